Source: an optimization exercise on an open RTL-to-GDS flow (aim: small area, a short achievable clock period and few clock cycles per item). Production flows keep margins and buffers that such runs may drop. RTL that was checked went through simulation tests only; none was proved equivalent to the original. Order is by start time. A run may have started before the one above it ended, and the first run may already hold edits. Some runs may be left out. An edit can pass the tests and still lose a function that they never use. The RTL of run 17 was laid out without a check of its function. Power is estimated from default activity; no workload was simulated.

### run.sh
#!/bin/bash
# synth_recipe.tcl (not shown) runs the flow's synth.tcl, then flattens the netlist and writes it again
# the make line also repeats each setting of config.mk as NAME=value (left out here)
make -C /OpenROAD-flow-scripts/flow DESIGN_CONFIG=/design/flow/config.mk WORK_HOME=/design/flow/orfs CLKGATE_MAP_FILE= SYNTH_SCRIPT=/design/flow/synth_recipe.tcl finish
### config.mk
export PLATFORM = sky130hd
export DESIGN_NAME = vector_exe_unit
export DESIGN_NICKNAME = vector_exe_unit
export VERILOG_FILES = /design/flow/design.v
export SDC_FILE = /design/flow/constraint.sdc
export NUM_CORES = 4
export LEC_CHECK = 0
export CAP_MARGIN = 20
export CORE_MARGIN = 2
export CORE_UTILIZATION = 40
export SLEW_MARGIN = 20
### constraint.sdc
create_clock -name core_clock -period 4.0 [get_ports {clk}]
set_input_delay 0.8000 -clock core_clock [delete_from_list [all_inputs] [get_ports {clk}]]
set_output_delay 0.8000 -clock core_clock [all_outputs]
set_load 0.01 [all_outputs]
### design.v
package exe_pkg;
   localparam int FIFO_DEPTH = 4;
   localparam int FIFO_PTR_W = $clog2(FIFO_DEPTH);
   localparam int SCALAR_REGS = 16;
   typedef logic [31:0] instr_word_t;
   typedef logic [7:0] instr_field_t;
   typedef logic [31:0] scalar_t;
   typedef logic [3:0] sreg_idx_t;
   typedef logic [4:0] vreg_idx_t;
   typedef logic [31:0] vec_len_t;
   typedef enum logic [7:0] {
      NO_OP   = 8'h00,
      LV      = 8'h10,
      SV      = 8'h11,
      MTC1    = 8'h20,
      MFC1    = 8'h21,
      MOV_IMM = 8'h30
   } vopcode_t;
   typedef enum logic {
      DEC_INSTR = 1'b0,
      DEC_IMM   = 1'b1
   } decode_state_t;
endpackage
`timescale 1ns/1ps
module opcode_fifo (
   input  logic        clk,
   input  logic        reset,
   input  logic        push,
   input  exe_pkg::instr_word_t push_data,
   input  logic        pop,
   output exe_pkg::instr_word_t head,
   output logic        empty,
   output logic        full
);
   exe_pkg::instr_word_t mem [exe_pkg::FIFO_DEPTH];
   logic [exe_pkg::FIFO_PTR_W-1:0] wr_ptr;
   logic [exe_pkg::FIFO_PTR_W-1:0] rd_ptr;
   logic [exe_pkg::FIFO_PTR_W:0]   count;
   logic do_push;
   logic do_pop;
   assign do_push = push && !full;
   assign do_pop  = pop && !empty;
   assign head  = mem[rd_ptr];
   assign empty = (count == '0);
   assign full  = (count == (exe_pkg::FIFO_PTR_W + 1)'(exe_pkg::FIFO_DEPTH));
   always_ff @(posedge clk) begin
      if (do_push) begin
         mem[wr_ptr] <= push_data;
      end
   end
   always_ff @(posedge clk or negedge reset) begin
      if (!reset) begin
         wr_ptr <= '0;
         rd_ptr <= '0;
         count  <= '0;
      end else begin
         if (do_push) begin
            wr_ptr <= wr_ptr + 1'b1;
         end
         if (do_pop) begin
            rd_ptr <= rd_ptr + 1'b1;
         end
         case ({do_push, do_pop})
            2'b10:   count <= count + 1'b1;
            2'b01:   count <= count - 1'b1;
            default: count <= count;
         endcase
      end
   end
endmodule
`timescale 1ns/1ps
module instr_decode (
   input  logic        clk,
   input  logic        reset,
   input  exe_pkg::instr_word_t head0,
   input  logic        empty0,
   input  exe_pkg::instr_word_t head1,
   input  logic        empty1,
   output logic        pop0,
   output logic        pop1,
   output logic         issue_valid,
   output exe_pkg::vopcode_t     issue_op,
   output exe_pkg::instr_field_t issue_r1,
   output exe_pkg::instr_field_t issue_r2,
   output exe_pkg::instr_word_t  issue_imm,
   input  logic         issue_ready
);
   exe_pkg::decode_state_t state;
   logic        rr_ptr;
   exe_pkg::instr_word_t sel_word;
   logic        sel_empty;
   logic        reg_free;
   logic        pop;
   exe_pkg::vopcode_t    sel_op;
   assign sel_word  = rr_ptr ? head1 : head0;
   assign sel_empty = rr_ptr ? empty1 : empty0;
   assign sel_op    = exe_pkg::vopcode_t'(sel_word[31:24]);
   assign reg_free = !issue_valid || issue_ready;
   assign pop      = !sel_empty && reg_free;
   assign pop0     = pop && !rr_ptr;
   assign pop1     = pop && rr_ptr;
   always_ff @(posedge clk or negedge reset) begin
      if (!reset) begin
         state       <= exe_pkg::DEC_INSTR;
         rr_ptr      <= 1'b0;
         issue_valid <= 1'b0;
      end else begin
         if (issue_valid && issue_ready) begin
            issue_valid <= 1'b0;
         end
         if (pop) begin
            rr_ptr <= ~rr_ptr;
            if (state == exe_pkg::DEC_INSTR) begin
               if (sel_op == exe_pkg::MOV_IMM) begin
                  state       <= exe_pkg::DEC_IMM;
                  issue_valid <= 1'b0;
               end else begin
                  issue_valid <= 1'b1;
               end
            end else begin
               state       <= exe_pkg::DEC_INSTR;
               issue_valid <= 1'b1;
            end
         end
      end
   end
   always_ff @(posedge clk) begin
      if (pop) begin
         if (state == exe_pkg::DEC_INSTR) begin
            issue_op <= sel_op;
            issue_r1 <= sel_word[23:16];
            issue_r2 <= sel_word[15:8];
         end else begin
            issue_imm <= sel_word;
         end
      end
   end
endmodule
`timescale 1ns/1ps
module scalar_regfile (
   input  logic      clk,
   input  logic      reset,
   input  exe_pkg::sreg_idx_t rd_idx,
   output exe_pkg::scalar_t   rd_data,
   input  logic      wr_en,
   input  exe_pkg::sreg_idx_t wr_idx,
   input  exe_pkg::scalar_t   wr_data
);
   exe_pkg::scalar_t regs [exe_pkg::SCALAR_REGS];
   assign rd_data = regs[rd_idx];
   always_ff @(posedge clk or negedge reset) begin
      if (!reset) begin
         for (int i = 0; i < exe_pkg::SCALAR_REGS; i++) begin
            regs[i] <= '0;
         end
      end else if (wr_en) begin
         regs[wr_idx] <= wr_data;
      end
   end
endmodule
`timescale 1ns/1ps
module exe_control (
   input  logic      clk,
   input  logic      reset,
   input  logic         issue_valid,
   input  exe_pkg::vopcode_t     issue_op,
   input  exe_pkg::instr_field_t issue_r1,
   input  exe_pkg::instr_field_t issue_r2,
   input  exe_pkg::instr_word_t  issue_imm,
   output logic         issue_ready,
   output exe_pkg::sreg_idx_t rd_idx,
   input  exe_pkg::scalar_t   rd_data,
   output logic      wr_en,
   output exe_pkg::sreg_idx_t wr_idx,
   output exe_pkg::scalar_t   wr_data,
   input  logic      ls_busy,
   output logic      ls_req_valid,
   output logic      ls_req_write,
   output exe_pkg::vreg_idx_t ls_req_vreg,
   output exe_pkg::scalar_t   ls_req_addr,
   output exe_pkg::vec_len_t  ls_req_length
);
   exe_pkg::vec_len_t vec_len;
   logic     fire;
   logic     is_mem;
   assign issue_ready = !ls_req_valid;
   assign fire        = issue_valid && issue_ready;
   assign is_mem      = (issue_op == exe_pkg::LV) || (issue_op == exe_pkg::SV);
   assign rd_idx = issue_r2[3:0];
   assign wr_idx = issue_r1[3:0];
   always_comb begin
      wr_en   = 1'b0;
      wr_data = issue_imm;
      case (issue_op)
         exe_pkg::MFC1: begin
            wr_en   = fire;
            wr_data = vec_len;
         end
         exe_pkg::MOV_IMM: begin
            wr_en = fire;
         end
         default: begin
            wr_en = 1'b0;
         end
      endcase
   end
   always_ff @(posedge clk or negedge reset) begin
      if (!reset) begin
         vec_len      <= '0;
         ls_req_valid <= 1'b0;
      end else begin
         if (fire && (issue_op == exe_pkg::MTC1)) begin
            vec_len <= rd_data;
         end
         if (fire && is_mem) begin
            ls_req_valid <= 1'b1;
         end else if (ls_req_valid && !ls_busy) begin
            ls_req_valid <= 1'b0;
         end
      end
   end
   always_ff @(posedge clk) begin
      if (fire && is_mem) begin
         ls_req_write  <= (issue_op == exe_pkg::SV);
         ls_req_vreg   <= issue_r1[4:0];
         ls_req_addr   <= rd_data;
         ls_req_length <= vec_len;
      end
   end
endmodule
`timescale 1ns/1ps
module vector_exe_unit (
   input  logic        clk,
   input  logic        reset,
   input  logic        opcode_vld,
   input  exe_pkg::instr_word_t opcode0,
   input  exe_pkg::instr_word_t opcode1,
   input  logic        ls_busy,
   output logic        inst_buff_full,
   output logic        ls_req_valid,
   output logic        ls_req_write,
   output exe_pkg::vreg_idx_t   ls_req_vreg,
   output exe_pkg::scalar_t     ls_req_addr,
   output exe_pkg::vec_len_t    ls_req_length
);
   exe_pkg::instr_word_t head0;
   exe_pkg::instr_word_t head1;
   logic        empty0;
   logic        empty1;
   logic        full0;
   logic        full1;
   logic        pop0;
   logic        pop1;
   exe_pkg::sreg_idx_t   rd_idx;
   exe_pkg::scalar_t     rd_data;
   logic        wr_en;
   exe_pkg::sreg_idx_t   wr_idx;
   exe_pkg::scalar_t     wr_data;
   logic         issue_valid;
   exe_pkg::vopcode_t     issue_op;
   exe_pkg::instr_field_t issue_r1;
   exe_pkg::instr_field_t issue_r2;
   exe_pkg::instr_word_t  issue_imm;
   logic         issue_ready;
   assign inst_buff_full = full0 || full1;
   opcode_fifo buffer0 (.clk(clk), .reset(reset), .push(opcode_vld), .push_data(opcode0),
      .pop(pop0), .head(head0), .empty(empty0), .full(full0));
   opcode_fifo buffer1 (.clk(clk), .reset(reset), .push(opcode_vld), .push_data(opcode1),
      .pop(pop1), .head(head1), .empty(empty1), .full(full1));
   instr_decode decoder (.clk(clk), .reset(reset), .head0(head0), .empty0(empty0),
      .head1(head1), .empty1(empty1), .pop0(pop0), .pop1(pop1), .issue_valid(issue_valid),
      .issue_op(issue_op), .issue_r1(issue_r1), .issue_r2(issue_r2), .issue_imm(issue_imm),
      .issue_ready(issue_ready));
   scalar_regfile sregs (.clk(clk), .reset(reset), .rd_idx(rd_idx), .rd_data(rd_data),
      .wr_en(wr_en), .wr_idx(wr_idx), .wr_data(wr_data));
   exe_control executor (.clk(clk), .reset(reset), .issue_valid(issue_valid),
      .issue_op(issue_op), .issue_r1(issue_r1), .issue_r2(issue_r2), .issue_imm(issue_imm),
      .issue_ready(issue_ready),
      .rd_idx(rd_idx), .rd_data(rd_data), .wr_en(wr_en), .wr_idx(wr_idx), .wr_data(wr_data),
      .ls_busy(ls_busy), .ls_req_valid(ls_req_valid), .ls_req_write(ls_req_write),
      .ls_req_vreg(ls_req_vreg), .ls_req_addr(ls_req_addr), .ls_req_length(ls_req_length));
endmodule
==> out/results.tsv, run 1 <==
stage	metric	value	unit
outcome	run status	finished clean	
detailed_routing	Iter 0 DRT Violations	2718	
cells_and_area	nets@finish	3305	
timing	final setup fails	0	
synth	Synth Net Count	3178	
hold_path	HP Class	in -> async	
pwr	leakage power	0.0181	uW
cells_and_area	share of layout cells above drive strength 1	0.145	
grt	total gr overflow	0	
setup_path	reg2reg start	decoder.issue_op[1]	
floorplan	IO Pins	140	
timing	Setup Skew	29.4	ps
clock_network	Clock Path Buffers	3	
timing	fin crit share	0.833	
synth	area leader, netlist	dfrtp_1	
timing	unrepaired setup endpoints after global routing	false	
clock_network	clk sinks	937	
grt	vias in the first global route	25500	
setup_path	CP arrival	3830	ps
cells_and_area	Fillers	8718	
pwr	VDD IR max	0.000561	V
grt	largest net degree at the start of global routing	111	
placement	dpl ws	716	ps
timing	final worst slack	669	ps
synth	synth cell count leaders	dfrtp_1, nand2_1, edfxtp_1	
synth	Seq/Total Area, Yosys	0.653	
setup_path	worst-path fanout max	27	
detailed_routing	Pre-antenna DRT Iters	7	
timing	Slew Limit Headroom	0.183	
setup_path	worst stage delay on the critical path	730	ps
setup_path	Slowest-stage cell, CP	or3_4	
cells_and_area	synthesis-to-finish area growth	16.1	%
clock_network	CTS tree	done	
synth	#FFs+latches synth	937	
synth	count leader, synth	dfrtp_1	
clock_network	Num CTS Buffers	93	
grt	first-pass GRT wire length	174	mm
synth	synthesized area per cell	12.5	um^2
detailed_routing	via count	26000	
grt	initial antenna violation count	3	
setup_path	Worst Path Required	4500	ps
pwr	power per cell area	686	nW/um^2
setup_path	CP endpoint kind	flop	
synth	asr flop ratio synth	0.600	
synth	Post-Synthesis Cells	3098	
clock_network	Worst-path clk slew	60	ps
clock_network	H-tree depth	3	
synth	Synth area leaders	dfrtp_1, edfxtp_1, o21ai_0	
clock_network	CTS-repair resized insts	0	
timing	minimum clock period	3330	ps
synth	YS warnings	5	
detailed_routing	Final ANT Viol Nets	0	
detailed_routing	Avg WL per Cell	25.6	um
timing	Max Clk Rate	300	MHz
clock_network	hold-fix buffers at CTS	0	
setup_path	register-to-register setup slack	670	ps
timing	Final Slew Violations	0	
floorplan	Die ar.	99500	um^2
cells_and_area	area of the multi-input gates	12400	um^2
floorplan	Die H	315	um
clock_network	Clock Latency Late Sink	680	ps
timing	Fin Setup TNS	0	ps
placement	Final HPWL DP	74.6	mm
grt	gr usage total	0.237	
floorplan	starting density of the core	0.402	
synth	Synth top area share	0.363	
synth	Top FF cell, synth	dfrtp_1	
setup_path	CP Cell Sequence	or4_1 -> or3b_4 -> or3_4 -> buf_4 -> mux2i_4 -> o21ai_0	
placement	global placement routability congestion	0.857	
placement	Port Buffers	139	
cells_and_area	Register Area	25300	um^2
synth	Post-synth EDFFs	375	
floorplan	chip width	315	um
cells_and_area	Final Core Density	0.467	
setup_path	reg-to-reg endpoint	sregs.regs[1][9]	
clock_network	Root Driver	clkbuf_16	
clock_network	setup bufs post-CTS	0	
synth	post-synthesis cell area	38800	um^2
detailed_routing	Via density	5.68	
setup_path	R2R cell count	6	
detailed_routing	detailed-route DRC error count	0	
timing	Worst Max-Slew Pin Slew	1220	ps
setup_path	CP startpoint kind	flop	
floorplan	Rows	114	
setup_path	CP top delay family	simple AND/OR/NAND/NOR gates	
setup_path	Buf+Inv Stages, Crit Path	1	
detailed_routing	WL final	117	mm
run	Max-Cap Viols	0	
timing	Hold Fails Final Rpt	0	
synth	Netlist cell types	76	
setup_path	CP Class	reg -> reg	
floorplan	Floorplan Core Area	96400	um^2
cells by family after synthesis:
family,Yosys count,synth area share
XOR/XNOR,13,0.00294
flip-flops,937,0.653
buffers and inverters,264,0.0299
adder cells (fa/ha/maj),12,0.00426
AND/OR/NAND/NOR,776,0.0859
AO/OA/AOI/OAI,869,0.133
multiplexers,227,0.0911
layout make-up:
| cell class | count | area share |
|---|---|---|
| timing repair buffer | 278 | 0.0589 |
| clock inverter | 44 | 0.0112 |
| inverter | 18 | 0.00150 |
| tap | 1276 | 0.0354 |
| clock buffer | 129 | 0.0560 |
| sequential | 937 | 0.562 |
| antenna | 1 | 0.0000556 |
| multi-input combinational | 1897 | 0.274 |
layout by cell type, fill, tap and decap left out, types with 19 or more instances in the layout:
cell type,n
clkbuf_16,94
o22ai_1,19
mux4_2,63
edfxtp_1,375
a221oi_1,32
mux2i_4,30
nand3_1,25
nand2_1,381
clkdlybuf4s50_1,138
o21ai_0,369
nor2_1,255
dfrtp_1,557
mux2i_1,55
buf_4,122
clkbuf_1,31
a22oi_1,52
mux2_2,79
a22o_1,30
a21oi_1,238
metrics by stage:
| stage | hold slack, ps | power, uW | instance area, um^2 | instances |
|---|---|---|---|---|
| 5_1_grt | 106 | 32000 | 45000 | 4579 |
| 2_1_floorplan | 400 | 18000 | 38800 | 3098 |
| 3_3_place_gp | 454 | 22100 | 42000 | 4406 |
| 3_5_place_dp | 464 | 22200 | 42000 | 4406 |
| 6_report | 80.3 | 30900 | 45000 | 4580 |
| 4_1_cts | 70.5 | 30900 | 45000 | 4579 |
worst register-to-register path, stage by stage, from the launching register on:
cell and delay, ps:
edfxtp_1 350, or4_1 540, or3b_4 430, or3_4 730
buf_4 460, mux2i_4 470, o21ai_0 190
flip-flops by register name, summed over array words and instances (netlist names), 2 cells and up:
name / flops
executor.vec_len: 32
buffer0.mem: 128
buffer0.rd_ptr: 2
executor.ls_req_addr: 32
decoder.issue_op: 8
buffer1.rd_ptr: 2
executor.ls_req_length: 32
decoder.issue_imm: 32
decoder.issue_r1: 5
buffer1.count: 3
sregs.regs: 512
decoder.issue_r2: 4
buffer1.mem: 128
buffer0.count: 3
buffer0.wr_ptr: 2
executor.ls_req_vreg: 5
buffer1.wr_ptr: 2
per-layer routing:
metal / vias to the layer above / routed length [um] / GRT usage
met5: - / 15 / 0
met4: 2 / 4380 / 0.0904
met3: 240 / 8370 / 0.0393
met2: 1073 / 53900 / 0.367
met1: 13200 / 50700 / 0.336
li1: 11500 / - / -
where the power goes:
group          switching (uW)  total, uW  internal, uW
clock network            3770       8780          5010
logic                    5820       9080          3260
registers                1080      13000         12000
worst max-delay path by stage:
| stage | slack, ps | end | depth (start not counted) | from |
|---|---|---|---|---|
| after floorplan | 200 | executor.ls_req_addr[0] | 3 | decoder.issue_op[1] |
| after global placement | 730 | sregs.regs[9][9] | 6 | decoder.issue_op[1] |
| after detailed placement | 720 | sregs.regs[9][9] | 6 | decoder.issue_op[1] |
| after CTS | 690 | sregs.regs[4][9] | 6 | decoder.issue_op[1] |
| after global routing | 550 | sregs.regs[8][9] | 6 | decoder.issue_op[1] |
| final | 670 | sregs.regs[1][9] | 6 | decoder.issue_op[1] |
Testbench counts, summed over its fixed seeds: cycles 35,483, items 19,384.
==> run 2, diff against run 1 <==
==> design.v (replaced) <==
package exe_pkg;
   localparam logic [7:0] OP_LV      = 8'h10;
   localparam logic [7:0] OP_SV      = 8'h11;
   localparam logic [7:0] OP_MTC1    = 8'h20;
   localparam logic [7:0] OP_MFC1    = 8'h21;
   localparam logic [7:0] OP_MOV_IMM = 8'h30;
   localparam int E_DVAL  = 0;     
   localparam int E_SMEM  = 32;    
   localparam int E_SSV   = 33;    
   localparam int E_SMTC1 = 34;    
   localparam int E_SWEN  = 35;    
   localparam int E_SWVL  = 36;    
   localparam int E_SVREG = 37;    
   localparam int E_SRIDX = 42;    
   localparam int E_SWIDX = 46;    
   localparam int E_SPLIT = 50;    
   localparam int E_NMEM  = 51;    
   localparam int E_NSV   = 52;
   localparam int E_NMTC1 = 53;
   localparam int E_NWEN  = 54;    
   localparam int E_NVREG = 55;    
   localparam int E_NRIDX = 60;    
   localparam int E_W     = 64;
endpackage
`timescale 1ns/1ps
module opcode_fifo (
   input  logic        clk,
   input  logic        reset,
   input  logic        push,
   input  logic [exe_pkg::E_W-1:0] push_data,
   input  logic        step,
   output logic [exe_pkg::E_W-1:0] head,
   output logic        head_valid,
   output logic        full
);
   logic [exe_pkg::E_W-1:0] e0, e1;
   logic v0, v1;
   logic do_push, pop, adv;
   logic ld0_in, ld0_e1, ld1;
   assign head       = e0;
   assign head_valid = v0;
   assign full       = v1;
   assign do_push = push && !v1;
   assign pop     = step && !e0[exe_pkg::E_SPLIT];
   assign adv     = step && e0[exe_pkg::E_SPLIT];
   assign ld0_in  = do_push && (!v0 || pop);
   assign ld0_e1  = pop && v1;
   assign ld1     = do_push && v0 && !pop;
   always_ff @(posedge clk or negedge reset) begin
      if (!reset) begin
         v0 <= 1'b0;
         v1 <= 1'b0;
      end else begin
         v0 <= ld0_in || ld0_e1 || (v0 && !pop);
         v1 <= ld1 || (v1 && !pop);
      end
   end
   always_ff @(posedge clk) begin
      if (ld0_e1) begin
         e0 <= e1;
      end else if (ld0_in) begin
         e0 <= push_data;
      end else if (adv) begin
         e0[exe_pkg::E_SMEM]       <= e0[exe_pkg::E_NMEM];
         e0[exe_pkg::E_SSV]        <= e0[exe_pkg::E_NSV];
         e0[exe_pkg::E_SMTC1]      <= e0[exe_pkg::E_NMTC1];
         e0[exe_pkg::E_SWEN]       <= e0[exe_pkg::E_NWEN];
         e0[exe_pkg::E_SWVL]       <= 1'b1;
         e0[exe_pkg::E_SVREG +: 5] <= e0[exe_pkg::E_NVREG +: 5];
         e0[exe_pkg::E_SRIDX +: 4] <= e0[exe_pkg::E_NRIDX +: 4];
         e0[exe_pkg::E_SWIDX +: 4] <= e0[exe_pkg::E_NVREG +: 4];
         e0[exe_pkg::E_SPLIT]      <= 1'b0;
      end
      if (ld1) begin
         e1 <= push_data;
      end
   end
endmodule
`timescale 1ns/1ps
module instr_decode (
   input  logic [31:0] w0,
   input  logic [31:0] w1,
   input  logic        pend,
   input  logic [3:0]  pend_dst,
   output logic [exe_pkg::E_W-1:0] entry,
   output logic        pend_next,
   output logic [3:0]  pend_dst_next
);
   logic [7:0] op0, op1;
   logic movi0, i0, i1;
   logic mem0, sv0, mtc1_0, mfc1_0, rd0, wr0;
   logic mem1, sv1, mtc1_1, mfc1_1, rd1, wr1;
   logic [3:0] wdst0;
   logic split;
   assign op0 = w0[31:24];
   assign op1 = w1[31:24];
   assign movi0 = !pend && (op0 == exe_pkg::OP_MOV_IMM);
   assign i0    = !pend && !movi0;
   assign i1    = !movi0;
   assign mem0   = i0 && (op0[7:1] == exe_pkg::OP_LV[7:1]);
   assign sv0    = op0[0];
   assign mtc1_0 = i0 && (op0 == exe_pkg::OP_MTC1);
   assign mfc1_0 = i0 && (op0 == exe_pkg::OP_MFC1);
   assign rd0    = mem0 || mtc1_0;
   assign wr0    = !i0 || mfc1_0;
   assign wdst0  = pend ? pend_dst : w0[19:16];
   assign mem1   = i1 && (op1[7:1] == exe_pkg::OP_LV[7:1]);
   assign sv1    = op1[0];
   assign mtc1_1 = i1 && (op1 == exe_pkg::OP_MTC1);
   assign mfc1_1 = i1 && (op1 == exe_pkg::OP_MFC1);
   assign rd1    = mem1 || mtc1_1;
   assign wr1    = mfc1_1;
   assign split = (rd0 && rd1) || (wr0 && wr1) || (mtc1_0 && (mem1 || mfc1_1)) ||
                  (rd1 && wr0 && (wdst0 == w1[11:8]));
   assign pend_next     = i1 && (op1 == exe_pkg::OP_MOV_IMM);
   assign pend_dst_next = w1[19:16];
   always_comb begin
      entry = '0;
      entry[exe_pkg::E_DVAL +: 32] = pend ? w0 : w1;
      entry[exe_pkg::E_SMEM]       = mem0 || (mem1 && !split);
      entry[exe_pkg::E_SSV]        = mem0 ? sv0 : sv1;
      entry[exe_pkg::E_SMTC1]      = mtc1_0 || (mtc1_1 && !split);
      entry[exe_pkg::E_SWEN]       = wr0 || (wr1 && !split);
      entry[exe_pkg::E_SWVL]       = wr0 ? mfc1_0 : 1'b1;
      entry[exe_pkg::E_SVREG +: 5] = mem0 ? w0[20:16] : w1[20:16];
      entry[exe_pkg::E_SRIDX +: 4] = rd0 ? w0[11:8] : w1[11:8];
      entry[exe_pkg::E_SWIDX +: 4] = wr0 ? wdst0 : w1[19:16];
      entry[exe_pkg::E_SPLIT]      = split;
      entry[exe_pkg::E_NMEM]       = mem1;
      entry[exe_pkg::E_NSV]        = sv1;
      entry[exe_pkg::E_NMTC1]      = mtc1_1;
      entry[exe_pkg::E_NWEN]       = mfc1_1;
      entry[exe_pkg::E_NVREG +: 5] = w1[20:16];
      entry[exe_pkg::E_NRIDX +: 4] = w1[11:8];
   end
endmodule
`timescale 1ns/1ps
module scalar_regfile (
   input  logic        clk,
   input  logic        reset,
   input  logic [3:0]  rd_idx,
   output logic [31:0] rd_data,
   input  logic        wr_en,
   input  logic [3:0]  wr_idx,
   input  logic [31:0] wr_data
);
   logic [31:0] regs [16];
   logic [15:0] written;
   assign rd_data = written[rd_idx] ? regs[rd_idx] : 32'h0;
   always_ff @(posedge clk or negedge reset) begin
      if (!reset) begin
         written <= '0;
      end else if (wr_en) begin
         written[wr_idx] <= 1'b1;
      end
   end
   always_ff @(posedge clk) begin
      if (wr_en) begin
         regs[wr_idx] <= wr_data;
      end
   end
endmodule
`timescale 1ns/1ps
module exe_control (
   input  logic        clk,
   input  logic        reset,
   input  logic [exe_pkg::E_W-1:0] head,
   input  logic        head_valid,
   output logic        step,
   output logic [3:0]  rd_idx,
   input  logic [31:0] rd_data,
   output logic        wr_en,
   output logic [3:0]  wr_idx,
   output logic [31:0] wr_data,
   input  logic        ls_busy,
   output logic        ls_req_valid,
   output logic        ls_req_write,
   output logic [4:0]  ls_req_vreg,
   output logic [31:0] ls_req_addr,
   output logic [31:0] ls_req_length
);
   logic [31:0] vec_len;
   logic        s_mem;
   logic        accept;
   logic        new_req;
   logic        out_load;
   logic        skid_load;
   logic        sk_valid;
   logic        sk_write;
   logic [4:0]  sk_vreg;
   logic [31:0] sk_addr;
   logic [31:0] sk_length;
   assign s_mem   = head[exe_pkg::E_SMEM];
   assign accept  = ls_req_valid && !ls_busy;
   assign step    = head_valid && (!s_mem || !sk_valid || accept);
   assign new_req = step && s_mem;
   assign rd_idx  = head[exe_pkg::E_SRIDX +: 4];
   assign wr_en   = step && head[exe_pkg::E_SWEN];
   assign wr_idx  = head[exe_pkg::E_SWIDX +: 4];
   assign wr_data = head[exe_pkg::E_SWVL] ? vec_len : head[exe_pkg::E_DVAL +: 32];
   assign out_load  = (!ls_req_valid || accept) && (sk_valid || new_req);
   assign skid_load = new_req && ls_req_valid && (sk_valid || !accept);
   always_ff @(posedge clk or negedge reset) begin
      if (!reset) begin
         vec_len      <= '0;
         ls_req_valid <= 1'b0;
         sk_valid     <= 1'b0;
      end else begin
         if (step && head[exe_pkg::E_SMTC1]) begin
            vec_len <= rd_data;
         end
         ls_req_valid <= (ls_req_valid && !accept) || sk_valid || new_req;
         sk_valid     <= (sk_valid && !accept) || skid_load;
      end
   end
   always_ff @(posedge clk) begin
      if (out_load) begin
         if (sk_valid) begin
            ls_req_write  <= sk_write;
            ls_req_vreg   <= sk_vreg;
            ls_req_addr   <= sk_addr;
            ls_req_length <= sk_length;
         end else begin
            ls_req_write  <= head[exe_pkg::E_SSV];
            ls_req_vreg   <= head[exe_pkg::E_SVREG +: 5];
            ls_req_addr   <= rd_data;
            ls_req_length <= vec_len;
         end
      end
      if (skid_load) begin
         sk_write  <= head[exe_pkg::E_SSV];
         sk_vreg   <= head[exe_pkg::E_SVREG +: 5];
         sk_addr   <= rd_data;
         sk_length <= vec_len;
      end
   end
endmodule
`timescale 1ns/1ps
module vector_exe_unit (
   input  logic        clk,
   input  logic        reset,
   input  logic        opcode_vld,
   input  logic [31:0] opcode0,
   input  logic [31:0] opcode1,
   input  logic        ls_busy,
   output logic        inst_buff_full,
   output logic        ls_req_valid,
   output logic        ls_req_write,
   output logic [4:0]  ls_req_vreg,
   output logic [31:0] ls_req_addr,
   output logic [31:0] ls_req_length
);
   logic        pend;
   logic [3:0]  pend_dst;
   logic        pend_next;
   logic [3:0]  pend_dst_next;
   logic [exe_pkg::E_W-1:0] entry;
   logic [exe_pkg::E_W-1:0] head;
   logic        head_valid;
   logic        push;
   logic        step;
   logic [3:0]  rd_idx;
   logic [31:0] rd_data;
   logic        wr_en;
   logic [3:0]  wr_idx;
   logic [31:0] wr_data;
   assign push = opcode_vld && !inst_buff_full;
   always_ff @(posedge clk or negedge reset) begin
      if (!reset) begin
         pend <= 1'b0;
      end else if (push) begin
         pend <= pend_next;
      end
   end
   always_ff @(posedge clk) begin
      if (push) begin
         pend_dst <= pend_dst_next;
      end
   end
   instr_decode decoder (.w0(opcode0), .w1(opcode1), .pend(pend), .pend_dst(pend_dst),
      .entry(entry), .pend_next(pend_next), .pend_dst_next(pend_dst_next));
   opcode_fifo buffer (.clk(clk), .reset(reset), .push(push), .push_data(entry),
      .step(step), .head(head), .head_valid(head_valid), .full(inst_buff_full));
   scalar_regfile sregs (.clk(clk), .reset(reset), .rd_idx(rd_idx), .rd_data(rd_data),
      .wr_en(wr_en), .wr_idx(wr_idx), .wr_data(wr_data));
   exe_control executor (.clk(clk), .reset(reset), .head(head), .head_valid(head_valid),
      .step(step), .rd_idx(rd_idx), .rd_data(rd_data), .wr_en(wr_en), .wr_idx(wr_idx),
      .wr_data(wr_data), .ls_busy(ls_busy), .ls_req_valid(ls_req_valid),
      .ls_req_write(ls_req_write), .ls_req_vreg(ls_req_vreg), .ls_req_addr(ls_req_addr),
      .ls_req_length(ls_req_length));
endmodule
==> run 2 against run 1 <==
  * Clock skew up 4.5 ps
  * Global-route usage down 5.4 points
  * Synthesized cell count down 44%
  * Worst hold slack better by 210 ps
  * Critical path type unchanged
==> out/results.tsv, run 2 <==
stage	metric	value	unit	change
clock_network	Clock Path Buffers	3		unchanged
pwr	switch share	0.320		-0.0252
detailed_routing	via count	16900		-35%
cells_and_area	Most flops, register	sregs.regs		
pwr	power per cell area	763	nW/um^2	+11%
synth	Synth Net Count	1818		-43%
setup_path	CP startpoint kind	flop		
synth	Post-synth EDFFs	784		+110%
grt	vias in the first global route	17400		-32%
floorplan	Die ar.	84900	um^2	-15%
floorplan	Floorplan Core Area	82000	um^2	-15%
timing	Fin Setup TNS	0	ps	unchanged
pwr	P_int	20300	uW	+0.12%
setup_path	CP arrival	3160	ps	-670 ps
cells_and_area	Top Registers	sregs.regs x512, buffer.e0 x64, buffer.e1 x64		
synth	YS warnings	5		unchanged
synth	#FFs+latches synth	841		-10%
clock_network	Worst-path clk slew	60	ps	about the same
synth	Synth area leaders	edfxtp_1, mux4_2, mux2_2		
detailed_routing	Iter 0 DRT Violations	1311		-52%
cells_and_area	Ant. Diodes	0		-1
cells_and_area	most common cell after layout, fill and taps aside	edfxtp_1		
pwr	total power after layout	29800	uW	-3.6%
setup_path	worst stage delay on the critical path	600	ps	-130 ps
setup_path	CP top delay family	buffers and inverters		
grt	largest net degree at the start of global routing	66		-41%
grt	initial antenna violation count	2		-1
clock_network	H-tree depth	3		unchanged
setup_path	critical path depth in cells	7		+1
grt	gr usage total	0.183		-0.0538
cells_and_area	most frequent cells in the layout	edfxtp_1, mux2_2, clkdlybuf4s50_1		
pwr	Reg power frac	0.440		+0.018
synth	Post-Synthesis Cells	1745		-44%
setup_path	worst-path fanout max	28		+3.7%
synth	synthesized area per cell	18.9	um^2	+51%
clock_network	clk sinks	841		-10%
floorplan	IO Pins	140		unchanged
setup_path	Worst Path Required	4330	ps	-170 ps
synth	Seq/Total Area, Yosys	0.755		+0.102
floorplan	starting density of the core	0.403		+0.000814
timing	Max Clk Rate	354	MHz	+18%
detailed_routing	detailed-route DRC error count	0		unchanged
synth	Synth top area share	0.712		+0.350
synth	asr flop ratio synth	0.0630		-0.537
outcome	run status	finished clean		
cells_and_area	nets@finish	2015		-39%
pwr	VDD IR max	0.000517	V	-7.8%
hold_path	HP Class	in -> async		
setup_path	CP endpoint kind	flop		
cells_and_area	Final Core Density	0.476		+0.00914
timing	Final Slew Violations	0		unchanged
clock_network	Num CTS Buffers	86		-7.5%
setup_path	Slowest-stage cell, CP	dfxtp_4		
clock_network	setup bufs post-CTS	0		unchanged
timing	unrepaired setup endpoints after global routing	false		
setup_path	CP Cell Sequence	buf_12 -> buf_4 -> buf_4 -> mux4_2 -> a22oi_1 -> a21o_1 -> o21ai_0		
cells_and_area	share of layout cells above drive strength 1	0.253		+0.108
grt	total gr overflow	0		unchanged
synth	count leader, synth	edfxtp_1		
grt	first-pass GRT wire length	115	mm	-34%
floorplan	Die H	291	um	-7.6%
setup_path	Buf+Inv Stages, Crit Path	3		+2
timing	Slew Limit Headroom	0.381		+0.198
floorplan	Rows	105		-7.9%
timing	fin crit share	0.707		-0.126
synth	area leader, netlist	edfxtp_1		
placement	Inst Count DP	2924		-34%
timing	Worst Max-Slew Pin Slew	928	ps	-292 ps
detailed_routing	Final ANT Viol Nets	0		unchanged
setup_path	R2R cell count	7		+1
cells_and_area	design area	39000	um^2	-13%
placement	Port Buffers	139		unchanged
clock_network	Clock Latency Late Sink	650	ps	-30 ps
cells_and_area	non-filler cells, final	3085		-33%
setup_path	most used cell, CP	buf_4		
timing	minimum clock period	2830	ps	-504 ps
detailed_routing	Pre-antenna DRT Iters	6		-1
placement	Final HPWL DP	49.1	mm	-34%
placement	global placement routability congestion	0.823		-4.0%
floorplan	chip width	291	um	-7.6%
pwr	Clk pwr share	0.263		-0.021
clock_network	Root Driver	clkbuf_16		
setup_path	CP Class	reg -> reg		
detailed_routing	Via density	5.48		-3.4%
pwr	leakage power	0.0132	uW	-27%
pwr	Sw Pwr	9540	uW	-11%
timing	final setup fails	0		unchanged
pwr	power share of the combinational group	0.297		+0.003
cells_and_area	Largest register FFs	512		unchanged
clock_network	hold-fix buffers at CTS	0		unchanged
run	Max-Cap Viols	0		unchanged
clock_network	CTS-repair resized insts	0		unchanged
synth	Top FF cell, synth	edfxtp_1		
timing	Hold Fails Final Rpt	0		unchanged
detailed_routing	WL final	77.4	mm	-34%
timing	Setup Skew	33.9	ps	+4.47 ps
cells_and_area	synthesis-to-finish area growth	18.1	%	
placement	dpl cell area	36300	um^2	-14%
synth	post-synthesis cell area	33000	um^2	-15%
detailed_routing	Avg WL per Cell	25.1	um	-2.1%
synth	Netlist cell types	56		-26%
synth	synth cell count leaders	edfxtp_1, mux2_2, nand2_1		
clock_network	CTS tree	done		
run 2: layer usage:
metal | wire (um) | vias up | GRT usage
met5 | 0 | - | 0
met4 | 2700 | 0 | 0.0674
met3 | 4090 | 130 | 0.0268
met2 | 38200 | 575 | 0.302
met1 | 32400 | 8825 | 0.247
li1 | - | 7384 | -
run 2: path summary, 6_finish.rpt:
path	to	slack [ps]
max in group asynchronous	sregs.written[0]	2920
min in group core_clock	sregs.written[15]	460
max reg2reg	executor.ls_req_addr[19]	1170
max	executor.ls_req_addr[19]	1170
min reg2reg	sregs.written[15]	460
min	executor.vec_len[4]	290
run 2: stage by stage:
stage | hold slack [ps] | setup WS, ps
floorplan | 422 | 405
global placement | 437 | 698
detailed placement | 440 | 645
CTS | 277 | 1100
global route | 319 | 957
finish | 287 | 1170
run 2: cell type report:
type	instances	area (um^2)
fill	6882	42900
clock inverter	43	403
timing repair buffer	203	2100
inverter	48	180
sequential	841	25000
clock buffer	118	2370
tap	1070	1340
multi-input combinational	762	7680
run 2: cell families (layout without fill, tap and decap cells):
kind of cell	after synthesis	after routing	share of synthesized area
flops	841	841	0.755
mux	284	284	0.142
xor+xnor	6	6	0.00159
fa+ha+maj	5	5	0.00189
simple gates	218	218	0.0297
buf+inv	142	412	0.0179
compound gates	249	249	0.0524
run 2: power by group through the flow:
stage               clock [uW]  combinational, uW  sequential [uW]
floorplan                    0               5330            12900
global placement             0               8820            13200
detailed placement           0               8960            13300
CTS                       7990               9010            13100
global route              8340               9510            13300
finish                    7840               8860            13100
Testbench counts for the RTL of run 2, summed over its fixed seeds: cycles 17,014, items 19,384.
==> run 3, diff against run 2 <==
--- a/design.v
+++ b/design.v
@@ -11,16 +11,16 @@
    localparam int E_SWEN  = 35;    
    localparam int E_SWVL  = 36;    
    localparam int E_SVREG = 37;    
-   localparam int E_SRIDX = 42;    
-   localparam int E_SWIDX = 46;    
-   localparam int E_SPLIT = 50;    
-   localparam int E_NMEM  = 51;    
-   localparam int E_NSV   = 52;
-   localparam int E_NMTC1 = 53;
-   localparam int E_NWEN  = 54;    
-   localparam int E_NVREG = 55;    
-   localparam int E_NRIDX = 60;    
-   localparam int E_W     = 64;
+   localparam int E_SWIDX = 42;    
+   localparam int E_SPLIT = 46;    
+   localparam int E_NMEM  = 47;    
+   localparam int E_NSV   = 48;
+   localparam int E_NMTC1 = 49;
+   localparam int E_NWEN  = 50;    
+   localparam int E_NVREG = 51;    
+   localparam int E_NRIDX = 56;    
+   localparam int E_SRSEL = 60;    
+   localparam int E_W     = 76;
 endpackage
 `timescale 1ns/1ps
 module opcode_fifo (
@@ -29,36 +29,43 @@
    input  logic        push,
    input  logic [exe_pkg::E_W-1:0] push_data,
    input  logic        step,
+   input  logic        skid_full_next,
    output logic [exe_pkg::E_W-1:0] head,
    output logic        head_valid,
    output logic        full
 );
-   logic [exe_pkg::E_W-1:0] e0, e1;
-   logic v0, v1;
-   logic do_push, pop, adv;
-   logic ld0_in, ld0_e1, ld1;
+   logic [exe_pkg::E_W-1:0] e0;
+   logic v0;
+   logic pop, adv;
+   logic v0_next, split_next, mem_next;
    assign head       = e0;
    assign head_valid = v0;
-   assign full       = v1;
-   assign do_push = push && !v1;
-   assign pop     = step && !e0[exe_pkg::E_SPLIT];
-   assign adv     = step && e0[exe_pkg::E_SPLIT];
-   assign ld0_in  = do_push && (!v0 || pop);
-   assign ld0_e1  = pop && v1;
-   assign ld1     = do_push && v0 && !pop;
+   assign pop = step && !e0[exe_pkg::E_SPLIT];
+   assign adv = step && e0[exe_pkg::E_SPLIT];
+   assign v0_next = push || (v0 && !pop);
+   always_comb begin
+      if (push) begin
+         split_next = push_data[exe_pkg::E_SPLIT];
+         mem_next   = push_data[exe_pkg::E_SMEM];
+      end else if (adv) begin
+         split_next = 1'b0;
+         mem_next   = e0[exe_pkg::E_NMEM];
+      end else begin
+         split_next = e0[exe_pkg::E_SPLIT];
+         mem_next   = e0[exe_pkg::E_SMEM];
+      end
+   end
    always_ff @(posedge clk or negedge reset) begin
       if (!reset) begin
-         v0 <= 1'b0;
-         v1 <= 1'b0;
+         v0   <= 1'b0;
+         full <= 1'b0;
       end else begin
-         v0 <= ld0_in || ld0_e1 || (v0 && !pop);
-         v1 <= ld1 || (v1 && !pop);
+         v0   <= v0_next;
+         full <= v0_next && (split_next || (mem_next && skid_full_next));
       end
    end
    always_ff @(posedge clk) begin
-      if (ld0_e1) begin
-         e0 <= e1;
-      end else if (ld0_in) begin
+      if (push) begin
          e0 <= push_data;
       end else if (adv) begin
          e0[exe_pkg::E_SMEM]       <= e0[exe_pkg::E_NMEM];
@@ -67,12 +74,9 @@
          e0[exe_pkg::E_SWEN]       <= e0[exe_pkg::E_NWEN];
          e0[exe_pkg::E_SWVL]       <= 1'b1;
          e0[exe_pkg::E_SVREG +: 5] <= e0[exe_pkg::E_NVREG +: 5];
-         e0[exe_pkg::E_SRIDX +: 4] <= e0[exe_pkg::E_NRIDX +: 4];
+         e0[exe_pkg::E_SRSEL +: 16] <= 16'b1 << e0[exe_pkg::E_NRIDX +: 4];
          e0[exe_pkg::E_SWIDX +: 4] <= e0[exe_pkg::E_NVREG +: 4];
          e0[exe_pkg::E_SPLIT]      <= 1'b0;
-      end
-      if (ld1) begin
-         e1 <= push_data;
       end
    end
 endmodule
@@ -123,7 +127,7 @@
       entry[exe_pkg::E_SWEN]       = wr0 || (wr1 && !split);
       entry[exe_pkg::E_SWVL]       = wr0 ? mfc1_0 : 1'b1;
       entry[exe_pkg::E_SVREG +: 5] = mem0 ? w0[20:16] : w1[20:16];
-      entry[exe_pkg::E_SRIDX +: 4] = rd0 ? w0[11:8] : w1[11:8];
+      entry[exe_pkg::E_SRSEL +: 16] = 16'b1 << (rd0 ? w0[11:8] : w1[11:8]);
       entry[exe_pkg::E_SWIDX +: 4] = wr0 ? wdst0 : w1[19:16];
       entry[exe_pkg::E_SPLIT]      = split;
       entry[exe_pkg::E_NMEM]       = mem1;
@@ -138,7 +142,7 @@
 module scalar_regfile (
    input  logic        clk,
    input  logic        reset,
-   input  logic [3:0]  rd_idx,
+   input  logic [15:0] rd_sel,
    output logic [31:0] rd_data,
    input  logic        wr_en,
    input  logic [3:0]  wr_idx,
@@ -146,7 +150,12 @@
 );
    logic [31:0] regs [16];
    logic [15:0] written;
-   assign rd_data = written[rd_idx] ? regs[rd_idx] : 32'h0;
+   always_comb begin
+      rd_data = 32'h0;
+      for (int i = 0; i < 16; i++) begin
+         rd_data = rd_data | (regs[i] & {32{rd_sel[i] && written[i]}});
+      end
+   end
    always_ff @(posedge clk or negedge reset) begin
       if (!reset) begin
          written <= '0;
@@ -167,7 +176,8 @@
    input  logic [exe_pkg::E_W-1:0] head,
    input  logic        head_valid,
    output logic        step,
-   output logic [3:0]  rd_idx,
+   output logic        skid_full_next,
+   output logic [15:0] rd_sel,
    input  logic [31:0] rd_data,
    output logic        wr_en,
    output logic [3:0]  wr_idx,
@@ -194,12 +204,13 @@
    assign accept  = ls_req_valid && !ls_busy;
    assign step    = head_valid && (!s_mem || !sk_valid || accept);
    assign new_req = step && s_mem;
-   assign rd_idx  = head[exe_pkg::E_SRIDX +: 4];
+   assign rd_sel  = head[exe_pkg::E_SRSEL +: 16];
    assign wr_en   = step && head[exe_pkg::E_SWEN];
    assign wr_idx  = head[exe_pkg::E_SWIDX +: 4];
    assign wr_data = head[exe_pkg::E_SWVL] ? vec_len : head[exe_pkg::E_DVAL +: 32];
    assign out_load  = (!ls_req_valid || accept) && (sk_valid || new_req);
    assign skid_load = new_req && ls_req_valid && (sk_valid || !accept);
+   assign skid_full_next = (sk_valid && !accept) || skid_load;
    always_ff @(posedge clk or negedge reset) begin
       if (!reset) begin
          vec_len      <= '0;
@@ -210,7 +221,7 @@
             vec_len <= rd_data;
          end
          ls_req_valid <= (ls_req_valid && !accept) || sk_valid || new_req;
-         sk_valid     <= (sk_valid && !accept) || skid_load;
+         sk_valid     <= skid_full_next;
       end
    end
    always_ff @(posedge clk) begin
@@ -259,7 +270,8 @@
    logic        head_valid;
    logic        push;
    logic        step;
-   logic [3:0]  rd_idx;
+   logic        skid_full_next;
+   logic [15:0] rd_sel;
    logic [31:0] rd_data;
    logic        wr_en;
    logic [3:0]  wr_idx;
@@ -280,11 +292,11 @@
    instr_decode decoder (.w0(opcode0), .w1(opcode1), .pend(pend), .pend_dst(pend_dst),
       .entry(entry), .pend_next(pend_next), .pend_dst_next(pend_dst_next));
    opcode_fifo buffer (.clk(clk), .reset(reset), .push(push), .push_data(entry),
-      .step(step), .head(head), .head_valid(head_valid), .full(inst_buff_full));
-   scalar_regfile sregs (.clk(clk), .reset(reset), .rd_idx(rd_idx), .rd_data(rd_data),
+      .step(step), .skid_full_next(skid_full_next), .head(head), .head_valid(head_valid), .full(inst_buff_full));
+   scalar_regfile sregs (.clk(clk), .reset(reset), .rd_sel(rd_sel), .rd_data(rd_data),
       .wr_en(wr_en), .wr_idx(wr_idx), .wr_data(wr_data));
    exe_control executor (.clk(clk), .reset(reset), .head(head), .head_valid(head_valid),
-      .step(step), .rd_idx(rd_idx), .rd_data(rd_data), .wr_en(wr_en), .wr_idx(wr_idx),
+      .step(step), .skid_full_next(skid_full_next), .rd_sel(rd_sel), .rd_data(rd_data), .wr_en(wr_en), .wr_idx(wr_idx),
       .wr_data(wr_data), .ls_busy(ls_busy), .ls_req_valid(ls_req_valid),
       .ls_req_write(ls_req_write), .ls_req_vreg(ls_req_vreg), .ls_req_addr(ls_req_addr),
       .ls_req_length(ls_req_length));
--- a/config.mk
+++ b/config.mk
@@ -8,4 +8,5 @@
 export CAP_MARGIN = 20
 export CORE_MARGIN = 2
 export CORE_UTILIZATION = 40
+export SETUP_SLACK_MARGIN = 1.8
 export SLEW_MARGIN = 20
==> run 3 against run 2 <==
  * Clock skew shrank 6.9 ps
  * Combinational power shrank about 40%
  * Register-to-register slack gained 640 ps
  * Clock-buffer cell count is 19 lower
  * Core utilization up 1.3 points
  * Non-clock buffer count rose by 33
  * Maximum frequency up 28%
  * Wire length fell by 2.2%
  * Area after synthesis is 11% lower
==> out/results.tsv, run 3 <==
stage	metric	value	unit	change
outcome	run status	finished clean		
clock_network	Worst-path clk slew	60	ps	about the same
cells_and_area	Most flops, register	sregs.regs		
floorplan	chip width	275	um	-5.5%
clock_network	Clock Latency Late Sink	620	ps	-30 ps
detailed_routing	WL final	75.7	mm	-2.2%
cells_and_area	synthesis-to-finish area growth	21.1	%	
grt	largest net degree at the start of global routing	56		-15%
pwr	leakage power	0.0122	uW	-7.7%
clock_network	Root Driver	clkbuf_16		
setup_path	CP Class	in -> reg		
synth	Post-synth EDFFs	726		-7.4%
floorplan	Rows	99		-5.7%
synth	post-synthesis mux area share	0.0549		-0.0867
clock_network	Clock Path Buffers	3		unchanged
cells_and_area	most frequent cells in the layout	edfxtp_1, a22oi_1, mux2_2		
setup_path	register-to-register setup slack	1810	ps	+640 ps
synth	Post-Synthesis Cells	1721		-1.4%
clock_network	CTS tree	done		
timing	Hold Fails Final Rpt	0		unchanged
timing	fin crit share	0.551		-0.155
synth	area leader, netlist	edfxtp_1		
setup_path	CP Cell Sequence	clkdlybuf4s50_1 -> nor3_4 -> a31oi_4 -> nand4_1 -> o2111a_2 -> a221o_1		
synth	fraction of the mapped netlist area in simple logic gates	0.0417		+0.0120
placement	global placement routability congestion	0.853		+3.7%
pwr	VDD IR max	0.000345	V	-33%
synth	Synth area leaders	edfxtp_1, dfrtp_1, mux2_2		
clock_network	H-tree depth	3		unchanged
grt	initial antenna violation count	2		unchanged
cells_and_area	non-filler cells, final	2962		-4.0%
run	Max-Cap Viols	0		unchanged
cells_and_area	most common cell after layout, fill and taps aside	edfxtp_1		
detailed_routing	Via density	5.57		+1.6%
placement	Final HPWL DP	44.6	mm	-9.0%
grt	total gr overflow	0		unchanged
timing	minimum clock period	2210	ps	-622 ps
floorplan	IO Pins	140		unchanged
cells_and_area	nets@finish	2017		+0.099%
cells_and_area	Fillers	6025		-12%
timing	Max Clk Rate	453	MHz	+28%
setup_path	CP arrival	2560	ps	-600 ps
setup_path	Slowest-stage cell, CP	clkdlybuf4s50_1		
timing	Worst Max-Slew Pin Slew	843	ps	-84.9 ps
synth	synthesized area per cell	17.1	um^2	-9.7%
floorplan	Die H	275	um	-5.5%
floorplan	starting density of the core	0.404		+0.000449
clock_network	hold-fix buffers at CTS	0		unchanged
floorplan	Die ar.	75800	um^2	-11%
timing	final hold slack	262	ps	-25.2 ps
synth	compound-cell area share of the yosys netlist	0.0911		+0.0388
setup_path	CP endpoint kind	flop		
detailed_routing	detailed-route DRC error count	0		unchanged
timing	final setup fails	0		unchanged
detailed_routing	Avg WL per Cell	25.6	um	+1.9%
synth	Synth top area share	0.740		+0.0280
synth	YS warnings	5		unchanged
timing	Setup Skew	27.0	ps	-6.93 ps
setup_path	CP startpoint kind	primary input		
timing	Slew Limit Headroom	0.438		+0.0566
synth	adder-cell area share of the yosys netlist	0.00212		+0.000232
cells_and_area	Ant. Diodes	0		unchanged
synth	#FFs+latches synth	781		-7.1%
pwr	total power after layout	23300	uW	-22%
detailed_routing	Final ANT Viol Nets	0		unchanged
synth	synth cell count leaders	edfxtp_1, a22oi_1, mux2_2		
setup_path	worst-path fanout max	5		-82%
synth	Seq/Total Area, Yosys	0.787		+0.0319
clock_network	Num CTS Buffers	78		-9.3%
grt	gr usage total	0.198		+0.0153
cells_and_area	Largest register FFs	512		unchanged
timing	unrepaired setup endpoints after global routing	true		
pwr	power per cell area	652	nW/um^2	-15%
clock_network	clk sinks	781		-7.1%
synth	post-synthesis cell area	29400	um^2	-11%
detailed_routing	via count	16500		-2.5%
setup_path	reg2reg start	pend		
synth	Synth Net Count	1794		-1.3%
placement	Inst Count DP	2784		-4.8%
grt	first-pass GRT wire length	109	mm	-5.5%
cells_and_area	share of layout cells above drive strength 1	0.211		-0.0419
floorplan	Floorplan Core Area	73000	um^2	-11%
synth	combinational family with the most area after synthesis	compound AO/OA/AOI/OAI gates		
timing	Fin Setup TNS	0	ps	unchanged
detailed_routing	Pre-antenna DRT Iters	5		-1
placement	Port Buffers	139		unchanged
setup_path	Buf+Inv Stages, Crit Path	1		-2
detailed_routing	Iter 0 DRT Violations	1669		+27%
setup_path	Worst Path Required	4360	ps	+30 ps
hold_path	HP Class	in -> async		
setup_path	worst stage delay on the critical path	630	ps	+30 ps
grt	vias in the first global route	16200		-7.0%
cells_and_area	Final Core Density	0.489		+0.0126
synth	Netlist cell types	51		-8.9%
setup_path	CP top delay family	compound AO/OA/AOI/OAI gates		
setup_path	R2R cell count	7		unchanged
cells_and_area	Top Registers	sregs.regs x512, buffer.e0 x73		
synth	XOR/XNOR Fraction of Synth Area	0.00208		+0.000492
synth	Top FF cell, synth	edfxtp_1		
synth	asr flop ratio synth	0.0679		+0.00484
timing	Final Slew Violations	0		unchanged
setup_path	reg-to-reg endpoint	buffer.e0[34]		
synth	count leader, synth	edfxtp_1		
==> run 3: cell types whose count changed after synthesis, moves of 58 or more <==
cell,delta
a221oi_1,+62
a22o_1,+63
mux4_2,-132
edfxtp_1,-58
nand3_1,+60
nand2_1,-71
==> run 3: cell type report <==
class,instances,area (um^2),share of cell area
clock inverter,40,262,0.00733
inverter,72,270,0.00758
sequential,781,23200,0.650
timing repair buffer,236,2340,0.0656
tap,959,1200,0.0336
clock buffer,99,2100,0.0590
multi-input combinational,775,6320,0.177
==> run 3: how the worst max path moves through the flow <==
stage / from / endpoint / slack (ps) / cells past startpoint
finish: opcode0[30] / buffer.e0[34] / 1790 / 6
global route: pend / buffer.e0[34] / 1720 / 6
CTS: sregs.written[8] / executor.ls_req_addr[24] / 1720 / 7
detailed placement: ls_busy / sregs.regs[2][26] / 840 / 7
global placement: ls_busy / sregs.regs[2][26] / 860 / 7
floorplan: ls_busy / executor.sk_addr[0] / 850 / 2
==> run 3: repair_timing <==
action	CTS	global route
resized for setup	162	59
endpoints found under the setup margin	705	169
pin swaps	18	25
setup buffers	24	12
cloned	2	1
==> run 3: cell families (layout without fill, tap and decap cells) <==
logic type | count (synthesis) | after routing
simple gates | 264 | 264
buf+inv | 165 | 447
fa+ha+maj | 5 | 5
mux | 149 | 149
compound gates | 350 | 350
xor+xnor | 7 | 7
flops | 781 | 781
==> run 3: metrics by stage <==
| stage | setup slack (ps) | instance area [um^2] |
|---|---|---|
| 3_5_place_dp | 843 | 32500 |
| 3_3_place_gp | 857 | 32500 |
| 2_1_floorplan | 848 | 29700 |
| 6_report | 1790 | 35700 |
| 4_1_cts | 1720 | 35300 |
| 5_1_grt | 1720 | 35700 |
==> run 3: layer usage <==
| layer | vias up | routed length [um] | track usage |
|---|---|---|---|
| met1 | 8493 | 32500 | 0.274 |
| met2 | 647 | 36600 | 0.326 |
| met5 | - | 0 | 0 |
| li1 | 7241 | - | - |
| met4 | 0 | 1830 | 0.0615 |
| met3 | 114 | 4790 | 0.0278 |
==> run 3: power breakdown <==
group          internal [uW]  leakage [uW]  switching, uW
clock                   3850       0.00116           2970
sequential             10700       0.00729            397
combinational           1860       0.00376           3490
==> run 3: worst register-to-register path, cell delays in order, from the launching register on <==
cell and delay, ps:
dfrtp_4 550, mux2i_4 220, xnor2_2 150, nor4_2 260, buf_4 160, o2111ai_2 120, o2111a_2 170, a221o_1 310
Testbench counts for the RTL of run 3, summed over its fixed seeds: cycles 17,684, items 19,384.
==> run 4, diff against run 3 <==
--- a/design.v
+++ b/design.v
@@ -91,51 +91,71 @@
    output logic [3:0]  pend_dst_next
 );
    logic [7:0] op0, op1;
-   logic movi0, i0, i1;
-   logic mem0, sv0, mtc1_0, mfc1_0, rd0, wr0;
-   logic mem1, sv1, mtc1_1, mfc1_1, rd1, wr1;
-   logic [3:0] wdst0;
-   logic split;
+   logic lvsv0, mtc1_0, mfc1_0, movi0, rd0;
+   logic lvsv1, mtc1_1, mfc1_1, movi1, rd1;
+   logic dep_p, dep_n;
+   logic split_p, split_n;
    assign op0 = w0[31:24];
    assign op1 = w1[31:24];
-   assign movi0 = !pend && (op0 == exe_pkg::OP_MOV_IMM);
-   assign i0    = !pend && !movi0;
-   assign i1    = !movi0;
-   assign mem0   = i0 && (op0[7:1] == exe_pkg::OP_LV[7:1]);
-   assign sv0    = op0[0];
-   assign mtc1_0 = i0 && (op0 == exe_pkg::OP_MTC1);
-   assign mfc1_0 = i0 && (op0 == exe_pkg::OP_MFC1);
-   assign rd0    = mem0 || mtc1_0;
-   assign wr0    = !i0 || mfc1_0;
-   assign wdst0  = pend ? pend_dst : w0[19:16];
-   assign mem1   = i1 && (op1[7:1] == exe_pkg::OP_LV[7:1]);
-   assign sv1    = op1[0];
-   assign mtc1_1 = i1 && (op1 == exe_pkg::OP_MTC1);
-   assign mfc1_1 = i1 && (op1 == exe_pkg::OP_MFC1);
-   assign rd1    = mem1 || mtc1_1;
-   assign wr1    = mfc1_1;
-   assign split = (rd0 && rd1) || (wr0 && wr1) || (mtc1_0 && (mem1 || mfc1_1)) ||
-                  (rd1 && wr0 && (wdst0 == w1[11:8]));
-   assign pend_next     = i1 && (op1 == exe_pkg::OP_MOV_IMM);
+   assign lvsv0  = (op0[7:1] == exe_pkg::OP_LV[7:1]);
+   assign mtc1_0 = (op0 == exe_pkg::OP_MTC1);
+   assign mfc1_0 = (op0 == exe_pkg::OP_MFC1);
+   assign movi0  = (op0 == exe_pkg::OP_MOV_IMM);
+   assign rd0    = lvsv0 || mtc1_0;
+   assign lvsv1  = (op1[7:1] == exe_pkg::OP_LV[7:1]);
+   assign mtc1_1 = (op1 == exe_pkg::OP_MTC1);
+   assign mfc1_1 = (op1 == exe_pkg::OP_MFC1);
+   assign movi1  = (op1 == exe_pkg::OP_MOV_IMM);
+   assign rd1    = lvsv1 || mtc1_1;
+   assign dep_p = (pend_dst == w1[11:8]);
+   assign dep_n = (w0[19:16] == w1[11:8]);
+   assign split_p = mfc1_1 || (rd1 && dep_p);
+   assign split_n = (rd0 && rd1) || (mfc1_0 && mfc1_1) || (mtc1_0 && (lvsv1 || mfc1_1)) ||
+                    (rd1 && mfc1_0 && dep_n);
+   assign pend_next     = (pend || !movi0) && movi1;
    assign pend_dst_next = w1[19:16];
    always_comb begin
       entry = '0;
-      entry[exe_pkg::E_DVAL +: 32] = pend ? w0 : w1;
-      entry[exe_pkg::E_SMEM]       = mem0 || (mem1 && !split);
-      entry[exe_pkg::E_SSV]        = mem0 ? sv0 : sv1;
-      entry[exe_pkg::E_SMTC1]      = mtc1_0 || (mtc1_1 && !split);
-      entry[exe_pkg::E_SWEN]       = wr0 || (wr1 && !split);
-      entry[exe_pkg::E_SWVL]       = wr0 ? mfc1_0 : 1'b1;
-      entry[exe_pkg::E_SVREG +: 5] = mem0 ? w0[20:16] : w1[20:16];
-      entry[exe_pkg::E_SRSEL +: 16] = 16'b1 << (rd0 ? w0[11:8] : w1[11:8]);
-      entry[exe_pkg::E_SWIDX +: 4] = wr0 ? wdst0 : w1[19:16];
-      entry[exe_pkg::E_SPLIT]      = split;
-      entry[exe_pkg::E_NMEM]       = mem1;
-      entry[exe_pkg::E_NSV]        = sv1;
+      entry[exe_pkg::E_NMEM]       = lvsv1;
+      entry[exe_pkg::E_NSV]        = op1[0];
       entry[exe_pkg::E_NMTC1]      = mtc1_1;
       entry[exe_pkg::E_NWEN]       = mfc1_1;
       entry[exe_pkg::E_NVREG +: 5] = w1[20:16];
       entry[exe_pkg::E_NRIDX +: 4] = w1[11:8];
+      if (pend) begin
+         entry[exe_pkg::E_DVAL +: 32]  = w0;
+         entry[exe_pkg::E_SMEM]        = lvsv1 && !dep_p;
+         entry[exe_pkg::E_SSV]         = op1[0];
+         entry[exe_pkg::E_SMTC1]       = mtc1_1 && !dep_p;
+         entry[exe_pkg::E_SWEN]        = 1'b1;
+         entry[exe_pkg::E_SWVL]        = 1'b0;
+         entry[exe_pkg::E_SVREG +: 5]  = w1[20:16];
+         entry[exe_pkg::E_SRSEL +: 16] = 16'b1 << w1[11:8];
+         entry[exe_pkg::E_SWIDX +: 4]  = pend_dst;
+         entry[exe_pkg::E_SPLIT]       = split_p;
+      end else if (movi0) begin
+         entry[exe_pkg::E_DVAL +: 32]  = w1;
+         entry[exe_pkg::E_SMEM]        = 1'b0;
+         entry[exe_pkg::E_SSV]         = op1[0];
+         entry[exe_pkg::E_SMTC1]       = 1'b0;
+         entry[exe_pkg::E_SWEN]        = 1'b1;
+         entry[exe_pkg::E_SWVL]        = 1'b0;
+         entry[exe_pkg::E_SVREG +: 5]  = w1[20:16];
+         entry[exe_pkg::E_SRSEL +: 16] = 16'b1 << w1[11:8];
+         entry[exe_pkg::E_SWIDX +: 4]  = w0[19:16];
+         entry[exe_pkg::E_SPLIT]       = 1'b0;
+      end else begin
+         entry[exe_pkg::E_DVAL +: 32]  = w1;
+         entry[exe_pkg::E_SMEM]        = lvsv0 || (lvsv1 && !mtc1_0 && !(mfc1_0 && dep_n));
+         entry[exe_pkg::E_SSV]         = lvsv0 ? op0[0] : op1[0];
+         entry[exe_pkg::E_SMTC1]       = mtc1_0 || (mtc1_1 && !rd0 && !(mfc1_0 && dep_n));
+         entry[exe_pkg::E_SWEN]        = mfc1_0 || (mfc1_1 && !mtc1_0);
+         entry[exe_pkg::E_SWVL]        = 1'b1;
+         entry[exe_pkg::E_SVREG +: 5]  = lvsv0 ? w0[20:16] : w1[20:16];
+         entry[exe_pkg::E_SRSEL +: 16] = 16'b1 << (rd0 ? w0[11:8] : w1[11:8]);
+         entry[exe_pkg::E_SWIDX +: 4]  = mfc1_0 ? w0[19:16] : w1[19:16];
+         entry[exe_pkg::E_SPLIT]       = split_n;
+      end
    end
 endmodule
 `timescale 1ns/1ps
--- a/config.mk
+++ b/config.mk
@@ -8,5 +8,7 @@
 export CAP_MARGIN = 20
 export CORE_MARGIN = 2
 export CORE_UTILIZATION = 40
-export SETUP_SLACK_MARGIN = 1.8
+export CTS_CLUSTER_DIAMETER = 90
+export CTS_CLUSTER_SIZE = 30
+export SETUP_SLACK_MARGIN = 2.0
 export SLEW_MARGIN = 20
==> run 4 against run 3 <==
  * Register-to-register slack better by 140 ps
  * Total power shrank 9.2%
  * Worst hold slack better by 3.4 ps
  * Critical path depth grew 2
  * Sequential power about the same
  * Area after synthesis rose by 1.4%
  * Combinational power increased by 12%
  * Highest routed layer unchanged
  * Still clean on timing, DRC and antenna
  * Largest power group unchanged
  * Die area is 1.4% higher
  * Final cell count rose by 2.2%
==> out/results.tsv, run 4 <==
stage	metric	value	unit	change
outcome	run status	finished clean		
setup_path	CP startpoint kind	flop		
grt	largest net degree at the start of global routing	71		+27%
clock_network	Num CTS Buffers	31		-60%
timing	unrepaired setup endpoints after global routing	true		
floorplan	starting density of the core	0.402		-0.00117
pwr	VDD IR max	0.000442	V	+28%
clock_network	Root Driver	clkbuf_16		
timing	minimum clock period	2050	ps	-152 ps
detailed_routing	detailed-route DRC error count	0		unchanged
detailed_routing	via count	17600		+6.4%
setup_path	CP Class	reg -> reg		
synth	Synth area leaders	edfxtp_1, dfrtp_1, mux2_2		
cells_and_area	Top Registers	sregs.regs x512, buffer.e0 x73		
timing	Slew Limit Headroom	0.392		-0.0465
setup_path	worst-path fanout max	7		+2
detailed_routing	Via density	5.80		+4.1%
placement	Inst Count DP	2865		+2.9%
pwr	leakage power	0.0124	uW	+1.5%
setup_path	CP endpoint kind	flop		
run	Max-Cap Viols	0		unchanged
detailed_routing	WL final	85.4	mm	+13%
grt	first-pass GRT wire length	121	mm	+11%
timing	Setup Skew	29.6	ps	+2.64 ps
synth	#FFs+latches synth	781		unchanged
floorplan	Floorplan Core Area	74200	um^2	+1.7%
timing	final setup fails	0		unchanged
clock_network	H-tree depth	1		-2
synth	Seq/Total Area, Yosys	0.776		-0.0109
cells_and_area	most frequent cells in the layout	edfxtp_1, a22oi_1, mux2_2		
synth	Netlist cell types	53		+3.9%
placement	Final HPWL DP	47.2	mm	+5.8%
timing	Hold Fails Final Rpt	0		unchanged
clock_network	hold-fix buffers at CTS	0		unchanged
floorplan	Rows	100		+1.0%
cells_and_area	most common cell after layout, fill and taps aside	edfxtp_1		
pwr	total power after layout	21100	uW	-9.2%
detailed_routing	Final ANT Viol Nets	0		unchanged
synth	Post-Synthesis Cells	1799		+4.5%
cells_and_area	non-filler cells, final	3027		+2.2%
cells_and_area	Ant. Diodes	0		unchanged
timing	fin crit share	0.513		-0.0381
clock_network	CTS tree	done		
cells_and_area	design area	36100	um^2	+1.2%
synth	synthesized area per cell	16.6	um^2	-3.0%
synth	Synth Net Count	1872		+4.3%
floorplan	chip width	277	um	+0.69%
timing	Fin Setup TNS	0	ps	unchanged
synth	area leader, netlist	edfxtp_1		
pwr	power per cell area	585	nW/um^2	-10%
grt	total gr overflow	0		unchanged
clock_network	Clock Path Buffers	3		unchanged
clock_network	Worst-path clk slew	120	ps	+60 ps
synth	synth cell count leaders	edfxtp_1, a22oi_1, mux2_2		
cells_and_area	share of layout cells above drive strength 1	0.289		+0.0779
synth	post-synthesis cell area	29900	um^2	+1.4%
synth	asr flop ratio synth	0.0679		unchanged
cells_and_area	Most flops, register	sregs.regs		
synth	Post-synth EDFFs	726		unchanged
grt	gr usage total	0.214		+0.0163
floorplan	Die ar.	76800	um^2	+1.4%
hold_path	HP Class	in -> async		
timing	Max Clk Rate	487	MHz	+7.4%
clock_network	clk sinks	781		unchanged
placement	Port Buffers	139		unchanged
cells_and_area	synthesis-to-finish area growth	20.9	%	
detailed_routing	Iter 0 DRT Violations	1735		+4.0%
clock_network	Clock Latency Late Sink	650	ps	+30 ps
timing	Final Slew Violations	0		unchanged
grt	vias in the first global route	17300		+6.5%
synth	Top FF cell, synth	edfxtp_1		
synth	YS warnings	5		unchanged
cells_and_area	Largest register FFs	512		unchanged
floorplan	Die H	277	um	+0.69%
setup_path	Worst Path Required	4400	ps	+40 ps
placement	dpl cell area	32900	um^2	+1.2%
floorplan	IO Pins	140		unchanged
timing	Worst Max-Slew Pin Slew	913	ps	+69.7 ps
synth	count leader, synth	edfxtp_1		
grt	initial antenna violation count	1		-1
detailed_routing	Avg WL per Cell	28.2	um	+10%
detailed_routing	Pre-antenna DRT Iters	5		unchanged
cells_and_area	nets@finish	2106		+4.4%
setup_path	CP arrival	2450	ps	-110 ps
synth	Synth top area share	0.730		-0.0102
placement	global placement routability congestion	0.849		-0.57%
## run 4: final timing paths
path | startpoint | to | slack, ps | cells past startpoint
max | sregs.written[8] | executor.ls_req_addr[14] | 1950 | 8
min reg2reg | sregs.written[3] | sregs.written[3] | 450 | 1
max reg2reg | sregs.written[8] | executor.ls_req_addr[14] | 1950 | 8
max in group asynchronous | reset | sregs.written[5] | 2960 | 2
min in group core_clock | sregs.written[3] | sregs.written[3] | 450 | 1
min | reset | executor.vec_len[24] | 270 | 1
## run 4: worst max-delay path, stage by stage, from the launching register on
cell and delay (ps):
dfrtp_1 420, and2_4 200, buf_12 170, buf_12 140
a22o_1 180, a221oi_2 220, nand3_1 170, nor2_4 180
mux2i_1 100
## run 4: power by group
group	leakage, uW	switching [uW]	internal, uW	total (uW)
sequential	0.00733	422	10600	11000
clock	0.000467	2470	1610	4080
combinational	0.00461	3720	2290	6010
total	0.0124	6610	14500	21100
## run 4: cells by family after synthesis
| group | synth area share |
|---|---|
| AO/OA/AOI/OAI | 0.0936 |
| XOR/XNOR | 0.00293 |
| adder cells (fa/ha/maj) | 0.00210 |
| buffers and inverters | 0.0234 |
| flip-flops | 0.776 |
| multiplexers | 0.0532 |
| AND/OR/NAND/NOR | 0.0488 |
## run 4: area by class of cell
class / count / area (um^2)
Clock buffer: 49 / 865
Clock inverter: 9 / 105
Fill cell: 6171 / 38100
Inverter: 73 / 279
Multi-Input combinational cell: 842 / 7260
Sequential cell: 781 / 23200
Tap cell: 969 / 1210
Timing Repair Buffer: 304 / 3210
## run 4: stage by stage
step	hold slack [ps]	utilization	worst slack (ps)
floorplan	420	-	994
global placement	429	0.444	725
detailed placement	433	0.444	656
CTS	273	0.476	1910
global route	298	0.487	1880
finish	265	0.487	1950
## run 4: routing by layer
metal,part of all wire,vias up,global-route usage
met1,0.41,9204,0.297
met4,0.024,0,0.0484
met5,0,-,0
met3,0.068,111,0.0286
met2,0.49,724,0.362
li1,-,7516,-
## run 4: repair_timing
item / 4_1_cts / 5_1_grt
endpoints found under the setup margin: 915 / 356
hold endpoints to repair: 0 / 0
gates resized for setup: 523 / 125
pin swaps: 97 / 98
gates cloned: 11 / 8
setup buffers: 62 / 23
Testbench counts for the RTL of run 4, summed over its fixed seeds: cycles 17,684, items 19,384.
==> run 5, diff against run 4 <==
--- a/design.v
+++ b/design.v
@@ -37,7 +37,7 @@
    logic [exe_pkg::E_W-1:0] e0;
    logic v0;
    logic pop, adv;
-   logic v0_next, split_next, mem_next;
+   logic v0_next, split_next, wait_next;
    assign head       = e0;
    assign head_valid = v0;
    assign pop = step && !e0[exe_pkg::E_SPLIT];
@@ -46,13 +46,13 @@
    always_comb begin
       if (push) begin
          split_next = push_data[exe_pkg::E_SPLIT];
-         mem_next   = push_data[exe_pkg::E_SMEM];
+         wait_next   = push_data[exe_pkg::E_SMEM] || push_data[exe_pkg::E_SMTC1];
       end else if (adv) begin
          split_next = 1'b0;
-         mem_next   = e0[exe_pkg::E_NMEM];
+         wait_next   = e0[exe_pkg::E_NMEM] || e0[exe_pkg::E_NMTC1];
       end else begin
          split_next = e0[exe_pkg::E_SPLIT];
-         mem_next   = e0[exe_pkg::E_SMEM];
+         wait_next   = e0[exe_pkg::E_SMEM] || e0[exe_pkg::E_SMTC1];
       end
    end
    always_ff @(posedge clk or negedge reset) begin
@@ -61,7 +61,7 @@
          full <= 1'b0;
       end else begin
          v0   <= v0_next;
-         full <= v0_next && (split_next || (mem_next && skid_full_next));
+         full <= v0_next && (split_next || (wait_next && skid_full_next));
       end
    end
    always_ff @(posedge clk) begin
@@ -219,10 +219,10 @@
    logic        sk_write;
    logic [4:0]  sk_vreg;
    logic [31:0] sk_addr;
-   logic [31:0] sk_length;
    assign s_mem   = head[exe_pkg::E_SMEM];
    assign accept  = ls_req_valid && !ls_busy;
-   assign step    = head_valid && (!s_mem || !sk_valid || accept);
+   assign step    = head_valid &&
+                    (!(s_mem || head[exe_pkg::E_SMTC1]) || !sk_valid || accept);
    assign new_req = step && s_mem;
    assign rd_sel  = head[exe_pkg::E_SRSEL +: 16];
    assign wr_en   = step && head[exe_pkg::E_SWEN];
@@ -250,19 +250,17 @@
             ls_req_write  <= sk_write;
             ls_req_vreg   <= sk_vreg;
             ls_req_addr   <= sk_addr;
-            ls_req_length <= sk_length;
          end else begin
             ls_req_write  <= head[exe_pkg::E_SSV];
             ls_req_vreg   <= head[exe_pkg::E_SVREG +: 5];
             ls_req_addr   <= rd_data;
-            ls_req_length <= vec_len;
          end
+         ls_req_length <= vec_len;
       end
       if (skid_load) begin
          sk_write  <= head[exe_pkg::E_SSV];
          sk_vreg   <= head[exe_pkg::E_SVREG +: 5];
          sk_addr   <= rd_data;
-         sk_length <= vec_len;
       end
    end
 endmodule
--- a/config.mk
+++ b/config.mk
@@ -5,10 +5,11 @@
 export SDC_FILE = /design/flow/constraint.sdc
 export NUM_CORES = 4
 export LEC_CHECK = 0
+export ABC_AREA = 1
 export CAP_MARGIN = 20
 export CORE_MARGIN = 2
 export CORE_UTILIZATION = 40
-export CTS_CLUSTER_DIAMETER = 90
+export CTS_CLUSTER_DIAMETER = 70
 export CTS_CLUSTER_SIZE = 30
 export SETUP_SLACK_MARGIN = 2.0
 export SLEW_MARGIN = 20
==> run 5 against run 4 <==
  * Sequential power rose by 6%
  * Area after synthesis down 2.0%
  * Design area down 0.16%
  * Total power up 23%
  * Register-to-register slack lost 60 ps
  * Maximum frequency down 2.9%
  * Synthesized cell count up 25%
  * First-iteration DRC count is 22% higher
  * Clock skew is 16 ps higher
  * Clock power grew 19%
  * Worst hold slack lost 57 ps
  * Wire length fell by 0.41%
  * Critical path type unchanged
==> out/results.tsv, run 5 <==
stage	metric	value	unit	change
outcome	run status	finished clean		
grt	first-pass GRT wire length	121	mm	-0.48%
synth	#FFs+latches synth	749		-4.1%
setup_path	Buf+Inv Stages, Crit Path	3		+1
synth	post-synthesis cell area	29300	um^2	-2.0%
synth	Netlist cell types	40		-25%
timing	Setup Skew	45.9	ps	+16.3 ps
cells_and_area	most common cell after layout, fill and taps aside	edfxtp_1		
synth	Synth Net Count	2330		+24%
floorplan	Die ar.	75300	um^2	-1.9%
synth	count leader, synth	edfxtp_1		
synth	Seq/Total Area, Yosys	0.759		-0.0168
timing	Max Clk Rate	473	MHz	-2.9%
setup_path	CP top delay family	simple AND/OR/NAND/NOR gates		
floorplan	Floorplan Core Area	72700	um^2	-2.0%
clock_network	Clock Latency Late Sink	620	ps	-30 ps
timing	fin crit share	0.529		+0.0154
pwr	VDD IR max	0.000406	V	-8.1%
timing	Slew Limit Headroom	0.389		-0.00290
detailed_routing	WL final	85.1	mm	-0.41%
synth	Post-Synthesis Cells	2257		+25%
detailed_routing	Via density	5.47		-5.6%
detailed_routing	Avg WL per Cell	24.3	um	-14%
grt	initial antenna violation count	1		unchanged
grt	gr usage total	0.218		+0.00350
timing	Worst Max-Slew Pin Slew	917	ps	+4.35 ps
setup_path	Slowest-stage cell, CP	edfxtp_1		
cells_and_area	Largest register FFs	512		unchanged
synth	Post-synth EDFFs	695		-4.3%
setup_path	Worst Path Required	4360	ps	-40 ps
grt	largest net degree at the start of global routing	69		-2.8%
cells_and_area	Register Area	22200	um^2	-4.1%
floorplan	Die H	274	um	-0.98%
pwr	total power after layout	25900	uW	+23%
hold_path	HP Class	in -> async		
floorplan	Rows	99		-1.0%
timing	unrepaired setup endpoints after global routing	true		
pwr	power per cell area	718	nW/um^2	+23%
cells_and_area	synthesis-to-finish area growth	23.2	%	
pwr	power share of the combinational group	0.360		+0.075
detailed_routing	Iter 0 DRT Violations	2113		+22%
detailed_routing	Pre-antenna DRT Iters	6		+1
clock_network	hold-fix buffers at CTS	0		unchanged
synth	YS warnings	5		unchanged
timing	Fin Setup TNS	0	ps	unchanged
setup_path	CP endpoint kind	flop		
pwr	Reg power frac	0.453		-0.069
clock_network	Clock Path Buffers	3		unchanged
setup_path	worst stage delay on the critical path	450	ps	+30 ps
clock_network	CTS tree	done		
clock_network	Root Driver	clkbuf_16		
floorplan	IO Pins	140		unchanged
placement	Final HPWL DP	50.7	mm	+7.4%
setup_path	reg2reg start	buffer.e0[70]		
synth	area leader, netlist	edfxtp_1		
synth	synth cell count leaders	edfxtp_1, nand2_1, nand3_1		
cells_and_area	Fillers	6140		-0.50%
pwr	Sw Pwr	9510	uW	+44%
pwr	P_int	16400	uW	+13%
timing	Final Slew Violations	0		unchanged
floorplan	chip width	274	um	-0.98%
setup_path	worst-path fanout max	8		+1
setup_path	Worst Setup SP	buffer.e0[70]		
synth	Synth top area share	0.713		-0.0171
grt	total gr overflow	0		unchanged
timing	minimum clock period	2110	ps	+61.5 ps
timing	final setup fails	0		unchanged
grt	vias in the first global route	18900		+9.3%
timing	Hold Fails Final Rpt	0		unchanged
clock_network	Num CTS Buffers	38		+23%
clock_network	H-tree depth	2		+1
setup_path	CP Class	reg -> reg		
setup_path	CP Cell Sequence	nand2_4 -> clkinvlp_4 -> buf_12 -> buf_12 -> a22o_1 -> a211oi_2 -> nand3_2 -> nand2_1 -> nand2_1		
setup_path	CP startpoint kind	flop		
cells_and_area	Ant. Diodes	0		unchanged
synth	Top FF cell, synth	edfxtp_1		
detailed_routing	via count	19200		+9.3%
cells_and_area	area of the multi-input gates	7230	um^2	-0.43%
detailed_routing	Final ANT Viol Nets	0		unchanged
synth	asr flop ratio synth	0.0708		+0.00290
pwr	switch share	0.368		+0.0546
cells_and_area	nets@finish	2591		+23%
cells_and_area	Top Registers	sregs.regs x512, buffer.e0 x73		
clock_network	clk sinks	749		-4.1%
pwr	leakage power	0.0131	uW	+5.3%
cells_and_area	Most flops, register	sregs.regs		
pwr	Clk pwr share	0.188		-0.005
synth	Synth area leaders	edfxtp_1, nand2_1, dfrtp_1		
synth	synthesized area per cell	13.0	um^2	-22%
setup_path	CP arrival	2480	ps	+30 ps
cells_and_area	share of layout cells above drive strength 1	0.212		-0.0774
run	Max-Cap Viols	0		unchanged
clock_network	Worst-path clk slew	100	ps	-20 ps
cells_and_area	most frequent cells in the layout	edfxtp_1, nand2_1, nand3_1		
placement	Port Buffers	139		unchanged
floorplan	starting density of the core	0.403		about the same
detailed_routing	detailed-route DRC error count	0		unchanged
placement	global placement routability congestion	0.837		-1.3%
==> run 5: repair_timing <==
item                       in CTS  in global routing
setup buffers                  56                 27
pin swaps                      50                 76
setup endpoints to repair     934                624
cloned                         11                 13
resized for setup             471                165
==> run 5: worst paths after layout <==
check | to | slack (ps) | cells past startpoint
worst max-delay path | executor.ls_req_addr[20] | 1890 | 9
worst min-delay path | pend | 210 | 1
worst max register to register | executor.ls_req_addr[20] | 1890 | 9
worst min register to register | executor.ls_req_length[27] | 430 | 0
max in group asynchronous | executor.vec_len[27] | 2870 | 2
min in group core_clock | executor.ls_req_length[27] | 430 | 0
==> run 5: metal layers <==
metal,up-vias,routed length [um],GRT usage,part of all wire
li1,8654,-,-,-
met1,9751,36000,0.302,0.42
met2,676,41000,0.354,0.48
met3,104,5390,0.0288,0.063
met4,0,2670,0.0764,0.031
met5,-,0,0,0
==> run 5: layout make-up <==
| class | instances | area share |
|---|---|---|
| clock buffer | 43 | 0.0284 |
| clock inverter | 25 | 0.0104 |
| inverter | 141 | 0.0166 |
| multi-input combinational | 1266 | 0.200 |
| sequential | 749 | 0.617 |
| tap | 959 | 0.0333 |
| timing repair buffer | 320 | 0.0938 |
| timing repair inverter | 2 | 0.000417 |
==> run 5: power groups by stage <==
stage                     sequential [uW]  clock (uW)  combinational, uW
final                               11700        4850               9300
after global routing                11800        5190               9970
after CTS                           11700        4930               8510
after detailed placement            12000           0               7620
after global placement              12000           0               7500
after floorplan                     11800           0               3940
==> run 5: stage by stage <==
step                setup slack (ps)  hold slack, ps  utilization  instances  cell area (um^2)
floorplan                       1240             425            -       2257             29500
global placement                 753             432        0.445       3329             32400
detailed placement               676             436        0.446       3330             32400
CTS                             1910             206        0.479       3465             34800
global route                    1840             236        0.496       3505             36000
finish                          1890             208        0.496       3505             36000
==> run 5: kinds of logic after synthesis <==
logic type / after synthesis / share of synthesized area
and+or+nand+nor: 938 / 0.135
DFF: 749 / 0.759
AOI/OAI and AO/OA: 316 / 0.0698
buffers and inverters: 246 / 0.0327
adders and majority gates: 5 / 0.00214
xor gates and xnor gates: 3 / 0.000898
Testbench counts for the RTL of run 5, summed over its fixed seeds: cycles 18,098, items 19,384.
==> run 6, diff against run 5 <==
--- a/config.mk
+++ b/config.mk
@@ -5,7 +5,6 @@
 export SDC_FILE = /design/flow/constraint.sdc
 export NUM_CORES = 4
 export LEC_CHECK = 0
-export ABC_AREA = 1
 export CAP_MARGIN = 20
 export CORE_MARGIN = 2
 export CORE_UTILIZATION = 40
==> run 6 against run 5 <==
  * Still clean on timing, DRC and antenna
  * Sequential power down 8%
  * Final cell count down 14%
  * Via count down 5.6%
  * Critical path depth down 2
  * Combinational power down 31%
  * Clock-buffer cell count unchanged
  * Non-clock buffer count up 66
  * Die area down 2.1%
  * Highest routed layer is now met5
==> out/results.tsv, run 6 <==
stage	metric	value	unit	change
timing	Slew Limit Headroom	0.350		-0.0386
grt	first-pass GRT wire length	123	mm	+1.8%
run	Max-Cap Viols	0		unchanged
timing	Fin Setup TNS	0	ps	unchanged
pwr	VDD IR max	0.000376	V	-7.3%
cells_and_area	share of layout cells above drive strength 1	0.329		+0.118
cells_and_area	Top Registers	sregs.regs x512, buffer.e0 x73		
synth	Synth area leaders	edfxtp_1, dfrtp_1, a22oi_1		
cells_and_area	Most flops, register	sregs.regs		
setup_path	CP endpoint kind	flop		
detailed_routing	Iter 0 DRT Violations	2303		+9.0%
cells_and_area	synthesis-to-finish area growth	27.8	%	
hold_path	HP Class	in -> async		
synth	synth cell count leaders	edfxtp_1, a22oi_1, clkbuf_1		
setup_path	Slowest-stage cell, CP	or4_4		
clock_network	hold-fix buffers at CTS	0		unchanged
setup_path	CP startpoint kind	primary input		
detailed_routing	Avg WL per Cell	30.4	um	+25%
pwr	power per cell area	593	nW/um^2	-17%
detailed_routing	via count	18100		-5.6%
timing	unrepaired setup endpoints after global routing	true		
detailed_routing	Via density	5.97		+9.2%
synth	Post-Synthesis Cells	1734		-23%
synth	YS warnings	5		unchanged
floorplan	starting density of the core	0.402		-0.000440
clock_network	Worst-path clk slew	100	ps	about the same
clock_network	clk sinks	749		unchanged
setup_path	CP Class	in -> reg		
timing	Setup Skew	29.1	ps	-16.8 ps
synth	count leader, synth	edfxtp_1		
outcome	run status	finished clean		
setup_path	CP Cell Sequence	buf_8 -> or4_4 -> nor4b_4 -> a21oi_4 -> or3_4 -> o22ai_1 -> a22o_1		
floorplan	Die H	272	um	-1.1%
detailed_routing	WL final	92.3	mm	+8.5%
setup_path	worst-path fanout max	6		-2
clock_network	Clock Latency Late Sink	610	ps	about the same
grt	largest net degree at the start of global routing	47		-32%
synth	Synth Net Count	1807		-22%
synth	Top FF cell, synth	edfxtp_1		
cells_and_area	Fillers	5713		-7.0%
timing	Max Clk Rate	434	MHz	-8.3%
timing	final hold slack	341	ps	+133 ps
grt	initial antenna violation count	3		+2
synth	Post-synth EDFFs	695		unchanged
floorplan	Rows	98		-1.0%
synth	Seq/Total Area, Yosys	0.776		+0.0165
grt	gr usage total	0.232		+0.0143
setup_path	worst stage delay on the critical path	610	ps	+160 ps
synth	synthesized area per cell	16.5	um^2	+27%
timing	Worst Max-Slew Pin Slew	975	ps	+57.9 ps
clock_network	Root Driver	clkbuf_16		
timing	fin crit share	0.576		+0.0477
setup_path	CP arrival	2770	ps	+290 ps
synth	Synth top area share	0.729		+0.0155
cells_and_area	Largest register FFs	512		unchanged
synth	post-synthesis cell area	28600	um^2	-2.1%
cells_and_area	most common cell after layout, fill and taps aside	edfxtp_1		
cells_and_area	most frequent cells in the layout	edfxtp_1, a22oi_1, buf_4		
pwr	leakage power	0.0126	uW	-3.4%
timing	final setup fails	0		unchanged
pwr	total power after layout	21700	uW	-16%
timing	minimum clock period	2300	ps	+191 ps
synth	#FFs+latches synth	749		unchanged
timing	Hold Fails Final Rpt	0		unchanged
clock_network	CTS tree	done		
clock_network	Num CTS Buffers	36		-5.3%
floorplan	Floorplan Core Area	71200	um^2	-2.0%
floorplan	Die ar.	73800	um^2	-2.1%
detailed_routing	detailed-route DRC error count	0		unchanged
cells_and_area	nets@finish	2129		-18%
placement	Final HPWL DP	46.9	mm	-7.5%
placement	Port Buffers	139		unchanged
clock_network	Clock Path Buffers	3		unchanged
setup_path	Worst Path Required	4460	ps	+100 ps
grt	total gr overflow	0		unchanged
synth	asr flop ratio synth	0.0708		unchanged
detailed_routing	Final ANT Viol Nets	0		unchanged
floorplan	IO Pins	140		unchanged
floorplan	chip width	272	um	-1.1%
grt	vias in the first global route	16900		-11%
synth	Netlist cell types	61		+53%
detailed_routing	Pre-antenna DRT Iters	7		+1
synth	area leader, netlist	edfxtp_1		
clock_network	H-tree depth	2		unchanged
placement	global placement routability congestion	0.847		+1.1%
timing	Final Slew Violations	0		unchanged
[run 6: changes by cell type after synthesis, sizes merged, moves of 58 or more]
cell   previous run  this run
nand2           552        69
nand3           220        76
a22oi             0       132
mux2              0        70
inv             140        77
a21oi            71         9
o21ai           107        49
[run 6: logic make-up after synthesis]
group | after synthesis | synth area share
multiplexers | 113 | 0.0425
AND/OR/NAND/NOR | 298 | 0.0519
XOR/XNOR | 11 | 0.00336
AO/OA/AOI/OAI | 376 | 0.100
adder cells (fa/ha/maj) | 5 | 0.00218
flip-flops | 749 | 0.776
buffers and inverters | 182 | 0.0242
[run 6: worst paths after layout]
path,cells after the start,endpoint,start,slack (ps)
setup reg to reg,8,executor.ls_req_addr[5],buffer.e0[68],1870
hold / removal,1,executor.vec_len[23],reset,340
min in group core_clock,0,executor.sk_vreg[4],buffer.e0[41],440
max in group asynchronous,2,executor.vec_len[9],reset,2890
hold reg to reg,0,executor.sk_vreg[4],buffer.e0[41],440
setup / recovery,7,buffer.e0[60],opcode0[25],1700
[run 6: area by class of cell]
| cell class | count | area (um^2) | share of cell area |
|---|---|---|---|
| clock buffers | 43 | 948 | 0.0259 |
| repair buffers | 386 | 4550 | 0.124 |
| flip-flops and latches | 749 | 22200 | 0.607 |
| multi-input cells | 806 | 7170 | 0.196 |
| inverters | 77 | 289 | 0.00789 |
| clock inverters | 19 | 243 | 0.00663 |
| diodes | 1 | 2.50 | 0.0000683 |
| well taps | 950 | 1190 | 0.0325 |
[run 6: power breakdown]
part           switching, uW  total, uW  internal (uW)  leakage, uW
sequential               424      10800          10400      0.00700
combinational           4000       6390           2380      0.00505
clock                   2600       4530           1940     0.000572
[run 6: worst max-delay path, delay by kind of cell]
| family | cells | cell delay [ps] |
|---|---|---|
| buffers and inverters | 1 | 100 |
| AND/OR/NAND/NOR | 3 | 1350 |
| AO/OA/AOI/OAI | 3 | 510 |
[run 6: per-stage QoR]
stage | instances | util | worst slack [ps] | area (um^2)
after global placement | 2781 | 0.445 | 576 | 31700
after global routing | 3030 | 0.514 | 1700 | 36600
final | 3031 | 0.514 | 1700 | 36600
after floorplan | 1734 | - | 1260 | 28900
after detailed placement | 2781 | 0.445 | 544 | 31700
after CTS | 2959 | 0.490 | 1760 | 34900
[run 6: metal layers]
metal | up-vias | part of all wire | track usage
li1 | 7469 | - | -
met1 | 9402 | 0.39 | 0.328
met2 | 1052 | 0.48 | 0.382
met3 | 181 | 0.10 | 0.0339
met4 | 6 | 0.032 | 0.0539
met5 | - | 0.00049 | 0
[run 6: timing repair]
action | in CTS | in global routing
gates resized for setup | 602 | 142
gates cloned | 21 | 23
pin swaps | 139 | 140
setup endpoints to repair | 863 | 495
setup buffers | 95 | 48
==> run 7, diff against run 6 <==
--- a/design.v
+++ b/design.v
@@ -37,7 +37,7 @@
    logic [exe_pkg::E_W-1:0] e0;
    logic v0;
    logic pop, adv;
-   logic v0_next, split_next, wait_next;
+   logic v0_next, split_next, mem_next;
    assign head       = e0;
    assign head_valid = v0;
    assign pop = step && !e0[exe_pkg::E_SPLIT];
@@ -46,13 +46,13 @@
    always_comb begin
       if (push) begin
          split_next = push_data[exe_pkg::E_SPLIT];
-         wait_next   = push_data[exe_pkg::E_SMEM] || push_data[exe_pkg::E_SMTC1];
+         mem_next   = push_data[exe_pkg::E_SMEM];
       end else if (adv) begin
          split_next = 1'b0;
-         wait_next   = e0[exe_pkg::E_NMEM] || e0[exe_pkg::E_NMTC1];
+         mem_next   = e0[exe_pkg::E_NMEM];
       end else begin
          split_next = e0[exe_pkg::E_SPLIT];
-         wait_next   = e0[exe_pkg::E_SMEM] || e0[exe_pkg::E_SMTC1];
+         mem_next   = e0[exe_pkg::E_SMEM];
       end
    end
    always_ff @(posedge clk or negedge reset) begin
@@ -61,7 +61,7 @@
          full <= 1'b0;
       end else begin
          v0   <= v0_next;
-         full <= v0_next && (split_next || (wait_next && skid_full_next));
+         full <= v0_next && (split_next || (mem_next && skid_full_next));
       end
    end
    always_ff @(posedge clk) begin
@@ -219,10 +219,10 @@
    logic        sk_write;
    logic [4:0]  sk_vreg;
    logic [31:0] sk_addr;
+   logic [31:0] sk_length;
    assign s_mem   = head[exe_pkg::E_SMEM];
    assign accept  = ls_req_valid && !ls_busy;
-   assign step    = head_valid &&
-                    (!(s_mem || head[exe_pkg::E_SMTC1]) || !sk_valid || accept);
+   assign step    = head_valid && (!s_mem || !sk_valid || accept);
    assign new_req = step && s_mem;
    assign rd_sel  = head[exe_pkg::E_SRSEL +: 16];
    assign wr_en   = step && head[exe_pkg::E_SWEN];
@@ -250,17 +250,19 @@
             ls_req_write  <= sk_write;
             ls_req_vreg   <= sk_vreg;
             ls_req_addr   <= sk_addr;
+            ls_req_length <= sk_length;
          end else begin
             ls_req_write  <= head[exe_pkg::E_SSV];
             ls_req_vreg   <= head[exe_pkg::E_SVREG +: 5];
             ls_req_addr   <= rd_data;
+            ls_req_length <= vec_len;
          end
-         ls_req_length <= vec_len;
       end
       if (skid_load) begin
          sk_write  <= head[exe_pkg::E_SSV];
          sk_vreg   <= head[exe_pkg::E_SVREG +: 5];
          sk_addr   <= rd_data;
+         sk_length <= vec_len;
       end
    end
 endmodule
--- a/config.mk
+++ b/config.mk
@@ -8,7 +8,8 @@
 export CAP_MARGIN = 20
 export CORE_MARGIN = 2
 export CORE_UTILIZATION = 40
-export CTS_CLUSTER_DIAMETER = 70
-export CTS_CLUSTER_SIZE = 30
+export CTS_CLUSTER_DIAMETER = 60
+export CTS_CLUSTER_SIZE = 25
 export SETUP_SLACK_MARGIN = 2.0
 export SLEW_MARGIN = 20
+export TNS_END_PERCENT = 0
==> run 7 against run 6 <==
  * Clock skew hardly changed
  * Area after synthesis increased by 4.2%
  * Critical endpoint is now sregs.regs[0][7]
  * Clock power increased by 19%
  * Still clean
  * Setup slack better by 200 ps
  * Global-route usage is 3.0 points lower
==> out/results.tsv, run 7 <==
stage	metric	value	unit	change
synth	Top FF cell, synth	edfxtp_1		
pwr	power per cell area	610	nW/um^2	+3.0%
setup_path	CP startpoint kind	primary input		
setup_path	CP arrival	2420	ps	-350 ps
synth	area leader, netlist	edfxtp_1		
synth	count leader, synth	edfxtp_1		
floorplan	Die ar.	76800	um^2	+4.2%
cells_and_area	Fillers	6184		+8.2%
setup_path	worst stage delay on the critical path	300	ps	-310 ps
detailed_routing	Final ANT Viol Nets	0		unchanged
timing	Fin Setup TNS	0	ps	unchanged
placement	Port Buffers	139		unchanged
setup_path	R2R cell count	7		-1
pwr	switch share	0.307		-0.0164
synth	Netlist cell types	53		-13%
setup_path	Buf+Inv Stages, Crit Path	3		+2
setup_path	CP top delay family	buffers and inverters		
timing	Final Slew Violations	0		unchanged
clock_network	Worst-path clk slew	90	ps	about the same
pwr	Sw Pwr	6670	uW	-5.1%
grt	total gr overflow	0		unchanged
clock_network	clk sinks	781		+4.3%
timing	minimum clock period	2110	ps	-196 ps
cells_and_area	share of layout cells above drive strength 1	0.219		-0.111
grt	initial antenna violation count	1		-2
timing	Setup Skew	29.1	ps	+0.0134 ps
run	Max-Cap Viols	0		unchanged
detailed_routing	Iter 0 DRT Violations	1774		-23%
placement	global placement routability congestion	0.897		+5.9%
cells_and_area	most common cell after layout, fill and taps aside	edfxtp_1		
setup_path	Worst Path Required	4310	ps	-150 ps
synth	asr flop ratio synth	0.0679		-0.00290
detailed_routing	detailed-route DRC error count	0		unchanged
placement	dpl cell area	32900	um^2	+3.7%
floorplan	Floorplan Core Area	74200	um^2	+4.1%
timing	unrepaired setup endpoints after global routing	true		
setup_path	reg-to-reg endpoint	executor.ls_req_addr[10]		
synth	synth cell count leaders	edfxtp_1, a22oi_1, mux2_2		
cells_and_area	nets@finish	2052		-3.6%
clock_network	CTS tree	done		
setup_path	reg2reg start	sregs.written[9]		
pwr	Reg power frac	0.508		+0.011
hold_path	HP Class	in -> async		
outcome	run status	finished clean		
synth	synthesized area per cell	16.6	um^2	+0.47%
pwr	P_int	15000	uW	+2.4%
placement	Final HPWL DP	45.8	mm	-2.3%
floorplan	IO Pins	140		unchanged
timing	Max Clk Rate	474	MHz	+9.3%
synth	Synth Net Count	1872		+3.6%
detailed_routing	Avg WL per Cell	26.5	um	-13%
pwr	VDD IR max	0.000375	V	-0.52%
cells_and_area	Most flops, register	sregs.regs		
setup_path	CP endpoint kind	flop		
synth	Post-Synthesis Cells	1799		+3.7%
cells_and_area	Largest register FFs	512		unchanged
timing	final setup fails	0		unchanged
floorplan	chip width	277	um	+2.1%
cells_and_area	design area	35600	um^2	-2.9%
timing	fin crit share	0.527		-0.0490
grt	largest net degree at the start of global routing	59		+26%
setup_path	Slowest-stage cell, CP	clkdlybuf4s15_2		
setup_path	register-to-register setup slack	1920	ps	+50 ps
synth	Synth area leaders	edfxtp_1, dfrtp_1, mux2_2		
timing	Hold Fails Final Rpt	0		unchanged
grt	gr usage total	0.202		-0.0299
placement	Inst Count DP	2857		+2.7%
detailed_routing	Pre-antenna DRT Iters	7		unchanged
clock_network	H-tree depth	2		unchanged
timing	Worst Max-Slew Pin Slew	845	ps	-130 ps
floorplan	Rows	100		+2.0%
detailed_routing	via count	17200		-5.3%
cells_and_area	Final Core Density	0.479		-0.0348
clock_network	hold-fix buffers at CTS	0		unchanged
clock_network	Clock Latency Late Sink	620	ps	about the same
pwr	power share of the combinational group	0.245		-0.049
setup_path	CP Class	in -> reg		
cells_and_area	Top Registers	sregs.regs x512, buffer.e0 x73		
synth	Post-synth EDFFs	726		+4.5%
clock_network	Num CTS Buffers	47		+31%
grt	vias in the first global route	17200		+1.8%
clock_network	Clock Path Buffers	3		unchanged
cells_and_area	most frequent cells in the layout	edfxtp_1, a22oi_1, mux2_2		
synth	Synth top area share	0.730		+0.00156
clock_network	Root Driver	clkbuf_16		
pwr	Clk pwr share	0.248		+0.039
cells_and_area	Ant. Diodes	0		-1
setup_path	worst-path fanout max	16		+10
synth	YS warnings	5		unchanged
timing	Slew Limit Headroom	0.437		+0.0868
floorplan	starting density of the core	0.402		about the same
synth	#FFs+latches synth	781		+4.3%
cells_and_area	non-filler cells, final	2982		-1.6%
cells_and_area	synthesis-to-finish area growth	19.1	%	
grt	first-pass GRT wire length	116	mm	-6.0%
setup_path	CP Cell Sequence	clkdlybuf4s15_2 -> o211ai_4 -> and3_4 -> nand2_2 -> nor3_4 -> buf_4 -> buf_16		
detailed_routing	WL final	78.9	mm	-15%
detailed_routing	Via density	5.75		-3.7%
synth	Seq/Total Area, Yosys	0.776		about the same
pwr	leakage power	0.0120	uW	-4.5%
floorplan	Die H	277	um	+2.1%
synth	post-synthesis cell area	29900	um^2	+4.2%
-- run 7: how the worst max path moves through the flow --
| stage | startpoint | end | slack [ps] | depth (start not counted) |
|---|---|---|---|---|
| finish | ls_busy | sregs.regs[0][7] | 1890 | 7 |
| global route | sregs.written[10] | executor.ls_req_addr[21] | 1850 | 7 |
| CTS | executor.ls_req_addr[13] | ls_req_addr[13] | 1900 | 1 |
| detailed placement | ls_busy | sregs.regs[3][17] | 590 | 6 |
| global placement | ls_busy | sregs.regs[3][26] | 610 | 6 |
| floorplan | ls_busy | executor.sk_addr[0] | 990 | 2 |
-- run 7: logic make-up (layout without fill, tap and decap cells) --
| kind of cell | count (synthesis) | after routing | share of synthesized area |
|---|---|---|---|
| DFF | 781 | 781 | 0.776 |
| xor gates and xnor gates | 10 | 10 | 0.00293 |
| and+or+nand+nor | 310 | 310 | 0.0488 |
| AOI/OAI and AO/OA | 371 | 371 | 0.0936 |
| muxes | 146 | 146 | 0.0532 |
| buffers and inverters | 176 | 390 | 0.0234 |
| adders and majority gates | 5 | 5 | 0.00210 |
-- run 7: layer usage --
metal / GRT usage / vias up / part of all wire
li1: - / 7431 / -
met1: 0.283 / 8977 / 0.43
met2: 0.341 / 639 / 0.49
met3: 0.0203 / 111 / 0.058
met4: 0.0516 / 0 / 0.022
met5: 0 / - / 0
-- run 7: power groups by stage --
| stage | logic, uW | registers [uW] | clock network, uW |
|---|---|---|---|
| after floorplan | 2590 | 11200 | 0 |
| after global placement | 4750 | 11200 | 0 |
| after detailed placement | 4830 | 11200 | 0 |
| after CTS | 5230 | 11000 | 5470 |
| after global routing | 5710 | 11100 | 5750 |
| final | 5310 | 11000 | 5380 |
-- run 7: final cells by class --
cell class / count / area (um^2) / share of cell area
sequential: 781 / 23200 / 0.652
multi-input combinational: 842 / 6800 / 0.191
timing repair buffer: 234 / 2490 / 0.0702
clock buffer: 54 / 1220 / 0.0344
tap: 969 / 1210 / 0.0341
clock inverter: 29 / 382 / 0.0107
inverter: 73 / 274 / 0.00771
-- run 7: timing repair --
item                       CTS  global route
pin swaps                   46            39
setup endpoints to repair  920           560
setup buffers               30             9
resized for setup          321            56
cloned                       2             1
-- run 7: through the flow --
| stage | hold slack [ps] | setup slack [ps] | total power, uW |
|---|---|---|---|
| after floorplan | 420 | 993 | 13800 |
| after global placement | 431 | 606 | 16000 |
| after detailed placement | 437 | 588 | 16100 |
| after CTS | 283 | 1900 | 21700 |
| after global routing | 310 | 1850 | 22600 |
| final | 274 | 1890 | 21700 |
Testbench counts for the RTL of run 7, summed over its fixed seeds: cycles 17,684, items 19,384.
==> run 8, diff against run 7 <==
--- a/config.mk
+++ b/config.mk
@@ -12,4 +12,4 @@
 export CTS_CLUSTER_SIZE = 25
 export SETUP_SLACK_MARGIN = 2.0
 export SLEW_MARGIN = 20
-export TNS_END_PERCENT = 0
+export TNS_END_PERCENT = 10
==> run 8 against run 7 <==
  * Still clean
  * Clock power increased by 1%
  * Sequential power is essentially flat
  * Core utilization grew 1.5 points
  * Total power increased by 3.0%
  * Die area is the same
  * First-iteration DRC count increased by 17%
  * Via count grew 4.2%
  * Maximum frequency is 2.5% lower
  * Design area rose by 3.2%
  * Combinational power increased by 11%
  * Synthesized cell count unchanged
  * Highest routed layer is now met5
==> out/results.tsv, run 8 <==
stage	metric	value	unit	change
cells_and_area	most frequent cells in the layout	edfxtp_1, a22oi_1, mux2_2		
timing	Worst Max-Slew Pin Slew	952	ps	+107 ps
pwr	switch share	0.309		+0.00158
grt	GRT met1 Usage	0.307		+0.0239
pwr	power per cell area	609	nW/um^2	-0.17%
pwr	VDD IR max	0.000357	V	-4.6%
detailed_routing	Via density	5.87		+2.0%
pwr	power share of the combinational group	0.264		+0.019
cells_and_area	non-filler cells, final	3048		+2.2%
timing	fin crit share	0.541		+0.0135
synth	Synth area leaders	edfxtp_1, dfrtp_1, mux2_2		
synth	XOR/XNOR Fraction of Synth Area	0.00293		unchanged
pwr	Clk pwr share	0.243		-0.005
placement	Port Buffers	139		unchanged
detailed_routing	Final ANT Viol Nets	0		unchanged
floorplan	IO Pins	140		unchanged
clock_network	clk sinks	781		unchanged
hold_path	HP Class	in -> async		
synth	Seq/Total Area, Yosys	0.776		unchanged
floorplan	Die ar.	76800	um^2	unchanged
synth	asr flop ratio synth	0.0679		unchanged
setup_path	register-to-register setup slack	1840	ps	-80 ps
synth	Synth top area share	0.730		unchanged
setup_path	Worst Path Required	3200	ps	-1110 ps
placement	dpl ws	746	ps	+158 ps
timing	Max Clk Rate	462	MHz	-2.5%
setup_path	Critical Path Sink	ls_req_length[31]		
synth	#FFs+latches synth	781		unchanged
synth	area leader, netlist	edfxtp_1		
timing	Final Slew Violations	0		unchanged
setup_path	worst stage delay on the critical path	420	ps	+120 ps
synth	compound-cell area share of the yosys netlist	0.0936		unchanged
synth	Post-Synthesis Cells	1799		unchanged
timing	final worst slack	1840	ps	-54.1 ps
grt	first-pass GRT wire length	125	mm	+8.2%
cells_and_area	Final Core Density	0.494		+0.0152
clock_network	Num CTS Buffers	47		unchanged
clock_network	hold-fix buffers at CTS	0		unchanged
clock_network	Root Driver	clkbuf_16		
clock_network	Clock Latency Late Sink	630	ps	about the same
timing	Hold Fails Final Rpt	0		unchanged
grt	initial antenna violation count	1		unchanged
timing	Slew Limit Headroom	0.365		-0.0713
timing	final setup fails	0		unchanged
synth	fraction of the mapped netlist area in simple logic gates	0.0488		unchanged
timing	Setup Skew	40.5	ps	+11.4 ps
synth	Synth Net Count	1872		unchanged
synth	adder-cell area share of the yosys netlist	0.00210		unchanged
synth	Post-synth EDFFs	726		unchanged
synth	Netlist cell types	53		unchanged
setup_path	critical path depth in cells	1		-6
cells_and_area	share of layout cells above drive strength 1	0.242		+0.0234
pwr	Reg power frac	0.493		-0.015
timing	final hold slack	306	ps	+31.5 ps
synth	combinational family with the most area after synthesis	compound AO/OA/AOI/OAI gates		
floorplan	Die H	277	um	unchanged
detailed_routing	via count	17900		+4.2%
cells_and_area	Ant. Diodes	0		unchanged
setup_path	CP Cell Sequence	dlygate4sd2_1		
pwr	P_int	15400	uW	+2.8%
timing	unrepaired setup endpoints after global routing	true		
timing	Fin Setup TNS	0	ps	unchanged
placement	Final HPWL DP	47.7	mm	+4.1%
cells_and_area	Fillers	6105		-1.3%
clock_network	Clock Path Buffers	3		unchanged
setup_path	reg-to-reg endpoint	executor.ls_req_addr[0]		
grt	vias in the first global route	17500		+1.9%
synth	YS warnings	5		unchanged
synth	count leader, synth	edfxtp_1		
cells_and_area	Largest register FFs	512		unchanged
pwr	leakage power	0.0128	uW	+6.3%
detailed_routing	Pre-antenna DRT Iters	5		-2
outcome	run status	finished clean		
cells_and_area	nets@finish	2115		+3.1%
setup_path	Buf+Inv Stages, Crit Path	1		-2
synth	post-synthesis cell area	29900	um^2	unchanged
floorplan	Rows	100		unchanged
grt	met2 Use GR	0.375		+0.0337
detailed_routing	detailed-route DRC error count	0		unchanged
cells_and_area	synthesis-to-finish area growth	22.9	%	
clock_network	H-tree depth	2		unchanged
synth	synth cell count leaders	edfxtp_1, a22oi_1, mux2_2		
detailed_routing	Avg WL per Cell	29.1	um	+10%
timing	minimum clock period	2160	ps	+54.1 ps
grt	global routing's busiest layer	met2		
synth	post-synthesis mux area share	0.0532		unchanged
cells_and_area	Most flops, register	sregs.regs		
floorplan	starting density of the core	0.402		unchanged
placement	Inst Count DP	2863		+0.21%
setup_path	Worst Setup SP	executor.ls_req_length[31]		
grt	largest net degree at the start of global routing	58		-1.7%
detailed_routing	WL final	88.8	mm	+13%
clock_network	CTS tree	done		
setup_path	CP startpoint kind	flop		
grt	met3 Usage GRT	0.0382		+0.0179
setup_path	Slowest-stage cell, CP	edfxtp_1		
floorplan	Floorplan Core Area	74200	um^2	unchanged
floorplan	chip width	277	um	unchanged
pwr	Sw Pwr	6900	uW	+3.5%
synth	synthesized area per cell	16.6	um^2	unchanged
grt	gr usage total	0.225		+0.0227
setup_path	CP Class	reg -> out		
setup_path	CP arrival	1360	ps	-1060 ps
run	Max-Cap Viols	0		unchanged
setup_path	CP top delay family	flip-flops		
cells_and_area	Top Registers	sregs.regs x512, buffer.e0 x73		
synth	Top FF cell, synth	edfxtp_1		
cells_and_area	most common cell after layout, fill and taps aside	edfxtp_1		
grt	total gr overflow	0		unchanged
setup_path	reg2reg start	buffer.e0[75]		
setup_path	worst-path fanout max	1		-15
detailed_routing	Iter 0 DRT Violations	2069		+17%
placement	global placement routability congestion	0.830		-7.5%
clock_network	Worst-path clk slew	100	ps	about the same
setup_path	CP endpoint kind	primary output		
setup_path	R2R cell count	9		+2
run 8: cell types whose count changed in the layout (fill, tap and decap cells not counted), moves of 6 or more:
cell,before,now
dlygate4sd2_1,18,65
clkdlybuf4s15_1,36,0
buf_4,51,79
buf_12,23,39
dlymetal6s2s_1,7,23
clkdlybuf4s15_2,12,0
buf_2,12,1
and2_4,6,14
buf_6,10,18
a221oi_1,33,26
and2_1,10,3
bufbuf_16,1,8
nor2_2,5,11
run 8: kinds of logic (layout without fill, tap and decap cells):
logic type,Yosys count,count (layout)
flops,781,781
compound gates,371,372
simple gates,310,310
buf+inv,176,455
mux,146,146
xor+xnor,10,10
fa+ha+maj,5,5
run 8: metal layers:
layer  part of all wire  vias up  wire (um)
met5            0.00015        -         13
met4              0.025        2       2190
met3              0.082      129       7280
met2               0.49      818      43400
met1               0.41     9356      36000
li1                   -     7580          -
run 8: through the flow:
stage / area [um^2] / total power [uW]
3_5_place_dp: 32900 / 16100
3_3_place_gp: 32900 / 16100
2_1_floorplan: 30000 / 13800
6_report: 36700 / 22300
4_1_cts: 36100 / 22200
5_1_grt: 36700 / 23200
run 8: power groups by stage:
stage,clock [uW],combinational (uW),sequential (uW)
finish,5440,5890,11000
CTS,5510,5700,11000
floorplan,0,2590,11200
global placement,0,4820,11200
global route,5800,6270,11100
detailed placement,0,4880,11300
run 8: how the worst min path moves through the flow:
stage / startpoint / end / slack [ps] / depth (start not counted)
floorplan: sregs.written[10] / sregs.written[10] / 420 / 1
global placement: sregs.written[9] / sregs.written[9] / 430 / 1
detailed placement: buffer.e0[39] / executor.sk_vreg[2] / 440 / 0
CTS: reset / executor.vec_len[22] / 310 / 1
global route: reset / executor.vec_len[14] / 330 / 1
finish: reset / executor.vec_len[21] / 310 / 1
run 8: area by class of cell:
class | count | area (um^2) | area share
clock inverters | 34 | 402 | 0.0109
inverters | 73 | 274 | 0.00747
repair buffers | 296 | 3460 | 0.0944
clock buffers | 52 | 1230 | 0.0334
multi-input cells | 843 | 6930 | 0.189
flip-flops and latches | 781 | 23200 | 0.632
well taps | 969 | 1210 | 0.0330
run 8: worst register-to-register path, stage by stage (launching register included):
cell and delay, ps:
edfxtp_1 420, and2_4 170, buf_12 130, buf_12 140, buf_4 150, a22o_1 240
a221oi_2 180, nand3_1 160, nor2_4 190, mux2i_1 90
run 8: timing repair:
| action | in CTS | in global routing |
|---|---|---|
| setup buffers | 60 | 23 |
| resized for setup | 260 | 89 |
| pin swaps | 71 | 34 |
| endpoints found under the setup margin | 859 | 716 |
| gates cloned | 13 | 3 |
==> run 9, diff against run 8 <==
--- a/config.mk
+++ b/config.mk
@@ -12,4 +12,3 @@
 export CTS_CLUSTER_SIZE = 25
 export SETUP_SLACK_MARGIN = 2.0
 export SLEW_MARGIN = 20
-export TNS_END_PERCENT = 10
==> run 9 against run 8 <==
  * First-iteration DRC count is 8.7% higher
  * Highest routed layer is now met4
  * Sequential share of layout area is 1.2 points lower
  * Critical path depth grew 6
  * Combinational power is 4.6% higher
  * Synthesized cell count did not move
==> out/results.tsv, run 9 <==
stage	metric	value	unit	change
placement	global placement routability congestion	0.849		+2.3%
clock_network	clk sinks	781		unchanged
pwr	Clk pwr share	0.239		-0.004
floorplan	Die ar.	76800	um^2	unchanged
placement	dpl cell area	32900	um^2	+0.14%
setup_path	Slowest-stage cell, CP	dfrtp_2		
detailed_routing	detailed-route DRC error count	0		unchanged
clock_network	Clock Latency Late Sink	620	ps	about the same
synth	area leader, netlist	edfxtp_1		
cells_and_area	design area	37400	um^2	+1.9%
pwr	power share of the combinational group	0.273		+0.009
synth	Netlist cell types	53		unchanged
timing	Setup Skew	30.6	ps	-9.88 ps
clock_network	Root Driver	clkbuf_16		
floorplan	Rows	100		unchanged
clock_network	hold-fix buffers at CTS	0		unchanged
cells_and_area	synthesis-to-finish area growth	25.2	%	
synth	YS warnings	5		unchanged
cells_and_area	non-filler cells, final	3086		+1.2%
setup_path	CP Class	reg -> reg		
setup_path	CP arrival	2370	ps	+1010 ps
timing	Hold Fails Final Rpt	0		unchanged
floorplan	Die H	277	um	unchanged
timing	fin crit share	0.518		-0.0225
synth	Post-synth EDFFs	726		unchanged
detailed_routing	via count	18200		+1.7%
cells_and_area	Top Registers	sregs.regs x512, buffer.e0 x73		
cells_and_area	most common cell after layout, fill and taps aside	edfxtp_1		
detailed_routing	Iter 0 DRT Violations	2248		+8.7%
timing	Slew Limit Headroom	0.379		+0.0140
clock_network	CTS tree	done		
pwr	switch share	0.317		+0.00770
synth	Seq/Total Area, Yosys	0.776		unchanged
synth	synthesized area per cell	16.6	um^2	unchanged
floorplan	Floorplan Core Area	74200	um^2	unchanged
timing	final setup fails	0		unchanged
cells_and_area	nets@finish	2153		+1.8%
cells_and_area	share of layout cells above drive strength 1	0.317		+0.0755
detailed_routing	Via density	5.89		+0.45%
pwr	Sw Pwr	7150	uW	+3.6%
hold_path	HP Class	in -> async		
pwr	P_int	15400	uW	about the same
detailed_routing	WL final	91.1	mm	+2.5%
clock_network	Num CTS Buffers	47		unchanged
detailed_routing	Pre-antenna DRT Iters	5		unchanged
synth	Synth top area share	0.730		unchanged
floorplan	chip width	277	um	unchanged
pwr	Reg power frac	0.489		-0.004
pwr	leakage power	0.0130	uW	+1.3%
detailed_routing	Final ANT Viol Nets	0		unchanged
setup_path	CP Cell Sequence	inv_4 -> o211ai_4 -> and3_4 -> nand2_8 -> buf_6 -> nor2_4 -> buf_12		
cells_and_area	Largest register FFs	512		unchanged
timing	Worst Max-Slew Pin Slew	931	ps	-21.0 ps
timing	unrepaired setup endpoints after global routing	true		
synth	synth cell count leaders	edfxtp_1, a22oi_1, mux2_2		
run	Max-Cap Viols	0		unchanged
floorplan	IO Pins	140		unchanged
floorplan	starting density of the core	0.402		unchanged
cells_and_area	Ant. Diodes	0		unchanged
synth	#FFs+latches synth	781		unchanged
timing	minimum clock period	2070	ps	-90.1 ps
grt	vias in the first global route	17600		+0.36%
grt	gr usage total	0.219		-0.00550
setup_path	CP startpoint kind	flop		
grt	total gr overflow	0		unchanged
pwr	VDD IR max	0.000346	V	-3.2%
clock_network	Clock Path Buffers	3		unchanged
setup_path	worst stage delay on the critical path	430	ps	about the same
synth	post-synthesis cell area	29900	um^2	unchanged
pwr	power per cell area	604	nW/um^2	-0.81%
timing	Final Slew Violations	0		unchanged
cells_and_area	most frequent cells in the layout	edfxtp_1, a22oi_1, mux2_2		
detailed_routing	Avg WL per Cell	29.5	um	+1.3%
placement	Port Buffers	139		unchanged
placement	Final HPWL DP	47.2	mm	-0.98%
synth	Synth area leaders	edfxtp_1, dfrtp_1, mux2_2		
grt	largest net degree at the start of global routing	58		unchanged
outcome	run status	finished clean		
cells_and_area	Final Core Density	0.504		+0.00938
timing	Fin Setup TNS	0	ps	unchanged
clock_network	Worst-path clk slew	100	ps	about the same
setup_path	Worst Path Required	4300	ps	+1100 ps
cells_and_area	Most flops, register	sregs.regs		
synth	Top FF cell, synth	edfxtp_1		
timing	Max Clk Rate	482	MHz	+4.3%
synth	Synth Net Count	1872		unchanged
grt	initial antenna violation count	1		unchanged
grt	first-pass GRT wire length	123	mm	-1.2%
synth	Post-Synthesis Cells	1799		unchanged
setup_path	CP endpoint kind	flop		
setup_path	worst-path fanout max	16		+15
pwr	total power after layout	22600	uW	+1.1%
clock_network	H-tree depth	2		unchanged
placement	Inst Count DP	2865		+0.070%
synth	asr flop ratio synth	0.0679		unchanged
synth	count leader, synth	edfxtp_1		
-- run 9: area by class of cell --
cell class,count,area (um^2)
well taps,969,1210
inverters,73,279
repair buffers,334,3780
clock inverters,31,389
clock buffers,55,1220
multi-input cells,843,7330
fillers,6002,36800
flip-flops and latches,781,23200
-- run 9: logic make-up after synthesis --
family          Yosys count  share of synthesized area
buf+inv                 176                     0.0234
flops                   781                      0.776
compound gates          371                     0.0936
simple gates            310                     0.0488
fa+ha+maj                 5                    0.00210
xor+xnor                 10                    0.00293
mux                     146                     0.0532
-- run 9: worst paths after layout --
path                       slack, ps                   from  cells past startpoint              endpoint
max                             1930  executor.ls_req_valid                      7     sregs.regs[4][19]
min                              310                  reset                      1  executor.vec_len[26]
max reg2reg                     1930  executor.ls_req_valid                      7     sregs.regs[4][19]
min reg2reg                      450       sregs.written[3]                      1      sregs.written[3]
max in group asynchronous       2900                  reset                      2   executor.vec_len[3]
min in group core_clock          450       sregs.written[3]                      1      sregs.written[3]
-- run 9: metrics by stage --
stage	hold WS [ps]	worst slack, ps
after floorplan	420	994
after global routing	346	1880
after CTS	307	1920
after global placement	429	725
final	312	1930
after detailed placement	433	656
-- run 9: routing by layer --
metal / wire length (um) / global-route usage / vias to the layer above
li1: - / - / 7662
met1: 36700 / 0.303 / 9370
met2: 43800 / 0.365 / 1002
met3: 8270 / 0.0323 / 155
met4: 2380 / 0.0581 / 0
met5: 0 / 0 / -
-- run 9: power groups by stage --
stage          sequential (uW)  combinational, uW  clock (uW)
6_report                 11000               6160        5390
5_1_grt                  11100               6510        5720
4_1_cts                  11000               5690        5450
3_5_place_dp             11300               4940           0
3_3_place_gp             11200               4870           0
2_1_floorplan            11200               2600           0
-- run 9: what timing repair did --
item	CTS	global route
gates resized for setup	544	135
setup endpoints to repair	953	509
setup buffers	64	33
pin swaps	94	106
cloned	15	23
-- run 9: worst max-delay path, delay by kind of cell, from the launching register on --
kind / cells / cell delay, ps
compound gates: 1 / 210
flops: 1 / 430
simple gates: 3 / 690
buf+inv: 3 / 400
==> run 10, diff against run 9 <==
--- a/config.mk
+++ b/config.mk
@@ -7,8 +7,9 @@
 export LEC_CHECK = 0
 export CAP_MARGIN = 20
 export CORE_MARGIN = 2
-export CORE_UTILIZATION = 40
+export CORE_UTILIZATION = 60
 export CTS_CLUSTER_DIAMETER = 60
 export CTS_CLUSTER_SIZE = 25
+export PLACE_DENSITY = 0.75
 export SETUP_SLACK_MARGIN = 2.0
 export SLEW_MARGIN = 20
==> run 10 against run 9 <==
  * Design area fell by 1.9%
  * Critical path depth did not move
  * Sequential share of layout area rose by 1.2 points
  * Final cell count fell by 10%
  * Core utilization rose by 24 points
  * Maximum frequency fell by 4.2%
  * Via count rose by 3.3%
  * Die area fell by 33%
  * Highest routed layer unchanged
==> out/results.tsv, run 10 <==
stage	metric	value	unit	change
outcome	run status	finished clean		
cells_and_area	Most flops, register	sregs.regs		
detailed_routing	detailed-route DRC error count	0		unchanged
floorplan	Die ar.	51600	um^2	-33%
synth	Netlist cell types	53		unchanged
synth	Synth top area share	0.730		unchanged
hold_path	HP Class	in -> async		
detailed_routing	Avg WL per Cell	32.5	um	+10%
detailed_routing	via count	18800		+3.3%
placement	global placement routability congestion	0.880		+3.7%
timing	final worst slack	1840	ps	-90.6 ps
placement	Port Buffers	139		unchanged
setup_path	CP arrival	2470	ps	+100 ps
timing	Setup Skew	26.6	ps	-4.04 ps
setup_path	CP Class	reg -> reg		
synth	Synth area leaders	edfxtp_1, dfrtp_1, mux2_2		
grt	first-pass GRT wire length	121	mm	-2.1%
synth	YS warnings	5		unchanged
floorplan	Rows	81		-19%
pwr	VDD IR max	0.000397	V	+15%
pwr	leakage power	0.0129	uW	-0.84%
synth	Post-Synthesis Cells	1799		unchanged
pwr	total power after layout	22400	uW	-0.91%
grt	largest net degree at the start of global routing	57		-1.7%
synth	count leader, synth	edfxtp_1		
clock_network	hold-fix buffers at CTS	0		unchanged
setup_path	Slowest-stage cell, CP	edfxtp_1		
setup_path	R2R cell count	7		unchanged
grt	gr usage total	0.332		+0.112
detailed_routing	Via density	6.80		+15%
timing	Worst Max-Slew Pin Slew	948	ps	+17.1 ps
grt	initial antenna violation count	1		unchanged
cells_and_area	Top Registers	sregs.regs x512, buffer.e0 x73		
setup_path	Critical Path Sink	executor.ls_req_addr[22]		
cells_and_area	Largest register FFs	512		unchanged
timing	Final Slew Violations	0		unchanged
grt	vias in the first global route	17800		+1.3%
setup_path	CP Cell Sequence	and2_4 -> buf_12 -> a22o_1 -> a221oi_4 -> nand3_2 -> nor2_4 -> mux2i_1		
grt	total gr overflow	0		unchanged
synth	area leader, netlist	edfxtp_1		
timing	final setup fails	0		unchanged
run	Max-Cap Viols	0		unchanged
synth	synthesized area per cell	16.6	um^2	unchanged
cells_and_area	most common cell after layout, fill and taps aside	edfxtp_1		
timing	Max Clk Rate	462	MHz	-4.2%
floorplan	Die H	227	um	-18%
cells_and_area	share of layout cells above drive strength 1	0.313		-0.00427
placement	Final HPWL DP	44.4	mm	-5.9%
synth	post-synthesis cell area	29900	um^2	unchanged
cells_and_area	synthesis-to-finish area growth	22.8	%	
clock_network	Clock Latency Late Sink	620	ps	about the same
setup_path	register-to-register setup slack	1840	ps	-90 ps
clock_network	clk sinks	781		unchanged
timing	Fin Setup TNS	0	ps	unchanged
floorplan	Floorplan Core Area	49100	um^2	-34%
detailed_routing	WL final	89.7	mm	-1.6%
setup_path	Worst Path Required	4310	ps	about the same
placement	dpl ws	511	ps	-144 ps
synth	Synth Net Count	1872		unchanged
detailed_routing	Final ANT Viol Nets	0		unchanged
pwr	power per cell area	611	nW/um^2	+1.1%
setup_path	reg-to-reg endpoint	executor.ls_req_addr[22]		
floorplan	chip width	227	um	-18%
floorplan	starting density of the core	0.609		+0.206
clock_network	Clock Path Buffers	3		unchanged
clock_network	H-tree depth	2		unchanged
synth	Seq/Total Area, Yosys	0.776		unchanged
setup_path	CP startpoint kind	flop		
cells_and_area	most frequent cells in the layout	edfxtp_1, a22oi_1, mux2_2		
timing	final hold slack	234	ps	-78.4 ps
detailed_routing	Pre-antenna DRT Iters	8		+3
timing	Slew Limit Headroom	0.368		-0.0114
setup_path	worst stage delay on the critical path	440	ps	about the same
setup_path	CP endpoint kind	flop		
timing	Hold Fails Final Rpt	0		unchanged
clock_network	Root Driver	clkbuf_16		
synth	Top FF cell, synth	edfxtp_1		
cells_and_area	Ant. Diodes	0		unchanged
timing	unrepaired setup endpoints after global routing	true		
setup_path	reg2reg start	buffer.e0[65]		
timing	minimum clock period	2160	ps	+90.6 ps
clock_network	CTS tree	done		
timing	fin crit share	0.541		+0.0226
cells_and_area	nets@finish	2140		-0.60%
setup_path	Worst Setup SP	buffer.e0[65]		
clock_network	Num CTS Buffers	45		-4.3%
clock_network	Worst-path clk slew	90	ps	about the same
synth	Post-synth EDFFs	726		unchanged
synth	asr flop ratio synth	0.0679		unchanged
synth	synth cell count leaders	edfxtp_1, a22oi_1, mux2_2		
synth	#FFs+latches synth	781		unchanged
detailed_routing	Iter 0 DRT Violations	2438		+8.5%
cells_and_area	Final Core Density	0.747		+0.243
floorplan	IO Pins	140		unchanged
setup_path	worst-path fanout max	14		-2
## run 10: kinds of logic after synthesis
| kind of cell | share of synthesized area |
|---|---|
| AOI/OAI and AO/OA | 0.0936 |
| xor gates and xnor gates | 0.00293 |
| adders and majority gates | 0.00210 |
| buffers and inverters | 0.0234 |
| DFF | 0.776 |
| muxes | 0.0532 |
| and+or+nand+nor | 0.0488 |
## run 10: final cells by class
class,count,area [um^2]
multi-input combinational,843,7370
sequential,781,23200
inverter,73,289
clock inverter,28,277
timing repair buffer,323,3560
tap,664,831
clock buffer,50,1140
fill,2786,12400
## run 10: stage by stage
stage	instances	instance area [um^2]
floorplan	1799	30100
global placement	2550	32400
global route	2762	36700
detailed placement	2550	32400
finish	2762	36700
CTS	2710	35500
## run 10: power breakdown
| part | leakage [uW] | switching (uW) | internal [uW] |
|---|---|---|---|
| Sequential | 0.00733 | 437 | 10600 |
| Combinational | 0.00485 | 3880 | 2430 |
| Clock | 0.000697 | 2830 | 2190 |
## run 10: metal layers
metal  wire length, um  up-vias  share of wire  track usage
li1                  -     7599              -            -
met1             31600     9482           0.35        0.444
met2             43600     1426           0.49        0.533
met3             10100      275           0.11       0.0665
met4              4370        0          0.049        0.153
met5                 0        -              0            0
## run 10: how the worst min path moves through the flow
stage          slack [ps]                   end  cells after the start               from
2_1_floorplan         420     sregs.written[10]                      1  sregs.written[10]
3_3_place_gp          430      sregs.written[6]                      1   sregs.written[6]
3_5_place_dp          440      sregs.written[3]                      1   sregs.written[3]
4_1_cts               230  executor.vec_len[23]                      1              reset
5_1_grt               240  executor.vec_len[21]                      1              reset
6_report              230  executor.vec_len[21]                      1              reset
## run 10: repair_timing
item                                    CTS  global route
setup buffers                            63            43
resized for setup                       578           118
endpoints found under the setup margin  830           372
cloned                                   19             9
pin swaps                               110           109
## run 10: worst max-delay path: cells and delay by family (launching register included)
family                 cells  cell delay, ps
AND/OR/NAND/NOR            3             590
multiplexers               1             120
flip-flops                 1             440
AO/OA/AOI/OAI              2             520
buffers and inverters      1             160
==> run 11, diff against run 10 <==
--- a/design.v
+++ b/design.v
@@ -30,6 +30,7 @@
    input  logic [exe_pkg::E_W-1:0] push_data,
    input  logic        step,
    input  logic        skid_full_next,
+   input  logic [15:0] written,
    output logic [exe_pkg::E_W-1:0] head,
    output logic        head_valid,
    output logic        full
@@ -74,7 +75,7 @@
          e0[exe_pkg::E_SWEN]       <= e0[exe_pkg::E_NWEN];
          e0[exe_pkg::E_SWVL]       <= 1'b1;
          e0[exe_pkg::E_SVREG +: 5] <= e0[exe_pkg::E_NVREG +: 5];
-         e0[exe_pkg::E_SRSEL +: 16] <= 16'b1 << e0[exe_pkg::E_NRIDX +: 4];
+         e0[exe_pkg::E_SRSEL +: 16] <= (16'b1 << e0[exe_pkg::E_NRIDX +: 4]) & written;
          e0[exe_pkg::E_SWIDX +: 4] <= e0[exe_pkg::E_NVREG +: 4];
          e0[exe_pkg::E_SPLIT]      <= 1'b0;
       end
@@ -86,6 +87,7 @@
    input  logic [31:0] w1,
    input  logic        pend,
    input  logic [3:0]  pend_dst,
+   input  logic [15:0] written,
    output logic [exe_pkg::E_W-1:0] entry,
    output logic        pend_next,
    output logic [3:0]  pend_dst_next
@@ -130,7 +132,7 @@
          entry[exe_pkg::E_SWEN]        = 1'b1;
          entry[exe_pkg::E_SWVL]        = 1'b0;
          entry[exe_pkg::E_SVREG +: 5]  = w1[20:16];
-         entry[exe_pkg::E_SRSEL +: 16] = 16'b1 << w1[11:8];
+         entry[exe_pkg::E_SRSEL +: 16] = (16'b1 << w1[11:8]) & written;
          entry[exe_pkg::E_SWIDX +: 4]  = pend_dst;
          entry[exe_pkg::E_SPLIT]       = split_p;
       end else if (movi0) begin
@@ -141,7 +143,7 @@
          entry[exe_pkg::E_SWEN]        = 1'b1;
          entry[exe_pkg::E_SWVL]        = 1'b0;
          entry[exe_pkg::E_SVREG +: 5]  = w1[20:16];
-         entry[exe_pkg::E_SRSEL +: 16] = 16'b1 << w1[11:8];
+         entry[exe_pkg::E_SRSEL +: 16] = 16'h0;
          entry[exe_pkg::E_SWIDX +: 4]  = w0[19:16];
          entry[exe_pkg::E_SPLIT]       = 1'b0;
       end else begin
@@ -152,7 +154,7 @@
          entry[exe_pkg::E_SWEN]        = mfc1_0 || (mfc1_1 && !mtc1_0);
          entry[exe_pkg::E_SWVL]        = 1'b1;
          entry[exe_pkg::E_SVREG +: 5]  = lvsv0 ? w0[20:16] : w1[20:16];
-         entry[exe_pkg::E_SRSEL +: 16] = 16'b1 << (rd0 ? w0[11:8] : w1[11:8]);
+         entry[exe_pkg::E_SRSEL +: 16] = (16'b1 << (rd0 ? w0[11:8] : w1[11:8])) & written;
          entry[exe_pkg::E_SWIDX +: 4]  = mfc1_0 ? w0[19:16] : w1[19:16];
          entry[exe_pkg::E_SPLIT]       = split_n;
       end
@@ -166,16 +168,20 @@
    output logic [31:0] rd_data,
    input  logic        wr_en,
    input  logic [3:0]  wr_idx,
-   input  logic [31:0] wr_data
+   input  logic [31:0] wr_data,
+   input  logic        hd_wen,
+   input  logic [3:0]  hd_widx,
+   output logic [15:0] written_eff
 );
    logic [31:0] regs [16];
    logic [15:0] written;
    always_comb begin
       rd_data = 32'h0;
       for (int i = 0; i < 16; i++) begin
-         rd_data = rd_data | (regs[i] & {32{rd_sel[i] && written[i]}});
+         rd_data = rd_data | (regs[i] & {32{rd_sel[i]}});
       end
    end
+   assign written_eff = written | ({15'h0, hd_wen} << hd_widx);
    always_ff @(posedge clk or negedge reset) begin
       if (!reset) begin
          written <= '0;
@@ -296,6 +302,7 @@
    logic        wr_en;
    logic [3:0]  wr_idx;
    logic [31:0] wr_data;
+   logic [15:0] written_eff;
    assign push = opcode_vld && !inst_buff_full;
    always_ff @(posedge clk or negedge reset) begin
       if (!reset) begin
@@ -309,12 +316,15 @@
          pend_dst <= pend_dst_next;
       end
    end
-   instr_decode decoder (.w0(opcode0), .w1(opcode1), .pend(pend), .pend_dst(pend_dst),
+   instr_decode decoder (.w0(opcode0), .w1(opcode1), .pend(pend), .pend_dst(pend_dst), .written(written_eff),
       .entry(entry), .pend_next(pend_next), .pend_dst_next(pend_dst_next));
    opcode_fifo buffer (.clk(clk), .reset(reset), .push(push), .push_data(entry),
-      .step(step), .skid_full_next(skid_full_next), .head(head), .head_valid(head_valid), .full(inst_buff_full));
+      .step(step), .skid_full_next(skid_full_next),
+      .written(written_eff), .head(head), .head_valid(head_valid), .full(inst_buff_full));
    scalar_regfile sregs (.clk(clk), .reset(reset), .rd_sel(rd_sel), .rd_data(rd_data),
-      .wr_en(wr_en), .wr_idx(wr_idx), .wr_data(wr_data));
+      .wr_en(wr_en), .wr_idx(wr_idx), .wr_data(wr_data),
+      .hd_wen(head_valid && head[exe_pkg::E_SWEN]), .hd_widx(head[exe_pkg::E_SWIDX +: 4]),
+      .written_eff(written_eff));
    exe_control executor (.clk(clk), .reset(reset), .head(head), .head_valid(head_valid),
       .step(step), .skid_full_next(skid_full_next), .rd_sel(rd_sel), .rd_data(rd_data), .wr_en(wr_en), .wr_idx(wr_idx),
       .wr_data(wr_data), .ls_busy(ls_busy), .ls_req_valid(ls_req_valid),
--- a/config.mk
+++ b/config.mk
@@ -7,9 +7,8 @@
 export LEC_CHECK = 0
 export CAP_MARGIN = 20
 export CORE_MARGIN = 2
-export CORE_UTILIZATION = 60
-export CTS_CLUSTER_DIAMETER = 60
-export CTS_CLUSTER_SIZE = 25
-export PLACE_DENSITY = 0.75
+export CORE_UTILIZATION = 40
+export CTS_CLUSTER_DIAMETER = 80
+export CTS_CLUSTER_SIZE = 30
 export SETUP_SLACK_MARGIN = 2.0
 export SLEW_MARGIN = 20
==> run 11 against run 10 <==
  * Still clean on timing, DRC and antenna
  * Critical endpoint is now buffer.e0[74]
  * Sequential share of layout area up 1.5 points
  * Wire length shrank 7.1%
  * Register-to-register slack gained 170 ps
  * Global-route usage fell by 12 points
==> out/results.tsv, run 11 <==
stage	metric	value	unit	change
outcome	run status	finished clean		
timing	final setup fails	0		unchanged
detailed_routing	via count	17600		-6.4%
setup_path	reg-to-reg endpoint	sregs.regs[3][1]		
synth	Netlist cell types	63		+19%
synth	count leader, synth	edfxtp_1		
synth	asr flop ratio synth	0.0679		unchanged
synth	Post-Synthesis Cells	1810		+0.61%
clock_network	Clock Latency Late Sink	610	ps	about the same
clock_network	Num CTS Buffers	35		-22%
run	Max-Cap Viols	0		unchanged
timing	Setup Skew	40.0	ps	+13.4 ps
detailed_routing	detailed-route DRC error count	0		unchanged
floorplan	IO Pins	140		unchanged
setup_path	R2R cell count	8		+1
timing	final hold slack	368	ps	+134 ps
floorplan	chip width	278	um	+22%
synth	Top FF cell, synth	edfxtp_1		
grt	vias in the first global route	17500		-1.9%
setup_path	CP Cell Sequence	buf_6 -> or4_4 -> a211oi_4 -> buf_6 -> mux2i_4 -> buf_4 -> nand3_2 -> a21oi_2		
detailed_routing	Avg WL per Cell	27.6	um	-15%
detailed_routing	metal2 WL	42.0	mm	-3.8%
detailed_routing	Met3 Wirelength	5.59	mm	-45%
placement	Final HPWL DP	48.0	mm	+8.1%
timing	unrepaired setup endpoints after global routing	true		
detailed_routing	metal1 wirelength	33.6	mm	+6.4%
setup_path	register-to-register setup slack	2010	ps	+170 ps
synth	Synth Net Count	1883		+0.59%
setup_path	critical path depth in cells	8		+1
cells_and_area	design area	35800	um^2	-2.3%
cells_and_area	Most flops, register	sregs.regs		
pwr	power per cell area	660	nW/um^2	+8.1%
grt	largest net degree at the start of global routing	65		+14%
placement	dpl cell area	32900	um^2	+1.7%
synth	synthesized area per cell	16.6	um^2	-0.21%
setup_path	Buf+Inv Stages, Crit Path	3		+2
cells_and_area	share of layout cells above drive strength 1	0.260		-0.0533
setup_path	CP startpoint kind	primary input		
synth	Synth top area share	0.727		-0.00293
timing	Fin Setup TNS	0	ps	unchanged
grt	initial antenna violation count	0		-1
clock_network	CTS tree	done		
timing	final worst slack	1910	ps	+69.7 ps
cells_and_area	synthesis-to-finish area growth	19.5	%	
timing	fin crit share	0.523		-0.0174
floorplan	Floorplan Core Area	74300	um^2	+52%
setup_path	CP endpoint kind	flop		
floorplan	Die H	278	um	+22%
cells_and_area	most frequent cells in the layout	edfxtp_1, a22oi_1, mux2_2		
detailed_routing	Final ANT Viol Nets	0		unchanged
detailed_routing	WL final	83.3	mm	-7.1%
grt	gr usage total	0.210		-0.122
floorplan	Rows	100		+23%
grt	first-pass GRT wire length	119	mm	-1.5%
pwr	VDD IR max	0.000768	V	+94%
setup_path	worst-path fanout max	4		-10
timing	Hold Fails Final Rpt	0		unchanged
placement	global placement routability congestion	0.849		-3.5%
cells_and_area	nets@finish	2100		-1.9%
synth	Seq/Total Area, Yosys	0.773		-0.00311
setup_path	Slowest-stage cell, CP	or4_4		
timing	Max Clk Rate	478	MHz	+3.3%
placement	dpl ws	688	ps	+177 ps
setup_path	Worst Path Required	4450	ps	+140 ps
detailed_routing	Via density	5.83		-14%
pwr	leakage power	0.0117	uW	-9.2%
cells_and_area	most common cell after layout, fill and taps aside	edfxtp_1		
cells_and_area	Largest register FFs	512		unchanged
clock_network	Clock Path Buffers	3		unchanged
cells_and_area	Ant. Diodes	0		unchanged
cells_and_area	Top Registers	sregs.regs x512, buffer.e0 x73		
clock_network	Worst-path clk slew	110	ps	+20 ps
clock_network	Root Driver	clkbuf_16		
synth	#FFs+latches synth	781		unchanged
floorplan	starting density of the core	0.403		-0.205
setup_path	worst stage delay on the critical path	590	ps	+150 ps
setup_path	CP Class	in -> reg		
timing	Final Slew Violations	0		unchanged
timing	minimum clock period	2090	ps	-69.7 ps
timing	Slew Limit Headroom	0.319		-0.0493
setup_path	reg2reg start	buffer.v0		
floorplan	Die ar.	77200	um^2	+50%
synth	Post-synth EDFFs	726		unchanged
synth	area leader, netlist	edfxtp_1		
setup_path	CP arrival	2550	ps	+80 ps
grt	total gr overflow	0		unchanged
clock_network	clk sinks	781		unchanged
synth	synth cell count leaders	edfxtp_1, a22oi_1, mux2_2		
detailed_routing	Pre-antenna DRT Iters	7		-1
detailed_routing	Iter 0 DRT Violations	1880		-23%
setup_path	most used cell, CP	buf_6		
hold_path	HP Class	in -> async		
synth	post-synthesis cell area	30000	um^2	+0.40%
detailed_routing	Top Metal Used	met4		
synth	Synth area leaders	edfxtp_1, dfrtp_1, mux2_2		
timing	Worst Max-Slew Pin Slew	1020	ps	+74.0 ps
setup_path	CP top delay family	simple AND/OR/NAND/NOR gates		
synth	YS warnings	5		unchanged
placement	Port Buffers	139		unchanged
clock_network	H-tree depth	2		unchanged
## run 11: cell count changes after synthesis, sizes merged, moves of 6 or more
cell and delta:
a32oi +6, buf -14, and2 -16, o21ai -6, a21oi +32, o211ai -15
nand2 -21
## run 11: where the power goes
group	switching (uW)	total (uW)	internal, uW
Clock	2550	4380	1830
Combinational	4910	7380	2470
Sequential	565	11900	11300
Total	8020	23600	15600
## run 11: cell type report
type	count	area, um^2
fill	6244	38500
multi-input combinational	859	7280
sequential	781	23200
clock buffer	44	941
tap	969	1210
timing repair buffer	271	2740
clock inverter	13	175
inverter	79	302
## run 11: per-layer routing
layer	track usage	vias to the layer above
met1	0.283	9112
met4	0.0572	0
met3	0.0216	122
met5	0	-
met2	0.363	750
li1	-	7593
## run 11: how the worst max path moves through the flow
stage,from,to,slack [ps]
3_5_place_dp,opcode0[28],buffer.e0[74],690
2_1_floorplan,ls_busy,sregs.regs[10][0],1380
6_report,opcode0[27],buffer.e0[74],1910
5_1_grt,opcode0[31],buffer.e0[70],1850
3_3_place_gp,ls_busy,sregs.regs[3][28],710
4_1_cts,executor.ls_req_valid,ls_req_valid,1910
## run 11: per-stage QoR
stage	total power, uW	util	cells
CTS	23400	0.473	2998
finish	23600	0.482	3016
floorplan	15600	-	1810
global route	24600	0.482	3016
global placement	18500	0.443	2875
detailed placement	18600	0.443	2875
## run 11: cells by family after synthesis
logic type               after synthesis  synth area share
AO/OA/AOI/OAI                        412             0.102
XOR/XNOR                              11           0.00321
adder cells (fa/ha/maj)                5           0.00209
buffers and inverters                170            0.0216
flip-flops                           781             0.773
multiplexers                         147            0.0534
AND/OR/NAND/NOR                      284            0.0445
## run 11: repair_timing
item                       4_1_cts  5_1_grt
cloned                           8        4
pin swaps                       39       54
hold endpoints to repair         0        0
hold buffers                     0        0
gates resized for setup        520       88
setup buffers                   58       14
setup endpoints to repair      872      211
Testbench counts for the RTL of run 11, summed over its fixed seeds: cycles 17,684, items 19,384.
==> run 12, diff against run 11 <==
--- a/design.v
+++ b/design.v
@@ -38,7 +38,7 @@
    logic [exe_pkg::E_W-1:0] e0;
    logic v0;
    logic pop, adv;
-   logic v0_next, split_next, mem_next;
+   logic v0_next, split_next, wait_next;
    assign head       = e0;
    assign head_valid = v0;
    assign pop = step && !e0[exe_pkg::E_SPLIT];
@@ -47,13 +47,13 @@
    always_comb begin
       if (push) begin
          split_next = push_data[exe_pkg::E_SPLIT];
-         mem_next   = push_data[exe_pkg::E_SMEM];
+         wait_next  = push_data[exe_pkg::E_SMEM] || push_data[exe_pkg::E_SMTC1];
       end else if (adv) begin
          split_next = 1'b0;
-         mem_next   = e0[exe_pkg::E_NMEM];
+         wait_next  = e0[exe_pkg::E_NMEM] || e0[exe_pkg::E_NMTC1];
       end else begin
          split_next = e0[exe_pkg::E_SPLIT];
-         mem_next   = e0[exe_pkg::E_SMEM];
+         wait_next  = e0[exe_pkg::E_SMEM] || e0[exe_pkg::E_SMTC1];
       end
    end
    always_ff @(posedge clk or negedge reset) begin
@@ -62,7 +62,7 @@
          full <= 1'b0;
       end else begin
          v0   <= v0_next;
-         full <= v0_next && (split_next || (mem_next && skid_full_next));
+         full <= v0_next && (split_next || (wait_next && skid_full_next));
       end
    end
    always_ff @(posedge clk) begin
@@ -225,10 +225,10 @@
    logic        sk_write;
    logic [4:0]  sk_vreg;
    logic [31:0] sk_addr;
-   logic [31:0] sk_length;
    assign s_mem   = head[exe_pkg::E_SMEM];
    assign accept  = ls_req_valid && !ls_busy;
-   assign step    = head_valid && (!s_mem || !sk_valid || accept);
+   assign step    = head_valid &&
+                    (!(s_mem || head[exe_pkg::E_SMTC1]) || !sk_valid || accept);
    assign new_req = step && s_mem;
    assign rd_sel  = head[exe_pkg::E_SRSEL +: 16];
    assign wr_en   = step && head[exe_pkg::E_SWEN];
@@ -256,19 +256,17 @@
             ls_req_write  <= sk_write;
             ls_req_vreg   <= sk_vreg;
             ls_req_addr   <= sk_addr;
-            ls_req_length <= sk_length;
          end else begin
             ls_req_write  <= head[exe_pkg::E_SSV];
             ls_req_vreg   <= head[exe_pkg::E_SVREG +: 5];
             ls_req_addr   <= rd_data;
-            ls_req_length <= vec_len;
          end
+         ls_req_length <= vec_len;
       end
       if (skid_load) begin
          sk_write  <= head[exe_pkg::E_SSV];
          sk_vreg   <= head[exe_pkg::E_SVREG +: 5];
          sk_addr   <= rd_data;
-         sk_length <= vec_len;
       end
    end
 endmodule
==> run 12 against run 11 <==
  * Core utilization grew 2.5 points
  * Register-to-register slack lost 240 ps
  * Synthesized cell count is 6.9% lower
  * Critical path depth is 1 lower
  * Area after synthesis down 4.6%
  * Worst hold slack worse by 77 ps
  * Setup slack lost 160 ps
  * Via count is 0.93% higher
  * Highest routed layer unchanged
  * Maximum frequency shrank 7.0%
  * Non-clock buffer count increased by 82
  * Clock-buffer cell count fell by 2
==> out/results.tsv, run 12 <==
stage	metric	value	unit	change
outcome	run status	finished clean		
grt	vias in the first global route	17500		-0.092%
timing	final setup fails	0		unchanged
synth	Post-Synthesis Cells	1686		-6.9%
synth	YS warnings	5		unchanged
clock_network	Root Driver	clkbuf_16		
grt	total gr overflow	0		unchanged
timing	unrepaired setup endpoints after global routing	true		
setup_path	CP Cell Sequence	buf_6 -> or4_4 -> a211oi_4 -> buf_6 -> mux2_4 -> a221oi_2 -> nor3_1		
synth	area leader, netlist	edfxtp_1		
timing	Worst Max-Slew Pin Slew	897	ps	-124 ps
detailed_routing	Met3 Wirelength	8.53	mm	+53%
clock_network	H-tree depth	2		unchanged
detailed_routing	Top Metal Used	met4		
setup_path	reg2reg start	buffer.e0[62]		
timing	Hold Fails Final Rpt	0		unchanged
detailed_routing	metal2 WL	41.9	mm	-0.31%
detailed_routing	Iter 0 DRT Violations	2780		+48%
timing	minimum clock period	2250	ps	+157 ps
setup_path	most used cell, CP	buf_6		
run	Max-Cap Viols	0		unchanged
cells_and_area	Largest register FFs	512		unchanged
clock_network	CTS tree	done		
setup_path	Worst Setup SP	opcode0[25]		
detailed_routing	via count	17700		+0.93%
floorplan	starting density of the core	0.402		-0.00143
synth	Synth top area share	0.730		+0.00290
floorplan	Die H	271	um	-2.3%
cells_and_area	most frequent cells in the layout	edfxtp_1, a22oi_1, mux2_2		
timing	Slew Limit Headroom	0.400		+0.0816
placement	Port Buffers	139		unchanged
floorplan	Floorplan Core Area	71100	um^2	-4.3%
detailed_routing	Final ANT Viol Nets	0		unchanged
grt	largest net degree at the start of global routing	39		-40%
synth	count leader, synth	edfxtp_1		
synth	Top FF cell, synth	edfxtp_1		
synth	Seq/Total Area, Yosys	0.777		+0.00442
cells_and_area	Fillers	5790		-7.3%
setup_path	worst-path fanout max	7		+3
cells_and_area	Most flops, register	sregs.regs		
synth	#FFs+latches synth	749		-4.1%
cells_and_area	synthesis-to-finish area growth	26.2	%	
cells_and_area	non-filler cells, final	2976		-1.3%
setup_path	reg-to-reg endpoint	executor.ls_req_addr[8]		
placement	Final HPWL DP	44.5	mm	-7.4%
setup_path	worst stage delay on the critical path	560	ps	-30 ps
grt	gr usage total	0.236		+0.0259
placement	global placement routability congestion	0.808		-4.8%
synth	Post-synth EDFFs	695		-4.3%
detailed_routing	Pre-antenna DRT Iters	5		-2
setup_path	R2R cell count	9		+1
setup_path	Slowest-stage cell, CP	or4_4		
timing	Final Slew Violations	0		unchanged
detailed_routing	Avg WL per Cell	30.1	um	+8.9%
clock_network	clk sinks	749		-4.1%
clock_network	Clock Path Buffers	3		unchanged
cells_and_area	Top Registers	sregs.regs x512, buffer.e0 x73		
synth	synth cell count leaders	edfxtp_1, a22oi_1, mux2_2		
synth	asr flop ratio synth	0.0708		+0.00290
setup_path	CP arrival	2560	ps	about the same
detailed_routing	metal1 wirelength	35.3	mm	+5.2%
setup_path	CP startpoint kind	primary input		
clock_network	Num CTS Buffers	35		unchanged
floorplan	chip width	271	um	-2.3%
setup_path	Critical Path Sink	buffer.e0[64]		
timing	fin crit share	0.563		+0.0392
grt	initial antenna violation count	4		+4
floorplan	Die ar.	73600	um^2	-4.6%
synth	synthesized area per cell	17.0	um^2	+2.4%
synth	Synth Net Count	1759		-6.6%
setup_path	CP endpoint kind	flop		
floorplan	IO Pins	140		unchanged
cells_and_area	share of layout cells above drive strength 1	0.346		+0.0861
clock_network	Clock Latency Late Sink	600	ps	about the same
cells_and_area	nets@finish	2079		-1.0%
detailed_routing	WL final	89.5	mm	+7.5%
detailed_routing	detailed-route DRC error count	0		unchanged
detailed_routing	Via density	5.96		+2.3%
pwr	power per cell area	545	nW/um^2	-17%
pwr	VDD IR max	0.000353	V	-54%
pwr	leakage power	0.0119	uW	+1.6%
synth	Netlist cell types	61		-3.2%
synth	post-synthesis cell area	28600	um^2	-4.6%
timing	final hold slack	291	ps	-76.6 ps
timing	Setup Skew	36.9	ps	-3.11 ps
setup_path	Worst Path Required	4310	ps	-140 ps
timing	Fin Setup TNS	0	ps	unchanged
synth	Synth area leaders	edfxtp_1, dfrtp_1, mux2_2		
setup_path	register-to-register setup slack	1770	ps	-240 ps
floorplan	Rows	98		-2.0%
cells_and_area	most common cell after layout, fill and taps aside	edfxtp_1		
timing	Max Clk Rate	444	MHz	-7.0%
clock_network	Worst-path clk slew	100	ps	about the same
grt	first-pass GRT wire length	125	mm	+4.7%
hold_path	HP Class	in -> async		
setup_path	CP Class	in -> reg		
placement	Inst Count DP	2719		-5.4%
run 12: cell count changes in the layout (fill, tap and decap cells not counted), moves of 14 or more:
cell / previous run / this run
a221oi_1: 21 / 7
a221oi_2: 42 / 65
a22oi_1: 136 / 120
and3_4: 0 / 32
buf_12: 25 / 80
buf_4: 59 / 90
edfxtp_1: 726 / 695
inv_1: 76 / 16
inv_2: 2 / 22
mux2i_1: 43 / 11
nor2_4: 43 / 29
run 12: layer usage:
| layer | up-vias | GRT usage |
|---|---|---|
| met3 | 169 | 0.0330 |
| li1 | 7454 | - |
| met5 | - | 0 |
| met4 | 0 | 0.0876 |
| met2 | 991 | 0.376 |
| met1 | 9126 | 0.331 |
run 12: power by group:
group,internal (uW),leakage (uW),switching [uW],total [uW]
clock,1780,0.000535,2510,4290
combinational,1700,0.00447,3010,4710
sequential,10200,0.00687,474,10700
total,13700,0.0119,5990,19700
run 12: cell families (layout without fill, tap and decap cells):
| kind of cell | count (synthesis) | count (layout) | synth area share |
|---|---|---|---|
| buffers and inverters | 127 | 446 | 0.0175 |
| adder cells (fa/ha/maj) | 5 | 5 | 0.00219 |
| AO/OA/AOI/OAI | 400 | 401 | 0.105 |
| XOR/XNOR | 10 | 10 | 0.00306 |
| other | 0 | 3 | 0 |
| multiplexers | 116 | 116 | 0.0452 |
| flip-flops | 749 | 749 | 0.777 |
| AND/OR/NAND/NOR | 279 | 296 | 0.0495 |
run 12: worst min path at each step:
stage                                 start                  end  slack [ps]
final                                 reset  executor.vec_len[9]         290
after global routing                  reset  executor.vec_len[9]         330
after CTS                             reset  executor.vec_len[9]         290
after detailed placement   sregs.written[7]     sregs.written[7]         440
after global placement    sregs.written[15]    sregs.written[15]         450
after floorplan               buffer.e0[37]  executor.sk_vreg[0]         420
run 12: metrics by stage:
step	instance area, um^2	utilization	worst slack (ps)	total power [uW]
floorplan	28900	-	1370	12800
global placement	31400	0.441	784	14500
detailed placement	31400	0.441	749	14600
CTS	35300	0.496	1730	19400
global route	36100	0.507	1720	20300
finish	36100	0.507	1750	19700
run 12: worst max-delay path, delay by kind of cell:
family | cells | cell delay (ps)
AND/OR/NAND/NOR | 2 | 640
AO/OA/AOI/OAI | 2 | 500
multiplexers | 1 | 350
buffers and inverters | 2 | 280
run 12: final cells by class:
type                    count  area (um^2)  area share
clock inverters            12          165     0.00458
clock buffers              42          945      0.0262
multi-input cells         828         7370       0.204
flip-flops and latches    749        22200       0.616
well taps                 950         1190      0.0329
repair buffers            353         4040       0.112
inverters                  39          149     0.00413
diodes                      3         7.51    0.000208
run 12: repair_timing:
action / in CTS / in global routing
hold endpoints to repair: 0 / 0
pin swaps: 122 / 90
cloned: 31 / 2
setup buffers: 133 / 34
hold buffers: 0 / 0
gates resized for setup: 564 / 97
setup endpoints to repair: 804 / 296
Testbench counts for the RTL of run 12, summed over its fixed seeds: cycles 18,098, items 19,384.
==> run 13, diff against run 12 <==
--- a/design.v
+++ b/design.v
@@ -38,7 +38,7 @@
    logic [exe_pkg::E_W-1:0] e0;
    logic v0;
    logic pop, adv;
-   logic v0_next, split_next, wait_next;
+   logic v0_next, split_next, mem_next;
    assign head       = e0;
    assign head_valid = v0;
    assign pop = step && !e0[exe_pkg::E_SPLIT];
@@ -47,13 +47,13 @@
    always_comb begin
       if (push) begin
          split_next = push_data[exe_pkg::E_SPLIT];
-         wait_next  = push_data[exe_pkg::E_SMEM] || push_data[exe_pkg::E_SMTC1];
+         mem_next   = push_data[exe_pkg::E_SMEM];
       end else if (adv) begin
          split_next = 1'b0;
-         wait_next  = e0[exe_pkg::E_NMEM] || e0[exe_pkg::E_NMTC1];
+         mem_next   = e0[exe_pkg::E_NMEM];
       end else begin
          split_next = e0[exe_pkg::E_SPLIT];
-         wait_next  = e0[exe_pkg::E_SMEM] || e0[exe_pkg::E_SMTC1];
+         mem_next   = e0[exe_pkg::E_SMEM];
       end
    end
    always_ff @(posedge clk or negedge reset) begin
@@ -62,7 +62,7 @@
          full <= 1'b0;
       end else begin
          v0   <= v0_next;
-         full <= v0_next && (split_next || (wait_next && skid_full_next));
+         full <= v0_next && (split_next || (mem_next && skid_full_next));
       end
    end
    always_ff @(posedge clk) begin
@@ -225,10 +225,10 @@
    logic        sk_write;
    logic [4:0]  sk_vreg;
    logic [31:0] sk_addr;
+   logic [31:0] sk_length;
    assign s_mem   = head[exe_pkg::E_SMEM];
    assign accept  = ls_req_valid && !ls_busy;
-   assign step    = head_valid &&
-                    (!(s_mem || head[exe_pkg::E_SMTC1]) || !sk_valid || accept);
+   assign step    = head_valid && (!s_mem || !sk_valid || accept);
    assign new_req = step && s_mem;
    assign rd_sel  = head[exe_pkg::E_SRSEL +: 16];
    assign wr_en   = step && head[exe_pkg::E_SWEN];
@@ -256,17 +256,19 @@
             ls_req_write  <= sk_write;
             ls_req_vreg   <= sk_vreg;
             ls_req_addr   <= sk_addr;
+            ls_req_length <= sk_length;
          end else begin
             ls_req_write  <= head[exe_pkg::E_SSV];
             ls_req_vreg   <= head[exe_pkg::E_SVREG +: 5];
             ls_req_addr   <= rd_data;
+            ls_req_length <= vec_len;
          end
-         ls_req_length <= vec_len;
       end
       if (skid_load) begin
          sk_write  <= head[exe_pkg::E_SSV];
          sk_vreg   <= head[exe_pkg::E_SVREG +: 5];
          sk_addr   <= rd_data;
+         sk_length <= vec_len;
       end
    end
 endmodule
--- a/config.mk
+++ b/config.mk
@@ -5,10 +5,10 @@
 export SDC_FILE = /design/flow/constraint.sdc
 export NUM_CORES = 4
 export LEC_CHECK = 0
-export CAP_MARGIN = 20
+export CAP_MARGIN = 5
 export CORE_MARGIN = 2
 export CORE_UTILIZATION = 40
 export CTS_CLUSTER_DIAMETER = 80
 export CTS_CLUSTER_SIZE = 30
 export SETUP_SLACK_MARGIN = 2.0
-export SLEW_MARGIN = 20
+export SLEW_MARGIN = 5
==> run 13 against run 12 <==
  * Global-route usage down 2.6 points
  * Highest routed layer unchanged
  * Still clean on timing, DRC and antenna
  * Clock power increased by 2%
  * Setup slack better by 160 ps
  * Worst hold slack better by 77 ps
  * Critical endpoint is now buffer.e0[74]
  * Combinational power increased by 57%
  * Clock-buffer cell count increased by 2
  * Total power increased by 20%
==> out/results.tsv, run 13 <==
stage	metric	value	unit	change
synth	count leader, synth	edfxtp_1		
cells_and_area	most common cell after layout, fill and taps aside	edfxtp_1		
timing	Final Slew Violations	0		unchanged
synth	area leader, netlist	edfxtp_1		
detailed_routing	Final ANT Viol Nets	0		unchanged
grt	vias in the first global route	17500		+0.092%
synth	synthesized area per cell	16.6	um^2	-2.3%
synth	adder-cell area share of the yosys netlist	0.00209		-0.000102
setup_path	CP top delay family	simple AND/OR/NAND/NOR gates		
synth	Top FF cell, synth	edfxtp_1		
cells_and_area	synthesis-to-finish area growth	19.5	%	
detailed_routing	Avg WL per Cell	27.6	um	-8.2%
cells_and_area	non-filler cells, final	3016		+1.3%
synth	Post-synth EDFFs	726		+4.5%
detailed_routing	detailed-route DRC error count	0		unchanged
floorplan	chip width	278	um	+2.4%
detailed_routing	Pre-antenna DRT Iters	7		+2
clock_network	Worst-path clk slew	110	ps	about the same
clock_network	hold-fix buffers at CTS	0		unchanged
run	Max-Cap Viols	0		unchanged
clock_network	clk sinks	781		+4.3%
cells_and_area	Most flops, register	sregs.regs		
pwr	power per cell area	660	nW/um^2	+21%
detailed_routing	Via density	5.83		-2.2%
setup_path	Buf+Inv Stages, Crit Path	3		+1
synth	compound-cell area share of the yosys netlist	0.102		-0.00281
synth	combinational family with the most area after synthesis	compound AO/OA/AOI/OAI gates		
clock_network	Clock Latency Late Sink	610	ps	about the same
synth	Synth area leaders	edfxtp_1, dfrtp_1, mux2_2		
clock_network	CTS tree	done		
synth	Netlist cell types	63		+3.3%
setup_path	CP arrival	2550	ps	about the same
clock_network	H-tree depth	2		unchanged
floorplan	Die H	278	um	+2.4%
grt	gr usage total	0.210		-0.0259
grt	first-pass GRT wire length	119	mm	-4.5%
detailed_routing	Iter 0 DRT Violations	1880		-32%
grt	total gr overflow	0		unchanged
cells_and_area	Ant. Diodes	0		-3
outcome	run status	finished clean		
clock_network	Num CTS Buffers	35		unchanged
detailed_routing	via count	17600		-0.92%
clock_network	Clock Path Buffers	3		unchanged
pwr	leakage power	0.0117	uW	-1.6%
setup_path	worst-path fanout max	4		-3
floorplan	Floorplan Core Area	74300	um^2	+4.5%
timing	minimum clock period	2090	ps	-157 ps
cells_and_area	nets@finish	2100		+1.0%
floorplan	starting density of the core	0.403		+0.00143
setup_path	worst stage delay on the critical path	590	ps	+30 ps
floorplan	Rows	100		+2.0%
synth	Post-Synthesis Cells	1810		+7.4%
placement	Port Buffers	139		unchanged
synth	Synth Net Count	1883		+7.0%
cells_and_area	Largest register FFs	512		unchanged
clock_network	Root Driver	clkbuf_16		
synth	XOR/XNOR Fraction of Synth Area	0.00321		+0.000150
synth	Synth top area share	0.727		-0.00290
synth	post-synthesis mux area share	0.0534		+0.00817
timing	unrepaired setup endpoints after global routing	true		
setup_path	CP endpoint kind	flop		
timing	Worst Max-Slew Pin Slew	1020	ps	+124 ps
timing	fin crit share	0.523		-0.0392
cells_and_area	most frequent cells in the layout	edfxtp_1, a22oi_1, mux2_2		
cells_and_area	Fillers	6244		+7.8%
placement	Final HPWL DP	48.0	mm	+8.0%
setup_path	register-to-register setup slack	2010	ps	+240 ps
timing	Hold Fails Final Rpt	0		unchanged
synth	#FFs+latches synth	781		+4.3%
timing	Slew Limit Headroom	0.319		-0.0816
setup_path	Worst Path Required	4450	ps	+140 ps
placement	Inst Count DP	2875		+5.7%
pwr	VDD IR max	0.000768	V	+120%
cells_and_area	share of layout cells above drive strength 1	0.260		-0.0861
grt	largest net degree at the start of global routing	65		+67%
placement	global placement routability congestion	0.849		+5.0%
timing	final setup fails	0		unchanged
synth	post-synthesis cell area	30000	um^2	+4.9%
floorplan	IO Pins	140		unchanged
setup_path	CP Cell Sequence	buf_6 -> or4_4 -> a211oi_4 -> buf_6 -> mux2i_4 -> buf_4 -> nand3_2 -> a21oi_2		
hold_path	HP Class	in -> async		
setup_path	most used cell, CP	buf_6		
cells_and_area	Top Registers	sregs.regs x512, buffer.e0 x73		
grt	initial antenna violation count	0		-4
synth	synth cell count leaders	edfxtp_1, a22oi_1, mux2_2		
timing	Setup Skew	40.0	ps	+3.11 ps
synth	Seq/Total Area, Yosys	0.773		-0.00442
synth	asr flop ratio synth	0.0679		-0.00290
timing	Max Clk Rate	478	MHz	+7.5%
timing	Fin Setup TNS	0	ps	unchanged
setup_path	Slowest-stage cell, CP	or4_4		
detailed_routing	WL final	83.3	mm	-6.9%
setup_path	CP Class	in -> reg		
synth	fraction of the mapped netlist area in simple logic gates	0.0445		-0.00506
setup_path	CP startpoint kind	primary input		
floorplan	Die ar.	77200	um^2	+4.8%
synth	YS warnings	5		unchanged
## run 13: layer usage
layer  vias to the layer above  GRT usage  part of all wire
met5                         -          0                 0
met4                         0     0.0572             0.025
met3                       122     0.0216             0.067
met2                       750      0.363              0.50
met1                      9112      0.283              0.40
li1                       7593          -                 -
## run 13: worst paths after layout
path,from,endpoint,cells after the start
max reg2reg,buffer.v0,sregs.regs[3][1],8
min reg2reg,buffer.e0[33],executor.sk_write,0
min,reset,executor.vec_len[0],1
max,opcode0[27],buffer.e0[74],8
max in group asynchronous,reset,executor.vec_len[18],2
min in group core_clock,buffer.e0[33],executor.sk_write,0
## run 13: logic make-up (layout without fill, tap and decap cells)
logic type,Yosys count,in the layout
buf+inv,170,407
xor+xnor,11,11
mux,147,147
simple gates,284,284
compound gates,412,412
fa+ha+maj,5,5
flops,781,781
## run 13: layout make-up
type | count | area, um^2 | share of cell area
sequential | 781 | 23200 | 0.647
multi-input combinational | 859 | 7280 | 0.203
timing repair buffer | 271 | 2740 | 0.0765
tap | 969 | 1210 | 0.0338
clock buffer | 44 | 941 | 0.0263
inverter | 79 | 302 | 0.00842
clock inverter | 13 | 175 | 0.00489
## run 13: power by group
| group | internal (uW) | total [uW] | leakage, uW | switching [uW] |
|---|---|---|---|---|
| Sequential | 11300 | 11900 | 0.00715 | 565 |
| Combinational | 2470 | 7380 | 0.00400 | 4910 |
| Clock | 1830 | 4380 | 0.000535 | 2550 |
## run 13: timing repair
action,in CTS,in global routing
gates cloned,8,4
setup buffers,58,14
setup endpoints to repair,872,211
pin swaps,39,54
gates resized for setup,520,88
## run 13: metrics by stage
step / setup WS [ps] / util / hold slack, ps / power (uW) / area (um^2)
2_1_floorplan: 1380 / - / 422 / 15600 / 30200
3_3_place_gp: 710 / 0.443 / 439 / 18500 / 32900
3_5_place_dp: 688 / 0.443 / 433 / 18600 / 32900
4_1_cts: 1910 / 0.473 / 365 / 23400 / 35100
5_1_grt: 1850 / 0.482 / 419 / 24600 / 35800
6_report: 1910 / 0.482 / 368 / 23600 / 35800
Testbench counts for the RTL of run 13, summed over its fixed seeds: cycles 17,684, items 19,384.
==> run 14, diff against run 13 <==
--- a/config.mk
+++ b/config.mk
@@ -5,10 +5,10 @@
 export SDC_FILE = /design/flow/constraint.sdc
 export NUM_CORES = 4
 export LEC_CHECK = 0
-export CAP_MARGIN = 5
+export CAP_MARGIN = 20
 export CORE_MARGIN = 2
 export CORE_UTILIZATION = 40
 export CTS_CLUSTER_DIAMETER = 80
 export CTS_CLUSTER_SIZE = 30
-export SETUP_SLACK_MARGIN = 2.0
-export SLEW_MARGIN = 5
+export SETUP_SLACK_MARGIN = 2.1
+export SLEW_MARGIN = 20
==> run 14 against run 13 <==
  * Still clean on timing, DRC and antenna
  * Synthesized cell count unchanged
  * Core utilization is 3.7 points higher
  * Clock skew grew 14 ps
  * Non-clock buffer count up 139
  * Die area unchanged
  * Clock-buffer cell count unchanged
  * Critical endpoint is now sregs.regs[3][11]
  * Largest cell class unchanged
==> out/results.tsv, run 14 <==
stage	metric	value	unit	change
timing	Fin Setup TNS	0	ps	unchanged
cells_and_area	Most flops, register	sregs.regs		
cells_and_area	synthesis-to-finish area growth	28.8	%	
timing	Worst Max-Slew Pin Slew	1030	ps	+8.99 ps
setup_path	register-to-register setup slack	1890	ps	-120 ps
setup_path	CP arrival	2440	ps	-110 ps
clock_network	Worst-path clk slew	120	ps	about the same
timing	final worst slack	1890	ps	-12.8 ps
synth	#FFs+latches synth	781		unchanged
floorplan	chip width	278	um	unchanged
detailed_routing	Avg WL per Cell	31.1	um	+13%
clock_network	Clock Latency Late Sink	620	ps	about the same
synth	post-synthesis cell area	30000	um^2	unchanged
setup_path	Worst Path Required	4340	ps	-110 ps
synth	Synth Net Count	1883		unchanged
pwr	VDD IR max	0.000604	V	-21%
synth	Netlist cell types	63		unchanged
synth	Post-Synthesis Cells	1810		unchanged
timing	Max Clk Rate	475	MHz	-0.61%
setup_path	CP endpoint kind	flop		
detailed_routing	via count	19100		+8.8%
synth	asr flop ratio synth	0.0679		unchanged
timing	fin crit share	0.527		+0.00321
pwr	Reg power frac	0.471		-0.032
floorplan	Die H	278	um	unchanged
synth	Synth top area share	0.727		unchanged
synth	area leader, netlist	edfxtp_1		
setup_path	CP Class	reg -> reg		
clock_network	Root Driver	clkbuf_16		
cells_and_area	design area	38600	um^2	+7.8%
setup_path	worst-path fanout max	8		+4
clock_network	Num CTS Buffers	35		unchanged
synth	synthesized area per cell	16.6	um^2	unchanged
cells_and_area	Fillers	5912		-5.3%
pwr	power share of the combinational group	0.354		+0.042
synth	Top FF cell, synth	edfxtp_1		
floorplan	Rows	100		unchanged
pwr	power per cell area	657	nW/um^2	-0.55%
placement	global placement routability congestion	0.849		unchanged
floorplan	starting density of the core	0.403		unchanged
clock_network	H-tree depth	2		unchanged
grt	largest net degree at the start of global routing	65		unchanged
grt	vias in the first global route	18000		+2.8%
pwr	leakage power	0.0129	uW	+10%
synth	Seq/Total Area, Yosys	0.773		unchanged
run	Max-Cap Viols	0		unchanged
timing	minimum clock period	2110	ps	+12.8 ps
timing	Final Slew Violations	0		unchanged
cells_and_area	most common cell after layout, fill and taps aside	edfxtp_1		
cells_and_area	Ant. Diodes	0		unchanged
pwr	Sw Pwr	8810	uW	+9.9%
synth	YS warnings	5		unchanged
synth	count leader, synth	edfxtp_1		
grt	total gr overflow	0		unchanged
synth	Post-synth EDFFs	726		unchanged
hold_path	HP Class	in -> async		
clock_network	CTS tree	done		
detailed_routing	Via density	6.06		+3.9%
synth	synth cell count leaders	edfxtp_1, a22oi_1, mux2_2		
timing	Setup Skew	53.9	ps	+13.9 ps
placement	Inst Count DP	2875		unchanged
timing	Hold Fails Final Rpt	0		unchanged
pwr	Clk pwr share	0.175		-0.010
detailed_routing	Final ANT Viol Nets	0		unchanged
outcome	run status	finished clean		
timing	final setup fails	0		unchanged
timing	final hold slack	364	ps	-3.66 ps
placement	Port Buffers	139		unchanged
cells_and_area	non-filler cells, final	3157		+4.7%
cells_and_area	Largest register FFs	512		unchanged
timing	Slew Limit Headroom	0.313		-0.00599
setup_path	CP startpoint kind	flop		
detailed_routing	detailed-route DRC error count	0		unchanged
cells_and_area	most frequent cells in the layout	edfxtp_1, a22oi_1, mux2_2		
grt	gr usage total	0.219		+0.00941
cells_and_area	Top Registers	sregs.regs x512, buffer.e0 x73		
synth	Synth area leaders	edfxtp_1, dfrtp_1, mux2_2		
clock_network	clk sinks	781		unchanged
placement	dpl ws	688	ps	unchanged
clock_network	Clock Path Buffers	3		unchanged
detailed_routing	WL final	98.1	mm	+18%
placement	Final HPWL DP	48.0	mm	unchanged
pwr	P_int	16500	uW	+5.8%
floorplan	Floorplan Core Area	74300	um^2	unchanged
placement	dpl cell area	32900	um^2	unchanged
floorplan	Die ar.	77200	um^2	unchanged
pwr	switch share	0.348		+0.00850
cells_and_area	nets@finish	2241		+6.7%
detailed_routing	Iter 0 DRT Violations	2538		+35%
cells_and_area	share of layout cells above drive strength 1	0.337		+0.0769
floorplan	IO Pins	140		unchanged
grt	initial antenna violation count	0		unchanged
timing	unrepaired setup endpoints after global routing	true		
detailed_routing	Pre-antenna DRT Iters	6		-1
grt	first-pass GRT wire length	124	mm	+4.0%
==> run 14: cell counts after synthesis <==
Identical to the previous run, type by type.
==> run 14: area by class of cell <==
type,count,area (um^2),share of cell area
Timing Repair inverter,1,5.00,0.000130
Timing Repair Buffer,410,5160,0.134
Multi-Input combinational cell,860,7630,0.198
Tap cell,969,1210,0.0314
Inverter,79,305,0.00791
Clock buffer,44,941,0.0244
Sequential cell,781,23200,0.600
Clock inverter,13,175,0.00454
==> run 14: critical path, stage by stage, from the launching register on <==
cell,delay (ps)
dfrtp_4,540
a31oi_4,280
buf_6,170
buf_12,110
nand2_8,70
nor3_4,260
buf_6,170
buf_6,110
buf_16,140
==> run 14: path summary, 6_finish.rpt <==
kind | end | start | depth (start not counted)
max in group asynchronous | executor.vec_len[19] | reset | 2
max | sregs.regs[3][11] | executor.sk_valid | 8
min | executor.vec_len[27] | reset | 1
max reg2reg | sregs.regs[3][11] | executor.sk_valid | 8
min reg2reg | executor.sk_write | buffer.e0[33] | 0
min in group core_clock | executor.sk_write | buffer.e0[33] | 0
==> run 14: per-layer routing <==
metal	share of wire	global-route usage
met2	0.48	0.374
met4	0.047	0.0784
met3	0.092	0.0266
met5	0	0
met1	0.38	0.290
==> run 14: what timing repair did <==
action | 4_1_cts | 5_1_grt
endpoints found under the hold margin | 0 | 0
pin swaps | 83 | 106
gates resized for setup | 639 | 201
hold buffers | 0 | 0
setup endpoints to repair | 954 | 770
setup buffers | 92 | 70
cloned | 20 | 43
==> run 14: cell families (layout without fill, tap and decap cells) <==
family	Yosys count	in the layout	synth area share
xor gates and xnor gates	11	11	0.00321
muxes	147	147	0.0534
and+or+nand+nor	284	285	0.0445
adders and majority gates	5	5	0.00209
buffers and inverters	170	547	0.0216
DFF	781	781	0.773
AOI/OAI and AO/OA	412	412	0.102
==> run 14: metrics by stage <==
| step | utilization | total power (uW) |
|---|---|---|
| final | 0.519 | 25300 |
| after global routing | 0.519 | 26100 |
| after CTS | 0.488 | 23800 |
| after detailed placement | 0.443 | 18600 |
| after global placement | 0.443 | 18500 |
| after floorplan | - | 15600 |
==> run 14: power by group through the flow <==
stage	clock network [uW]	logic, uW	registers, uW
global placement	0	6190	12300
finish	4430	8980	11900
floorplan	0	3610	12000
global route	4720	9380	12000
detailed placement	0	6270	12300
CTS	4460	7480	11900
==> run 15, diff against run 14 <==
--- a/design.v
+++ b/design.v
@@ -94,6 +94,7 @@
 );
    logic [7:0] op0, op1;
    logic lvsv0, mtc1_0, mfc1_0, movi0, rd0;
+   logic rd0_lo;
    logic lvsv1, mtc1_1, mfc1_1, movi1, rd1;
    logic dep_p, dep_n;
    logic split_p, split_n;
@@ -104,6 +105,7 @@
    assign mfc1_0 = (op0 == exe_pkg::OP_MFC1);
    assign movi0  = (op0 == exe_pkg::OP_MOV_IMM);
    assign rd0    = lvsv0 || mtc1_0;
+   assign rd0_lo = (op0[5:4] == 2'b01) || (op0[5:4] == 2'b10 && !op0[0]);
    assign lvsv1  = (op1[7:1] == exe_pkg::OP_LV[7:1]);
    assign mtc1_1 = (op1 == exe_pkg::OP_MTC1);
    assign mfc1_1 = (op1 == exe_pkg::OP_MFC1);
@@ -112,7 +114,7 @@
    assign dep_p = (pend_dst == w1[11:8]);
    assign dep_n = (w0[19:16] == w1[11:8]);
    assign split_p = mfc1_1 || (rd1 && dep_p);
-   assign split_n = (rd0 && rd1) || (mfc1_0 && mfc1_1) || (mtc1_0 && (lvsv1 || mfc1_1)) ||
+   assign split_n = (rd0_lo && rd1) || (mfc1_0 && mfc1_1) || (mtc1_0 && (lvsv1 || mfc1_1)) ||
                     (rd1 && mfc1_0 && dep_n);
    assign pend_next     = (pend || !movi0) && movi1;
    assign pend_dst_next = w1[19:16];
@@ -148,13 +150,13 @@
          entry[exe_pkg::E_SPLIT]       = 1'b0;
       end else begin
          entry[exe_pkg::E_DVAL +: 32]  = w1;
-         entry[exe_pkg::E_SMEM]        = lvsv0 || (lvsv1 && !mtc1_0 && !(mfc1_0 && dep_n));
+         entry[exe_pkg::E_SMEM]        = lvsv0 || (lvsv1 && !split_n);
          entry[exe_pkg::E_SSV]         = lvsv0 ? op0[0] : op1[0];
-         entry[exe_pkg::E_SMTC1]       = mtc1_0 || (mtc1_1 && !rd0 && !(mfc1_0 && dep_n));
-         entry[exe_pkg::E_SWEN]        = mfc1_0 || (mfc1_1 && !mtc1_0);
+         entry[exe_pkg::E_SMTC1]       = mtc1_0 || (mtc1_1 && !split_n);
+         entry[exe_pkg::E_SWEN]        = mfc1_0 || (mfc1_1 && !split_n);
          entry[exe_pkg::E_SWVL]        = 1'b1;
          entry[exe_pkg::E_SVREG +: 5]  = lvsv0 ? w0[20:16] : w1[20:16];
-         entry[exe_pkg::E_SRSEL +: 16] = (16'b1 << (rd0 ? w0[11:8] : w1[11:8])) & written;
+         entry[exe_pkg::E_SRSEL +: 16] = (rd0_lo ? (16'b1 << w0[11:8]) : (16'b1 << w1[11:8])) & written;
          entry[exe_pkg::E_SWIDX +: 4]  = mfc1_0 ? w0[19:16] : w1[19:16];
          entry[exe_pkg::E_SPLIT]       = split_n;
       end
--- a/config.mk
+++ b/config.mk
@@ -10,5 +10,5 @@
 export CORE_UTILIZATION = 40
 export CTS_CLUSTER_DIAMETER = 80
 export CTS_CLUSTER_SIZE = 30
-export SETUP_SLACK_MARGIN = 2.1
+export SETUP_SLACK_MARGIN = 2.0
 export SLEW_MARGIN = 20
==> run 15 against run 14 <==
  * Maximum frequency down 7.9%
  * Clock power about the same
  * Clock-buffer cell count down 3
  * Worst hold slack worse by 150 ps
  * Flip-flop and latch count unchanged
  * Clock skew down 29 ps
  * Design area down 3.9%
  * Via count down 4.4%
  * Final cell count down 2.9%
  * Register-to-register slack worse by 80 ps
  * Area after synthesis down 0.40%
  * Critical path type is now in -> reg
==> out/results.tsv, run 15 <==
stage	metric	value	unit	change
setup_path	Buf+Inv Stages, Crit Path	2		-3
grt	global routing's busiest layer	met2		
clock_network	Worst-path clk slew	110	ps	about the same
placement	Final HPWL DP	47.6	mm	-0.96%
grt	met2 Use GR	0.381		+0.00697
grt	total gr overflow	0		unchanged
hold_path	HP Class	in -> async		
setup_path	CP arrival	2630	ps	+190 ps
timing	Setup Skew	24.6	ps	-29.3 ps
detailed_routing	Avg WL per Cell	29.9	um	-3.7%
timing	Worst Max-Slew Pin Slew	719	ps	-312 ps
cells_and_area	Most flops, register	sregs.regs		
placement	global placement routability congestion	0.844		-0.53%
synth	Synth area leaders	edfxtp_1, mux2_2, dfrtp_1		
grt	largest net degree at the start of global routing	65		unchanged
detailed_routing	detailed-route DRC error count	0		unchanged
cells_and_area	Ant. Diodes	0		unchanged
synth	count leader, synth	edfxtp_1		
cells_and_area	share of layout cells above drive strength 1	0.343		+0.00635
setup_path	CP startpoint kind	primary input		
cells_and_area	most common cell after layout, fill and taps aside	edfxtp_1		
synth	Post-synth EDFFs	726		unchanged
grt	first-pass GRT wire length	128	mm	+3.1%
floorplan	Die ar.	76800	um^2	-0.40%
synth	#FFs+latches synth	781		unchanged
synth	asr flop ratio synth	0.0679		unchanged
grt	gr usage total	0.230		+0.0104
cells_and_area	nets@finish	2149		-4.1%
cells_and_area	most frequent cells in the layout	edfxtp_1, mux2_2, a22oi_1		
grt	initial antenna violation count	3		+3
setup_path	Worst Path Required	4340	ps	about the same
timing	Hold Fails Final Rpt	0		unchanged
cells_and_area	Largest register FFs	512		unchanged
setup_path	CP endpoint kind	flop		
run	Max-Cap Viols	0		unchanged
floorplan	Die H	277	um	-0.20%
floorplan	Rows	100		unchanged
clock_network	H-tree depth	2		unchanged
timing	Final Slew Violations	0		unchanged
clock_network	Root Driver	clkbuf_16		
floorplan	starting density of the core	0.402		-0.000939
synth	Netlist cell types	65		+3.2%
detailed_routing	Iter 0 DRT Violations	2282		-10%
setup_path	CP Class	in -> reg		
pwr	leakage power	0.0123	uW	-4.9%
synth	Synth top area share	0.730		+0.00293
pwr	VDD IR max	0.000307	V	-49%
timing	Slew Limit Headroom	0.521		+0.208
floorplan	Floorplan Core Area	74200	um^2	-0.17%
outcome	run status	finished clean		
grt	GRT met1 Usage	0.319		+0.0284
timing	fin crit share	0.572		+0.0453
clock_network	Clock Path Buffers	3		unchanged
cells_and_area	synthesis-to-finish area growth	24.3	%	
synth	synthesized area per cell	16.9	um^2	+1.9%
timing	minimum clock period	2290	ps	+181 ps
synth	YS warnings	5		unchanged
timing	unrepaired setup endpoints after global routing	true		
synth	Post-Synthesis Cells	1770		-2.2%
clock_network	clk sinks	781		unchanged
clock_network	CTS tree	done		
setup_path	most used cell, CP	or4_4		
cells_and_area	design area	37100	um^2	-3.9%
cells_and_area	Top Registers	sregs.regs x512, buffer.e0 x73		
synth	Seq/Total Area, Yosys	0.776		+0.00311
detailed_routing	via count	18300		-4.4%
setup_path	worst-path fanout max	6		-2
detailed_routing	WL final	91.8	mm	-6.4%
synth	area leader, netlist	edfxtp_1		
timing	Max Clk Rate	437	MHz	-7.9%
setup_path	Slowest-stage cell, CP	or4_4		
floorplan	IO Pins	140		unchanged
floorplan	chip width	277	um	-0.20%
timing	final setup fails	0		unchanged
setup_path	CP top delay family	simple AND/OR/NAND/NOR gates		
setup_path	worst stage delay on the critical path	560	ps	+20 ps
placement	dpl cell area	33000	um^2	+0.14%
synth	Synth Net Count	1843		-2.1%
detailed_routing	Pre-antenna DRT Iters	7		+1
setup_path	CP Cell Sequence	buf_6 -> or4_4 -> or4_4 -> o21ai_4 -> buf_12 -> a2bb2oi_1 -> nor2_1		
detailed_routing	Via density	5.96		-1.6%
synth	Top FF cell, synth	edfxtp_1		
grt	vias in the first global route	17900		-0.38%
clock_network	Clock Latency Late Sink	600	ps	-20 ps
grt	met3 Usage GRT	0.0330		+0.00637
placement	Port Buffers	139		unchanged
pwr	power per cell area	516	nW/um^2	-21%
clock_network	Num CTS Buffers	35		unchanged
timing	Fin Setup TNS	0	ps	unchanged
detailed_routing	Final ANT Viol Nets	0		unchanged
synth	synth cell count leaders	edfxtp_1, mux2_2, a22oi_1		
synth	post-synthesis cell area	29900	um^2	-0.40%
## run 15: cell count changes in the layout (fill, tap and decap cells not counted), sizes merged, moves of 7 or more
cell / change
nand3: -7
inv: -34
a21oi: -14
clkbuf: -29
nor2: +23
buf: -37
mux2i: -36
or3: +7
mux2: +34
## run 15: cell families (layout without fill, tap and decap cells)
family	after synthesis	count (layout)	synth area share
AOI/OAI and AO/OA	392	392	0.0981
xor gates and xnor gates	10	10	0.00293
adders and majority gates	5	5	0.00210
buffers and inverters	133	461	0.0176
DFF	781	781	0.776
muxes	145	145	0.0542
and+or+nand+nor	304	304	0.0491
## run 15: per-stage QoR
step	hold slack [ps]	power [uW]	utilization	cells	setup slack, ps
after floorplan	422	12600	-	1770	1360
after global placement	431	14200	0.445	2847	611
after detailed placement	440	14300	0.445	2847	599
after CTS	208	19000	0.486	3011	1740
after global routing	222	19800	0.500	3067	1690
final	216	19200	0.500	3067	1710
## run 15: path summary, 6_finish.rpt
path,startpoint,cells after the start,to,slack (ps)
min in group core_clock,buffer.e0[38],0,executor.sk_vreg[1],460
worst max register to register,buffer.e0[73],7,executor.ls_req_addr[9],1810
worst max-delay path,opcode0[25],7,buffer.e0[70],1710
worst min register to register,buffer.e0[38],0,executor.sk_vreg[1],460
max in group asynchronous,reset,2,executor.vec_len[3],2840
worst min-delay path,reset,1,executor.vec_len[30],220
## run 15: metal layers
metal	wire (um)	share of wire
met4	2910	0.032
met5	13	0.00014
met3	8150	0.089
met2	44300	0.48
met1	36400	0.40
## run 15: final cells by class
type                       count  area, um^2
sequential                   781       23200
clock buffer                  41         941
timing repair buffer         359        3960
clock inverter                18         179
fill                        6105       37100
tap                          969        1210
multi-input combinational    856        7480
inverter                      43         164
## run 15: power breakdown
part | total (uW) | internal (uW) | switching, uW
sequential | 10700 | 10300 | 389
clock | 4450 | 1880 | 2570
combinational | 4030 | 1570 | 2470
total | 19200 | 13700 | 5430
## run 15: timing repair
action | 4_1_cts | 5_1_grt
resized for setup | 568 | 117
hold buffers | 0 | 0
setup buffers | 85 | 51
gates cloned | 20 | 5
endpoints found under the setup margin | 884 | 485
pin swaps | 115 | 101
Testbench counts for the RTL of run 15, summed over its fixed seeds: cycles 17,896, items 19,384.
==> run 16, diff against run 15 <==
--- a/config.mk
+++ b/config.mk
@@ -10,5 +10,5 @@
 export CORE_UTILIZATION = 40
 export CTS_CLUSTER_DIAMETER = 80
 export CTS_CLUSTER_SIZE = 30
-export SETUP_SLACK_MARGIN = 2.0
+export SETUP_SLACK_MARGIN = 2.1
 export SLEW_MARGIN = 20
==> run 16 against run 15 <==
  * Maximum frequency increased by 0.45%
  * Largest power group unchanged
  * Largest cell class unchanged
  * Register-to-register slack got worse by 90 ps
  * Clock power decreased by 2%
  * Critical endpoint is now executor.ls_req_addr[18]
  * Worst hold slack improved by 59 ps
  * Design area increased by 6.3%
  * Total power increased by 1.9%
  * Flip-flop and latch count unchanged
  * Wire length increased by 15%
  * Clock-buffer cell count increased by 5
  * Global-route usage increased by 2.2 points
  * Still clean
==> out/results.tsv, run 16 <==
stage	metric	value	unit	change
synth	synth cell count leaders	edfxtp_1, mux2_2, a22oi_1		
placement	Port Buffers	139		unchanged
pwr	switch share	0.290		+0.00645
pwr	Reg power frac	0.547		-0.010
timing	Slew Limit Headroom	0.416		-0.105
clock_network	clk sinks	781		unchanged
placement	dpl ws	572	ps	-27.3 ps
cells_and_area	most frequent cells in the layout	edfxtp_1, mux2_2, a22oi_1		
detailed_routing	Iter 0 DRT Violations	3078		+35%
timing	fin crit share	0.569		-0.00257
cells_and_area	non-filler cells, final	3161		+3.1%
timing	Max Clk Rate	439	MHz	+0.45%
cells_and_area	Top Registers	sregs.regs x512, buffer.e0 x73		
clock_network	Num CTS Buffers	34		-2.9%
clock_network	Clock Latency Late Sink	610	ps	about the same
grt	initial antenna violation count	1		-2
clock_network	Worst-path clk slew	120	ps	about the same
timing	Final Slew Violations	0		unchanged
floorplan	chip width	277	um	unchanged
floorplan	starting density of the core	0.402		unchanged
detailed_routing	WL final	106	mm	+15%
grt	total gr overflow	0		unchanged
clock_network	CTS tree	done		
floorplan	Rows	100		unchanged
pwr	P_int	13900	uW	+0.93%
timing	minimum clock period	2280	ps	-10.3 ps
timing	Setup Skew	42.6	ps	+18.0 ps
grt	vias in the first global route	18500		+3.6%
synth	count leader, synth	edfxtp_1		
detailed_routing	detailed-route DRC error count	0		unchanged
synth	Post-Synthesis Cells	1770		unchanged
synth	Synth Net Count	1843		unchanged
setup_path	CP Class	reg -> reg		
floorplan	IO Pins	140		unchanged
synth	Synth top area share	0.730		unchanged
setup_path	CP startpoint kind	flop		
grt	gr usage total	0.252		+0.0217
pwr	Sw Pwr	5650	uW	+4.2%
pwr	leakage power	0.0132	uW	+7.3%
detailed_routing	Via density	6.23		+4.5%
timing	Fin Setup TNS	0	ps	unchanged
placement	global placement routability congestion	0.838		-0.79%
pwr	power share of the combinational group	0.229		+0.019
pwr	VDD IR max	0.000366	V	+19%
floorplan	Die ar.	76800	um^2	unchanged
timing	Hold Fails Final Rpt	0		unchanged
timing	Worst Max-Slew Pin Slew	877	ps	+158 ps
cells_and_area	share of layout cells above drive strength 1	0.376		+0.0331
synth	synthesized area per cell	16.9	um^2	unchanged
cells_and_area	synthesis-to-finish area growth	32.2	%	
synth	Synth area leaders	edfxtp_1, mux2_2, dfrtp_1		
placement	Final HPWL DP	48.0	mm	+0.94%
synth	Netlist cell types	65		unchanged
synth	Post-synth EDFFs	726		unchanged
clock_network	hold-fix buffers at CTS	0		unchanged
placement	Inst Count DP	2849		+0.070%
clock_network	Clock Path Buffers	3		unchanged
cells_and_area	Largest register FFs	512		unchanged
detailed_routing	Final ANT Viol Nets	0		unchanged
synth	#FFs+latches synth	781		unchanged
synth	post-synthesis cell area	29900	um^2	unchanged
setup_path	CP endpoint kind	flop		
grt	first-pass GRT wire length	138	mm	+7.8%
grt	largest net degree at the start of global routing	65		unchanged
pwr	Clk pwr share	0.224		-0.008
synth	asr flop ratio synth	0.0679		unchanged
clock_network	H-tree depth	2		unchanged
cells_and_area	area of the multi-input gates	7680	um^2	+2.6%
timing	final setup fails	0		unchanged
timing	final worst slack	1720	ps	+10.3 ps
cells_and_area	Final Core Density	0.532		+0.0317
synth	area leader, netlist	edfxtp_1		
floorplan	Die H	277	um	unchanged
pwr	total power after layout	19500	uW	+1.9%
cells_and_area	nets@finish	2244		+4.4%
run	Max-Cap Viols	0		unchanged
cells_and_area	Fillers	5797		-5.0%
synth	Seq/Total Area, Yosys	0.776		unchanged
pwr	power per cell area	495	nW/um^2	-4.2%
detailed_routing	Avg WL per Cell	33.4	um	+12%
setup_path	worst-path fanout max	8		+2
outcome	run status	finished clean		
setup_path	CP arrival	2650	ps	+20 ps
hold_path	HP Class	in -> async		
clock_network	Root Driver	clkbuf_16		
cells_and_area	Most flops, register	sregs.regs		
detailed_routing	via count	19700		+7.7%
synth	YS warnings	5		unchanged
synth	Top FF cell, synth	edfxtp_1		
cells_and_area	most common cell after layout, fill and taps aside	edfxtp_1		
cells_and_area	Register Area	23200	um^2	about the same
setup_path	Worst Path Required	4380	ps	+40 ps
detailed_routing	Pre-antenna DRT Iters	6		-1
floorplan	Floorplan Core Area	74200	um^2	unchanged
timing	unrepaired setup endpoints after global routing	true		
-- run 16: cell counts after synthesis --
Identical to the previous run, type by type.
-- run 16: cells by family after synthesis --
logic type | share of synthesized area
xor gates and xnor gates | 0.00293
AOI/OAI and AO/OA | 0.0981
muxes | 0.0542
adders and majority gates | 0.00210
and+or+nand+nor | 0.0491
buffers and inverters | 0.0176
DFF | 0.776
-- run 16: layout make-up --
cell class / instances / share of cell area
Tap cell: 969 / 0.0307
Sequential cell: 781 / 0.587
Timing Repair Buffer: 455 / 0.156
Multi-Input combinational cell: 856 / 0.195
Antenna cell: 2 / 0.000127
Inverter: 43 / 0.00428
Clock buffer: 46 / 0.0235
Clock inverter: 9 / 0.00342
-- run 16: repair_timing --
| item | in CTS | in global routing |
|---|---|---|
| resized for setup | 671 | 182 |
| pin swaps | 123 | 104 |
| gates cloned | 53 | 18 |
| endpoints found under the setup margin | 970 | 794 |
| setup buffers | 136 | 48 |
-- run 16: worst paths after layout --
check | start | endpoint | slack (ps) | cells past startpoint
worst min-delay path | reset | executor.vec_len[30] | 270 | 1
worst max-delay path | buffer.e0[71] | executor.ls_req_addr[18] | 1720 | 9
min in group core_clock | buffer.e0[40] | executor.sk_vreg[3] | 470 | 0
worst min register to register | buffer.e0[40] | executor.sk_vreg[3] | 470 | 0
max in group asynchronous | reset | sregs.written[12] | 2860 | 2
worst max register to register | buffer.e0[71] | executor.ls_req_addr[18] | 1720 | 9
-- run 16: metrics by stage --
stage,hold WS (ps),instance area (um^2)
2_1_floorplan,422,30200
3_3_place_gp,437,33100
3_5_place_dp,438,33100
4_1_cts,311,37800
5_1_grt,321,39500
6_report,275,39500
-- run 16: layer usage --
layer	up-vias	global-route usage	part of all wire
met2	1374	0.405	0.47
met3	230	0.0514	0.11
met1	10200	0.342	0.38
li1	7884	-	-
met5	-	0	0.00015
met4	2	0.0846	0.042
-- run 16: power by group through the flow --
stage,combinational [uW],sequential [uW],clock [uW]
after global placement,3360,10900,0
after CTS,4040,10700,4370
after floorplan,1860,10800,0
after detailed placement,3410,10900,0
final,4470,10700,4370
after global routing,4660,10700,4640
-- run 16: worst max-delay path, stage by stage (launching register included) --
cell and delay (ps):
edfxtp_1 400, buf_6 170, buf_12 160, buf_12 150, a22o_4 240, a221oi_4 230, nand3_2 150, nor2_4 210
inv_2 50, mux2_2 260
==> run 17, diff against run 16 <==
--- a/design.v
+++ b/design.v
@@ -145,7 +145,7 @@
          entry[exe_pkg::E_SWEN]        = 1'b1;
          entry[exe_pkg::E_SWVL]        = 1'b0;
          entry[exe_pkg::E_SVREG +: 5]  = w1[20:16];
-         entry[exe_pkg::E_SRSEL +: 16] = 16'h0;
+         entry[exe_pkg::E_SRSEL +: 16] = (rd0_lo ? (16'b1 << w0[11:8]) : (16'b1 << w1[11:8])) & written;
          entry[exe_pkg::E_SWIDX +: 4]  = w0[19:16];
          entry[exe_pkg::E_SPLIT]       = 1'b0;
       end else begin
--- a/config.mk
+++ b/config.mk
@@ -10,5 +10,5 @@
 export CORE_UTILIZATION = 40
 export CTS_CLUSTER_DIAMETER = 80
 export CTS_CLUSTER_SIZE = 30
-export SETUP_SLACK_MARGIN = 2.1
+export SETUP_SLACK_MARGIN = 2.0
 export SLEW_MARGIN = 20
==> run 17 against run 16 <==
  * Still clean on timing, DRC and antenna
  * Clock skew fell by 12 ps
  * Wire length fell by 20%
  * Synthesized cell count fell by 7.5%
  * Critical path depth did not move
  * Clock-buffer cell count rose by 3
  * Design area fell by 8.6%
  * Critical endpoint is now buffer.full
  * Largest cell class unchanged
==> out/results.tsv, run 17 <==
stage	metric	value	unit	change
outcome	run status	finished clean		
grt	largest net degree at the start of global routing	52		-20%
clock_network	CTS tree	done		
detailed_routing	Final ANT Viol Nets	0		unchanged
setup_path	Worst Path Required	4540	ps	+160 ps
synth	Synth top area share	0.740		+0.00942
setup_path	R2R cell count	8		-1
clock_network	H-tree depth	1		-1
setup_path	CP arrival	2900	ps	+250 ps
clock_network	Worst-path clk slew	110	ps	about the same
cells_and_area	most common cell after layout, fill and taps aside	edfxtp_1		
setup_path	Worst Setup SP	opcode1[31]		
floorplan	Die ar.	75900	um^2	-1.3%
timing	final hold slack	303	ps	+28.1 ps
timing	final setup fails	0		unchanged
pwr	power per cell area	476	nW/um^2	-3.9%
clock_network	Clock Path Buffers	3		unchanged
synth	post-synthesis cell area	29500	um^2	-1.3%
placement	Final HPWL DP	45.2	mm	-5.8%
cells_and_area	nets@finish	1991		-11%
grt	first-pass GRT wire length	120	mm	-13%
clock_network	Num CTS Buffers	30		-12%
cells_and_area	Most flops, register	sregs.regs		
synth	asr flop ratio synth	0.0679		unchanged
placement	Port Buffers	139		unchanged
synth	Seq/Total Area, Yosys	0.786		+0.0100
cells_and_area	synthesis-to-finish area growth	22.4	%	
timing	Fin Setup TNS	0	ps	unchanged
detailed_routing	WL final	85.0	mm	-20%
timing	Setup Skew	31.0	ps	-11.6 ps
synth	Synth area leaders	edfxtp_1, mux2_2, dfrtp_1		
setup_path	CP endpoint kind	flop		
setup_path	reg2reg start	buffer.e0[67]		
hold_path	HP Class	in -> async		
grt	vias in the first global route	16700		-9.8%
detailed_routing	Pre-antenna DRT Iters	5		-1
synth	synth cell count leaders	edfxtp_1, mux2_2, a221oi_1, a22o_1, clkbuf_1		
detailed_routing	via count	17300		-12%
cells_and_area	Largest register FFs	512		unchanged
run	Max-Cap Viols	0		unchanged
synth	Post-synth EDFFs	726		unchanged
grt	total gr overflow	0		unchanged
setup_path	CP startpoint kind	primary input		
timing	Hold Fails Final Rpt	0		unchanged
floorplan	Die H	275	um	-0.63%
clock_network	clk sinks	781		unchanged
synth	Top FF cell, synth	edfxtp_1		
cells_and_area	share of layout cells above drive strength 1	0.334		-0.0426
timing	Final Slew Violations	0		unchanged
floorplan	chip width	275	um	-0.63%
setup_path	worst-path fanout max	3		-5
synth	area leader, netlist	edfxtp_1		
detailed_routing	Iter 0 DRT Violations	1849		-40%
clock_network	Clock Latency Late Sink	650	ps	+40 ps
cells_and_area	most frequent cells in the layout	edfxtp_1, mux2_2, a22o_1		
synth	Netlist cell types	50		-23%
floorplan	IO Pins	140		unchanged
timing	fin crit share	0.589		+0.0198
clock_network	Root Driver	clkbuf_16		
synth	count leader, synth	edfxtp_1		
setup_path	Critical Path Sink	buffer.full		
synth	synthesized area per cell	18.0	um^2	+6.7%
floorplan	Floorplan Core Area	73000	um^2	-1.7%
timing	unrepaired setup endpoints after global routing	true		
grt	initial antenna violation count	2		+1
timing	Max Clk Rate	424	MHz	-3.4%
floorplan	Rows	99		-1.0%
placement	global placement routability congestion	0.853		+1.9%
pwr	VDD IR max	0.000365	V	-0.21%
detailed_routing	Via density	5.96		-4.4%
timing	minimum clock period	2360	ps	+79.1 ps
synth	Synth Net Count	1710		-7.2%
synth	Post-Synthesis Cells	1637		-7.5%
setup_path	reg-to-reg endpoint	executor.ls_req_addr[15]		
timing	Worst Max-Slew Pin Slew	991	ps	+114 ps
synth	#FFs+latches synth	781		unchanged
detailed_routing	detailed-route DRC error count	0		unchanged
timing	Slew Limit Headroom	0.339		-0.0762
grt	gr usage total	0.220		-0.0319
setup_path	CP Class	in -> reg		
cells_and_area	Fillers	5923		+2.2%
cells_and_area	Top Registers	sregs.regs x512, buffer.e0 x73		
floorplan	starting density of the core	0.404		+0.00161
detailed_routing	Avg WL per Cell	29.3	um	-12%
pwr	leakage power	0.0115	uW	-12%
synth	YS warnings	5		unchanged
setup_path	register-to-register setup slack	1800	ps	+80 ps
==> run 17: changes by cell type in the layout (fill, tap and decap cells not counted), moves of 24 or more <==
cell and delta:
a22oi_1 -67, a221oi_2 +24, buf_6 -36, a22o_1 +48
nand3_1 -25, o21ai_1 -29, buf_16 -39, buf_12 -31
nor2_4 -28
==> run 17: kinds of logic (layout without fill, tap and decap cells) <==
kind of cell | after synthesis | count (layout) | share of synthesized area
simple gates | 208 | 208 | 0.0343
fa+ha+maj | 5 | 5 | 0.00212
mux | 167 | 167 | 0.0633
buf+inv | 101 | 406 | 0.0129
other cells | 0 | 1 | 0
compound gates | 366 | 366 | 0.0986
xor+xnor | 9 | 9 | 0.00267
flops | 781 | 781 | 0.786
==> run 17: metal layers <==
layer / track usage / part of all wire
met4: 0.0514 / 0.021
met1: 0.314 / 0.42
met2: 0.363 / 0.50
met3: 0.0238 / 0.065
met5: 0 / 0
==> run 17: repair_timing <==
item / 4_1_cts / 5_1_grt
setup buffers: 97 / 30
gates cloned: 13 / 3
endpoints found under the setup margin: 835 / 271
gates resized for setup: 536 / 114
pin swaps: 81 / 80
hold buffers: 0 / 0
==> run 17: area by class of cell <==
type	instances	area, um^2	share of cell area
Antenna cell	1	2.50	0.0000694
Tap cell	959	1200	0.0333
Sequential cell	781	23200	0.642
Timing Repair Buffer	332	3580	0.0992
Clock buffer	49	822	0.0228
Clock inverter	7	78.8	0.00218
Multi-Input combinational cell	755	7140	0.198
Inverter	18	80.1	0.00222
==> run 17: stage by stage <==
stage	cells	instance area (um^2)	utilization	total power [uW]	worst slack, ps
2_1_floorplan	1637	29800	-	11800	1130
3_3_place_gp	2702	32600	0.447	12900	573
3_5_place_dp	2702	32600	0.447	13000	551
4_1_cts	2868	35300	0.484	17100	1670
5_1_grt	2901	36100	0.495	17700	1620
6_report	2902	36100	0.495	17200	1640
==> run 17: worst max-delay path: stages <==
cell and delay (ps):
buf_6 90, or4_4 570, or4_4 460, clkinv_4 70
a21oi_4 30, o22ai_4 180, or3b_4 410, a32o_1 220
o31ai_1 60
==> run 17: worst min path at each step <==
stage	from	endpoint	slack [ps]	cells after the start
6_report	reset	executor.vec_len[20]	300	1
4_1_cts	reset	executor.vec_len[20]	280	1
2_1_floorplan	buffer.e0[37]	executor.sk_vreg[0]	420	0
3_5_place_dp	buffer.e0[41]	executor.sk_vreg[4]	430	0
5_1_grt	reset	executor.vec_len[20]	330	1
3_3_place_gp	buffer.e0[39]	executor.sk_vreg[2]	430	0
==> run 17: power by group <==
part           internal (uW)  switching [uW]
logic                   1260            1880
clock network           1510            2390
registers               9840             272
==> run 18, diff against run 17 <==
==> design.v: back to that of run 4 <==
--- a/config.mk
+++ b/config.mk
@@ -8,7 +8,7 @@
 export CAP_MARGIN = 20
 export CORE_MARGIN = 2
 export CORE_UTILIZATION = 40
-export CTS_CLUSTER_DIAMETER = 80
+export CTS_CLUSTER_DIAMETER = 90
 export CTS_CLUSTER_SIZE = 30
-export SETUP_SLACK_MARGIN = 2.0
+export SETUP_SLACK_MARGIN = 1.9
 export SLEW_MARGIN = 20
==> run 18 against run 17 <==
  * Critical path type is now reg -> reg
  * Non-clock buffer count is 4 lower
  * Maximum frequency increased by 8.9%
  * Clock-buffer cell count up 2
  * Core utilization down 0.40 points
  * Critical path depth did not move
  * Still clean on timing, DRC and antenna
  * Sequential share of layout area shrank 0.57 points
  * Setup slack better by 190 ps
  * Via count up 3.5%
  * Area after synthesis up 1.3%
  * Clock power barely moved
  * First-iteration DRC count grew 14%
  * Combinational power is 91% higher
==> out/results.tsv, run 18 <==
stage	metric	value	unit	change
setup_path	R2R cell count	9		+1
grt	initial antenna violation count	4		+2
synth	Post-Synthesis Cells	1799		+9.9%
synth	Synth Net Count	1872		+9.5%
synth	asr flop ratio synth	0.0679		unchanged
floorplan	Die H	277	um	+0.63%
cells_and_area	synthesis-to-finish area growth	21.9	%	
timing	Setup Skew	26.1	ps	-4.88 ps
setup_path	CP Class	reg -> reg		
setup_path	reg-to-reg endpoint	sregs.regs[0][16]		
detailed_routing	Avg WL per Cell	29.0	um	-1.1%
synth	YS warnings	5		unchanged
detailed_routing	Pre-antenna DRT Iters	5		unchanged
synth	Seq/Total Area, Yosys	0.776		-0.0100
setup_path	CP arrival	2520	ps	-380 ps
floorplan	Floorplan Core Area	74200	um^2	+1.7%
timing	Hold Fails Final Rpt	0		unchanged
cells_and_area	nets@finish	2130		+7.0%
grt	first-pass GRT wire length	119	mm	-1.1%
floorplan	chip width	277	um	+0.63%
cells_and_area	share of layout cells above drive strength 1	0.270		-0.0635
cells_and_area	design area	36400	um^2	+0.88%
timing	fin crit share	0.541		-0.0483
synth	area leader, netlist	edfxtp_1		
placement	global placement routability congestion	0.847		-0.69%
timing	final hold slack	253	ps	-50.0 ps
timing	final worst slack	1840	ps	+193 ps
synth	Top FF cell, synth	edfxtp_1		
grt	total gr overflow	0		unchanged
cells_and_area	Most flops, register	sregs.regs		
cells_and_area	Largest register FFs	512		unchanged
placement	Port Buffers	139		unchanged
clock_network	clk sinks	781		unchanged
run	Max-Cap Viols	0		unchanged
setup_path	register-to-register setup slack	1840	ps	+40 ps
cells_and_area	most common cell after layout, fill and taps aside	edfxtp_1		
detailed_routing	Via density	5.86		-1.5%
setup_path	reg2reg start	executor.ls_req_valid		
setup_path	Worst Setup SP	executor.ls_req_valid		
setup_path	Worst Path Required	4350	ps	-190 ps
pwr	leakage power	0.0125	uW	+8.1%
clock_network	Root Driver	clkbuf_16		
timing	Slew Limit Headroom	0.412		+0.0729
timing	Worst Max-Slew Pin Slew	881	ps	-109 ps
outcome	run status	finished clean		
synth	Netlist cell types	53		+6.0%
setup_path	CP startpoint kind	flop		
floorplan	starting density of the core	0.402		-0.00161
detailed_routing	WL final	88.3	mm	+4.0%
cells_and_area	most frequent cells in the layout	edfxtp_1, a22oi_1, mux2_2		
synth	Synth top area share	0.730		-0.00942
floorplan	Rows	100		+1.0%
grt	gr usage total	0.211		-0.00843
synth	#FFs+latches synth	781		unchanged
grt	largest net degree at the start of global routing	71		+37%
synth	count leader, synth	edfxtp_1		
detailed_routing	Final ANT Viol Nets	0		unchanged
pwr	power per cell area	575	nW/um^2	+21%
timing	unrepaired setup endpoints after global routing	true		
clock_network	Clock Latency Late Sink	640	ps	about the same
synth	Post-synth EDFFs	726		unchanged
placement	dpl ws	713	ps	+162 ps
setup_path	worst-path fanout max	8		+5
timing	final setup fails	0		unchanged
placement	dpl cell area	32900	um^2	+0.73%
clock_network	Num CTS Buffers	30		unchanged
placement	Final HPWL DP	47.3	mm	+4.6%
detailed_routing	detailed-route DRC error count	0		unchanged
cells_and_area	Top Registers	sregs.regs x512, buffer.e0 x73		
timing	Max Clk Rate	462	MHz	+8.9%
cells_and_area	Ant. Diodes	0		-1
synth	post-synthesis cell area	29900	um^2	+1.3%
floorplan	IO Pins	140		unchanged
detailed_routing	Iter 0 DRT Violations	2112		+14%
clock_network	H-tree depth	1		unchanged
grt	vias in the first global route	17100		+2.3%
timing	minimum clock period	2160	ps	-193 ps
timing	Fin Setup TNS	0	ps	unchanged
synth	synthesized area per cell	16.6	um^2	-7.8%
detailed_routing	via count	17900		+3.5%
cells_and_area	Fillers	6121		+3.3%
setup_path	CP endpoint kind	flop		
clock_network	CTS tree	done		
timing	Final Slew Violations	0		unchanged
synth	Synth area leaders	edfxtp_1, dfrtp_1, mux2_2		
clock_network	Clock Path Buffers	3		unchanged
pwr	VDD IR max	0.000361	V	-1.0%
hold_path	HP Class	in -> async		
synth	synth cell count leaders	edfxtp_1, a22oi_1, mux2_2		
clock_network	Worst-path clk slew	120	ps	about the same
floorplan	Die ar.	76800	um^2	+1.3%
## run 18: changes by cell type in the layout (fill, tap and decap cells not counted), moves of 33 or more
cell     before  now
mux2i_1      10   43
a22o_1      107   63
inv_1         7   70
nand3_1      23   63
buf_6        54   18
a22oi_1      51  132
nand2_1      35   83
mux2_2      136  102
## run 18: area by class of cell
cell class | instances | area (um^2) | share of cell area
timing repair buffer | 328 | 3730 | 0.103
clock buffer | 51 | 851 | 0.0234
sequential | 781 | 23200 | 0.637
multi-input combinational | 843 | 7110 | 0.195
inverter | 73 | 285 | 0.00784
tap | 969 | 1210 | 0.0333
clock inverter | 4 | 35.0 | 0.000962
## run 18: worst max-delay path, stage by stage, from the launching register on
cell and delay, ps:
dfrtp_2 390, buf_6 120, clkinvlp_4 110, o211ai_4 180, and3_4 230, buf_12 140, nand2_8 70, nor3_4 200
buf_4 210, clkbuf_16 210
## run 18: report_power, final
group	internal [uW]	total, uW	switching, uW
logic	2270	6010	3740
clock network	1490	3890	2400
registers	10600	11000	419
total	14400	20900	6560
## run 18: timing repair
action	CTS	global route
cloned	9	24
setup buffers	53	47
hold buffers	0	0
pin swaps	89	72
setup endpoints to repair	803	505
gates resized for setup	426	129
## run 18: worst max-delay path by stage
stage	to	slack [ps]	cells after the start
after global placement	sregs.regs[6][13]	790	6
final	sregs.regs[0][16]	1840	9
after detailed placement	sregs.regs[6][13]	710	6
after floorplan	executor.sk_addr[0]	990	2
after CTS	sregs.regs[0][5]	1810	9
after global routing	sregs.regs[0][3]	1790	10
## run 18: logic make-up after synthesis
group,Yosys count,share of synthesized area
multiplexers,146,0.0532
adder cells (fa/ha/maj),5,0.00210
XOR/XNOR,10,0.00293
flip-flops,781,0.776
AO/OA/AOI/OAI,371,0.0936
AND/OR/NAND/NOR,310,0.0488
buffers and inverters,176,0.0234
## run 18: routing by layer
layer	global-route usage	share of wire	wire length (um)
met5	0	0.00026	23
met4	0.0603	0.033	2930
met3	0.0308	0.088	7820
met2	0.350	0.48	42000
met1	0.292	0.40	35500
## run 18: metrics by stage
stage / instances / power, uW / util
after floorplan: 1799 / 13800 / -
after global placement: 2861 / 16100 / 0.443
after detailed placement: 2861 / 16200 / 0.443
after CTS: 2978 / 20600 / 0.474
after global routing: 3049 / 21700 / 0.491
final: 3049 / 20900 / 0.491
Testbench counts for the RTL of run 18, summed over its fixed seeds: cycles 17,684, items 19,384.
==> run 19, diff against run 18 <==
--- a/config.mk
+++ b/config.mk
@@ -5,10 +5,11 @@
 export SDC_FILE = /design/flow/constraint.sdc
 export NUM_CORES = 4
 export LEC_CHECK = 0
+export ABC_AREA = 1
 export CAP_MARGIN = 20
 export CORE_MARGIN = 2
 export CORE_UTILIZATION = 40
 export CTS_CLUSTER_DIAMETER = 90
 export CTS_CLUSTER_SIZE = 30
-export SETUP_SLACK_MARGIN = 1.9
+export SETUP_SLACK_MARGIN = 2.0
 export SLEW_MARGIN = 20
==> run 19 against run 18 <==
  * Clock power up 2%
  * Global-route usage down 0.65 points
  * Still clean on timing, DRC and antenna
  * Synthesized cell count up 33%
  * Core utilization up 0.24 points
  * First-iteration DRC count down 1.5%
  * Maximum frequency down 1.1%
  * Die area up 2.3%
  * Clock-buffer cell count unchanged
  * Final cell count up 21%
  * Flip-flop and latch count unchanged
  * Total power up 17%
  * Combinational power up 44%
==> out/results.tsv, run 19 <==
stage	metric	value	unit	change
setup_path	CP Class	reg -> reg		
synth	asr flop ratio synth	0.0679		unchanged
grt	largest net degree at the start of global routing	96		+35%
cells_and_area	Ant. Diodes	0		unchanged
setup_path	reg-to-reg endpoint	executor.ls_req_addr[3]		
synth	post-synthesis cell area	30500	um^2	+2.3%
pwr	power per cell area	654	nW/um^2	+14%
floorplan	Die H	280	um	+1.1%
setup_path	CP startpoint kind	flop		
detailed_routing	via count	20000		+12%
setup_path	reg2reg start	buffer.e0[68]		
placement	Port Buffers	139		unchanged
clock_network	Num CTS Buffers	31		+3.3%
outcome	run status	finished clean		
detailed_routing	detailed-route DRC error count	0		unchanged
floorplan	Floorplan Core Area	75800	um^2	+2.2%
detailed_routing	Avg WL per Cell	22.4	um	-23%
setup_path	CP endpoint kind	flop		
timing	Worst Max-Slew Pin Slew	1100	ps	+223 ps
clock_network	Clock Latency Late Sink	640	ps	about the same
grt	gr usage total	0.205		-0.00645
clock_network	CTS tree	done		
timing	final worst slack	1810	ps	-23.4 ps
timing	Final Slew Violations	0		unchanged
synth	Post-synth EDFFs	726		unchanged
clock_network	Worst-path clk slew	120	ps	about the same
synth	Synth Net Count	2465		+32%
run	Max-Cap Viols	0		unchanged
timing	minimum clock period	2190	ps	+23.4 ps
grt	total gr overflow	0		unchanged
synth	Netlist cell types	38		-28%
cells_and_area	Most flops, register	sregs.regs		
floorplan	IO Pins	140		unchanged
hold_path	HP Class	in -> async		
detailed_routing	Via density	5.41		-7.7%
grt	initial antenna violation count	1		-3
clock_network	H-tree depth	1		unchanged
pwr	leakage power	0.0135	uW	+7.9%
synth	#FFs+latches synth	781		unchanged
setup_path	CP arrival	2590	ps	+70 ps
clock_network	Clock Path Buffers	3		unchanged
timing	Slew Limit Headroom	0.263		-0.149
synth	synthesized area per cell	12.8	um^2	-23%
detailed_routing	Pre-antenna DRT Iters	6		+1
setup_path	worst-path fanout max	5		-3
floorplan	chip width	280	um	+1.1%
setup_path	R2R cell count	10		+1
detailed_routing	Iter 0 DRT Violations	2081		-1.5%
placement	global placement routability congestion	0.851		+0.44%
cells_and_area	nets@finish	2761		+30%
floorplan	starting density of the core	0.403		+0.000493
timing	fin crit share	0.547		+0.00586
synth	Synth area leaders	edfxtp_1, nand2_1, dfrtp_1		
clock_network	Root Driver	clkbuf_16		
cells_and_area	most frequent cells in the layout	edfxtp_1, nand2_1, nand3_1		
cells_and_area	Top Registers	sregs.regs x512, buffer.e0 x73		
cells_and_area	most common cell after layout, fill and taps aside	edfxtp_1		
synth	YS warnings	5		unchanged
timing	Fin Setup TNS	0	ps	unchanged
setup_path	Worst Path Required	4410	ps	+60 ps
synth	area leader, netlist	edfxtp_1		
synth	Top FF cell, synth	edfxtp_1		
timing	unrepaired setup endpoints after global routing	true		
synth	count leader, synth	edfxtp_1		
timing	Hold Fails Final Rpt	0		unchanged
pwr	VDD IR max	0.000344	V	-4.8%
cells_and_area	Fillers	6507		+6.3%
timing	final setup fails	0		unchanged
synth	Post-Synthesis Cells	2392		+33%
setup_path	CP Cell Sequence	nand2_4 -> clkinvlp_4 -> buf_12 -> buf_8 -> nand2_2 -> nand4_1 -> nor3_4 -> nand4_1 -> nand2_1 -> nand2_1		
synth	Synth top area share	0.714		-0.0165
cells_and_area	synthesis-to-finish area growth	22.4	%	
setup_path	worst stage delay on the critical path	430	ps	+40 ps
setup_path	register-to-register setup slack	1810	ps	-20 ps
grt	first-pass GRT wire length	121	mm	+1.5%
cells_and_area	share of layout cells above drive strength 1	0.224		-0.0464
timing	Max Clk Rate	457	MHz	-1.1%
grt	vias in the first global route	19100		+12%
cells_and_area	Largest register FFs	512		unchanged
detailed_routing	WL final	82.8	mm	-6.3%
synth	synth cell count leaders	edfxtp_1, nand2_1, nand3_1		
timing	Setup Skew	46.9	ps	+20.8 ps
setup_path	Slowest-stage cell, CP	edfxtp_1		
placement	Final HPWL DP	51.3	mm	+8.5%
clock_network	clk sinks	781		unchanged
synth	Seq/Total Area, Yosys	0.758		-0.0176
detailed_routing	Final ANT Viol Nets	0		unchanged
timing	final hold slack	324	ps	+70.9 ps
placement	dpl ws	729	ps	+16.3 ps
floorplan	Rows	101		+1.0%
floorplan	Die ar.	78600	um^2	+2.3%
clock_network	hold-fix buffers at CTS	0		unchanged
-- run 19: cell types whose count changed after synthesis, sizes merged, moves of 44 or more --
cell | before | now
nand2 | 89 | 632
nand3 | 79 | 262
a22oi | 132 | 0
mux2 | 102 | 0
a21oi | 11 | 88
o21ai | 53 | 118
inv | 73 | 121
mux2i | 44 | 0
-- run 19: worst max-delay path by stage --
stage                               to           from  cells past startpoint  slack, ps
3_3_place_gp        sregs.regs[12][15]        ls_busy                     11        770
4_1_cts        executor.ls_req_addr[3]  buffer.e0[68]                     10       1800
2_1_floorplan  executor.ls_req_addr[0]        ls_busy                      7       1250
3_5_place_dp        sregs.regs[12][23]        ls_busy                     11        730
5_1_grt        executor.ls_req_addr[3]  buffer.e0[68]                     10       1740
6_report       executor.ls_req_addr[3]  buffer.e0[68]                     10       1810
-- run 19: stage by stage --
step	instances	cell area (um^2)	power (uW)	utilization
2_1_floorplan	2392	30800	15400	-
3_3_place_gp	3483	33800	18800	0.445
3_5_place_dp	3484	33800	18900	0.445
4_1_cts	3667	36500	23900	0.481
5_1_grt	3690	37400	25500	0.493
6_report	3690	37400	24400	0.493
-- run 19: where the power goes --
group	switching [uW]	total, uW	internal, uW
Sequential	562	11800	11200
Combinational	5660	8670	3010
Clock	2410	3960	1540
-- run 19: final cells by class --
type                       instances  area (um^2)  share of cell area
timing repair buffer             367         3610              0.0966
clock inverter                     6         76.3             0.00204
inverter                         121          517              0.0138
timing repair inverter             4         27.5            0.000736
sequential                       781        23200               0.620
multi-input combinational       1382         7860               0.210
tap                              978         1220              0.0327
clock buffer                      51          871              0.0233
-- run 19: per-layer routing --
layer | vias to the layer above | global-route usage | part of all wire
met3 | 115 | 0.0236 | 0.063
met4 | 0 | 0.0595 | 0.035
met1 | 10000 | 0.282 | 0.41
met2 | 721 | 0.344 | 0.49
met5 | - | 0 | 0
li1 | 9121 | - | -
-- run 19: kinds of logic after synthesis --
logic type | share of synthesized area
compound gates | 0.0589
buf+inv | 0.0290
simple gates | 0.150
fa+ha+maj | 0.00205
flops | 0.758
xor+xnor | 0.00172
-- run 19: repair_timing --
item                        CTS  global route
setup buffers               117            20
pin swaps                    84            83
resized for setup           518           194
setup endpoints to repair  1037           655
cloned                        9             3
-- run 19: critical path, delay by kind of cell, from the launching register on --
| kind | cells | cell delay [ps] |
|---|---|---|
| simple gates | 7 | 1130 |
| flops | 1 | 430 |
| buf+inv | 3 | 380 |
==> run 20, diff against run 19 <==
--- a/config.mk
+++ b/config.mk
@@ -5,11 +5,11 @@
 export SDC_FILE = /design/flow/constraint.sdc
 export NUM_CORES = 4
 export LEC_CHECK = 0
-export ABC_AREA = 1
 export CAP_MARGIN = 20
 export CORE_MARGIN = 2
 export CORE_UTILIZATION = 40
 export CTS_CLUSTER_DIAMETER = 90
 export CTS_CLUSTER_SIZE = 30
+export PLACE_DENSITY = 0.7
 export SETUP_SLACK_MARGIN = 2.0
 export SLEW_MARGIN = 20
==> run 20 against run 19 <==
  * Wire length up 8.7%
  * Combinational power down 25%
  * Still clean
  * Final cell count down 16%
  * Sequential share of layout area down 0.062 points
  * Maximum frequency up 0.76%
  * Register-to-register slack better by 20 ps
  * Largest power group unchanged
  * Core utilization up 1.1 points
  * Critical path type unchanged
  * Sequential power down 7%
==> out/results.tsv, run 20 <==
stage	metric	value	unit	change
pwr	total power after layout	21500	uW	-12%
grt	largest net degree at the start of global routing	71		-26%
floorplan	Rows	100		-0.99%
synth	synthesized area per cell	16.6	um^2	+30%
clock_network	Num CTS Buffers	30		-3.2%
timing	Hold Fails Final Rpt	0		unchanged
synth	asr flop ratio synth	0.0679		unchanged
floorplan	starting density of the core	0.402		-0.000493
setup_path	CP endpoint kind	flop		
placement	Inst Count DP	2857		-18%
pwr	leakage power	0.0130	uW	-3.6%
pwr	power per cell area	574	nW/um^2	-12%
placement	Final HPWL DP	45.1	mm	-12%
grt	first-pass GRT wire length	120	mm	-0.70%
synth	count leader, synth	edfxtp_1		
pwr	VDD IR max	0.000403	V	+17%
clock_network	H-tree depth	1		unchanged
clock_network	Worst-path clk slew	120	ps	about the same
synth	Seq/Total Area, Yosys	0.776		+0.0176
timing	fin crit share	0.543		-0.00413
detailed_routing	detailed-route DRC error count	0		unchanged
synth	Synth Net Count	1872		-24%
hold_path	HP Class	in -> async		
detailed_routing	via count	18800		-6.0%
setup_path	Worst Path Required	4350	ps	-60 ps
timing	Max Clk Rate	461	MHz	+0.76%
setup_path	Worst Setup SP	executor.ls_req_valid		
cells_and_area	share of layout cells above drive strength 1	0.322		+0.0979
cells_and_area	non-filler cells, final	3096		-16%
synth	Synth area leaders	edfxtp_1, dfrtp_1, mux2_2		
outcome	run status	finished clean		
timing	Final Slew Violations	0		unchanged
grt	gr usage total	0.210		+0.00543
floorplan	chip width	277	um	-1.1%
clock_network	Clock Path Buffers	3		unchanged
floorplan	IO Pins	140		unchanged
synth	Synth top area share	0.730		+0.0165
cells_and_area	synthesis-to-finish area growth	25.2	%	
cells_and_area	Fillers	5805		-11%
clock_network	Root Driver	clkbuf_16		
setup_path	CP Cell Sequence	buf_6 -> inv_6 -> o211ai_4 -> and3_4 -> buf_6 -> nand2_8 -> buf_6 -> nor2_4 -> buf_12 -> clkbuf_16		
setup_path	CP arrival	2520	ps	-70 ps
detailed_routing	Iter 0 DRT Violations	3004		+44%
timing	Fin Setup TNS	0	ps	unchanged
synth	Post-synth EDFFs	726		unchanged
cells_and_area	Most flops, register	sregs.regs		
timing	final setup fails	0		unchanged
placement	Port Buffers	139		unchanged
detailed_routing	Pre-antenna DRT Iters	8		+2
detailed_routing	Avg WL per Cell	29.1	um	+30%
setup_path	worst stage delay on the critical path	400	ps	-30 ps
setup_path	worst-path fanout max	8		+3
detailed_routing	Via density	6.06		+12%
clock_network	hold-fix buffers at CTS	0		unchanged
cells_and_area	most common cell after layout, fill and taps aside	edfxtp_1		
setup_path	CP startpoint kind	flop		
setup_path	register-to-register setup slack	1830	ps	+20 ps
placement	global placement routability congestion	0.849		-0.19%
timing	unrepaired setup endpoints after global routing	true		
cells_and_area	nets@finish	2175		-21%
timing	Setup Skew	28.3	ps	-18.6 ps
run	Max-Cap Viols	0		unchanged
synth	#FFs+latches synth	781		unchanged
setup_path	Slowest-stage cell, CP	dfrtp_2		
timing	Slew Limit Headroom	0.618		+0.354
cells_and_area	most frequent cells in the layout	edfxtp_1, a22oi_1, mux2_2		
setup_path	CP Class	reg -> reg		
floorplan	Die ar.	76800	um^2	-2.2%
grt	initial antenna violation count	2		+1
grt	vias in the first global route	17700		-7.7%
detailed_routing	Final ANT Viol Nets	0		unchanged
clock_network	Clock Latency Late Sink	650	ps	about the same
synth	post-synthesis cell area	29900	um^2	-2.3%
floorplan	Die H	277	um	-1.1%
synth	area leader, netlist	edfxtp_1		
detailed_routing	WL final	90.0	mm	+8.7%
cells_and_area	Top Registers	sregs.regs x512, buffer.e0 x73		
setup_path	reg2reg start	executor.ls_req_valid		
synth	synth cell count leaders	edfxtp_1, a22oi_1, mux2_2		
setup_path	most used cell, CP	buf_6		
synth	Top FF cell, synth	edfxtp_1		
timing	minimum clock period	2170	ps	-16.5 ps
synth	Post-Synthesis Cells	1799		-25%
clock_network	CTS tree	done		
cells_and_area	Largest register FFs	512		unchanged
synth	Netlist cell types	53		+39%
clock_network	clk sinks	781		unchanged
floorplan	Floorplan Core Area	74200	um^2	-2.1%
synth	YS warnings	5		unchanged
grt	total gr overflow	0		unchanged
timing	Worst Max-Slew Pin Slew	568	ps	-536 ps
run 20: changes by cell type after synthesis, sizes merged, moves of 39 or more:
cell,change
a21oi,-77
nand4,-39
a22o,+40
mux2i,+44
nand2,-543
a22oi,+132
inv,-48
nand3,-183
o21ai,-65
mux2,+102
run 20: through the flow:
stage                     worst slack [ps]  hold WS (ps)  instance area, um^2  utilization
final                                 1830          76.3                37400        0.504
after detailed placement               746           437                32800        0.442
after floorplan                        994           420                30100            -
after global placement                 758           430                32800        0.442
after global routing                  1800           112                37400        0.504
after CTS                             1880          67.4                35600        0.480
run 20: worst paths after layout:
kind / to / depth (start not counted)
setup / recovery: sregs.regs[5][7] / 10
hold / removal: executor.vec_len[24] / 1
hold reg to reg: executor.sk_vreg[1] / 0
max in group asynchronous: executor.sk_valid / 2
min in group core_clock: executor.sk_vreg[1] / 0
setup reg to reg: sregs.regs[5][7] / 10
run 20: repair_timing:
item / CTS / global route
pin swaps: 117 / 118
gates resized for setup: 581 / 159
setup endpoints to repair: 847 / 475
gates cloned: 19 / 20
setup buffers: 72 / 71
endpoints found under the hold margin: 0 / 0
run 20: per-layer routing:
metal	track usage	wire [um]	share of wire	vias up
met5	0.000625	45	0.00050	-
met4	0.0626	4220	0.047	6
met3	0.0307	10000	0.11	273
met2	0.349	42700	0.47	1375
met1	0.288	33000	0.37	9464
li1	-	-	-	7658
run 20: logic make-up after synthesis:
kind of cell    Yosys count  share of synthesized area
compound gates          371                     0.0936
xor+xnor                 10                    0.00293
fa+ha+maj                 5                    0.00210
buf+inv                 176                     0.0234
flops                   781                      0.776
mux                     146                     0.0532
simple gates            310                     0.0488
run 20: critical path: cells and delay by family, from the launching register on:
kind,cells,cell delay [ps]
AND/OR/NAND/NOR,3,490
AO/OA/AOI/OAI,1,190
buffers and inverters,6,800
flip-flops,1,400
run 20: final cells by class:
class | instances | area [um^2] | share of cell area
repair buffers | 373 | 4380 | 0.117
diodes | 1 | 2.50 | 0.0000669
flip-flops and latches | 781 | 23200 | 0.620
multi-input cells | 843 | 7450 | 0.199
inverters | 73 | 279 | 0.00746
clock inverters | 4 | 31.3 | 0.000836
clock buffers | 52 | 865 | 0.0231
well taps | 969 | 1210 | 0.0324
run 20: where the power goes:
| part | switching (uW) | leakage [uW] | internal, uW | total [uW] |
|---|---|---|---|---|
| Combinational | 3920 | 0.00521 | 2590 | 6500 |
| Sequential | 441 | 0.00733 | 10600 | 11000 |
| Clock | 2410 | 0.000430 | 1510 | 3910 |
==> run 21, diff against run 20 <==
--- a/config.mk
+++ b/config.mk
@@ -10,6 +10,6 @@
 export CORE_UTILIZATION = 40
 export CTS_CLUSTER_DIAMETER = 90
 export CTS_CLUSTER_SIZE = 30
-export PLACE_DENSITY = 0.7
+export PLACE_DENSITY = 0.5
 export SETUP_SLACK_MARGIN = 2.0
 export SLEW_MARGIN = 20
==> run 21 against run 20 <==
  * Still clean
  * Synthesized cell count unchanged
  * Worst hold slack better by 240 ps
  * Area after synthesis unchanged
  * Combinational power down 2%
  * First-iteration DRC count down 44%
  * Sequential share of layout area up 1.1 points
  * Setup slack better by 89 ps
  * Via count down 6.5%
  * Die area unchanged
  * Flip-flop and latch count unchanged
  * Global-route usage up 1.8 points
  * Design area down 1.7%
  * Critical path type unchanged
  * Highest routed layer is now met4
==> out/results.tsv, run 21 <==
stage	metric	value	unit	change
clock_network	clk sinks	781		unchanged
pwr	leakage power	0.0128	uW	-1.0%
setup_path	CP Class	reg -> reg		
synth	asr flop ratio synth	0.0679		unchanged
timing	Setup Skew	26.5	ps	-1.81 ps
clock_network	Root Driver	clkbuf_16		
cells_and_area	Top Registers	sregs.regs x512, buffer.e0 x73		
timing	Fin Setup TNS	0	ps	unchanged
detailed_routing	Top Metal Used	met4		
synth	Netlist cell types	53		unchanged
cells_and_area	most common cell after layout, fill and taps aside	edfxtp_1		
setup_path	reg-to-reg endpoint	executor.sk_addr[29]		
cells_and_area	Fillers	6245		+7.6%
setup_path	R2R cell count	8		-2
synth	Seq/Total Area, Yosys	0.776		unchanged
timing	final hold slack	318	ps	+241 ps
timing	Hold Fails Final Rpt	0		unchanged
floorplan	Die H	277	um	unchanged
setup_path	CP endpoint kind	flop		
grt	initial antenna violation count	2		unchanged
timing	fin crit share	0.520		-0.0222
cells_and_area	share of layout cells above drive strength 1	0.325		+0.00289
floorplan	IO Pins	140		unchanged
timing	Worst Max-Slew Pin Slew	906	ps	+337 ps
clock_network	Worst-path clk slew	100	ps	-20 ps
grt	total gr overflow	0		unchanged
floorplan	Rows	100		unchanged
outcome	run status	finished clean		
clock_network	Clock Latency Late Sink	600	ps	-50 ps
clock_network	CTS tree	done		
cells_and_area	non-filler cells, final	3073		-0.74%
synth	post-synthesis cell area	29900	um^2	unchanged
timing	unrepaired setup endpoints after global routing	true		
synth	synth cell count leaders	edfxtp_1, a22oi_1, mux2_2		
synth	Top FF cell, synth	edfxtp_1		
placement	Port Buffers	139		unchanged
setup_path	worst-path fanout max	7		-1
clock_network	Num CTS Buffers	35		+17%
cells_and_area	most frequent cells in the layout	edfxtp_1, a22oi_1, buf_4		
floorplan	Floorplan Core Area	74200	um^2	unchanged
synth	Post-synth EDFFs	726		unchanged
synth	Post-Synthesis Cells	1799		unchanged
synth	count leader, synth	edfxtp_1		
detailed_routing	metal2 WL	46.2	mm	+8.1%
pwr	VDD IR max	0.000324	V	-20%
timing	Final Slew Violations	0		unchanged
pwr	power per cell area	598	nW/um^2	+4.1%
placement	global placement routability congestion	0.839		-1.2%
setup_path	CP startpoint kind	flop		
detailed_routing	Pre-antenna DRT Iters	7		-1
cells_and_area	synthesis-to-finish area growth	23.1	%	
synth	synthesized area per cell	16.6	um^2	unchanged
cells_and_area	area of the multi-input gates	7350	um^2	-1.3%
detailed_routing	Via density	5.72		-5.8%
cells_and_area	design area	36800	um^2	-1.7%
detailed_routing	Final ANT Viol Nets	0		unchanged
placement	dpl cell area	32900	um^2	+0.38%
detailed_routing	via count	17600		-6.5%
floorplan	chip width	277	um	unchanged
timing	Slew Limit Headroom	0.396		-0.221
grt	first-pass GRT wire length	127	mm	+5.6%
run	Max-Cap Viols	0		unchanged
detailed_routing	detailed-route DRC error count	0		unchanged
cells_and_area	Most flops, register	sregs.regs		
cells_and_area	Largest register FFs	512		unchanged
setup_path	register-to-register setup slack	1920	ps	+90 ps
detailed_routing	Avg WL per Cell	29.6	um	+1.8%
grt	largest net degree at the start of global routing	56		-21%
hold_path	HP Class	in -> async		
timing	Max Clk Rate	480	MHz	+4.3%
synth	Synth top area share	0.730		unchanged
placement	Final HPWL DP	51.5	mm	+14%
setup_path	Worst Path Required	4370	ps	+20 ps
timing	minimum clock period	2080	ps	-88.9 ps
synth	#FFs+latches synth	781		unchanged
timing	final setup fails	0		unchanged
setup_path	reg2reg start	buffer.e0[64]		
synth	Synth Net Count	1872		unchanged
synth	YS warnings	5		unchanged
cells_and_area	Register Area	23200	um^2	about the same
detailed_routing	metal1 wirelength	39.0	mm	+18%
synth	area leader, netlist	edfxtp_1		
grt	gr usage total	0.228		+0.0179
placement	Inst Count DP	2873		+0.56%
clock_network	H-tree depth	2		+1
detailed_routing	WL final	91.0	mm	+1.1%
grt	vias in the first global route	17500		-1.0%
detailed_routing	Iter 0 DRT Violations	1674		-44%
detailed_routing	Met3 Wirelength	4.42	mm	-56%
clock_network	Clock Path Buffers	3		unchanged
setup_path	CP arrival	2450	ps	-70 ps
synth	Synth area leaders	edfxtp_1, dfrtp_1, mux2_2		
cells_and_area	Ant. Diodes	0		-1
pwr	total power after layout	22000	uW	+2.3%
floorplan	starting density of the core	0.402		unchanged
floorplan	Die ar.	76800	um^2	unchanged
cells_and_area	nets@finish	2159		-0.74%
run 21: where the power goes:
part	switching, uW	internal (uW)
clock network	2610	1950
logic	3920	2480
registers	397	10600
run 21: worst max-delay path by stage:
stage	start	cells after the start	slack [ps]	endpoint
after global routing	buffer.e0[62]	8	1880	executor.ls_req_addr[23]
after detailed placement	ls_busy	6	590	sregs.regs[13][22]
after global placement	ls_busy	6	630	sregs.regs[13][30]
final	buffer.e0[64]	8	1920	executor.sk_addr[29]
after CTS	buffer.e0[64]	7	1850	executor.ls_req_addr[18]
after floorplan	ls_busy	2	990	executor.sk_addr[0]
run 21: cell type report:
| class | instances | share of cell area |
|---|---|---|
| clock buffer | 37 | 0.0252 |
| clock inverter | 18 | 0.00616 |
| inverter | 73 | 0.00745 |
| multi-input combinational | 842 | 0.200 |
| sequential | 781 | 0.630 |
| tap | 969 | 0.0330 |
| timing repair buffer | 353 | 0.0977 |
run 21: logic make-up (layout without fill, tap and decap cells):
| family | Yosys count | after routing | share of synthesized area |
|---|---|---|---|
| AOI/OAI and AO/OA | 371 | 371 | 0.0936 |
| and+or+nand+nor | 310 | 310 | 0.0488 |
| xor gates and xnor gates | 10 | 10 | 0.00293 |
| buffers and inverters | 176 | 481 | 0.0234 |
| muxes | 146 | 146 | 0.0532 |
| DFF | 781 | 781 | 0.776 |
| adders and majority gates | 5 | 5 | 0.00210 |
run 21: repair_timing:
| item | in CTS | in global routing |
|---|---|---|
| hold buffers | 0 | 0 |
| pin swaps | 111 | 106 |
| setup buffers | 81 | 49 |
| gates cloned | 6 | 9 |
| gates resized for setup | 572 | 121 |
| setup endpoints to repair | 776 | 432 |
run 21: critical path, stage by stage (launching register included):
cell	delay [ps]
edfxtp_1	440
and2_4	260
buf_12	180
a22o_1	200
a221oi_2	190
nand3_1	160
nor2_4	260
buf_6	140
inv_2	20
run 21: per-stage QoR:
stage	setup slack (ps)	utilization
finish	1920	0.495
global route	1880	0.495
CTS	1850	0.481
detailed placement	594	0.444
global placement	632	0.444
floorplan	994	-
run 21: metal layers:
layer,GRT usage,up-vias
li1,-,7620
met2,0.404,564
met4,0.0390,0
met3,0.0173,74
met1,0.313,9306
met5,0,-
==> run 22, diff against run 21 <==
--- a/config.mk
+++ b/config.mk
@@ -10,6 +10,5 @@
 export CORE_UTILIZATION = 40
 export CTS_CLUSTER_DIAMETER = 90
 export CTS_CLUSTER_SIZE = 30
-export PLACE_DENSITY = 0.5
-export SETUP_SLACK_MARGIN = 2.0
+export SETUP_SLACK_MARGIN = 2.05
 export SLEW_MARGIN = 20
==> run 22 against run 21 <==
  * Largest power group unchanged
  * Still clean
  * Maximum frequency is 4.1% lower
  * Setup slack worse by 88 ps
  * Clock-buffer cell count is 16 higher
==> out/results.tsv, run 22 <==
stage	metric	value	unit	change
outcome	run status	finished clean		
synth	Synth area leaders	edfxtp_1, dfrtp_1, mux2_2		
run	Max-Cap Viols	0		unchanged
setup_path	Buf+Inv Stages, Crit Path	8		+5
synth	post-synthesis cell area	29900	um^2	unchanged
synth	Seq/Total Area, Yosys	0.776		unchanged
placement	global placement routability congestion	0.877		+4.6%
timing	fin crit share	0.542		+0.0220
pwr	power per cell area	565	nW/um^2	-5.5%
detailed_routing	Pre-antenna DRT Iters	6		-1
synth	count leader, synth	edfxtp_1		
cells_and_area	Most flops, register	sregs.regs		
clock_network	CTS tree	done		
clock_network	hold-fix buffers at CTS	0		unchanged
synth	synthesized area per cell	16.6	um^2	unchanged
setup_path	CP Cell Sequence	buf_6 -> inv_4 -> o211ai_2 -> and3_4 -> buf_6 -> nand2_8 -> buf_6 -> buf_6 -> nor2_4 -> buf_8 -> buf_12 -> buf_16		
synth	Netlist cell types	53		unchanged
timing	Worst Max-Slew Pin Slew	967	ps	+61.5 ps
synth	asr flop ratio synth	0.0679		unchanged
timing	final hold slack	291	ps	-26.5 ps
cells_and_area	share of layout cells above drive strength 1	0.359		+0.0347
cells_and_area	Top Registers	sregs.regs x512, buffer.e0 x73		
detailed_routing	Iter 0 DRT Violations	2462		+47%
cells_and_area	Register Area	23200	um^2	about the same
timing	Final Slew Violations	0		unchanged
placement	Inst Count DP	2859		-0.49%
setup_path	Slowest-stage cell, CP	dfrtp_2		
cells_and_area	Ant. Diodes	0		unchanged
pwr	leakage power	0.0136	uW	+5.7%
timing	Slew Limit Headroom	0.355		-0.0410
setup_path	worst stage delay on the critical path	380	ps	-60 ps
setup_path	R2R cell count	12		+4
detailed_routing	Top Metal Used	met5		
grt	first-pass GRT wire length	127	mm	+0.41%
setup_path	most used cell, CP	buf_6		
grt	initial antenna violation count	2		unchanged
cells_and_area	Final Core Density	0.524		+0.0284
clock_network	Root Driver	clkbuf_16		
hold_path	HP Class	in -> async		
clock_network	Clock Latency Late Sink	640	ps	+40 ps
timing	Setup Skew	25.9	ps	-0.550 ps
clock_network	Worst-path clk slew	110	ps	about the same
detailed_routing	detailed-route DRC error count	0		unchanged
detailed_routing	Met3 Wirelength	11.7	mm	+160%
cells_and_area	most frequent cells in the layout	edfxtp_1, a22oi_1, mux2_2		
timing	Hold Fails Final Rpt	0		unchanged
synth	Post-synth EDFFs	726		unchanged
floorplan	Die H	277	um	unchanged
floorplan	IO Pins	140		unchanged
timing	Fin Setup TNS	0	ps	unchanged
detailed_routing	Avg WL per Cell	31.8	um	+7.4%
clock_network	clk sinks	781		unchanged
setup_path	reg2reg start	executor.ls_req_valid		
cells_and_area	synthesis-to-finish area growth	30.2	%	
placement	Port Buffers	139		unchanged
clock_network	H-tree depth	1		-1
cells_and_area	area of the multi-input gates	7720	um^2	+5.0%
floorplan	Rows	100		unchanged
floorplan	chip width	277	um	unchanged
synth	Synth Net Count	1872		unchanged
setup_path	worst-path fanout max	8		+1
detailed_routing	metal1 wirelength	37.0	mm	-5.1%
timing	unrepaired setup endpoints after global routing	true		
timing	minimum clock period	2170	ps	+88.1 ps
grt	vias in the first global route	17700		+1.4%
synth	post-synthesis mux area share	0.0532		unchanged
cells_and_area	non-filler cells, final	3151		+2.5%
cells_and_area	most common cell after layout, fill and taps aside	edfxtp_1		
synth	adder-cell area share of the yosys netlist	0.00210		unchanged
clock_network	Num CTS Buffers	30		-14%
setup_path	CP endpoint kind	flop		
synth	area leader, netlist	edfxtp_1		
setup_path	CP Class	reg -> reg		
setup_path	Worst Path Required	4370	ps	about the same
grt	largest net degree at the start of global routing	71		+27%
synth	synth cell count leaders	edfxtp_1, a22oi_1, mux2_2		
detailed_routing	Via density	6.08		+6.3%
pwr	VDD IR max	0.000350	V	+7.9%
timing	Max Clk Rate	461	MHz	-4.1%
setup_path	reg-to-reg endpoint	sregs.regs[5][13]		
setup_path	CP arrival	2530	ps	+80 ps
setup_path	register-to-register setup slack	1830	ps	-90 ps
synth	combinational family with the most area after synthesis	compound AO/OA/AOI/OAI gates		
synth	fraction of the mapped netlist area in simple logic gates	0.0488		unchanged
synth	Post-Synthesis Cells	1799		unchanged
synth	Top FF cell, synth	edfxtp_1		
cells_and_area	Largest register FFs	512		unchanged
detailed_routing	metal2 WL	46.8	mm	+1.4%
detailed_routing	Final ANT Viol Nets	0		unchanged
grt	gr usage total	0.229		+0.00118
setup_path	CP top delay family	buffers and inverters		
placement	Final HPWL DP	47.2	mm	-8.4%
detailed_routing	WL final	100	mm	+10%
cells_and_area	Fillers	5781		-7.4%
synth	XOR/XNOR Fraction of Synth Area	0.00293		unchanged
detailed_routing	via count	19200		+9.0%
synth	YS warnings	5		unchanged
grt	total gr overflow	0		unchanged
floorplan	Floorplan Core Area	74200	um^2	unchanged
timing	final setup fails	0		unchanged
setup_path	CP startpoint kind	flop		
clock_network	Clock Path Buffers	3		unchanged
synth	compound-cell area share of the yosys netlist	0.0936		unchanged
floorplan	starting density of the core	0.402		unchanged
floorplan	Die ar.	76800	um^2	unchanged
cells_and_area	nets@finish	2231		+3.3%
synth	#FFs+latches synth	781		unchanged
synth	Synth top area share	0.730		unchanged
-- run 22: through the flow --
step / worst slack (ps) / instance area (um^2) / power (uW)
after floorplan: 994 / 30100 / 13800
after global placement: 814 / 32900 / 16000
after detailed placement: 801 / 32900 / 16200
after CTS: 1870 / 36400 / 21100
after global routing: 1820 / 38900 / 22600
final: 1830 / 38900 / 22000
-- run 22: layout make-up --
| cell class | instances | area share |
|---|---|---|
| Clock buffer | 53 | 0.0222 |
| Clock inverter | 3 | 0.000966 |
| Inverter | 73 | 0.00718 |
| Multi-Input combinational cell | 844 | 0.199 |
| Sequential cell | 781 | 0.596 |
| Tap cell | 969 | 0.0312 |
| Timing Repair Buffer | 428 | 0.143 |
-- run 22: worst reg2reg max path, stage by stage (launching register included) --
cell	delay, ps
dfrtp_2	380
buf_6	100
inv_4	30
o211ai_2	170
and3_4	240
buf_6	130
nand2_8	50
buf_6	140
buf_6	120
nor2_4	120
buf_8	170
buf_12	110
buf_16	130
-- run 22: how the worst max path moves through the flow --
stage,startpoint,to,slack [ps],depth (start not counted)
after floorplan,ls_busy,executor.sk_addr[0],990,2
after global placement,ls_busy,sregs.regs[10][26],810,6
after detailed placement,ls_busy,sregs.regs[10][23],800,6
after CTS,sregs.written[12],executor.ls_req_addr[28],1870,7
after global routing,executor.ls_req_valid,sregs.regs[5][20],1820,12
final,executor.ls_req_valid,sregs.regs[5][13],1830,12
-- run 22: kinds of logic (layout without fill, tap and decap cells) --
| family | count (synthesis) | in the layout |
|---|---|---|
| XOR/XNOR | 10 | 10 |
| AND/OR/NAND/NOR | 310 | 312 |
| adder cells (fa/ha/maj) | 5 | 5 |
| AO/OA/AOI/OAI | 371 | 371 |
| flip-flops | 781 | 781 |
| multiplexers | 146 | 146 |
| buffers and inverters | 176 | 557 |
-- run 22: routing by layer --
metal / up-vias / GRT usage
met5: - / 0.00500
met1: 9788 / 0.302
met4: 4 / 0.0786
met2: 1316 / 0.376
li1: 7777 / -
met3: 265 / 0.0512
-- run 22: repair_timing --
item / CTS / global route
cloned: 29 / 35
pin swaps: 123 / 156
setup buffers: 94 / 78
setup endpoints to repair: 863 / 730
resized for setup: 633 / 212
-- run 22: report_power, final --
group	internal, uW	leakage [uW]	switching (uW)	total (uW)
registers	10600	0.00733	409	11000
clock network	1500	0.000429	2440	3940
logic	2830	0.00581	4160	7000
total	14900	0.0136	7010	22000
==> run 23, diff against run 22 <==
--- a/config.mk
+++ b/config.mk
@@ -10,5 +10,6 @@
 export CORE_UTILIZATION = 40
 export CTS_CLUSTER_DIAMETER = 90
 export CTS_CLUSTER_SIZE = 30
-export SETUP_SLACK_MARGIN = 2.05
+export SETUP_SLACK_MARGIN = 2.0
 export SLEW_MARGIN = 20
+export TNS_END_PERCENT = 0
==> run 23 against run 22 <==
  * Still clean on timing, DRC and antenna
  * Global-route usage is 2.7 points lower
  * Setup slack better by 16 ps
  * Non-clock buffer count is 202 lower
  * Design area is 11% lower
  * Via count is 11% lower
  * Largest cell class unchanged
  * Largest power group unchanged
==> out/results.tsv, run 23 <==
stage	metric	value	unit	change
cells_and_area	Fillers	6267		+8.4%
synth	asr flop ratio synth	0.0679		unchanged
detailed_routing	detailed-route DRC error count	0		unchanged
clock_network	H-tree depth	1		unchanged
grt	vias in the first global route	17000		-3.8%
setup_path	Buf+Inv Stages, Crit Path	1		-7
floorplan	Die ar.	76800	um^2	unchanged
cells_and_area	most frequent cells in the layout	edfxtp_1, a22oi_1, mux2_2		
outcome	run status	finished clean		
setup_path	critical path depth in cells	6		-6
cells_and_area	most common cell after layout, fill and taps aside	edfxtp_1		
cells_and_area	Final Core Density	0.466		-0.0576
timing	minimum clock period	2150	ps	-16.3 ps
setup_path	CP Cell Sequence	clkdlybuf4s50_1 -> or4_4 -> or2_4 -> o32ai_2 -> nand3b_1 -> a31oi_1		
cells_and_area	Largest register FFs	512		unchanged
setup_path	worst-path fanout max	6		-2
cells_and_area	Ant. Diodes	0		unchanged
timing	Max Clk Rate	464	MHz	+0.76%
setup_path	CP endpoint kind	flop		
clock_network	Root Driver	clkbuf_16		
synth	Post-synth EDFFs	726		unchanged
setup_path	R2R cell count	8		-4
cells_and_area	synthesis-to-finish area growth	15.8	%	
placement	Port Buffers	139		unchanged
clock_network	CTS tree	done		
synth	Synth Net Count	1872		unchanged
timing	Slew Limit Headroom	0.425		+0.0704
setup_path	Worst Path Required	4570	ps	+200 ps
floorplan	Die H	277	um	unchanged
floorplan	Floorplan Core Area	74200	um^2	unchanged
cells_and_area	Register Area	23200	um^2	about the same
detailed_routing	WL final	78.4	mm	-22%
setup_path	CP arrival	2720	ps	+190 ps
setup_path	reg-to-reg endpoint	sregs.regs[0][7]		
setup_path	CP startpoint kind	primary input		
grt	largest net degree at the start of global routing	59		-17%
floorplan	chip width	277	um	unchanged
timing	Hold Fails Final Rpt	0		unchanged
timing	final worst slack	1850	ps	+16.3 ps
grt	first-pass GRT wire length	116	mm	-8.7%
grt	total gr overflow	0		unchanged
setup_path	Worst Setup SP	opcode1[25]		
synth	Seq/Total Area, Yosys	0.776		unchanged
setup_path	worst stage delay on the critical path	540	ps	+160 ps
timing	Setup Skew	18.7	ps	-7.23 ps
synth	Synth top area share	0.730		unchanged
clock_network	Worst-path clk slew	120	ps	about the same
cells_and_area	share of layout cells above drive strength 1	0.205		-0.155
synth	count leader, synth	edfxtp_1		
detailed_routing	Iter 0 DRT Violations	1813		-26%
placement	dpl ws	588	ps	-213 ps
pwr	VDD IR max	0.000340	V	-2.8%
detailed_routing	Pre-antenna DRT Iters	5		-1
timing	Worst Max-Slew Pin Slew	862	ps	-106 ps
placement	global placement routability congestion	0.897		+2.3%
synth	Synth area leaders	edfxtp_1, dfrtp_1, mux2_2		
timing	Final Slew Violations	0		unchanged
cells_and_area	area of the multi-input gates	6690	um^2	-13%
cells_and_area	Most flops, register	sregs.regs		
pwr	power per cell area	582	nW/um^2	+3.0%
synth	synthesized area per cell	16.6	um^2	unchanged
synth	Post-Synthesis Cells	1799		unchanged
setup_path	CP top delay family	simple AND/OR/NAND/NOR gates		
floorplan	Rows	100		unchanged
detailed_routing	Avg WL per Cell	26.6	um	-16%
floorplan	starting density of the core	0.402		unchanged
synth	Netlist cell types	53		unchanged
run	Max-Cap Viols	0		unchanged
floorplan	IO Pins	140		unchanged
detailed_routing	Via density	5.76		-5.2%
setup_path	register-to-register setup slack	1860	ps	+30 ps
grt	gr usage total	0.202		-0.0271
placement	Final HPWL DP	45.8	mm	-2.8%
synth	synth cell count leaders	edfxtp_1, a22oi_1, mux2_2		
hold_path	HP Class	in -> async		
clock_network	Clock Latency Late Sink	650	ps	about the same
timing	Fin Setup TNS	0	ps	unchanged
cells_and_area	Top Registers	sregs.regs x512, buffer.e0 x73		
timing	final setup fails	0		unchanged
synth	YS warnings	5		unchanged
synth	Top FF cell, synth	edfxtp_1		
pwr	leakage power	0.0116	uW	-15%
synth	area leader, netlist	edfxtp_1		
synth	post-synthesis cell area	29900	um^2	unchanged
setup_path	Critical Path Sink	buffer.full		
detailed_routing	Final ANT Viol Nets	0		unchanged
clock_network	clk sinks	781		unchanged
setup_path	Slowest-stage cell, CP	or4_4		
timing	fin crit share	0.538		-0.00407
synth	#FFs+latches synth	781		unchanged
cells_and_area	nets@finish	2027		-9.1%
timing	unrepaired setup endpoints after global routing	true		
clock_network	Clock Path Buffers	3		unchanged
grt	initial antenna violation count	0		-2
setup_path	reg2reg start	executor.ls_req_valid		
detailed_routing	via count	17000		-11%
clock_network	Num CTS Buffers	30		unchanged
setup_path	CP Class	in -> reg		
-- run 23: cell counts after synthesis --
No cell type changed its count.
-- run 23: worst min-delay path by stage --
stage | startpoint | endpoint | slack, ps | cells after the start
global route | reset | executor.vec_len[29] | 270 | 1
global placement | sregs.written[5] | sregs.written[5] | 430 | 1
finish | reset | executor.vec_len[30] | 250 | 1
CTS | reset | buffer.v0 | 260 | 1
detailed placement | sregs.written[6] | sregs.written[6] | 440 | 1
floorplan | sregs.written[10] | sregs.written[10] | 420 | 1
-- run 23: cell families (layout without fill, tap and decap cells) --
| logic type | Yosys count | after routing | synth area share |
|---|---|---|---|
| xor gates and xnor gates | 10 | 10 | 0.00293 |
| DFF | 781 | 781 | 0.776 |
| AOI/OAI and AO/OA | 371 | 371 | 0.0936 |
| muxes | 146 | 146 | 0.0532 |
| buffers and inverters | 176 | 355 | 0.0234 |
| and+or+nand+nor | 310 | 310 | 0.0488 |
| adders and majority gates | 5 | 5 | 0.00210 |
-- run 23: stage by stage --
stage          instances  total power, uW  area (um^2)  hold slack [ps]
2_1_floorplan       1799            13800        30000              420
3_3_place_gp        2857            16000        32900              431
3_5_place_dp        2857            16100        32900              437
4_1_cts             2946            20300        34600              260
5_1_grt             2947            20900        34600              273
6_report            2947            20100        34600              246
-- run 23: timing repair --
item | 4_1_cts | 5_1_grt
setup endpoints to repair | 918 | 743
hold buffers | 0 | 0
gates cloned | 4 | 0
resized for setup | 424 | 2
pin swaps | 55 | 1
setup buffers | 29 | 1
-- run 23: layout make-up --
type	count	share of cell area
Clock buffer	53	0.0251
Clock inverter	3	0.00105
Inverter	73	0.00792
Multi-Input combinational cell	842	0.193
Sequential cell	781	0.670
Tap cell	969	0.0351
Timing Repair Buffer	226	0.0675
-- run 23: layer usage --
metal	part of all wire	vias to the layer above	track usage
met5	0	-	0
met2	0.49	652	0.346
met1	0.43	8905	0.286
met3	0.061	82	0.0168
li1	-	7347	-
met4	0.019	0	0.0386
-- run 23: power breakdown --
group / internal, uW / switching (uW)
Clock: 1510 / 2390
Combinational: 1870 / 3340
Sequential: 10600 / 406
Total: 14000 / 6140
==> run 24, diff against run 23 <==
--- a/config.mk
+++ b/config.mk
@@ -10,6 +10,6 @@
 export CORE_UTILIZATION = 40
 export CTS_CLUSTER_DIAMETER = 90
 export CTS_CLUSTER_SIZE = 30
-export SETUP_SLACK_MARGIN = 2.0
+export SETUP_SLACK_MARGIN = 2.2
 export SLEW_MARGIN = 20
 export TNS_END_PERCENT = 0
==> run 24 against run 23 <==
  * Still clean on timing, DRC and antenna
  * Maximum frequency is 0.15% higher
  * Sequential share of layout area down 0.11 points
  * Core utilization increased by 0.074 points
  * First-iteration DRC count down 4.8%
  * Via count grew 0.55%
  * Global-route usage rose by 0.14 points
  * Register-to-register slack hardly changed
  * Sequential power is essentially flat
  * Synthesized cell count did not move
  * Final cell count increased by 0.10%
  * Clock skew rose by 1.1 ps
  * Wire length increased by 0.64%
  * Critical path type unchanged
  * Highest routed layer unchanged
==> out/results.tsv, run 24 <==
stage	metric	value	unit	change
outcome	run status	finished clean		
floorplan	starting density of the core	0.402		unchanged
detailed_routing	metal2 WL	38.7	mm	about the same
cells_and_area	Top Registers	sregs.regs x512, buffer.e0 x73		
timing	Hold Fails Final Rpt	0		unchanged
floorplan	Rows	100		unchanged
setup_path	worst-path fanout max	16		+10
synth	XOR/XNOR Fraction of Synth Area	0.00293		unchanged
clock_network	clk sinks	781		unchanged
cells_and_area	synthesis-to-finish area growth	16.0	%	
cells_and_area	Ant. Diodes	0		unchanged
detailed_routing	detailed-route DRC error count	0		unchanged
floorplan	Die ar.	76800	um^2	unchanged
detailed_routing	metal1 wirelength	33.8	mm	+1.4%
placement	Final HPWL DP	45.8	mm	unchanged
detailed_routing	Pre-antenna DRT Iters	5		unchanged
clock_network	H-tree depth	1		unchanged
floorplan	IO Pins	140		unchanged
synth	adder-cell area share of the yosys netlist	0.00210		unchanged
setup_path	Worst Path Required	4340	ps	-230 ps
setup_path	CP Class	in -> reg		
pwr	leakage power	0.0116	uW	+0.32%
synth	asr flop ratio synth	0.0679		unchanged
floorplan	chip width	277	um	unchanged
timing	unrepaired setup endpoints after global routing	true		
synth	YS warnings	5		unchanged
floorplan	Die H	277	um	unchanged
timing	Slew Limit Headroom	0.430		+0.00487
timing	Final Slew Violations	0		unchanged
clock_network	CTS tree	done		
pwr	power per cell area	582	nW/um^2	about the same
synth	#FFs+latches synth	781		unchanged
detailed_routing	Avg WL per Cell	26.8	um	+0.53%
synth	synth cell count leaders	edfxtp_1, a22oi_1, mux2_2		
synth	fraction of the mapped netlist area in simple logic gates	0.0488		unchanged
timing	Worst Max-Slew Pin Slew	854	ps	-7.31 ps
synth	combinational family with the most area after synthesis	compound AO/OA/AOI/OAI gates		
hold_path	HP Class	in -> async		
cells_and_area	share of layout cells above drive strength 1	0.211		+0.00625
grt	total gr overflow	0		unchanged
synth	Top FF cell, synth	edfxtp_1		
grt	first-pass GRT wire length	117	mm	+0.51%
cells_and_area	Largest register FFs	512		unchanged
detailed_routing	Iter 0 DRT Violations	1726		-4.8%
pwr	VDD IR max	0.000339	V	-0.38%
timing	fin crit share	0.537		-0.000820
synth	compound-cell area share of the yosys netlist	0.0936		unchanged
synth	Synth Net Count	1872		unchanged
detailed_routing	WL final	78.9	mm	+0.64%
detailed_routing	Via density	5.79		+0.45%
cells_and_area	Most flops, register	sregs.regs		
setup_path	CP endpoint kind	flop		
timing	Setup Skew	19.8	ps	+1.11 ps
setup_path	CP arrival	2490	ps	-230 ps
synth	Netlist cell types	53		unchanged
grt	vias in the first global route	17100		+0.31%
clock_network	Clock Path Buffers	3		unchanged
placement	global placement routability congestion	0.897		unchanged
grt	initial antenna violation count	0		unchanged
synth	post-synthesis mux area share	0.0532		unchanged
synth	Synth area leaders	edfxtp_1, dfrtp_1, mux2_2		
detailed_routing	via count	17100		+0.55%
synth	Seq/Total Area, Yosys	0.776		unchanged
clock_network	Clock Latency Late Sink	640	ps	about the same
cells_and_area	design area	34600	um^2	+0.16%
synth	Post-Synthesis Cells	1799		unchanged
timing	final hold slack	251	ps	+5.06 ps
synth	synthesized area per cell	16.6	um^2	unchanged
synth	count leader, synth	edfxtp_1		
synth	Post-synth EDFFs	726		unchanged
cells_and_area	non-filler cells, final	2950		+0.10%
setup_path	CP startpoint kind	primary input		
synth	Synth top area share	0.730		unchanged
clock_network	hold-fix buffers at CTS	0		unchanged
grt	largest net degree at the start of global routing	59		unchanged
detailed_routing	Met3 Wirelength	4.87	mm	+1.1%
synth	area leader, netlist	edfxtp_1		
run	Max-Cap Viols	0		unchanged
timing	final setup fails	0		unchanged
synth	post-synthesis cell area	29900	um^2	unchanged
timing	minimum clock period	2150	ps	-3.28 ps
grt	gr usage total	0.204		+0.00140
detailed_routing	Top Metal Used	met4		
cells_and_area	most frequent cells in the layout	edfxtp_1, a22oi_1, mux2_2		
clock_network	Num CTS Buffers	30		unchanged
cells_and_area	most common cell after layout, fill and taps aside	edfxtp_1		
cells_and_area	nets@finish	2030		+0.15%
timing	Fin Setup TNS	0	ps	unchanged
clock_network	Worst-path clk slew	110	ps	about the same
detailed_routing	Final ANT Viol Nets	0		unchanged
timing	Max Clk Rate	465	MHz	+0.15%
floorplan	Floorplan Core Area	74200	um^2	unchanged
placement	Inst Count DP	2857		unchanged
clock_network	Root Driver	clkbuf_16		
placement	Port Buffers	139		unchanged
placement	dpl cell area	32900	um^2	unchanged
[run 24: per-stage QoR]
stage	utilization	worst slack (ps)	total power, uW
CTS	0.467	1920	20300
global route	0.467	1800	21000
floorplan	-	993	13800
finish	0.467	1850	20200
global placement	0.443	606	16000
detailed placement	0.443	588	16100
[run 24: path summary, 6_finish.rpt]
| kind | startpoint | to | slack [ps] | cells past startpoint |
|---|---|---|---|---|
| max in group asynchronous | reset | executor.vec_len[5] | 2820 | 2 |
| hold reg to reg | buffer.e0[38] | executor.sk_vreg[1] | 460 | 0 |
| setup reg to reg | executor.ls_req_valid | sregs.regs[0][7] | 1860 | 8 |
| setup / recovery | ls_busy | sregs.regs[0][7] | 1850 | 7 |
| min in group core_clock | buffer.e0[38] | executor.sk_vreg[1] | 460 | 0 |
| hold / removal | reset | executor.vec_len[30] | 250 | 1 |
[run 24: worst max-delay path, stage by stage]
cell and delay [ps]:
dlygate4sd2_1 380, o211ai_4 320, and3_4 290, nand2_4 110, nor3_4 190, buf_4 180, buf_16 190
[run 24: cell families (layout without fill, tap and decap cells)]
| family | count (synthesis) | in the layout |
|---|---|---|
| mux | 146 | 146 |
| buf+inv | 176 | 358 |
| simple gates | 310 | 310 |
| xor+xnor | 10 | 10 |
| compound gates | 371 | 371 |
| fa+ha+maj | 5 | 5 |
| flops | 781 | 781 |
[run 24: where the power goes]
| part | internal [uW] | switching (uW) |
|---|---|---|
| clock | 1510 | 2390 |
| combinational | 1880 | 3360 |
| sequential | 10600 | 405 |
| total | 14000 | 6160 |
[run 24: metal layers]
layer / up-vias / track usage
met5: - / 0
met4: 0 / 0.0386
met3: 98 / 0.0191
met2: 692 / 0.346
met1: 8936 / 0.288
li1: 7353 / -
[run 24: layout make-up]
cell class	instances	area, um^2
Tap cell	969	1210
Sequential cell	781	23200
Inverter	73	274
Clock inverter	3	36.3
Fill cell	6262	39600
Clock buffer	53	868
Multi-Input combinational cell	842	6720
Timing Repair Buffer	229	2360
[run 24: repair_timing]
| item | CTS | global route |
|---|---|---|
| gates resized for setup | 445 | 10 |
| gates cloned | 5 | 0 |
| pin swaps | 62 | 7 |
| setup buffers | 32 | 0 |
| endpoints found under the setup margin | 992 | 915 |
==> run 25, diff against run 24 <==
--- a/config.mk
+++ b/config.mk
@@ -10,6 +10,6 @@
 export CORE_UTILIZATION = 40
 export CTS_CLUSTER_DIAMETER = 90
 export CTS_CLUSTER_SIZE = 30
-export SETUP_SLACK_MARGIN = 2.2
+export SETUP_SLACK_MARGIN = 2.0
 export SLEW_MARGIN = 20
-export TNS_END_PERCENT = 0
+export TNS_END_PERCENT = 5
==> run 25 against run 24 <==
  * Via count is 3.0% higher
  * Die area stayed put
  * Non-clock buffer count is 66 higher
  * Wire length is 7.3% higher
  * Largest cell class unchanged
==> out/results.tsv, run 25 <==
stage	metric	value	unit	change
outcome	run status	finished clean		
setup_path	Critical Path Sink	sregs.regs[3][8]		
placement	Port Buffers	139		unchanged
pwr	power per cell area	576	nW/um^2	-0.94%
synth	adder-cell area share of the yosys netlist	0.00210		unchanged
floorplan	Die ar.	76800	um^2	unchanged
setup_path	CP top delay family	buffers and inverters		
synth	Post-synth EDFFs	726		unchanged
synth	YS warnings	5		unchanged
clock_network	Clock Latency Late Sink	640	ps	about the same
pwr	VDD IR max	0.000339	V	+0.14%
synth	Post-Synthesis Cells	1799		unchanged
setup_path	Worst Setup SP	executor.ls_req_valid		
synth	Synth area leaders	edfxtp_1, dfrtp_1, mux2_2		
detailed_routing	Final ANT Viol Nets	0		unchanged
grt	vias in the first global route	17100		+0.035%
clock_network	CTS tree	done		
synth	synthesized area per cell	16.6	um^2	unchanged
run	Max-Cap Viols	0		unchanged
detailed_routing	Via density	5.83		+0.76%
floorplan	IO Pins	140		unchanged
synth	Netlist cell types	53		unchanged
timing	Slew Limit Headroom	0.437		+0.00656
synth	XOR/XNOR Fraction of Synth Area	0.00293		unchanged
detailed_routing	Avg WL per Cell	28.1	um	+5.0%
setup_path	CP startpoint kind	flop		
grt	initial antenna violation count	1		+1
clock_network	clk sinks	781		unchanged
clock_network	hold-fix buffers at CTS	0		unchanged
cells_and_area	synthesis-to-finish area growth	20.0	%	
timing	Worst Max-Slew Pin Slew	845	ps	-9.84 ps
synth	Top FF cell, synth	edfxtp_1		
grt	met3 Usage GRT	0.0178		-0.00127
timing	fin crit share	0.544		+0.00648
synth	post-synthesis mux area share	0.0532		unchanged
timing	minimum clock period	2180	ps	+25.9 ps
synth	asr flop ratio synth	0.0679		unchanged
synth	combinational family with the most area after synthesis	compound AO/OA/AOI/OAI gates		
detailed_routing	WL final	84.7	mm	+7.3%
floorplan	starting density of the core	0.402		unchanged
timing	final worst slack	1820	ps	-25.9 ps
synth	#FFs+latches synth	781		unchanged
setup_path	worst-path fanout max	5		-11
cells_and_area	Ant. Diodes	0		unchanged
detailed_routing	Pre-antenna DRT Iters	5		unchanged
synth	count leader, synth	edfxtp_1		
setup_path	Buf+Inv Stages, Crit Path	6		+3
setup_path	register-to-register setup slack	1820	ps	-40 ps
cells_and_area	Most flops, register	sregs.regs		
cells_and_area	Top Registers	sregs.regs x512, buffer.e0 x73		
setup_path	reg-to-reg endpoint	sregs.regs[3][8]		
detailed_routing	detailed-route DRC error count	0		unchanged
grt	GRT met1 Usage	0.288		+0.000667
setup_path	R2R cell count	10		+2
setup_path	worst stage delay on the critical path	400	ps	+20 ps
floorplan	Rows	100		unchanged
cells_and_area	most frequent cells in the layout	edfxtp_1, a22oi_1, mux2_2		
detailed_routing	Iter 0 DRT Violations	1935		+12%
timing	Hold Fails Final Rpt	0		unchanged
timing	Max Clk Rate	460	MHz	-1.2%
timing	final setup fails	0		unchanged
timing	unrepaired setup endpoints after global routing	true		
setup_path	most used cell, CP	buf_6		
synth	Synth top area share	0.730		unchanged
timing	Final Slew Violations	0		unchanged
clock_network	Clock Path Buffers	3		unchanged
placement	global placement routability congestion	0.897		unchanged
setup_path	critical path depth in cells	10		+3
floorplan	Die H	277	um	unchanged
pwr	leakage power	0.0122	uW	+5.5%
cells_and_area	most common cell after layout, fill and taps aside	edfxtp_1		
synth	compound-cell area share of the yosys netlist	0.0936		unchanged
cells_and_area	share of layout cells above drive strength 1	0.254		+0.0425
setup_path	CP arrival	2540	ps	+50 ps
synth	synth cell count leaders	edfxtp_1, a22oi_1, mux2_2		
synth	area leader, netlist	edfxtp_1		
hold_path	HP Class	in -> async		
grt	met2 Use GR	0.348		+0.00122
synth	Synth Net Count	1872		unchanged
clock_network	H-tree depth	1		unchanged
grt	gr usage total	0.204		+0.000480
floorplan	Floorplan Core Area	74200	um^2	unchanged
timing	Setup Skew	20.0	ps	+0.143 ps
timing	Fin Setup TNS	0	ps	unchanged
detailed_routing	via count	17600		+3.0%
setup_path	Worst Path Required	4370	ps	+30 ps
setup_path	reg2reg start	executor.ls_req_valid		
floorplan	chip width	277	um	unchanged
grt	global routing's busiest layer	met2		
clock_network	Root Driver	clkbuf_16		
grt	first-pass GRT wire length	117	mm	+0.30%
setup_path	CP Class	reg -> reg		
clock_network	Num CTS Buffers	30		unchanged
placement	dpl ws	588	ps	unchanged
grt	total gr overflow	0		unchanged
synth	fraction of the mapped netlist area in simple logic gates	0.0488		unchanged
cells_and_area	nets@finish	2096		+3.3%
cells_and_area	Largest register FFs	512		unchanged
synth	Seq/Total Area, Yosys	0.776		unchanged
clock_network	Worst-path clk slew	120	ps	about the same
synth	post-synthesis cell area	29900	um^2	unchanged
setup_path	CP endpoint kind	flop		
grt	largest net degree at the start of global routing	59		unchanged
setup_path	Slowest-stage cell, CP	dfrtp_2		
placement	Final HPWL DP	45.8	mm	unchanged
setup_path	CP Cell Sequence	buf_6 -> inv_8 -> o211ai_4 -> and3_4 -> buf_6 -> nand2_8 -> nor3_4 -> buf_6 -> buf_6 -> clkbuf_16		
[run 25: cell counts after synthesis]
No cell type changed its count.
[run 25: metal layers]
| layer | routed length (um) | up-vias |
|---|---|---|
| met2 | 40800 | 818 |
| met1 | 35000 | 9174 |
| met3 | 6910 | 111 |
| met4 | 1970 | 0 |
| li1 | - | 7491 |
| met5 | 0 | - |
[run 25: worst min-delay path by stage]
stage / to / depth (start not counted) / startpoint
detailed placement: sregs.written[6] / 1 / sregs.written[6]
CTS: buffer.v0 / 1 / reset
global placement: sregs.written[5] / 1 / sregs.written[5]
global route: executor.vec_len[29] / 1 / reset
floorplan: sregs.written[10] / 1 / sregs.written[10]
finish: executor.vec_len[30] / 1 / reset
[run 25: kinds of logic after synthesis]
kind of cell | Yosys count
simple gates | 310
flops | 781
fa+ha+maj | 5
mux | 146
xor+xnor | 10
compound gates | 371
buf+inv | 176
[run 25: timing repair]
item                                    in CTS  in global routing
gates cloned                                 6                 13
gates resized for setup                    444                 95
pin swaps                                   62                 46
endpoints found under the setup margin     918                691
setup buffers                               40                 44
[run 25: area by class of cell]
class / count / area, um^2
Timing Repair Buffer: 295 / 3320
Sequential cell: 781 / 23200
Fill cell: 6151 / 38400
Inverter: 73 / 282
Clock buffer: 53 / 868
Tap cell: 969 / 1210
Multi-Input combinational cell: 842 / 6930
Clock inverter: 3 / 36.3
[run 25: through the flow]
step           power (uW)  area, um^2  std cells  hold slack, ps  utilization
6_report            20600       35800       3016             245        0.483
5_1_grt             21400       35800       3016             273        0.483
4_1_cts             20300       34800       2959             260        0.469
3_5_place_dp        16100       32900       2857             437        0.443
3_3_place_gp        16000       32900       2857             431        0.443
2_1_floorplan       13800       30000       1799             420            -
[run 25: power by group]
group	switching (uW)	internal, uW
Clock	2400	1510
Sequential	408	10600
Combinational	3570	2160
==> run 26, diff against run 25 <==
--- a/config.mk
+++ b/config.mk
@@ -10,6 +10,6 @@
 export CORE_UTILIZATION = 40
 export CTS_CLUSTER_DIAMETER = 90
 export CTS_CLUSTER_SIZE = 30
+export GPL_TIMING_DRIVEN = 0
 export SETUP_SLACK_MARGIN = 2.0
 export SLEW_MARGIN = 20
-export TNS_END_PERCENT = 5
==> run 26 against run 25 <==
  * Register-to-register slack got worse by 90 ps
  * First-iteration DRC count up 38%
  * Total power increased by 7.3%
  * Setup slack worse by 93 ps
  * Combinational power increased by 26%
  * Critical path depth is 1 lower
  * Flip-flop and latch count unchanged
  * Wire length up 17%
==> out/results.tsv, run 26 <==
stage	metric	value	unit	change
outcome	run status	finished clean		
placement	Port Buffers	138		-0.72%
placement	Inst Count DP	2952		+3.3%
setup_path	CP Cell Sequence	and2_4 -> clkbuf_16 -> buf_4 -> clkbuf_16 -> buf_4 -> a221oi_4 -> nand3_2 -> nor2_4 -> mux2i_1		
synth	synth cell count leaders	edfxtp_1, a22oi_1, mux2_2		
cells_and_area	most frequent cells in the layout	edfxtp_1, mux2_2, a22oi_1		
timing	unrepaired setup endpoints after global routing	true		
synth	YS warnings	5		unchanged
setup_path	CP Class	reg -> reg		
synth	post-synthesis cell area	29900	um^2	unchanged
run	Max-Cap Viols	0		unchanged
timing	minimum clock period	2270	ps	+93.4 ps
synth	Netlist cell types	53		unchanged
setup_path	Buf+Inv Stages, Crit Path	4		-2
cells_and_area	Largest register FFs	512		unchanged
clock_network	Root Driver	clkbuf_16		
detailed_routing	detailed-route DRC error count	0		unchanged
clock_network	Clock Path Buffers	3		unchanged
setup_path	R2R cell count	9		-1
setup_path	Worst Setup SP	buffer.e0[62]		
hold_path	HP Class	reg -> reg		
floorplan	chip width	277	um	unchanged
synth	synthesized area per cell	16.6	um^2	unchanged
floorplan	Rows	100		unchanged
setup_path	CP arrival	2630	ps	+90 ps
timing	final hold slack	459	ps	+214 ps
detailed_routing	Avg WL per Cell	31.3	um	+12%
synth	Post-synth EDFFs	726		unchanged
synth	Synth top area share	0.730		unchanged
setup_path	Critical Path Sink	executor.ls_req_addr[10]		
synth	Top FF cell, synth	edfxtp_1		
setup_path	worst stage delay on the critical path	430	ps	+30 ps
grt	global routing's busiest layer	met2		
timing	Final Slew Violations	0		unchanged
setup_path	CP endpoint kind	flop		
synth	asr flop ratio synth	0.0679		unchanged
timing	Worst Max-Slew Pin Slew	1010	ps	+170 ps
pwr	leakage power	0.0135	uW	+10%
clock_network	Num CTS Buffers	30		unchanged
timing	final setup fails	0		unchanged
clock_network	CTS tree	done		
hold_path	hold depth	1		
clock_network	clk sinks	781		unchanged
synth	Post-Synthesis Cells	1799		unchanged
cells_and_area	share of layout cells above drive strength 1	0.355		+0.102
synth	Synth Net Count	1872		unchanged
detailed_routing	Iter 0 DRT Violations	2673		+38%
setup_path	Slowest-stage cell, CP	edfxtp_1		
cells_and_area	Top Registers	sregs.regs x512, buffer.e0 x73		
setup_path	CP startpoint kind	flop		
synth	Synth area leaders	edfxtp_1, dfrtp_1, mux2_2		
setup_path	Worst Path Required	4360	ps	about the same
setup_path	reg-to-reg endpoint	executor.ls_req_addr[10]		
floorplan	starting density of the core	0.402		unchanged
grt	met3 Usage GRT	0.0548		+0.0370
synth	Seq/Total Area, Yosys	0.776		unchanged
clock_network	Worst-path clk slew	110	ps	about the same
synth	area leader, netlist	edfxtp_1		
timing	Slew Limit Headroom	0.324		-0.113
grt	initial antenna violation count	3		+2
cells_and_area	non-filler cells, final	3166		+5.0%
detailed_routing	Pre-antenna DRT Iters	6		+1
setup_path	CP top delay family	buffers and inverters		
clock_network	Clock Latency Late Sink	680	ps	+40 ps
grt	GRT met1 Usage	0.340		+0.0511
clock_network	H-tree depth	1		unchanged
cells_and_area	synthesis-to-finish area growth	29.8	%	
floorplan	Die ar.	76800	um^2	unchanged
setup_path	reg2reg start	buffer.e0[62]		
cells_and_area	Ant. Diodes	0		unchanged
setup_path	register-to-register setup slack	1730	ps	-90 ps
synth	#FFs+latches synth	781		unchanged
grt	vias in the first global route	18300		+6.9%
timing	Setup Skew	54.1	ps	+34.1 ps
grt	total gr overflow	0		unchanged
grt	met2 Use GR	0.394		+0.0462
timing	fin crit share	0.567		+0.0233
floorplan	Die H	277	um	unchanged
cells_and_area	nets@finish	2246		+7.2%
synth	count leader, synth	edfxtp_1		
floorplan	Floorplan Core Area	74200	um^2	unchanged
timing	Hold Fails Final Rpt	0		unchanged
setup_path	worst-path fanout max	8		+3
pwr	power per cell area	571	nW/um^2	-0.89%
detailed_routing	via count	19000		+7.9%
detailed_routing	Via density	6.00		+2.8%
placement	global placement routability congestion	0.853		-5.0%
placement	Final HPWL DP	61.2	mm	+34%
timing	Fin Setup TNS	0	ps	unchanged
grt	largest net degree at the start of global routing	42		-29%
floorplan	IO Pins	140		unchanged
detailed_routing	Final ANT Viol Nets	0		unchanged
setup_path	critical path depth in cells	9		-1
grt	first-pass GRT wire length	134	mm	+15%
pwr	VDD IR max	0.000400	V	+18%
grt	gr usage total	0.248		+0.0437
cells_and_area	most common cell after layout, fill and taps aside	edfxtp_1		
detailed_routing	WL final	99.2	mm	+17%
cells_and_area	Final Core Density	0.523		+0.0397
cells_and_area	Most flops, register	sregs.regs		
timing	Max Clk Rate	441	MHz	-4.1%
## run 26: cell counts after synthesis
Identical to the previous run, type by type.
## run 26: kinds of logic (layout without fill, tap and decap cells)
| group | count (synthesis) | after routing | share of synthesized area |
|---|---|---|---|
| xor gates and xnor gates | 10 | 10 | 0.00293 |
| adders and majority gates | 5 | 5 | 0.00210 |
| DFF | 781 | 781 | 0.776 |
| buffers and inverters | 176 | 574 | 0.0234 |
| muxes | 146 | 146 | 0.0532 |
| and+or+nand+nor | 310 | 310 | 0.0488 |
| AOI/OAI and AO/OA | 371 | 371 | 0.0936 |
## run 26: final cells by class
cell class              count  area, um^2
fillers                  5821       35400
flip-flops and latches    781       23200
multi-input cells         842        7630
repair buffers            342        4080
plain buffers             103        1510
well taps                 969        1210
clock buffers              52         833
inverters                  73         280
clock inverters             4        50.0
## run 26: power breakdown
part / switching (uW) / total [uW] / internal [uW]
Combinational: 4270 / 7220 / 2950
Sequential: 386 / 11000 / 10600
Clock: 2470 / 3940 / 1460
## run 26: how the worst min path moves through the flow
stage | start | slack [ps] | endpoint
4_1_cts | sregs.written[1] | 460 | sregs.written[1]
6_report | sregs.written[1] | 460 | sregs.written[1]
2_1_floorplan | sregs.written[10] | 420 | sregs.written[10]
5_1_grt | sregs.written[1] | 480 | sregs.written[1]
3_3_place_gp | sregs.written[12] | 430 | sregs.written[12]
3_5_place_dp | sregs.written[6] | 440 | sregs.written[6]
## run 26: metal layers
| metal | share of wire | up-vias |
|---|---|---|
| met4 | 0.038 | 2 |
| met1 | 0.39 | 9771 |
| met2 | 0.47 | 1182 |
| met5 | 0.000071 | - |
| li1 | - | 7809 |
| met3 | 0.10 | 222 |
## run 26: metrics by stage
step	instance area (um^2)	setup WS, ps	power [uW]
floorplan	30100	994	13800
global placement	32700	-935	16300
detailed placement	33700	217	16600
CTS	37600	1810	21500
global route	38800	1710	22800
finish	38800	1730	22100
## run 26: what timing repair did
| action | 4_1_cts | 5_1_grt |
|---|---|---|
| endpoints found under the setup margin | 1189 | 859 |
| setup buffers | 100 | 33 |
| resized for setup | 800 | 201 |
| pin swaps | 148 | 119 |
| hold buffers | 1 | 0 |
| gates cloned | 18 | 6 |
| endpoints found under the hold margin | 11 | 0 |
==> run 27, diff against run 26 <==
--- a/config.mk
+++ b/config.mk
@@ -10,6 +10,6 @@
 export CORE_UTILIZATION = 40
 export CTS_CLUSTER_DIAMETER = 90
 export CTS_CLUSTER_SIZE = 30
-export GPL_TIMING_DRIVEN = 0
+export GPL_ROUTABILITY_DRIVEN = 0
 export SETUP_SLACK_MARGIN = 2.0
 export SLEW_MARGIN = 20
==> run 27 against run 26 <==
  * Core utilization is 3.3 points lower
  * Total power is 4.5% lower
  * Non-clock buffer count down 129
  * Design area shrank 6.3%
  * Critical endpoint is now executor.ls_req_addr[19]
  * Largest power group unchanged
==> out/results.tsv, run 27 <==
stage	metric	value	unit	change
timing	Final Slew Violations	0		unchanged
synth	Synth top area share	0.730		unchanged
grt	gr usage total	0.219		-0.0292
detailed_routing	Final ANT Viol Nets	0		unchanged
grt	initial antenna violation count	1		-2
grt	largest net degree at the start of global routing	54		+29%
timing	minimum clock period	2080	ps	-186 ps
synth	Synth Net Count	1872		unchanged
synth	Seq/Total Area, Yosys	0.776		unchanged
setup_path	reg2reg start	buffer.e0[67]		
setup_path	CP Class	reg -> reg		
setup_path	reg-to-reg endpoint	executor.ls_req_addr[19]		
cells_and_area	synthesis-to-finish area growth	21.7	%	
floorplan	IO Pins	140		unchanged
detailed_routing	Via density	5.90		-1.6%
grt	first-pass GRT wire length	123	mm	-8.5%
timing	fin crit share	0.521		-0.0466
timing	Hold Fails Final Rpt	0		unchanged
detailed_routing	via count	17900		-5.6%
synth	Post-Synthesis Cells	1799		unchanged
cells_and_area	nets@finish	2118		-5.7%
clock_network	CTS tree	done		
grt	global routing's busiest layer	met2		
pwr	switch share	0.311		-0.0115
synth	YS warnings	5		unchanged
synth	Netlist cell types	53		unchanged
setup_path	R2R cell count	7		-2
setup_path	worst-path fanout max	10		+2
synth	Top FF cell, synth	edfxtp_1		
setup_path	CP arrival	2460	ps	-170 ps
timing	Setup Skew	22.9	ps	-31.2 ps
timing	final setup fails	0		unchanged
run	Max-Cap Viols	0		unchanged
pwr	Clk pwr share	0.188		+0.010
cells_and_area	Most flops, register	sregs.regs		
cells_and_area	Largest register FFs	512		unchanged
clock_network	Clock Path Buffers	3		unchanged
cells_and_area	Register Area	23200	um^2	about the same
setup_path	CP endpoint kind	flop		
grt	met2 Use GR	0.374		-0.0193
clock_network	H-tree depth	1		unchanged
synth	#FFs+latches synth	781		unchanged
pwr	power share of the combinational group	0.290		-0.036
synth	Post-synth EDFFs	726		unchanged
grt	GRT met1 Usage	0.304		-0.0360
cells_and_area	area of the multi-input gates	7320	um^2	-4.1%
outcome	run status	finished clean		
placement	Final HPWL DP	47.1	mm	-23%
setup_path	Worst Path Required	4370	ps	about the same
placement	dpl ws	632	ps	+415 ps
timing	Worst Max-Slew Pin Slew	957	ps	-57.0 ps
grt	vias in the first global route	17300		-5.2%
cells_and_area	Top Registers	sregs.regs x512, buffer.e0 x73		
pwr	Sw Pwr	6570	uW	-7.9%
pwr	leakage power	0.0126	uW	-6.9%
pwr	Reg power frac	0.522		+0.026
detailed_routing	detailed-route DRC error count	0		unchanged
synth	synth cell count leaders	edfxtp_1, a22oi_1, mux2_2		
timing	final worst slack	1920	ps	+186 ps
detailed_routing	Iter 0 DRT Violations	2198		-18%
floorplan	Floorplan Core Area	74200	um^2	unchanged
cells_and_area	share of layout cells above drive strength 1	0.291		-0.0640
detailed_routing	WL final	86.5	mm	-13%
grt	met3 Usage GRT	0.0246		-0.0301
synth	post-synthesis cell area	29900	um^2	unchanged
cells_and_area	most frequent cells in the layout	edfxtp_1, a22oi_1, mux2_2		
detailed_routing	Pre-antenna DRT Iters	6		unchanged
clock_network	Num CTS Buffers	30		unchanged
timing	unrepaired setup endpoints after global routing	true		
cells_and_area	most common cell after layout, fill and taps aside	edfxtp_1		
clock_network	Clock Latency Late Sink	640	ps	-40 ps
placement	Port Buffers	139		+0.72%
pwr	power per cell area	582	nW/um^2	+1.9%
clock_network	Worst-path clk slew	110	ps	about the same
hold_path	HP Class	in -> async		
floorplan	starting density of the core	0.402		unchanged
synth	synthesized area per cell	16.6	um^2	unchanged
synth	area leader, netlist	edfxtp_1		
detailed_routing	Avg WL per Cell	28.5	um	-9.1%
floorplan	Rows	100		unchanged
setup_path	CP startpoint kind	flop		
clock_network	hold-fix buffers at CTS	0		-1
clock_network	Root Driver	clkbuf_16		
timing	Slew Limit Headroom	0.362		+0.0380
synth	asr flop ratio synth	0.0679		unchanged
timing	Fin Setup TNS	0	ps	unchanged
cells_and_area	Fillers	6141		+5.5%
timing	Max Clk Rate	480	MHz	+9.0%
setup_path	register-to-register setup slack	1920	ps	+190 ps
floorplan	chip width	277	um	unchanged
grt	total gr overflow	0		unchanged
synth	count leader, synth	edfxtp_1		
pwr	P_int	14600	uW	-2.9%
pwr	VDD IR max	0.000432	V	+7.9%
floorplan	Die H	277	um	unchanged
floorplan	Die ar.	76800	um^2	unchanged
clock_network	clk sinks	781		unchanged
synth	Synth area leaders	edfxtp_1, dfrtp_1, mux2_2		
## run 27: cell counts after synthesis
Identical to the previous run, type by type.
## run 27: critical path, cell delays in order (launching register included)
cell and delay (ps):
edfxtp_1 450, and2_4 250, buf_12 140, bufbuf_16 280, a22oi_1 140, nand3_1 140, nor2_4 290, mux2i_1 110
## run 27: cells by family (layout without fill, tap and decap cells)
logic type / Yosys count / after routing / synth area share
DFF: 781 / 781 / 0.776
xor gates and xnor gates: 10 / 10 / 0.00293
adders and majority gates: 5 / 5 / 0.00210
muxes: 146 / 146 / 0.0532
and+or+nand+nor: 310 / 310 / 0.0488
AOI/OAI and AO/OA: 371 / 372 / 0.0936
buffers and inverters: 176 / 445 / 0.0234
other: 0 / 1 / 0
## run 27: how the worst max path moves through the flow
stage	start	end	slack, ps	depth (start not counted)
6_report	buffer.e0[67]	executor.ls_req_addr[19]	1920	7
5_1_grt	buffer.e0[62]	executor.ls_req_addr[16]	1850	8
4_1_cts	buffer.e0[66]	executor.ls_req_addr[19]	1880	7
3_5_place_dp	ls_busy	sregs.regs[9][20]	630	6
3_3_place_gp	ls_busy	sregs.regs[9][22]	660	6
2_1_floorplan	ls_busy	executor.sk_addr[0]	990	2
## run 27: metal layers
metal | part of all wire | wire length (um)
met1 | 0.40 | 34600
met5 | 0 | 0
met4 | 0.026 | 2260
met2 | 0.49 | 42600
met3 | 0.081 | 7030
## run 27: final cells by class
cell class | count | share of cell area
sequential | 781 | 0.638
antenna | 1 | 0.0000689
inverter | 73 | 0.00768
clock buffer | 53 | 0.0239
timing repair buffer | 316 | 0.0942
clock inverter | 3 | 0.00155
multi-input combinational | 843 | 0.201
tap | 969 | 0.0334
## run 27: power groups by stage
stage,logic (uW),clock network (uW),registers (uW)
final,6140,3980,11000
after global routing,6510,4290,11100
after CTS,5910,4020,11000
after detailed placement,4850,0,11300
after global placement,4770,0,11300
after floorplan,2600,0,11200
## run 27: repair_timing
action	in CTS	in global routing
setup endpoints to repair	894	441
resized for setup	560	105
setup buffers	77	22
pin swaps	117	104
gates cloned	17	4
## run 27: through the flow
step	cell area (um^2)	hold slack, ps	total power (uW)	std cells	util
2_1_floorplan	30100	420	13800	1799	-
3_3_place_gp	32900	430	16000	2862	0.443
3_5_place_dp	32900	436	16100	2862	0.443
4_1_cts	35700	296	21000	3012	0.481
5_1_grt	36300	314	21900	3038	0.490
6_report	36300	277	21200	3039	0.490
==> run 28, diff against run 27 <==
==> design.v: back to that of run 3 <==
--- a/config.mk
+++ b/config.mk
@@ -10,6 +10,5 @@
 export CORE_UTILIZATION = 40
 export CTS_CLUSTER_DIAMETER = 90
 export CTS_CLUSTER_SIZE = 30
-export GPL_ROUTABILITY_DRIVEN = 0
 export SETUP_SLACK_MARGIN = 2.0
 export SLEW_MARGIN = 20
==> run 28 against run 27 <==
  * Still clean
  * Core utilization up 1.2 points
  * Wire length down 1.8%
  * Global-route usage down 0.42 points
  * Largest cell class unchanged
  * Area after synthesis down 1.4%
  * Highest routed layer unchanged
  * Worst hold slack worse by 10 ps
  * Sequential share of layout area down 0.50 points
  * Maximum frequency down 7.8%
==> out/results.tsv, run 28 <==
stage	metric	value	unit	change
setup_path	CP Class	in -> reg		
cells_and_area	most common cell after layout, fill and taps aside	edfxtp_1		
setup_path	worst-path fanout max	5		-5
setup_path	worst stage delay on the critical path	440	ps	about the same
synth	area leader, netlist	edfxtp_1		
synth	Synth Net Count	1794		-4.2%
timing	final setup fails	0		unchanged
run	Max-Cap Viols	0		unchanged
cells_and_area	Register Area	23200	um^2	about the same
clock_network	Worst-path clk slew	120	ps	about the same
cells_and_area	synthesis-to-finish area growth	24.4	%	
setup_path	CP top delay family	buffers and inverters		
cells_and_area	most frequent cells in the layout	edfxtp_1, buf_4, a22oi_1		
cells_and_area	Most flops, register	sregs.regs		
synth	synthesized area per cell	17.1	um^2	+3.1%
cells_and_area	non-filler cells, final	3021		-0.59%
timing	final hold slack	267	ps	-10.1 ps
timing	Slew Limit Headroom	0.430		+0.0684
placement	global placement routability congestion	0.814		
pwr	leakage power	0.0127	uW	+0.89%
setup_path	Buf+Inv Stages, Crit Path	4		+2
timing	minimum clock period	2260	ps	+177 ps
pwr	VDD IR max	0.000341	V	-21%
floorplan	Rows	99		-1.0%
synth	Post-synth EDFFs	726		unchanged
detailed_routing	WL final	85.0	mm	-1.8%
pwr	power share of the combinational group	0.307		+0.017
detailed_routing	Top Metal Used	met4		
placement	Final HPWL DP	45.6	mm	-3.1%
detailed_routing	Pre-antenna DRT Iters	5		-1
floorplan	starting density of the core	0.404		+0.00117
cells_and_area	nets@finish	2113		-0.24%
timing	Max Clk Rate	442	MHz	-7.8%
setup_path	most used cell, CP	buf_6		
synth	#FFs+latches synth	781		unchanged
detailed_routing	metal2 WL	41.6	mm	-2.3%
detailed_routing	metal1 wirelength	34.1	mm	-1.4%
detailed_routing	Iter 0 DRT Violations	2148		-2.3%
grt	total gr overflow	0		unchanged
setup_path	Slowest-stage cell, CP	clkdlybuf4s50_1		
clock_network	hold-fix buffers at CTS	0		unchanged
floorplan	IO Pins	140		unchanged
detailed_routing	Final ANT Viol Nets	0		unchanged
outcome	run status	finished clean		
pwr	Sw Pwr	7010	uW	+6.6%
hold_path	HP Class	in -> async		
clock_network	Root Driver	clkbuf_16		
cells_and_area	Fillers	5885		-4.2%
timing	Setup Skew	30.5	ps	+7.56 ps
clock_network	Num CTS Buffers	34		+13%
timing	Worst Max-Slew Pin Slew	855	ps	-103 ps
synth	Netlist cell types	51		-3.8%
pwr	Clk pwr share	0.195		+0.007
synth	asr flop ratio synth	0.0679		unchanged
detailed_routing	Via density	5.80		-1.7%
grt	largest net degree at the start of global routing	71		+31%
clock_network	Clock Latency Late Sink	610	ps	-30 ps
grt	initial antenna violation count	1		unchanged
timing	Final Slew Violations	0		unchanged
timing	Fin Setup TNS	0	ps	unchanged
setup_path	CP endpoint kind	flop		
synth	synth cell count leaders	edfxtp_1, a22oi_1, mux2_2		
clock_network	Clock Path Buffers	3		unchanged
setup_path	CP startpoint kind	primary input		
grt	vias in the first global route	16600		-4.1%
setup_path	Worst Path Required	4520	ps	+150 ps
placement	Port Buffers	139		unchanged
floorplan	Die H	275	um	-0.68%
synth	Top FF cell, synth	edfxtp_1		
pwr	Reg power frac	0.499		-0.023
pwr	switch share	0.316		+0.00519
cells_and_area	Largest register FFs	512		unchanged
pwr	power per cell area	606	nW/um^2	+4.0%
floorplan	chip width	275	um	-0.68%
detailed_routing	via count	17500		-2.3%
setup_path	CP Cell Sequence	clkdlybuf4s50_1 -> nor3_1 -> nand2_1 -> a31oi_4 -> nand4_1 -> o2111a_2 -> buf_4 -> buf_6 -> buf_6 -> o2bb2ai_4		
clock_network	clk sinks	781		unchanged
timing	fin crit share	0.565		+0.0443
timing	unrepaired setup endpoints after global routing	true		
timing	Hold Fails Final Rpt	0		unchanged
detailed_routing	Met3 Wirelength	6.67	mm	-5.2%
floorplan	Die ar.	75800	um^2	-1.4%
grt	gr usage total	0.214		-0.00415
setup_path	CP arrival	2780	ps	+320 ps
synth	count leader, synth	edfxtp_1		
cells_and_area	Top Registers	sregs.regs x512, buffer.e0 x73		
detailed_routing	Avg WL per Cell	28.1	um	-1.2%
placement	Inst Count DP	2787		-2.6%
cells_and_area	Ant. Diodes	0		-1
pwr	P_int	15200	uW	+4.1%
cells_and_area	share of layout cells above drive strength 1	0.325		+0.0340
detailed_routing	detailed-route DRC error count	0		unchanged
synth	Synth area leaders	edfxtp_1, dfrtp_1, mux2_2		
synth	Synth top area share	0.740		+0.0102
clock_network	H-tree depth	2		+1
cells_and_area	area of the multi-input gates	6950	um^2	-5.1%
grt	first-pass GRT wire length	117	mm	-4.9%
synth	YS warnings	5		unchanged
synth	Post-Synthesis Cells	1721		-4.3%
synth	post-synthesis cell area	29400	um^2	-1.4%
floorplan	Floorplan Core Area	73000	um^2	-1.7%
synth	Seq/Total Area, Yosys	0.787		+0.0109
clock_network	CTS tree	done		
run 28: cell count changes in the layout (fill, tap and decap cells not counted), moves of 7 or more:
cell | before | now
clkbuf_1 | 21 | 8
o21ai_1 | 27 | 18
o211ai_1 | 18 | 1
nand3_1 | 57 | 46
nor2_4 | 43 | 36
buf_6 | 27 | 34
buf_12 | 40 | 47
nor2_1 | 23 | 36
nand2_1 | 85 | 58
buf_4 | 88 | 128
clkbuf_16 | 35 | 43
dlymetal6s2s_1 | 8 | 0
run 28: per-layer routing:
metal / vias up / global-route usage
li1: 7396 / -
met1: 9045 / 0.293
met2: 937 / 0.356
met3: 140 / 0.0297
met4: 0 / 0.0698
met5: - / 0
run 28: area by class of cell:
cell class | count | area share
clock inverters | 12 | 0.00290
multi-input cells | 778 | 0.190
inverters | 72 | 0.00745
flip-flops and latches | 781 | 0.633
clock buffers | 46 | 0.0265
well taps | 959 | 0.0328
repair buffers | 373 | 0.108
run 28: power by group through the flow:
stage                     Clock [uW]  Combinational [uW]  Sequential, uW
final                           4320                6800           11100
after global routing            4610                7170           11100
after CTS                       4380                6100           11100
after detailed placement           0                5000           11300
after global placement             0                4910           11300
after floorplan                    0                2800           11200
run 28: kinds of logic after synthesis:
kind of cell	synth area share
compound gates	0.0911
xor+xnor	0.00208
fa+ha+maj	0.00212
buf+inv	0.0212
flops	0.787
mux	0.0549
simple gates	0.0417
run 28: repair_timing:
item,in CTS,in global routing
gates cloned,14,8
setup buffers,90,64
setup endpoints to repair,1078,211
gates resized for setup,528,131
pin swaps,91,123
run 28: worst register-to-register path, delay by kind of cell, from the launching register on:
family	cells	cell delay, ps
XOR/XNOR	1	140
flip-flops	1	550
buffers and inverters	4	560
AO/OA/AOI/OAI	3	450
multiplexers	1	220
AND/OR/NAND/NOR	1	270
run 28: worst paths after layout:
| check | slack (ps) | from | to | cells past startpoint |
|---|---|---|---|---|
| worst min-delay path | 270 | reset | sregs.written[9] | 1 |
| min in group core_clock | 460 | buffer.e0[33] | executor.sk_write | 0 |
| worst max register to register | 1760 | pend | buffer.full | 10 |
| worst min register to register | 460 | buffer.e0[33] | executor.sk_write | 0 |
| worst max-delay path | 1740 | opcode1[30] | buffer.full | 10 |
| max in group asynchronous | 2830 | reset | executor.vec_len[4] | 2 |
run 28: metrics by stage:
stage	area (um^2)	power, uW	worst slack [ps]	utilization
after floorplan	29700	14000	848	-
after detailed placement	32600	16300	642	0.446
final	36600	22200	1740	0.502
after global routing	36600	22900	1700	0.502
after CTS	35300	21500	1860	0.484
after global placement	32600	16200	656	0.446
Testbench counts for the RTL of run 28, summed over its fixed seeds: cycles 17,684, items 19,384.
==> run 29, diff against run 28 <==
==> design.v: back to that of run 11 <==
==> run 29 against run 28 <==
  * Clock-buffer cell count down 3
  * Synthesized cell count up 5.2%
  * Final cell count up 0.26%
  * Sequential power is 7% higher
  * Worst hold slack gained 99 ps
  * Largest cell class unchanged
  * Highest routed layer unchanged
==> out/results.tsv, run 29 <==
stage	metric	value	unit	change
cells_and_area	share of layout cells above drive strength 1	0.270		-0.0550
cells_and_area	non-filler cells, final	3029		+0.26%
setup_path	Critical Path Sink	sregs.regs[3][15]		
grt	met2 Use GR	0.365		+0.00883
setup_path	CP startpoint kind	flop		
setup_path	R2R cell count	8		-2
synth	asr flop ratio synth	0.0679		unchanged
pwr	power share of the combinational group	0.320		+0.013
synth	synthesized area per cell	16.6	um^2	-3.2%
cells_and_area	Largest register FFs	512		unchanged
pwr	switch share	0.340		+0.0240
clock_network	clk sinks	781		unchanged
clock_network	Clock Path Buffers	3		unchanged
timing	Hold Fails Final Rpt	0		unchanged
pwr	power per cell area	658	nW/um^2	+8.6%
floorplan	starting density of the core	0.403		about the same
setup_path	Worst Path Required	4310	ps	-210 ps
placement	Port Buffers	139		unchanged
synth	Synth Net Count	1883		+5.0%
pwr	total power after layout	23800	uW	+7.1%
timing	Slew Limit Headroom	0.328		-0.102
synth	Netlist cell types	63		+24%
synth	synth cell count leaders	edfxtp_1, a22oi_1, mux2_2		
floorplan	chip width	278	um	+0.89%
setup_path	Slowest-stage cell, CP	dfrtp_4		
clock_network	CTS tree	done		
cells_and_area	synthesis-to-finish area growth	20.5	%	
synth	YS warnings	5		unchanged
timing	Fin Setup TNS	0	ps	unchanged
grt	met3 Usage GRT	0.0214		-0.00827
synth	Top FF cell, synth	edfxtp_1		
grt	GRT met1 Usage	0.279		-0.0136
synth	Seq/Total Area, Yosys	0.773		-0.0140
placement	global placement routability congestion	0.849		+4.3%
timing	Worst Max-Slew Pin Slew	1010	ps	+153 ps
floorplan	Die ar.	77200	um^2	+1.8%
clock_network	Clock Latency Late Sink	600	ps	about the same
placement	Final HPWL DP	48.0	mm	+5.2%
clock_network	Root Driver	clkbuf_16		
synth	post-synthesis cell area	30000	um^2	+1.8%
setup_path	Worst Setup SP	executor.sk_valid		
setup_path	CP Class	reg -> reg		
cells_and_area	Top Registers	sregs.regs x512, buffer.e0 x73		
floorplan	IO Pins	140		unchanged
pwr	Sw Pwr	8070	uW	+15%
synth	#FFs+latches synth	781		unchanged
detailed_routing	Via density	5.88		+1.3%
timing	final setup fails	0		unchanged
timing	unrepaired setup endpoints after global routing	true		
floorplan	Floorplan Core Area	74300	um^2	+1.9%
clock_network	Num CTS Buffers	34		unchanged
pwr	P_int	15700	uW	+3.3%
setup_path	CP arrival	2410	ps	-370 ps
clock_network	Worst-path clk slew	110	ps	about the same
timing	minimum clock period	2100	ps	-161 ps
pwr	leakage power	0.0118	uW	-6.9%
floorplan	Die H	278	um	+0.89%
outcome	run status	finished clean		
grt	initial antenna violation count	0		-1
setup_path	register-to-register setup slack	1900	ps	+140 ps
grt	global routing's busiest layer	met2		
synth	area leader, netlist	edfxtp_1		
setup_path	CP endpoint kind	flop		
cells_and_area	nets@finish	2118		+0.24%
run	Max-Cap Viols	0		unchanged
pwr	Reg power frac	0.501		+0.002
timing	fin crit share	0.525		-0.0403
synth	count leader, synth	edfxtp_1		
grt	gr usage total	0.209		-0.00554
floorplan	Rows	100		+1.0%
cells_and_area	most frequent cells in the layout	edfxtp_1, a22oi_1, mux2_2		
synth	Synth area leaders	edfxtp_1, dfrtp_1, mux2_2		
grt	largest net degree at the start of global routing	65		-8.5%
cells_and_area	most common cell after layout, fill and taps aside	edfxtp_1		
setup_path	CP Cell Sequence	a31oi_4 -> buf_6 -> buf_6 -> nand2_8 -> nor3_4 -> buf_6 -> buf_12 -> buf_16		
setup_path	worst stage delay on the critical path	530	ps	+90 ps
synth	Post-synth EDFFs	726		unchanged
grt	total gr overflow	0		unchanged
cells_and_area	Most flops, register	sregs.regs		
grt	vias in the first global route	17400		+4.8%
clock_network	H-tree depth	2		unchanged
detailed_routing	WL final	85.0	mm	about the same
cells_and_area	Ant. Diodes	0		unchanged
detailed_routing	Pre-antenna DRT Iters	5		unchanged
synth	Synth top area share	0.727		-0.0132
setup_path	worst-path fanout max	8		+3
grt	first-pass GRT wire length	119	mm	+1.3%
timing	Max Clk Rate	476	MHz	+7.7%
placement	Inst Count DP	2875		+3.2%
timing	Setup Skew	29.6	ps	-0.868 ps
pwr	Clk pwr share	0.179		-0.016
setup_path	most used cell, CP	buf_6		
detailed_routing	Avg WL per Cell	28.1	um	-0.19%
detailed_routing	via count	17800		+1.6%
timing	Final Slew Violations	0		unchanged
detailed_routing	Final ANT Viol Nets	0		unchanged
hold_path	HP Class	in -> async		
detailed_routing	Iter 0 DRT Violations	1962		-8.7%
setup_path	reg-to-reg endpoint	sregs.regs[3][15]		
pwr	VDD IR max	0.000826	V	+140%
synth	Post-Synthesis Cells	1810		+5.2%
setup_path	reg2reg start	executor.sk_valid		
detailed_routing	detailed-route DRC error count	0		unchanged
## run 29: per-stage QoR
step	cell area, um^2	util	hold WS (ps)	worst slack (ps)
final	36100	0.486	366	1900
after floorplan	30200	-	422	1380
after CTS	35000	0.471	368	1900
after global routing	36100	0.486	416	1870
after detailed placement	32900	0.443	433	688
after global placement	32900	0.443	439	710
## run 29: power by group through the flow
stage	sequential, uW	combinational, uW	clock [uW]
6_report	11900	7610	4260
5_1_grt	12000	8090	4590
4_1_cts	11900	7030	4330
3_5_place_dp	12300	6270	0
3_3_place_gp	12300	6190	0
2_1_floorplan	12000	3610	0
## run 29: area by class of cell
class,count,area (um^2)
Sequential cell,781,23200
Multi-Input combinational cell,859,7350
Clock inverter,8,135
Inverter,79,302
Clock buffer,43,906
Timing Repair Buffer,290,3050
Fill cell,6230,38200
Tap cell,969,1210
## run 29: repair_timing
| item | in CTS | in global routing |
|---|---|---|
| setup buffers | 62 | 23 |
| pin swaps | 40 | 74 |
| hold buffers | 0 | 0 |
| endpoints found under the setup margin | 878 | 288 |
| gates cloned | 6 | 12 |
| gates resized for setup | 507 | 128 |
## run 29: worst max-delay path: cells and delay by family, from the launching register on
family                 cells  cell delay, ps
buffers and inverters      5             700
and+or+nand+nor            2             310
DFF                        1             530
AOI/OAI and AO/OA          1             270
## run 29: per-layer routing
metal  up-vias  part of all wire
li1       7630                 -
met1      9265              0.40
met2       783              0.51
met5         -                 0
met4         0             0.025
met3       120             0.067
## run 29: cell families (layout without fill, tap and decap cells)
group,count (synthesis),after routing,synth area share
simple gates,284,284,0.0445
fa+ha+maj,5,5,0.00209
buf+inv,170,420,0.0216
compound gates,412,412,0.102
flops,781,781,0.773
mux,147,147,0.0534
xor+xnor,11,11,0.00321
## run 29: how the worst min path moves through the flow
stage,depth (start not counted),endpoint
2_1_floorplan,0,executor.sk_vreg[0]
4_1_cts,1,executor.sk_valid
3_5_place_dp,0,executor.sk_vreg[0]
3_3_place_gp,0,executor.sk_write
5_1_grt,1,executor.sk_valid
6_report,1,executor.sk_valid
Testbench counts for the RTL of run 29, summed over its fixed seeds: cycles 17,684, items 19,384.

## separate check: timing with driven ports
The flow's constraints put no driver on any port. The routed layouts listed below were extracted and timed again, unchanged, in two steps.
Step 1: set_driving_cell puts a clkbuf_16 on clk and a buf_2 on each other input, an assumption about the parent block.
Step 2 adds t to the input delays and takes it off the output delays; t is the mean of the earliest and latest rising clock arrival at the registers after step 1. Input paths then give back, and output paths get back, about the clock's delay inside the block.
Slacks: ideal / step 1 / step 2; pairs: ideal / step 1.
run | t (ns) | setup slack, ns | worst hold slack (ns)
run 1 | 0.724 | 0.669 / 0.669 / 0.669 | 0.080 / 0.101 / 0.475
run 2 | 0.699 | 1.173 / 1.173 / 0.592 | 0.287 / 0.260 / 0.457
run 3 | 0.667 | 1.795 / 1.784 / 1.162 | 0.262 / 0.237 / 0.446
run 4 | 0.707 | 1.947 / 1.882 / 1.384 | 0.265 / 0.224 / 0.454
run 5 | 0.657 | 1.886 / 1.866 / 1.420 | 0.208 / 0.171 / 0.434
run 6 | 0.657 | 1.695 / 1.702 / 1.044 | 0.341 / 0.317 / 0.435
run 7 | 0.669 | 1.891 / 1.871 / 1.250 | 0.274 / 0.238 / 0.459
run 8 | 0.669 | 1.837 / 1.776 / 1.273 | 0.306 / 0.272 / 0.424
run 9 | 0.669 | 1.927 / 1.926 / 1.397 | 0.312 / 0.276 / 0.451
run 10 | 0.673 | 1.837 / 1.837 / 1.280 | 0.234 / 0.192 / 0.450
run 11 | 0.653 | 1.906 / 1.893 / 1.281 | 0.368 / 0.331 / 0.465
run 12 | 0.642 | 1.750 / 1.766 / 1.134 | 0.291 / 0.254 / 0.463
run 13 | 0.653 | 1.906 / 1.893 / 1.281 | 0.368 / 0.331 / 0.465
run 14 | 0.662 | 1.894 / 1.870 / 1.297 | 0.364 / 0.324 / 0.466
run 15 | 0.657 | 1.712 / 1.747 / 1.090 | 0.216 / 0.179 / 0.463
run 16 | 0.667 | 1.723 / 1.723 / 1.149 | 0.275 / 0.236 / 0.469
run 17 | 0.702 | 1.644 / 1.678 / 0.976 | 0.303 / 0.265 / 0.463
run 18 | 0.692 | 1.837 / 1.798 / 1.181 | 0.253 / 0.211 / 0.468
run 19 | 0.679 | 1.813 / 1.813 / 1.426 | 0.324 / 0.293 / 0.444
run 20 | 0.692 | 1.830 / 1.830 / 1.355 | 0.076 / 0.042 / 0.442
run 21 | 0.655 | 1.919 / 1.919 / 1.344 | 0.318 / 0.278 / 0.467
run 22 | 0.699 | 1.830 / 1.830 / 1.289 | 0.291 / 0.250 / 0.468
run 23 | 0.697 | 1.847 / 1.860 / 1.182 | 0.246 / 0.210 / 0.459
run 24 | 0.694 | 1.850 / 1.858 / 1.186 | 0.251 / 0.215 / 0.460
run 25 | 0.693 | 1.824 / 1.824 / 1.207 | 0.245 / 0.210 / 0.459
run 26 | 0.718 | 1.731 / 1.731 / 1.282 | 0.459 / 0.459 / 0.459
run 27 | 0.698 | 1.917 / 1.864 / 1.379 | 0.277 / 0.239 / 0.460
run 28 | 0.652 | 1.740 / 1.761 / 1.109 | 0.267 / 0.234 / 0.457
run 29 | 0.647 | 1.901 / 1.885 / 1.320 | 0.366 / 0.326 / 0.457
After both steps every run listed still meets setup and hold. For run 17, which loses most, drivers alone change the setup slack by +0.034 ns; drivers and shift together by -0.668 ns.
